This is an optimization exercise on Yosys and OpenROAD, whose aim is small area, a short achievable clock period and few clock cycles per item, not a production implementation.
RTL that was checked went through simulation tests only; none was proved equivalent to the original.
The runs stand in the order in which they began. Some may have run side by side, so a run need not build on the results above it, and the first need not be the original design.
Not every run is shown, and edits may drop behaviour that the tests do not exercise.
The RTL of run 3 was laid out without a check of its function.
No activity file was given, so power comes from the tool's default toggle rates.

## design/flow/design.v

```verilog
package hsg_pkg;
	localparam int FIELD_W   = 32;
	localparam int DIM_W     = 3;
	localparam int STEPS_W   = 8;
	localparam int ACTIVE_W  = 4;
	localparam int PRIME_W   = 5;
	localparam int MAX_REPORT = 8;
	localparam logic [ACTIVE_W-1:0] ACTIVE_RESET = 4'd8;
	localparam logic [PRIME_W*MAX_REPORT-1:0] PRIMES = {
		5'd19, 5'd17, 5'd13, 5'd11, 5'd7, 5'd5, 5'd3, 5'd2
	};
	typedef struct packed {
		logic             restart;      
		logic             load;         
		logic             prep;         
		logic             seed;         
		logic             search;       
		logic             final_mul;    
		logic             write_unit;   
		logic             set_ovf;      
		logic             write_num;    
		logic             load_out;     
		logic             out_last;     
		logic [DIM_W-1:0] idx;          
	} hsg_cmd_t;
	typedef struct packed {
		logic ovf;        
		logic x_one;      
		logic fits;       
		logic lt;         
		logic out_free;   
	} hsg_sts_t;
endpackage
module hsg_ctrl #(
	parameter int USED_DIMS = 8
) (
	input  logic                          clk,
	input  logic                          arst_n,
	input  logic                          s_tvalid,
	output logic                          s_tready,
	input  logic                          in_restart,
	input  logic [hsg_pkg::STEPS_W-1:0]   in_steps,
	input  logic                          cfg_valid,
	output logic                          cfg_ready,
	input  logic [hsg_pkg::ACTIVE_W-1:0]  cfg_data,
	output hsg_pkg::hsg_cmd_t             cmd,
	input  hsg_pkg::hsg_sts_t             sts
);
	typedef enum logic [2:0] {
		S_IDLE,
		S_LOAD,
		S_PREP,
		S_DECIDE,
		S_SEARCH,
		S_WRITE,
		S_EMIT
	} state_t;
	localparam logic [hsg_pkg::ACTIVE_W-1:0] CAP = hsg_pkg::ACTIVE_W'(USED_DIMS);
	state_t              state_q;
	logic [hsg_pkg::ACTIVE_W-1:0] active_q;
	logic [hsg_pkg::ACTIVE_W-1:0] count_q;
	logic [hsg_pkg::STEPS_W-1:0]  steps_q;
	logic [hsg_pkg::DIM_W-1:0]    idx_q;
	logic [hsg_pkg::ACTIVE_W-1:0] count_cap;
	logic                last_dim;
	logic                accept;
	logic                step_done;
	assign count_cap = (active_q > CAP) ? CAP : active_q;
	assign last_dim  = ({1'b0, idx_q} == (count_q - hsg_pkg::ACTIVE_W'(1)));
	assign s_tready  = (state_q == S_IDLE);
	assign accept    = s_tvalid && s_tready;
	assign cfg_ready = 1'b1;
	assign step_done = ((state_q == S_DECIDE) && (sts.ovf || sts.x_one)) ||
		(state_q == S_WRITE);
	always_comb begin
		cmd          = '0;
		cmd.idx      = idx_q;
		cmd.out_last = last_dim;
		unique case (state_q)
			S_IDLE: begin
				cmd.restart = accept && in_restart;
			end
			S_LOAD: begin
				cmd.load = 1'b1;
			end
			S_PREP: begin
				cmd.prep = 1'b1;
			end
			S_DECIDE: begin
				cmd.write_unit = !sts.ovf && sts.x_one && sts.fits;
				cmd.set_ovf    = !sts.ovf && sts.x_one && !sts.fits;
				cmd.seed       = !sts.ovf && !sts.x_one;
			end
			S_SEARCH: begin
				cmd.search    = sts.lt;
				cmd.final_mul = !sts.lt;
			end
			S_WRITE: begin
				cmd.write_num = 1'b1;
			end
			S_EMIT: begin
				cmd.load_out = sts.out_free;
			end
			default: begin
				cmd = '0;
			end
		endcase
	end
	always_ff @(posedge clk or negedge arst_n) begin
		if (!arst_n) begin
			state_q  <= S_IDLE;
			active_q <= hsg_pkg::ACTIVE_RESET;
			count_q  <= '0;
			steps_q  <= '0;
			idx_q    <= '0;
		end else begin
			if (cfg_valid && cfg_ready) begin
				active_q <= cfg_data;
			end
			if (step_done) begin
				if (last_dim) begin
					idx_q   <= '0;
					steps_q <= steps_q - hsg_pkg::STEPS_W'(1);
					state_q <= (steps_q == hsg_pkg::STEPS_W'(1)) ? S_EMIT : S_LOAD;
				end else begin
					idx_q   <= idx_q + hsg_pkg::DIM_W'(1);
					state_q <= S_LOAD;
				end
			end else begin
				unique case (state_q)
					S_IDLE: begin
						if (accept) begin
							steps_q <= in_steps;
							count_q <= count_cap;
							idx_q   <= '0;
							if (count_cap == '0) begin
								state_q <= S_IDLE;
							end else if (in_steps == '0) begin
								state_q <= S_EMIT;
							end else begin
								state_q <= S_LOAD;
							end
						end
					end
					S_LOAD: begin
						state_q <= S_PREP;
					end
					S_PREP: begin
						state_q <= S_DECIDE;
					end
					S_DECIDE: begin
						state_q <= S_SEARCH;
					end
					S_SEARCH: begin
						if (!sts.lt) begin
							state_q <= S_WRITE;
						end
					end
					S_WRITE: begin
						state_q <= S_LOAD;
					end
					S_EMIT: begin
						if (sts.out_free) begin
							if (last_dim) begin
								idx_q   <= '0;
								state_q <= S_IDLE;
							end else begin
								idx_q <= idx_q + hsg_pkg::DIM_W'(1);
							end
						end
					end
					default: begin
						state_q <= S_IDLE;
					end
				endcase
			end
		end
	end
endmodule
module hsg_dpath #(
	parameter int FRAC_WIDTH = 32,
	parameter int USED_DIMS  = 8
) (
	input  logic                          clk,
	input  logic                          arst_n,
	input  hsg_pkg::hsg_cmd_t             cmd,
	output hsg_pkg::hsg_sts_t             sts,
	output logic                          out_valid,
	input  logic                          out_ready,
	output logic [hsg_pkg::DIM_W-1:0]     out_dim,
	output logic [hsg_pkg::FIELD_W-1:0]   out_num,
	output logic [hsg_pkg::FIELD_W-1:0]   out_den,
	output logic                          out_ovf,
	output logic                          out_last
);
	localparam int IDX_W = (USED_DIMS > 1) ? $clog2(USED_DIMS) : 1;
	localparam int MUL_B = hsg_pkg::PRIME_W + 1;
	localparam int MUL_W = FRAC_WIDTH + MUL_B;
	logic [FRAC_WIDTH-1:0] num_q [USED_DIMS];
	logic [FRAC_WIDTH-1:0] den_q [USED_DIMS];
	logic                  ovf_q [USED_DIMS];
	logic [FRAC_WIDTH-1:0] n_q;
	logic [FRAC_WIDTH-1:0] d_q;
	logic [FRAC_WIDTH-1:0] x_q;
	logic [FRAC_WIDTH-1:0] t_q;
	logic [hsg_pkg::PRIME_W-1:0]    p_q;
	logic                  wovf_q;
	logic [MUL_W-1:0]      mul_q;
	logic                  out_valid_q;
	logic [hsg_pkg::DIM_W-1:0]      out_dim_q;
	logic [hsg_pkg::FIELD_W-1:0]    out_num_q;
	logic [hsg_pkg::FIELD_W-1:0]    out_den_q;
	logic                  out_ovf_q;
	logic                  out_last_q;
	logic [IDX_W-1:0]      idx;
	logic [FRAC_WIDTH-1:0] mul_a;
	logic [MUL_B-1:0]      mul_b;
	logic [FRAC_WIDTH-1:0] new_num;
	assign idx     = cmd.idx[IDX_W-1:0];
	assign new_num = mul_q[FRAC_WIDTH-1:0] - x_q;
	always_comb begin
		priority if (cmd.prep) begin
			mul_a = d_q;
			mul_b = {1'b0, p_q};
		end else if (cmd.seed) begin
			mul_a = FRAC_WIDTH'(1);
			mul_b = {1'b0, p_q};
		end else if (cmd.final_mul) begin
			mul_a = t_q;
			mul_b = MUL_B'(p_q) + MUL_B'(1);
		end else begin
			mul_a = mul_q[FRAC_WIDTH-1:0];
			mul_b = {1'b0, p_q};
		end
	end
	always_ff @(posedge clk) begin
		if (cmd.load) begin
			n_q    <= num_q[idx];
			d_q    <= den_q[idx];
			wovf_q <= ovf_q[idx];
			p_q    <= hsg_pkg::PRIMES[hsg_pkg::PRIME_W*cmd.idx +: hsg_pkg::PRIME_W];
		end
		if (cmd.prep) begin
			x_q <= d_q - n_q;
		end
		if (cmd.seed) begin
			t_q <= FRAC_WIDTH'(1);
		end else if (cmd.search) begin
			t_q <= mul_q[FRAC_WIDTH-1:0];
		end
		if (cmd.prep || cmd.seed || cmd.search || cmd.final_mul) begin
			mul_q <= {{MUL_B{1'b0}}, mul_a} * {{FRAC_WIDTH{1'b0}}, mul_b};
		end
	end
	always_ff @(posedge clk or negedge arst_n) begin
		if (!arst_n) begin
			for (int i = 0; i < USED_DIMS; i++) begin
				num_q[i] <= '0;
				den_q[i] <= FRAC_WIDTH'(1);
				ovf_q[i] <= 1'b0;
			end
		end else if (cmd.restart) begin
			for (int i = 0; i < USED_DIMS; i++) begin
				num_q[i] <= '0;
				den_q[i] <= FRAC_WIDTH'(1);
				ovf_q[i] <= 1'b0;
			end
		end else begin
			if (cmd.write_unit) begin
				num_q[idx] <= FRAC_WIDTH'(1);
				den_q[idx] <= mul_q[FRAC_WIDTH-1:0];
			end
			if (cmd.set_ovf) begin
				ovf_q[idx] <= 1'b1;
			end
			if (cmd.write_num) begin
				num_q[idx] <= new_num;
			end
		end
	end
	always_ff @(posedge clk or negedge arst_n) begin
		if (!arst_n) begin
			out_valid_q <= 1'b0;
		end else if (cmd.load_out) begin
			out_valid_q <= 1'b1;
		end else if (out_ready) begin
			out_valid_q <= 1'b0;
		end
	end
	always_ff @(posedge clk) begin
		if (cmd.load_out) begin
			out_dim_q  <= cmd.idx;
			out_num_q  <= hsg_pkg::FIELD_W'(num_q[idx]);
			out_den_q  <= hsg_pkg::FIELD_W'(den_q[idx]);
			out_ovf_q  <= ovf_q[idx];
			out_last_q <= cmd.out_last;
		end
	end
	assign sts.ovf      = wovf_q;
	assign sts.x_one    = (x_q == FRAC_WIDTH'(1));
	assign sts.fits     = (mul_q[MUL_W-1:FRAC_WIDTH] == '0);
	assign sts.lt       = (mul_q < {{MUL_B{1'b0}}, x_q});
	assign sts.out_free = !out_valid_q || out_ready;
	assign out_valid = out_valid_q;
	assign out_dim   = out_dim_q;
	assign out_num   = out_num_q;
	assign out_den   = out_den_q;
	assign out_ovf   = out_ovf_q;
	assign out_last  = out_last_q;
endmodule
module halton_sequence_generator_unit #(
	parameter int DIMS       = 8,
	parameter int FRAC_WIDTH = 16
) (
	input  logic        clk,
	input  logic        arst_n,
	input  logic        s_tvalid,
	output logic        s_tready,
	input  logic [15:0] s_tdata,    
	output logic        m_tvalid,
	input  logic        m_tready,
	output logic [71:0] m_tdata,    
	output logic [0:0]  m_tuser,    
	output logic        m_tlast,
	input  logic        cfg_valid,
	output logic        cfg_ready,
	input  logic [3:0]  cfg_data    
);
	localparam int USED_DIMS = (DIMS < hsg_pkg::MAX_REPORT) ? DIMS : hsg_pkg::MAX_REPORT;
	hsg_pkg::hsg_cmd_t           cmd;
	hsg_pkg::hsg_sts_t           sts;
	logic [hsg_pkg::DIM_W-1:0]   out_dim;
	logic [hsg_pkg::FIELD_W-1:0] out_num;
	logic [hsg_pkg::FIELD_W-1:0] out_den;
	logic               out_ovf;
	hsg_ctrl #(
		.USED_DIMS (USED_DIMS)
	) u_ctrl (
		.clk        (clk),
		.arst_n     (arst_n),
		.s_tvalid   (s_tvalid),
		.s_tready   (s_tready),
		.in_restart (s_tdata[0]),
		.in_steps   (s_tdata[8:1]),
		.cfg_valid  (cfg_valid),
		.cfg_ready  (cfg_ready),
		.cfg_data   (cfg_data),
		.cmd        (cmd),
		.sts        (sts)
	);
	hsg_dpath #(
		.FRAC_WIDTH (FRAC_WIDTH),
		.USED_DIMS  (USED_DIMS)
	) u_dpath (
		.clk       (clk),
		.arst_n    (arst_n),
		.cmd       (cmd),
		.sts       (sts),
		.out_valid (m_tvalid),
		.out_ready (m_tready),
		.out_dim   (out_dim),
		.out_num   (out_num),
		.out_den   (out_den),
		.out_ovf   (out_ovf),
		.out_last  (m_tlast)
	);
	assign m_tdata = {5'd0, out_den, out_num, out_dim};
	assign m_tuser = out_ovf;
endmodule
```

## design/flow/run.sh

```bash
#!/bin/bash
# synth_recipe.tcl (not shown) runs the flow's synth.tcl, then flattens the netlist and writes it again
# the make line also repeats each setting of config.mk as NAME=value (left out here)
make -C /OpenROAD-flow-scripts/flow DESIGN_CONFIG=/design/flow/config.mk WORK_HOME=/design/flow/orfs CLKGATE_MAP_FILE= SYNTH_SCRIPT=/design/flow/synth_recipe.tcl finish
```

## design/flow/config.mk

```make
export PLATFORM = sky130hd
export DESIGN_NAME = halton_sequence_generator_unit
export DESIGN_NICKNAME = halton_sequence_generator_unit
export VERILOG_FILES = /design/flow/design.v
export SDC_FILE = /design/flow/constraint.sdc
export NUM_CORES = 4
export LEC_CHECK = 0
export CAP_MARGIN = 20
export CORE_MARGIN = 2
export CORE_UTILIZATION = 40
export SLEW_MARGIN = 20
```

## design/flow/constraint.sdc

```tcl
create_clock -name core_clock -period 10.0 [get_ports {clk}]
set_input_delay 2.0000 -clock core_clock [delete_from_list [all_inputs] [get_ports {clk}]]
set_output_delay 2.0000 -clock core_clock [all_outputs]
set_load 0.01 [all_outputs]
```

==> results of run 1 <==
==> cells in the mapped netlist (all sizes together), types with 22 or more instances <==
library cell / number / area share [%]
a22o: 95 / 3.6
mux2: 22 / 1.1
nor2: 123 / 2.0
xnor2: 28 / 1.1
buf: 59 / 1.6
nor3: 28 / 0.60
nand2: 701 / 11
inv: 151 / 2.4
a22oi: 59 / 1.9
edfxtp: 113 / 15
a21oi: 281 / 6.1
nand3: 43 / 0.93
fa: 59 / 5.1
clkbuf: 134 / 2.2
ha: 70 / 3.8
o21ai: 47 / 1.0
a31oi: 42 / 1.1
dfrtp: 278 / 30
==> kinds of logic after synthesis <==
kind of cell | count (synthesis) | share of synthesized area (%)
and+or+nand+nor | 974 | 17.1
AOI/OAI and AO/OA | 657 | 18.3
DFF | 416 | 47.0
buffers and inverters | 344 | 6.26
adders and majority gates | 129 | 8.86
xor gates and xnor gates | 34 | 1.28
muxes | 24 | 1.15
other | 2 | 0.0324
==> layer usage <==
layer	global-route usage, %	wire [um]
met1	33.8	31200
met2	39.1	33700
met3	4.06	5560
met4	10.1	2890
met5	0	13
==> how the worst min path moves through the flow <==
stage                             startpoint                            end  slack, ps
2_1_floorplan    u_dpath.t_q[2]$_SDFFE_PP0P_    u_dpath.t_q[2]$_SDFFE_PP0P_        450
3_3_place_gp     u_dpath.t_q[2]$_SDFFE_PP0P_    u_dpath.t_q[2]$_SDFFE_PP0P_        460
3_5_place_dp     u_dpath.t_q[2]$_SDFFE_PP0P_    u_dpath.t_q[2]$_SDFFE_PP0P_        470
4_1_cts          u_dpath.t_q[2]$_SDFFE_PP0P_    u_dpath.t_q[2]$_SDFFE_PP0P_        480
5_1_grt          u_dpath.t_q[3]$_SDFFE_PP0P_    u_dpath.t_q[3]$_SDFFE_PP0P_        510
6_report       u_dpath.num_q[7][2]$_DFF_PN0_  u_dpath.num_q[7][2]$_DFF_PN0_        480
==> worst reg2reg max path: cells and delay by family (launching register included) <==
| family | cells | cell delay, ps |
|---|---|---|
| AO/OA/AOI/OAI | 12 | 3240 |
| AND/OR/NAND/NOR | 2 | 300 |
| XOR/XNOR | 1 | 100 |
| adder cells (fa/ha/maj) | 6 | 2570 |
| multiplexers | 1 | 920 |
| buffers and inverters | 5 | 720 |
| flip-flops | 1 | 410 |
==> state kept, by name, summed over array words and instances, names as in the netlist, 3 cells and up <==
register           cells
u_dpath.out_num_q     16
u_dpath.den_q        128
u_dpath.p_q            5
u_dpath.n_q           16
u_dpath.mul_q         22
u_dpath.ovf_q          8
u_dpath.x_q           16
u_dpath.d_q           16
u_ctrl.steps_q         8
u_ctrl.state_q         3
u_dpath.out_den_q     16
u_dpath.num_q        128
u_dpath.t_q           16
u_ctrl.count_q         4
u_ctrl.idx_q           3
u_dpath.out_dim_q      3
u_ctrl.active_q        4
==> layout make-up <==
cell class / instances / share of cell area [%]
multi-input cells: 1856 / 42.8
flip-flops and latches: 416 / 41.9
clock buffers: 68 / 5.13
well taps: 765 / 3.68
repair buffers: 102 / 3.60
inverters: 151 / 2.18
clock inverters: 20 / 0.726
==> metrics by stage <==
step,util (%),instances
2_1_floorplan,-,2616
3_3_place_gp,42.5,3287
3_5_place_dp,42.5,3288
4_1_cts,45.1,3376
5_1_grt,45.2,3378
6_report,45.2,3378
==> results by group, run 1 <==
STA
  • Crit share post-route: between 80% and 90%
  • Worst-Margin Slew: about 1100 ps
  • Minimum clock period: 8510 ps
  • Final setup skew: 28.3 ps
  • Final worst slack: 1490 ps
  • Setup violators final: 0
  • Final hold violation count: 0
  • Setup Total Neg Slack: 0 ps
  • Relative slew slack: a little under a quarter
  • FMAX: ~0.12 GHz
  • Fin. max-slew vios: 0
  • RSZ-0062 raised after global routing: no
  • Hold WS: 477 ps

Setup path
  • Critical path depth in cells: 27
  • Worst-path fanout max: between 40 and 50
  • Largest stage delay, worst path: 920 ps
  • CP startpoint: u_dpath.mul_q[0]$_DFFE_PP_
  • Buf+Inv Stages, Crit Path: 5
  • Critical Path RT: approximately 10,000 ps
  • Worst endpoint data arrival time: between 8000 and 9000 ps
  • Critical setup path kind: flop to flop
  • Reg2reg start: u_dpath.mul_q[0]$_DFFE_PP_
  • Worst r2r path cells: 27
  • Crit-path slowest cell: mux2i_2
  • FF-to-FF End: u_dpath.mul_q[21]$_DFFE_PP_
  • Critical path endpoint category: flop
  • Reg-to-reg setup timing slack: 1490 ps
  • Worst path top cell family by delay: compound AO/OA/AOI/OAI gates
  • Startpoint types: flop
  • Critical Path End: u_dpath.mul_q[21]$_DFFE_PP_
  • Cell mode on critical path: fa_1

Synthesis
  • Post-synth EDFFs: 113
  • Cells after Synth: roughly 2,600
  • Asr flop ratio synth: between 60 and 70%
  • Number of synthesized register bits: 416
  • Synth warnings: 5
  • Cell Area, Synth: 23,200 um2
  • Yosys cell types: 71
  • Register area share after synthesis: a little under half
  • Mean post-synth cell area: ~9 um2
  • Ys flop type: dfrtp_1

Route
  • Post-route DRC violation count: 0
  • Routed len/inst: about 22 um
  • Iter 0 DRT Violations: 2,178
  • ANT nets after route: 0
  • Vias per cell: ~5.7
  • WL final: 73,400 um
  • Via count: between 15,000 and 20,000
  • 1st-pass router iterations: 6

Clock tree
  • CTS Root Cell: clkbuf_16
  • Hold_buf cts: 0
  • Clock slew at reported path FFs: around 60 ps
  • TritonCTS clock tree: done
  • CTS Buf Count: 47
  • Worst skew pair latency: ~590 ps
  • Setup repair bufs after CTS: 0
  • Clock sink count: between 400 and 500
  • CTS max path bufs: 3
  • PostCTS Resize Cnt: 0
  • # H-tree levels: 2

GRT
  • GRT overflow: 0
  • Largest net degree at the start of global routing: between 150 and 200
  • Vias in the first global route: 19,000
  • First-pass GRT wire length: between 100,000 and 150,000 um
  • GR Util All Layers: between 20% and 30%
  • Initial antenna violation count: 1

Final layout
  • Fill cell count: ~5,400
  • Commonest non-fill, non-tap cell in the layout: nand2_1
  • Reg area: approximately 11,000 um2
  • Layout Nets: 2,728
  • Layout Area Growth over Synthesis: 12.1%
  • Multi-input gate area: between 10,000 and 15,000 um2
  • Share of cells above drive strength 1: under 10%
  • Post-route cell area: about 26,000 um2
  • Most frequent cells in the layout: 700 x nand2_1, 279 x a21oi_1, 278 x dfrtp_1
  • N_diodes: 0

Placed design
  • Gpl congestion: just under 0.9
  • Post-Place Cell Area: 24,500 um2
  • Place WS: roughly 1600 ps
  • Post-DP HPWL: between 40,000 and 50,000 um
  • Port Buf Inserts: 56

Floorplanning
  • Initial Utilization: about two fifths
  • Io pins: 102
  • Die area: 60,000 um2
  • Die W: between 200 and 250 um
  • Core area: ~58,000 um2
  • Die height: between 200 and 250 um
  • Site Rows: 88

Hold path
  • Worst Hold Depth: 2
  • Min-Delay Path Class: flop to flop

Outcome
  • Outcome: complete, no violations

Run
  • Max_cap viols: 0
Testbench counts, summed over its fixed seeds: cycles 456,737, items 384.
Power of run 1 is not shown: the default activity estimate is doubtful for this run.
==> run 2, diff against run 1 <==
==> design/flow/design.v (replaced) <==
package hsg_pkg;
	localparam int NDIM     = 8;
	localparam int DIM_W    = 3;
	localparam int STEPS_W  = 8;
	localparam int ACTIVE_W = 4;
	localparam int FRAC_W   = 16;
	localparam logic [ACTIVE_W-1:0] ACTIVE_RESET = 4'd8;
	function automatic logic [FRAC_W-1:0] den_of(input logic [2:0] dim, input logic [3:0] k);
		den_of = 16'd0;
		case (dim)
			3'd0: case (k)
				4'd0: den_of = 16'd1;
				4'd1: den_of = 16'd2;
				4'd2: den_of = 16'd4;
				4'd3: den_of = 16'd8;
				4'd4: den_of = 16'd16;
				4'd5: den_of = 16'd32;
				4'd6: den_of = 16'd64;
				4'd7: den_of = 16'd128;
				4'd8: den_of = 16'd256;
				4'd9: den_of = 16'd512;
				4'd10: den_of = 16'd1024;
				4'd11: den_of = 16'd2048;
				4'd12: den_of = 16'd4096;
				4'd13: den_of = 16'd8192;
				4'd14: den_of = 16'd16384;
				4'd15: den_of = 16'd32768;
				default: den_of = 16'd0;
			endcase
			3'd1: case (k)
				4'd0: den_of = 16'd1;
				4'd1: den_of = 16'd3;
				4'd2: den_of = 16'd9;
				4'd3: den_of = 16'd27;
				4'd4: den_of = 16'd81;
				4'd5: den_of = 16'd243;
				4'd6: den_of = 16'd729;
				4'd7: den_of = 16'd2187;
				4'd8: den_of = 16'd6561;
				4'd9: den_of = 16'd19683;
				4'd10: den_of = 16'd59049;
				default: den_of = 16'd0;
			endcase
			3'd2: case (k)
				4'd0: den_of = 16'd1;
				4'd1: den_of = 16'd5;
				4'd2: den_of = 16'd25;
				4'd3: den_of = 16'd125;
				4'd4: den_of = 16'd625;
				4'd5: den_of = 16'd3125;
				4'd6: den_of = 16'd15625;
				default: den_of = 16'd0;
			endcase
			3'd3: case (k)
				4'd0: den_of = 16'd1;
				4'd1: den_of = 16'd7;
				4'd2: den_of = 16'd49;
				4'd3: den_of = 16'd343;
				4'd4: den_of = 16'd2401;
				4'd5: den_of = 16'd16807;
				default: den_of = 16'd0;
			endcase
			3'd4: case (k)
				4'd0: den_of = 16'd1;
				4'd1: den_of = 16'd11;
				4'd2: den_of = 16'd121;
				4'd3: den_of = 16'd1331;
				4'd4: den_of = 16'd14641;
				default: den_of = 16'd0;
			endcase
			3'd5: case (k)
				4'd0: den_of = 16'd1;
				4'd1: den_of = 16'd13;
				4'd2: den_of = 16'd169;
				4'd3: den_of = 16'd2197;
				4'd4: den_of = 16'd28561;
				default: den_of = 16'd0;
			endcase
			3'd6: case (k)
				4'd0: den_of = 16'd1;
				4'd1: den_of = 16'd17;
				4'd2: den_of = 16'd289;
				4'd3: den_of = 16'd4913;
				default: den_of = 16'd0;
			endcase
			3'd7: case (k)
				4'd0: den_of = 16'd1;
				4'd1: den_of = 16'd19;
				4'd2: den_of = 16'd361;
				4'd3: den_of = 16'd6859;
				default: den_of = 16'd0;
			endcase
			default: den_of = 16'd0;
		endcase
	endfunction
endpackage
module hsg_ctrl (
	input  logic                          clk,
	input  logic                          arst_n,
	input  logic                          s_tvalid,
	output logic                          s_tready,
	input  logic [15:0]                   s_tdata,
	input  logic                          cfg_valid,
	output logic                          cfg_ready,
	input  logic [hsg_pkg::ACTIVE_W-1:0]  cfg_data,
	input  logic                          pop,
	output logic [1:0]                    cnt,
	output logic                          e0_rst,
	output logic [7:0]                    e0_s,
	output logic [3:0]                    e0_c,
	output logic                          e1_rst,
	output logic [7:0]                    e1_s,
	output logic [3:0]                    e1_c
);
	logic [hsg_pkg::ACTIVE_W-1:0] active_q;
	logic [1:0] cnt_q;
	logic       accept;
	logic [1:0] cnt_pop;
	logic [3:0] cap;
	logic [12:0] e0_q, e1_q, in_e;
	assign cfg_ready = 1'b1;
	assign s_tready  = !cnt_q[1];
	assign accept    = s_tvalid && !cnt_q[1];
	assign cap       = (active_q > 4'd8) ? 4'd8 : active_q;
	assign in_e      = {cap, s_tdata[8:1], s_tdata[0]};
	assign cnt_pop   = cnt_q - {1'b0, pop};
	always_ff @(posedge clk or negedge arst_n) begin
		if (!arst_n) begin
			active_q <= hsg_pkg::ACTIVE_RESET;
			cnt_q    <= 2'd0;
		end else begin
			if (cfg_valid)
				active_q <= cfg_data;
			cnt_q <= cnt_pop + {1'b0, accept};
		end
	end
	always_ff @(posedge clk) begin
		if (accept && cnt_pop == 2'd0)
			e0_q <= in_e;
		else if (pop)
			e0_q <= e1_q;
		if (accept && cnt_pop != 2'd0)
			e1_q <= in_e;
	end
	assign cnt    = cnt_q;
	assign e0_rst = e0_q[0];
	assign e0_s   = e0_q[8:1];
	assign e0_c   = e0_q[12:9];
	assign e1_rst = e1_q[0];
	assign e1_s   = e1_q[8:1];
	assign e1_c   = e1_q[12:9];
endmodule
module hsg_dpath #(
	parameter int IDX = 0,     
	parameter int P   = 5,     
	parameter int E   = 1,     
	parameter int B   = 5,     
	parameter int K   = 6,     
	parameter int KP  = 6,     
	parameter int W   = 14,    
	parameter int DB  = 3,     
	parameter int CW  = 6      
) (
	input  logic         clk,
	input  logic         arst_n,
	input  logic [1:0]   cnt,
	input  logic         e0_rst,
	input  logic [7:0]   e0_s,
	input  logic [3:0]   e0_c,
	input  logic         e1_rst,
	input  logic [7:0]   e1_s,
	input  logic [3:0]   e1_c,
	input  logic         pop,
	input  logic         xfer,
	output logic         hold,
	output logic         d_zero,
	output logic         d_pos,
	output logic [W-1:0] num,
	output logic [3:0]   k,
	output logic         ovf
);
	localparam logic [1:0] S_IDLE = 2'd0, S_RUN = 2'd1, S_HOLD = 2'd2;
	localparam int P2 = P * P;
	localparam logic [W-1:0] NUM_MAX = W'(B ** K - 1);
	logic [1:0]      ph_q;
	logic [1:0]      d_q;
	logic [2:0]      j_q;
	logic            done_q;
	logic [K*DB-1:0] ring_q;
	logic [CW-1:0]   car_q;
	logic [W-1:0]    acc_q;
	logic [3:0]      k_q;
	logic            ovf_q;
	logic       ent_valid, ent_rst, act;
	logic [7:0] ent_s;
	logic [3:0] ent_c;
	assign ent_valid = (d_q == 2'd0) ? (cnt != 2'd0) : ((d_q == 2'd1) && (cnt == 2'd2));
	assign ent_rst   = d_q[0] ? e1_rst : e0_rst;
	assign ent_s     = d_q[0] ? e1_s   : e0_s;
	assign ent_c     = d_q[0] ? e1_c   : e0_c;
	assign act       = (ent_c > 4'(IDX));
	logic start, start_run, start_hold, start_skip, step, first;
	assign start      = (ph_q == S_IDLE) && ent_valid;
	assign start_skip = start && !act;
	assign start_hold = start && act && ovf_q && !ent_rst;
	assign start_run  = start && act && !(ovf_q && !ent_rst);
	assign first      = start_run;
	assign step       = start_run || (ph_q == S_RUN);
	logic [DB-1:0]   g;
	logic [8:0]      sum;
	logic [8:0]      qt;
	logic [DB-1:0]   r;
	logic [2:0]      jj;
	logic [3:0]      oldk;
	logic            dn, done_now, last, ovf_now;
	logic [W-1:0]    accin;
	assign g     = (first && ent_rst) ? '0 : ring_q[DB-1:0];
	assign sum   = 9'(g) + (first ? 9'(ent_s) : 9'(car_q));
	assign qt    = sum / 9'(B);
	assign r     = DB'(sum % 9'(B));
	assign jj    = first ? 3'd0 : j_q;
	assign oldk  = (first && ent_rst) ? 4'd0 : k_q;
	assign dn    = first ? 1'b0 : done_q;
	assign accin = first ? '0 : acc_q;
	assign last  = (jj == 3'(K - 1));
	assign done_now = !dn && (qt == 9'd0) && ((5'(E) * (5'(jj) + 5'd1)) >= 5'(oldk));
	assign ovf_now  = last && (qt != 9'd0);
	logic [W-1:0] acc_full, acc_part;
	logic [3:0]   m;
	generate
		if (E == 1) begin : g_e1
			assign acc_full = W'(accin * P) + W'(r);
			assign acc_part = acc_full;
			assign m        = 4'd1;
		end else if (E == 2) begin : g_e2
			logic [DB-1:0] d0, d1;
			assign d0 = DB'(r % P);
			assign d1 = DB'(r / P);
			assign acc_full = W'(accin * P2) + W'(d0 * P) + W'(d1);
			assign acc_part = (d1 == '0) ? (W'(accin * P) + W'(d0)) : acc_full;
			assign m        = (d1 == '0) ? 4'd1 : 4'd2;
		end else begin : g_e3
			assign acc_full = {accin[W-4:0], r[0], r[1], r[2]};
			assign acc_part = r[2] ? acc_full :
				r[1] ? {accin[W-3:0], r[0], r[1]} : {accin[W-2:0], r[0]};
			assign m        = r[2] ? 4'd3 : r[1] ? 4'd2 : 4'd1;
		end
	endgenerate
	always_ff @(posedge clk or negedge arst_n) begin
		if (!arst_n) begin
			ph_q   <= S_IDLE;
			d_q    <= 2'd0;
			ring_q <= '0;
			k_q    <= 4'd0;
			ovf_q  <= 1'b0;
		end else begin
			d_q <= d_q + {1'b0, (ph_q == S_HOLD && xfer) || start_skip} - {1'b0, pop};
			if (start_skip && ent_rst) begin
				ring_q <= '0;
				k_q    <= 4'd0;
				ovf_q  <= 1'b0;
			end
			if (start_hold)
				ph_q <= S_HOLD;
			if (ph_q == S_HOLD && xfer)
				ph_q <= S_IDLE;
			if (step) begin
				ring_q <= {r, ((first && ent_rst) ? {(K-1)*DB{1'b0}} : ring_q[K*DB-1:DB])};
				ph_q   <= last ? S_HOLD : S_RUN;
				if (first)
					ovf_q <= 1'b0;
				if (first && ent_rst)
					k_q <= 4'd0;
				if (done_now)
					k_q <= (r == '0) ? 4'd0 : 4'(E * jj) + m;
				if (ovf_now) begin
					k_q   <= 4'(KP);
					ovf_q <= 1'b1;
				end
			end
		end
	end
	always_ff @(posedge clk) begin
		if (step) begin
			car_q  <= CW'(qt);
			j_q    <= jj + 3'd1;
			done_q <= dn || done_now;
			if (ovf_now)
				acc_q <= NUM_MAX;
			else if (done_now)
				acc_q <= acc_part;
			else if (!dn)
				acc_q <= acc_full;
		end
	end
	assign hold   = (ph_q == S_HOLD);
	assign d_zero = (d_q == 2'd0);
	assign d_pos  = (d_q != 2'd0);
	assign num    = acc_q;
	assign k      = k_q;
	assign ovf    = ovf_q;
endmodule
module halton_sequence_generator_unit #(
	parameter int DIMS       = 8,
	parameter int FRAC_WIDTH = 16
) (
	input  logic        clk,
	input  logic        arst_n,
	input  logic        s_tvalid,
	output logic        s_tready,
	input  logic [15:0] s_tdata,    
	output logic        m_tvalid,
	input  logic        m_tready,
	output logic [71:0] m_tdata,    
	output logic [0:0]  m_tuser,    
	output logic        m_tlast,
	input  logic        cfg_valid,
	output logic        cfg_ready,
	input  logic [3:0]  cfg_data    
);
	logic [1:0] cnt;
	logic       e0_rst, e1_rst;
	logic [7:0] e0_s, e1_s;
	logic [3:0] e0_c, e1_c;
	logic       pop;
	hsg_ctrl u_ctrl (
		.clk       (clk),
		.arst_n    (arst_n),
		.s_tvalid  (s_tvalid),
		.s_tready  (s_tready),
		.s_tdata   (s_tdata),
		.cfg_valid (cfg_valid),
		.cfg_ready (cfg_ready),
		.cfg_data  (cfg_data),
		.pop       (pop),
		.cnt       (cnt),
		.e0_rst    (e0_rst),
		.e0_s      (e0_s),
		.e0_c      (e0_c),
		.e1_rst    (e1_rst),
		.e1_s      (e1_s),
		.e1_c      (e1_c)
	);
	logic [7:0]  hold, d_zero, d_pos, ovf, xfer_d;
	logic [15:0] num [8];
	logic [3:0]  k [8];
	logic [2:0] q_q;
	logic       xfer, last;
	generate
	hsg_dpath #(.IDX(0), .P(2), .E(3), .B(8), .K(5), .KP(15), .W(15), .DB(3), .CW(6)) u_dim0 ( 
		.clk(clk), .arst_n(arst_n), .cnt(cnt), 
		.e0_rst(e0_rst), .e0_s(e0_s), .e0_c(e0_c), .e1_rst(e1_rst), .e1_s(e1_s), .e1_c(e1_c), 
		.pop(pop), .xfer(xfer_d[0]), .hold(hold[0]), .d_zero(d_zero[0]), .d_pos(d_pos[0]), 
		.num(num[0][15-1:0]), .k(k[0]), .ovf(ovf[0])); 
	if (15 < 16) begin : g_pad0 assign num[0][15:15] = '0; end
	hsg_dpath #(.IDX(1), .P(3), .E(2), .B(9), .K(5), .KP(10), .W(16), .DB(4), .CW(5)) u_dim1 ( 
		.clk(clk), .arst_n(arst_n), .cnt(cnt), 
		.e0_rst(e0_rst), .e0_s(e0_s), .e0_c(e0_c), .e1_rst(e1_rst), .e1_s(e1_s), .e1_c(e1_c), 
		.pop(pop), .xfer(xfer_d[1]), .hold(hold[1]), .d_zero(d_zero[1]), .d_pos(d_pos[1]), 
		.num(num[1][16-1:0]), .k(k[1]), .ovf(ovf[1])); 
	if (16 < 16) begin : g_pad1 assign num[1][15:16] = '0; end
	hsg_dpath #(.IDX(2), .P(5), .E(1), .B(5), .K(6), .KP(6), .W(14), .DB(3), .CW(6)) u_dim2 ( 
		.clk(clk), .arst_n(arst_n), .cnt(cnt), 
		.e0_rst(e0_rst), .e0_s(e0_s), .e0_c(e0_c), .e1_rst(e1_rst), .e1_s(e1_s), .e1_c(e1_c), 
		.pop(pop), .xfer(xfer_d[2]), .hold(hold[2]), .d_zero(d_zero[2]), .d_pos(d_pos[2]), 
		.num(num[2][14-1:0]), .k(k[2]), .ovf(ovf[2])); 
	if (14 < 16) begin : g_pad2 assign num[2][15:14] = '0; end
	hsg_dpath #(.IDX(3), .P(7), .E(1), .B(7), .K(5), .KP(5), .W(15), .DB(3), .CW(6)) u_dim3 ( 
		.clk(clk), .arst_n(arst_n), .cnt(cnt), 
		.e0_rst(e0_rst), .e0_s(e0_s), .e0_c(e0_c), .e1_rst(e1_rst), .e1_s(e1_s), .e1_c(e1_c), 
		.pop(pop), .xfer(xfer_d[3]), .hold(hold[3]), .d_zero(d_zero[3]), .d_pos(d_pos[3]), 
		.num(num[3][15-1:0]), .k(k[3]), .ovf(ovf[3])); 
	if (15 < 16) begin : g_pad3 assign num[3][15:15] = '0; end
	hsg_dpath #(.IDX(4), .P(11), .E(1), .B(11), .K(4), .KP(4), .W(14), .DB(4), .CW(5)) u_dim4 ( 
		.clk(clk), .arst_n(arst_n), .cnt(cnt), 
		.e0_rst(e0_rst), .e0_s(e0_s), .e0_c(e0_c), .e1_rst(e1_rst), .e1_s(e1_s), .e1_c(e1_c), 
		.pop(pop), .xfer(xfer_d[4]), .hold(hold[4]), .d_zero(d_zero[4]), .d_pos(d_pos[4]), 
		.num(num[4][14-1:0]), .k(k[4]), .ovf(ovf[4])); 
	if (14 < 16) begin : g_pad4 assign num[4][15:14] = '0; end
	hsg_dpath #(.IDX(5), .P(13), .E(1), .B(13), .K(4), .KP(4), .W(15), .DB(4), .CW(5)) u_dim5 ( 
		.clk(clk), .arst_n(arst_n), .cnt(cnt), 
		.e0_rst(e0_rst), .e0_s(e0_s), .e0_c(e0_c), .e1_rst(e1_rst), .e1_s(e1_s), .e1_c(e1_c), 
		.pop(pop), .xfer(xfer_d[5]), .hold(hold[5]), .d_zero(d_zero[5]), .d_pos(d_pos[5]), 
		.num(num[5][15-1:0]), .k(k[5]), .ovf(ovf[5])); 
	if (15 < 16) begin : g_pad5 assign num[5][15:15] = '0; end
	hsg_dpath #(.IDX(6), .P(17), .E(1), .B(17), .K(3), .KP(3), .W(13), .DB(5), .CW(4)) u_dim6 ( 
		.clk(clk), .arst_n(arst_n), .cnt(cnt), 
		.e0_rst(e0_rst), .e0_s(e0_s), .e0_c(e0_c), .e1_rst(e1_rst), .e1_s(e1_s), .e1_c(e1_c), 
		.pop(pop), .xfer(xfer_d[6]), .hold(hold[6]), .d_zero(d_zero[6]), .d_pos(d_pos[6]), 
		.num(num[6][13-1:0]), .k(k[6]), .ovf(ovf[6])); 
	if (13 < 16) begin : g_pad6 assign num[6][15:13] = '0; end
	hsg_dpath #(.IDX(7), .P(19), .E(1), .B(19), .K(3), .KP(3), .W(13), .DB(5), .CW(4)) u_dim7 ( 
		.clk(clk), .arst_n(arst_n), .cnt(cnt), 
		.e0_rst(e0_rst), .e0_s(e0_s), .e0_c(e0_c), .e1_rst(e1_rst), .e1_s(e1_s), .e1_c(e1_c), 
		.pop(pop), .xfer(xfer_d[7]), .hold(hold[7]), .d_zero(d_zero[7]), .d_pos(d_pos[7]), 
		.num(num[7][13-1:0]), .k(k[7]), .ovf(ovf[7])); 
	if (13 < 16) begin : g_pad7 assign num[7][15:13] = '0; end
	endgenerate
	assign m_tvalid = hold[q_q] && d_zero[q_q];
	assign last     = ({1'b0, q_q} == (e0_c - 4'd1));
	assign xfer     = m_tvalid && m_tready;
	assign xfer_d   = xfer ? (8'd1 << q_q) : 8'd0;
	assign pop      = (xfer && last) || ((cnt != 2'd0) && (e0_c == 4'd0) && (&d_pos));
	always_ff @(posedge clk or negedge arst_n) begin
		if (!arst_n)
			q_q <= 3'd0;
		else if (xfer)
			q_q <= last ? 3'd0 : q_q + 3'd1;
	end
	assign m_tdata = {5'd0, 16'd0, hsg_pkg::den_of(q_q, k[q_q]), 16'd0, num[q_q], q_q};
	assign m_tuser = ovf[q_q];
	assign m_tlast = last;
endmodule
==> results by group, run 2 <==
Floorplanning
  • Io pins: 102 (unchanged)
  • Die W: 319 um (+30%)
  • Die area: 102,000 um2 (+70%)
  • Die height: 319 um (+30%)
  • Site Rows: 115 (+31%)
  • Initial Utilization: 40.4% (+0.055 points)
  • Core area: 98,300 um2 (+71%)

Final layout
  • Share of cells above drive strength 1: 20.2% (+13 points)
  • Layout Area Growth over Synthesis: 21.3%
  • Fill cell count: 9,168 (+68%)
  • Max reg flops: 20
  • Commonest non-fill, non-tap cell in the layout: buf_4
  • Biggest regs: u_dim1.ring_q x20, u_dim2.ring_q x18
  • Most frequent cells in the layout: 449 x buf_4, 400 x ha_1, 396 x nand2_1
  • Largest reg by FF count: u_dim1.ring_q
  • Layout Nets: 5,302 (+94%)

Setup path
  • Critical setup path kind: flop to flop
  • Worst-path fanout max: 5 (-90%)
  • Crit-path slowest cell: or4b_4
  • Worst path top cell family by delay: compound AO/OA/AOI/OAI gates
  • Critical path endpoint category: flop
  • Worst endpoint data arrival time: 12,280 ps (+3450 ps)
  • Startpoint types: flop
  • Critical Path RT: 10,340 ps (+30 ps)
  • Largest stage delay, worst path: 510 ps (-410 ps)
  • Cell mode on critical path: a21o_1
  • Buf+Inv Stages, Crit Path: 14 (+9)

STA
  • Fin. max-slew vios: 0 (unchanged)
  • FMAX: 0.0838 GHz (-29%)
  • Relative slew slack: 14.4% (-9.5 points)
  • RSZ-0062 raised after global routing: yes
  • Final worst slack: -1940 ps (-3430 ps)
  • Final setup skew: 84.2 ps (+55.8 ps)
  • Minimum clock period: 11,940 ps (+3430 ps)
  • Worst-Margin Slew: 1270 ps (+137 ps)
  • Crit share post-route: 119% (+34 points)
  • Final hold violation count: 0 (unchanged)
  • Hold WS: 448 ps (-29.0 ps)
  • Setup violators final: 13 (+13)

GRT
  • Largest net degree at the start of global routing: 93 (-46%)
  • GR Util All Layers: 23.3% (-1.4 points)
  • GRT overflow: 0 (unchanged)
  • Vias in the first global route: 33,500 (+76%)
  • First-pass GRT wire length: 189,000 um (+66%)
  • Initial antenna violation count: 2 (+1)

Route
  • 1st-pass router iterations: 6 (unchanged)
  • ANT nets after route: 0 (unchanged)
  • Iter 0 DRT Violations: 2,994 (+37%)
  • Via count: 34,300 (+78%)
  • WL final: 122,000 um (+66%)
  • Post-route DRC violation count: 0 (unchanged)
  • Vias per cell: 5.62 (-1.3%)
  • Routed len/inst: 19.9 um (-8.4%)

Placed design
  • Port Buf Inserts: 56 (unchanged)
  • Post-DP HPWL: 92,500 um (+94%)
  • Gpl congestion: 0.949 (+7.6%)

Synthesis
  • Cell taking the most area after synthesis: edfxtp_1
  • Ys flop type: edfxtp_1
  • Cells after Synth: 4,349 (+69%)
  • Yosys cell types: 141 (+99%)
  • Register area share after synthesis: 29.5% (-17 points)
  • Synth warnings: 13 (+8)
  • Number of synthesized register bits: 425 (+2.2%)
  • Mean post-synth cell area: 9.12 um2 (+1.4%)
  • Top cell type's share of synthesized area: 16.2% (-14 points)
  • Synth top cells by count: 430 x ha_1, 407 x nand2_1, 361 x inv_1, 219 x nor2_1, 214 x edfxtp_1
  • Cell Area, Synth: 39,700 um2 (+71%)
  • Post-synth EDFFs: 214 (+89%)
  • Asr flop ratio synth: 49.6% (-19 points)
  • Synth top area cells: edfxtp_1 16%, ha_1 14%, dfrtp_1 13%
  • Most numerous cell in the Yosys netlist: ha_1

Clock tree
  • CTS Buf Count: 54 (+15%)
  • Clock slew at reported path FFs: 60 ps (about the same)
  • Worst skew pair latency: 660 ps (+70 ps)
  • Clock sink count: 425 (+2.2%)
  • # H-tree levels: 2 (unchanged)
  • Hold_buf cts: 0 (unchanged)
  • CTS Root Cell: clkbuf_16
  • CTS max path bufs: 3 (unchanged)
  • TritonCTS clock tree: done

Run
  • Max_cap viols: 0 (unchanged)

Hold path
  • Min-Delay Path Class: flop to flop

Outcome
  • Layout check faults: setup timing
  • Outcome: finished with violations
run 2: worst paths after layout:
| check | startpoint | end | slack, ps | depth (start not counted) |
|---|---|---|---|---|
| worst max-delay path | u_dim1.d_q[0]$_DFF_PN0_ | u_dim1.acc_q[14]$_SDFFCE_PP1P_ | -1940 | 64 |
| worst min-delay path | u_dim4.ring_q[7]$_DFFE_PN0P_ | u_dim4.ring_q[3]$_DFFE_PN0P_ | 450 | 1 |
| worst max register to register | u_dim1.d_q[0]$_DFF_PN0_ | u_dim1.acc_q[14]$_SDFFCE_PP1P_ | -1940 | 64 |
| worst min register to register | u_dim4.ring_q[7]$_DFFE_PN0P_ | u_dim4.ring_q[3]$_DFFE_PN0P_ | 450 | 1 |
| max in group asynchronous | arst_n | u_dim3.d_q[0]$_DFF_PN0_ | 7050 | 2 |
| min in group asynchronous | arst_n | u_dim5.ring_q[12]$_DFFE_PN0P_ | 1390 | 1 |
run 2: logic make-up (layout without fill, tap and decap cells):
family                     count (synthesis)  count (layout)  synth area share (%)
muxes                                    169             169                  4.59
buffers and inverters                    588            1006                  6.14
DFF                                      425             425                  29.5
and+or+nand+nor                         1272            1273                  16.1
xor gates and xnor gates                 209             209                  4.74
other                                      2              53                0.0189
adders and majority gates                508             508                  17.4
AOI/OAI and AO/OA                       1176            1176                  21.5
run 2: metal layers:
metal | up-vias | routed length, um | global-route usage [%]
li1 | 16600 | - | -
met1 | 16700 | 54300 | 31.7
met2 | 953 | 55900 | 38.2
met3 | 147 | 7640 | 3.51
met4 | 0 | 3790 | 7.10
met5 | - | 0 | 0
run 2: metrics by stage:
| stage | util (%) | setup TNS, ps | std cells | cell area (um2) | worst slack, ps |
|---|---|---|---|---|---|
| after floorplan | - | -9530 | 4399 | 40100 | -1590 |
| after global placement | 45.1 | -17000 | 5931 | 44300 | -2080 |
| after detailed placement | 45.1 | -19400 | 5931 | 44300 | -2260 |
| after CTS | 47.5 | -14240 | 6050 | 46700 | -1890 |
| after global routing | 48.9 | -22170 | 6105 | 48100 | -2550 |
| final | 48.9 | -14760 | 6106 | 48100 | -1940 |
run 2: layout make-up:
type | count | area (um2) | area share, %
Sequential cell | 425 | 11700 | 24.3
Timing Repair Buffer | 532 | 4270 | 8.89
Multi-Input combinational cell | 3387 | 27200 | 56.6
Clock inverter | 21 | 239 | 0.497
Inverter | 372 | 1400 | 2.91
Antenna cell | 1 | 2.50 | 0.00520
Tap cell | 1287 | 1610 | 3.35
Clock buffer | 81 | 1650 | 3.43
run 2: repair_timing:
action | CTS | global route
cloned | 0 | 1
setup endpoints to repair | 22 | 39
setup buffers | 17 | 56
pin swaps | 51 | 106
resized for setup | 61 | 217
Testbench counts for the RTL of run 2, summed over its fixed seeds: cycles 3,120, items 384.
Power of run 2 is left out: the tool's default activity adds up to more than one toggle a clock period on the data nets, which glitch-free logic cannot reach.
==> run 3, diff against run 2 <==
==> design/flow/design.v (replaced) <==
package hsg_pkg;
	localparam int NDIM     = 8;
	localparam int DIM_W    = 3;
	localparam int STEPS_W  = 8;
	localparam int ACTIVE_W = 4;
	localparam int FRAC_W   = 16;
	localparam logic [ACTIVE_W-1:0] ACTIVE_RESET = 4'd8;
	function automatic logic [FRAC_W-1:0] den_of(input logic [2:0] dim, input logic [3:0] k);
		den_of = 16'd0;
		case (dim)
			3'd0: case (k)
				4'd0: den_of = 16'd1;
				4'd1: den_of = 16'd2;
				4'd2: den_of = 16'd4;
				4'd3: den_of = 16'd8;
				4'd4: den_of = 16'd16;
				4'd5: den_of = 16'd32;
				4'd6: den_of = 16'd64;
				4'd7: den_of = 16'd128;
				4'd8: den_of = 16'd256;
				4'd9: den_of = 16'd512;
				4'd10: den_of = 16'd1024;
				4'd11: den_of = 16'd2048;
				4'd12: den_of = 16'd4096;
				4'd13: den_of = 16'd8192;
				4'd14: den_of = 16'd16384;
				4'd15: den_of = 16'd32768;
				default: den_of = 16'd0;
			endcase
			3'd1: case (k)
				4'd0: den_of = 16'd1;
				4'd1: den_of = 16'd3;
				4'd2: den_of = 16'd9;
				4'd3: den_of = 16'd27;
				4'd4: den_of = 16'd81;
				4'd5: den_of = 16'd243;
				4'd6: den_of = 16'd729;
				4'd7: den_of = 16'd2187;
				4'd8: den_of = 16'd6561;
				4'd9: den_of = 16'd19683;
				4'd10: den_of = 16'd59049;
				default: den_of = 16'd0;
			endcase
			3'd2: case (k)
				4'd0: den_of = 16'd1;
				4'd1: den_of = 16'd5;
				4'd2: den_of = 16'd25;
				4'd3: den_of = 16'd125;
				4'd4: den_of = 16'd625;
				4'd5: den_of = 16'd3125;
				4'd6: den_of = 16'd15625;
				default: den_of = 16'd0;
			endcase
			3'd3: case (k)
				4'd0: den_of = 16'd1;
				4'd1: den_of = 16'd7;
				4'd2: den_of = 16'd49;
				4'd3: den_of = 16'd343;
				4'd4: den_of = 16'd2401;
				4'd5: den_of = 16'd16807;
				default: den_of = 16'd0;
			endcase
			3'd4: case (k)
				4'd0: den_of = 16'd1;
				4'd1: den_of = 16'd11;
				4'd2: den_of = 16'd121;
				4'd3: den_of = 16'd1331;
				4'd4: den_of = 16'd14641;
				default: den_of = 16'd0;
			endcase
			3'd5: case (k)
				4'd0: den_of = 16'd1;
				4'd1: den_of = 16'd13;
				4'd2: den_of = 16'd169;
				4'd3: den_of = 16'd2197;
				4'd4: den_of = 16'd28561;
				default: den_of = 16'd0;
			endcase
			3'd6: case (k)
				4'd0: den_of = 16'd1;
				4'd1: den_of = 16'd17;
				4'd2: den_of = 16'd289;
				4'd3: den_of = 16'd4913;
				default: den_of = 16'd0;
			endcase
			3'd7: case (k)
				4'd0: den_of = 16'd1;
				4'd1: den_of = 16'd19;
				4'd2: den_of = 16'd361;
				4'd3: den_of = 16'd6859;
				default: den_of = 16'd0;
			endcase
			default: den_of = 16'd0;
		endcase
	endfunction
endpackage
module hsg_ctrl (
	input  logic                          clk,
	input  logic                          arst_n,
	input  logic                          s_tvalid,
	output logic                          s_tready,
	input  logic [15:0]                   s_tdata,
	input  logic                          cfg_valid,
	output logic                          cfg_ready,
	input  logic [hsg_pkg::ACTIVE_W-1:0]  cfg_data,
	input  logic                          m_tready,
	input  logic [7:0]                    hold,      
	input  logic [7:0]                    taken,     
	output logic                          n_valid,
	output logic                          n_rst,
	output logic [7:0]                    n_s,
	output logic [3:0]                    n_c,
	output logic                          m_tvalid,
	output logic                          m_tlast,
	output logic [2:0]                    q,         
	output logic                          load,      
	output logic [7:0]                    xfer_d
);
	logic [hsg_pkg::ACTIVE_W-1:0] active_q;
	logic        nv_q, noc_q;
	logic [12:0] n_q;
	logic        cv_q;
	logic [3:0]  cc_q;
	logic [2:0]  q_q;
	logic        ov_q, ol_q;
	logic        accept, adv, last, claim, free;
	logic [3:0]  cap;
	assign cfg_ready = 1'b1;
	assign s_tready  = !nv_q;
	assign accept    = s_tvalid && !nv_q;
	assign cap       = (active_q > 4'd8) ? 4'd8 : active_q;
	assign adv      = !ov_q || m_tready;
	assign load     = adv && cv_q && hold[q_q];
	assign last     = ({1'b0, q_q} == (cc_q - 4'd1));
	assign xfer_d   = load ? (8'd1 << q_q) : 8'd0;
	assign claim    = nv_q && !noc_q && (!cv_q || (load && last));
	assign free     = nv_q && (&taken) && (noc_q || claim);
	always_ff @(posedge clk or negedge arst_n) begin
		if (!arst_n) begin
			active_q <= hsg_pkg::ACTIVE_RESET;
			nv_q     <= 1'b0;
			noc_q    <= 1'b0;
			cv_q     <= 1'b0;
			q_q      <= 3'd0;
			ov_q     <= 1'b0;
		end else begin
			if (cfg_valid)
				active_q <= cfg_data;
			if (accept) begin
				nv_q  <= 1'b1;
				noc_q <= 1'b0;
			end else if (free) begin
				nv_q  <= 1'b0;
			end else if (claim) begin
				noc_q <= 1'b1;
			end
			if (claim) begin
				cv_q <= (n_q[12:9] != 4'd0);
				q_q  <= 3'd0;
			end else if (load) begin
				cv_q <= !last;
				q_q  <= last ? 3'd0 : q_q + 3'd1;
			end
			if (load)
				ov_q <= 1'b1;
			else if (m_tready)
				ov_q <= 1'b0;
		end
	end
	always_ff @(posedge clk) begin
		if (accept)
			n_q <= {cap, s_tdata[8:1], s_tdata[0]};
		if (claim)
			cc_q <= n_q[12:9];
		if (load)
			ol_q <= last;
	end
	assign n_valid = nv_q;
	assign n_rst   = n_q[0];
	assign n_s     = n_q[8:1];
	assign n_c     = n_q[12:9];
	assign m_tvalid = ov_q;
	assign m_tlast  = ol_q;
	assign q       = q_q;
endmodule
module hsg_dpath #(
	parameter int IDX = 1,     
	parameter int P   = 5,     
	parameter int E   = 1,     
	parameter int B   = 5,     
	parameter int K   = 6,     
	parameter int KP  = 6,     
	parameter int W   = 14,    
	parameter int DB  = 3,     
	parameter int SW  = 6      
) (
	input  logic         clk,
	input  logic         arst_n,
	input  logic         n_valid,
	input  logic         n_rst,
	input  logic [7:0]   n_s,
	input  logic [3:0]   n_c,
	input  logic         xfer,
	output logic         hold,
	output logic         taken,
	output logic [W-1:0] num,
	output logic [3:0]   k,
	output logic         ovf
);
	localparam logic [1:0] S_IDLE = 2'd0, S_RUN = 2'd1, S_HOLD = 2'd2;
	localparam int P2 = P * P;
	localparam logic [W-1:0] NUM_MAX = W'(B ** K - 1);
	logic [1:0]      ph_q;
	logic            took_q;
	logic [2:0]      j_q;
	logic            done_q;
	logic [K*DB-1:0] ring_q;
	logic [DB-1:0]   sd_q;      
	logic [SW-1:0]   sh_q;      
	logic            cy_q;      
	logic [W-1:0]    acc_q;
	logic [3:0]      k_q;
	logic            ovf_q;
	logic act, start, start_run, clr, step;
	assign act       = (n_c > 4'(IDX));
	assign start     = (ph_q == S_IDLE) && n_valid && !took_q;
	assign start_run = start && act && !(ovf_q && !n_rst);
	assign clr       = start && n_rst;
	assign step      = (ph_q == S_RUN);
	logic [7:0] dv_in;
	logic [7:0] dv_q;
	logic [DB-1:0] dv_r;
	assign dv_in = step ? 8'(sh_q) : n_s;
	assign dv_q  = dv_in / 8'(B);
	assign dv_r  = DB'(dv_in % 8'(B));
	logic [DB:0]   t;
	logic          co;
	logic [DB-1:0] r;
	logic          done_now, last, ovf_now;
	assign t        = (DB+1)'(ring_q[DB-1:0]) + (DB+1)'(sd_q) + (DB+1)'(cy_q);
	assign co       = (t >= (DB+1)'(B));
	assign r        = co ? DB'(t - (DB+1)'(B)) : DB'(t);
	assign last     = (j_q == 3'(K - 1));
	assign done_now = !done_q && !co && (sh_q == '0) && ((5'(E) * (5'(j_q) + 5'd1)) >= 5'(k_q));
	assign ovf_now  = last && co;
	logic [W-1:0] acc_full, acc_part;
	logic [3:0]   m;
	generate
		if (E == 1) begin : g_e1
			assign acc_full = W'(acc_q * P) + W'(r);
			assign acc_part = acc_full;
			assign m        = 4'd1;
		end else begin : g_e2
			logic [DB-1:0] d0, d1;
			assign d0 = DB'(r % P);
			assign d1 = DB'(r / P);
			assign acc_full = W'(acc_q * P2) + W'(d0 * P) + W'(d1);
			assign acc_part = (d1 == '0) ? (W'(acc_q * P) + W'(d0)) : acc_full;
			assign m        = (d1 == '0) ? 4'd1 : 4'd2;
		end
	endgenerate
	always_ff @(posedge clk or negedge arst_n) begin
		if (!arst_n) begin
			ph_q   <= S_IDLE;
			took_q <= 1'b0;
			ring_q <= '0;
			k_q    <= 4'd0;
			ovf_q  <= 1'b0;
		end else begin
			took_q <= n_valid && (took_q || start);
			if (clr) begin
				ring_q <= '0;
				k_q    <= 4'd0;
				ovf_q  <= 1'b0;
			end
			if (start && act)
				ph_q <= start_run ? S_RUN : S_HOLD;
			if (ph_q == S_HOLD && xfer)
				ph_q <= S_IDLE;
			if (step) begin
				ring_q <= {r, ring_q[K*DB-1:DB]};
				if (last)
					ph_q <= S_HOLD;
				if (done_now)
					k_q <= (r == '0) ? 4'd0 : 4'(E) * 4'(j_q) + m;
				if (ovf_now) begin
					k_q   <= 4'(KP);
					ovf_q <= 1'b1;
				end
			end
		end
	end
	always_ff @(posedge clk) begin
		if (start_run || step) begin
			sd_q <= dv_r;
			sh_q <= SW'(dv_q);
		end
		if (start_run) begin
			cy_q   <= 1'b0;
			j_q    <= 3'd0;
			done_q <= 1'b0;
			acc_q  <= '0;
		end else if (step) begin
			cy_q   <= co;
			j_q    <= j_q + 3'd1;
			done_q <= done_q || done_now;
			if (ovf_now)
				acc_q <= NUM_MAX;
			else if (done_now)
				acc_q <= acc_part;
			else if (!done_q)
				acc_q <= acc_full;
		end
	end
	assign hold  = (ph_q == S_HOLD);
	assign taken = took_q || start;
	assign num   = acc_q;
	assign k     = k_q;
	assign ovf   = ovf_q;
endmodule
module hsg_dpath2 (
	input  logic         clk,
	input  logic         arst_n,
	input  logic         n_valid,
	input  logic         n_rst,
	input  logic [7:0]   n_s,
	input  logic [3:0]   n_c,
	input  logic         xfer,
	output logic         hold,
	output logic         taken,
	output logic [14:0]  num,
	output logic [3:0]   k,
	output logic         ovf
);
	logic        hold_q, took_q, ovf_q;
	logic [14:0] n_q;
	logic [3:0]  k_q;
	logic        act, start;
	logic [15:0] sum;
	logic [3:0]  len;
	assign act   = (n_c != 4'd0);
	assign start = !hold_q && n_valid && !took_q;
	assign sum   = 16'(n_rst ? 15'd0 : n_q) + 16'(n_s);
	always_comb begin
		len = 4'd0;
		for (int i = 0; i < 15; i++)
			if (sum[i])
				len = 4'(i + 1);
	end
	always_ff @(posedge clk or negedge arst_n) begin
		if (!arst_n) begin
			hold_q <= 1'b0;
			took_q <= 1'b0;
			n_q    <= 15'd0;
			k_q    <= 4'd0;
			ovf_q  <= 1'b0;
		end else begin
			took_q <= n_valid && (took_q || start);
			if (start && act)
				hold_q <= 1'b1;
			if (hold_q && xfer)
				hold_q <= 1'b0;
			if (start && n_rst) begin
				n_q   <= 15'd0;
				k_q   <= 4'd0;
				ovf_q <= 1'b0;
			end
			if (start && act && !(ovf_q && !n_rst)) begin
				if (sum[15]) begin
					n_q   <= 15'h7fff;
					k_q   <= 4'd15;
					ovf_q <= 1'b1;
				end else begin
					n_q   <= sum[14:0];
					k_q   <= len;
				end
			end
		end
	end
	always_comb begin
		num = 15'd0;
		for (int t = 0; t < 15; t++)
			for (int b = 0; b < 15; b++)
				if (32'(k_q) == b + t + 1)
					num[t] = n_q[b];
	end
	assign hold  = hold_q;
	assign taken = took_q || start;
	assign k     = k_q;
	assign ovf   = ovf_q;
endmodule
module halton_sequence_generator_unit #(
	parameter int DIMS       = 8,
	parameter int FRAC_WIDTH = 16
) (
	input  logic        clk,
	input  logic        arst_n,
	input  logic        s_tvalid,
	output logic        s_tready,
	input  logic [15:0] s_tdata,    
	output logic        m_tvalid,
	input  logic        m_tready,
	output logic [71:0] m_tdata,    
	output logic [0:0]  m_tuser,    
	output logic        m_tlast,
	input  logic        cfg_valid,
	output logic        cfg_ready,
	input  logic [3:0]  cfg_data    
);
	logic       n_valid, n_rst;
	logic [7:0] n_s;
	logic [3:0] n_c;
	logic [7:0] hold, taken, ovf, xfer_d;
	logic [2:0] q;
	logic       load;
	logic [15:0] num [8];
	logic [3:0]  k [8];
	hsg_ctrl u_ctrl (
		.clk       (clk),
		.arst_n    (arst_n),
		.s_tvalid  (s_tvalid),
		.s_tready  (s_tready),
		.s_tdata   (s_tdata),
		.cfg_valid (cfg_valid),
		.cfg_ready (cfg_ready),
		.cfg_data  (cfg_data),
		.m_tready  (m_tready),
		.hold      (hold),
		.taken     (taken),
		.n_valid   (n_valid),
		.n_rst     (n_rst),
		.n_s       (n_s),
		.n_c       (n_c),
		.m_tvalid  (m_tvalid),
		.m_tlast   (m_tlast),
		.q         (q),
		.load      (load),
		.xfer_d    (xfer_d)
	);
	hsg_dpath2 u_dim0 (
		.clk(clk), .arst_n(arst_n), .n_valid(n_valid), .n_rst(n_rst), .n_s(n_s), .n_c(n_c),
		.xfer(xfer_d[0]), .hold(hold[0]), .taken(taken[0]),
		.num(num[0][14:0]), .k(k[0]), .ovf(ovf[0]));
	assign num[0][15] = 1'b0;
	generate
	hsg_dpath #(.IDX(1), .P(3), .E(2), .B(9), .K(5), .KP(10), .W(16), .DB(4), .SW(5)) u_dim1 ( 
		.clk(clk), .arst_n(arst_n), .n_valid(n_valid), .n_rst(n_rst), .n_s(n_s), .n_c(n_c), 
		.xfer(xfer_d[1]), .hold(hold[1]), .taken(taken[1]), 
		.num(num[1][16-1:0]), .k(k[1]), .ovf(ovf[1])); 
	if (16 < 16) begin : g_pad1 assign num[1][15:16] = '0; end
	hsg_dpath #(.IDX(2), .P(5), .E(1), .B(5), .K(6), .KP(6), .W(14), .DB(3), .SW(6)) u_dim2 ( 
		.clk(clk), .arst_n(arst_n), .n_valid(n_valid), .n_rst(n_rst), .n_s(n_s), .n_c(n_c), 
		.xfer(xfer_d[2]), .hold(hold[2]), .taken(taken[2]), 
		.num(num[2][14-1:0]), .k(k[2]), .ovf(ovf[2])); 
	if (14 < 16) begin : g_pad2 assign num[2][15:14] = '0; end
	hsg_dpath #(.IDX(3), .P(7), .E(1), .B(7), .K(5), .KP(5), .W(15), .DB(3), .SW(6)) u_dim3 ( 
		.clk(clk), .arst_n(arst_n), .n_valid(n_valid), .n_rst(n_rst), .n_s(n_s), .n_c(n_c), 
		.xfer(xfer_d[3]), .hold(hold[3]), .taken(taken[3]), 
		.num(num[3][15-1:0]), .k(k[3]), .ovf(ovf[3])); 
	if (15 < 16) begin : g_pad3 assign num[3][15:15] = '0; end
	hsg_dpath #(.IDX(4), .P(11), .E(1), .B(11), .K(4), .KP(4), .W(14), .DB(4), .SW(5)) u_dim4 ( 
		.clk(clk), .arst_n(arst_n), .n_valid(n_valid), .n_rst(n_rst), .n_s(n_s), .n_c(n_c), 
		.xfer(xfer_d[4]), .hold(hold[4]), .taken(taken[4]), 
		.num(num[4][14-1:0]), .k(k[4]), .ovf(ovf[4])); 
	if (14 < 16) begin : g_pad4 assign num[4][15:14] = '0; end
	hsg_dpath #(.IDX(5), .P(13), .E(1), .B(13), .K(4), .KP(4), .W(15), .DB(4), .SW(5)) u_dim5 ( 
		.clk(clk), .arst_n(arst_n), .n_valid(n_valid), .n_rst(n_rst), .n_s(n_s), .n_c(n_c), 
		.xfer(xfer_d[5]), .hold(hold[5]), .taken(taken[5]), 
		.num(num[5][15-1:0]), .k(k[5]), .ovf(ovf[5])); 
	if (15 < 16) begin : g_pad5 assign num[5][15:15] = '0; end
	hsg_dpath #(.IDX(6), .P(17), .E(1), .B(17), .K(3), .KP(3), .W(13), .DB(5), .SW(4)) u_dim6 ( 
		.clk(clk), .arst_n(arst_n), .n_valid(n_valid), .n_rst(n_rst), .n_s(n_s), .n_c(n_c), 
		.xfer(xfer_d[6]), .hold(hold[6]), .taken(taken[6]), 
		.num(num[6][13-1:0]), .k(k[6]), .ovf(ovf[6])); 
	if (13 < 16) begin : g_pad6 assign num[6][15:13] = '0; end
	hsg_dpath #(.IDX(7), .P(19), .E(1), .B(19), .K(3), .KP(3), .W(13), .DB(5), .SW(4)) u_dim7 ( 
		.clk(clk), .arst_n(arst_n), .n_valid(n_valid), .n_rst(n_rst), .n_s(n_s), .n_c(n_c), 
		.xfer(xfer_d[7]), .hold(hold[7]), .taken(taken[7]), 
		.num(num[7][13-1:0]), .k(k[7]), .ovf(ovf[7])); 
	if (13 < 16) begin : g_pad7 assign num[7][15:13] = '0; end
	endgenerate
	logic [2:0]  od_q;
	logic [15:0] on_q, oden_q;
	logic        oo_q;
	always_ff @(posedge clk) begin
		if (load) begin
			od_q   <= q;
			on_q   <= num[q];
			oden_q <= hsg_pkg::den_of(q, k[q]);
			oo_q   <= ovf[q];
		end
	end
	assign m_tdata = {5'd0, 16'd0, oden_q, 16'd0, on_q, od_q};
	assign m_tuser = oo_q;
endmodule
==> results by group, run 3 <==
Outcome
  • Outcome: complete, no violations

Synthesis
  • Top cell type's share of synthesized area: 13.8% (-2.4 points)
  • Synth top cells by count: 534 x nand2_1, 403 x ha_1, 380 x inv_1, 280 x o21ai_0, 268 x nor2_1
  • Synth top area cells: dfrtp_1 14%, ha_1 14%, edfxtp_1 9.5%
  • Ys flop type: dfrtp_1
  • Cells after Synth: 4,246 (-2.4%)
  • Number of synthesized register bits: 456 (+7.3%)
  • Post-synth EDFFs: 117 (-45%)
  • Synth warnings: 13 (unchanged)
  • Mean post-synth cell area: 8.70 um2 (-4.6%)
  • Asr flop ratio synth: 44.7% (-4.9 points)
  • Most numerous cell in the Yosys netlist: nand2_1
  • Cell taking the most area after synthesis: dfrtp_1
  • Register area share after synthesis: 30.7% (+1.1 points)
  • Yosys cell types: 131 (-7.1%)
  • Cell Area, Synth: 36,900 um2 (-6.9%)

Setup path
  • Worst-path fanout max: 8 (+3)
  • Critical setup path kind: flop to flop
  • Worst endpoint data arrival time: 9420 ps (-2860 ps)
  • Worst r2r path cells: 37 (-42%)
  • Critical Path RT: 10,550 ps (+210 ps)
  • Startpoint types: flop
  • Critical path endpoint category: flop
  • Largest stage delay, worst path: 530 ps (+20 ps)
  • Crit-path slowest cell: fa_1

Run
  • Max_cap viols: 0 (unchanged)

STA
  • Setup Total Neg Slack: 0 ps (+14,760 ps)
  • Minimum clock period: 8870 ps (-3070 ps)
  • Fin. max-slew vios: 0 (unchanged)
  • Setup violators final: 0 (-13)
  • Crit share post-route: 88.7% (-31 points)
  • FMAX: 0.113 GHz (+35%)
  • RSZ-0062 raised after global routing: no
  • Relative slew slack: 15.0% (+0.65 points)
  • Worst-Margin Slew: 1260 ps (-12.2 ps)
  • Final setup skew: 30.9 ps (-53.2 ps)
  • Final hold violation count: 0 (unchanged)

Final layout
  • Commonest non-fill, non-tap cell in the layout: nand2_1
  • Fill cell count: 8,850 (-3.5%)
  • Layout Nets: 4,731 (-11%)
  • Multi-input gate area: 23,300 um2 (-15%)
  • Most frequent cells in the layout: 534 x nand2_1, 403 x ha_1, 380 x inv_1
  • Share of cells above drive strength 1: 7.40% (-13 points)
  • Layout Area Growth over Synthesis: 9.33%
  • N_diodes: 0 (-1)
  • Biggest regs: u_dim1.ring_q x20, u_dim2.ring_q x18
  • Largest reg by FF count: u_dim1.ring_q
  • Max reg flops: 20 (unchanged)
  • Reg area: 11,300 um2 (-3.3%)

Floorplanning
  • Site Rows: 111 (-3.5%)
  • Io pins: 102 (unchanged)
  • Die area: 94,800 um2 (-6.8%)
  • Die W: 308 um (-3.5%)
  • Die height: 308 um (-3.5%)
  • Core area: 91,500 um2 (-6.9%)
  • Initial Utilization: 40.4% (about the same)

Clock tree
  • CTS max path bufs: 3 (unchanged)
  • Hold_buf cts: 0 (unchanged)
  • Clock sink count: 456 (+7.3%)
  • CTS Root Cell: clkbuf_16
  • Clock slew at reported path FFs: 60 ps (about the same)
  • # H-tree levels: 2 (unchanged)
  • CTS Buf Count: 55 (+1.9%)
  • Setup repair bufs after CTS: 0 (-17)
  • TritonCTS clock tree: done
  • Worst skew pair latency: 640 ps (-20 ps)
  • PostCTS Resize Cnt: 0 (-100%)

GRT
  • First-pass GRT wire length: 163,000 um (-14%)
  • Largest net degree at the start of global routing: 88 (-5.4%)
  • GR Util All Layers: 21.3% (-2.0 points)
  • GRT overflow: 0 (unchanged)
  • Vias in the first global route: 29,100 (-13%)
  • Initial antenna violation count: 1 (-1)

Route
  • Vias per cell: 5.63 (about the same)
  • Iter 0 DRT Violations: 2,750 (-8.1%)
  • Post-route DRC violation count: 0 (unchanged)
  • WL final: 102,000 um (-16%)
  • Via count: 30,700 (-11%)
  • Routed len/inst: 18.6 um (-6.5%)
  • 1st-pass router iterations: 8 (+2)
  • ANT nets after route: 0 (unchanged)

Placed design
  • Gpl congestion: 0.942 (-0.82%)
  • Port Buf Inserts: 56 (unchanged)
  • Post-DP HPWL: 76,000 um (-18%)

Hold path
  • Min-Delay Path Class: flop to flop
  • Worst Hold Depth: 2 (+1)
-- run 3: changes by cell type in the layout (fill, tap and decap cells not counted), sizes merged, moves of 51 or more --
cell / change
nand2: +127
edfxtp: -97
dfxtp: +135
a21oi: +60
nor2: +51
and2: -134
buf: -427
o21ai: +58
a22o: -101
-- run 3: cells by family (layout without fill, tap and decap cells) --
kind of cell | count (synthesis) | count (layout) | synth area share, %
and+or+nand+nor | 1313 | 1313 | 16.8
DFF | 456 | 456 | 30.7
adders and majority gates | 484 | 484 | 18.0
xor gates and xnor gates | 211 | 211 | 5.04
AOI/OAI and AO/OA | 1060 | 1060 | 19.1
buffers and inverters | 605 | 594 | 6.91
other | 2 | 38 | 0.0203
muxes | 115 | 115 | 3.54
-- run 3: stage by stage --
stage | instance area [um2] | cells | hold slack, ps | setup slack [ps] | util (%)
finish | 40400 | 5457 | 471 | 1130 | 44.1
global route | 40400 | 5457 | 500 | 316 | 44.1
CTS | 40400 | 5457 | 477 | 1110 | 44.1
detailed placement | 38400 | 5353 | 463 | 1160 | 42.0
global placement | 38400 | 5353 | 457 | 1290 | 42.0
floorplan | 37100 | 4282 | 445 | 1990 | -
-- run 3: area by class of cell --
cell class	count	share of cell area (%)
multi-input cells	3221	57.6
repair buffers	105	2.31
clock inverters	32	0.830
inverters	385	3.58
well taps	1186	3.67
flip-flops and latches	456	28.0
clock buffers	72	3.98
-- run 3: final timing paths --
kind	from	endpoint	slack [ps]
max reg2reg	u_dim1.sd_q[0]$_DFFE_PP_	u_dim1.acc_q[14]$_SDFFE_PP0P_	1130
min reg2reg	u_dim2.ring_q[9]$_DFFE_PN0P_	u_dim2.ring_q[6]$_DFFE_PN0P_	470
min	u_dim2.ring_q[9]$_DFFE_PN0P_	u_dim2.ring_q[6]$_DFFE_PN0P_	470
max	u_dim1.sd_q[0]$_DFFE_PP_	u_dim1.acc_q[14]$_SDFFE_PP0P_	1130
min in group asynchronous	arst_n	u_dim1.ring_q[9]$_DFFE_PN0P_	1370
max in group asynchronous	arst_n	u_dim2.ring_q[12]$_DFFE_PN0P_	7190
-- run 3: critical path, delay by kind of cell (launching register included) --
family          cells  cell delay (ps)
flops               1              390
xor+xnor            2              440
buf+inv             6              550
fa+ha+maj          10             3350
compound gates     11             2020
mux                 4             1000
simple gates        4             1040
-- run 3: layer usage --
metal	up-vias	wire length, um	track usage (%)
li1	14900	-	-
met1	14700	47400	30.2
met2	897	44400	33.2
met3	180	6240	2.95
met4	0	3610	7.20
met5	-	0	0
Power of run 3 is left out for the same reason.
==> run 4, diff against run 3 <==
==> design/flow/design.v (replaced) <==
package hsg_pkg;
	localparam int NDIM     = 8;
	localparam int ACTIVE_W = 4;
	localparam int FRAC_W   = 16;
	localparam logic [ACTIVE_W-1:0] ACTIVE_RESET = 4'd8;
	function automatic logic [15:0] den_of(input logic [6:0] x);
		den_of[0] = (x == 7'd0) ||
			(x == 7'd16) ||
			(x == 7'd17) ||
			(x == 7'd18) ||
			(x == 7'd19) ||
			(x == 7'd20) ||
			(x == 7'd21) ||
			(x == 7'd22) ||
			(x == 7'd23) ||
			(x == 7'd24) ||
			(x == 7'd25) ||
			(x == 7'd26) ||
			(x == 7'd32) ||
			(x == 7'd33) ||
			(x == 7'd34) ||
			(x == 7'd35) ||
			(x == 7'd36) ||
			(x == 7'd37) ||
			(x == 7'd38) ||
			(x == 7'd48) ||
			(x == 7'd49) ||
			(x == 7'd50) ||
			(x == 7'd51) ||
			(x == 7'd52) ||
			(x == 7'd53) ||
			(x == 7'd64) ||
			(x == 7'd65) ||
			(x == 7'd66) ||
			(x == 7'd67) ||
			(x == 7'd68) ||
			(x == 7'd80) ||
			(x == 7'd81) ||
			(x == 7'd82) ||
			(x == 7'd83) ||
			(x == 7'd84) ||
			(x == 7'd96) ||
			(x == 7'd97) ||
			(x == 7'd98) ||
			(x == 7'd99) ||
			(x == 7'd112) ||
			(x == 7'd113) ||
			(x == 7'd114) ||
			(x == 7'd115);
		den_of[1] = (x == 7'd1) ||
			(x == 7'd17) ||
			(x == 7'd19) ||
			(x == 7'd21) ||
			(x == 7'd23) ||
			(x == 7'd25) ||
			(x == 7'd49) ||
			(x == 7'd51) ||
			(x == 7'd53) ||
			(x == 7'd65) ||
			(x == 7'd67) ||
			(x == 7'd113) ||
			(x == 7'd115);
		den_of[2] = (x == 7'd2) ||
			(x == 7'd33) ||
			(x == 7'd35) ||
			(x == 7'd37) ||
			(x == 7'd49) ||
			(x == 7'd51) ||
			(x == 7'd53) ||
			(x == 7'd81) ||
			(x == 7'd83);
		den_of[3] = (x == 7'd3) ||
			(x == 7'd18) ||
			(x == 7'd19) ||
			(x == 7'd22) ||
			(x == 7'd23) ||
			(x == 7'd26) ||
			(x == 7'd34) ||
			(x == 7'd35) ||
			(x == 7'd38) ||
			(x == 7'd65) ||
			(x == 7'd66) ||
			(x == 7'd81) ||
			(x == 7'd82) ||
			(x == 7'd114) ||
			(x == 7'd115);
		den_of[4] = (x == 7'd4) ||
			(x == 7'd19) ||
			(x == 7'd20) ||
			(x == 7'd21) ||
			(x == 7'd22) ||
			(x == 7'd34) ||
			(x == 7'd35) ||
			(x == 7'd36) ||
			(x == 7'd37) ||
			(x == 7'd50) ||
			(x == 7'd51) ||
			(x == 7'd66) ||
			(x == 7'd67) ||
			(x == 7'd68) ||
			(x == 7'd83) ||
			(x == 7'd84) ||
			(x == 7'd97) ||
			(x == 7'd99) ||
			(x == 7'd113);
		den_of[5] = (x == 7'd5) ||
			(x == 7'd21) ||
			(x == 7'd24) ||
			(x == 7'd25) ||
			(x == 7'd26) ||
			(x == 7'd35) ||
			(x == 7'd36) ||
			(x == 7'd37) ||
			(x == 7'd50) ||
			(x == 7'd52) ||
			(x == 7'd53) ||
			(x == 7'd66) ||
			(x == 7'd67) ||
			(x == 7'd68) ||
			(x == 7'd82) ||
			(x == 7'd98) ||
			(x == 7'd99) ||
			(x == 7'd114);
		den_of[6] = (x == 7'd6) ||
			(x == 7'd20) ||
			(x == 7'd21) ||
			(x == 7'd22) ||
			(x == 7'd25) ||
			(x == 7'd35) ||
			(x == 7'd36) ||
			(x == 7'd51) ||
			(x == 7'd52) ||
			(x == 7'd66) ||
			(x == 7'd114) ||
			(x == 7'd115);
		den_of[7] = (x == 7'd7) ||
			(x == 7'd21) ||
			(x == 7'd22) ||
			(x == 7'd23) ||
			(x == 7'd24) ||
			(x == 7'd25) ||
			(x == 7'd26) ||
			(x == 7'd53) ||
			(x == 7'd82) ||
			(x == 7'd83) ||
			(x == 7'd84) ||
			(x == 7'd115);
		den_of[8] = (x == 7'd8) ||
			(x == 7'd24) ||
			(x == 7'd38) ||
			(x == 7'd51) ||
			(x == 7'd52) ||
			(x == 7'd53) ||
			(x == 7'd67) ||
			(x == 7'd68) ||
			(x == 7'd84) ||
			(x == 7'd98) ||
			(x == 7'd99) ||
			(x == 7'd114);
		den_of[9] = (x == 7'd9) ||
			(x == 7'd22) ||
			(x == 7'd26) ||
			(x == 7'd36) ||
			(x == 7'd84) ||
			(x == 7'd99) ||
			(x == 7'd115);
		den_of[10] = (x == 7'd10) ||
			(x == 7'd25) ||
			(x == 7'd26) ||
			(x == 7'd37) ||
			(x == 7'd38) ||
			(x == 7'd67) ||
			(x == 7'd84);
		den_of[11] = (x == 7'd11) ||
			(x == 7'd23) ||
			(x == 7'd24) ||
			(x == 7'd25) ||
			(x == 7'd37) ||
			(x == 7'd38) ||
			(x == 7'd52) ||
			(x == 7'd68) ||
			(x == 7'd83) ||
			(x == 7'd84) ||
			(x == 7'd115);
		den_of[12] = (x == 7'd12) ||
			(x == 7'd24) ||
			(x == 7'd38) ||
			(x == 7'd68) ||
			(x == 7'd99) ||
			(x == 7'd115);
		den_of[13] = (x == 7'd13) ||
			(x == 7'd26) ||
			(x == 7'd38) ||
			(x == 7'd68) ||
			(x == 7'd84);
		den_of[14] = (x == 7'd14) ||
			(x == 7'd25) ||
			(x == 7'd26) ||
			(x == 7'd53) ||
			(x == 7'd84);
		den_of[15] = (x == 7'd15) ||
			(x == 7'd26);
	endfunction
	function automatic logic [11:0] hdig9(input logic [3:0] x);
		hdig9[0] = (x == 4'd1) ||
			(x == 4'd2) ||
			(x == 4'd3) ||
			(x == 4'd4) ||
			(x == 4'd10) ||
			(x == 4'd11) ||
			(x == 4'd12) ||
			(x == 4'd13);
		hdig9[1] = (x == 4'd1) ||
			(x == 4'd3) ||
			(x == 4'd6) ||
			(x == 4'd8) ||
			(x == 4'd10) ||
			(x == 4'd12) ||
			(x == 4'd15);
		hdig9[2] = (x == 4'd1) ||
			(x == 4'd2) ||
			(x == 4'd6) ||
			(x == 4'd7) ||
			(x == 4'd10) ||
			(x == 4'd11) ||
			(x == 4'd15);
		hdig9[3] = (x == 4'd5) ||
			(x == 4'd14);
		hdig9[4] = (x == 4'd1) ||
			(x == 4'd2) ||
			(x == 4'd3) ||
			(x == 4'd4) ||
			(x == 4'd6) ||
			(x == 4'd7) ||
			(x == 4'd8) ||
			(x == 4'd9) ||
			(x == 4'd11) ||
			(x == 4'd12) ||
			(x == 4'd13);
		hdig9[5] = (x == 4'd2) ||
			(x == 4'd4) ||
			(x == 4'd7) ||
			(x == 4'd9) ||
			(x == 4'd12) ||
			(x == 4'd14);
		hdig9[6] = (x == 4'd3) ||
			(x == 4'd4) ||
			(x == 4'd8) ||
			(x == 4'd9) ||
			(x == 4'd13) ||
			(x == 4'd14);
		hdig9[7] = (x == 4'd5) ||
			(x == 4'd10) ||
			(x == 4'd15);
		hdig9[8] = (x == 4'd6) ||
			(x == 4'd7) ||
			(x == 4'd8) ||
			(x == 4'd9) ||
			(x == 4'd10);
		hdig9[9] = (x == 4'd11) ||
			(x == 4'd12) ||
			(x == 4'd13) ||
			(x == 4'd14) ||
			(x == 4'd15);
		hdig9[10] = 1'b0;
		hdig9[11] = 1'b0;
	endfunction
	function automatic logic [10:0] gnorm9(input logic [5:0] x);
		gnorm9[0] = (x == 6'd1) ||
			(x == 6'd3) ||
			(x == 6'd5) ||
			(x == 6'd7) ||
			(x == 6'd10) ||
			(x == 6'd12) ||
			(x == 6'd14) ||
			(x == 6'd16) ||
			(x == 6'd19) ||
			(x == 6'd21) ||
			(x == 6'd23) ||
			(x == 6'd25) ||
			(x == 6'd28) ||
			(x == 6'd30) ||
			(x == 6'd32) ||
			(x == 6'd34);
		gnorm9[1] = (x == 6'd1) ||
			(x == 6'd2) ||
			(x == 6'd5) ||
			(x == 6'd6) ||
			(x == 6'd10) ||
			(x == 6'd11) ||
			(x == 6'd14) ||
			(x == 6'd15) ||
			(x == 6'd19) ||
			(x == 6'd20) ||
			(x == 6'd23) ||
			(x == 6'd24) ||
			(x == 6'd28) ||
			(x == 6'd29) ||
			(x == 6'd32) ||
			(x == 6'd33);
		gnorm9[2] = (x == 6'd2) ||
			(x == 6'd4) ||
			(x == 6'd5) ||
			(x == 6'd7) ||
			(x == 6'd11) ||
			(x == 6'd13) ||
			(x == 6'd14) ||
			(x == 6'd16) ||
			(x == 6'd20) ||
			(x == 6'd22) ||
			(x == 6'd23) ||
			(x == 6'd25) ||
			(x == 6'd29) ||
			(x == 6'd31) ||
			(x == 6'd32) ||
			(x == 6'd34);
		gnorm9[3] = (x == 6'd8) ||
			(x == 6'd17) ||
			(x == 6'd26) ||
			(x == 6'd35);
		gnorm9[4] = (x == 6'd1) ||
			(x == 6'd3) ||
			(x == 6'd5) ||
			(x == 6'd7) ||
			(x == 6'd10) ||
			(x == 6'd12) ||
			(x == 6'd14) ||
			(x == 6'd16) ||
			(x == 6'd19) ||
			(x == 6'd21) ||
			(x == 6'd23) ||
			(x == 6'd25) ||
			(x == 6'd28) ||
			(x == 6'd30) ||
			(x == 6'd32) ||
			(x == 6'd34);
		gnorm9[5] = (x == 6'd2) ||
			(x == 6'd3) ||
			(x == 6'd6) ||
			(x == 6'd7) ||
			(x == 6'd11) ||
			(x == 6'd12) ||
			(x == 6'd15) ||
			(x == 6'd16) ||
			(x == 6'd20) ||
			(x == 6'd21) ||
			(x == 6'd24) ||
			(x == 6'd25) ||
			(x == 6'd29) ||
			(x == 6'd30) ||
			(x == 6'd33) ||
			(x == 6'd34);
		gnorm9[6] = (x == 6'd4) ||
			(x == 6'd5) ||
			(x == 6'd6) ||
			(x == 6'd7) ||
			(x == 6'd13) ||
			(x == 6'd14) ||
			(x == 6'd15) ||
			(x == 6'd16) ||
			(x == 6'd22) ||
			(x == 6'd23) ||
			(x == 6'd24) ||
			(x == 6'd25) ||
			(x == 6'd31) ||
			(x == 6'd32) ||
			(x == 6'd33) ||
			(x == 6'd34);
		gnorm9[7] = (x == 6'd8) ||
			(x == 6'd17) ||
			(x == 6'd26) ||
			(x == 6'd35);
		gnorm9[8] = (x == 6'd0) ||
			(x == 6'd1) ||
			(x == 6'd2) ||
			(x == 6'd9) ||
			(x == 6'd10) ||
			(x == 6'd11) ||
			(x == 6'd18) ||
			(x == 6'd19) ||
			(x == 6'd20) ||
			(x == 6'd27) ||
			(x == 6'd28) ||
			(x == 6'd29);
		gnorm9[9] = (x == 6'd9) ||
			(x == 6'd10) ||
			(x == 6'd11) ||
			(x == 6'd12) ||
			(x == 6'd13) ||
			(x == 6'd14) ||
			(x == 6'd15) ||
			(x == 6'd16) ||
			(x == 6'd17) ||
			(x == 6'd27) ||
			(x == 6'd28) ||
			(x == 6'd29) ||
			(x == 6'd30) ||
			(x == 6'd31) ||
			(x == 6'd32) ||
			(x == 6'd33) ||
			(x == 6'd34) ||
			(x == 6'd35);
		gnorm9[10] = (x == 6'd18) ||
			(x == 6'd19) ||
			(x == 6'd20) ||
			(x == 6'd21) ||
			(x == 6'd22) ||
			(x == 6'd23) ||
			(x == 6'd24) ||
			(x == 6'd25) ||
			(x == 6'd26) ||
			(x == 6'd27) ||
			(x == 6'd28) ||
			(x == 6'd29) ||
			(x == 6'd30) ||
			(x == 6'd31) ||
			(x == 6'd32) ||
			(x == 6'd33) ||
			(x == 6'd34) ||
			(x == 6'd35);
	endfunction
	function automatic logic [9:0] hdig25(input logic [3:0] x);
		hdig25[0] = (x == 4'd2) ||
			(x == 4'd3) ||
			(x == 4'd5) ||
			(x == 4'd6) ||
			(x == 4'd8) ||
			(x == 4'd9) ||
			(x == 4'd11) ||
			(x == 4'd12) ||
			(x == 4'd15);
		hdig25[1] = (x == 4'd2) ||
			(x == 4'd3) ||
			(x == 4'd4) ||
			(x == 4'd8) ||
			(x == 4'd9) ||
			(x == 4'd10) ||
			(x == 4'd15);
		hdig25[2] = (x == 4'd2) ||
			(x == 4'd3) ||
			(x == 4'd4) ||
			(x == 4'd5) ||
			(x == 4'd6) ||
			(x == 4'd7) ||
			(x == 4'd15);
		hdig25[3] = (x == 4'd4) ||
			(x == 4'd7) ||
			(x == 4'd10) ||
			(x == 4'd13) ||
			(x == 4'd14) ||
			(x == 4'd15);
		hdig25[4] = (x == 4'd1) ||
			(x == 4'd3) ||
			(x == 4'd6) ||
			(x == 4'd9) ||
			(x == 4'd12) ||
			(x == 4'd14);
		hdig25[5] = (x == 4'd2) ||
			(x == 4'd3) ||
			(x == 4'd5) ||
			(x == 4'd6) ||
			(x == 4'd8) ||
			(x == 4'd9) ||
			(x == 4'd11) ||
			(x == 4'd12) ||
			(x == 4'd15);
		hdig25[6] = (x == 4'd4) ||
			(x == 4'd5) ||
			(x == 4'd6) ||
			(x == 4'd10) ||
			(x == 4'd11) ||
			(x == 4'd12);
		hdig25[7] = (x == 4'd7) ||
			(x == 4'd8) ||
			(x == 4'd9) ||
			(x == 4'd10) ||
			(x == 4'd11) ||
			(x == 4'd12);
		hdig25[8] = (x == 4'd13) ||
			(x == 4'd14) ||
			(x == 4'd15);
		hdig25[9] = 1'b0;
	endfunction
	function automatic logic [12:0] gnorm25(input logic [5:0] x);
		gnorm25[0] = (x == 6'd1) ||
			(x == 6'd3) ||
			(x == 6'd5) ||
			(x == 6'd7) ||
			(x == 6'd9) ||
			(x == 6'd11) ||
			(x == 6'd13) ||
			(x == 6'd15) ||
			(x == 6'd17) ||
			(x == 6'd19) ||
			(x == 6'd21) ||
			(x == 6'd23) ||
			(x == 6'd26) ||
			(x == 6'd28) ||
			(x == 6'd30) ||
			(x == 6'd32) ||
			(x == 6'd34) ||
			(x == 6'd36) ||
			(x == 6'd38) ||
			(x == 6'd40) ||
			(x == 6'd42) ||
			(x == 6'd44) ||
			(x == 6'd46) ||
			(x == 6'd48) ||
			(x == 6'd51) ||
			(x == 6'd53) ||
			(x == 6'd55) ||
			(x == 6'd57) ||
			(x == 6'd59) ||
			(x == 6'd61) ||
			(x == 6'd63);
		gnorm25[1] = (x == 6'd2) ||
			(x == 6'd3) ||
			(x == 6'd6) ||
			(x == 6'd7) ||
			(x == 6'd10) ||
			(x == 6'd11) ||
			(x == 6'd14) ||
			(x == 6'd15) ||
			(x == 6'd18) ||
			(x == 6'd19) ||
			(x == 6'd22) ||
			(x == 6'd23) ||
			(x == 6'd27) ||
			(x == 6'd28) ||
			(x == 6'd31) ||
			(x == 6'd32) ||
			(x == 6'd35) ||
			(x == 6'd36) ||
			(x == 6'd39) ||
			(x == 6'd40) ||
			(x == 6'd43) ||
			(x == 6'd44) ||
			(x == 6'd47) ||
			(x == 6'd48) ||
			(x == 6'd52) ||
			(x == 6'd53) ||
			(x == 6'd56) ||
			(x == 6'd57) ||
			(x == 6'd60) ||
			(x == 6'd61);
		gnorm25[2] = (x == 6'd1) ||
			(x == 6'd3) ||
			(x == 6'd4) ||
			(x == 6'd6) ||
			(x == 6'd9) ||
			(x == 6'd11) ||
			(x == 6'd12) ||
			(x == 6'd14) ||
			(x == 6'd17) ||
			(x == 6'd19) ||
			(x == 6'd20) ||
			(x == 6'd22) ||
			(x == 6'd26) ||
			(x == 6'd28) ||
			(x == 6'd29) ||
			(x == 6'd31) ||
			(x == 6'd34) ||
			(x == 6'd36) ||
			(x == 6'd37) ||
			(x == 6'd39) ||
			(x == 6'd42) ||
			(x == 6'd44) ||
			(x == 6'd45) ||
			(x == 6'd47) ||
			(x == 6'd51) ||
			(x == 6'd53) ||
			(x == 6'd54) ||
			(x == 6'd56) ||
			(x == 6'd59) ||
			(x == 6'd61) ||
			(x == 6'd62);
		gnorm25[3] = (x == 6'd2) ||
			(x == 6'd3) ||
			(x == 6'd7) ||
			(x == 6'd12) ||
			(x == 6'd16) ||
			(x == 6'd17) ||
			(x == 6'd21) ||
			(x == 6'd22) ||
			(x == 6'd24) ||
			(x == 6'd27) ||
			(x == 6'd28) ||
			(x == 6'd32) ||
			(x == 6'd37) ||
			(x == 6'd41) ||
			(x == 6'd42) ||
			(x == 6'd46) ||
			(x == 6'd47) ||
			(x == 6'd49) ||
			(x == 6'd52) ||
			(x == 6'd53) ||
			(x == 6'd57) ||
			(x == 6'd62);
		gnorm25[4] = (x == 6'd4) ||
			(x == 6'd8) ||
			(x == 6'd9) ||
			(x == 6'd13) ||
			(x == 6'd14) ||
			(x == 6'd18) ||
			(x == 6'd19) ||
			(x == 6'd23) ||
			(x == 6'd24) ||
			(x == 6'd29) ||
			(x == 6'd33) ||
			(x == 6'd34) ||
			(x == 6'd38) ||
			(x == 6'd39) ||
			(x == 6'd43) ||
			(x == 6'd44) ||
			(x == 6'd48) ||
			(x == 6'd49) ||
			(x == 6'd54) ||
			(x == 6'd58) ||
			(x == 6'd59) ||
			(x == 6'd63);
		gnorm25[5] = (x == 6'd1) ||
			(x == 6'd3) ||
			(x == 6'd5) ||
			(x == 6'd7) ||
			(x == 6'd9) ||
			(x == 6'd11) ||
			(x == 6'd13) ||
			(x == 6'd15) ||
			(x == 6'd17) ||
			(x == 6'd19) ||
			(x == 6'd21) ||
			(x == 6'd23) ||
			(x == 6'd26) ||
			(x == 6'd28) ||
			(x == 6'd30) ||
			(x == 6'd32) ||
			(x == 6'd34) ||
			(x == 6'd36) ||
			(x == 6'd38) ||
			(x == 6'd40) ||
			(x == 6'd42) ||
			(x == 6'd44) ||
			(x == 6'd46) ||
			(x == 6'd48) ||
			(x == 6'd51) ||
			(x == 6'd53) ||
			(x == 6'd55) ||
			(x == 6'd57) ||
			(x == 6'd59) ||
			(x == 6'd61) ||
			(x == 6'd63);
		gnorm25[6] = (x == 6'd2) ||
			(x == 6'd3) ||
			(x == 6'd6) ||
			(x == 6'd7) ||
			(x == 6'd10) ||
			(x == 6'd11) ||
			(x == 6'd14) ||
			(x == 6'd15) ||
			(x == 6'd18) ||
			(x == 6'd19) ||
			(x == 6'd22) ||
			(x == 6'd23) ||
			(x == 6'd27) ||
			(x == 6'd28) ||
			(x == 6'd31) ||
			(x == 6'd32) ||
			(x == 6'd35) ||
			(x == 6'd36) ||
			(x == 6'd39) ||
			(x == 6'd40) ||
			(x == 6'd43) ||
			(x == 6'd44) ||
			(x == 6'd47) ||
			(x == 6'd48) ||
			(x == 6'd52) ||
			(x == 6'd53) ||
			(x == 6'd56) ||
			(x == 6'd57) ||
			(x == 6'd60) ||
			(x == 6'd61);
		gnorm25[7] = (x == 6'd4) ||
			(x == 6'd5) ||
			(x == 6'd6) ||
			(x == 6'd7) ||
			(x == 6'd12) ||
			(x == 6'd13) ||
			(x == 6'd14) ||
			(x == 6'd15) ||
			(x == 6'd20) ||
			(x == 6'd21) ||
			(x == 6'd22) ||
			(x == 6'd23) ||
			(x == 6'd29) ||
			(x == 6'd30) ||
			(x == 6'd31) ||
			(x == 6'd32) ||
			(x == 6'd37) ||
			(x == 6'd38) ||
			(x == 6'd39) ||
			(x == 6'd40) ||
			(x == 6'd45) ||
			(x == 6'd46) ||
			(x == 6'd47) ||
			(x == 6'd48) ||
			(x == 6'd54) ||
			(x == 6'd55) ||
			(x == 6'd56) ||
			(x == 6'd57) ||
			(x == 6'd62) ||
			(x == 6'd63);
		gnorm25[8] = (x == 6'd8) ||
			(x == 6'd9) ||
			(x == 6'd10) ||
			(x == 6'd11) ||
			(x == 6'd12) ||
			(x == 6'd13) ||
			(x == 6'd14) ||
			(x == 6'd15) ||
			(x == 6'd24) ||
			(x == 6'd33) ||
			(x == 6'd34) ||
			(x == 6'd35) ||
			(x == 6'd36) ||
			(x == 6'd37) ||
			(x == 6'd38) ||
			(x == 6'd39) ||
			(x == 6'd40) ||
			(x == 6'd49) ||
			(x == 6'd58) ||
			(x == 6'd59) ||
			(x == 6'd60) ||
			(x == 6'd61) ||
			(x == 6'd62) ||
			(x == 6'd63);
		gnorm25[9] = (x == 6'd16) ||
			(x == 6'd17) ||
			(x == 6'd18) ||
			(x == 6'd19) ||
			(x == 6'd20) ||
			(x == 6'd21) ||
			(x == 6'd22) ||
			(x == 6'd23) ||
			(x == 6'd24) ||
			(x == 6'd41) ||
			(x == 6'd42) ||
			(x == 6'd43) ||
			(x == 6'd44) ||
			(x == 6'd45) ||
			(x == 6'd46) ||
			(x == 6'd47) ||
			(x == 6'd48) ||
			(x == 6'd49);
		gnorm25[10] = (x == 6'd0) ||
			(x == 6'd1) ||
			(x == 6'd2) ||
			(x == 6'd3) ||
			(x == 6'd4) ||
			(x == 6'd25) ||
			(x == 6'd26) ||
			(x == 6'd27) ||
			(x == 6'd28) ||
			(x == 6'd29) ||
			(x == 6'd50) ||
			(x == 6'd51) ||
			(x == 6'd52) ||
			(x == 6'd53) ||
			(x == 6'd54);
		gnorm25[11] = (x == 6'd25) ||
			(x == 6'd26) ||
			(x == 6'd27) ||
			(x == 6'd28) ||
			(x == 6'd29) ||
			(x == 6'd30) ||
			(x == 6'd31) ||
			(x == 6'd32) ||
			(x == 6'd33) ||
			(x == 6'd34) ||
			(x == 6'd35) ||
			(x == 6'd36) ||
			(x == 6'd37) ||
			(x == 6'd38) ||
			(x == 6'd39) ||
			(x == 6'd40) ||
			(x == 6'd41) ||
			(x == 6'd42) ||
			(x == 6'd43) ||
			(x == 6'd44) ||
			(x == 6'd45) ||
			(x == 6'd46) ||
			(x == 6'd47) ||
			(x == 6'd48) ||
			(x == 6'd49);
		gnorm25[12] = (x == 6'd50) ||
			(x == 6'd51) ||
			(x == 6'd52) ||
			(x == 6'd53) ||
			(x == 6'd54) ||
			(x == 6'd55) ||
			(x == 6'd56) ||
			(x == 6'd57) ||
			(x == 6'd58) ||
			(x == 6'd59) ||
			(x == 6'd60) ||
			(x == 6'd61) ||
			(x == 6'd62) ||
			(x == 6'd63);
	endfunction
	function automatic logic [8:0] hdig7(input logic [3:0] x);
		hdig7[0] = (x == 4'd4) ||
			(x == 4'd5) ||
			(x == 4'd6) ||
			(x == 4'd11) ||
			(x == 4'd12) ||
			(x == 4'd13);
		hdig7[1] = (x == 4'd1) ||
			(x == 4'd3) ||
			(x == 4'd5) ||
			(x == 4'd8) ||
			(x == 4'd10) ||
			(x == 4'd12) ||
			(x == 4'd15);
		hdig7[2] = (x == 4'd2) ||
			(x == 4'd3) ||
			(x == 4'd6) ||
			(x == 4'd9) ||
			(x == 4'd10) ||
			(x == 4'd13);
		hdig7[3] = (x == 4'd10) ||
			(x == 4'd13);
		hdig7[4] = (x == 4'd1) ||
			(x == 4'd3) ||
			(x == 4'd4) ||
			(x == 4'd6) ||
			(x == 4'd7) ||
			(x == 4'd9) ||
			(x == 4'd12) ||
			(x == 4'd15);
		hdig7[5] = (x == 4'd2) ||
			(x == 4'd3) ||
			(x == 4'd5) ||
			(x == 4'd6) ||
			(x == 4'd8) ||
			(x == 4'd9) ||
			(x == 4'd11) ||
			(x == 4'd12) ||
			(x == 4'd14) ||
			(x == 4'd15);
		hdig7[6] = (x == 4'd4) ||
			(x == 4'd5) ||
			(x == 4'd6) ||
			(x == 4'd10) ||
			(x == 4'd11) ||
			(x == 4'd12);
		hdig7[7] = (x == 4'd7) ||
			(x == 4'd8) ||
			(x == 4'd9) ||
			(x == 4'd10) ||
			(x == 4'd11) ||
			(x == 4'd12);
		hdig7[8] = (x == 4'd13) ||
			(x == 4'd14) ||
			(x == 4'd15);
	endfunction
	function automatic logic [8:0] gnorm7(input logic [5:0] x);
		gnorm7[0] = (x == 6'd1) ||
			(x == 6'd3) ||
			(x == 6'd5) ||
			(x == 6'd8) ||
			(x == 6'd10) ||
			(x == 6'd12) ||
			(x == 6'd15) ||
			(x == 6'd17) ||
			(x == 6'd19) ||
			(x == 6'd22) ||
			(x == 6'd24) ||
			(x == 6'd26);
		gnorm7[1] = (x == 6'd2) ||
			(x == 6'd3) ||
			(x == 6'd6) ||
			(x == 6'd9) ||
			(x == 6'd10) ||
			(x == 6'd13) ||
			(x == 6'd16) ||
			(x == 6'd17) ||
			(x == 6'd20) ||
			(x == 6'd23) ||
			(x == 6'd24) ||
			(x == 6'd27);
		gnorm7[2] = (x == 6'd4) ||
			(x == 6'd5) ||
			(x == 6'd6) ||
			(x == 6'd11) ||
			(x == 6'd12) ||
			(x == 6'd13) ||
			(x == 6'd18) ||
			(x == 6'd19) ||
			(x == 6'd20) ||
			(x == 6'd25) ||
			(x == 6'd26) ||
			(x == 6'd27);
		gnorm7[3] = (x == 6'd1) ||
			(x == 6'd3) ||
			(x == 6'd5) ||
			(x == 6'd8) ||
			(x == 6'd10) ||
			(x == 6'd12) ||
			(x == 6'd15) ||
			(x == 6'd17) ||
			(x == 6'd19) ||
			(x == 6'd22) ||
			(x == 6'd24) ||
			(x == 6'd26);
		gnorm7[4] = (x == 6'd2) ||
			(x == 6'd3) ||
			(x == 6'd6) ||
			(x == 6'd9) ||
			(x == 6'd10) ||
			(x == 6'd13) ||
			(x == 6'd16) ||
			(x == 6'd17) ||
			(x == 6'd20) ||
			(x == 6'd23) ||
			(x == 6'd24) ||
			(x == 6'd27);
		gnorm7[5] = (x == 6'd4) ||
			(x == 6'd5) ||
			(x == 6'd6) ||
			(x == 6'd11) ||
			(x == 6'd12) ||
			(x == 6'd13) ||
			(x == 6'd18) ||
			(x == 6'd19) ||
			(x == 6'd20) ||
			(x == 6'd25) ||
			(x == 6'd26) ||
			(x == 6'd27);
		gnorm7[6] = (x == 6'd0) ||
			(x == 6'd1) ||
			(x == 6'd2) ||
			(x == 6'd3) ||
			(x == 6'd4) ||
			(x == 6'd5) ||
			(x == 6'd6) ||
			(x == 6'd7) ||
			(x == 6'd8) ||
			(x == 6'd9) ||
			(x == 6'd10) ||
			(x == 6'd11) ||
			(x == 6'd12) ||
			(x == 6'd13) ||
			(x == 6'd14) ||
			(x == 6'd15) ||
			(x == 6'd16) ||
			(x == 6'd17) ||
			(x == 6'd18) ||
			(x == 6'd19) ||
			(x == 6'd20) ||
			(x == 6'd21) ||
			(x == 6'd22) ||
			(x == 6'd23) ||
			(x == 6'd24) ||
			(x == 6'd25) ||
			(x == 6'd26) ||
			(x == 6'd27);
		gnorm7[7] = (x == 6'd7) ||
			(x == 6'd8) ||
			(x == 6'd9) ||
			(x == 6'd10) ||
			(x == 6'd11) ||
			(x == 6'd12) ||
			(x == 6'd13) ||
			(x == 6'd21) ||
			(x == 6'd22) ||
			(x == 6'd23) ||
			(x == 6'd24) ||
			(x == 6'd25) ||
			(x == 6'd26) ||
			(x == 6'd27);
		gnorm7[8] = (x == 6'd14) ||
			(x == 6'd15) ||
			(x == 6'd16) ||
			(x == 6'd17) ||
			(x == 6'd18) ||
			(x == 6'd19) ||
			(x == 6'd20) ||
			(x == 6'd21) ||
			(x == 6'd22) ||
			(x == 6'd23) ||
			(x == 6'd24) ||
			(x == 6'd25) ||
			(x == 6'd26) ||
			(x == 6'd27);
	endfunction
	function automatic logic [11:0] hdig11(input logic [3:0] x);
		hdig11[0] = (x == 4'd1) ||
			(x == 4'd4) ||
			(x == 4'd5) ||
			(x == 4'd8) ||
			(x == 4'd9) ||
			(x == 4'd12) ||
			(x == 4'd15);
		hdig11[1] = (x == 4'd2) ||
			(x == 4'd5) ||
			(x == 4'd7) ||
			(x == 4'd8) ||
			(x == 4'd10) ||
			(x == 4'd13);
		hdig11[2] = (x == 4'd1) ||
			(x == 4'd3) ||
			(x == 4'd8) ||
			(x == 4'd10) ||
			(x == 4'd12) ||
			(x == 4'd14);
		hdig11[3] = (x == 4'd2) ||
			(x == 4'd4) ||
			(x == 4'd6) ||
			(x == 4'd13) ||
			(x == 4'd15);
		hdig11[4] = (x == 4'd1) ||
			(x == 4'd4) ||
			(x == 4'd5) ||
			(x == 4'd10) ||
			(x == 4'd11) ||
			(x == 4'd13) ||
			(x == 4'd14);
		hdig11[5] = (x == 4'd2) ||
			(x == 4'd5) ||
			(x == 4'd7) ||
			(x == 4'd9) ||
			(x == 4'd10) ||
			(x == 4'd12) ||
			(x == 4'd13) ||
			(x == 4'd15);
		hdig11[6] = (x == 4'd3) ||
			(x == 4'd4) ||
			(x == 4'd5) ||
			(x == 4'd11) ||
			(x == 4'd12) ||
			(x == 4'd13);
		hdig11[7] = (x == 4'd6) ||
			(x == 4'd7) ||
			(x == 4'd14) ||
			(x == 4'd15);
		hdig11[8] = (x == 4'd8) ||
			(x == 4'd9) ||
			(x == 4'd10) ||
			(x == 4'd11) ||
			(x == 4'd12) ||
			(x == 4'd13) ||
			(x == 4'd14) ||
			(x == 4'd15);
		hdig11[9] = 1'b0;
		hdig11[10] = 1'b0;
		hdig11[11] = 1'b0;
	endfunction
	function automatic logic [10:0] gnorm11(input logic [5:0] x);
		gnorm11[0] = (x == 6'd1) ||
			(x == 6'd3) ||
			(x == 6'd5) ||
			(x == 6'd7) ||
			(x == 6'd9) ||
			(x == 6'd12) ||
			(x == 6'd14) ||
			(x == 6'd16) ||
			(x == 6'd18) ||
			(x == 6'd20) ||
			(x == 6'd23) ||
			(x == 6'd25) ||
			(x == 6'd27) ||
			(x == 6'd29) ||
			(x == 6'd31) ||
			(x == 6'd34) ||
			(x == 6'd36) ||
			(x == 6'd38) ||
			(x == 6'd40) ||
			(x == 6'd42);
		gnorm11[1] = (x == 6'd2) ||
			(x == 6'd3) ||
			(x == 6'd6) ||
			(x == 6'd7) ||
			(x == 6'd10) ||
			(x == 6'd13) ||
			(x == 6'd14) ||
			(x == 6'd17) ||
			(x == 6'd18) ||
			(x == 6'd21) ||
			(x == 6'd24) ||
			(x == 6'd25) ||
			(x == 6'd28) ||
			(x == 6'd29) ||
			(x == 6'd32) ||
			(x == 6'd35) ||
			(x == 6'd36) ||
			(x == 6'd39) ||
			(x == 6'd40) ||
			(x == 6'd43);
		gnorm11[2] = (x == 6'd4) ||
			(x == 6'd5) ||
			(x == 6'd6) ||
			(x == 6'd7) ||
			(x == 6'd15) ||
			(x == 6'd16) ||
			(x == 6'd17) ||
			(x == 6'd18) ||
			(x == 6'd26) ||
			(x == 6'd27) ||
			(x == 6'd28) ||
			(x == 6'd29) ||
			(x == 6'd37) ||
			(x == 6'd38) ||
			(x == 6'd39) ||
			(x == 6'd40);
		gnorm11[3] = (x == 6'd8) ||
			(x == 6'd9) ||
			(x == 6'd10) ||
			(x == 6'd19) ||
			(x == 6'd20) ||
			(x == 6'd21) ||
			(x == 6'd30) ||
			(x == 6'd31) ||
			(x == 6'd32) ||
			(x == 6'd41) ||
			(x == 6'd42) ||
			(x == 6'd43);
		gnorm11[4] = (x == 6'd1) ||
			(x == 6'd3) ||
			(x == 6'd5) ||
			(x == 6'd7) ||
			(x == 6'd9) ||
			(x == 6'd12) ||
			(x == 6'd14) ||
			(x == 6'd16) ||
			(x == 6'd18) ||
			(x == 6'd20) ||
			(x == 6'd23) ||
			(x == 6'd25) ||
			(x == 6'd27) ||
			(x == 6'd29) ||
			(x == 6'd31) ||
			(x == 6'd34) ||
			(x == 6'd36) ||
			(x == 6'd38) ||
			(x == 6'd40) ||
			(x == 6'd42);
		gnorm11[5] = (x == 6'd2) ||
			(x == 6'd3) ||
			(x == 6'd6) ||
			(x == 6'd7) ||
			(x == 6'd10) ||
			(x == 6'd13) ||
			(x == 6'd14) ||
			(x == 6'd17) ||
			(x == 6'd18) ||
			(x == 6'd21) ||
			(x == 6'd24) ||
			(x == 6'd25) ||
			(x == 6'd28) ||
			(x == 6'd29) ||
			(x == 6'd32) ||
			(x == 6'd35) ||
			(x == 6'd36) ||
			(x == 6'd39) ||
			(x == 6'd40) ||
			(x == 6'd43);
		gnorm11[6] = (x == 6'd4) ||
			(x == 6'd5) ||
			(x == 6'd6) ||
			(x == 6'd7) ||
			(x == 6'd15) ||
			(x == 6'd16) ||
			(x == 6'd17) ||
			(x == 6'd18) ||
			(x == 6'd26) ||
			(x == 6'd27) ||
			(x == 6'd28) ||
			(x == 6'd29) ||
			(x == 6'd37) ||
			(x == 6'd38) ||
			(x == 6'd39) ||
			(x == 6'd40);
		gnorm11[7] = (x == 6'd8) ||
			(x == 6'd9) ||
			(x == 6'd10) ||
			(x == 6'd19) ||
			(x == 6'd20) ||
			(x == 6'd21) ||
			(x == 6'd30) ||
			(x == 6'd31) ||
			(x == 6'd32) ||
			(x == 6'd41) ||
			(x == 6'd42) ||
			(x == 6'd43);
		gnorm11[8] = (x == 6'd0) ||
			(x == 6'd1) ||
			(x == 6'd2) ||
			(x == 6'd3) ||
			(x == 6'd4) ||
			(x == 6'd5) ||
			(x == 6'd6) ||
			(x == 6'd7) ||
			(x == 6'd8) ||
			(x == 6'd9) ||
			(x == 6'd10) ||
			(x == 6'd11) ||
			(x == 6'd12) ||
			(x == 6'd13) ||
			(x == 6'd14) ||
			(x == 6'd15) ||
			(x == 6'd16) ||
			(x == 6'd17) ||
			(x == 6'd18) ||
			(x == 6'd19) ||
			(x == 6'd20) ||
			(x == 6'd21) ||
			(x == 6'd22) ||
			(x == 6'd23) ||
			(x == 6'd24) ||
			(x == 6'd25) ||
			(x == 6'd26) ||
			(x == 6'd27) ||
			(x == 6'd28) ||
			(x == 6'd29) ||
			(x == 6'd30) ||
			(x == 6'd31) ||
			(x == 6'd32) ||
			(x == 6'd33) ||
			(x == 6'd34) ||
			(x == 6'd35) ||
			(x == 6'd36) ||
			(x == 6'd37) ||
			(x == 6'd38) ||
			(x == 6'd39) ||
			(x == 6'd40) ||
			(x == 6'd41) ||
			(x == 6'd42) ||
			(x == 6'd43);
		gnorm11[9] = (x == 6'd11) ||
			(x == 6'd12) ||
			(x == 6'd13) ||
			(x == 6'd14) ||
			(x == 6'd15) ||
			(x == 6'd16) ||
			(x == 6'd17) ||
			(x == 6'd18) ||
			(x == 6'd19) ||
			(x == 6'd20) ||
			(x == 6'd21) ||
			(x == 6'd33) ||
			(x == 6'd34) ||
			(x == 6'd35) ||
			(x == 6'd36) ||
			(x == 6'd37) ||
			(x == 6'd38) ||
			(x == 6'd39) ||
			(x == 6'd40) ||
			(x == 6'd41) ||
			(x == 6'd42) ||
			(x == 6'd43);
		gnorm11[10] = (x == 6'd22) ||
			(x == 6'd23) ||
			(x == 6'd24) ||
			(x == 6'd25) ||
			(x == 6'd26) ||
			(x == 6'd27) ||
			(x == 6'd28) ||
			(x == 6'd29) ||
			(x == 6'd30) ||
			(x == 6'd31) ||
			(x == 6'd32) ||
			(x == 6'd33) ||
			(x == 6'd34) ||
			(x == 6'd35) ||
			(x == 6'd36) ||
			(x == 6'd37) ||
			(x == 6'd38) ||
			(x == 6'd39) ||
			(x == 6'd40) ||
			(x == 6'd41) ||
			(x == 6'd42) ||
			(x == 6'd43);
	endfunction
	function automatic logic [11:0] hdig13(input logic [3:0] x);
		hdig13[0] = (x == 4'd1) ||
			(x == 4'd3) ||
			(x == 4'd6) ||
			(x == 4'd8) ||
			(x == 4'd9) ||
			(x == 4'd11) ||
			(x == 4'd14);
		hdig13[1] = (x == 4'd1) ||
			(x == 4'd2) ||
			(x == 4'd5) ||
			(x == 4'd8) ||
			(x == 4'd11) ||
			(x == 4'd12) ||
			(x == 4'd14) ||
			(x == 4'd15);
		hdig13[2] = (x == 4'd2) ||
			(x == 4'd4) ||
			(x == 4'd6) ||
			(x == 4'd10) ||
			(x == 4'd11) ||
			(x == 4'd15);
		hdig13[3] = (x == 4'd3) ||
			(x == 4'd4) ||
			(x == 4'd7) ||
			(x == 4'd8) ||
			(x == 4'd12);
		hdig13[4] = (x == 4'd1) ||
			(x == 4'd3) ||
			(x == 4'd6) ||
			(x == 4'd8) ||
			(x == 4'd9) ||
			(x == 4'd12) ||
			(x == 4'd13) ||
			(x == 4'd15);
		hdig13[5] = (x == 4'd2) ||
			(x == 4'd3) ||
			(x == 4'd5) ||
			(x == 4'd6) ||
			(x == 4'd9) ||
			(x == 4'd13);
		hdig13[6] = (x == 4'd4) ||
			(x == 4'd5) ||
			(x == 4'd6) ||
			(x == 4'd10) ||
			(x == 4'd14) ||
			(x == 4'd15);
		hdig13[7] = (x == 4'd7) ||
			(x == 4'd8) ||
			(x == 4'd9) ||
			(x == 4'd10);
		hdig13[8] = (x == 4'd11) ||
			(x == 4'd12) ||
			(x == 4'd13) ||
			(x == 4'd14) ||
			(x == 4'd15);
		hdig13[9] = 1'b0;
		hdig13[10] = 1'b0;
		hdig13[11] = 1'b0;
	endfunction
	function automatic logic [10:0] gnorm13(input logic [5:0] x);
		gnorm13[0] = (x == 6'd1) ||
			(x == 6'd3) ||
			(x == 6'd5) ||
			(x == 6'd7) ||
			(x == 6'd9) ||
			(x == 6'd11) ||
			(x == 6'd14) ||
			(x == 6'd16) ||
			(x == 6'd18) ||
			(x == 6'd20) ||
			(x == 6'd22) ||
			(x == 6'd24) ||
			(x == 6'd27) ||
			(x == 6'd29) ||
			(x == 6'd31) ||
			(x == 6'd33) ||
			(x == 6'd35) ||
			(x == 6'd37) ||
			(x == 6'd40) ||
			(x == 6'd42) ||
			(x == 6'd44) ||
			(x == 6'd46) ||
			(x == 6'd48) ||
			(x == 6'd50);
		gnorm13[1] = (x == 6'd2) ||
			(x == 6'd3) ||
			(x == 6'd6) ||
			(x == 6'd7) ||
			(x == 6'd10) ||
			(x == 6'd11) ||
			(x == 6'd15) ||
			(x == 6'd16) ||
			(x == 6'd19) ||
			(x == 6'd20) ||
			(x == 6'd23) ||
			(x == 6'd24) ||
			(x == 6'd28) ||
			(x == 6'd29) ||
			(x == 6'd32) ||
			(x == 6'd33) ||
			(x == 6'd36) ||
			(x == 6'd37) ||
			(x == 6'd41) ||
			(x == 6'd42) ||
			(x == 6'd45) ||
			(x == 6'd46) ||
			(x == 6'd49) ||
			(x == 6'd50);
		gnorm13[2] = (x == 6'd4) ||
			(x == 6'd5) ||
			(x == 6'd6) ||
			(x == 6'd7) ||
			(x == 6'd12) ||
			(x == 6'd17) ||
			(x == 6'd18) ||
			(x == 6'd19) ||
			(x == 6'd20) ||
			(x == 6'd25) ||
			(x == 6'd30) ||
			(x == 6'd31) ||
			(x == 6'd32) ||
			(x == 6'd33) ||
			(x == 6'd38) ||
			(x == 6'd43) ||
			(x == 6'd44) ||
			(x == 6'd45) ||
			(x == 6'd46) ||
			(x == 6'd51);
		gnorm13[3] = (x == 6'd8) ||
			(x == 6'd9) ||
			(x == 6'd10) ||
			(x == 6'd11) ||
			(x == 6'd12) ||
			(x == 6'd21) ||
			(x == 6'd22) ||
			(x == 6'd23) ||
			(x == 6'd24) ||
			(x == 6'd25) ||
			(x == 6'd34) ||
			(x == 6'd35) ||
			(x == 6'd36) ||
			(x == 6'd37) ||
			(x == 6'd38) ||
			(x == 6'd47) ||
			(x == 6'd48) ||
			(x == 6'd49) ||
			(x == 6'd50) ||
			(x == 6'd51);
		gnorm13[4] = (x == 6'd1) ||
			(x == 6'd3) ||
			(x == 6'd5) ||
			(x == 6'd7) ||
			(x == 6'd9) ||
			(x == 6'd11) ||
			(x == 6'd14) ||
			(x == 6'd16) ||
			(x == 6'd18) ||
			(x == 6'd20) ||
			(x == 6'd22) ||
			(x == 6'd24) ||
			(x == 6'd27) ||
			(x == 6'd29) ||
			(x == 6'd31) ||
			(x == 6'd33) ||
			(x == 6'd35) ||
			(x == 6'd37) ||
			(x == 6'd40) ||
			(x == 6'd42) ||
			(x == 6'd44) ||
			(x == 6'd46) ||
			(x == 6'd48) ||
			(x == 6'd50);
		gnorm13[5] = (x == 6'd2) ||
			(x == 6'd3) ||
			(x == 6'd6) ||
			(x == 6'd7) ||
			(x == 6'd10) ||
			(x == 6'd11) ||
			(x == 6'd15) ||
			(x == 6'd16) ||
			(x == 6'd19) ||
			(x == 6'd20) ||
			(x == 6'd23) ||
			(x == 6'd24) ||
			(x == 6'd28) ||
			(x == 6'd29) ||
			(x == 6'd32) ||
			(x == 6'd33) ||
			(x == 6'd36) ||
			(x == 6'd37) ||
			(x == 6'd41) ||
			(x == 6'd42) ||
			(x == 6'd45) ||
			(x == 6'd46) ||
			(x == 6'd49) ||
			(x == 6'd50);
		gnorm13[6] = (x == 6'd4) ||
			(x == 6'd5) ||
			(x == 6'd6) ||
			(x == 6'd7) ||
			(x == 6'd12) ||
			(x == 6'd17) ||
			(x == 6'd18) ||
			(x == 6'd19) ||
			(x == 6'd20) ||
			(x == 6'd25) ||
			(x == 6'd30) ||
			(x == 6'd31) ||
			(x == 6'd32) ||
			(x == 6'd33) ||
			(x == 6'd38) ||
			(x == 6'd43) ||
			(x == 6'd44) ||
			(x == 6'd45) ||
			(x == 6'd46) ||
			(x == 6'd51);
		gnorm13[7] = (x == 6'd8) ||
			(x == 6'd9) ||
			(x == 6'd10) ||
			(x == 6'd11) ||
			(x == 6'd12) ||
			(x == 6'd21) ||
			(x == 6'd22) ||
			(x == 6'd23) ||
			(x == 6'd24) ||
			(x == 6'd25) ||
			(x == 6'd34) ||
			(x == 6'd35) ||
			(x == 6'd36) ||
			(x == 6'd37) ||
			(x == 6'd38) ||
			(x == 6'd47) ||
			(x == 6'd48) ||
			(x == 6'd49) ||
			(x == 6'd50) ||
			(x == 6'd51);
		gnorm13[8] = (x == 6'd0) ||
			(x == 6'd1) ||
			(x == 6'd2) ||
			(x == 6'd3) ||
			(x == 6'd4) ||
			(x == 6'd5) ||
			(x == 6'd6) ||
			(x == 6'd7) ||
			(x == 6'd8) ||
			(x == 6'd9) ||
			(x == 6'd10) ||
			(x == 6'd11) ||
			(x == 6'd12) ||
			(x == 6'd13) ||
			(x == 6'd14) ||
			(x == 6'd15) ||
			(x == 6'd16) ||
			(x == 6'd17) ||
			(x == 6'd18) ||
			(x == 6'd19) ||
			(x == 6'd20) ||
			(x == 6'd21) ||
			(x == 6'd22) ||
			(x == 6'd23) ||
			(x == 6'd24) ||
			(x == 6'd25) ||
			(x == 6'd26) ||
			(x == 6'd27) ||
			(x == 6'd28) ||
			(x == 6'd29) ||
			(x == 6'd30) ||
			(x == 6'd31) ||
			(x == 6'd32) ||
			(x == 6'd33) ||
			(x == 6'd34) ||
			(x == 6'd35) ||
			(x == 6'd36) ||
			(x == 6'd37) ||
			(x == 6'd38) ||
			(x == 6'd39) ||
			(x == 6'd40) ||
			(x == 6'd41) ||
			(x == 6'd42) ||
			(x == 6'd43) ||
			(x == 6'd44) ||
			(x == 6'd45) ||
			(x == 6'd46) ||
			(x == 6'd47) ||
			(x == 6'd48) ||
			(x == 6'd49) ||
			(x == 6'd50) ||
			(x == 6'd51);
		gnorm13[9] = (x == 6'd13) ||
			(x == 6'd14) ||
			(x == 6'd15) ||
			(x == 6'd16) ||
			(x == 6'd17) ||
			(x == 6'd18) ||
			(x == 6'd19) ||
			(x == 6'd20) ||
			(x == 6'd21) ||
			(x == 6'd22) ||
			(x == 6'd23) ||
			(x == 6'd24) ||
			(x == 6'd25) ||
			(x == 6'd39) ||
			(x == 6'd40) ||
			(x == 6'd41) ||
			(x == 6'd42) ||
			(x == 6'd43) ||
			(x == 6'd44) ||
			(x == 6'd45) ||
			(x == 6'd46) ||
			(x == 6'd47) ||
			(x == 6'd48) ||
			(x == 6'd49) ||
			(x == 6'd50) ||
			(x == 6'd51);
		gnorm13[10] = (x == 6'd26) ||
			(x == 6'd27) ||
			(x == 6'd28) ||
			(x == 6'd29) ||
			(x == 6'd30) ||
			(x == 6'd31) ||
			(x == 6'd32) ||
			(x == 6'd33) ||
			(x == 6'd34) ||
			(x == 6'd35) ||
			(x == 6'd36) ||
			(x == 6'd37) ||
			(x == 6'd38) ||
			(x == 6'd39) ||
			(x == 6'd40) ||
			(x == 6'd41) ||
			(x == 6'd42) ||
			(x == 6'd43) ||
			(x == 6'd44) ||
			(x == 6'd45) ||
			(x == 6'd46) ||
			(x == 6'd47) ||
			(x == 6'd48) ||
			(x == 6'd49) ||
			(x == 6'd50) ||
			(x == 6'd51);
	endfunction
	function automatic logic [9:0] hdig17(input logic [3:0] x);
		hdig17[0] = (x == 4'd2) ||
			(x == 4'd4) ||
			(x == 4'd6) ||
			(x == 4'd8) ||
			(x == 4'd10) ||
			(x == 4'd12) ||
			(x == 4'd14);
		hdig17[1] = (x == 4'd2) ||
			(x == 4'd3) ||
			(x == 4'd6) ||
			(x == 4'd7) ||
			(x == 4'd10) ||
			(x == 4'd11) ||
			(x == 4'd14) ||
			(x == 4'd15);
		hdig17[2] = (x == 4'd2) ||
			(x == 4'd3) ||
			(x == 4'd4) ||
			(x == 4'd5) ||
			(x == 4'd10) ||
			(x == 4'd11) ||
			(x == 4'd12) ||
			(x == 4'd13);
		hdig17[3] = (x == 4'd2) ||
			(x == 4'd3) ||
			(x == 4'd4) ||
			(x == 4'd5) ||
			(x == 4'd6) ||
			(x == 4'd7) ||
			(x == 4'd8) ||
			(x == 4'd9);
		hdig17[4] = (x == 4'd1);
		hdig17[5] = (x == 4'd2) ||
			(x == 4'd4) ||
			(x == 4'd6) ||
			(x == 4'd8) ||
			(x == 4'd10) ||
			(x == 4'd12) ||
			(x == 4'd14);
		hdig17[6] = (x == 4'd3) ||
			(x == 4'd4) ||
			(x == 4'd7) ||
			(x == 4'd8) ||
			(x == 4'd11) ||
			(x == 4'd12) ||
			(x == 4'd15);
		hdig17[7] = (x == 4'd5) ||
			(x == 4'd6) ||
			(x == 4'd7) ||
			(x == 4'd8) ||
			(x == 4'd13) ||
			(x == 4'd14) ||
			(x == 4'd15);
		hdig17[8] = (x == 4'd9) ||
			(x == 4'd10) ||
			(x == 4'd11) ||
			(x == 4'd12) ||
			(x == 4'd13) ||
			(x == 4'd14) ||
			(x == 4'd15);
		hdig17[9] = 1'b0;
	endfunction
	function automatic logic [12:0] gnorm17(input logic [5:0] x);
		gnorm17[0] = (x == 6'd1) ||
			(x == 6'd3) ||
			(x == 6'd5) ||
			(x == 6'd7) ||
			(x == 6'd9) ||
			(x == 6'd11) ||
			(x == 6'd13) ||
			(x == 6'd15) ||
			(x == 6'd18) ||
			(x == 6'd20) ||
			(x == 6'd22) ||
			(x == 6'd24) ||
			(x == 6'd26) ||
			(x == 6'd28) ||
			(x == 6'd30) ||
			(x == 6'd32) ||
			(x == 6'd35) ||
			(x == 6'd37) ||
			(x == 6'd39) ||
			(x == 6'd41) ||
			(x == 6'd43) ||
			(x == 6'd45) ||
			(x == 6'd47) ||
			(x == 6'd49) ||
			(x == 6'd52) ||
			(x == 6'd54) ||
			(x == 6'd56) ||
			(x == 6'd58) ||
			(x == 6'd60) ||
			(x == 6'd62);
		gnorm17[1] = (x == 6'd2) ||
			(x == 6'd3) ||
			(x == 6'd6) ||
			(x == 6'd7) ||
			(x == 6'd10) ||
			(x == 6'd11) ||
			(x == 6'd14) ||
			(x == 6'd15) ||
			(x == 6'd19) ||
			(x == 6'd20) ||
			(x == 6'd23) ||
			(x == 6'd24) ||
			(x == 6'd27) ||
			(x == 6'd28) ||
			(x == 6'd31) ||
			(x == 6'd32) ||
			(x == 6'd36) ||
			(x == 6'd37) ||
			(x == 6'd40) ||
			(x == 6'd41) ||
			(x == 6'd44) ||
			(x == 6'd45) ||
			(x == 6'd48) ||
			(x == 6'd49) ||
			(x == 6'd53) ||
			(x == 6'd54) ||
			(x == 6'd57) ||
			(x == 6'd58) ||
			(x == 6'd61) ||
			(x == 6'd62);
		gnorm17[2] = (x == 6'd4) ||
			(x == 6'd5) ||
			(x == 6'd6) ||
			(x == 6'd7) ||
			(x == 6'd12) ||
			(x == 6'd13) ||
			(x == 6'd14) ||
			(x == 6'd15) ||
			(x == 6'd21) ||
			(x == 6'd22) ||
			(x == 6'd23) ||
			(x == 6'd24) ||
			(x == 6'd29) ||
			(x == 6'd30) ||
			(x == 6'd31) ||
			(x == 6'd32) ||
			(x == 6'd38) ||
			(x == 6'd39) ||
			(x == 6'd40) ||
			(x == 6'd41) ||
			(x == 6'd46) ||
			(x == 6'd47) ||
			(x == 6'd48) ||
			(x == 6'd49) ||
			(x == 6'd55) ||
			(x == 6'd56) ||
			(x == 6'd57) ||
			(x == 6'd58) ||
			(x == 6'd63);
		gnorm17[3] = (x == 6'd8) ||
			(x == 6'd9) ||
			(x == 6'd10) ||
			(x == 6'd11) ||
			(x == 6'd12) ||
			(x == 6'd13) ||
			(x == 6'd14) ||
			(x == 6'd15) ||
			(x == 6'd25) ||
			(x == 6'd26) ||
			(x == 6'd27) ||
			(x == 6'd28) ||
			(x == 6'd29) ||
			(x == 6'd30) ||
			(x == 6'd31) ||
			(x == 6'd32) ||
			(x == 6'd42) ||
			(x == 6'd43) ||
			(x == 6'd44) ||
			(x == 6'd45) ||
			(x == 6'd46) ||
			(x == 6'd47) ||
			(x == 6'd48) ||
			(x == 6'd49) ||
			(x == 6'd59) ||
			(x == 6'd60) ||
			(x == 6'd61) ||
			(x == 6'd62) ||
			(x == 6'd63);
		gnorm17[4] = (x == 6'd16) ||
			(x == 6'd33) ||
			(x == 6'd50);
		gnorm17[5] = (x == 6'd1) ||
			(x == 6'd3) ||
			(x == 6'd5) ||
			(x == 6'd7) ||
			(x == 6'd9) ||
			(x == 6'd11) ||
			(x == 6'd13) ||
			(x == 6'd15) ||
			(x == 6'd18) ||
			(x == 6'd20) ||
			(x == 6'd22) ||
			(x == 6'd24) ||
			(x == 6'd26) ||
			(x == 6'd28) ||
			(x == 6'd30) ||
			(x == 6'd32) ||
			(x == 6'd35) ||
			(x == 6'd37) ||
			(x == 6'd39) ||
			(x == 6'd41) ||
			(x == 6'd43) ||
			(x == 6'd45) ||
			(x == 6'd47) ||
			(x == 6'd49) ||
			(x == 6'd52) ||
			(x == 6'd54) ||
			(x == 6'd56) ||
			(x == 6'd58) ||
			(x == 6'd60) ||
			(x == 6'd62);
		gnorm17[6] = (x == 6'd2) ||
			(x == 6'd3) ||
			(x == 6'd6) ||
			(x == 6'd7) ||
			(x == 6'd10) ||
			(x == 6'd11) ||
			(x == 6'd14) ||
			(x == 6'd15) ||
			(x == 6'd19) ||
			(x == 6'd20) ||
			(x == 6'd23) ||
			(x == 6'd24) ||
			(x == 6'd27) ||
			(x == 6'd28) ||
			(x == 6'd31) ||
			(x == 6'd32) ||
			(x == 6'd36) ||
			(x == 6'd37) ||
			(x == 6'd40) ||
			(x == 6'd41) ||
			(x == 6'd44) ||
			(x == 6'd45) ||
			(x == 6'd48) ||
			(x == 6'd49) ||
			(x == 6'd53) ||
			(x == 6'd54) ||
			(x == 6'd57) ||
			(x == 6'd58) ||
			(x == 6'd61) ||
			(x == 6'd62);
		gnorm17[7] = (x == 6'd4) ||
			(x == 6'd5) ||
			(x == 6'd6) ||
			(x == 6'd7) ||
			(x == 6'd12) ||
			(x == 6'd13) ||
			(x == 6'd14) ||
			(x == 6'd15) ||
			(x == 6'd21) ||
			(x == 6'd22) ||
			(x == 6'd23) ||
			(x == 6'd24) ||
			(x == 6'd29) ||
			(x == 6'd30) ||
			(x == 6'd31) ||
			(x == 6'd32) ||
			(x == 6'd38) ||
			(x == 6'd39) ||
			(x == 6'd40) ||
			(x == 6'd41) ||
			(x == 6'd46) ||
			(x == 6'd47) ||
			(x == 6'd48) ||
			(x == 6'd49) ||
			(x == 6'd55) ||
			(x == 6'd56) ||
			(x == 6'd57) ||
			(x == 6'd58) ||
			(x == 6'd63);
		gnorm17[8] = (x == 6'd8) ||
			(x == 6'd9) ||
			(x == 6'd10) ||
			(x == 6'd11) ||
			(x == 6'd12) ||
			(x == 6'd13) ||
			(x == 6'd14) ||
			(x == 6'd15) ||
			(x == 6'd25) ||
			(x == 6'd26) ||
			(x == 6'd27) ||
			(x == 6'd28) ||
			(x == 6'd29) ||
			(x == 6'd30) ||
			(x == 6'd31) ||
			(x == 6'd32) ||
			(x == 6'd42) ||
			(x == 6'd43) ||
			(x == 6'd44) ||
			(x == 6'd45) ||
			(x == 6'd46) ||
			(x == 6'd47) ||
			(x == 6'd48) ||
			(x == 6'd49) ||
			(x == 6'd59) ||
			(x == 6'd60) ||
			(x == 6'd61) ||
			(x == 6'd62) ||
			(x == 6'd63);
		gnorm17[9] = (x == 6'd16) ||
			(x == 6'd33) ||
			(x == 6'd50);
		gnorm17[10] = (x == 6'd0) ||
			(x == 6'd1) ||
			(x == 6'd2) ||
			(x == 6'd3) ||
			(x == 6'd4) ||
			(x == 6'd5) ||
			(x == 6'd6) ||
			(x == 6'd7) ||
			(x == 6'd8) ||
			(x == 6'd9) ||
			(x == 6'd10) ||
			(x == 6'd11) ||
			(x == 6'd12) ||
			(x == 6'd13) ||
			(x == 6'd14) ||
			(x == 6'd15) ||
			(x == 6'd16) ||
			(x == 6'd17) ||
			(x == 6'd18) ||
			(x == 6'd19) ||
			(x == 6'd20) ||
			(x == 6'd21) ||
			(x == 6'd22) ||
			(x == 6'd23) ||
			(x == 6'd24) ||
			(x == 6'd25) ||
			(x == 6'd26) ||
			(x == 6'd27) ||
			(x == 6'd28) ||
			(x == 6'd29) ||
			(x == 6'd30) ||
			(x == 6'd31) ||
			(x == 6'd32) ||
			(x == 6'd33) ||
			(x == 6'd34) ||
			(x == 6'd35) ||
			(x == 6'd36) ||
			(x == 6'd37) ||
			(x == 6'd38) ||
			(x == 6'd39) ||
			(x == 6'd40) ||
			(x == 6'd41) ||
			(x == 6'd42) ||
			(x == 6'd43) ||
			(x == 6'd44) ||
			(x == 6'd45) ||
			(x == 6'd46) ||
			(x == 6'd47) ||
			(x == 6'd48) ||
			(x == 6'd49) ||
			(x == 6'd50) ||
			(x == 6'd51) ||
			(x == 6'd52) ||
			(x == 6'd53) ||
			(x == 6'd54) ||
			(x == 6'd55) ||
			(x == 6'd56) ||
			(x == 6'd57) ||
			(x == 6'd58) ||
			(x == 6'd59) ||
			(x == 6'd60) ||
			(x == 6'd61) ||
			(x == 6'd62) ||
			(x == 6'd63);
		gnorm17[11] = (x == 6'd17) ||
			(x == 6'd18) ||
			(x == 6'd19) ||
			(x == 6'd20) ||
			(x == 6'd21) ||
			(x == 6'd22) ||
			(x == 6'd23) ||
			(x == 6'd24) ||
			(x == 6'd25) ||
			(x == 6'd26) ||
			(x == 6'd27) ||
			(x == 6'd28) ||
			(x == 6'd29) ||
			(x == 6'd30) ||
			(x == 6'd31) ||
			(x == 6'd32) ||
			(x == 6'd33) ||
			(x == 6'd51) ||
			(x == 6'd52) ||
			(x == 6'd53) ||
			(x == 6'd54) ||
			(x == 6'd55) ||
			(x == 6'd56) ||
			(x == 6'd57) ||
			(x == 6'd58) ||
			(x == 6'd59) ||
			(x == 6'd60) ||
			(x == 6'd61) ||
			(x == 6'd62) ||
			(x == 6'd63);
		gnorm17[12] = (x == 6'd34) ||
			(x == 6'd35) ||
			(x == 6'd36) ||
			(x == 6'd37) ||
			(x == 6'd38) ||
			(x == 6'd39) ||
			(x == 6'd40) ||
			(x == 6'd41) ||
			(x == 6'd42) ||
			(x == 6'd43) ||
			(x == 6'd44) ||
			(x == 6'd45) ||
			(x == 6'd46) ||
			(x == 6'd47) ||
			(x == 6'd48) ||
			(x == 6'd49) ||
			(x == 6'd50) ||
			(x == 6'd51) ||
			(x == 6'd52) ||
			(x == 6'd53) ||
			(x == 6'd54) ||
			(x == 6'd55) ||
			(x == 6'd56) ||
			(x == 6'd57) ||
			(x == 6'd58) ||
			(x == 6'd59) ||
			(x == 6'd60) ||
			(x == 6'd61) ||
			(x == 6'd62) ||
			(x == 6'd63);
	endfunction
	function automatic logic [9:0] hdig19(input logic [3:0] x);
		hdig19[0] = (x == 4'd2) ||
			(x == 4'd4) ||
			(x == 4'd6) ||
			(x == 4'd7) ||
			(x == 4'd9) ||
			(x == 4'd11) ||
			(x == 4'd14);
		hdig19[1] = (x == 4'd3) ||
			(x == 4'd4) ||
			(x == 4'd8) ||
			(x == 4'd9) ||
			(x == 4'd12) ||
			(x == 4'd13) ||
			(x == 4'd14);
		hdig19[2] = (x == 4'd2) ||
			(x == 4'd4) ||
			(x == 4'd5) ||
			(x == 4'd8) ||
			(x == 4'd11) ||
			(x == 4'd14) ||
			(x == 4'd15);
		hdig19[3] = (x == 4'd2) ||
			(x == 4'd3) ||
			(x == 4'd8) ||
			(x == 4'd9) ||
			(x == 4'd10) ||
			(x == 4'd14) ||
			(x == 4'd15);
		hdig19[4] = (x == 4'd1) ||
			(x == 4'd7) ||
			(x == 4'd13);
		hdig19[5] = (x == 4'd2) ||
			(x == 4'd4) ||
			(x == 4'd6) ||
			(x == 4'd7) ||
			(x == 4'd9) ||
			(x == 4'd11) ||
			(x == 4'd14);
		hdig19[6] = (x == 4'd3) ||
			(x == 4'd4) ||
			(x == 4'd8) ||
			(x == 4'd9) ||
			(x == 4'd12) ||
			(x == 4'd13) ||
			(x == 4'd14);
		hdig19[7] = (x == 4'd5) ||
			(x == 4'd6) ||
			(x == 4'd7) ||
			(x == 4'd8) ||
			(x == 4'd9) ||
			(x == 4'd15);
		hdig19[8] = (x == 4'd10) ||
			(x == 4'd11) ||
			(x == 4'd12) ||
			(x == 4'd13) ||
			(x == 4'd14) ||
			(x == 4'd15);
		hdig19[9] = 1'b0;
	endfunction
	function automatic logic [12:0] gnorm19(input logic [5:0] x);
		gnorm19[0] = (x == 6'd1) ||
			(x == 6'd3) ||
			(x == 6'd5) ||
			(x == 6'd7) ||
			(x == 6'd9) ||
			(x == 6'd11) ||
			(x == 6'd13) ||
			(x == 6'd15) ||
			(x == 6'd17) ||
			(x == 6'd20) ||
			(x == 6'd22) ||
			(x == 6'd24) ||
			(x == 6'd26) ||
			(x == 6'd28) ||
			(x == 6'd30) ||
			(x == 6'd32) ||
			(x == 6'd34) ||
			(x == 6'd36) ||
			(x == 6'd39) ||
			(x == 6'd41) ||
			(x == 6'd43) ||
			(x == 6'd45) ||
			(x == 6'd47) ||
			(x == 6'd49) ||
			(x == 6'd51) ||
			(x == 6'd53) ||
			(x == 6'd55) ||
			(x == 6'd58) ||
			(x == 6'd60) ||
			(x == 6'd62);
		gnorm19[1] = (x == 6'd2) ||
			(x == 6'd3) ||
			(x == 6'd6) ||
			(x == 6'd7) ||
			(x == 6'd10) ||
			(x == 6'd11) ||
			(x == 6'd14) ||
			(x == 6'd15) ||
			(x == 6'd18) ||
			(x == 6'd21) ||
			(x == 6'd22) ||
			(x == 6'd25) ||
			(x == 6'd26) ||
			(x == 6'd29) ||
			(x == 6'd30) ||
			(x == 6'd33) ||
			(x == 6'd34) ||
			(x == 6'd37) ||
			(x == 6'd40) ||
			(x == 6'd41) ||
			(x == 6'd44) ||
			(x == 6'd45) ||
			(x == 6'd48) ||
			(x == 6'd49) ||
			(x == 6'd52) ||
			(x == 6'd53) ||
			(x == 6'd56) ||
			(x == 6'd59) ||
			(x == 6'd60) ||
			(x == 6'd63);
		gnorm19[2] = (x == 6'd4) ||
			(x == 6'd5) ||
			(x == 6'd6) ||
			(x == 6'd7) ||
			(x == 6'd12) ||
			(x == 6'd13) ||
			(x == 6'd14) ||
			(x == 6'd15) ||
			(x == 6'd23) ||
			(x == 6'd24) ||
			(x == 6'd25) ||
			(x == 6'd26) ||
			(x == 6'd31) ||
			(x == 6'd32) ||
			(x == 6'd33) ||
			(x == 6'd34) ||
			(x == 6'd42) ||
			(x == 6'd43) ||
			(x == 6'd44) ||
			(x == 6'd45) ||
			(x == 6'd50) ||
			(x == 6'd51) ||
			(x == 6'd52) ||
			(x == 6'd53) ||
			(x == 6'd61) ||
			(x == 6'd62) ||
			(x == 6'd63);
		gnorm19[3] = (x == 6'd8) ||
			(x == 6'd9) ||
			(x == 6'd10) ||
			(x == 6'd11) ||
			(x == 6'd12) ||
			(x == 6'd13) ||
			(x == 6'd14) ||
			(x == 6'd15) ||
			(x == 6'd27) ||
			(x == 6'd28) ||
			(x == 6'd29) ||
			(x == 6'd30) ||
			(x == 6'd31) ||
			(x == 6'd32) ||
			(x == 6'd33) ||
			(x == 6'd34) ||
			(x == 6'd46) ||
			(x == 6'd47) ||
			(x == 6'd48) ||
			(x == 6'd49) ||
			(x == 6'd50) ||
			(x == 6'd51) ||
			(x == 6'd52) ||
			(x == 6'd53);
		gnorm19[4] = (x == 6'd16) ||
			(x == 6'd17) ||
			(x == 6'd18) ||
			(x == 6'd35) ||
			(x == 6'd36) ||
			(x == 6'd37) ||
			(x == 6'd54) ||
			(x == 6'd55) ||
			(x == 6'd56);
		gnorm19[5] = (x == 6'd1) ||
			(x == 6'd3) ||
			(x == 6'd5) ||
			(x == 6'd7) ||
			(x == 6'd9) ||
			(x == 6'd11) ||
			(x == 6'd13) ||
			(x == 6'd15) ||
			(x == 6'd17) ||
			(x == 6'd20) ||
			(x == 6'd22) ||
			(x == 6'd24) ||
			(x == 6'd26) ||
			(x == 6'd28) ||
			(x == 6'd30) ||
			(x == 6'd32) ||
			(x == 6'd34) ||
			(x == 6'd36) ||
			(x == 6'd39) ||
			(x == 6'd41) ||
			(x == 6'd43) ||
			(x == 6'd45) ||
			(x == 6'd47) ||
			(x == 6'd49) ||
			(x == 6'd51) ||
			(x == 6'd53) ||
			(x == 6'd55) ||
			(x == 6'd58) ||
			(x == 6'd60) ||
			(x == 6'd62);
		gnorm19[6] = (x == 6'd2) ||
			(x == 6'd3) ||
			(x == 6'd6) ||
			(x == 6'd7) ||
			(x == 6'd10) ||
			(x == 6'd11) ||
			(x == 6'd14) ||
			(x == 6'd15) ||
			(x == 6'd18) ||
			(x == 6'd21) ||
			(x == 6'd22) ||
			(x == 6'd25) ||
			(x == 6'd26) ||
			(x == 6'd29) ||
			(x == 6'd30) ||
			(x == 6'd33) ||
			(x == 6'd34) ||
			(x == 6'd37) ||
			(x == 6'd40) ||
			(x == 6'd41) ||
			(x == 6'd44) ||
			(x == 6'd45) ||
			(x == 6'd48) ||
			(x == 6'd49) ||
			(x == 6'd52) ||
			(x == 6'd53) ||
			(x == 6'd56) ||
			(x == 6'd59) ||
			(x == 6'd60) ||
			(x == 6'd63);
		gnorm19[7] = (x == 6'd4) ||
			(x == 6'd5) ||
			(x == 6'd6) ||
			(x == 6'd7) ||
			(x == 6'd12) ||
			(x == 6'd13) ||
			(x == 6'd14) ||
			(x == 6'd15) ||
			(x == 6'd23) ||
			(x == 6'd24) ||
			(x == 6'd25) ||
			(x == 6'd26) ||
			(x == 6'd31) ||
			(x == 6'd32) ||
			(x == 6'd33) ||
			(x == 6'd34) ||
			(x == 6'd42) ||
			(x == 6'd43) ||
			(x == 6'd44) ||
			(x == 6'd45) ||
			(x == 6'd50) ||
			(x == 6'd51) ||
			(x == 6'd52) ||
			(x == 6'd53) ||
			(x == 6'd61) ||
			(x == 6'd62) ||
			(x == 6'd63);
		gnorm19[8] = (x == 6'd8) ||
			(x == 6'd9) ||
			(x == 6'd10) ||
			(x == 6'd11) ||
			(x == 6'd12) ||
			(x == 6'd13) ||
			(x == 6'd14) ||
			(x == 6'd15) ||
			(x == 6'd27) ||
			(x == 6'd28) ||
			(x == 6'd29) ||
			(x == 6'd30) ||
			(x == 6'd31) ||
			(x == 6'd32) ||
			(x == 6'd33) ||
			(x == 6'd34) ||
			(x == 6'd46) ||
			(x == 6'd47) ||
			(x == 6'd48) ||
			(x == 6'd49) ||
			(x == 6'd50) ||
			(x == 6'd51) ||
			(x == 6'd52) ||
			(x == 6'd53);
		gnorm19[9] = (x == 6'd16) ||
			(x == 6'd17) ||
			(x == 6'd18) ||
			(x == 6'd35) ||
			(x == 6'd36) ||
			(x == 6'd37) ||
			(x == 6'd54) ||
			(x == 6'd55) ||
			(x == 6'd56);
		gnorm19[10] = (x == 6'd0) ||
			(x == 6'd1) ||
			(x == 6'd2) ||
			(x == 6'd3) ||
			(x == 6'd4) ||
			(x == 6'd5) ||
			(x == 6'd6) ||
			(x == 6'd7) ||
			(x == 6'd8) ||
			(x == 6'd9) ||
			(x == 6'd10) ||
			(x == 6'd11) ||
			(x == 6'd12) ||
			(x == 6'd13) ||
			(x == 6'd14) ||
			(x == 6'd15) ||
			(x == 6'd16) ||
			(x == 6'd17) ||
			(x == 6'd18) ||
			(x == 6'd19) ||
			(x == 6'd20) ||
			(x == 6'd21) ||
			(x == 6'd22) ||
			(x == 6'd23) ||
			(x == 6'd24) ||
			(x == 6'd25) ||
			(x == 6'd26) ||
			(x == 6'd27) ||
			(x == 6'd28) ||
			(x == 6'd29) ||
			(x == 6'd30) ||
			(x == 6'd31) ||
			(x == 6'd32) ||
			(x == 6'd33) ||
			(x == 6'd34) ||
			(x == 6'd35) ||
			(x == 6'd36) ||
			(x == 6'd37) ||
			(x == 6'd38) ||
			(x == 6'd39) ||
			(x == 6'd40) ||
			(x == 6'd41) ||
			(x == 6'd42) ||
			(x == 6'd43) ||
			(x == 6'd44) ||
			(x == 6'd45) ||
			(x == 6'd46) ||
			(x == 6'd47) ||
			(x == 6'd48) ||
			(x == 6'd49) ||
			(x == 6'd50) ||
			(x == 6'd51) ||
			(x == 6'd52) ||
			(x == 6'd53) ||
			(x == 6'd54) ||
			(x == 6'd55) ||
			(x == 6'd56) ||
			(x == 6'd57) ||
			(x == 6'd58) ||
			(x == 6'd59) ||
			(x == 6'd60) ||
			(x == 6'd61) ||
			(x == 6'd62) ||
			(x == 6'd63);
		gnorm19[11] = (x == 6'd19) ||
			(x == 6'd20) ||
			(x == 6'd21) ||
			(x == 6'd22) ||
			(x == 6'd23) ||
			(x == 6'd24) ||
			(x == 6'd25) ||
			(x == 6'd26) ||
			(x == 6'd27) ||
			(x == 6'd28) ||
			(x == 6'd29) ||
			(x == 6'd30) ||
			(x == 6'd31) ||
			(x == 6'd32) ||
			(x == 6'd33) ||
			(x == 6'd34) ||
			(x == 6'd35) ||
			(x == 6'd36) ||
			(x == 6'd37) ||
			(x == 6'd57) ||
			(x == 6'd58) ||
			(x == 6'd59) ||
			(x == 6'd60) ||
			(x == 6'd61) ||
			(x == 6'd62) ||
			(x == 6'd63);
		gnorm19[12] = (x == 6'd38) ||
			(x == 6'd39) ||
			(x == 6'd40) ||
			(x == 6'd41) ||
			(x == 6'd42) ||
			(x == 6'd43) ||
			(x == 6'd44) ||
			(x == 6'd45) ||
			(x == 6'd46) ||
			(x == 6'd47) ||
			(x == 6'd48) ||
			(x == 6'd49) ||
			(x == 6'd50) ||
			(x == 6'd51) ||
			(x == 6'd52) ||
			(x == 6'd53) ||
			(x == 6'd54) ||
			(x == 6'd55) ||
			(x == 6'd56) ||
			(x == 6'd57) ||
			(x == 6'd58) ||
			(x == 6'd59) ||
			(x == 6'd60) ||
			(x == 6'd61) ||
			(x == 6'd62) ||
			(x == 6'd63);
	endfunction
endpackage
module hsg_ctrl (
	input  logic                          clk,
	input  logic                          arst_n,
	input  logic                          s_tvalid,
	output logic                          s_tready,
	input  logic [15:0]                   s_tdata,
	input  logic                          cfg_valid,
	output logic                          cfg_ready,
	input  logic [hsg_pkg::ACTIVE_W-1:0]  cfg_data,
	input  logic                          m_tready,
	input  logic [7:0]                    hold,      
	input  logic [7:0]                    taken,     
	output logic                          n_valid,
	output logic                          n_rst,
	output logic [7:0]                    n_s,
	output logic [3:0]                    n_c,
	output logic                          m_tvalid,
	output logic                          m_tlast,
	output logic [2:0]                    q,         
	output logic                          load,      
	output logic                          adv,       
	output logic [7:0]                    xfer_d
);
	logic [hsg_pkg::ACTIVE_W-1:0] active_q;
	logic        nv_q, noc_q;
	logic [12:0] n_q;
	logic        cv_q;
	logic [3:0]  cc_q;
	logic [2:0]  q_q;
	logic        ov_q, ol_q;
	logic        accept, last, claim, free;
	logic [3:0]  cap;
	assign cfg_ready = 1'b1;
	assign s_tready  = !nv_q;
	assign accept    = s_tvalid && !nv_q;
	assign cap       = (active_q > 4'd8) ? 4'd8 : active_q;
	assign adv      = !ov_q || m_tready;
	assign load     = adv && cv_q && hold[q_q];
	assign last     = ({1'b0, q_q} == (cc_q - 4'd1));
	assign xfer_d   = load ? (8'd1 << q_q) : 8'd0;
	assign claim    = nv_q && !noc_q && (!cv_q || (load && last));
	assign free     = nv_q && (&taken) && (noc_q || claim);
	always_ff @(posedge clk or negedge arst_n) begin
		if (!arst_n) begin
			active_q <= hsg_pkg::ACTIVE_RESET;
			nv_q     <= 1'b0;
			noc_q    <= 1'b0;
			cv_q     <= 1'b0;
			q_q      <= 3'd0;
			ov_q     <= 1'b0;
		end else begin
			if (cfg_valid)
				active_q <= cfg_data;
			if (accept) begin
				nv_q  <= 1'b1;
				noc_q <= 1'b0;
			end else if (free) begin
				nv_q  <= 1'b0;
			end else if (claim) begin
				noc_q <= 1'b1;
			end
			if (claim) begin
				cv_q <= (n_q[12:9] != 4'd0);
				q_q  <= 3'd0;
			end else if (load) begin
				cv_q <= !last;
				q_q  <= last ? 3'd0 : q_q + 3'd1;
			end
			if (load)
				ov_q <= 1'b1;
			else if (m_tready)
				ov_q <= 1'b0;
		end
	end
	always_ff @(posedge clk) begin
		if (accept)
			n_q <= {cap, s_tdata[8:1], s_tdata[0]};
		if (claim)
			cc_q <= n_q[12:9];
		if (adv)
			ol_q <= last;
	end
	assign n_valid = nv_q;
	assign n_rst   = n_q[0];
	assign n_s     = n_q[8:1];
	assign n_c     = n_q[12:9];
	assign m_tvalid = ov_q;
	assign m_tlast  = ol_q;
	assign q       = q_q;
endmodule
module hsg_add #(
	parameter int W = 16
) (
	input  logic [W-1:0] a,
	input  logic [W-1:0] b,
	input  logic [W-1:0] c,
	input  logic [W-1:0] d,
	output logic [W-1:0] y
);
	localparam int L = $clog2(W);
	logic [W-1:0] s1, c1, s2, c2, u, v;
	assign s1 = a ^ b ^ c;
	assign c1 = ((a & b) | (a & c) | (b & c)) << 1;
	assign s2 = s1 ^ c1 ^ d;
	assign c2 = ((s1 & c1) | (s1 & d) | (c1 & d)) << 1;
	assign u  = s2;
	assign v  = c2;
	logic [W-1:0] g [L+1];
	logic [W-1:0] p [L+1];
	assign g[0] = u & v;
	assign p[0] = u ^ v;
	genvar l, i;
	generate
		for (l = 1; l <= L; l++) begin : g_lvl
			for (i = 0; i < W; i++) begin : g_bit
				if (((i >> (l - 1)) & 1) == 1) begin : g_node
					localparam int J = ((i >> (l - 1)) << (l - 1)) - 1;
					assign g[l][i] = g[l-1][i] | (p[l-1][i] & g[l-1][J]);
					assign p[l][i] = p[l-1][i] & p[l-1][J];
				end else begin : g_pass
					assign g[l][i] = g[l-1][i];
					assign p[l][i] = p[l-1][i];
				end
			end
		end
	endgenerate
	assign y = p[0] ^ {g[L][W-2:0], 1'b0};
endmodule
module hsg_dpath #(
	parameter int IDX = 1,     
	parameter int P   = 7,     
	parameter int E   = 1,     
	parameter int B   = 7,     
	parameter int K   = 5,     
	parameter int KP  = 5,     
	parameter int W   = 15,    
	parameter int DB  = 3,     
	parameter int ND  = 3      
) (
	input  logic         clk,
	input  logic         arst_n,
	input  logic         n_valid,
	input  logic         n_rst,
	input  logic [7:0]   n_s,
	input  logic [3:0]   n_c,
	input  logic         xfer,
	output logic         hold,
	output logic         taken,
	output logic [W-1:0] num,
	output logic [3:0]   k,
	output logic         ovf
);
	localparam logic [1:0] S_IDLE = 2'd0, S_RUN = 2'd1, S_LAG = 2'd2, S_HOLD = 2'd3;
	localparam logic [W-1:0] NUM_MAX = W'(B ** K - 1);
	logic [1:0]      ph_q;
	logic            took_q;
	logic [2:0]      j_q;
	logic            done_q;
	logic [K*DB-1:0] ring_q;
	logic [ND*DB-1:0] sh_q;     
	logic [3:0]      cy_q;      
	logic [W-1:0]    acc_q;
	logic [3:0]      k_q;
	logic            ovf_q;
	logic [DB-1:0]   x_q;       
	logic            part_q;    
	logic            upd_q;     
	logic            sat_q;     
	logic act, start, start_run, clr, step;
	assign act       = (n_c > 4'(IDX));
	assign start     = (ph_q == S_IDLE) && n_valid && !took_q;
	assign start_run = start && act && !(ovf_q && !n_rst);
	assign clr       = start && n_rst;
	assign step      = (ph_q == S_RUN);
	logic [DB+1:0]    t;
	logic [1:0]       co;
	logic             one_dig;
	logic [DB-1:0]    r, xr;
	logic [ND*DB-1:0] hd;
	assign t       = (DB+2)'(ring_q[DB-1:0]) + (DB+2)'(sh_q[DB-1:0]) + (DB+2)'(cy_q);
	logic [5:0]       t6;
	assign t6 = 6'(t);
	generate
		if (B == 9) begin : g_t9
			assign hd = hsg_pkg::hdig9(n_s[7:4]);
			assign {co, one_dig, r, xr} = hsg_pkg::gnorm9(t6);
		end else if (B == 25) begin : g_t25
			assign hd = hsg_pkg::hdig25(n_s[7:4]);
			assign {co, one_dig, r, xr} = hsg_pkg::gnorm25(t6);
		end else if (B == 7) begin : g_t7
			assign hd = hsg_pkg::hdig7(n_s[7:4]);
			assign {co, one_dig, r, xr} = hsg_pkg::gnorm7(t6);
		end else if (B == 11) begin : g_t11
			assign hd = hsg_pkg::hdig11(n_s[7:4]);
			assign {co, one_dig, r, xr} = hsg_pkg::gnorm11(t6);
		end else if (B == 13) begin : g_t13
			assign hd = hsg_pkg::hdig13(n_s[7:4]);
			assign {co, one_dig, r, xr} = hsg_pkg::gnorm13(t6);
		end else if (B == 17) begin : g_t17
			assign hd = hsg_pkg::hdig17(n_s[7:4]);
			assign {co, one_dig, r, xr} = hsg_pkg::gnorm17(t6);
		end else begin : g_t19
			assign hd = hsg_pkg::hdig19(n_s[7:4]);
			assign {co, one_dig, r, xr} = hsg_pkg::gnorm19(t6);
		end
	endgenerate
	logic done_now, last, ovf_now, part;
	assign last     = (j_q == 3'(K - 1));
	assign done_now = !done_q && (co == 2'd0) && (sh_q[ND*DB-1:DB] == '0) &&
	                  ((5'(E) * (5'(j_q) + 5'd1)) >= 5'(k_q));
	assign ovf_now  = last && (co != 2'd0);
	assign part     = (E == 2) && done_now && one_dig;
	logic [W-1:0] op_a, op_b, op_c, op_d, acc_new;
	generate
		if (B == 9) begin : g_h9
			assign op_a = part_q ? (acc_q << 1) : (acc_q << 3);
			assign op_b = acc_q;
			assign op_c = W'(x_q);
			assign op_d = '0;
		end else if (B == 25) begin : g_h25
			assign op_a = part_q ? (acc_q << 2) : (acc_q << 4);
			assign op_b = part_q ? '0 : (acc_q << 3);
			assign op_c = acc_q;
			assign op_d = W'(x_q);
		end else begin : g_h1
			assign op_a = ((B >> 4) & 1) ? (acc_q << 4) : ((B >> 3) & 1) ? (acc_q << 3) : (acc_q << 2);
			assign op_b = (B == 7)  ? (acc_q << 1) :
			              (B == 11) ? (acc_q << 1) :
			              (B == 13) ? (acc_q << 2) :
			              (B == 19) ? (acc_q << 1) : '0;
			assign op_c = acc_q;
			assign op_d = W'(x_q);
		end
	endgenerate
	hsg_add #(.W(W)) u_add (.a(op_a), .b(op_b), .c(op_c), .d(op_d), .y(acc_new));
	always_ff @(posedge clk or negedge arst_n) begin
		if (!arst_n) begin
			ph_q   <= S_IDLE;
			took_q <= 1'b0;
			ring_q <= '0;
			k_q    <= 4'd0;
			ovf_q  <= 1'b0;
		end else begin
			took_q <= n_valid && (took_q || start);
			if (clr) begin
				ring_q <= '0;
				k_q    <= 4'd0;
				ovf_q  <= 1'b0;
			end
			if (start && act)
				ph_q <= start_run ? S_RUN : S_HOLD;
			if (ph_q == S_LAG)
				ph_q <= S_HOLD;
			if (ph_q == S_HOLD && xfer)
				ph_q <= S_IDLE;
			if (step) begin
				ring_q <= {r, ring_q[K*DB-1:DB]};
				if (last)
					ph_q <= S_LAG;
				if (done_now)
					k_q <= (r == '0) ? 4'd0 : 4'(E * j_q) + (part ? 4'd1 : 4'(E));
				if (ovf_now) begin
					k_q   <= 4'(KP);
					ovf_q <= 1'b1;
				end
			end
		end
	end
	always_ff @(posedge clk) begin
		upd_q  <= step && !done_q;
		sat_q  <= step && ovf_now;
		x_q    <= part ? r : xr;
		part_q <= part;
		if (start_run) begin
			sh_q   <= hd;
			cy_q   <= n_s[3:0];
			j_q    <= 3'd0;
			done_q <= 1'b0;
		end else if (step) begin
			sh_q   <= {{DB{1'b0}}, sh_q[ND*DB-1:DB]};
			cy_q   <= 4'(co);
			j_q    <= j_q + 3'd1;
			done_q <= done_q || done_now;
		end
		if (start_run)
			acc_q <= '0;
		else if (sat_q)
			acc_q <= NUM_MAX;
		else if (upd_q)
			acc_q <= acc_new;
	end
	assign hold  = (ph_q == S_HOLD);
	assign taken = took_q || start;
	assign num   = acc_q;
	assign k     = k_q;
	assign ovf   = ovf_q;
endmodule
module hsg_dpath2 (
	input  logic         clk,
	input  logic         arst_n,
	input  logic         n_valid,
	input  logic         n_rst,
	input  logic [7:0]   n_s,
	input  logic [3:0]   n_c,
	input  logic         xfer,
	output logic         hold,
	output logic         taken,
	output logic [14:0]  num,
	output logic [3:0]   k,
	output logic         ovf
);
	logic        hold_q, took_q, ovf_q;
	logic [14:0] n_q;
	logic [3:0]  k_q;
	logic        act, start;
	logic [15:0] sum;
	logic [3:0]  len;
	assign act   = (n_c != 4'd0);
	assign start = !hold_q && n_valid && !took_q;
	hsg_add #(.W(16)) u_add (.a({1'b0, n_rst ? 15'd0 : n_q}), .b({8'd0, n_s}), .c(16'd0), .d(16'd0), .y(sum));
	always_comb begin
		len = 4'd0;
		for (int i = 0; i < 15; i++)
			if (sum[i])
				len = 4'(i + 1);
	end
	always_ff @(posedge clk or negedge arst_n) begin
		if (!arst_n) begin
			hold_q <= 1'b0;
			took_q <= 1'b0;
			n_q    <= 15'd0;
			k_q    <= 4'd0;
			ovf_q  <= 1'b0;
		end else begin
			took_q <= n_valid && (took_q || start);
			if (start && act)
				hold_q <= 1'b1;
			if (hold_q && xfer)
				hold_q <= 1'b0;
			if (start && n_rst) begin
				n_q   <= 15'd0;
				k_q   <= 4'd0;
				ovf_q <= 1'b0;
			end
			if (start && act && !(ovf_q && !n_rst)) begin
				if (sum[15]) begin
					n_q   <= 15'h7fff;
					k_q   <= 4'd15;
					ovf_q <= 1'b1;
				end else begin
					n_q   <= sum[14:0];
					k_q   <= len;
				end
			end
		end
	end
	always_comb begin
		num = 15'd0;
		for (int t = 0; t < 15; t++)
			for (int b = 0; b < 15; b++)
				if (32'(k_q) == b + t + 1)
					num[t] = n_q[b];
	end
	assign hold  = hold_q;
	assign taken = took_q || start;
	assign k     = k_q;
	assign ovf   = ovf_q;
endmodule
module halton_sequence_generator_unit #(
	parameter int DIMS       = 8,
	parameter int FRAC_WIDTH = 16
) (
	input  logic        clk,
	input  logic        arst_n,
	input  logic        s_tvalid,
	output logic        s_tready,
	input  logic [15:0] s_tdata,    
	output logic        m_tvalid,
	input  logic        m_tready,
	output logic [71:0] m_tdata,    
	output logic [0:0]  m_tuser,    
	output logic        m_tlast,
	input  logic        cfg_valid,
	output logic        cfg_ready,
	input  logic [3:0]  cfg_data    
);
	logic       n_valid, n_rst;
	logic [7:0] n_s;
	logic [3:0] n_c;
	logic [7:0] hold, taken, ovf, xfer_d;
	logic [2:0] q;
	logic       load, adv;
	logic [15:0] num [8];
	logic [3:0]  k [8];
	hsg_ctrl u_ctrl (
		.clk       (clk),
		.arst_n    (arst_n),
		.s_tvalid  (s_tvalid),
		.s_tready  (s_tready),
		.s_tdata   (s_tdata),
		.cfg_valid (cfg_valid),
		.cfg_ready (cfg_ready),
		.cfg_data  (cfg_data),
		.m_tready  (m_tready),
		.hold      (hold),
		.taken     (taken),
		.n_valid   (n_valid),
		.n_rst     (n_rst),
		.n_s       (n_s),
		.n_c       (n_c),
		.m_tvalid  (m_tvalid),
		.m_tlast   (m_tlast),
		.q         (q),
		.load      (load),
		.adv       (adv),
		.xfer_d    (xfer_d)
	);
	hsg_dpath2 u_dim0 (
		.clk(clk), .arst_n(arst_n), .n_valid(n_valid), .n_rst(n_rst), .n_s(n_s), .n_c(n_c),
		.xfer(xfer_d[0]), .hold(hold[0]), .taken(taken[0]),
		.num(num[0][14:0]), .k(k[0]), .ovf(ovf[0]));
	assign num[0][15] = 1'b0;
	generate
	hsg_dpath #(.IDX(1), .P(3), .E(2), .B(9), .K(5), .KP(10), .W(16), .DB(4), .ND(3)) u_dim1 ( 
		.clk(clk), .arst_n(arst_n), .n_valid(n_valid), .n_rst(n_rst), .n_s(n_s), .n_c(n_c), 
		.xfer(xfer_d[1]), .hold(hold[1]), .taken(taken[1]), 
		.num(num[1][16-1:0]), .k(k[1]), .ovf(ovf[1])); 
	if (16 < 16) begin : g_pad1 assign num[1][15:16] = '0; end
	hsg_dpath #(.IDX(2), .P(5), .E(2), .B(25), .K(3), .KP(6), .W(14), .DB(5), .ND(2)) u_dim2 ( 
		.clk(clk), .arst_n(arst_n), .n_valid(n_valid), .n_rst(n_rst), .n_s(n_s), .n_c(n_c), 
		.xfer(xfer_d[2]), .hold(hold[2]), .taken(taken[2]), 
		.num(num[2][14-1:0]), .k(k[2]), .ovf(ovf[2])); 
	if (14 < 16) begin : g_pad2 assign num[2][15:14] = '0; end
	hsg_dpath #(.IDX(3), .P(7), .E(1), .B(7), .K(5), .KP(5), .W(15), .DB(3), .ND(3)) u_dim3 ( 
		.clk(clk), .arst_n(arst_n), .n_valid(n_valid), .n_rst(n_rst), .n_s(n_s), .n_c(n_c), 
		.xfer(xfer_d[3]), .hold(hold[3]), .taken(taken[3]), 
		.num(num[3][15-1:0]), .k(k[3]), .ovf(ovf[3])); 
	if (15 < 16) begin : g_pad3 assign num[3][15:15] = '0; end
	hsg_dpath #(.IDX(4), .P(11), .E(1), .B(11), .K(4), .KP(4), .W(14), .DB(4), .ND(3)) u_dim4 ( 
		.clk(clk), .arst_n(arst_n), .n_valid(n_valid), .n_rst(n_rst), .n_s(n_s), .n_c(n_c), 
		.xfer(xfer_d[4]), .hold(hold[4]), .taken(taken[4]), 
		.num(num[4][14-1:0]), .k(k[4]), .ovf(ovf[4])); 
	if (14 < 16) begin : g_pad4 assign num[4][15:14] = '0; end
	hsg_dpath #(.IDX(5), .P(13), .E(1), .B(13), .K(4), .KP(4), .W(15), .DB(4), .ND(3)) u_dim5 ( 
		.clk(clk), .arst_n(arst_n), .n_valid(n_valid), .n_rst(n_rst), .n_s(n_s), .n_c(n_c), 
		.xfer(xfer_d[5]), .hold(hold[5]), .taken(taken[5]), 
		.num(num[5][15-1:0]), .k(k[5]), .ovf(ovf[5])); 
	if (15 < 16) begin : g_pad5 assign num[5][15:15] = '0; end
	hsg_dpath #(.IDX(6), .P(17), .E(1), .B(17), .K(3), .KP(3), .W(13), .DB(5), .ND(2)) u_dim6 ( 
		.clk(clk), .arst_n(arst_n), .n_valid(n_valid), .n_rst(n_rst), .n_s(n_s), .n_c(n_c), 
		.xfer(xfer_d[6]), .hold(hold[6]), .taken(taken[6]), 
		.num(num[6][13-1:0]), .k(k[6]), .ovf(ovf[6])); 
	if (13 < 16) begin : g_pad6 assign num[6][15:13] = '0; end
	hsg_dpath #(.IDX(7), .P(19), .E(1), .B(19), .K(3), .KP(3), .W(13), .DB(5), .ND(2)) u_dim7 ( 
		.clk(clk), .arst_n(arst_n), .n_valid(n_valid), .n_rst(n_rst), .n_s(n_s), .n_c(n_c), 
		.xfer(xfer_d[7]), .hold(hold[7]), .taken(taken[7]), 
		.num(num[7][13-1:0]), .k(k[7]), .ovf(ovf[7])); 
	if (13 < 16) begin : g_pad7 assign num[7][15:13] = '0; end
	endgenerate
	logic [2:0]  od_q;
	logic [15:0] on_q, oden_q;
	logic        oo_q;
	always_ff @(posedge clk) begin
		if (adv) begin
			od_q   <= q;
			on_q   <= num[q];
			oden_q <= hsg_pkg::den_of({q, k[q]});
			oo_q   <= ovf[q];
		end
	end
	assign m_tdata = {5'd0, 16'd0, oden_q, 16'd0, on_q, od_q};
	assign m_tuser = oo_q;
endmodule
--- a/design/flow/config.mk
+++ b/design/flow/config.mk
@@ -7,5 +7,6 @@
 export LEC_CHECK = 0
 export CAP_MARGIN = 20
 export CORE_MARGIN = 2
-export CORE_UTILIZATION = 40
+export CORE_UTILIZATION = 55
+export SETUP_SLACK_MARGIN = 5.0
 export SLEW_MARGIN = 20
==> results by group, run 4 <==
Outcome
  • Outcome: complete, no violations

Synthesis
  • Synth top cells by count: 403 x nand2_1, 399 x nor2_1, 317 x ha_1, 257 x o21ai_0, 245 x a21oi_1
  • Cells after Synth: 4,055 (-4.5%)
  • Asr flop ratio synth: 38.6% (-6.2 points)
  • Synth warnings: 25 (+12)
  • Most numerous cell in the Yosys netlist: nand2_1
  • Cell taking the most area after synthesis: dfrtp_1
  • Yosys cell types: 106 (-19%)
  • Mean post-synth cell area: 9.05 um2 (+4.0%)
  • Synth top area cells: dfrtp_1 14%, edfxtp_1 12%, ha_1 11%
  • Top cell type's share of synthesized area: 13.6% (-0.12 points)
  • Ys flop type: dfrtp_1
  • Number of synthesized register bits: 521 (+14%)
  • Post-synth EDFFs: 146 (+25%)
  • Register area share after synthesis: 35.1% (+4.5 points)
  • Cell Area, Synth: 36,700 um2 (-0.65%)

Route
  • Iter 0 DRT Violations: 3,029 (+10%)
  • Post-route DRC violation count: 0 (unchanged)
  • WL final: 109,000 um (+7.4%)
  • Via count: 31,000 (+0.84%)
  • Vias per cell: 6.31 (+12%)
  • Routed len/inst: 22.3 um (+19%)
  • 1st-pass router iterations: 6 (-2)
  • ANT nets after route: 0 (unchanged)

Setup path
  • Worst path top cell family by delay: compound AO/OA/AOI/OAI gates
  • Worst-path fanout max: 22 (+14)
  • Critical path endpoint category: flop
  • Reg-to-reg setup timing slack: 5300 ps (+4160 ps)
  • Startpoint types: flop
  • Reg2reg start: u_ctrl.q_q[0]$_DFFE_PN0P_
  • Crit-path slowest cell: ha_1
  • Worst r2r path cells: 10 (-73%)
  • Largest stage delay, worst path: 950 ps (+420 ps)
  • Crit path cell chain: ha_1 > a222oi_1 > a21o_1 > a31oi_2 > nand2b_1 > nor3_2 > nand2_1 > a21boi_0 > and3_1 > nand3_1
  • Buf+Inv Stages, Crit Path: 0 (-6)
  • Worst endpoint data arrival time: 5090 ps (-4330 ps)
  • Critical Path RT: 10,380 ps (-170 ps)
  • Critical setup path kind: flop to flop
  • FF-to-FF End: oden_q[0]$_DFFE_PN_

STA
  • Final setup skew: 23.3 ps (-7.63 ps)
  • Crit share post-route: 47.0% (-42 points)
  • FMAX: 0.213 GHz (+89%)
  • RSZ-0062 raised after global routing: no
  • Relative slew slack: 22.7% (+7.7 points)
  • Setup violators final: 0 (unchanged)
  • Worst-Margin Slew: 1160 ps (-107 ps)
  • Fin. max-slew vios: 0 (unchanged)
  • Minimum clock period: 4700 ps (-4160 ps)
  • Setup Total Neg Slack: 0 ps (unchanged)
  • Final hold violation count: 0 (unchanged)

Clock tree
  • # H-tree levels: 2 (unchanged)
  • Clock slew at reported path FFs: 60 ps (about the same)
  • Worst skew pair latency: 660 ps (+20 ps)
  • CTS max path bufs: 3 (unchanged)
  • TritonCTS clock tree: done
  • CTS Buf Count: 59 (+7.3%)
  • CTS Root Cell: clkbuf_16
  • Clock sink count: 521 (+14%)

Final layout
  • N_diodes: 0 (unchanged)
  • Reg area: 12,900 um2 (+14%)
  • Multi-input gate area: 22,100 um2 (-4.8%)
  • Share of cells above drive strength 1: 6.41% (-0.99 points)
  • Layout Nets: 4,442 (-6.1%)
  • Fill cell count: 5,784 (-35%)
  • Layout Area Growth over Synthesis: 8.44%
  • Commonest non-fill, non-tap cell in the layout: nand2_1
  • Largest reg by FF count: u_dim1.ring_q
  • Max reg flops: 20 (unchanged)
  • Most frequent cells in the layout: 403 x nand2_1, 397 x nor2_1, 317 x ha_1

Hold path
  • Hold Crit Endpoint: u_dim6.done_q$_SDFFE_PP0P_
  • Hold_sp: u_dim6.done_q$_SDFFE_PP0P_
  • Min-Delay Path Class: flop to flop
  • Worst Hold Depth: 2 (unchanged)

GRT
  • GR Util All Layers: 31.0% (+9.8 points)
  • GRT overflow: 0 (unchanged)
  • GRT Max-Usage Layer: met2
  • Initial antenna violation count: 3 (+2)
  • Vias in the first global route: 29,900 (+2.8%)
  • Met1 usage: 44.0% (+14 points)
  • Met2 Usage GRT: 49.4% (+16 points)
  • First-pass GRT wire length: 171,000 um (+5.1%)
  • Largest net degree at the start of global routing: 72 (-18%)
  • Met3 Usage GRT: 4.16% (+1.2 points)

Floorplanning
  • Site Rows: 94 (-15%)
  • Initial Utilization: 55.7% (+15 points)
  • Core area: 65,900 um2 (-28%)
  • Die area: 68,800 um2 (-27%)
  • Io pins: 102 (unchanged)
  • Die W: 262 um (-15%)
  • Die height: 262 um (-15%)

Run
  • Max_cap viols: 0 (unchanged)

Placed design
  • Port Buf Inserts: 56 (unchanged)
  • Post-DP HPWL: 82,000 um (+8.0%)
  • Gpl congestion: 0.924 (-1.9%)
==> run 4: changes by cell type after synthesis, sizes merged, moves of 49 or more <==
cell    delta
inv      -205
nand2    -131
nor2     +127
ha        -86
clkbuf    +72
xnor2     -49
==> run 4: metal layers <==
layer	share of wire, %	vias up	wire (um)
met4	2.9	0	3160
met1	44	15200	48300
li1	-	14400	-
met5	0	-	0
met3	6.6	189	7170
met2	46	1186	50500
==> run 4: repair_timing <==
action / CTS / global route
setup endpoints to repair: 0 / 10
hold buffers: 0 / 0
setup buffers: 0 / 5
resized for setup: 0 / 4
==> run 4: kinds of logic after synthesis <==
group                    count (synthesis)  share of synthesized area, %
buffers and inverters                  448                          5.03
XOR/XNOR                               156                          3.74
AND/OR/NAND/NOR                       1340                          17.0
other                                    2                        0.0205
flip-flops                             521                          35.1
AO/OA/AOI/OAI                         1056                          19.1
multiplexers                           104                          3.20
adder cells (fa/ha/maj)                428                          16.8
==> run 4: worst max-delay path by stage <==
stage / startpoint / slack (ps) / cells past startpoint / to
floorplan: m_tready / 5600 / 5 / u_ctrl.cc_q[0]$_DFFE_PP_
global route: u_ctrl.q_q[0]$_DFFE_PN0P_ / 5070 / 10 / oden_q[0]$_DFFE_PN_
global placement: u_dim1.sh_q[0]$_DFFE_PP_ / 5080 / 15 / u_dim1.k_q[2]$_DFF_PN0_
finish: u_ctrl.q_q[0]$_DFFE_PN0P_ / 5300 / 10 / oden_q[0]$_DFFE_PN_
detailed placement: u_dim1.sh_q[0]$_DFFE_PP_ / 5100 / 15 / u_dim1.k_q[3]$_DFF_PN0_
CTS: u_dim1.sh_q[0]$_DFFE_PP_ / 5070 / 15 / u_dim1.k_q[3]$_DFF_PN0_
==> run 4: layout make-up <==
type / count / area share (%)
clock buffers: 75 / 4.23
clock inverters: 37 / 0.915
multi-input cells: 3122 / 55.7
repair buffers: 106 / 2.36
flip-flops and latches: 521 / 32.4
well taps: 864 / 2.72
inverters: 181 / 1.72
==> run 4: stage by stage <==
stage	std cells	utilization [%]	hold slack (ps)	setup slack [ps]	cell area [um2]
2_1_floorplan	4091	-	404	5600	36800
3_3_place_gp	4788	57.2	436	5080	37700
3_5_place_dp	4788	57.2	443	5100	37700
4_1_cts	4900	60.3	452	5070	39700
5_1_grt	4906	60.4	466	5070	39800
6_report	4906	60.4	453	5300	39800
==> run 4: worst min-delay path: stages (launching register included) <==
cell and delay, ps:
dfxtp_1 310, inv_1 50, a21oi_1 50
Testbench counts for the RTL of run 4, summed over its fixed seeds: cycles 3,136, items 384.
Power of run 4 is left out for the same reason.
==> run 5, diff against run 4 <==
--- a/design/flow/config.mk
+++ b/design/flow/config.mk
@@ -8,5 +8,4 @@
 export CAP_MARGIN = 20
 export CORE_MARGIN = 2
 export CORE_UTILIZATION = 55
-export SETUP_SLACK_MARGIN = 5.0
 export SLEW_MARGIN = 20
==> results by group, run 5 <==
Synthesis
  • Register area share after synthesis: 35.1% (unchanged)
  • Compound-Gate Fraction of Synth Area: 19.1% (unchanged)
  • Adder-cell share of the synthesized area: 16.8% (unchanged)
  • Mux contribution to synthesized area: 3.20% (unchanged)
  • Mean post-synth cell area: 9.05 um2 (unchanged)
  • Yosys cell types: 106 (unchanged)
  • Cell Area, Synth: 36,700 um2 (unchanged)
  • XOR/XNOR Fraction of Synth Area: 3.74% (unchanged)
  • Cell taking the most area after synthesis: dfrtp_1
  • Post-synth EDFFs: 146 (unchanged)
  • Simple-Gate Fraction of Synth Area: 17.0% (unchanged)
  • Largest family of logic cells by synthesized area: compound AO/OA/AOI/OAI gates
  • Cells after Synth: 4,055 (unchanged)
  • Synth top area cells: dfrtp_1 14%, edfxtp_1 12%, ha_1 11%
  • Asr flop ratio synth: 38.6% (unchanged)
  • Number of synthesized register bits: 521 (unchanged)
  • Most numerous cell in the Yosys netlist: nand2_1
  • Synth top cells by count: 403 x nand2_1, 399 x nor2_1, 317 x ha_1, 257 x o21ai_0, 245 x a21oi_1
  • Synth warnings: 25 (unchanged)
  • Ys flop type: dfrtp_1
  • Top cell type's share of synthesized area: 13.6% (unchanged)

Final layout
  • Multi-input gate area: 22,100 um2 (about the same)
  • Commonest non-fill, non-tap cell in the layout: nand2_1
  • Max reg flops: 20 (unchanged)
  • Share of cells above drive strength 1: 6.19% (-0.22 points)
  • Reg area: 12,900 um2 (unchanged)
  • Fill cell count: 5,786 (+0.035%)
  • N_diodes: 0 (unchanged)
  • Largest reg by FF count: u_dim1.ring_q
  • Most frequent cells in the layout: 403 x nand2_1, 398 x nor2_1, 317 x ha_1
  • Layout Nets: 4,437 (-0.11%)
  • Core Util, Final: 60.3% (-0.082 points)
  • Post-Layout Cell Count: 4,901 (-0.10%)
  • Layout Area Growth over Synthesis: 8.29%

Floorplanning
  • Die area: 68,800 um2 (unchanged)
  • Core area: 65,900 um2 (unchanged)
  • Site Rows: 94 (unchanged)
  • Io pins: 102 (unchanged)
  • Die W: 262 um (unchanged)
  • Initial Utilization: 55.7% (unchanged)
  • Die height: 262 um (unchanged)

STA
  • Setup Total Neg Slack: 0 ps (unchanged)
  • Final setup skew: 24.5 ps (+1.24 ps)
  • Fin. max-slew vios: 0 (unchanged)
  • Worst-Margin Slew: 1170 ps (+12.7 ps)
  • Relative slew slack: 21.5% (-1.2 points)
  • RSZ-0062 raised after global routing: no
  • Final hold violation count: 0 (unchanged)
  • Crit share post-route: 49.7% (+2.7 points)
  • FMAX: 0.201 GHz (-5.3%)
  • Minimum clock period: 4970 ps (+265 ps)
  • Setup violators final: 0 (unchanged)

GRT
  • GR Util All Layers: 31.0% (unchanged)
  • GRT overflow: 0 (unchanged)
  • First-pass GRT wire length: 171,000 um (unchanged)
  • Largest net degree at the start of global routing: 72 (unchanged)
  • Initial antenna violation count: 3 (unchanged)
  • Vias in the first global route: 29,900 (unchanged)

Clock tree
  • Clock sink count: 521 (unchanged)
  • PostCTS Resize Cnt: 0 (unchanged)
  • TritonCTS clock tree: done
  • Hold_buf cts: 0 (unchanged)
  • # H-tree levels: 2 (unchanged)
  • CTS Buf Count: 59 (unchanged)
  • Worst skew pair latency: 660 ps (about the same)
  • CTS Root Cell: clkbuf_16
  • Setup repair bufs after CTS: 0 (unchanged)
  • Clock slew at reported path FFs: 70 ps (about the same)
  • CTS max path bufs: 3 (unchanged)

Setup path
  • Worst-path fanout max: 16 (-27%)
  • Largest stage delay, worst path: 910 ps (-40 ps)
  • Crit path cell chain: ha_1 > fa_1 > inv_1 > fa_1 > clkinv_1 > nand2_1 > nor4_1 > a31oi_1 > o221ai_4 > nor4b_2 > nand3_1 > ha_1 > ha_1 > xnor2_1 > o211ai_1
  • Worst r2r path cells: 15 (+5)
  • Worst endpoint data arrival time: 5530 ps (+440 ps)
  • Cell mode on critical path: ha_1
  • Critical path endpoint category: flop
  • Startpoint types: flop
  • Critical Path RT: 10,570 ps (+190 ps)
  • Crit-path slowest cell: fa_1
  • Reg-to-reg setup timing slack: 5030 ps (-270 ps)
  • Reg2reg start: u_dim1.sh_q[0]$_DFFE_PP_
  • FF-to-FF End: u_dim1.k_q[3]$_DFF_PN0_
  • Critical setup path kind: flop to flop

Placed design
  • Port Buf Inserts: 56 (unchanged)
  • Placed insts: 4,788 (unchanged)
  • Post-DP HPWL: 82,000 um (unchanged)
  • Gpl congestion: 0.924 (unchanged)

Hold path
  • Worst Hold Depth: 2 (unchanged)
  • Min-Delay Path Class: flop to flop
  • Hold_sp: u_dim6.done_q$_SDFFE_PP0P_
  • Hold Crit Endpoint: u_dim6.done_q$_SDFFE_PP0P_

Route
  • Routed len/inst: 22.3 um (+0.15%)
  • Post-route DRC violation count: 0 (unchanged)
  • Iter 0 DRT Violations: 3,159 (+4.3%)
  • ANT nets after route: 0 (unchanged)
  • Via count: 31,000 (-0.019%)
  • Vias per cell: 6.32 (about the same)
  • 1st-pass router iterations: 8 (+2)
  • WL final: 109,000 um (about the same)

Outcome
  • Outcome: complete, no violations

Run
  • Max_cap viols: 0 (unchanged)
run 5: area by class of cell:
| class | instances | area share, % |
|---|---|---|
| clock inverter | 37 | 0.916 |
| inverter | 181 | 1.71 |
| timing repair buffer | 101 | 2.26 |
| clock buffer | 75 | 4.23 |
| tap | 864 | 2.72 |
| multi-input combinational | 3122 | 55.7 |
| sequential | 521 | 32.5 |
run 5: worst max-delay path, delay by kind of cell, from the launching register on:
family | cells | cell delay, ps
adders and majority gates | 5 | 2110
DFF | 1 | 370
xor gates and xnor gates | 1 | 120
buffers and inverters | 2 | 690
and+or+nand+nor | 4 | 920
AOI/OAI and AO/OA | 3 | 650
run 5: worst max path at each step:
stage,startpoint,endpoint,slack [ps],cells past startpoint
floorplan,m_tready,u_ctrl.cc_q[0]$_DFFE_PP_,5600,5
global placement,u_dim1.sh_q[0]$_DFFE_PP_,u_dim1.k_q[2]$_DFF_PN0_,5080,15
detailed placement,u_dim1.sh_q[0]$_DFFE_PP_,u_dim1.k_q[3]$_DFF_PN0_,5100,15
CTS,u_dim1.sh_q[0]$_DFFE_PP_,u_dim1.k_q[3]$_DFF_PN0_,5070,15
global route,u_dim1.sh_q[0]$_DFFE_PP_,u_dim1.k_q[3]$_DFF_PN0_,4620,15
finish,u_dim1.sh_q[0]$_DFFE_PP_,u_dim1.k_q[3]$_DFF_PN0_,5030,15
run 5: cells by family after synthesis:
| family | after synthesis |
|---|---|
| AO/OA/AOI/OAI | 1056 |
| XOR/XNOR | 156 |
| adder cells (fa/ha/maj) | 428 |
| buffers and inverters | 448 |
| flip-flops | 521 |
| multiplexers | 104 |
| other | 2 |
| AND/OR/NAND/NOR | 1340 |
run 5: metal layers:
layer  global-route usage, %  share of wire [%]
met3                    4.16                6.6
met4                    9.81                3.0
met2                    49.4                 46
met1                    44.0                 44
met5                       0                  0
run 5: stage by stage:
| step | hold slack (ps) | setup WS [ps] | instance area, um2 |
|---|---|---|---|
| 3_3_place_gp | 436 | 5080 | 37700 |
| 6_report | 454 | 5030 | 39700 |
| 4_1_cts | 452 | 5070 | 39700 |
| 3_5_place_dp | 443 | 5100 | 37700 |
| 2_1_floorplan | 404 | 5600 | 36800 |
| 5_1_grt | 466 | 4620 | 39700 |
Power of run 5 is left out for the same reason.
==> run 6, diff against run 5 <==
--- a/design/flow/design.v
+++ b/design/flow/design.v
@@ -265,60 +265,116 @@
 		hdig9[10] = 1'b0;
 		hdig9[11] = 1'b0;
 	endfunction
-	function automatic logic [10:0] gnorm9(input logic [5:0] x);
+	function automatic logic [20:0] gnorm9(input logic [5:0] x);
 		gnorm9[0] = (x == 6'd1) ||
 			(x == 6'd3) ||
 			(x == 6'd5) ||
 			(x == 6'd7) ||
+			(x == 6'd8) ||
 			(x == 6'd10) ||
 			(x == 6'd12) ||
 			(x == 6'd14) ||
 			(x == 6'd16) ||
+			(x == 6'd17) ||
 			(x == 6'd19) ||
 			(x == 6'd21) ||
 			(x == 6'd23) ||
 			(x == 6'd25) ||
+			(x == 6'd26) ||
 			(x == 6'd28) ||
 			(x == 6'd30) ||
 			(x == 6'd32) ||
-			(x == 6'd34);
+			(x == 6'd34) ||
+			(x == 6'd35);
 		gnorm9[1] = (x == 6'd1) ||
 			(x == 6'd2) ||
 			(x == 6'd5) ||
 			(x == 6'd6) ||
+			(x == 6'd8) ||
 			(x == 6'd10) ||
 			(x == 6'd11) ||
 			(x == 6'd14) ||
 			(x == 6'd15) ||
+			(x == 6'd17) ||
 			(x == 6'd19) ||
 			(x == 6'd20) ||
 			(x == 6'd23) ||
 			(x == 6'd24) ||
+			(x == 6'd26) ||
 			(x == 6'd28) ||
 			(x == 6'd29) ||
 			(x == 6'd32) ||
-			(x == 6'd33);
+			(x == 6'd33) ||
+			(x == 6'd35);
 		gnorm9[2] = (x == 6'd2) ||
 			(x == 6'd4) ||
 			(x == 6'd5) ||
 			(x == 6'd7) ||
+			(x == 6'd8) ||
 			(x == 6'd11) ||
 			(x == 6'd13) ||
 			(x == 6'd14) ||
 			(x == 6'd16) ||
+			(x == 6'd17) ||
 			(x == 6'd20) ||
 			(x == 6'd22) ||
 			(x == 6'd23) ||
 			(x == 6'd25) ||
+			(x == 6'd26) ||
 			(x == 6'd29) ||
 			(x == 6'd31) ||
 			(x == 6'd32) ||
-			(x == 6'd34);
+			(x == 6'd34) ||
+			(x == 6'd35);
 		gnorm9[3] = (x == 6'd8) ||
 			(x == 6'd17) ||
 			(x == 6'd26) ||
 			(x == 6'd35);
-		gnorm9[4] = (x == 6'd1) ||
+		gnorm9[4] = 1'b0;
+		gnorm9[5] = 1'b0;
+		gnorm9[6] = 1'b0;
+		gnorm9[7] = (x == 6'd1) ||
+			(x == 6'd2) ||
+			(x == 6'd3) ||
+			(x == 6'd4) ||
+			(x == 6'd5) ||
+			(x == 6'd6) ||
+			(x == 6'd7) ||
+			(x == 6'd8) ||
+			(x == 6'd10) ||
+			(x == 6'd11) ||
+			(x == 6'd12) ||
+			(x == 6'd13) ||
+			(x == 6'd14) ||
+			(x == 6'd15) ||
+			(x == 6'd16) ||
+			(x == 6'd17) ||
+			(x == 6'd19) ||
+			(x == 6'd20) ||
+			(x == 6'd21) ||
+			(x == 6'd22) ||
+			(x == 6'd23) ||
+			(x == 6'd24) ||
+			(x == 6'd25) ||
+			(x == 6'd26) ||
+			(x == 6'd28) ||
+			(x == 6'd29) ||
+			(x == 6'd30) ||
+			(x == 6'd31) ||
+			(x == 6'd32) ||
+			(x == 6'd33) ||
+			(x == 6'd34) ||
+			(x == 6'd35);
+		gnorm9[8] = 1'b0;
+		gnorm9[9] = 1'b0;
+		gnorm9[10] = (x == 6'd2) ||
+			(x == 6'd11) ||
+			(x == 6'd20) ||
+			(x == 6'd29);
+		gnorm9[11] = 1'b0;
+		gnorm9[12] = 1'b0;
+		gnorm9[13] = 1'b0;
+		gnorm9[14] = (x == 6'd1) ||
 			(x == 6'd3) ||
 			(x == 6'd5) ||
 			(x == 6'd7) ||
@@ -334,7 +390,7 @@
 			(x == 6'd30) ||
 			(x == 6'd32) ||
 			(x == 6'd34);
-		gnorm9[5] = (x == 6'd2) ||
+		gnorm9[15] = (x == 6'd2) ||
 			(x == 6'd3) ||
 			(x == 6'd6) ||
 			(x == 6'd7) ||
@@ -350,7 +406,7 @@
 			(x == 6'd30) ||
 			(x == 6'd33) ||
 			(x == 6'd34);
-		gnorm9[6] = (x == 6'd4) ||
+		gnorm9[16] = (x == 6'd4) ||
 			(x == 6'd5) ||
 			(x == 6'd6) ||
 			(x == 6'd7) ||
@@ -366,11 +422,11 @@
 			(x == 6'd32) ||
 			(x == 6'd33) ||
 			(x == 6'd34);
-		gnorm9[7] = (x == 6'd8) ||
+		gnorm9[17] = (x == 6'd8) ||
 			(x == 6'd17) ||
 			(x == 6'd26) ||
 			(x == 6'd35);
-		gnorm9[8] = (x == 6'd0) ||
+		gnorm9[18] = (x == 6'd0) ||
 			(x == 6'd1) ||
 			(x == 6'd2) ||
 			(x == 6'd9) ||
@@ -382,7 +438,7 @@
 			(x == 6'd27) ||
 			(x == 6'd28) ||
 			(x == 6'd29);
-		gnorm9[9] = (x == 6'd9) ||
+		gnorm9[19] = (x == 6'd9) ||
 			(x == 6'd10) ||
 			(x == 6'd11) ||
 			(x == 6'd12) ||
@@ -400,7 +456,7 @@
 			(x == 6'd33) ||
 			(x == 6'd34) ||
 			(x == 6'd35);
-		gnorm9[10] = (x == 6'd18) ||
+		gnorm9[20] = (x == 6'd18) ||
 			(x == 6'd19) ||
 			(x == 6'd20) ||
 			(x == 6'd21) ||
@@ -481,144 +537,276 @@
 			(x == 4'd15);
 		hdig25[9] = 1'b0;
 	endfunction
-	function automatic logic [12:0] gnorm25(input logic [5:0] x);
-		gnorm25[0] = (x == 6'd1) ||
-			(x == 6'd3) ||
+	function automatic logic [21:0] gnorm25(input logic [5:0] x);
+		gnorm25[0] = (x == 6'd0) ||
+			(x == 6'd2) ||
+			(x == 6'd4) ||
+			(x == 6'd6) ||
+			(x == 6'd8) ||
+			(x == 6'd10) ||
+			(x == 6'd12) ||
+			(x == 6'd14) ||
+			(x == 6'd16) ||
+			(x == 6'd18) ||
+			(x == 6'd20) ||
+			(x == 6'd22) ||
+			(x == 6'd24) ||
+			(x == 6'd25) ||
+			(x == 6'd27) ||
+			(x == 6'd29) ||
+			(x == 6'd31) ||
+			(x == 6'd33) ||
+			(x == 6'd35) ||
+			(x == 6'd37) ||
+			(x == 6'd39) ||
+			(x == 6'd41) ||
+			(x == 6'd43) ||
+			(x == 6'd45) ||
+			(x == 6'd47) ||
+			(x == 6'd49) ||
+			(x == 6'd50) ||
+			(x == 6'd52) ||
+			(x == 6'd54) ||
+			(x == 6'd56) ||
+			(x == 6'd58) ||
+			(x == 6'd60) ||
+			(x == 6'd62);
+		gnorm25[1] = (x == 6'd1) ||
+			(x == 6'd2) ||
 			(x == 6'd5) ||
-			(x == 6'd7) ||
+			(x == 6'd6) ||
 			(x == 6'd9) ||
-			(x == 6'd11) ||
+			(x == 6'd10) ||
 			(x == 6'd13) ||
-			(x == 6'd15) ||
+			(x == 6'd14) ||
 			(x == 6'd17) ||
-			(x == 6'd19) ||
+			(x == 6'd18) ||
 			(x == 6'd21) ||
-			(x == 6'd23) ||
+			(x == 6'd22) ||
 			(x == 6'd26) ||
-			(x == 6'd28) ||
+			(x == 6'd27) ||
 			(x == 6'd30) ||
-			(x == 6'd32) ||
+			(x == 6'd31) ||
 			(x == 6'd34) ||
-			(x == 6'd36) ||
+			(x == 6'd35) ||
 			(x == 6'd38) ||
-			(x == 6'd40) ||
+			(x == 6'd39) ||
 			(x == 6'd42) ||
-			(x == 6'd44) ||
+			(x == 6'd43) ||
 			(x == 6'd46) ||
-			(x == 6'd48) ||
+			(x == 6'd47) ||
 			(x == 6'd51) ||
-			(x == 6'd53) ||
+			(x == 6'd52) ||
 			(x == 6'd55) ||
-			(x == 6'd57) ||
+			(x == 6'd56) ||
 			(x == 6'd59) ||
-			(x == 6'd61) ||
+			(x == 6'd60) ||
 			(x == 6'd63);
-		gnorm25[1] = (x == 6'd2) ||
-			(x == 6'd3) ||
+		gnorm25[2] = (x == 6'd1) ||
+			(x == 6'd4) ||
 			(x == 6'd6) ||
 			(x == 6'd7) ||
-			(x == 6'd10) ||
-			(x == 6'd11) ||
+			(x == 6'd9) ||
+			(x == 6'd12) ||
 			(x == 6'd14) ||
 			(x == 6'd15) ||
-			(x == 6'd18) ||
-			(x == 6'd19) ||
+			(x == 6'd17) ||
+			(x == 6'd20) ||
 			(x == 6'd22) ||
 			(x == 6'd23) ||
-			(x == 6'd27) ||
-			(x == 6'd28) ||
+			(x == 6'd26) ||
+			(x == 6'd29) ||
 			(x == 6'd31) ||
 			(x == 6'd32) ||
-			(x == 6'd35) ||
-			(x == 6'd36) ||
+			(x == 6'd34) ||
+			(x == 6'd37) ||
 			(x == 6'd39) ||
 			(x == 6'd40) ||
-			(x == 6'd43) ||
-			(x == 6'd44) ||
+			(x == 6'd42) ||
+			(x == 6'd45) ||
 			(x == 6'd47) ||
 			(x == 6'd48) ||
-			(x == 6'd52) ||
-			(x == 6'd53) ||
+			(x == 6'd51) ||
+			(x == 6'd54) ||
 			(x == 6'd56) ||
 			(x == 6'd57) ||
-			(x == 6'd60) ||
-			(x == 6'd61);
-		gnorm25[2] = (x == 6'd1) ||
-			(x == 6'd3) ||
-			(x == 6'd4) ||
-			(x == 6'd6) ||
-			(x == 6'd9) ||
+			(x == 6'd59) ||
+			(x == 6'd62);
+		gnorm25[3] = (x == 6'd2) ||
+			(x == 6'd7) ||
 			(x == 6'd11) ||
 			(x == 6'd12) ||
-			(x == 6'd14) ||
+			(x == 6'd16) ||
 			(x == 6'd17) ||
 			(x == 6'd19) ||
-			(x == 6'd20) ||
+			(x == 6'd21) ||
 			(x == 6'd22) ||
-			(x == 6'd26) ||
-			(x == 6'd28) ||
-			(x == 6'd29) ||
-			(x == 6'd31) ||
-			(x == 6'd34) ||
+			(x == 6'd24) ||
+			(x == 6'd27) ||
+			(x == 6'd32) ||
 			(x == 6'd36) ||
 			(x == 6'd37) ||
-			(x == 6'd39) ||
+			(x == 6'd41) ||
 			(x == 6'd42) ||
 			(x == 6'd44) ||
-			(x == 6'd45) ||
+			(x == 6'd46) ||
 			(x == 6'd47) ||
-			(x == 6'd51) ||
+			(x == 6'd49) ||
+			(x == 6'd52) ||
+			(x == 6'd57) ||
+			(x == 6'd61) ||
+			(x == 6'd62);
+		gnorm25[4] = (x == 6'd3) ||
+			(x == 6'd4) ||
+			(x == 6'd8) ||
+			(x == 6'd9) ||
+			(x == 6'd13) ||
+			(x == 6'd14) ||
+			(x == 6'd18) ||
+			(x == 6'd19) ||
+			(x == 6'd23) ||
+			(x == 6'd24) ||
+			(x == 6'd28) ||
+			(x == 6'd29) ||
+			(x == 6'd33) ||
+			(x == 6'd34) ||
+			(x == 6'd38) ||
+			(x == 6'd39) ||
+			(x == 6'd43) ||
+			(x == 6'd44) ||
+			(x == 6'd48) ||
+			(x == 6'd49) ||
 			(x == 6'd53) ||
 			(x == 6'd54) ||
-			(x == 6'd56) ||
+			(x == 6'd58) ||
 			(x == 6'd59) ||
-			(x == 6'd61) ||
-			(x == 6'd62);
-		gnorm25[3] = (x == 6'd2) ||
+			(x == 6'd63);
+		gnorm25[5] = 1'b0;
+		gnorm25[6] = 1'b0;
+		gnorm25[7] = (x == 6'd1) ||
 			(x == 6'd3) ||
+			(x == 6'd4) ||
+			(x == 6'd5) ||
+			(x == 6'd6) ||
 			(x == 6'd7) ||
+			(x == 6'd8) ||
+			(x == 6'd9) ||
+			(x == 6'd10) ||
+			(x == 6'd11) ||
 			(x == 6'd12) ||
+			(x == 6'd13) ||
+			(x == 6'd14) ||
+			(x == 6'd15) ||
 			(x == 6'd16) ||
 			(x == 6'd17) ||
+			(x == 6'd18) ||
+			(x == 6'd19) ||
+			(x == 6'd20) ||
 			(x == 6'd21) ||
 			(x == 6'd22) ||
+			(x == 6'd23) ||
 			(x == 6'd24) ||
-			(x == 6'd27) ||
+			(x == 6'd26) ||
 			(x == 6'd28) ||
+			(x == 6'd29) ||
+			(x == 6'd30) ||
+			(x == 6'd31) ||
 			(x == 6'd32) ||
+			(x == 6'd33) ||
+			(x == 6'd34) ||
+			(x == 6'd35) ||
+			(x == 6'd36) ||
 			(x == 6'd37) ||
+			(x == 6'd38) ||
+			(x == 6'd39) ||
+			(x == 6'd40) ||
 			(x == 6'd41) ||
 			(x == 6'd42) ||
+			(x == 6'd43) ||
+			(x == 6'd44) ||
+			(x == 6'd45) ||
 			(x == 6'd46) ||
 			(x == 6'd47) ||
+			(x == 6'd48) ||
 			(x == 6'd49) ||
-			(x == 6'd52) ||
+			(x == 6'd51) ||
 			(x == 6'd53) ||
+			(x == 6'd54) ||
+			(x == 6'd55) ||
+			(x == 6'd56) ||
 			(x == 6'd57) ||
-			(x == 6'd62);
-		gnorm25[4] = (x == 6'd4) ||
+			(x == 6'd58) ||
+			(x == 6'd59) ||
+			(x == 6'd60) ||
+			(x == 6'd61) ||
+			(x == 6'd62) ||
+			(x == 6'd63);
+		gnorm25[8] = (x == 6'd2) ||
+			(x == 6'd3) ||
+			(x == 6'd4) ||
+			(x == 6'd5) ||
+			(x == 6'd6) ||
+			(x == 6'd7) ||
 			(x == 6'd8) ||
 			(x == 6'd9) ||
+			(x == 6'd10) ||
+			(x == 6'd11) ||
+			(x == 6'd12) ||
 			(x == 6'd13) ||
 			(x == 6'd14) ||
+			(x == 6'd15) ||
+			(x == 6'd16) ||
+			(x == 6'd17) ||
 			(x == 6'd18) ||
 			(x == 6'd19) ||
+			(x == 6'd20) ||
+			(x == 6'd21) ||
+			(x == 6'd22) ||
 			(x == 6'd23) ||
 			(x == 6'd24) ||
+			(x == 6'd27) ||
+			(x == 6'd28) ||
 			(x == 6'd29) ||
+			(x == 6'd30) ||
+			(x == 6'd31) ||
+			(x == 6'd32) ||
 			(x == 6'd33) ||
 			(x == 6'd34) ||
+			(x == 6'd35) ||
+			(x == 6'd36) ||
+			(x == 6'd37) ||
 			(x == 6'd38) ||
 			(x == 6'd39) ||
+			(x == 6'd40) ||
+			(x == 6'd41) ||
+			(x == 6'd42) ||
 			(x == 6'd43) ||
 			(x == 6'd44) ||
+			(x == 6'd45) ||
+			(x == 6'd46) ||
+			(x == 6'd47) ||
 			(x == 6'd48) ||
 			(x == 6'd49) ||
+			(x == 6'd52) ||
+			(x == 6'd53) ||
 			(x == 6'd54) ||
+			(x == 6'd55) ||
+			(x == 6'd56) ||
+			(x == 6'd57) ||
 			(x == 6'd58) ||
 			(x == 6'd59) ||
+			(x == 6'd60) ||
+			(x == 6'd61) ||
+			(x == 6'd62) ||
 			(x == 6'd63);
-		gnorm25[5] = (x == 6'd1) ||
+		gnorm25[9] = 1'b0;
+		gnorm25[10] = 1'b0;
+		gnorm25[11] = 1'b0;
+		gnorm25[12] = (x == 6'd4) ||
+			(x == 6'd29) ||
+			(x == 6'd54);
+		gnorm25[13] = 1'b0;
+		gnorm25[14] = (x == 6'd1) ||
 			(x == 6'd3) ||
 			(x == 6'd5) ||
 			(x == 6'd7) ||
@@ -649,7 +837,7 @@
 			(x == 6'd59) ||
 			(x == 6'd61) ||
 			(x == 6'd63);
-		gnorm25[6] = (x == 6'd2) ||
+		gnorm25[15] = (x == 6'd2) ||
 			(x == 6'd3) ||
 			(x == 6'd6) ||
 			(x == 6'd7) ||
@@ -679,7 +867,7 @@
 			(x == 6'd57) ||
 			(x == 6'd60) ||
 			(x == 6'd61);
-		gnorm25[7] = (x == 6'd4) ||
+		gnorm25[16] = (x == 6'd4) ||
 			(x == 6'd5) ||
 			(x == 6'd6) ||
 			(x == 6'd7) ||
@@ -709,7 +897,7 @@
 			(x == 6'd57) ||
 			(x == 6'd62) ||
 			(x == 6'd63);
-		gnorm25[8] = (x == 6'd8) ||
+		gnorm25[17] = (x == 6'd8) ||
 			(x == 6'd9) ||
 			(x == 6'd10) ||
 			(x == 6'd11) ||
@@ -733,7 +921,7 @@
 			(x == 6'd61) ||
 			(x == 6'd62) ||
 			(x == 6'd63);
-		gnorm25[9] = (x == 6'd16) ||
+		gnorm25[18] = (x == 6'd16) ||
 			(x == 6'd17) ||
 			(x == 6'd18) ||
 			(x == 6'd19) ||
@@ -751,7 +939,7 @@
 			(x == 6'd47) ||
 			(x == 6'd48) ||
 			(x == 6'd49);
-		gnorm25[10] = (x == 6'd0) ||
+		gnorm25[19] = (x == 6'd0) ||
 			(x == 6'd1) ||
 			(x == 6'd2) ||
 			(x == 6'd3) ||
@@ -766,7 +954,7 @@
 			(x == 6'd52) ||
 			(x == 6'd53) ||
 			(x == 6'd54);
-		gnorm25[11] = (x == 6'd25) ||
+		gnorm25[20] = (x == 6'd25) ||
 			(x == 6'd26) ||
 			(x == 6'd27) ||
 			(x == 6'd28) ||
@@ -791,7 +979,7 @@
 			(x == 6'd47) ||
 			(x == 6'd48) ||
 			(x == 6'd49);
-		gnorm25[12] = (x == 6'd50) ||
+		gnorm25[21] = (x == 6'd50) ||
 			(x == 6'd51) ||
 			(x == 6'd52) ||
 			(x == 6'd53) ||
@@ -862,7 +1050,7 @@
 			(x == 4'd14) ||
 			(x == 4'd15);
 	endfunction
-	function automatic logic [8:0] gnorm7(input logic [5:0] x);
+	function automatic logic [19:0] gnorm7(input logic [5:0] x);
 		gnorm7[0] = (x == 6'd1) ||
 			(x == 6'd3) ||
 			(x == 6'd5) ||
@@ -899,7 +1087,18 @@
 			(x == 6'd25) ||
 			(x == 6'd26) ||
 			(x == 6'd27);
-		gnorm7[3] = (x == 6'd1) ||
+		gnorm7[3] = 1'b0;
+		gnorm7[4] = 1'b0;
+		gnorm7[5] = 1'b0;
+		gnorm7[6] = 1'b0;
+		gnorm7[7] = 1'b0;
+		gnorm7[8] = 1'b0;
+		gnorm7[9] = 1'b0;
+		gnorm7[10] = 1'b0;
+		gnorm7[11] = 1'b0;
+		gnorm7[12] = 1'b0;
+		gnorm7[13] = 1'b0;
+		gnorm7[14] = (x == 6'd1) ||
 			(x == 6'd3) ||
 			(x == 6'd5) ||
 			(x == 6'd8) ||
@@ -911,7 +1110,7 @@
 			(x == 6'd22) ||
 			(x == 6'd24) ||
 			(x == 6'd26);
-		gnorm7[4] = (x == 6'd2) ||
+		gnorm7[15] = (x == 6'd2) ||
 			(x == 6'd3) ||
 			(x == 6'd6) ||
 			(x == 6'd9) ||
@@ -923,7 +1122,7 @@
 			(x == 6'd23) ||
 			(x == 6'd24) ||
 			(x == 6'd27);
-		gnorm7[5] = (x == 6'd4) ||
+		gnorm7[16] = (x == 6'd4) ||
 			(x == 6'd5) ||
 			(x == 6'd6) ||
 			(x == 6'd11) ||
@@ -935,7 +1134,7 @@
 			(x == 6'd25) ||
 			(x == 6'd26) ||
 			(x == 6'd27);
-		gnorm7[6] = (x == 6'd0) ||
+		gnorm7[17] = (x == 6'd0) ||
 			(x == 6'd1) ||
 			(x == 6'd2) ||
 			(x == 6'd3) ||
@@ -963,7 +1162,7 @@
 			(x == 6'd25) ||
 			(x == 6'd26) ||
 			(x == 6'd27);
-		gnorm7[7] = (x == 6'd7) ||
+		gnorm7[18] = (x == 6'd7) ||
 			(x == 6'd8) ||
 			(x == 6'd9) ||
 			(x == 6'd10) ||
@@ -977,7 +1176,7 @@
 			(x == 6'd25) ||
 			(x == 6'd26) ||
 			(x == 6'd27);
-		gnorm7[8] = (x == 6'd14) ||
+		gnorm7[19] = (x == 6'd14) ||
 			(x == 6'd15) ||
 			(x == 6'd16) ||
 			(x == 6'd17) ||
@@ -1054,7 +1253,7 @@
 		hdig11[10] = 1'b0;
 		hdig11[11] = 1'b0;
 	endfunction
-	function automatic logic [10:0] gnorm11(input logic [5:0] x);
+	function automatic logic [20:0] gnorm11(input logic [5:0] x);
 		gnorm11[0] = (x == 6'd1) ||
 			(x == 6'd3) ||
 			(x == 6'd5) ||
@@ -1075,55 +1274,81 @@
 			(x == 6'd38) ||
 			(x == 6'd40) ||
 			(x == 6'd42);
-		gnorm11[1] = (x == 6'd2) ||
+		gnorm11[1] = (x == 6'd0) ||
+			(x == 6'd1) ||
+			(x == 6'd4) ||
+			(x == 6'd5) ||
+			(x == 6'd8) ||
+			(x == 6'd9) ||
+			(x == 6'd11) ||
+			(x == 6'd12) ||
+			(x == 6'd15) ||
+			(x == 6'd16) ||
+			(x == 6'd19) ||
+			(x == 6'd20) ||
+			(x == 6'd22) ||
+			(x == 6'd23) ||
+			(x == 6'd26) ||
+			(x == 6'd27) ||
+			(x == 6'd30) ||
+			(x == 6'd31) ||
+			(x == 6'd33) ||
+			(x == 6'd34) ||
+			(x == 6'd37) ||
+			(x == 6'd38) ||
+			(x == 6'd41) ||
+			(x == 6'd42);
+		gnorm11[2] = (x == 6'd2) ||
 			(x == 6'd3) ||
-			(x == 6'd6) ||
-			(x == 6'd7) ||
+			(x == 6'd4) ||
+			(x == 6'd5) ||
 			(x == 6'd10) ||
 			(x == 6'd13) ||
 			(x == 6'd14) ||
-			(x == 6'd17) ||
-			(x == 6'd18) ||
+			(x == 6'd15) ||
+			(x == 6'd16) ||
 			(x == 6'd21) ||
 			(x == 6'd24) ||
 			(x == 6'd25) ||
-			(x == 6'd28) ||
-			(x == 6'd29) ||
+			(x == 6'd26) ||
+			(x == 6'd27) ||
 			(x == 6'd32) ||
 			(x == 6'd35) ||
 			(x == 6'd36) ||
-			(x == 6'd39) ||
-			(x == 6'd40) ||
-			(x == 6'd43);
-		gnorm11[2] = (x == 6'd4) ||
-			(x == 6'd5) ||
-			(x == 6'd6) ||
-			(x == 6'd7) ||
-			(x == 6'd15) ||
-			(x == 6'd16) ||
-			(x == 6'd17) ||
-			(x == 6'd18) ||
-			(x == 6'd26) ||
-			(x == 6'd27) ||
-			(x == 6'd28) ||
-			(x == 6'd29) ||
 			(x == 6'd37) ||
 			(x == 6'd38) ||
-			(x == 6'd39) ||
-			(x == 6'd40);
-		gnorm11[3] = (x == 6'd8) ||
+			(x == 6'd43);
+		gnorm11[3] = (x == 6'd6) ||
+			(x == 6'd7) ||
+			(x == 6'd8) ||
 			(x == 6'd9) ||
 			(x == 6'd10) ||
+			(x == 6'd17) ||
+			(x == 6'd18) ||
 			(x == 6'd19) ||
 			(x == 6'd20) ||
 			(x == 6'd21) ||
+			(x == 6'd28) ||
+			(x == 6'd29) ||
 			(x == 6'd30) ||
 			(x == 6'd31) ||
 			(x == 6'd32) ||
+			(x == 6'd39) ||
+			(x == 6'd40) ||
 			(x == 6'd41) ||
 			(x == 6'd42) ||
 			(x == 6'd43);
-		gnorm11[4] = (x == 6'd1) ||
+		gnorm11[4] = 1'b0;
+		gnorm11[5] = 1'b0;
+		gnorm11[6] = 1'b0;
+		gnorm11[7] = 1'b0;
+		gnorm11[8] = 1'b0;
+		gnorm11[9] = 1'b0;
+		gnorm11[10] = 1'b0;
+		gnorm11[11] = 1'b0;
+		gnorm11[12] = 1'b0;
+		gnorm11[13] = 1'b0;
+		gnorm11[14] = (x == 6'd1) ||
 			(x == 6'd3) ||
 			(x == 6'd5) ||
 			(x == 6'd7) ||
@@ -1143,7 +1368,7 @@
 			(x == 6'd38) ||
 			(x == 6'd40) ||
 			(x == 6'd42);
-		gnorm11[5] = (x == 6'd2) ||
+		gnorm11[15] = (x == 6'd2) ||
 			(x == 6'd3) ||
 			(x == 6'd6) ||
 			(x == 6'd7) ||
@@ -1163,7 +1388,7 @@
 			(x == 6'd39) ||
 			(x == 6'd40) ||
 			(x == 6'd43);
-		gnorm11[6] = (x == 6'd4) ||
+		gnorm11[16] = (x == 6'd4) ||
 			(x == 6'd5) ||
 			(x == 6'd6) ||
 			(x == 6'd7) ||
@@ -1179,7 +1404,7 @@
 			(x == 6'd38) ||
 			(x == 6'd39) ||
 			(x == 6'd40);
-		gnorm11[7] = (x == 6'd8) ||
+		gnorm11[17] = (x == 6'd8) ||
 			(x == 6'd9) ||
 			(x == 6'd10) ||
 			(x == 6'd19) ||
@@ -1191,7 +1416,7 @@
 			(x == 6'd41) ||
 			(x == 6'd42) ||
 			(x == 6'd43);
-		gnorm11[8] = (x == 6'd0) ||
+		gnorm11[18] = (x == 6'd0) ||
 			(x == 6'd1) ||
 			(x == 6'd2) ||
 			(x == 6'd3) ||
@@ -1235,7 +1460,7 @@
 			(x == 6'd41) ||
 			(x == 6'd42) ||
 			(x == 6'd43);
-		gnorm11[9] = (x == 6'd11) ||
+		gnorm11[19] = (x == 6'd11) ||
 			(x == 6'd12) ||
 			(x == 6'd13) ||
 			(x == 6'd14) ||
@@ -1257,7 +1482,7 @@
 			(x == 6'd41) ||
 			(x == 6'd42) ||
 			(x == 6'd43);
-		gnorm11[10] = (x == 6'd22) ||
+		gnorm11[20] = (x == 6'd22) ||
 			(x == 6'd23) ||
 			(x == 6'd24) ||
 			(x == 6'd25) ||
@@ -1340,7 +1565,7 @@
 		hdig13[10] = 1'b0;
 		hdig13[11] = 1'b0;
 	endfunction
-	function automatic logic [10:0] gnorm13(input logic [5:0] x);
+	function automatic logic [20:0] gnorm13(input logic [5:0] x);
 		gnorm13[0] = (x == 6'd1) ||
 			(x == 6'd3) ||
 			(x == 6'd5) ||
@@ -1365,71 +1590,101 @@
 			(x == 6'd46) ||
 			(x == 6'd48) ||
 			(x == 6'd50);
-		gnorm13[1] = (x == 6'd2) ||
+		gnorm13[1] = (x == 6'd0) ||
+			(x == 6'd1) ||
+			(x == 6'd4) ||
+			(x == 6'd5) ||
+			(x == 6'd8) ||
+			(x == 6'd9) ||
+			(x == 6'd12) ||
+			(x == 6'd13) ||
+			(x == 6'd14) ||
+			(x == 6'd17) ||
+			(x == 6'd18) ||
+			(x == 6'd21) ||
+			(x == 6'd22) ||
+			(x == 6'd25) ||
+			(x == 6'd26) ||
+			(x == 6'd27) ||
+			(x == 6'd30) ||
+			(x == 6'd31) ||
+			(x == 6'd34) ||
+			(x == 6'd35) ||
+			(x == 6'd38) ||
+			(x == 6'd39) ||
+			(x == 6'd40) ||
+			(x == 6'd43) ||
+			(x == 6'd44) ||
+			(x == 6'd47) ||
+			(x == 6'd48) ||
+			(x == 6'd51);
+		gnorm13[2] = (x == 6'd2) ||
 			(x == 6'd3) ||
-			(x == 6'd6) ||
-			(x == 6'd7) ||
+			(x == 6'd4) ||
+			(x == 6'd5) ||
 			(x == 6'd10) ||
 			(x == 6'd11) ||
+			(x == 6'd12) ||
 			(x == 6'd15) ||
 			(x == 6'd16) ||
-			(x == 6'd19) ||
-			(x == 6'd20) ||
+			(x == 6'd17) ||
+			(x == 6'd18) ||
 			(x == 6'd23) ||
 			(x == 6'd24) ||
+			(x == 6'd25) ||
 			(x == 6'd28) ||
 			(x == 6'd29) ||
-			(x == 6'd32) ||
-			(x == 6'd33) ||
+			(x == 6'd30) ||
+			(x == 6'd31) ||
 			(x == 6'd36) ||
 			(x == 6'd37) ||
+			(x == 6'd38) ||
 			(x == 6'd41) ||
 			(x == 6'd42) ||
-			(x == 6'd45) ||
-			(x == 6'd46) ||
-			(x == 6'd49) ||
-			(x == 6'd50);
-		gnorm13[2] = (x == 6'd4) ||
-			(x == 6'd5) ||
-			(x == 6'd6) ||
-			(x == 6'd7) ||
-			(x == 6'd12) ||
-			(x == 6'd17) ||
-			(x == 6'd18) ||
-			(x == 6'd19) ||
-			(x == 6'd20) ||
-			(x == 6'd25) ||
-			(x == 6'd30) ||
-			(x == 6'd31) ||
-			(x == 6'd32) ||
-			(x == 6'd33) ||
-			(x == 6'd38) ||
 			(x == 6'd43) ||
 			(x == 6'd44) ||
-			(x == 6'd45) ||
-			(x == 6'd46) ||
+			(x == 6'd49) ||
+			(x == 6'd50) ||
 			(x == 6'd51);
-		gnorm13[3] = (x == 6'd8) ||
+		gnorm13[3] = (x == 6'd6) ||
+			(x == 6'd7) ||
+			(x == 6'd8) ||
 			(x == 6'd9) ||
 			(x == 6'd10) ||
 			(x == 6'd11) ||
 			(x == 6'd12) ||
+			(x == 6'd19) ||
+			(x == 6'd20) ||
 			(x == 6'd21) ||
 			(x == 6'd22) ||
 			(x == 6'd23) ||
 			(x == 6'd24) ||
 			(x == 6'd25) ||
+			(x == 6'd32) ||
+			(x == 6'd33) ||
 			(x == 6'd34) ||
 			(x == 6'd35) ||
 			(x == 6'd36) ||
 			(x == 6'd37) ||
 			(x == 6'd38) ||
+			(x == 6'd45) ||
+			(x == 6'd46) ||
 			(x == 6'd47) ||
 			(x == 6'd48) ||
 			(x == 6'd49) ||
 			(x == 6'd50) ||
 			(x == 6'd51);
-		gnorm13[4] = (x == 6'd1) ||
+		gnorm13[4] = 1'b0;
+		gnorm13[5] = 1'b0;
+		gnorm13[6] = 1'b0;
+		gnorm13[7] = 1'b0;
+		gnorm13[8] = 1'b0;
+		gnorm13[9] = 1'b0;
+		gnorm13[10] = 1'b0;
+		gnorm13[11] = 1'b0;
+		gnorm13[12] = 1'b0;
+		gnorm13[13] = 1'b0;
+		gnorm13[14] = (x == 6'd1) ||
 			(x == 6'd3) ||
 			(x == 6'd5) ||
 			(x == 6'd7) ||
@@ -1453,7 +1708,7 @@
 			(x == 6'd46) ||
 			(x == 6'd48) ||
 			(x == 6'd50);
-		gnorm13[5] = (x == 6'd2) ||
+		gnorm13[15] = (x == 6'd2) ||
 			(x == 6'd3) ||
 			(x == 6'd6) ||
 			(x == 6'd7) ||
@@ -1477,7 +1732,7 @@
 			(x == 6'd46) ||
 			(x == 6'd49) ||
 			(x == 6'd50);
-		gnorm13[6] = (x == 6'd4) ||
+		gnorm13[16] = (x == 6'd4) ||
 			(x == 6'd5) ||
 			(x == 6'd6) ||
 			(x == 6'd7) ||
@@ -1497,7 +1752,7 @@
 			(x == 6'd45) ||
 			(x == 6'd46) ||
 			(x == 6'd51);
-		gnorm13[7] = (x == 6'd8) ||
+		gnorm13[17] = (x == 6'd8) ||
 			(x == 6'd9) ||
 			(x == 6'd10) ||
 			(x == 6'd11) ||
@@ -1517,7 +1772,7 @@
 			(x == 6'd49) ||
 			(x == 6'd50) ||
 			(x == 6'd51);
-		gnorm13[8] = (x == 6'd0) ||
+		gnorm13[18] = (x == 6'd0) ||
 			(x == 6'd1) ||
 			(x == 6'd2) ||
 			(x == 6'd3) ||
@@ -1569,7 +1824,7 @@
 			(x == 6'd49) ||
 			(x == 6'd50) ||
 			(x == 6'd51);
-		gnorm13[9] = (x == 6'd13) ||
+		gnorm13[19] = (x == 6'd13) ||
 			(x == 6'd14) ||
 			(x == 6'd15) ||
 			(x == 6'd16) ||
@@ -1595,7 +1850,7 @@
 			(x == 6'd49) ||
 			(x == 6'd50) ||
 			(x == 6'd51);
-		gnorm13[10] = (x == 6'd26) ||
+		gnorm13[20] = (x == 6'd26) ||
 			(x == 6'd27) ||
 			(x == 6'd28) ||
 			(x == 6'd29) ||
@@ -1685,7 +1940,7 @@
 			(x == 4'd15);
 		hdig17[9] = 1'b0;
 	endfunction
-	function automatic logic [12:0] gnorm17(input logic [5:0] x);
+	function automatic logic [21:0] gnorm17(input logic [5:0] x);
 		gnorm17[0] = (x == 6'd1) ||
 			(x == 6'd3) ||
 			(x == 6'd5) ||
@@ -1694,6 +1949,7 @@
 			(x == 6'd11) ||
 			(x == 6'd13) ||
 			(x == 6'd15) ||
+			(x == 6'd16) ||
 			(x == 6'd18) ||
 			(x == 6'd20) ||
 			(x == 6'd22) ||
@@ -1702,6 +1958,7 @@
 			(x == 6'd28) ||
 			(x == 6'd30) ||
 			(x == 6'd32) ||
+			(x == 6'd33) ||
 			(x == 6'd35) ||
 			(x == 6'd37) ||
 			(x == 6'd39) ||
@@ -1710,6 +1967,7 @@
 			(x == 6'd45) ||
 			(x == 6'd47) ||
 			(x == 6'd49) ||
+			(x == 6'd50) ||
 			(x == 6'd52) ||
 			(x == 6'd54) ||
 			(x == 6'd56) ||
@@ -1724,6 +1982,7 @@
 			(x == 6'd11) ||
 			(x == 6'd14) ||
 			(x == 6'd15) ||
+			(x == 6'd16) ||
 			(x == 6'd19) ||
 			(x == 6'd20) ||
 			(x == 6'd23) ||
@@ -1732,6 +1991,7 @@
 			(x == 6'd28) ||
 			(x == 6'd31) ||
 			(x == 6'd32) ||
+			(x == 6'd33) ||
 			(x == 6'd36) ||
 			(x == 6'd37) ||
 			(x == 6'd40) ||
@@ -1740,6 +2000,7 @@
 			(x == 6'd45) ||
 			(x == 6'd48) ||
 			(x == 6'd49) ||
+			(x == 6'd50) ||
 			(x == 6'd53) ||
 			(x == 6'd54) ||
 			(x == 6'd57) ||
@@ -1754,6 +2015,7 @@
 			(x == 6'd13) ||
 			(x == 6'd14) ||
 			(x == 6'd15) ||
+			(x == 6'd16) ||
 			(x == 6'd21) ||
 			(x == 6'd22) ||
 			(x == 6'd23) ||
@@ -1762,6 +2024,7 @@
 			(x == 6'd30) ||
 			(x == 6'd31) ||
 			(x == 6'd32) ||
+			(x == 6'd33) ||
 			(x == 6'd38) ||
 			(x == 6'd39) ||
 			(x == 6'd40) ||
@@ -1770,6 +2033,7 @@
 			(x == 6'd47) ||
 			(x == 6'd48) ||
 			(x == 6'd49) ||
+			(x == 6'd50) ||
 			(x == 6'd55) ||
 			(x == 6'd56) ||
 			(x == 6'd57) ||
@@ -1783,6 +2047,7 @@
 			(x == 6'd13) ||
 			(x == 6'd14) ||
 			(x == 6'd15) ||
+			(x == 6'd16) ||
 			(x == 6'd25) ||
 			(x == 6'd26) ||
 			(x == 6'd27) ||
@@ -1791,6 +2056,7 @@
 			(x == 6'd30) ||
 			(x == 6'd31) ||
 			(x == 6'd32) ||
+			(x == 6'd33) ||
 			(x == 6'd42) ||
 			(x == 6'd43) ||
 			(x == 6'd44) ||
@@ -1799,6 +2065,7 @@
 			(x == 6'd47) ||
 			(x == 6'd48) ||
 			(x == 6'd49) ||
+			(x == 6'd50) ||
 			(x == 6'd59) ||
 			(x == 6'd60) ||
 			(x == 6'd61) ||
@@ -1807,7 +2074,16 @@
 		gnorm17[4] = (x == 6'd16) ||
 			(x == 6'd33) ||
 			(x == 6'd50);
-		gnorm17[5] = (x == 6'd1) ||
+		gnorm17[5] = 1'b0;
+		gnorm17[6] = 1'b0;
+		gnorm17[7] = 1'b0;
+		gnorm17[8] = 1'b0;
+		gnorm17[9] = 1'b0;
+		gnorm17[10] = 1'b0;
+		gnorm17[11] = 1'b0;
+		gnorm17[12] = 1'b0;
+		gnorm17[13] = 1'b0;
+		gnorm17[14] = (x == 6'd1) ||
 			(x == 6'd3) ||
 			(x == 6'd5) ||
 			(x == 6'd7) ||
@@ -1837,7 +2113,7 @@
 			(x == 6'd58) ||
 			(x == 6'd60) ||
 			(x == 6'd62);
-		gnorm17[6] = (x == 6'd2) ||
+		gnorm17[15] = (x == 6'd2) ||
 			(x == 6'd3) ||
 			(x == 6'd6) ||
 			(x == 6'd7) ||
@@ -1867,7 +2143,7 @@
 			(x == 6'd58) ||
 			(x == 6'd61) ||
 			(x == 6'd62);
-		gnorm17[7] = (x == 6'd4) ||
+		gnorm17[16] = (x == 6'd4) ||
 			(x == 6'd5) ||
 			(x == 6'd6) ||
 			(x == 6'd7) ||
@@ -1896,7 +2172,7 @@
 			(x == 6'd57) ||
 			(x == 6'd58) ||
 			(x == 6'd63);
-		gnorm17[8] = (x == 6'd8) ||
+		gnorm17[17] = (x == 6'd8) ||
 			(x == 6'd9) ||
 			(x == 6'd10) ||
 			(x == 6'd11) ||
@@ -1925,10 +2201,10 @@
 			(x == 6'd61) ||
 			(x == 6'd62) ||
 			(x == 6'd63);
-		gnorm17[9] = (x == 6'd16) ||
+		gnorm17[18] = (x == 6'd16) ||
 			(x == 6'd33) ||
 			(x == 6'd50);
-		gnorm17[10] = (x == 6'd0) ||
+		gnorm17[19] = (x == 6'd0) ||
 			(x == 6'd1) ||
 			(x == 6'd2) ||
 			(x == 6'd3) ||
@@ -1992,7 +2268,7 @@
 			(x == 6'd61) ||
 			(x == 6'd62) ||
 			(x == 6'd63);
-		gnorm17[11] = (x == 6'd17) ||
+		gnorm17[20] = (x == 6'd17) ||
 			(x == 6'd18) ||
 			(x == 6'd19) ||
 			(x == 6'd20) ||
@@ -2022,7 +2298,7 @@
 			(x == 6'd61) ||
 			(x == 6'd62) ||
 			(x == 6'd63);
-		gnorm17[12] = (x == 6'd34) ||
+		gnorm17[21] = (x == 6'd34) ||
 			(x == 6'd35) ||
 			(x == 6'd36) ||
 			(x == 6'd37) ||
@@ -2113,95 +2389,129 @@
 			(x == 4'd15);
 		hdig19[9] = 1'b0;
 	endfunction
-	function automatic logic [12:0] gnorm19(input logic [5:0] x);
-		gnorm19[0] = (x == 6'd1) ||
-			(x == 6'd3) ||
-			(x == 6'd5) ||
-			(x == 6'd7) ||
-			(x == 6'd9) ||
-			(x == 6'd11) ||
-			(x == 6'd13) ||
+	function automatic logic [21:0] gnorm19(input logic [5:0] x);
+		gnorm19[0] = (x == 6'd0) ||
+			(x == 6'd2) ||
+			(x == 6'd4) ||
+			(x == 6'd6) ||
+			(x == 6'd8) ||
+			(x == 6'd10) ||
+			(x == 6'd12) ||
+			(x == 6'd14) ||
 			(x == 6'd15) ||
+			(x == 6'd16) ||
 			(x == 6'd17) ||
-			(x == 6'd20) ||
-			(x == 6'd22) ||
-			(x == 6'd24) ||
-			(x == 6'd26) ||
-			(x == 6'd28) ||
-			(x == 6'd30) ||
-			(x == 6'd32) ||
+			(x == 6'd18) ||
+			(x == 6'd19) ||
+			(x == 6'd21) ||
+			(x == 6'd23) ||
+			(x == 6'd25) ||
+			(x == 6'd27) ||
+			(x == 6'd29) ||
+			(x == 6'd31) ||
+			(x == 6'd33) ||
 			(x == 6'd34) ||
+			(x == 6'd35) ||
 			(x == 6'd36) ||
-			(x == 6'd39) ||
-			(x == 6'd41) ||
-			(x == 6'd43) ||
-			(x == 6'd45) ||
-			(x == 6'd47) ||
-			(x == 6'd49) ||
-			(x == 6'd51) ||
+			(x == 6'd37) ||
+			(x == 6'd38) ||
+			(x == 6'd40) ||
+			(x == 6'd42) ||
+			(x == 6'd44) ||
+			(x == 6'd46) ||
+			(x == 6'd48) ||
+			(x == 6'd50) ||
+			(x == 6'd52) ||
 			(x == 6'd53) ||
+			(x == 6'd54) ||
 			(x == 6'd55) ||
-			(x == 6'd58) ||
-			(x == 6'd60) ||
-			(x == 6'd62);
-		gnorm19[1] = (x == 6'd2) ||
-			(x == 6'd3) ||
+			(x == 6'd56) ||
+			(x == 6'd57) ||
+			(x == 6'd59) ||
+			(x == 6'd61) ||
+			(x == 6'd63);
+		gnorm19[1] = (x == 6'd1) ||
+			(x == 6'd2) ||
+			(x == 6'd5) ||
 			(x == 6'd6) ||
-			(x == 6'd7) ||
+			(x == 6'd9) ||
 			(x == 6'd10) ||
-			(x == 6'd11) ||
+			(x == 6'd13) ||
 			(x == 6'd14) ||
 			(x == 6'd15) ||
+			(x == 6'd16) ||
+			(x == 6'd17) ||
 			(x == 6'd18) ||
+			(x == 6'd20) ||
 			(x == 6'd21) ||
-			(x == 6'd22) ||
+			(x == 6'd24) ||
 			(x == 6'd25) ||
-			(x == 6'd26) ||
+			(x == 6'd28) ||
 			(x == 6'd29) ||
-			(x == 6'd30) ||
+			(x == 6'd32) ||
 			(x == 6'd33) ||
 			(x == 6'd34) ||
+			(x == 6'd35) ||
+			(x == 6'd36) ||
 			(x == 6'd37) ||
+			(x == 6'd39) ||
 			(x == 6'd40) ||
-			(x == 6'd41) ||
+			(x == 6'd43) ||
 			(x == 6'd44) ||
-			(x == 6'd45) ||
+			(x == 6'd47) ||
 			(x == 6'd48) ||
-			(x == 6'd49) ||
+			(x == 6'd51) ||
 			(x == 6'd52) ||
 			(x == 6'd53) ||
+			(x == 6'd54) ||
+			(x == 6'd55) ||
 			(x == 6'd56) ||
+			(x == 6'd58) ||
 			(x == 6'd59) ||
-			(x == 6'd60) ||
+			(x == 6'd62) ||
 			(x == 6'd63);
-		gnorm19[2] = (x == 6'd4) ||
+		gnorm19[2] = (x == 6'd3) ||
+			(x == 6'd4) ||
 			(x == 6'd5) ||
 			(x == 6'd6) ||
-			(x == 6'd7) ||
+			(x == 6'd11) ||
 			(x == 6'd12) ||
 			(x == 6'd13) ||
 			(x == 6'd14) ||
 			(x == 6'd15) ||
+			(x == 6'd16) ||
+			(x == 6'd17) ||
+			(x == 6'd18) ||
+			(x == 6'd22) ||
 			(x == 6'd23) ||
 			(x == 6'd24) ||
 			(x == 6'd25) ||
-			(x == 6'd26) ||
+			(x == 6'd30) ||
 			(x == 6'd31) ||
 			(x == 6'd32) ||
 			(x == 6'd33) ||
 			(x == 6'd34) ||
+			(x == 6'd35) ||
+			(x == 6'd36) ||
+			(x == 6'd37) ||
+			(x == 6'd41) ||
 			(x == 6'd42) ||
 			(x == 6'd43) ||
 			(x == 6'd44) ||
-			(x == 6'd45) ||
+			(x == 6'd49) ||
 			(x == 6'd50) ||
 			(x == 6'd51) ||
 			(x == 6'd52) ||
 			(x == 6'd53) ||
+			(x == 6'd54) ||
+			(x == 6'd55) ||
+			(x == 6'd56) ||
+			(x == 6'd60) ||
 			(x == 6'd61) ||
 			(x == 6'd62) ||
 			(x == 6'd63);
-		gnorm19[3] = (x == 6'd8) ||
+		gnorm19[3] = (x == 6'd7) ||
+			(x == 6'd8) ||
 			(x == 6'd9) ||
 			(x == 6'd10) ||
 			(x == 6'd11) ||
@@ -2209,6 +2519,10 @@
 			(x == 6'd13) ||
 			(x == 6'd14) ||
 			(x == 6'd15) ||
+			(x == 6'd16) ||
+			(x == 6'd17) ||
+			(x == 6'd18) ||
+			(x == 6'd26) ||
 			(x == 6'd27) ||
 			(x == 6'd28) ||
 			(x == 6'd29) ||
@@ -2217,6 +2531,10 @@
 			(x == 6'd32) ||
 			(x == 6'd33) ||
 			(x == 6'd34) ||
+			(x == 6'd35) ||
+			(x == 6'd36) ||
+			(x == 6'd37) ||
+			(x == 6'd45) ||
 			(x == 6'd46) ||
 			(x == 6'd47) ||
 			(x == 6'd48) ||
@@ -2224,8 +2542,20 @@
 			(x == 6'd50) ||
 			(x == 6'd51) ||
 			(x == 6'd52) ||
-			(x == 6'd53);
-		gnorm19[4] = (x == 6'd16) ||
+			(x == 6'd53) ||
+			(x == 6'd54) ||
+			(x == 6'd55) ||
+			(x == 6'd56);
+		gnorm19[4] = (x == 6'd15) ||
+			(x == 6'd17) ||
+			(x == 6'd18) ||
+			(x == 6'd34) ||
+			(x == 6'd36) ||
+			(x == 6'd37) ||
+			(x == 6'd53) ||
+			(x == 6'd55) ||
+			(x == 6'd56);
+		gnorm19[5] = (x == 6'd16) ||
 			(x == 6'd17) ||
 			(x == 6'd18) ||
 			(x == 6'd35) ||
@@ -2234,7 +2564,17 @@
 			(x == 6'd54) ||
 			(x == 6'd55) ||
 			(x == 6'd56);
-		gnorm19[5] = (x == 6'd1) ||
+		gnorm19[6] = (x == 6'd18) ||
+			(x == 6'd37) ||
+			(x == 6'd56);
+		gnorm19[7] = 1'b0;
+		gnorm19[8] = 1'b0;
+		gnorm19[9] = 1'b0;
+		gnorm19[10] = 1'b0;
+		gnorm19[11] = 1'b0;
+		gnorm19[12] = 1'b0;
+		gnorm19[13] = 1'b0;
+		gnorm19[14] = (x == 6'd1) ||
 			(x == 6'd3) ||
 			(x == 6'd5) ||
 			(x == 6'd7) ||
@@ -2264,7 +2604,7 @@
 			(x == 6'd58) ||
 			(x == 6'd60) ||
 			(x == 6'd62);
-		gnorm19[6] = (x == 6'd2) ||
+		gnorm19[15] = (x == 6'd2) ||
 			(x == 6'd3) ||
 			(x == 6'd6) ||
 			(x == 6'd7) ||
@@ -2294,7 +2634,7 @@
 			(x == 6'd59) ||
 			(x == 6'd60) ||
 			(x == 6'd63);
-		gnorm19[7] = (x == 6'd4) ||
+		gnorm19[16] = (x == 6'd4) ||
 			(x == 6'd5) ||
 			(x == 6'd6) ||
 			(x == 6'd7) ||
@@ -2321,7 +2661,7 @@
 			(x == 6'd61) ||
 			(x == 6'd62) ||
 			(x == 6'd63);
-		gnorm19[8] = (x == 6'd8) ||
+		gnorm19[17] = (x == 6'd8) ||
 			(x == 6'd9) ||
 			(x == 6'd10) ||
 			(x == 6'd11) ||
@@ -2345,7 +2685,7 @@
 			(x == 6'd51) ||
 			(x == 6'd52) ||
 			(x == 6'd53);
-		gnorm19[9] = (x == 6'd16) ||
+		gnorm19[18] = (x == 6'd16) ||
 			(x == 6'd17) ||
 			(x == 6'd18) ||
 			(x == 6'd35) ||
@@ -2354,7 +2694,7 @@
 			(x == 6'd54) ||
 			(x == 6'd55) ||
 			(x == 6'd56);
-		gnorm19[10] = (x == 6'd0) ||
+		gnorm19[19] = (x == 6'd0) ||
 			(x == 6'd1) ||
 			(x == 6'd2) ||
 			(x == 6'd3) ||
@@ -2418,7 +2758,7 @@
 			(x == 6'd61) ||
 			(x == 6'd62) ||
 			(x == 6'd63);
-		gnorm19[11] = (x == 6'd19) ||
+		gnorm19[20] = (x == 6'd19) ||
 			(x == 6'd20) ||
 			(x == 6'd21) ||
 			(x == 6'd22) ||
@@ -2444,7 +2784,7 @@
 			(x == 6'd61) ||
 			(x == 6'd62) ||
 			(x == 6'd63);
-		gnorm19[12] = (x == 6'd38) ||
+		gnorm19[21] = (x == 6'd38) ||
 			(x == 6'd39) ||
 			(x == 6'd40) ||
 			(x == 6'd41) ||
@@ -2491,6 +2831,7 @@
 	output logic                          m_tvalid,
 	output logic                          m_tlast,
 	output logic [2:0]                    q,         
+	output logic [7:0]                    qh,        
 	output logic                          load,      
 	output logic                          adv,       
 	output logic [7:0]                    xfer_d
@@ -2499,19 +2840,19 @@
 	logic        nv_q, noc_q;
 	logic [12:0] n_q;
 	logic        cv_q;
-	logic [3:0]  cc_q;
 	logic [2:0]  q_q;
-	logic        ov_q, ol_q;
+	logic        ov_q, ol_q, sr_q;
+	logic [7:0]  qh_q, ls_q;     
 	logic        accept, last, claim, free;
 	logic [3:0]  cap;
 	assign cfg_ready = 1'b1;
-	assign s_tready  = !nv_q;
+	assign s_tready  = sr_q;
 	assign accept    = s_tvalid && !nv_q;
 	assign cap       = (active_q > 4'd8) ? 4'd8 : active_q;
 	assign adv      = !ov_q || m_tready;
-	assign load     = adv && cv_q && hold[q_q];
-	assign last     = ({1'b0, q_q} == (cc_q - 4'd1));
-	assign xfer_d   = load ? (8'd1 << q_q) : 8'd0;
+	assign load     = adv && cv_q && |(hold & qh_q);
+	assign last     = |(qh_q & ls_q);
+	assign xfer_d   = load ? qh_q : 8'd0;
 	assign claim    = nv_q && !noc_q && (!cv_q || (load && last));
 	assign free     = nv_q && (&taken) && (noc_q || claim);
 	always_ff @(posedge clk or negedge arst_n) begin
@@ -2521,10 +2862,13 @@
 			noc_q    <= 1'b0;
 			cv_q     <= 1'b0;
 			q_q      <= 3'd0;
+			qh_q     <= 8'd1;
 			ov_q     <= 1'b0;
+			sr_q     <= 1'b1;
 		end else begin
 			if (cfg_valid)
 				active_q <= cfg_data;
+			sr_q <= !(accept || (nv_q && !free));
 			if (accept) begin
 				nv_q  <= 1'b1;
 				noc_q <= 1'b0;
@@ -2536,9 +2880,11 @@
 			if (claim) begin
 				cv_q <= (n_q[12:9] != 4'd0);
 				q_q  <= 3'd0;
+				qh_q <= 8'd1;
 			end else if (load) begin
 				cv_q <= !last;
 				q_q  <= last ? 3'd0 : q_q + 3'd1;
+				qh_q <= last ? 8'd1 : {qh_q[6:0], qh_q[7]};
 			end
 			if (load)
 				ov_q <= 1'b1;
@@ -2550,7 +2896,7 @@
 		if (accept)
 			n_q <= {cap, s_tdata[8:1], s_tdata[0]};
 		if (claim)
-			cc_q <= n_q[12:9];
+			ls_q <= (n_q[12:9] == 4'd0) ? 8'd0 : (8'd1 << (n_q[11:9] - 3'd1));
 		if (adv)
 			ol_q <= last;
 	end
@@ -2561,27 +2907,32 @@
 	assign m_tvalid = ov_q;
 	assign m_tlast  = ol_q;
 	assign q       = q_q;
+	assign qh      = qh_q;
 endmodule
 module hsg_add #(
-	parameter int W = 16
+	parameter int W = 16,
+	parameter int N = 2
 ) (
 	input  logic [W-1:0] a,
 	input  logic [W-1:0] b,
 	input  logic [W-1:0] c,
-	input  logic [W-1:0] d,
+	input  logic         cin,
 	output logic [W-1:0] y
 );
 	localparam int L = $clog2(W);
-	logic [W-1:0] s1, c1, s2, c2, u, v;
-	assign s1 = a ^ b ^ c;
-	assign c1 = ((a & b) | (a & c) | (b & c)) << 1;
-	assign s2 = s1 ^ c1 ^ d;
-	assign c2 = ((s1 & c1) | (s1 & d) | (c1 & d)) << 1;
-	assign u  = s2;
-	assign v  = c2;
+	logic [W-1:0] u, v;
+	generate
+		if (N == 3) begin : g_csa
+			assign u = a ^ b ^ c;
+			assign v = ((a & b) | (a & c) | (b & c)) << 1;
+		end else begin : g_two
+			assign u = a;
+			assign v = b;
+		end
+	endgenerate
 	logic [W-1:0] g [L+1];
 	logic [W-1:0] p [L+1];
-	assign g[0] = u & v;
+	assign g[0] = (u & v) | {{(W-1){1'b0}}, cin & (u[0] ^ v[0])};
 	assign p[0] = u ^ v;
 	genvar l, i;
 	generate
@@ -2598,7 +2949,7 @@
 			end
 		end
 	endgenerate
-	assign y = p[0] ^ {g[L][W-2:0], 1'b0};
+	assign y = p[0] ^ {g[L][W-2:0], cin};
 endmodule
 module hsg_dpath #(
 	parameter int IDX = 1,     
@@ -2636,7 +2987,7 @@
 	logic [W-1:0]    acc_q;
 	logic [3:0]      k_q;
 	logic            ovf_q;
-	logic [DB-1:0]   x_q;       
+	logic [6:0]      x_q;       
 	logic            part_q;    
 	logic            upd_q;     
 	logic            sat_q;     
@@ -2649,64 +3000,88 @@
 	logic [DB+1:0]    t;
 	logic [1:0]       co;
 	logic             one_dig;
-	logic [DB-1:0]    r, xr;
+	logic [DB-1:0]    r;
+	logic [6:0]       hf, hp;    
 	logic [ND*DB-1:0] hd;
-	assign t       = (DB+2)'(ring_q[DB-1:0]) + (DB+2)'(sh_q[DB-1:0]) + (DB+2)'(cy_q);
+	hsg_add #(.W(DB+2), .N(3)) u_tadd (
+		.a((DB+2)'(ring_q[DB-1:0])), .b((DB+2)'(sh_q[DB-1:0])), .c((DB+2)'(cy_q)), .cin(1'b0), .y(t));
 	logic [5:0]       t6;
 	assign t6 = 6'(t);
 	generate
 		if (B == 9) begin : g_t9
 			assign hd = hsg_pkg::hdig9(n_s[7:4]);
-			assign {co, one_dig, r, xr} = hsg_pkg::gnorm9(t6);
+			assign {co, one_dig, r, hp, hf} = hsg_pkg::gnorm9(t6);
 		end else if (B == 25) begin : g_t25
 			assign hd = hsg_pkg::hdig25(n_s[7:4]);
-			assign {co, one_dig, r, xr} = hsg_pkg::gnorm25(t6);
+			assign {co, one_dig, r, hp, hf} = hsg_pkg::gnorm25(t6);
 		end else if (B == 7) begin : g_t7
 			assign hd = hsg_pkg::hdig7(n_s[7:4]);
-			assign {co, one_dig, r, xr} = hsg_pkg::gnorm7(t6);
+			assign {co, one_dig, r, hp, hf} = hsg_pkg::gnorm7(t6);
 		end else if (B == 11) begin : g_t11
 			assign hd = hsg_pkg::hdig11(n_s[7:4]);
-			assign {co, one_dig, r, xr} = hsg_pkg::gnorm11(t6);
+			assign {co, one_dig, r, hp, hf} = hsg_pkg::gnorm11(t6);
 		end else if (B == 13) begin : g_t13
 			assign hd = hsg_pkg::hdig13(n_s[7:4]);
-			assign {co, one_dig, r, xr} = hsg_pkg::gnorm13(t6);
+			assign {co, one_dig, r, hp, hf} = hsg_pkg::gnorm13(t6);
 		end else if (B == 17) begin : g_t17
 			assign hd = hsg_pkg::hdig17(n_s[7:4]);
-			assign {co, one_dig, r, xr} = hsg_pkg::gnorm17(t6);
+			assign {co, one_dig, r, hp, hf} = hsg_pkg::gnorm17(t6);
 		end else begin : g_t19
 			assign hd = hsg_pkg::hdig19(n_s[7:4]);
-			assign {co, one_dig, r, xr} = hsg_pkg::gnorm19(t6);
+			assign {co, one_dig, r, hp, hf} = hsg_pkg::gnorm19(t6);
 		end
 	endgenerate
+	logic [3:0] k_full, k_part;
+	assign k_full = 4'(E) * (4'(j_q) + 4'd1);
+	assign k_part = 4'(E) * 4'(j_q) + 4'd1;
 	logic done_now, last, ovf_now, part;
 	assign last     = (j_q == 3'(K - 1));
 	assign done_now = !done_q && (co == 2'd0) && (sh_q[ND*DB-1:DB] == '0) &&
 	                  ((5'(E) * (5'(j_q) + 5'd1)) >= 5'(k_q));
 	assign ovf_now  = last && (co != 2'd0);
 	assign part     = (E == 2) && done_now && one_dig;
-	logic [W-1:0] op_a, op_b, op_c, op_d, acc_new;
+	logic [W-1:0] op_a, op_b, op_c, acc_new;
+	logic         op_ci;
 	generate
 		if (B == 9) begin : g_h9
-			assign op_a = part_q ? (acc_q << 1) : (acc_q << 3);
-			assign op_b = acc_q;
-			assign op_c = W'(x_q);
-			assign op_d = '0;
+			assign op_a  = part_q ? ((acc_q << 1) | W'(x_q[0])) : ((acc_q << 3) | W'(x_q[2:0]));
+			assign op_b  = acc_q;
+			assign op_c  = '0;
+			assign op_ci = x_q[3];
 		end else if (B == 25) begin : g_h25
-			assign op_a = part_q ? (acc_q << 2) : (acc_q << 4);
-			assign op_b = part_q ? '0 : (acc_q << 3);
-			assign op_c = acc_q;
-			assign op_d = W'(x_q);
-		end else begin : g_h1
-			assign op_a = ((B >> 4) & 1) ? (acc_q << 4) : ((B >> 3) & 1) ? (acc_q << 3) : (acc_q << 2);
-			assign op_b = (B == 7)  ? (acc_q << 1) :
-			              (B == 11) ? (acc_q << 1) :
-			              (B == 13) ? (acc_q << 2) :
-			              (B == 19) ? (acc_q << 1) : '0;
-			assign op_c = acc_q;
-			assign op_d = W'(x_q);
+			assign op_a  = part_q ? ((acc_q << 2) | W'(x_q[1:0])) : ((acc_q << 5) | W'(x_q[4:0]));
+			assign op_b  = part_q ? '0 : ~(acc_q << 3);
+			assign op_c  = acc_q;
+			assign op_ci = x_q[5];
+		end else if (B == 7) begin : g_h7
+			assign op_a  = (acc_q << 3) | W'(x_q[2:0]);
+			assign op_b  = ~acc_q;
+			assign op_c  = '0;
+			assign op_ci = 1'b1;
+		end else if (B == 11) begin : g_h11
+			assign op_a  = (acc_q << 4) | W'(x_q[3:0]);
+			assign op_b  = ~(acc_q << 2);
+			assign op_c  = ~acc_q;
+			assign op_ci = 1'b0;
+		end else if (B == 13) begin : g_h13
+			assign op_a  = (acc_q << 4) | W'(x_q[3:0]);
+			assign op_b  = ~(acc_q << 1);
+			assign op_c  = ~acc_q;
+			assign op_ci = 1'b0;
+		end else if (B == 17) begin : g_h17
+			assign op_a  = (acc_q << 4) | W'(x_q[3:0]);
+			assign op_b  = acc_q;
+			assign op_c  = '0;
+			assign op_ci = x_q[4];
+		end else begin : g_h19
+			assign op_a  = (acc_q << 4) | W'(x_q[3:0]);
+			assign op_b  = (acc_q << 2) | W'(x_q[5:4]);
+			assign op_c  = ~acc_q;
+			assign op_ci = x_q[6];
 		end
 	endgenerate
-	hsg_add #(.W(W)) u_add (.a(op_a), .b(op_b), .c(op_c), .d(op_d), .y(acc_new));
+	localparam int HN = (B == 9 || B == 7 || B == 17) ? 2 : 3;
+	hsg_add #(.W(W), .N(HN)) u_add (.a(op_a), .b(op_b), .c(op_c), .cin(op_ci), .y(acc_new));
 	always_ff @(posedge clk or negedge arst_n) begin
 		if (!arst_n) begin
 			ph_q   <= S_IDLE;
@@ -2732,7 +3107,7 @@
 				if (last)
 					ph_q <= S_LAG;
 				if (done_now)
-					k_q <= (r == '0) ? 4'd0 : 4'(E * j_q) + (part ? 4'd1 : 4'(E));
+					k_q <= (r == '0) ? 4'd0 : part ? k_part : k_full;
 				if (ovf_now) begin
 					k_q   <= 4'(KP);
 					ovf_q <= 1'b1;
@@ -2743,7 +3118,7 @@
 	always_ff @(posedge clk) begin
 		upd_q  <= step && !done_q;
 		sat_q  <= step && ovf_now;
-		x_q    <= part ? r : xr;
+		x_q    <= part ? hp : hf;
 		part_q <= part;
 		if (start_run) begin
 			sh_q   <= hd;
@@ -2783,32 +3158,36 @@
 	output logic [3:0]   k,
 	output logic         ovf
 );
-	logic        hold_q, took_q, ovf_q;
+	logic        hold_q, took_q, ovf_q, len_q;
 	logic [14:0] n_q;
 	logic [3:0]  k_q;
 	logic        act, start;
 	logic [15:0] sum;
 	logic [3:0]  len;
 	assign act   = (n_c != 4'd0);
-	assign start = !hold_q && n_valid && !took_q;
-	hsg_add #(.W(16)) u_add (.a({1'b0, n_rst ? 15'd0 : n_q}), .b({8'd0, n_s}), .c(16'd0), .d(16'd0), .y(sum));
+	assign start = !hold_q && !len_q && n_valid && !took_q;
+	hsg_add #(.W(16), .N(2)) u_add (.a({1'b0, n_q}), .b({8'd0, n_s}), .c(16'd0), .cin(1'b0), .y(sum));
 	always_comb begin
 		len = 4'd0;
 		for (int i = 0; i < 15; i++)
-			if (sum[i])
+			if (n_q[i])
 				len = 4'(i + 1);
 	end
 	always_ff @(posedge clk or negedge arst_n) begin
 		if (!arst_n) begin
 			hold_q <= 1'b0;
+			len_q  <= 1'b0;
 			took_q <= 1'b0;
 			n_q    <= 15'd0;
 			k_q    <= 4'd0;
 			ovf_q  <= 1'b0;
 		end else begin
 			took_q <= n_valid && (took_q || start);
-			if (start && act)
+			len_q <= start && act;
+			if (len_q) begin
 				hold_q <= 1'b1;
+				k_q    <= len;
+			end
 			if (hold_q && xfer)
 				hold_q <= 1'b0;
 			if (start && n_rst) begin
@@ -2816,14 +3195,14 @@
 				k_q   <= 4'd0;
 				ovf_q <= 1'b0;
 			end
-			if (start && act && !(ovf_q && !n_rst)) begin
+			if (start && act && n_rst) begin
+				n_q   <= 15'(n_s);
+			end else if (start && act && !ovf_q) begin
 				if (sum[15]) begin
 					n_q   <= 15'h7fff;
-					k_q   <= 4'd15;
 					ovf_q <= 1'b1;
 				end else begin
 					n_q   <= sum[14:0];
-					k_q   <= len;
 				end
 			end
 		end
@@ -2863,6 +3242,7 @@
 	logic [3:0] n_c;
 	logic [7:0] hold, taken, ovf, xfer_d;
 	logic [2:0] q;
+	logic [7:0] qh;
 	logic       load, adv;
 	logic [15:0] num [8];
 	logic [3:0]  k [8];
@@ -2885,6 +3265,7 @@
 		.m_tvalid  (m_tvalid),
 		.m_tlast   (m_tlast),
 		.q         (q),
+		.qh        (qh),
 		.load      (load),
 		.adv       (adv),
 		.xfer_d    (xfer_d)
@@ -2934,12 +3315,25 @@
 	logic [2:0]  od_q;
 	logic [15:0] on_q, oden_q;
 	logic        oo_q;
+	logic [15:0] sel_num;
+	logic [3:0]  sel_k;
+	logic        sel_ovf;
+	always_comb begin
+		sel_num = '0;
+		sel_k   = '0;
+		sel_ovf = 1'b0;
+		for (int i = 0; i < 8; i++) begin
+			sel_num = sel_num | (num[i] & {16{qh[i]}});
+			sel_k   = sel_k | (k[i] & {4{qh[i]}});
+			sel_ovf = sel_ovf | (ovf[i] & qh[i]);
+		end
+	end
 	always_ff @(posedge clk) begin
 		if (adv) begin
 			od_q   <= q;
-			on_q   <= num[q];
-			oden_q <= hsg_pkg::den_of({q, k[q]});
-			oo_q   <= ovf[q];
+			on_q   <= sel_num;
+			oden_q <= hsg_pkg::den_of({q, sel_k});
+			oo_q   <= sel_ovf;
 		end
 	end
 	assign m_tdata = {5'd0, 16'd0, oden_q, 16'd0, on_q, od_q};
--- a/design/flow/config.mk
+++ b/design/flow/config.mk
@@ -8,4 +8,5 @@
 export CAP_MARGIN = 20
 export CORE_MARGIN = 2
 export CORE_UTILIZATION = 55
+export SETUP_SLACK_MARGIN = 5.0
 export SLEW_MARGIN = 20
==> results by group, run 6 <==
STA
  • Relative slew slack: 25.2% (+3.7 points)
  • RSZ-0062 raised after global routing: no
  • Worst-Margin Slew: 1110 ps (-61.3 ps)
  • Setup Total Neg Slack: 0 ps (unchanged)
  • FMAX: 0.220 GHz (+9.1%)
  • Fin. max-slew vios: 0 (unchanged)
  • Setup violators final: 0 (unchanged)
  • Final worst slack: 5450 ps (+415 ps)
  • Final hold violation count: 0 (unchanged)
  • Crit share post-route: 45.5% (-4.1 points)
  • Final setup skew: 23.5 ps (-1.03 ps)
  • Minimum clock period: 4550 ps (-415 ps)

Setup path
  • Buf+Inv Stages, Crit Path: 1 (-1)
  • Worst-path fanout max: 24 (+8)
  • Crit path cell chain: fa_1 > ha_1 > a21o_1 > a21o_1 > fa_2 > clkinv_1 > o41ai_1 > a22oi_1 > nor2_4 > mux2_2 > nand3_1 > o311ai_0
  • Worst endpoint data arrival time: 5040 ps (-490 ps)
  • Cell mode on critical path: a21o_1
  • Reg2reg start: u_dim2.cy_q[2]$_SDFFCE_PN0P_
  • Critical setup path kind: flop to flop
  • Critical Path RT: 10,480 ps (-90 ps)
  • Worst path top cell family by delay: adder cells
  • Worst r2r path cells: 12 (-3)
  • Critical path endpoint category: flop
  • FF-to-FF End: u_dim2.k_q[2]$_DFF_PN0_
  • Crit-path slowest cell: fa_2
  • Reg-to-reg setup timing slack: 5450 ps (+410 ps)
  • Startpoint types: flop
  • Largest stage delay, worst path: 830 ps (-80 ps)

Synthesis
  • Register area share after synthesis: 37.4% (+2.2 points)
  • Number of synthesized register bits: 538 (+3.3%)
  • Post-synth EDFFs: 150 (+2.7%)
  • Cell taking the most area after synthesis: dfrtp_1
  • Ys flop type: dfrtp_1
  • Cells after Synth: 4,057 (+0.049%)
  • Asr flop ratio synth: 39.2% (+0.64 points)
  • Yosys cell types: 105 (-0.94%)
  • Synth warnings: 40 (+60%)
  • Synth top area cells: dfrtp_1 15%, edfxtp_1 13%, dfxtp_1 9.9%
  • Mean post-synth cell area: 8.79 um2 (-2.8%)
  • Cell Area, Synth: 35,700 um2 (-2.8%)
  • Most numerous cell in the Yosys netlist: nand2_1
  • Synth top cells by count: 453 x nand2_1, 415 x nor2_1, 274 x o21ai_0, 264 x inv_1, 235 x a21oi_1
  • Top cell type's share of synthesized area: 14.6% (+0.95 points)

Route
  • WL final: 107,000 um (-2.4%)
  • Post-route DRC violation count: 0 (unchanged)
  • 1st-pass router iterations: 8 (unchanged)
  • ANT nets after route: 0 (unchanged)
  • Routed len/inst: 21.9 um (-1.9%)
  • Vias per cell: 6.29 (-0.43%)
  • Iter 0 DRT Violations: 3,241 (+2.6%)
  • Via count: 30,700 (-0.94%)

Clock tree
  • # H-tree levels: 2 (unchanged)
  • CTS Root Cell: clkbuf_16
  • CTS max path bufs: 3 (unchanged)
  • CTS Buf Count: 61 (+3.4%)
  • Worst skew pair latency: 630 ps (-30 ps)
  • Clock slew at reported path FFs: 60 ps (about the same)
  • TritonCTS clock tree: done
  • Clock sink count: 538 (+3.3%)
  • Setup repair bufs after CTS: 0 (unchanged)

Final layout
  • Largest reg by FF count: u_dim1.ring_q
  • Most frequent cells in the layout: 453 x nand2_1, 415 x nor2_1, 274 x o21ai_0
  • Commonest non-fill, non-tap cell in the layout: nand2_1
  • Multi-input gate area: 20,200 um2 (-8.9%)
  • Reg area: 13,300 um2 (+3.4%)
  • Max reg flops: 20 (unchanged)
  • Core Util, Final: 60.3% (about the same)
  • N_diodes: 0 (unchanged)
  • Layout Nets: 4,285 (-3.4%)
  • Fill cell count: 5,634 (-2.6%)
  • Layout Area Growth over Synthesis: 8.57%
  • Share of cells above drive strength 1: 6.17% (-0.025 points)
  • Post-route cell area: 38,700 um2 (-2.5%)

Floorplanning
  • Die W: 259 um (-1.4%)
  • Die area: 66,900 um2 (-2.8%)
  • Io pins: 102 (unchanged)
  • Die height: 259 um (-1.4%)
  • Initial Utilization: 55.5% (-0.18 points)
  • Core area: 64,200 um2 (-2.5%)
  • Site Rows: 93 (-1.1%)

Run
  • Max_cap viols: 0 (unchanged)

GRT
  • GR Util All Layers: 31.4% (+0.33 points)
  • GRT overflow: 0 (unchanged)
  • Vias in the first global route: 29,200 (-2.0%)
  • First-pass GRT wire length: 166,000 um (-2.6%)
  • Initial antenna violation count: 1 (-2)
  • Largest net degree at the start of global routing: 93 (+29%)

Placed design
  • Post-Place Cell Area: 36,500 um2 (-3.0%)
  • Gpl congestion: 0.960 (+3.9%)
  • Post-DP HPWL: 78,000 um (-4.9%)
  • Port Buf Inserts: 56 (unchanged)
  • Place WS: 4960 ps (-141 ps)

Hold path
  • Min-Delay Path Class: flop to flop
  • Hold Crit Endpoint: u_dim5.j_q[1]$_SDFFE_PP0P_
  • Worst Hold Depth: 2 (unchanged)
  • Hold_sp: u_dim5.j_q[1]$_SDFFE_PP0P_

Outcome
  • Outcome: complete, no violations
-- run 6: cell types whose count changed after synthesis, sizes merged, moves of 13 or more --
cell    before  now
nor2b       86   57
nand3      113   79
xnor2      105   73
and2        44   31
nand2      403  454
nor2       400  418
a22oi       29   70
nand2b      48   34
nor3        98  114
ha         317  173
a211oi      42   55
inv        177  266
buf         70  102
o21ai      264  284
-- run 6: worst register-to-register path: cells and delay by family, from the launching register on --
family          cells  cell delay [ps]
fa+ha+maj           3             1640
compound gates      5             1200
buf+inv             1              400
flops               1              390
simple gates        2              380
mux                 1              380
-- run 6: repair_timing --
item,in CTS,in global routing
hold buffers,0,0
endpoints found under the setup margin,0,5
gates resized for setup,0,2
-- run 6: metal layers --
| metal | up-vias | share of wire [%] | global-route usage [%] |
|---|---|---|---|
| met3 | 211 | 7.1 | 3.94 |
| met2 | 1297 | 45 | 49.1 |
| met1 | 15000 | 44 | 44.5 |
| li1 | 14200 | - | - |
| met4 | 2 | 3.9 | 12.0 |
| met5 | - | 0.0094 | 0 |
-- run 6: worst max-delay path by stage --
stage                            startpoint                         to  slack (ps)  cells past startpoint
6_report       u_dim2.cy_q[2]$_SDFFCE_PN0P_    u_dim2.k_q[2]$_DFF_PN0_        5450                     12
5_1_grt        u_dim7.cy_q[2]$_SDFFCE_PN0P_    u_dim7.k_q[3]$_DFF_PN0_        5160                     11
4_1_cts        u_dim7.cy_q[2]$_SDFFCE_PN0P_    u_dim7.k_q[3]$_DFF_PN0_        5090                     11
3_5_place_dp                       m_tready  u_ctrl.q_q[0]$_DFFE_PN0P_        4960                     10
3_3_place_gp                       m_tready  u_ctrl.q_q[0]$_DFFE_PN0P_        5000                     10
2_1_floorplan                      m_tready  u_ctrl.q_q[0]$_DFFE_PN0P_        5050                      7
-- run 6: cell type report --
| class | count | area share, % |
|---|---|---|
| Clock buffer | 76 | 4.46 |
| Clock inverter | 38 | 1.15 |
| Inverter | 277 | 2.68 |
| Multi-Input combinational cell | 2985 | 52.1 |
| Sequential cell | 538 | 34.4 |
| Tap cell | 855 | 2.76 |
| Timing Repair Buffer | 107 | 2.45 |
-- run 6: metrics by stage --
step,hold WS [ps],instances
detailed placement,449,4762
floorplan,402,4093
global route,488,4876
global placement,451,4762
finish,473,4876
CTS,469,4876
-- run 6: cell families after synthesis --
group	count (synthesis)	share of synthesized area [%]
fa+ha+maj	290	12.6
mux	88	2.69
compound gates	1118	20.7
other cells	2	0.0211
simple gates	1328	16.9
buf+inv	570	6.55
flops	538	37.4
xor+xnor	123	3.10
Testbench counts for the RTL of run 6, summed over its fixed seeds: cycles 3,136, items 384.
Power of run 6 is not shown: the default activity estimate is doubtful for this run.
==> run 7, diff against run 6 <==
--- a/design/flow/config.mk
+++ b/design/flow/config.mk
@@ -7,6 +7,6 @@
 export LEC_CHECK = 0
 export CAP_MARGIN = 20
 export CORE_MARGIN = 2
-export CORE_UTILIZATION = 55
+export CORE_UTILIZATION = 70
 export SETUP_SLACK_MARGIN = 5.0
 export SLEW_MARGIN = 20
==> results by group, run 7 <==
Setup path
  • Crit-path slowest cell: fa_2
  • Critical setup path kind: flop to flop
  • Worst path top cell family by delay: adder cells
  • Crit path cell chain: fa_1 > ha_1 > a21o_1 > a21o_1 > fa_2 > clkinv_1 > o41ai_1 > a22oi_1 > nor2_4 > mux2_2 > nand3_1 > o311ai_0
  • Critical Path RT: 10,490 ps (about the same)
  • Cell mode on critical path: a21o_1
  • Startpoint types: flop
  • Worst-path fanout max: 24 (unchanged)
  • Buf+Inv Stages, Crit Path: 1 (unchanged)
  • Largest stage delay, worst path: 810 ps (-20 ps)
  • Critical path endpoint category: flop
  • Worst endpoint data arrival time: 5180 ps (+140 ps)
  • Critical path depth in cells: 12 (unchanged)
  • Worst r2r path cells: 12 (unchanged)

Route
  • Via count: 31,800 (+3.8%)
  • Routed len/inst: 22.6 um (+3.5%)
  • Vias per cell: 6.80 (+8.0%)
  • 1st-pass router iterations: 9 (+1)
  • Post-route DRC violation count: 0 (unchanged)
  • ANT nets after route: 0 (unchanged)
  • Iter 0 DRT Violations: 4,585 (+41%)
  • WL final: 106,000 um (-0.54%)

Floorplanning
  • Die area: 52,800 um2 (-21%)
  • Die height: 230 um (-11%)
  • Core area: 50,300 um2 (-22%)
  • Initial Utilization: 71.0% (+15 points)
  • Die W: 230 um (-11%)
  • Site Rows: 82 (-12%)
  • Io pins: 102 (unchanged)

GRT
  • Initial antenna violation count: 6 (+5)
  • Vias in the first global route: 30,200 (+3.1%)
  • GRT overflow: 0 (unchanged)
  • GR Util All Layers: 39.4% (+8.1 points)
  • Largest net degree at the start of global routing: 76 (-18%)
  • First-pass GRT wire length: 166,000 um (-0.46%)

Final layout
  • Largest reg by FF count: u_dim1.ring_q
  • Commonest non-fill, non-tap cell in the layout: nand2_1
  • Layout Area Growth over Synthesis: 7.23%
  • Most frequent cells in the layout: 453 x nand2_1, 415 x nor2_1, 274 x o21ai_0
  • Share of cells above drive strength 1: 5.88% (-0.28 points)
  • Max reg flops: 20 (unchanged)
  • Layout Nets: 4,277 (-0.19%)
  • Fill cell count: 3,477 (-38%)

Clock tree
  • PostCTS Resize Cnt: 0 (unchanged)
  • CTS max path bufs: 3 (unchanged)
  • Clock slew at reported path FFs: 60 ps (about the same)
  • Worst skew pair latency: 660 ps (+30 ps)
  • # H-tree levels: 2 (unchanged)
  • CTS Root Cell: clkbuf_16
  • TritonCTS clock tree: done
  • Hold_buf cts: 0 (unchanged)
  • CTS Buf Count: 57 (-6.6%)
  • Clock sink count: 538 (unchanged)
  • Setup repair bufs after CTS: 0 (unchanged)

Synthesis
  • Synth warnings: 40 (unchanged)
  • Mean post-synth cell area: 8.79 um2 (unchanged)
  • Number of synthesized register bits: 538 (unchanged)
  • Asr flop ratio synth: 39.2% (unchanged)
  • Register area share after synthesis: 37.4% (unchanged)
  • Top cell type's share of synthesized area: 14.6% (unchanged)
  • Most numerous cell in the Yosys netlist: nand2_1
  • Synth top area cells: dfrtp_1 15%, edfxtp_1 13%, dfxtp_1 9.9%
  • Yosys cell types: 105 (unchanged)
  • Cell Area, Synth: 35,700 um2 (unchanged)
  • Cells after Synth: 4,057 (unchanged)
  • Cell taking the most area after synthesis: dfrtp_1
  • Post-synth EDFFs: 150 (unchanged)
  • Ys flop type: dfrtp_1
  • Synth top cells by count: 453 x nand2_1, 415 x nor2_1, 274 x o21ai_0, 264 x inv_1, 235 x a21oi_1

Placed design
  • Port Buf Inserts: 56 (unchanged)
  • Post-DP HPWL: 76,000 um (-2.6%)
  • Gpl congestion: 0.984 (+2.5%)

STA
  • FMAX: 0.213 GHz (-3.0%)
  • Setup violators final: 0 (unchanged)
  • Fin. max-slew vios: 0 (unchanged)
  • Final hold violation count: 0 (unchanged)
  • RSZ-0062 raised after global routing: no
  • Minimum clock period: 4690 ps (+142 ps)
  • Worst-Margin Slew: 1160 ps (+50.3 ps)
  • Relative slew slack: 22.9% (-2.4 points)
  • Setup Total Neg Slack: 0 ps (unchanged)
  • Crit share post-route: 46.9% (+1.4 points)
  • Final setup skew: 52.1 ps (+28.6 ps)

Outcome
  • Outcome: complete, no violations

Hold path
  • Worst Hold Depth: 1 (-1)
  • Min-Delay Path Class: flop to flop

Run
  • Max_cap viols: 0 (unchanged)
-- run 7: final cells by class --
cell class,instances,area (um2),share of cell area [%]
clock inverters,43,408,1.07
clock buffers,65,1540,4.03
well taps,672,841,2.20
inverters,277,1040,2.72
flip-flops and latches,538,13300,34.9
multi-input cells,2985,20200,52.7
repair buffers,103,922,2.41
diodes,1,2.50,0.00654
-- run 7: final timing paths --
check,start,endpoint,slack (ps)
setup / recovery,u_dim2.cy_q[2]$_SDFFCE_PN0P_,u_dim2.k_q[2]$_DFF_PN0_,5310
hold / removal,u_dim2.done_q$_SDFFE_PP0P_,u_dim2.upd_q$_DFF_P_,470
setup reg to reg,u_dim2.cy_q[2]$_SDFFCE_PN0P_,u_dim2.k_q[2]$_DFF_PN0_,5310
hold reg to reg,u_dim2.done_q$_SDFFE_PP0P_,u_dim2.upd_q$_DFF_P_,470
max in group asynchronous,arst_n,u_dim0.n_q[11]$_DFFE_PN0P_,7250
min in group asynchronous,arst_n,u_dim6.ring_q[4]$_DFFE_PN0P_,1310
-- run 7: layer usage --
layer / up-vias / routed length, um / global-route usage (%) / part of all wire, %
li1: 14200 / - / - / -
met1: 15200 / 40300 / 52.7 / 38
met2: 2078 / 48500 / 62.3 / 46
met3: 397 / 11500 / 7.59 / 11
met4: 6 / 5650 / 18.7 / 5.3
met5: - / 50 / 0 / 0.047
-- run 7: worst register-to-register path, stage by stage, from the launching register on --
cell      delay, ps
edfxtp_1        420
fa_1            520
ha_1            320
a21o_1          180
a21o_1          180
fa_2            810
clkinv_1        370
o41ai_1         450
a22oi_1         290
nor2_4          410
mux2_2          380
nand3_1          80
o311ai_0        130
-- run 7: kinds of logic after synthesis --
group                      after synthesis  share of synthesized area (%)
muxes                                   88                           2.69
adders and majority gates              290                           12.6
buffers and inverters                  570                           6.55
other                                    2                         0.0211
xor gates and xnor gates               123                           3.10
DFF                                    538                           37.4
AOI/OAI and AO/OA                     1118                           20.7
and+or+nand+nor                       1328                           16.9
-- run 7: per-stage QoR --
step	hold slack, ps	utilization, %	cells	instance area (um2)	setup WS [ps]
2_1_floorplan	402	-	4093	35800	5050
3_3_place_gp	448	72.1	4573	36300	5100
3_5_place_dp	442	72.1	4573	36300	5040
4_1_cts	456	76.0	4681	38200	5060
5_1_grt	486	76.1	4683	38200	5070
6_report	467	76.1	4684	38300	5310
Power of run 7 is not shown: the default activity estimate is doubtful for this run.
==> run 8, diff against run 7 <==
--- a/design/flow/design.v
+++ b/design/flow/design.v
@@ -2843,18 +2843,37 @@
 	logic [2:0]  q_q;
 	logic        ov_q, ol_q, sr_q;
 	logic [7:0]  qh_q, ls_q;     
-	logic        accept, last, claim, free;
+	logic        accept, last, claim;
 	logic [3:0]  cap;
 	assign cfg_ready = 1'b1;
 	assign s_tready  = sr_q;
 	assign accept    = s_tvalid && !nv_q;
 	assign cap       = (active_q > 4'd8) ? 4'd8 : active_q;
 	assign adv      = !ov_q || m_tready;
-	assign load     = adv && cv_q && |(hold & qh_q);
+	logic avail;
+	assign avail    = cv_q && |(hold & qh_q);
 	assign last     = |(qh_q & ls_q);
-	assign xfer_d   = load ? qh_q : 8'd0;
-	assign claim    = nv_q && !noc_q && (!cv_q || (load && last));
-	assign free     = nv_q && (&taken) && (noc_q || claim);
+	assign xfer_d   = {8{adv}} & (avail ? qh_q : 8'd0);
+	logic       cl_n [2];
+	logic       nv_n [2], noc_n [2], cv_n [2], sr_n [2];
+	logic [2:0] q_n [2];
+	logic [7:0] qh_n [2];
+	genvar ga;
+	generate
+		for (ga = 0; ga < 2; ga++) begin : g_adv
+			logic ld, fr;
+			assign ld        = (ga == 1) && avail;
+			assign cl_n[ga]  = nv_q && !noc_q && (!cv_q || (ld && last));
+			assign fr        = nv_q && (&taken) && (noc_q || cl_n[ga]);
+			assign sr_n[ga]  = !(accept || (nv_q && !fr));
+			assign nv_n[ga]  = accept ? 1'b1 : fr ? 1'b0 : nv_q;
+			assign noc_n[ga] = accept ? 1'b0 : (!fr && cl_n[ga]) ? 1'b1 : noc_q;
+			assign cv_n[ga]  = cl_n[ga] ? (n_q[12:9] != 4'd0) : ld ? !last : cv_q;
+			assign q_n[ga]   = cl_n[ga] ? 3'd0 : ld ? (last ? 3'd0 : q_q + 3'd1) : q_q;
+			assign qh_n[ga]  = cl_n[ga] ? 8'd1 : ld ? (last ? 8'd1 : {qh_q[6:0], qh_q[7]}) : qh_q;
+		end
+	endgenerate
+	assign claim = adv ? cl_n[1] : cl_n[0];
 	always_ff @(posedge clk or negedge arst_n) begin
 		if (!arst_n) begin
 			active_q <= hsg_pkg::ACTIVE_RESET;
@@ -2868,34 +2887,19 @@
 		end else begin
 			if (cfg_valid)
 				active_q <= cfg_data;
-			sr_q <= !(accept || (nv_q && !free));
-			if (accept) begin
-				nv_q  <= 1'b1;
-				noc_q <= 1'b0;
-			end else if (free) begin
-				nv_q  <= 1'b0;
-			end else if (claim) begin
-				noc_q <= 1'b1;
-			end
-			if (claim) begin
-				cv_q <= (n_q[12:9] != 4'd0);
-				q_q  <= 3'd0;
-				qh_q <= 8'd1;
-			end else if (load) begin
-				cv_q <= !last;
-				q_q  <= last ? 3'd0 : q_q + 3'd1;
-				qh_q <= last ? 8'd1 : {qh_q[6:0], qh_q[7]};
-			end
-			if (load)
-				ov_q <= 1'b1;
-			else if (m_tready)
-				ov_q <= 1'b0;
+			sr_q  <= adv ? sr_n[1]  : sr_n[0];
+			nv_q  <= adv ? nv_n[1]  : nv_n[0];
+			noc_q <= adv ? noc_n[1] : noc_n[0];
+			cv_q  <= adv ? cv_n[1]  : cv_n[0];
+			q_q   <= adv ? q_n[1]   : q_n[0];
+			qh_q  <= adv ? qh_n[1]  : qh_n[0];
+			ov_q  <= adv ? avail : 1'b1;
 		end
 	end
 	always_ff @(posedge clk) begin
 		if (accept)
 			n_q <= {cap, s_tdata[8:1], s_tdata[0]};
-		if (claim)
+		if (adv ? cl_n[1] : cl_n[0])
 			ls_q <= (n_q[12:9] == 4'd0) ? 8'd0 : (8'd1 << (n_q[11:9] - 3'd1));
 		if (adv)
 			ol_q <= last;
@@ -2984,6 +2988,7 @@
 	logic [K*DB-1:0] ring_q;
 	logic [ND*DB-1:0] sh_q;     
 	logic [3:0]      cy_q;      
+	logic [DB:0]     u_q;       
 	logic [W-1:0]    acc_q;
 	logic [3:0]      k_q;
 	logic            ovf_q;
@@ -2991,11 +2996,13 @@
 	logic            part_q;    
 	logic            upd_q;     
 	logic            sat_q;     
-	logic act, start, start_run, clr, step;
+	logic fresh_q;
+	logic act, start, start_run, clr, step, rst_e;
+	assign rst_e     = n_rst || fresh_q;
 	assign act       = (n_c > 4'(IDX));
 	assign start     = (ph_q == S_IDLE) && n_valid && !took_q;
-	assign start_run = start && act && !(ovf_q && !n_rst);
-	assign clr       = start && n_rst;
+	assign start_run = start && act && !(ovf_q && !rst_e);
+	assign clr       = start && rst_e;
 	assign step      = (ph_q == S_RUN);
 	logic [DB+1:0]    t;
 	logic [1:0]       co;
@@ -3003,8 +3010,13 @@
 	logic [DB-1:0]    r;
 	logic [6:0]       hf, hp;    
 	logic [ND*DB-1:0] hd;
-	hsg_add #(.W(DB+2), .N(3)) u_tadd (
-		.a((DB+2)'(ring_q[DB-1:0])), .b((DB+2)'(sh_q[DB-1:0])), .c((DB+2)'(cy_q)), .cin(1'b0), .y(t));
+	hsg_add #(.W(DB+2), .N(2)) u_tadd (
+		.a((DB+2)'(u_q)), .b((DB+2)'(cy_q)), .c('0), .cin(1'b0), .y(t));
+	logic [DB-1:0] un_a, un_b;
+	logic [DB:0]   u_new;
+	assign un_a  = step ? ring_q[2*DB-1:DB] : (clr ? '0 : ring_q[DB-1:0]);
+	assign un_b  = step ? sh_q[2*DB-1:DB] : hd[DB-1:0];
+	assign u_new = (DB+1)'(un_a) + (DB+1)'(un_b);
 	logic [5:0]       t6;
 	assign t6 = 6'(t);
 	generate
@@ -3084,34 +3096,36 @@
 	hsg_add #(.W(W), .N(HN)) u_add (.a(op_a), .b(op_b), .c(op_c), .cin(op_ci), .y(acc_new));
 	always_ff @(posedge clk or negedge arst_n) begin
 		if (!arst_n) begin
-			ph_q   <= S_IDLE;
-			took_q <= 1'b0;
-			ring_q <= '0;
-			k_q    <= 4'd0;
-			ovf_q  <= 1'b0;
+			ph_q    <= S_IDLE;
+			took_q  <= 1'b0;
+			fresh_q <= 1'b1;
 		end else begin
 			took_q <= n_valid && (took_q || start);
-			if (clr) begin
-				ring_q <= '0;
-				k_q    <= 4'd0;
-				ovf_q  <= 1'b0;
-			end
+			if (start)
+				fresh_q <= 1'b0;
 			if (start && act)
 				ph_q <= start_run ? S_RUN : S_HOLD;
 			if (ph_q == S_LAG)
 				ph_q <= S_HOLD;
 			if (ph_q == S_HOLD && xfer)
 				ph_q <= S_IDLE;
-			if (step) begin
-				ring_q <= {r, ring_q[K*DB-1:DB]};
-				if (last)
-					ph_q <= S_LAG;
-				if (done_now)
-					k_q <= (r == '0) ? 4'd0 : part ? k_part : k_full;
-				if (ovf_now) begin
-					k_q   <= 4'(KP);
-					ovf_q <= 1'b1;
-				end
+			if (step && last)
+				ph_q <= S_LAG;
+		end
+	end
+	always_ff @(posedge clk) begin
+		if (clr) begin
+			ring_q <= '0;
+			k_q    <= 4'd0;
+			ovf_q  <= 1'b0;
+		end
+		if (step) begin
+			ring_q <= {r, ring_q[K*DB-1:DB]};
+			if (done_now)
+				k_q <= (r == '0) ? 4'd0 : part ? k_part : k_full;
+			if (ovf_now) begin
+				k_q   <= 4'(KP);
+				ovf_q <= 1'b1;
 			end
 		end
 	end
@@ -3123,11 +3137,13 @@
 		if (start_run) begin
 			sh_q   <= hd;
 			cy_q   <= n_s[3:0];
+			u_q    <= u_new;
 			j_q    <= 3'd0;
 			done_q <= 1'b0;
 		end else if (step) begin
 			sh_q   <= {{DB{1'b0}}, sh_q[ND*DB-1:DB]};
 			cy_q   <= 4'(co);
+			u_q    <= u_new;
 			j_q    <= j_q + 3'd1;
 			done_q <= done_q || done_now;
 		end
@@ -3158,7 +3174,7 @@
 	output logic [3:0]   k,
 	output logic         ovf
 );
-	logic        hold_q, took_q, ovf_q, len_q;
+	logic        hold_q, took_q, ovf_q, len_q, fresh_q, rst_e;
 	logic [14:0] n_q;
 	logic [3:0]  k_q;
 	logic        act, start;
@@ -3166,6 +3182,7 @@
 	logic [3:0]  len;
 	assign act   = (n_c != 4'd0);
 	assign start = !hold_q && !len_q && n_valid && !took_q;
+	assign rst_e = n_rst || fresh_q;
 	hsg_add #(.W(16), .N(2)) u_add (.a({1'b0, n_q}), .b({8'd0, n_s}), .c(16'd0), .cin(1'b0), .y(sum));
 	always_comb begin
 		len = 4'd0;
@@ -3175,45 +3192,49 @@
 	end
 	always_ff @(posedge clk or negedge arst_n) begin
 		if (!arst_n) begin
-			hold_q <= 1'b0;
-			len_q  <= 1'b0;
-			took_q <= 1'b0;
-			n_q    <= 15'd0;
-			k_q    <= 4'd0;
-			ovf_q  <= 1'b0;
+			hold_q  <= 1'b0;
+			len_q   <= 1'b0;
+			took_q  <= 1'b0;
+			fresh_q <= 1'b1;
 		end else begin
 			took_q <= n_valid && (took_q || start);
 			len_q <= start && act;
-			if (len_q) begin
+			if (start)
+				fresh_q <= 1'b0;
+			if (len_q)
 				hold_q <= 1'b1;
-				k_q    <= len;
-			end
 			if (hold_q && xfer)
 				hold_q <= 1'b0;
-			if (start && n_rst) begin
-				n_q   <= 15'd0;
-				k_q   <= 4'd0;
-				ovf_q <= 1'b0;
-			end
-			if (start && act && n_rst) begin
-				n_q   <= 15'(n_s);
-			end else if (start && act && !ovf_q) begin
-				if (sum[15]) begin
-					n_q   <= 15'h7fff;
-					ovf_q <= 1'b1;
-				end else begin
-					n_q   <= sum[14:0];
-				end
+		end
+	end
+	always_ff @(posedge clk) begin
+		if (len_q)
+			k_q <= len;
+		if (start && rst_e) begin
+			n_q   <= 15'd0;
+			k_q   <= 4'd0;
+			ovf_q <= 1'b0;
+		end
+		if (start && act && rst_e) begin
+			n_q   <= 15'(n_s);
+		end else if (start && act && !ovf_q) begin
+			if (sum[15]) begin
+				n_q   <= 15'h7fff;
+				ovf_q <= 1'b1;
+			end else begin
+				n_q   <= sum[14:0];
 			end
 		end
 	end
+	logic [14:0] rv, s1, s2, s4;
 	always_comb begin
-		num = 15'd0;
-		for (int t = 0; t < 15; t++)
-			for (int b = 0; b < 15; b++)
-				if (32'(k_q) == b + t + 1)
-					num[t] = n_q[b];
+		for (int i = 0; i < 15; i++)
+			rv[i] = n_q[14-i];
 	end
+	assign s1  = k_q[0] ? rv : (rv >> 1);
+	assign s2  = k_q[1] ? s1 : (s1 >> 2);
+	assign s4  = k_q[2] ? s2 : (s2 >> 4);
+	assign num = k_q[3] ? s4 : (s4 >> 8);
 	assign hold  = hold_q;
 	assign taken = took_q || start;
 	assign k     = k_q;
--- a/design/flow/config.mk
+++ b/design/flow/config.mk
@@ -7,6 +7,6 @@
 export LEC_CHECK = 0
 export CAP_MARGIN = 20
 export CORE_MARGIN = 2
-export CORE_UTILIZATION = 70
+export CORE_UTILIZATION = 55
 export SETUP_SLACK_MARGIN = 5.0
 export SLEW_MARGIN = 20
==> results by group, run 8 <==
STA
  • Hold WS: 447 ps (-20.6 ps)
  • FMAX: 0.220 GHz (+3.3%)
  • Final worst slack: 5460 ps (+150 ps)
  • Relative slew slack: 25.3% (+2.4 points)
  • Final setup skew: 20.2 ps (-31.9 ps)
  • Setup violators final: 0 (unchanged)
  • RSZ-0062 raised after global routing: no
  • Minimum clock period: 4540 ps (-150 ps)
  • Final hold violation count: 0 (unchanged)
  • Setup Total Neg Slack: 0 ps (unchanged)
  • Worst-Margin Slew: 1120 ps (-39.9 ps)
  • Crit share post-route: 45.4% (-1.5 points)
  • Fin. max-slew vios: 0 (unchanged)

Final layout
  • Commonest non-fill, non-tap cell in the layout: nor2_1
  • Layout Nets: 4,233 (-1.0%)
  • Post-route cell area: 39,100 um2 (+2.3%)
  • Share of cells above drive strength 1: 5.66% (-0.22 points)
  • Max reg flops: 20 (unchanged)
  • N_diodes: 0 (-1)
  • Most frequent cells in the layout: 461 x nor2_1, 317 x nand2_1, 277 x edfxtp_1
  • Layout Area Growth over Synthesis: 8.58%
  • Largest reg by FF count: u_dim1.ring_q

Floorplanning
  • Core area: 64,600 um2 (+28%)
  • Die W: 260 um (+13%)
  • Die area: 67,600 um2 (+28%)
  • Initial Utilization: 55.8% (-15 points)
  • Site Rows: 93 (+13%)
  • Die height: 260 um (+13%)
  • Io pins: 102 (unchanged)

Synthesis
  • Top cell type's share of synthesized area: 23.1% (+8.5 points)
  • Post-synth EDFFs: 277 (+85%)
  • Synth warnings: 47 (+18%)
  • Yosys cell types: 89 (-15%)
  • Cell Area, Synth: 36,000 um2 (+1.0%)
  • Synth top cells by count: 461 x nor2_1, 317 x nand2_1, 277 x edfxtp_1, 274 x a21oi_1, 267 x inv_1
  • Cells after Synth: 3,963 (-2.3%)
  • Number of synthesized register bits: 553 (+2.8%)
  • Mean post-synth cell area: 9.09 um2 (+3.4%)
  • Most numerous cell in the Yosys netlist: nor2_1
  • Cell taking the most area after synthesis: edfxtp_1
  • Ys flop type: edfxtp_1
  • Synth top area cells: edfxtp_1 23%, dfxtp_1 12%, ha_1 7.1%
  • Asr flop ratio synth: 9.40% (-30 points)
  • Register area share after synthesis: 39.2% (+1.8 points)

Clock tree
  • Setup repair bufs after CTS: 0 (unchanged)
  • Clock sink count: 553 (+2.8%)
  • Hold_buf cts: 0 (unchanged)
  • CTS Buf Count: 61 (+7.0%)
  • CTS Root Cell: clkbuf_16
  • # H-tree levels: 2 (unchanged)
  • CTS max path bufs: 3 (unchanged)
  • Worst skew pair latency: 650 ps (about the same)
  • PostCTS Resize Cnt: 0 (unchanged)
  • TritonCTS clock tree: done
  • Clock slew at reported path FFs: 60 ps (about the same)

Power and ir drop
  • Seq pwr share: between 20% and 30%
  • Max VDD drop: 0.000203 V
  • Leak: approximately 16 nW
  • Internal power: ~7.1 mW
  • Power per cell area: roughly 320 nW/um2
  • Power consumption: roughly 13 mW
  • Logic pwr share: about 52%
  • Switching share of power: between 40% and 50%
  • Sw Pwr: 5.46 mW
  • Clock group share of total power: a little under a fifth

Route
  • Iter 0 DRT Violations: 3,057 (-33%)
  • Post-route DRC violation count: 0 (unchanged)
  • Vias per cell: 6.17 (-9.2%)
  • WL final: 103,000 um (-2.7%)
  • 1st-pass router iterations: 12 (+3)
  • ANT nets after route: 0 (unchanged)
  • Routed len/inst: 21.4 um (-5.2%)
  • Via count: 29,700 (-6.8%)

GRT
  • Initial antenna violation count: 1 (-5)
  • GR Util All Layers: 30.2% (-9.2 points)
  • Largest net degree at the start of global routing: 53 (-30%)
  • GRT overflow: 0 (unchanged)
  • First-pass GRT wire length: 161,000 um (-3.1%)
  • Vias in the first global route: 28,300 (-6.1%)

Setup path
  • Worst endpoint data arrival time: 5070 ps (-110 ps)
  • CP startpoint: u_dim7.u_q[0]$_DFFE_PP_
  • Startpoint types: flop
  • Worst-path fanout max: 24 (unchanged)
  • Critical setup path kind: flop to flop
  • Critical Path RT: 10,530 ps (+40 ps)
  • Critical path endpoint category: flop
  • Reg2reg start: u_dim7.u_q[0]$_DFFE_PP_

Outcome
  • Outcome: complete, no violations

Hold path
  • Min-Delay Path Class: flop to flop
  • Hold_sp: u_dim7.done_q$_SDFFE_PP0P_

Placed design
  • Post-DP HPWL: 76,700 um (+1.0%)
  • Port Buf Inserts: 56 (unchanged)
  • Post-Place Cell Area: 37,000 um2 (+2.0%)
  • Gpl congestion: 0.946 (-3.9%)
  • Place WS: 5480 ps (+443 ps)

Run
  • Max_cap viols: 0 (unchanged)
[run 8: changes by cell type in the layout (fill, tap and decap cells not counted), moves of 37 or more]
cell / change
nand2_1: -136
dfrtp_1: -167
nor2_1: +46
a21o_1: +43
a21oi_1: +37
and2_1: +94
a22o_1: -37
o21ai_0: -90
edfxtp_1: +127
dfxtp_1: +47
[run 8: power by group through the flow]
stage,Clock (mW),Combinational (mW),Sequential [mW]
final,2.36,6.57,3.65
after global routing,2.49,7.33,3.71
after CTS,2.40,6.51,3.64
after detailed placement,0,6.46,3.69
after global placement,0,6.23,3.67
after floorplan,0,4.96,3.38
[run 8: kinds of logic after synthesis]
family,synth area share [%]
other cells,0.0208
compound gates,18.4
simple gates,17.3
xor+xnor,3.52
buf+inv,6.03
mux,2.88
fa+ha+maj,12.7
flops,39.2
[run 8: layout make-up]
type | instances | area [um2]
fill | 5568 | 25400
multi-input combinational | 2912 | 19900
sequential | 553 | 14100
clock buffer | 86 | 1770
tap | 855 | 1070
inverter | 272 | 1020
timing repair buffer | 102 | 901
clock inverter | 30 | 355
[run 8: path summary, 6_finish.rpt]
path,depth (start not counted),end,slack (ps)
max in group asynchronous,2,u_ctrl.active_q[2]$_DFFE_PN0P_,7860
max,10,u_dim7.k_q[2]$_DFF_P_,5460
max reg2reg,10,u_dim7.k_q[2]$_DFF_P_,5460
min,1,u_dim7.upd_q$_DFF_P_,450
min reg2reg,1,u_dim7.upd_q$_DFF_P_,450
min in group asynchronous,2,u_dim1.took_q$_DFF_PN0_,1570
[run 8: layer usage]
layer	vias to the layer above	wire length, um	track usage (%)	share of wire [%]
met5	-	0	0	0
met4	0	3700	10.5	3.6
met3	189	7060	4.59	6.8
met2	1088	47500	48.4	46
met1	14500	44900	41.7	44
li1	13900	-	-	-
[run 8: worst max-delay path: stages (launching register included)]
cell	delay, ps
edfxtp_1	390
ha_1	230
fa_1	470
fa_1	1100
and3b_1	250
or3_1	340
a32o_1	230
a22oi_1	400
nand2b_1	100
or4_1	630
a32o_1	290
[run 8: stage by stage]
step / std cells / util [%]
after detailed placement: 4694 / 57.3
after global placement: 4694 / 57.3
final: 4810 / 60.6
after floorplan: 3999 / -
after global routing: 4810 / 60.6
after CTS: 4810 / 60.6
Testbench counts for the RTL of run 8, summed over its fixed seeds: cycles 3,136, items 384.
==> run 9, diff against run 8 <==
--- a/design/flow/design.v
+++ b/design/flow/design.v
@@ -265,119 +265,11 @@
 		hdig9[10] = 1'b0;
 		hdig9[11] = 1'b0;
 	endfunction
-	function automatic logic [20:0] gnorm9(input logic [5:0] x);
+	function automatic logic [6:0] gnorm9(input logic [5:0] x);
 		gnorm9[0] = (x == 6'd1) ||
 			(x == 6'd3) ||
 			(x == 6'd5) ||
 			(x == 6'd7) ||
-			(x == 6'd8) ||
-			(x == 6'd10) ||
-			(x == 6'd12) ||
-			(x == 6'd14) ||
-			(x == 6'd16) ||
-			(x == 6'd17) ||
-			(x == 6'd19) ||
-			(x == 6'd21) ||
-			(x == 6'd23) ||
-			(x == 6'd25) ||
-			(x == 6'd26) ||
-			(x == 6'd28) ||
-			(x == 6'd30) ||
-			(x == 6'd32) ||
-			(x == 6'd34) ||
-			(x == 6'd35);
-		gnorm9[1] = (x == 6'd1) ||
-			(x == 6'd2) ||
-			(x == 6'd5) ||
-			(x == 6'd6) ||
-			(x == 6'd8) ||
-			(x == 6'd10) ||
-			(x == 6'd11) ||
-			(x == 6'd14) ||
-			(x == 6'd15) ||
-			(x == 6'd17) ||
-			(x == 6'd19) ||
-			(x == 6'd20) ||
-			(x == 6'd23) ||
-			(x == 6'd24) ||
-			(x == 6'd26) ||
-			(x == 6'd28) ||
-			(x == 6'd29) ||
-			(x == 6'd32) ||
-			(x == 6'd33) ||
-			(x == 6'd35);
-		gnorm9[2] = (x == 6'd2) ||
-			(x == 6'd4) ||
-			(x == 6'd5) ||
-			(x == 6'd7) ||
-			(x == 6'd8) ||
-			(x == 6'd11) ||
-			(x == 6'd13) ||
-			(x == 6'd14) ||
-			(x == 6'd16) ||
-			(x == 6'd17) ||
-			(x == 6'd20) ||
-			(x == 6'd22) ||
-			(x == 6'd23) ||
-			(x == 6'd25) ||
-			(x == 6'd26) ||
-			(x == 6'd29) ||
-			(x == 6'd31) ||
-			(x == 6'd32) ||
-			(x == 6'd34) ||
-			(x == 6'd35);
-		gnorm9[3] = (x == 6'd8) ||
-			(x == 6'd17) ||
-			(x == 6'd26) ||
-			(x == 6'd35);
-		gnorm9[4] = 1'b0;
-		gnorm9[5] = 1'b0;
-		gnorm9[6] = 1'b0;
-		gnorm9[7] = (x == 6'd1) ||
-			(x == 6'd2) ||
-			(x == 6'd3) ||
-			(x == 6'd4) ||
-			(x == 6'd5) ||
-			(x == 6'd6) ||
-			(x == 6'd7) ||
-			(x == 6'd8) ||
-			(x == 6'd10) ||
-			(x == 6'd11) ||
-			(x == 6'd12) ||
-			(x == 6'd13) ||
-			(x == 6'd14) ||
-			(x == 6'd15) ||
-			(x == 6'd16) ||
-			(x == 6'd17) ||
-			(x == 6'd19) ||
-			(x == 6'd20) ||
-			(x == 6'd21) ||
-			(x == 6'd22) ||
-			(x == 6'd23) ||
-			(x == 6'd24) ||
-			(x == 6'd25) ||
-			(x == 6'd26) ||
-			(x == 6'd28) ||
-			(x == 6'd29) ||
-			(x == 6'd30) ||
-			(x == 6'd31) ||
-			(x == 6'd32) ||
-			(x == 6'd33) ||
-			(x == 6'd34) ||
-			(x == 6'd35);
-		gnorm9[8] = 1'b0;
-		gnorm9[9] = 1'b0;
-		gnorm9[10] = (x == 6'd2) ||
-			(x == 6'd11) ||
-			(x == 6'd20) ||
-			(x == 6'd29);
-		gnorm9[11] = 1'b0;
-		gnorm9[12] = 1'b0;
-		gnorm9[13] = 1'b0;
-		gnorm9[14] = (x == 6'd1) ||
-			(x == 6'd3) ||
-			(x == 6'd5) ||
-			(x == 6'd7) ||
 			(x == 6'd10) ||
 			(x == 6'd12) ||
 			(x == 6'd14) ||
@@ -390,7 +282,7 @@
 			(x == 6'd30) ||
 			(x == 6'd32) ||
 			(x == 6'd34);
-		gnorm9[15] = (x == 6'd2) ||
+		gnorm9[1] = (x == 6'd2) ||
 			(x == 6'd3) ||
 			(x == 6'd6) ||
 			(x == 6'd7) ||
@@ -406,7 +298,7 @@
 			(x == 6'd30) ||
 			(x == 6'd33) ||
 			(x == 6'd34);
-		gnorm9[16] = (x == 6'd4) ||
+		gnorm9[2] = (x == 6'd4) ||
 			(x == 6'd5) ||
 			(x == 6'd6) ||
 			(x == 6'd7) ||
@@ -422,11 +314,11 @@
 			(x == 6'd32) ||
 			(x == 6'd33) ||
 			(x == 6'd34);
-		gnorm9[17] = (x == 6'd8) ||
+		gnorm9[3] = (x == 6'd8) ||
 			(x == 6'd17) ||
 			(x == 6'd26) ||
 			(x == 6'd35);
-		gnorm9[18] = (x == 6'd0) ||
+		gnorm9[4] = (x == 6'd0) ||
 			(x == 6'd1) ||
 			(x == 6'd2) ||
 			(x == 6'd9) ||
@@ -438,7 +330,7 @@
 			(x == 6'd27) ||
 			(x == 6'd28) ||
 			(x == 6'd29);
-		gnorm9[19] = (x == 6'd9) ||
+		gnorm9[5] = (x == 6'd9) ||
 			(x == 6'd10) ||
 			(x == 6'd11) ||
 			(x == 6'd12) ||
@@ -456,7 +348,7 @@
 			(x == 6'd33) ||
 			(x == 6'd34) ||
 			(x == 6'd35);
-		gnorm9[20] = (x == 6'd18) ||
+		gnorm9[6] = (x == 6'd18) ||
 			(x == 6'd19) ||
 			(x == 6'd20) ||
 			(x == 6'd21) ||
@@ -475,6 +367,30 @@
 			(x == 6'd34) ||
 			(x == 6'd35);
 	endfunction
+	function automatic logic [6:0] henc9(input logic [4:0] x);
+		henc9[0] = (x == 5'd1) ||
+			(x == 5'd3) ||
+			(x == 5'd5) ||
+			(x == 5'd7) ||
+			(x == 5'd8) ||
+			(x == 5'd17) ||
+			(x == 5'd18);
+		henc9[1] = (x == 5'd1) ||
+			(x == 5'd2) ||
+			(x == 5'd5) ||
+			(x == 5'd6) ||
+			(x == 5'd8);
+		henc9[2] = (x == 5'd2) ||
+			(x == 5'd4) ||
+			(x == 5'd5) ||
+			(x == 5'd7) ||
+			(x == 5'd8);
+		henc9[3] = (x == 5'd8) ||
+			(x == 5'd18);
+		henc9[4] = 1'b0;
+		henc9[5] = 1'b0;
+		henc9[6] = 1'b0;
+	endfunction
 	function automatic logic [9:0] hdig25(input logic [3:0] x);
 		hdig25[0] = (x == 4'd2) ||
 			(x == 4'd3) ||
@@ -537,307 +453,39 @@
 			(x == 4'd15);
 		hdig25[9] = 1'b0;
 	endfunction
-	function automatic logic [21:0] gnorm25(input logic [5:0] x);
-		gnorm25[0] = (x == 6'd0) ||
-			(x == 6'd2) ||
-			(x == 6'd4) ||
-			(x == 6'd6) ||
-			(x == 6'd8) ||
-			(x == 6'd10) ||
-			(x == 6'd12) ||
-			(x == 6'd14) ||
-			(x == 6'd16) ||
-			(x == 6'd18) ||
-			(x == 6'd20) ||
-			(x == 6'd22) ||
-			(x == 6'd24) ||
-			(x == 6'd25) ||
-			(x == 6'd27) ||
-			(x == 6'd29) ||
-			(x == 6'd31) ||
-			(x == 6'd33) ||
-			(x == 6'd35) ||
-			(x == 6'd37) ||
-			(x == 6'd39) ||
-			(x == 6'd41) ||
-			(x == 6'd43) ||
-			(x == 6'd45) ||
-			(x == 6'd47) ||
-			(x == 6'd49) ||
-			(x == 6'd50) ||
-			(x == 6'd52) ||
-			(x == 6'd54) ||
-			(x == 6'd56) ||
-			(x == 6'd58) ||
-			(x == 6'd60) ||
-			(x == 6'd62);
-		gnorm25[1] = (x == 6'd1) ||
-			(x == 6'd2) ||
-			(x == 6'd5) ||
-			(x == 6'd6) ||
-			(x == 6'd9) ||
-			(x == 6'd10) ||
-			(x == 6'd13) ||
-			(x == 6'd14) ||
-			(x == 6'd17) ||
-			(x == 6'd18) ||
-			(x == 6'd21) ||
-			(x == 6'd22) ||
-			(x == 6'd26) ||
-			(x == 6'd27) ||
-			(x == 6'd30) ||
-			(x == 6'd31) ||
-			(x == 6'd34) ||
-			(x == 6'd35) ||
-			(x == 6'd38) ||
-			(x == 6'd39) ||
-			(x == 6'd42) ||
-			(x == 6'd43) ||
-			(x == 6'd46) ||
-			(x == 6'd47) ||
-			(x == 6'd51) ||
-			(x == 6'd52) ||
-			(x == 6'd55) ||
-			(x == 6'd56) ||
-			(x == 6'd59) ||
-			(x == 6'd60) ||
-			(x == 6'd63);
-		gnorm25[2] = (x == 6'd1) ||
-			(x == 6'd4) ||
-			(x == 6'd6) ||
-			(x == 6'd7) ||
-			(x == 6'd9) ||
-			(x == 6'd12) ||
-			(x == 6'd14) ||
-			(x == 6'd15) ||
-			(x == 6'd17) ||
-			(x == 6'd20) ||
-			(x == 6'd22) ||
-			(x == 6'd23) ||
-			(x == 6'd26) ||
-			(x == 6'd29) ||
-			(x == 6'd31) ||
-			(x == 6'd32) ||
-			(x == 6'd34) ||
-			(x == 6'd37) ||
-			(x == 6'd39) ||
-			(x == 6'd40) ||
-			(x == 6'd42) ||
-			(x == 6'd45) ||
-			(x == 6'd47) ||
-			(x == 6'd48) ||
-			(x == 6'd51) ||
-			(x == 6'd54) ||
-			(x == 6'd56) ||
-			(x == 6'd57) ||
-			(x == 6'd59) ||
-			(x == 6'd62);
-		gnorm25[3] = (x == 6'd2) ||
-			(x == 6'd7) ||
-			(x == 6'd11) ||
-			(x == 6'd12) ||
-			(x == 6'd16) ||
-			(x == 6'd17) ||
-			(x == 6'd19) ||
-			(x == 6'd21) ||
-			(x == 6'd22) ||
-			(x == 6'd24) ||
-			(x == 6'd27) ||
-			(x == 6'd32) ||
-			(x == 6'd36) ||
-			(x == 6'd37) ||
-			(x == 6'd41) ||
-			(x == 6'd42) ||
-			(x == 6'd44) ||
-			(x == 6'd46) ||
-			(x == 6'd47) ||
-			(x == 6'd49) ||
-			(x == 6'd52) ||
-			(x == 6'd57) ||
-			(x == 6'd61) ||
-			(x == 6'd62);
-		gnorm25[4] = (x == 6'd3) ||
-			(x == 6'd4) ||
-			(x == 6'd8) ||
-			(x == 6'd9) ||
-			(x == 6'd13) ||
-			(x == 6'd14) ||
-			(x == 6'd18) ||
-			(x == 6'd19) ||
-			(x == 6'd23) ||
-			(x == 6'd24) ||
-			(x == 6'd28) ||
-			(x == 6'd29) ||
-			(x == 6'd33) ||
-			(x == 6'd34) ||
-			(x == 6'd38) ||
-			(x == 6'd39) ||
-			(x == 6'd43) ||
-			(x == 6'd44) ||
-			(x == 6'd48) ||
-			(x == 6'd49) ||
-			(x == 6'd53) ||
-			(x == 6'd54) ||
-			(x == 6'd58) ||
-			(x == 6'd59) ||
-			(x == 6'd63);
-		gnorm25[5] = 1'b0;
-		gnorm25[6] = 1'b0;
-		gnorm25[7] = (x == 6'd1) ||
+	function automatic logic [7:0] gnorm25(input logic [5:0] x);
+		gnorm25[0] = (x == 6'd1) ||
 			(x == 6'd3) ||
-			(x == 6'd4) ||
 			(x == 6'd5) ||
-			(x == 6'd6) ||
 			(x == 6'd7) ||
-			(x == 6'd8) ||
 			(x == 6'd9) ||
-			(x == 6'd10) ||
 			(x == 6'd11) ||
-			(x == 6'd12) ||
 			(x == 6'd13) ||
-			(x == 6'd14) ||
 			(x == 6'd15) ||
-			(x == 6'd16) ||
 			(x == 6'd17) ||
-			(x == 6'd18) ||
 			(x == 6'd19) ||
-			(x == 6'd20) ||
 			(x == 6'd21) ||
-			(x == 6'd22) ||
 			(x == 6'd23) ||
-			(x == 6'd24) ||
 			(x == 6'd26) ||
 			(x == 6'd28) ||
-			(x == 6'd29) ||
 			(x == 6'd30) ||
-			(x == 6'd31) ||
 			(x == 6'd32) ||
-			(x == 6'd33) ||
 			(x == 6'd34) ||
-			(x == 6'd35) ||
 			(x == 6'd36) ||
-			(x == 6'd37) ||
 			(x == 6'd38) ||
-			(x == 6'd39) ||
 			(x == 6'd40) ||
-			(x == 6'd41) ||
 			(x == 6'd42) ||
-			(x == 6'd43) ||
 			(x == 6'd44) ||
-			(x == 6'd45) ||
 			(x == 6'd46) ||
-			(x == 6'd47) ||
 			(x == 6'd48) ||
-			(x == 6'd49) ||
 			(x == 6'd51) ||
 			(x == 6'd53) ||
-			(x == 6'd54) ||
 			(x == 6'd55) ||
-			(x == 6'd56) ||
 			(x == 6'd57) ||
-			(x == 6'd58) ||
 			(x == 6'd59) ||
-			(x == 6'd60) ||
 			(x == 6'd61) ||
-			(x == 6'd62) ||
 			(x == 6'd63);
-		gnorm25[8] = (x == 6'd2) ||
-			(x == 6'd3) ||
-			(x == 6'd4) ||
-			(x == 6'd5) ||
-			(x == 6'd6) ||
-			(x == 6'd7) ||
-			(x == 6'd8) ||
-			(x == 6'd9) ||
-			(x == 6'd10) ||
-			(x == 6'd11) ||
-			(x == 6'd12) ||
-			(x == 6'd13) ||
-			(x == 6'd14) ||
-			(x == 6'd15) ||
-			(x == 6'd16) ||
-			(x == 6'd17) ||
-			(x == 6'd18) ||
-			(x == 6'd19) ||
-			(x == 6'd20) ||
-			(x == 6'd21) ||
-			(x == 6'd22) ||
-			(x == 6'd23) ||
-			(x == 6'd24) ||
-			(x == 6'd27) ||
-			(x == 6'd28) ||
-			(x == 6'd29) ||
-			(x == 6'd30) ||
-			(x == 6'd31) ||
-			(x == 6'd32) ||
-			(x == 6'd33) ||
-			(x == 6'd34) ||
-			(x == 6'd35) ||
-			(x == 6'd36) ||
-			(x == 6'd37) ||
-			(x == 6'd38) ||
-			(x == 6'd39) ||
-			(x == 6'd40) ||
-			(x == 6'd41) ||
-			(x == 6'd42) ||
-			(x == 6'd43) ||
-			(x == 6'd44) ||
-			(x == 6'd45) ||
-			(x == 6'd46) ||
-			(x == 6'd47) ||
-			(x == 6'd48) ||
-			(x == 6'd49) ||
-			(x == 6'd52) ||
-			(x == 6'd53) ||
-			(x == 6'd54) ||
-			(x == 6'd55) ||
-			(x == 6'd56) ||
-			(x == 6'd57) ||
-			(x == 6'd58) ||
-			(x == 6'd59) ||
-			(x == 6'd60) ||
-			(x == 6'd61) ||
-			(x == 6'd62) ||
-			(x == 6'd63);
-		gnorm25[9] = 1'b0;
-		gnorm25[10] = 1'b0;
-		gnorm25[11] = 1'b0;
-		gnorm25[12] = (x == 6'd4) ||
-			(x == 6'd29) ||
-			(x == 6'd54);
-		gnorm25[13] = 1'b0;
-		gnorm25[14] = (x == 6'd1) ||
-			(x == 6'd3) ||
-			(x == 6'd5) ||
-			(x == 6'd7) ||
-			(x == 6'd9) ||
-			(x == 6'd11) ||
-			(x == 6'd13) ||
-			(x == 6'd15) ||
-			(x == 6'd17) ||
-			(x == 6'd19) ||
-			(x == 6'd21) ||
-			(x == 6'd23) ||
-			(x == 6'd26) ||
-			(x == 6'd28) ||
-			(x == 6'd30) ||
-			(x == 6'd32) ||
-			(x == 6'd34) ||
-			(x == 6'd36) ||
-			(x == 6'd38) ||
-			(x == 6'd40) ||
-			(x == 6'd42) ||
-			(x == 6'd44) ||
-			(x == 6'd46) ||
-			(x == 6'd48) ||
-			(x == 6'd51) ||
-			(x == 6'd53) ||
-			(x == 6'd55) ||
-			(x == 6'd57) ||
-			(x == 6'd59) ||
-			(x == 6'd61) ||
-			(x == 6'd63);
-		gnorm25[15] = (x == 6'd2) ||
+		gnorm25[1] = (x == 6'd2) ||
 			(x == 6'd3) ||
 			(x == 6'd6) ||
 			(x == 6'd7) ||
@@ -867,7 +515,7 @@
 			(x == 6'd57) ||
 			(x == 6'd60) ||
 			(x == 6'd61);
-		gnorm25[16] = (x == 6'd4) ||
+		gnorm25[2] = (x == 6'd4) ||
 			(x == 6'd5) ||
 			(x == 6'd6) ||
 			(x == 6'd7) ||
@@ -897,7 +545,7 @@
 			(x == 6'd57) ||
 			(x == 6'd62) ||
 			(x == 6'd63);
-		gnorm25[17] = (x == 6'd8) ||
+		gnorm25[3] = (x == 6'd8) ||
 			(x == 6'd9) ||
 			(x == 6'd10) ||
 			(x == 6'd11) ||
@@ -921,7 +569,7 @@
 			(x == 6'd61) ||
 			(x == 6'd62) ||
 			(x == 6'd63);
-		gnorm25[18] = (x == 6'd16) ||
+		gnorm25[4] = (x == 6'd16) ||
 			(x == 6'd17) ||
 			(x == 6'd18) ||
 			(x == 6'd19) ||
@@ -939,7 +587,7 @@
 			(x == 6'd47) ||
 			(x == 6'd48) ||
 			(x == 6'd49);
-		gnorm25[19] = (x == 6'd0) ||
+		gnorm25[5] = (x == 6'd0) ||
 			(x == 6'd1) ||
 			(x == 6'd2) ||
 			(x == 6'd3) ||
@@ -954,7 +602,7 @@
 			(x == 6'd52) ||
 			(x == 6'd53) ||
 			(x == 6'd54);
-		gnorm25[20] = (x == 6'd25) ||
+		gnorm25[6] = (x == 6'd25) ||
 			(x == 6'd26) ||
 			(x == 6'd27) ||
 			(x == 6'd28) ||
@@ -979,7 +627,7 @@
 			(x == 6'd47) ||
 			(x == 6'd48) ||
 			(x == 6'd49);
-		gnorm25[21] = (x == 6'd50) ||
+		gnorm25[7] = (x == 6'd50) ||
 			(x == 6'd51) ||
 			(x == 6'd52) ||
 			(x == 6'd53) ||
@@ -994,6 +642,73 @@
 			(x == 6'd62) ||
 			(x == 6'd63);
 	endfunction
+	function automatic logic [6:0] henc25(input logic [5:0] x);
+		henc25[0] = (x == 6'd0) ||
+			(x == 6'd2) ||
+			(x == 6'd4) ||
+			(x == 6'd6) ||
+			(x == 6'd8) ||
+			(x == 6'd10) ||
+			(x == 6'd12) ||
+			(x == 6'd14) ||
+			(x == 6'd16) ||
+			(x == 6'd18) ||
+			(x == 6'd20) ||
+			(x == 6'd22) ||
+			(x == 6'd24) ||
+			(x == 6'd33) ||
+			(x == 6'd35) ||
+			(x == 6'd36);
+		henc25[1] = (x == 6'd1) ||
+			(x == 6'd2) ||
+			(x == 6'd5) ||
+			(x == 6'd6) ||
+			(x == 6'd9) ||
+			(x == 6'd10) ||
+			(x == 6'd13) ||
+			(x == 6'd14) ||
+			(x == 6'd17) ||
+			(x == 6'd18) ||
+			(x == 6'd21) ||
+			(x == 6'd22) ||
+			(x == 6'd34) ||
+			(x == 6'd35) ||
+			(x == 6'd36);
+		henc25[2] = (x == 6'd1) ||
+			(x == 6'd4) ||
+			(x == 6'd6) ||
+			(x == 6'd7) ||
+			(x == 6'd9) ||
+			(x == 6'd12) ||
+			(x == 6'd14) ||
+			(x == 6'd15) ||
+			(x == 6'd17) ||
+			(x == 6'd20) ||
+			(x == 6'd22) ||
+			(x == 6'd23);
+		henc25[3] = (x == 6'd2) ||
+			(x == 6'd7) ||
+			(x == 6'd11) ||
+			(x == 6'd12) ||
+			(x == 6'd16) ||
+			(x == 6'd17) ||
+			(x == 6'd19) ||
+			(x == 6'd21) ||
+			(x == 6'd22) ||
+			(x == 6'd24);
+		henc25[4] = (x == 6'd3) ||
+			(x == 6'd4) ||
+			(x == 6'd8) ||
+			(x == 6'd9) ||
+			(x == 6'd13) ||
+			(x == 6'd14) ||
+			(x == 6'd18) ||
+			(x == 6'd19) ||
+			(x == 6'd23) ||
+			(x == 6'd24);
+		henc25[5] = (x == 6'd36);
+		henc25[6] = 1'b0;
+	endfunction
 	function automatic logic [8:0] hdig7(input logic [3:0] x);
 		hdig7[0] = (x == 4'd4) ||
 			(x == 4'd5) ||
@@ -1050,7 +765,7 @@
 			(x == 4'd14) ||
 			(x == 4'd15);
 	endfunction
-	function automatic logic [19:0] gnorm7(input logic [5:0] x);
+	function automatic logic [5:0] gnorm7(input logic [5:0] x);
 		gnorm7[0] = (x == 6'd1) ||
 			(x == 6'd3) ||
 			(x == 6'd5) ||
@@ -1087,54 +802,7 @@
 			(x == 6'd25) ||
 			(x == 6'd26) ||
 			(x == 6'd27);
-		gnorm7[3] = 1'b0;
-		gnorm7[4] = 1'b0;
-		gnorm7[5] = 1'b0;
-		gnorm7[6] = 1'b0;
-		gnorm7[7] = 1'b0;
-		gnorm7[8] = 1'b0;
-		gnorm7[9] = 1'b0;
-		gnorm7[10] = 1'b0;
-		gnorm7[11] = 1'b0;
-		gnorm7[12] = 1'b0;
-		gnorm7[13] = 1'b0;
-		gnorm7[14] = (x == 6'd1) ||
-			(x == 6'd3) ||
-			(x == 6'd5) ||
-			(x == 6'd8) ||
-			(x == 6'd10) ||
-			(x == 6'd12) ||
-			(x == 6'd15) ||
-			(x == 6'd17) ||
-			(x == 6'd19) ||
-			(x == 6'd22) ||
-			(x == 6'd24) ||
-			(x == 6'd26);
-		gnorm7[15] = (x == 6'd2) ||
-			(x == 6'd3) ||
-			(x == 6'd6) ||
-			(x == 6'd9) ||
-			(x == 6'd10) ||
-			(x == 6'd13) ||
-			(x == 6'd16) ||
-			(x == 6'd17) ||
-			(x == 6'd20) ||
-			(x == 6'd23) ||
-			(x == 6'd24) ||
-			(x == 6'd27);
-		gnorm7[16] = (x == 6'd4) ||
-			(x == 6'd5) ||
-			(x == 6'd6) ||
-			(x == 6'd11) ||
-			(x == 6'd12) ||
-			(x == 6'd13) ||
-			(x == 6'd18) ||
-			(x == 6'd19) ||
-			(x == 6'd20) ||
-			(x == 6'd25) ||
-			(x == 6'd26) ||
-			(x == 6'd27);
-		gnorm7[17] = (x == 6'd0) ||
+		gnorm7[3] = (x == 6'd0) ||
 			(x == 6'd1) ||
 			(x == 6'd2) ||
 			(x == 6'd3) ||
@@ -1162,7 +830,7 @@
 			(x == 6'd25) ||
 			(x == 6'd26) ||
 			(x == 6'd27);
-		gnorm7[18] = (x == 6'd7) ||
+		gnorm7[4] = (x == 6'd7) ||
 			(x == 6'd8) ||
 			(x == 6'd9) ||
 			(x == 6'd10) ||
@@ -1176,7 +844,7 @@
 			(x == 6'd25) ||
 			(x == 6'd26) ||
 			(x == 6'd27);
-		gnorm7[19] = (x == 6'd14) ||
+		gnorm7[5] = (x == 6'd14) ||
 			(x == 6'd15) ||
 			(x == 6'd16) ||
 			(x == 6'd17) ||
@@ -1191,6 +859,21 @@
 			(x == 6'd26) ||
 			(x == 6'd27);
 	endfunction
+	function automatic logic [6:0] henc7(input logic [3:0] x);
+		henc7[0] = (x == 4'd1) ||
+			(x == 4'd3) ||
+			(x == 4'd5);
+		henc7[1] = (x == 4'd2) ||
+			(x == 4'd3) ||
+			(x == 4'd6);
+		henc7[2] = (x == 4'd4) ||
+			(x == 4'd5) ||
+			(x == 4'd6);
+		henc7[3] = 1'b0;
+		henc7[4] = 1'b0;
+		henc7[5] = 1'b0;
+		henc7[6] = 1'b0;
+	endfunction
 	function automatic logic [11:0] hdig11(input logic [3:0] x);
 		hdig11[0] = (x == 4'd1) ||
 			(x == 4'd4) ||
@@ -1253,7 +936,7 @@
 		hdig11[10] = 1'b0;
 		hdig11[11] = 1'b0;
 	endfunction
-	function automatic logic [20:0] gnorm11(input logic [5:0] x);
+	function automatic logic [6:0] gnorm11(input logic [5:0] x);
 		gnorm11[0] = (x == 6'd1) ||
 			(x == 6'd3) ||
 			(x == 6'd5) ||
@@ -1274,101 +957,7 @@
 			(x == 6'd38) ||
 			(x == 6'd40) ||
 			(x == 6'd42);
-		gnorm11[1] = (x == 6'd0) ||
-			(x == 6'd1) ||
-			(x == 6'd4) ||
-			(x == 6'd5) ||
-			(x == 6'd8) ||
-			(x == 6'd9) ||
-			(x == 6'd11) ||
-			(x == 6'd12) ||
-			(x == 6'd15) ||
-			(x == 6'd16) ||
-			(x == 6'd19) ||
-			(x == 6'd20) ||
-			(x == 6'd22) ||
-			(x == 6'd23) ||
-			(x == 6'd26) ||
-			(x == 6'd27) ||
-			(x == 6'd30) ||
-			(x == 6'd31) ||
-			(x == 6'd33) ||
-			(x == 6'd34) ||
-			(x == 6'd37) ||
-			(x == 6'd38) ||
-			(x == 6'd41) ||
-			(x == 6'd42);
-		gnorm11[2] = (x == 6'd2) ||
-			(x == 6'd3) ||
-			(x == 6'd4) ||
-			(x == 6'd5) ||
-			(x == 6'd10) ||
-			(x == 6'd13) ||
-			(x == 6'd14) ||
-			(x == 6'd15) ||
-			(x == 6'd16) ||
-			(x == 6'd21) ||
-			(x == 6'd24) ||
-			(x == 6'd25) ||
-			(x == 6'd26) ||
-			(x == 6'd27) ||
-			(x == 6'd32) ||
-			(x == 6'd35) ||
-			(x == 6'd36) ||
-			(x == 6'd37) ||
-			(x == 6'd38) ||
-			(x == 6'd43);
-		gnorm11[3] = (x == 6'd6) ||
-			(x == 6'd7) ||
-			(x == 6'd8) ||
-			(x == 6'd9) ||
-			(x == 6'd10) ||
-			(x == 6'd17) ||
-			(x == 6'd18) ||
-			(x == 6'd19) ||
-			(x == 6'd20) ||
-			(x == 6'd21) ||
-			(x == 6'd28) ||
-			(x == 6'd29) ||
-			(x == 6'd30) ||
-			(x == 6'd31) ||
-			(x == 6'd32) ||
-			(x == 6'd39) ||
-			(x == 6'd40) ||
-			(x == 6'd41) ||
-			(x == 6'd42) ||
-			(x == 6'd43);
-		gnorm11[4] = 1'b0;
-		gnorm11[5] = 1'b0;
-		gnorm11[6] = 1'b0;
-		gnorm11[7] = 1'b0;
-		gnorm11[8] = 1'b0;
-		gnorm11[9] = 1'b0;
-		gnorm11[10] = 1'b0;
-		gnorm11[11] = 1'b0;
-		gnorm11[12] = 1'b0;
-		gnorm11[13] = 1'b0;
-		gnorm11[14] = (x == 6'd1) ||
-			(x == 6'd3) ||
-			(x == 6'd5) ||
-			(x == 6'd7) ||
-			(x == 6'd9) ||
-			(x == 6'd12) ||
-			(x == 6'd14) ||
-			(x == 6'd16) ||
-			(x == 6'd18) ||
-			(x == 6'd20) ||
-			(x == 6'd23) ||
-			(x == 6'd25) ||
-			(x == 6'd27) ||
-			(x == 6'd29) ||
-			(x == 6'd31) ||
-			(x == 6'd34) ||
-			(x == 6'd36) ||
-			(x == 6'd38) ||
-			(x == 6'd40) ||
-			(x == 6'd42);
-		gnorm11[15] = (x == 6'd2) ||
+		gnorm11[1] = (x == 6'd2) ||
 			(x == 6'd3) ||
 			(x == 6'd6) ||
 			(x == 6'd7) ||
@@ -1388,7 +977,7 @@
 			(x == 6'd39) ||
 			(x == 6'd40) ||
 			(x == 6'd43);
-		gnorm11[16] = (x == 6'd4) ||
+		gnorm11[2] = (x == 6'd4) ||
 			(x == 6'd5) ||
 			(x == 6'd6) ||
 			(x == 6'd7) ||
@@ -1404,7 +993,7 @@
 			(x == 6'd38) ||
 			(x == 6'd39) ||
 			(x == 6'd40);
-		gnorm11[17] = (x == 6'd8) ||
+		gnorm11[3] = (x == 6'd8) ||
 			(x == 6'd9) ||
 			(x == 6'd10) ||
 			(x == 6'd19) ||
@@ -1416,7 +1005,7 @@
 			(x == 6'd41) ||
 			(x == 6'd42) ||
 			(x == 6'd43);
-		gnorm11[18] = (x == 6'd0) ||
+		gnorm11[4] = (x == 6'd0) ||
 			(x == 6'd1) ||
 			(x == 6'd2) ||
 			(x == 6'd3) ||
@@ -1460,7 +1049,7 @@
 			(x == 6'd41) ||
 			(x == 6'd42) ||
 			(x == 6'd43);
-		gnorm11[19] = (x == 6'd11) ||
+		gnorm11[5] = (x == 6'd11) ||
 			(x == 6'd12) ||
 			(x == 6'd13) ||
 			(x == 6'd14) ||
@@ -1482,7 +1071,7 @@
 			(x == 6'd41) ||
 			(x == 6'd42) ||
 			(x == 6'd43);
-		gnorm11[20] = (x == 6'd22) ||
+		gnorm11[6] = (x == 6'd22) ||
 			(x == 6'd23) ||
 			(x == 6'd24) ||
 			(x == 6'd25) ||
@@ -1505,6 +1094,32 @@
 			(x == 6'd42) ||
 			(x == 6'd43);
 	endfunction
+	function automatic logic [6:0] henc11(input logic [4:0] x);
+		henc11[0] = (x == 5'd1) ||
+			(x == 5'd3) ||
+			(x == 5'd5) ||
+			(x == 5'd7) ||
+			(x == 5'd9);
+		henc11[1] = (x == 5'd0) ||
+			(x == 5'd1) ||
+			(x == 5'd4) ||
+			(x == 5'd5) ||
+			(x == 5'd8) ||
+			(x == 5'd9);
+		henc11[2] = (x == 5'd2) ||
+			(x == 5'd3) ||
+			(x == 5'd4) ||
+			(x == 5'd5) ||
+			(x == 5'd10);
+		henc11[3] = (x == 5'd6) ||
+			(x == 5'd7) ||
+			(x == 5'd8) ||
+			(x == 5'd9) ||
+			(x == 5'd10);
+		henc11[4] = 1'b0;
+		henc11[5] = 1'b0;
+		henc11[6] = 1'b0;
+	endfunction
 	function automatic logic [11:0] hdig13(input logic [3:0] x);
 		hdig13[0] = (x == 4'd1) ||
 			(x == 4'd3) ||
@@ -1565,7 +1180,7 @@
 		hdig13[10] = 1'b0;
 		hdig13[11] = 1'b0;
 	endfunction
-	function automatic logic [20:0] gnorm13(input logic [5:0] x);
+	function automatic logic [6:0] gnorm13(input logic [5:0] x);
 		gnorm13[0] = (x == 6'd1) ||
 			(x == 6'd3) ||
 			(x == 6'd5) ||
@@ -1590,125 +1205,7 @@
 			(x == 6'd46) ||
 			(x == 6'd48) ||
 			(x == 6'd50);
-		gnorm13[1] = (x == 6'd0) ||
-			(x == 6'd1) ||
-			(x == 6'd4) ||
-			(x == 6'd5) ||
-			(x == 6'd8) ||
-			(x == 6'd9) ||
-			(x == 6'd12) ||
-			(x == 6'd13) ||
-			(x == 6'd14) ||
-			(x == 6'd17) ||
-			(x == 6'd18) ||
-			(x == 6'd21) ||
-			(x == 6'd22) ||
-			(x == 6'd25) ||
-			(x == 6'd26) ||
-			(x == 6'd27) ||
-			(x == 6'd30) ||
-			(x == 6'd31) ||
-			(x == 6'd34) ||
-			(x == 6'd35) ||
-			(x == 6'd38) ||
-			(x == 6'd39) ||
-			(x == 6'd40) ||
-			(x == 6'd43) ||
-			(x == 6'd44) ||
-			(x == 6'd47) ||
-			(x == 6'd48) ||
-			(x == 6'd51);
-		gnorm13[2] = (x == 6'd2) ||
-			(x == 6'd3) ||
-			(x == 6'd4) ||
-			(x == 6'd5) ||
-			(x == 6'd10) ||
-			(x == 6'd11) ||
-			(x == 6'd12) ||
-			(x == 6'd15) ||
-			(x == 6'd16) ||
-			(x == 6'd17) ||
-			(x == 6'd18) ||
-			(x == 6'd23) ||
-			(x == 6'd24) ||
-			(x == 6'd25) ||
-			(x == 6'd28) ||
-			(x == 6'd29) ||
-			(x == 6'd30) ||
-			(x == 6'd31) ||
-			(x == 6'd36) ||
-			(x == 6'd37) ||
-			(x == 6'd38) ||
-			(x == 6'd41) ||
-			(x == 6'd42) ||
-			(x == 6'd43) ||
-			(x == 6'd44) ||
-			(x == 6'd49) ||
-			(x == 6'd50) ||
-			(x == 6'd51);
-		gnorm13[3] = (x == 6'd6) ||
-			(x == 6'd7) ||
-			(x == 6'd8) ||
-			(x == 6'd9) ||
-			(x == 6'd10) ||
-			(x == 6'd11) ||
-			(x == 6'd12) ||
-			(x == 6'd19) ||
-			(x == 6'd20) ||
-			(x == 6'd21) ||
-			(x == 6'd22) ||
-			(x == 6'd23) ||
-			(x == 6'd24) ||
-			(x == 6'd25) ||
-			(x == 6'd32) ||
-			(x == 6'd33) ||
-			(x == 6'd34) ||
-			(x == 6'd35) ||
-			(x == 6'd36) ||
-			(x == 6'd37) ||
-			(x == 6'd38) ||
-			(x == 6'd45) ||
-			(x == 6'd46) ||
-			(x == 6'd47) ||
-			(x == 6'd48) ||
-			(x == 6'd49) ||
-			(x == 6'd50) ||
-			(x == 6'd51);
-		gnorm13[4] = 1'b0;
-		gnorm13[5] = 1'b0;
-		gnorm13[6] = 1'b0;
-		gnorm13[7] = 1'b0;
-		gnorm13[8] = 1'b0;
-		gnorm13[9] = 1'b0;
-		gnorm13[10] = 1'b0;
-		gnorm13[11] = 1'b0;
-		gnorm13[12] = 1'b0;
-		gnorm13[13] = 1'b0;
-		gnorm13[14] = (x == 6'd1) ||
-			(x == 6'd3) ||
-			(x == 6'd5) ||
-			(x == 6'd7) ||
-			(x == 6'd9) ||
-			(x == 6'd11) ||
-			(x == 6'd14) ||
-			(x == 6'd16) ||
-			(x == 6'd18) ||
-			(x == 6'd20) ||
-			(x == 6'd22) ||
-			(x == 6'd24) ||
-			(x == 6'd27) ||
-			(x == 6'd29) ||
-			(x == 6'd31) ||
-			(x == 6'd33) ||
-			(x == 6'd35) ||
-			(x == 6'd37) ||
-			(x == 6'd40) ||
-			(x == 6'd42) ||
-			(x == 6'd44) ||
-			(x == 6'd46) ||
-			(x == 6'd48) ||
-			(x == 6'd50);
-		gnorm13[15] = (x == 6'd2) ||
+		gnorm13[1] = (x == 6'd2) ||
 			(x == 6'd3) ||
 			(x == 6'd6) ||
 			(x == 6'd7) ||
@@ -1732,7 +1229,7 @@
 			(x == 6'd46) ||
 			(x == 6'd49) ||
 			(x == 6'd50);
-		gnorm13[16] = (x == 6'd4) ||
+		gnorm13[2] = (x == 6'd4) ||
 			(x == 6'd5) ||
 			(x == 6'd6) ||
 			(x == 6'd7) ||
@@ -1752,7 +1249,7 @@
 			(x == 6'd45) ||
 			(x == 6'd46) ||
 			(x == 6'd51);
-		gnorm13[17] = (x == 6'd8) ||
+		gnorm13[3] = (x == 6'd8) ||
 			(x == 6'd9) ||
 			(x == 6'd10) ||
 			(x == 6'd11) ||
@@ -1772,7 +1269,7 @@
 			(x == 6'd49) ||
 			(x == 6'd50) ||
 			(x == 6'd51);
-		gnorm13[18] = (x == 6'd0) ||
+		gnorm13[4] = (x == 6'd0) ||
 			(x == 6'd1) ||
 			(x == 6'd2) ||
 			(x == 6'd3) ||
@@ -1824,7 +1321,7 @@
 			(x == 6'd49) ||
 			(x == 6'd50) ||
 			(x == 6'd51);
-		gnorm13[19] = (x == 6'd13) ||
+		gnorm13[5] = (x == 6'd13) ||
 			(x == 6'd14) ||
 			(x == 6'd15) ||
 			(x == 6'd16) ||
@@ -1850,7 +1347,7 @@
 			(x == 6'd49) ||
 			(x == 6'd50) ||
 			(x == 6'd51);
-		gnorm13[20] = (x == 6'd26) ||
+		gnorm13[6] = (x == 6'd26) ||
 			(x == 6'd27) ||
 			(x == 6'd28) ||
 			(x == 6'd29) ||
@@ -1877,6 +1374,38 @@
 			(x == 6'd50) ||
 			(x == 6'd51);
 	endfunction
+	function automatic logic [6:0] henc13(input logic [4:0] x);
+		henc13[0] = (x == 5'd1) ||
+			(x == 5'd3) ||
+			(x == 5'd5) ||
+			(x == 5'd7) ||
+			(x == 5'd9) ||
+			(x == 5'd11);
+		henc13[1] = (x == 5'd0) ||
+			(x == 5'd1) ||
+			(x == 5'd4) ||
+			(x == 5'd5) ||
+			(x == 5'd8) ||
+			(x == 5'd9) ||
+			(x == 5'd12);
+		henc13[2] = (x == 5'd2) ||
+			(x == 5'd3) ||
+			(x == 5'd4) ||
+			(x == 5'd5) ||
+			(x == 5'd10) ||
+			(x == 5'd11) ||
+			(x == 5'd12);
+		henc13[3] = (x == 5'd6) ||
+			(x == 5'd7) ||
+			(x == 5'd8) ||
+			(x == 5'd9) ||
+			(x == 5'd10) ||
+			(x == 5'd11) ||
+			(x == 5'd12);
+		henc13[4] = 1'b0;
+		henc13[5] = 1'b0;
+		henc13[6] = 1'b0;
+	endfunction
 	function automatic logic [9:0] hdig17(input logic [3:0] x);
 		hdig17[0] = (x == 4'd2) ||
 			(x == 4'd4) ||
@@ -1940,7 +1469,7 @@
 			(x == 4'd15);
 		hdig17[9] = 1'b0;
 	endfunction
-	function automatic logic [21:0] gnorm17(input logic [5:0] x);
+	function automatic logic [7:0] gnorm17(input logic [5:0] x);
 		gnorm17[0] = (x == 6'd1) ||
 			(x == 6'd3) ||
 			(x == 6'd5) ||
@@ -1949,7 +1478,6 @@
 			(x == 6'd11) ||
 			(x == 6'd13) ||
 			(x == 6'd15) ||
-			(x == 6'd16) ||
 			(x == 6'd18) ||
 			(x == 6'd20) ||
 			(x == 6'd22) ||
@@ -1958,7 +1486,6 @@
 			(x == 6'd28) ||
 			(x == 6'd30) ||
 			(x == 6'd32) ||
-			(x == 6'd33) ||
 			(x == 6'd35) ||
 			(x == 6'd37) ||
 			(x == 6'd39) ||
@@ -1967,7 +1494,6 @@
 			(x == 6'd45) ||
 			(x == 6'd47) ||
 			(x == 6'd49) ||
-			(x == 6'd50) ||
 			(x == 6'd52) ||
 			(x == 6'd54) ||
 			(x == 6'd56) ||
@@ -1982,7 +1508,6 @@
 			(x == 6'd11) ||
 			(x == 6'd14) ||
 			(x == 6'd15) ||
-			(x == 6'd16) ||
 			(x == 6'd19) ||
 			(x == 6'd20) ||
 			(x == 6'd23) ||
@@ -1991,7 +1516,6 @@
 			(x == 6'd28) ||
 			(x == 6'd31) ||
 			(x == 6'd32) ||
-			(x == 6'd33) ||
 			(x == 6'd36) ||
 			(x == 6'd37) ||
 			(x == 6'd40) ||
@@ -2000,7 +1524,6 @@
 			(x == 6'd45) ||
 			(x == 6'd48) ||
 			(x == 6'd49) ||
-			(x == 6'd50) ||
 			(x == 6'd53) ||
 			(x == 6'd54) ||
 			(x == 6'd57) ||
@@ -2015,7 +1538,6 @@
 			(x == 6'd13) ||
 			(x == 6'd14) ||
 			(x == 6'd15) ||
-			(x == 6'd16) ||
 			(x == 6'd21) ||
 			(x == 6'd22) ||
 			(x == 6'd23) ||
@@ -2024,7 +1546,6 @@
 			(x == 6'd30) ||
 			(x == 6'd31) ||
 			(x == 6'd32) ||
-			(x == 6'd33) ||
 			(x == 6'd38) ||
 			(x == 6'd39) ||
 			(x == 6'd40) ||
@@ -2033,7 +1554,6 @@
 			(x == 6'd47) ||
 			(x == 6'd48) ||
 			(x == 6'd49) ||
-			(x == 6'd50) ||
 			(x == 6'd55) ||
 			(x == 6'd56) ||
 			(x == 6'd57) ||
@@ -2047,7 +1567,6 @@
 			(x == 6'd13) ||
 			(x == 6'd14) ||
 			(x == 6'd15) ||
-			(x == 6'd16) ||
 			(x == 6'd25) ||
 			(x == 6'd26) ||
 			(x == 6'd27) ||
@@ -2056,7 +1575,6 @@
 			(x == 6'd30) ||
 			(x == 6'd31) ||
 			(x == 6'd32) ||
-			(x == 6'd33) ||
 			(x == 6'd42) ||
 			(x == 6'd43) ||
 			(x == 6'd44) ||
@@ -2065,7 +1583,6 @@
 			(x == 6'd47) ||
 			(x == 6'd48) ||
 			(x == 6'd49) ||
-			(x == 6'd50) ||
 			(x == 6'd59) ||
 			(x == 6'd60) ||
 			(x == 6'd61) ||
@@ -2074,137 +1591,7 @@
 		gnorm17[4] = (x == 6'd16) ||
 			(x == 6'd33) ||
 			(x == 6'd50);
-		gnorm17[5] = 1'b0;
-		gnorm17[6] = 1'b0;
-		gnorm17[7] = 1'b0;
-		gnorm17[8] = 1'b0;
-		gnorm17[9] = 1'b0;
-		gnorm17[10] = 1'b0;
-		gnorm17[11] = 1'b0;
-		gnorm17[12] = 1'b0;
-		gnorm17[13] = 1'b0;
-		gnorm17[14] = (x == 6'd1) ||
-			(x == 6'd3) ||
-			(x == 6'd5) ||
-			(x == 6'd7) ||
-			(x == 6'd9) ||
-			(x == 6'd11) ||
-			(x == 6'd13) ||
-			(x == 6'd15) ||
-			(x == 6'd18) ||
-			(x == 6'd20) ||
-			(x == 6'd22) ||
-			(x == 6'd24) ||
-			(x == 6'd26) ||
-			(x == 6'd28) ||
-			(x == 6'd30) ||
-			(x == 6'd32) ||
-			(x == 6'd35) ||
-			(x == 6'd37) ||
-			(x == 6'd39) ||
-			(x == 6'd41) ||
-			(x == 6'd43) ||
-			(x == 6'd45) ||
-			(x == 6'd47) ||
-			(x == 6'd49) ||
-			(x == 6'd52) ||
-			(x == 6'd54) ||
-			(x == 6'd56) ||
-			(x == 6'd58) ||
-			(x == 6'd60) ||
-			(x == 6'd62);
-		gnorm17[15] = (x == 6'd2) ||
-			(x == 6'd3) ||
-			(x == 6'd6) ||
-			(x == 6'd7) ||
-			(x == 6'd10) ||
-			(x == 6'd11) ||
-			(x == 6'd14) ||
-			(x == 6'd15) ||
-			(x == 6'd19) ||
-			(x == 6'd20) ||
-			(x == 6'd23) ||
-			(x == 6'd24) ||
-			(x == 6'd27) ||
-			(x == 6'd28) ||
-			(x == 6'd31) ||
-			(x == 6'd32) ||
-			(x == 6'd36) ||
-			(x == 6'd37) ||
-			(x == 6'd40) ||
-			(x == 6'd41) ||
-			(x == 6'd44) ||
-			(x == 6'd45) ||
-			(x == 6'd48) ||
-			(x == 6'd49) ||
-			(x == 6'd53) ||
-			(x == 6'd54) ||
-			(x == 6'd57) ||
-			(x == 6'd58) ||
-			(x == 6'd61) ||
-			(x == 6'd62);
-		gnorm17[16] = (x == 6'd4) ||
-			(x == 6'd5) ||
-			(x == 6'd6) ||
-			(x == 6'd7) ||
-			(x == 6'd12) ||
-			(x == 6'd13) ||
-			(x == 6'd14) ||
-			(x == 6'd15) ||
-			(x == 6'd21) ||
-			(x == 6'd22) ||
-			(x == 6'd23) ||
-			(x == 6'd24) ||
-			(x == 6'd29) ||
-			(x == 6'd30) ||
-			(x == 6'd31) ||
-			(x == 6'd32) ||
-			(x == 6'd38) ||
-			(x == 6'd39) ||
-			(x == 6'd40) ||
-			(x == 6'd41) ||
-			(x == 6'd46) ||
-			(x == 6'd47) ||
-			(x == 6'd48) ||
-			(x == 6'd49) ||
-			(x == 6'd55) ||
-			(x == 6'd56) ||
-			(x == 6'd57) ||
-			(x == 6'd58) ||
-			(x == 6'd63);
-		gnorm17[17] = (x == 6'd8) ||
-			(x == 6'd9) ||
-			(x == 6'd10) ||
-			(x == 6'd11) ||
-			(x == 6'd12) ||
-			(x == 6'd13) ||
-			(x == 6'd14) ||
-			(x == 6'd15) ||
-			(x == 6'd25) ||
-			(x == 6'd26) ||
-			(x == 6'd27) ||
-			(x == 6'd28) ||
-			(x == 6'd29) ||
-			(x == 6'd30) ||
-			(x == 6'd31) ||
-			(x == 6'd32) ||
-			(x == 6'd42) ||
-			(x == 6'd43) ||
-			(x == 6'd44) ||
-			(x == 6'd45) ||
-			(x == 6'd46) ||
-			(x == 6'd47) ||
-			(x == 6'd48) ||
-			(x == 6'd49) ||
-			(x == 6'd59) ||
-			(x == 6'd60) ||
-			(x == 6'd61) ||
-			(x == 6'd62) ||
-			(x == 6'd63);
-		gnorm17[18] = (x == 6'd16) ||
-			(x == 6'd33) ||
-			(x == 6'd50);
-		gnorm17[19] = (x == 6'd0) ||
+		gnorm17[5] = (x == 6'd0) ||
 			(x == 6'd1) ||
 			(x == 6'd2) ||
 			(x == 6'd3) ||
@@ -2268,7 +1655,7 @@
 			(x == 6'd61) ||
 			(x == 6'd62) ||
 			(x == 6'd63);
-		gnorm17[20] = (x == 6'd17) ||
+		gnorm17[6] = (x == 6'd17) ||
 			(x == 6'd18) ||
 			(x == 6'd19) ||
 			(x == 6'd20) ||
@@ -2298,7 +1685,7 @@
 			(x == 6'd61) ||
 			(x == 6'd62) ||
 			(x == 6'd63);
-		gnorm17[21] = (x == 6'd34) ||
+		gnorm17[7] = (x == 6'd34) ||
 			(x == 6'd35) ||
 			(x == 6'd36) ||
 			(x == 6'd37) ||
@@ -2329,6 +1716,47 @@
 			(x == 6'd62) ||
 			(x == 6'd63);
 	endfunction
+	function automatic logic [6:0] henc17(input logic [5:0] x);
+		henc17[0] = (x == 6'd1) ||
+			(x == 6'd3) ||
+			(x == 6'd5) ||
+			(x == 6'd7) ||
+			(x == 6'd9) ||
+			(x == 6'd11) ||
+			(x == 6'd13) ||
+			(x == 6'd15) ||
+			(x == 6'd16);
+		henc17[1] = (x == 6'd2) ||
+			(x == 6'd3) ||
+			(x == 6'd6) ||
+			(x == 6'd7) ||
+			(x == 6'd10) ||
+			(x == 6'd11) ||
+			(x == 6'd14) ||
+			(x == 6'd15) ||
+			(x == 6'd16);
+		henc17[2] = (x == 6'd4) ||
+			(x == 6'd5) ||
+			(x == 6'd6) ||
+			(x == 6'd7) ||
+			(x == 6'd12) ||
+			(x == 6'd13) ||
+			(x == 6'd14) ||
+			(x == 6'd15) ||
+			(x == 6'd16);
+		henc17[3] = (x == 6'd8) ||
+			(x == 6'd9) ||
+			(x == 6'd10) ||
+			(x == 6'd11) ||
+			(x == 6'd12) ||
+			(x == 6'd13) ||
+			(x == 6'd14) ||
+			(x == 6'd15) ||
+			(x == 6'd16);
+		henc17[4] = (x == 6'd16);
+		henc17[5] = 1'b0;
+		henc17[6] = 1'b0;
+	endfunction
 	function automatic logic [9:0] hdig19(input logic [3:0] x);
 		hdig19[0] = (x == 4'd2) ||
 			(x == 4'd4) ||
@@ -2389,192 +1817,8 @@
 			(x == 4'd15);
 		hdig19[9] = 1'b0;
 	endfunction
-	function automatic logic [21:0] gnorm19(input logic [5:0] x);
-		gnorm19[0] = (x == 6'd0) ||
-			(x == 6'd2) ||
-			(x == 6'd4) ||
-			(x == 6'd6) ||
-			(x == 6'd8) ||
-			(x == 6'd10) ||
-			(x == 6'd12) ||
-			(x == 6'd14) ||
-			(x == 6'd15) ||
-			(x == 6'd16) ||
-			(x == 6'd17) ||
-			(x == 6'd18) ||
-			(x == 6'd19) ||
-			(x == 6'd21) ||
-			(x == 6'd23) ||
-			(x == 6'd25) ||
-			(x == 6'd27) ||
-			(x == 6'd29) ||
-			(x == 6'd31) ||
-			(x == 6'd33) ||
-			(x == 6'd34) ||
-			(x == 6'd35) ||
-			(x == 6'd36) ||
-			(x == 6'd37) ||
-			(x == 6'd38) ||
-			(x == 6'd40) ||
-			(x == 6'd42) ||
-			(x == 6'd44) ||
-			(x == 6'd46) ||
-			(x == 6'd48) ||
-			(x == 6'd50) ||
-			(x == 6'd52) ||
-			(x == 6'd53) ||
-			(x == 6'd54) ||
-			(x == 6'd55) ||
-			(x == 6'd56) ||
-			(x == 6'd57) ||
-			(x == 6'd59) ||
-			(x == 6'd61) ||
-			(x == 6'd63);
-		gnorm19[1] = (x == 6'd1) ||
-			(x == 6'd2) ||
-			(x == 6'd5) ||
-			(x == 6'd6) ||
-			(x == 6'd9) ||
-			(x == 6'd10) ||
-			(x == 6'd13) ||
-			(x == 6'd14) ||
-			(x == 6'd15) ||
-			(x == 6'd16) ||
-			(x == 6'd17) ||
-			(x == 6'd18) ||
-			(x == 6'd20) ||
-			(x == 6'd21) ||
-			(x == 6'd24) ||
-			(x == 6'd25) ||
-			(x == 6'd28) ||
-			(x == 6'd29) ||
-			(x == 6'd32) ||
-			(x == 6'd33) ||
-			(x == 6'd34) ||
-			(x == 6'd35) ||
-			(x == 6'd36) ||
-			(x == 6'd37) ||
-			(x == 6'd39) ||
-			(x == 6'd40) ||
-			(x == 6'd43) ||
-			(x == 6'd44) ||
-			(x == 6'd47) ||
-			(x == 6'd48) ||
-			(x == 6'd51) ||
-			(x == 6'd52) ||
-			(x == 6'd53) ||
-			(x == 6'd54) ||
-			(x == 6'd55) ||
-			(x == 6'd56) ||
-			(x == 6'd58) ||
-			(x == 6'd59) ||
-			(x == 6'd62) ||
-			(x == 6'd63);
-		gnorm19[2] = (x == 6'd3) ||
-			(x == 6'd4) ||
-			(x == 6'd5) ||
-			(x == 6'd6) ||
-			(x == 6'd11) ||
-			(x == 6'd12) ||
-			(x == 6'd13) ||
-			(x == 6'd14) ||
-			(x == 6'd15) ||
-			(x == 6'd16) ||
-			(x == 6'd17) ||
-			(x == 6'd18) ||
-			(x == 6'd22) ||
-			(x == 6'd23) ||
-			(x == 6'd24) ||
-			(x == 6'd25) ||
-			(x == 6'd30) ||
-			(x == 6'd31) ||
-			(x == 6'd32) ||
-			(x == 6'd33) ||
-			(x == 6'd34) ||
-			(x == 6'd35) ||
-			(x == 6'd36) ||
-			(x == 6'd37) ||
-			(x == 6'd41) ||
-			(x == 6'd42) ||
-			(x == 6'd43) ||
-			(x == 6'd44) ||
-			(x == 6'd49) ||
-			(x == 6'd50) ||
-			(x == 6'd51) ||
-			(x == 6'd52) ||
-			(x == 6'd53) ||
-			(x == 6'd54) ||
-			(x == 6'd55) ||
-			(x == 6'd56) ||
-			(x == 6'd60) ||
-			(x == 6'd61) ||
-			(x == 6'd62) ||
-			(x == 6'd63);
-		gnorm19[3] = (x == 6'd7) ||
-			(x == 6'd8) ||
-			(x == 6'd9) ||
-			(x == 6'd10) ||
-			(x == 6'd11) ||
-			(x == 6'd12) ||
-			(x == 6'd13) ||
-			(x == 6'd14) ||
-			(x == 6'd15) ||
-			(x == 6'd16) ||
-			(x == 6'd17) ||
-			(x == 6'd18) ||
-			(x == 6'd26) ||
-			(x == 6'd27) ||
-			(x == 6'd28) ||
-			(x == 6'd29) ||
-			(x == 6'd30) ||
-			(x == 6'd31) ||
-			(x == 6'd32) ||
-			(x == 6'd33) ||
-			(x == 6'd34) ||
-			(x == 6'd35) ||
-			(x == 6'd36) ||
-			(x == 6'd37) ||
-			(x == 6'd45) ||
-			(x == 6'd46) ||
-			(x == 6'd47) ||
-			(x == 6'd48) ||
-			(x == 6'd49) ||
-			(x == 6'd50) ||
-			(x == 6'd51) ||
-			(x == 6'd52) ||
-			(x == 6'd53) ||
-			(x == 6'd54) ||
-			(x == 6'd55) ||
-			(x == 6'd56);
-		gnorm19[4] = (x == 6'd15) ||
-			(x == 6'd17) ||
-			(x == 6'd18) ||
-			(x == 6'd34) ||
-			(x == 6'd36) ||
-			(x == 6'd37) ||
-			(x == 6'd53) ||
-			(x == 6'd55) ||
-			(x == 6'd56);
-		gnorm19[5] = (x == 6'd16) ||
-			(x == 6'd17) ||
-			(x == 6'd18) ||
-			(x == 6'd35) ||
-			(x == 6'd36) ||
-			(x == 6'd37) ||
-			(x == 6'd54) ||
-			(x == 6'd55) ||
-			(x == 6'd56);
-		gnorm19[6] = (x == 6'd18) ||
-			(x == 6'd37) ||
-			(x == 6'd56);
-		gnorm19[7] = 1'b0;
-		gnorm19[8] = 1'b0;
-		gnorm19[9] = 1'b0;
-		gnorm19[10] = 1'b0;
-		gnorm19[11] = 1'b0;
-		gnorm19[12] = 1'b0;
-		gnorm19[13] = 1'b0;
-		gnorm19[14] = (x == 6'd1) ||
+	function automatic logic [7:0] gnorm19(input logic [5:0] x);
+		gnorm19[0] = (x == 6'd1) ||
 			(x == 6'd3) ||
 			(x == 6'd5) ||
 			(x == 6'd7) ||
@@ -2604,7 +1848,7 @@
 			(x == 6'd58) ||
 			(x == 6'd60) ||
 			(x == 6'd62);
-		gnorm19[15] = (x == 6'd2) ||
+		gnorm19[1] = (x == 6'd2) ||
 			(x == 6'd3) ||
 			(x == 6'd6) ||
 			(x == 6'd7) ||
@@ -2634,7 +1878,7 @@
 			(x == 6'd59) ||
 			(x == 6'd60) ||
 			(x == 6'd63);
-		gnorm19[16] = (x == 6'd4) ||
+		gnorm19[2] = (x == 6'd4) ||
 			(x == 6'd5) ||
 			(x == 6'd6) ||
 			(x == 6'd7) ||
@@ -2661,7 +1905,7 @@
 			(x == 6'd61) ||
 			(x == 6'd62) ||
 			(x == 6'd63);
-		gnorm19[17] = (x == 6'd8) ||
+		gnorm19[3] = (x == 6'd8) ||
 			(x == 6'd9) ||
 			(x == 6'd10) ||
 			(x == 6'd11) ||
@@ -2685,7 +1929,7 @@
 			(x == 6'd51) ||
 			(x == 6'd52) ||
 			(x == 6'd53);
-		gnorm19[18] = (x == 6'd16) ||
+		gnorm19[4] = (x == 6'd16) ||
 			(x == 6'd17) ||
 			(x == 6'd18) ||
 			(x == 6'd35) ||
@@ -2694,7 +1938,7 @@
 			(x == 6'd54) ||
 			(x == 6'd55) ||
 			(x == 6'd56);
-		gnorm19[19] = (x == 6'd0) ||
+		gnorm19[5] = (x == 6'd0) ||
 			(x == 6'd1) ||
 			(x == 6'd2) ||
 			(x == 6'd3) ||
@@ -2758,7 +2002,7 @@
 			(x == 6'd61) ||
 			(x == 6'd62) ||
 			(x == 6'd63);
-		gnorm19[20] = (x == 6'd19) ||
+		gnorm19[6] = (x == 6'd19) ||
 			(x == 6'd20) ||
 			(x == 6'd21) ||
 			(x == 6'd22) ||
@@ -2784,7 +2028,7 @@
 			(x == 6'd61) ||
 			(x == 6'd62) ||
 			(x == 6'd63);
-		gnorm19[21] = (x == 6'd38) ||
+		gnorm19[7] = (x == 6'd38) ||
 			(x == 6'd39) ||
 			(x == 6'd40) ||
 			(x == 6'd41) ||
@@ -2811,6 +2055,63 @@
 			(x == 6'd62) ||
 			(x == 6'd63);
 	endfunction
+	function automatic logic [6:0] henc19(input logic [5:0] x);
+		henc19[0] = (x == 6'd0) ||
+			(x == 6'd2) ||
+			(x == 6'd4) ||
+			(x == 6'd6) ||
+			(x == 6'd8) ||
+			(x == 6'd10) ||
+			(x == 6'd12) ||
+			(x == 6'd14) ||
+			(x == 6'd15) ||
+			(x == 6'd16) ||
+			(x == 6'd17) ||
+			(x == 6'd18);
+		henc19[1] = (x == 6'd1) ||
+			(x == 6'd2) ||
+			(x == 6'd5) ||
+			(x == 6'd6) ||
+			(x == 6'd9) ||
+			(x == 6'd10) ||
+			(x == 6'd13) ||
+			(x == 6'd14) ||
+			(x == 6'd15) ||
+			(x == 6'd16) ||
+			(x == 6'd17) ||
+			(x == 6'd18);
+		henc19[2] = (x == 6'd3) ||
+			(x == 6'd4) ||
+			(x == 6'd5) ||
+			(x == 6'd6) ||
+			(x == 6'd11) ||
+			(x == 6'd12) ||
+			(x == 6'd13) ||
+			(x == 6'd14) ||
+			(x == 6'd15) ||
+			(x == 6'd16) ||
+			(x == 6'd17) ||
+			(x == 6'd18);
+		henc19[3] = (x == 6'd7) ||
+			(x == 6'd8) ||
+			(x == 6'd9) ||
+			(x == 6'd10) ||
+			(x == 6'd11) ||
+			(x == 6'd12) ||
+			(x == 6'd13) ||
+			(x == 6'd14) ||
+			(x == 6'd15) ||
+			(x == 6'd16) ||
+			(x == 6'd17) ||
+			(x == 6'd18);
+		henc19[4] = (x == 6'd15) ||
+			(x == 6'd17) ||
+			(x == 6'd18);
+		henc19[5] = (x == 6'd16) ||
+			(x == 6'd17) ||
+			(x == 6'd18);
+		henc19[6] = (x == 6'd18);
+	endfunction
 endpackage
 module hsg_ctrl (
 	input  logic                          clk,
@@ -2992,7 +2293,7 @@
 	logic [W-1:0]    acc_q;
 	logic [3:0]      k_q;
 	logic            ovf_q;
-	logic [6:0]      x_q;       
+	logic [DB-1:0]   x_q;       
 	logic            part_q;    
 	logic            upd_q;     
 	logic            sat_q;     
@@ -3008,7 +2309,7 @@
 	logic [1:0]       co;
 	logic             one_dig;
 	logic [DB-1:0]    r;
-	logic [6:0]       hf, hp;    
+	logic [6:0]       hx;        
 	logic [ND*DB-1:0] hd;
 	hsg_add #(.W(DB+2), .N(2)) u_tadd (
 		.a((DB+2)'(u_q)), .b((DB+2)'(cy_q)), .c('0), .cin(1'b0), .y(t));
@@ -3022,25 +2323,32 @@
 	generate
 		if (B == 9) begin : g_t9
 			assign hd = hsg_pkg::hdig9(n_s[7:4]);
-			assign {co, one_dig, r, hp, hf} = hsg_pkg::gnorm9(t6);
+			assign {co, one_dig, r} = hsg_pkg::gnorm9(t6);
+			assign hx = hsg_pkg::henc9({part_q, x_q});
 		end else if (B == 25) begin : g_t25
 			assign hd = hsg_pkg::hdig25(n_s[7:4]);
-			assign {co, one_dig, r, hp, hf} = hsg_pkg::gnorm25(t6);
+			assign {co, one_dig, r} = hsg_pkg::gnorm25(t6);
+			assign hx = hsg_pkg::henc25({part_q, x_q});
 		end else if (B == 7) begin : g_t7
 			assign hd = hsg_pkg::hdig7(n_s[7:4]);
-			assign {co, one_dig, r, hp, hf} = hsg_pkg::gnorm7(t6);
+			assign {co, one_dig, r} = hsg_pkg::gnorm7(t6);
+			assign hx = hsg_pkg::henc7({part_q, x_q});
 		end else if (B == 11) begin : g_t11
 			assign hd = hsg_pkg::hdig11(n_s[7:4]);
-			assign {co, one_dig, r, hp, hf} = hsg_pkg::gnorm11(t6);
+			assign {co, one_dig, r} = hsg_pkg::gnorm11(t6);
+			assign hx = hsg_pkg::henc11({part_q, x_q});
 		end else if (B == 13) begin : g_t13
 			assign hd = hsg_pkg::hdig13(n_s[7:4]);
-			assign {co, one_dig, r, hp, hf} = hsg_pkg::gnorm13(t6);
+			assign {co, one_dig, r} = hsg_pkg::gnorm13(t6);
+			assign hx = hsg_pkg::henc13({part_q, x_q});
 		end else if (B == 17) begin : g_t17
 			assign hd = hsg_pkg::hdig17(n_s[7:4]);
-			assign {co, one_dig, r, hp, hf} = hsg_pkg::gnorm17(t6);
+			assign {co, one_dig, r} = hsg_pkg::gnorm17(t6);
+			assign hx = hsg_pkg::henc17({part_q, x_q});
 		end else begin : g_t19
 			assign hd = hsg_pkg::hdig19(n_s[7:4]);
-			assign {co, one_dig, r, hp, hf} = hsg_pkg::gnorm19(t6);
+			assign {co, one_dig, r} = hsg_pkg::gnorm19(t6);
+			assign hx = hsg_pkg::henc19({part_q, x_q});
 		end
 	endgenerate
 	logic [3:0] k_full, k_part;
@@ -3056,40 +2364,40 @@
 	logic         op_ci;
 	generate
 		if (B == 9) begin : g_h9
-			assign op_a  = part_q ? ((acc_q << 1) | W'(x_q[0])) : ((acc_q << 3) | W'(x_q[2:0]));
+			assign op_a  = part_q ? ((acc_q << 1) | W'(hx[0])) : ((acc_q << 3) | W'(hx[2:0]));
 			assign op_b  = acc_q;
 			assign op_c  = '0;
-			assign op_ci = x_q[3];
+			assign op_ci = hx[3];
 		end else if (B == 25) begin : g_h25
-			assign op_a  = part_q ? ((acc_q << 2) | W'(x_q[1:0])) : ((acc_q << 5) | W'(x_q[4:0]));
+			assign op_a  = part_q ? ((acc_q << 2) | W'(hx[1:0])) : ((acc_q << 5) | W'(hx[4:0]));
 			assign op_b  = part_q ? '0 : ~(acc_q << 3);
 			assign op_c  = acc_q;
-			assign op_ci = x_q[5];
+			assign op_ci = hx[5];
 		end else if (B == 7) begin : g_h7
-			assign op_a  = (acc_q << 3) | W'(x_q[2:0]);
+			assign op_a  = (acc_q << 3) | W'(hx[2:0]);
 			assign op_b  = ~acc_q;
 			assign op_c  = '0;
 			assign op_ci = 1'b1;
 		end else if (B == 11) begin : g_h11
-			assign op_a  = (acc_q << 4) | W'(x_q[3:0]);
+			assign op_a  = (acc_q << 4) | W'(hx[3:0]);
 			assign op_b  = ~(acc_q << 2);
 			assign op_c  = ~acc_q;
 			assign op_ci = 1'b0;
 		end else if (B == 13) begin : g_h13
-			assign op_a  = (acc_q << 4) | W'(x_q[3:0]);
+			assign op_a  = (acc_q << 4) | W'(hx[3:0]);
 			assign op_b  = ~(acc_q << 1);
 			assign op_c  = ~acc_q;
 			assign op_ci = 1'b0;
 		end else if (B == 17) begin : g_h17
-			assign op_a  = (acc_q << 4) | W'(x_q[3:0]);
+			assign op_a  = (acc_q << 4) | W'(hx[3:0]);
 			assign op_b  = acc_q;
 			assign op_c  = '0;
-			assign op_ci = x_q[4];
+			assign op_ci = hx[4];
 		end else begin : g_h19
-			assign op_a  = (acc_q << 4) | W'(x_q[3:0]);
-			assign op_b  = (acc_q << 2) | W'(x_q[5:4]);
+			assign op_a  = (acc_q << 4) | W'(hx[3:0]);
+			assign op_b  = (acc_q << 2) | W'(hx[5:4]);
 			assign op_c  = ~acc_q;
-			assign op_ci = x_q[6];
+			assign op_ci = hx[6];
 		end
 	endgenerate
 	localparam int HN = (B == 9 || B == 7 || B == 17) ? 2 : 3;
@@ -3132,7 +2440,7 @@
 	always_ff @(posedge clk) begin
 		upd_q  <= step && !done_q;
 		sat_q  <= step && ovf_now;
-		x_q    <= part ? hp : hf;
+		x_q    <= r;
 		part_q <= part;
 		if (start_run) begin
 			sh_q   <= hd;
==> results by group, run 9 <==
GRT
  • First-pass GRT wire length: 154,000 um (-4.1%)
  • Largest net degree at the start of global routing: 53 (unchanged)
  • Initial antenna violation count: 0 (-1)
  • Vias in the first global route: 27,600 (-2.7%)
  • GRT overflow: 0 (unchanged)
  • GR Util All Layers: 29.5% (-0.68 points)

Synthesis
  • Top cell type's share of synthesized area: 23.6% (+0.54 points)
  • Post-synth EDFFs: 277 (unchanged)
  • Mean post-synth cell area: 9.18 um2 (+0.95%)
  • Cell Area, Synth: 35,200 um2 (-2.3%)
  • Register area share after synthesis: 39.9% (+0.75 points)
  • Synth warnings: 47 (unchanged)
  • Cell taking the most area after synthesis: edfxtp_1
  • Most numerous cell in the Yosys netlist: nor2_1
  • Yosys cell types: 102 (+15%)
  • Ys flop type: edfxtp_1
  • Asr flop ratio synth: 9.45% (+0.051 points)
  • Number of synthesized register bits: 550 (-0.54%)
  • Synth top cells by count: 437 x nor2_1, 288 x nand2_1, 277 x edfxtp_1, 266 x a21oi_1, 261 x inv_1
  • Synth top area cells: edfxtp_1 24%, dfxtp_1 13%, ha_1 7.2%
  • Cells after Synth: 3,836 (-3.2%)

STA
  • Fin. max-slew vios: 0 (unchanged)
  • Crit share post-route: 44.5% (-0.95 points)
  • Worst-Margin Slew: 1150 ps (+33.5 ps)
  • Final setup skew: 24.4 ps (+4.22 ps)
  • Setup Total Neg Slack: 0 ps (unchanged)
  • RSZ-0062 raised after global routing: no
  • FMAX: 0.225 GHz (+2.1%)
  • Relative slew slack: 22.9% (-2.3 points)
  • Setup violators final: 0 (unchanged)
  • Final hold violation count: 0 (unchanged)
  • Minimum clock period: 4450 ps (-95.3 ps)

Clock tree
  • # H-tree levels: 3 (+1)
  • CTS Buf Count: 66 (+8.2%)
  • PostCTS Resize Cnt: 0 (unchanged)
  • CTS Root Cell: clkbuf_16
  • Clock slew at reported path FFs: 60 ps (about the same)
  • Clock sink count: 550 (-0.54%)
  • CTS max path bufs: 3 (unchanged)
  • Setup repair bufs after CTS: 0 (unchanged)
  • TritonCTS clock tree: done
  • Hold_buf cts: 0 (unchanged)
  • Worst skew pair latency: 610 ps (-40 ps)

Setup path
  • Worst-path fanout max: 14 (-42%)
  • Worst r2r path cells: 12 (+2)
  • Largest stage delay, worst path: 840 ps (-260 ps)
  • Worst endpoint data arrival time: 4920 ps (-150 ps)
  • Critical path depth in cells: 12 (+2)
  • Buf+Inv Stages, Crit Path: 1 (+1)
  • Critical setup path kind: flop to flop
  • Critical Path RT: 10,480 ps (-50 ps)
  • Startpoint types: flop
  • Critical path endpoint category: flop
  • Crit path cell chain: ha_1 > fa_1 > fa_1 > xor2_1 > mux2i_1 > o31ai_1 > a2111oi_0 > buf_4 > and4b_1 > o21ai_1 > a21oi_1 > o21ai_1
  • Worst path top cell family by delay: adder cells
  • Crit-path slowest cell: xor2_1

Floorplanning
  • Die height: 257 um (-1.1%)
  • Core area: 63,200 um2 (-2.1%)
  • Site Rows: 92 (-1.1%)
  • Die area: 66,100 um2 (-2.3%)
  • Io pins: 102 (unchanged)
  • Initial Utilization: 55.7% (-0.082 points)
  • Die W: 257 um (-1.1%)

Final layout
  • Commonest non-fill, non-tap cell in the layout: nor2_1
  • N_diodes: 0 (unchanged)
  • Share of cells above drive strength 1: 5.81% (+0.15 points)
  • Core Util, Final: 60.8% (+0.21 points)
  • Max reg flops: 20 (unchanged)
  • Largest reg by FF count: u_dim1.ring_q
  • Post-route cell area: 38,400 um2 (-1.8%)
  • Layout Area Growth over Synthesis: 9.12%
  • Layout Nets: 4,129 (-2.5%)
  • Most frequent cells in the layout: 437 x nor2_1, 288 x nand2_1, 277 x edfxtp_1

Run
  • Max_cap viols: 0 (unchanged)

Route
  • Iter 0 DRT Violations: 2,411 (-21%)
  • Vias per cell: 6.04 (-2.0%)
  • Routed len/inst: 20.9 um (-2.7%)
  • Post-route DRC violation count: 0 (unchanged)
  • Via count: 28,400 (-4.3%)
  • 1st-pass router iterations: 6 (-6)
  • ANT nets after route: 0 (unchanged)
  • WL final: 98,000 um (-5.0%)

Hold path
  • Min-Delay Path Class: flop to flop
  • Worst Hold Depth: 2 (+1)

Placed design
  • Post-Place Cell Area: 36,200 um2 (-2.1%)
  • Post-DP HPWL: 73,600 um (-4.1%)
  • Gpl congestion: 0.915 (-3.3%)
  • Port Buf Inserts: 56 (unchanged)

Outcome
  • Outcome: complete, no violations
==> run 9: cell types whose count changed after synthesis, sizes merged, moves of 10 or more <==
cell and delta:
nor4 +10, o22ai -10, a211oi -10, mux2 -10, a31oi -12, nor2 -25
xor2 -12, buf -18, nor4b -10, nand2 -29, o21a +13, a221oi -16
o21ai +17
==> run 9: cell families after synthesis <==
group	synth area share, %
AND/OR/NAND/NOR	17.7
AO/OA/AOI/OAI	17.6
flip-flops	39.9
buffers and inverters	5.79
adder cells (fa/ha/maj)	13.0
XOR/XNOR	3.44
multiplexers	2.57
other	0.0213
==> run 9: area by class of cell <==
class	instances	area [um2]
Clock buffer	88	1870
Clock inverter	34	324
Fill cell	5390	24800
Inverter	264	991
Multi-Input combinational cell	2822	19300
Sequential cell	550	14100
Tap cell	846	1060
Timing Repair Buffer	96	856
==> run 9: path summary, 6_finish.rpt <==
| kind | from | to | slack (ps) |
|---|---|---|---|
| max | u_dim4.u_q[0]$_DFFE_PP_ | u_dim4.k_q[2]$_DFF_P_ | 5550 |
| min | u_dim6.done_q$_SDFFE_PP0P_ | u_dim6.done_q$_SDFFE_PP0P_ | 470 |
| max reg2reg | u_dim4.u_q[0]$_DFFE_PP_ | u_dim4.k_q[2]$_DFF_P_ | 5550 |
| min reg2reg | u_dim6.done_q$_SDFFE_PP0P_ | u_dim6.done_q$_SDFFE_PP0P_ | 470 |
| max in group asynchronous | arst_n | u_dim1.ph_q[1]$_DFFE_PN0P_ | 7870 |
| min in group asynchronous | arst_n | u_ctrl.qh_q[3]$_DFFE_PN0P_ | 1550 |
==> run 9: tightest hold or removal path, delay by kind of cell (launching register included) <==
kind                   cells  cell delay, ps
flip-flops                 1             320
buffers and inverters      1              50
AO/OA/AOI/OAI              1              50
==> run 9: routing by layer <==
| metal | wire length, um | track usage [%] |
|---|---|---|
| met5 | 0 | 0 |
| met4 | 3650 | 11.9 |
| met3 | 5780 | 3.59 |
| met2 | 45300 | 48.1 |
| met1 | 43300 | 40.2 |
==> run 9: per-stage QoR <==
stage,std cells,hold slack [ps],setup WS [ps]
floorplan,3872,407,5690
global placement,4577,438,5240
detailed placement,4577,451,5160
CTS,4699,473,5600
global route,4700,492,5120
finish,4700,466,5550
Testbench counts for the RTL of run 9, summed over its fixed seeds: cycles 3,136, items 384.
Power of run 9 is not shown: the default activity estimate is doubtful for this run.
==> run 10, diff against run 9 <==
--- a/design/flow/design.v
+++ b/design/flow/design.v
@@ -2289,7 +2289,6 @@
 	logic [K*DB-1:0] ring_q;
 	logic [ND*DB-1:0] sh_q;     
 	logic [3:0]      cy_q;      
-	logic [DB:0]     u_q;       
 	logic [W-1:0]    acc_q;
 	logic [3:0]      k_q;
 	logic            ovf_q;
@@ -2297,6 +2296,8 @@
 	logic            part_q;    
 	logic            upd_q;     
 	logic            sat_q;     
+	logic            kd_q;      
+	logic            kz_q;      
 	logic fresh_q;
 	logic act, start, start_run, clr, step, rst_e;
 	assign rst_e     = n_rst || fresh_q;
@@ -2311,13 +2312,8 @@
 	logic [DB-1:0]    r;
 	logic [6:0]       hx;        
 	logic [ND*DB-1:0] hd;
-	hsg_add #(.W(DB+2), .N(2)) u_tadd (
-		.a((DB+2)'(u_q)), .b((DB+2)'(cy_q)), .c('0), .cin(1'b0), .y(t));
-	logic [DB-1:0] un_a, un_b;
-	logic [DB:0]   u_new;
-	assign un_a  = step ? ring_q[2*DB-1:DB] : (clr ? '0 : ring_q[DB-1:0]);
-	assign un_b  = step ? sh_q[2*DB-1:DB] : hd[DB-1:0];
-	assign u_new = (DB+1)'(un_a) + (DB+1)'(un_b);
+	hsg_add #(.W(DB+2), .N(3)) u_tadd (
+		.a((DB+2)'(ring_q[DB-1:0])), .b((DB+2)'(sh_q[DB-1:0])), .c((DB+2)'(cy_q)), .cin(1'b0), .y(t));
 	logic [5:0]       t6;
 	assign t6 = 6'(t);
 	generate
@@ -2352,8 +2348,8 @@
 		end
 	endgenerate
 	logic [3:0] k_full, k_part;
-	assign k_full = 4'(E) * (4'(j_q) + 4'd1);
-	assign k_part = 4'(E) * 4'(j_q) + 4'd1;
+	assign k_full = 4'(E) * 4'(j_q);
+	assign k_part = 4'(E) * 4'(j_q) - 4'(E) + 4'd1;
 	logic done_now, last, ovf_now, part;
 	assign last     = (j_q == 3'(K - 1));
 	assign done_now = !done_q && (co == 2'd0) && (sh_q[ND*DB-1:DB] == '0) &&
@@ -2429,29 +2425,29 @@
 		end
 		if (step) begin
 			ring_q <= {r, ring_q[K*DB-1:DB]};
-			if (done_now)
-				k_q <= (r == '0) ? 4'd0 : part ? k_part : k_full;
-			if (ovf_now) begin
-				k_q   <= 4'(KP);
-				ovf_q <= 1'b1;
-			end
+		end
+		if (kd_q)
+			k_q <= kz_q ? 4'd0 : part_q ? k_part : k_full;
+		if (sat_q) begin
+			k_q   <= 4'(KP);
+			ovf_q <= 1'b1;
 		end
 	end
 	always_ff @(posedge clk) begin
 		upd_q  <= step && !done_q;
 		sat_q  <= step && ovf_now;
+		kd_q   <= step && done_now;
+		kz_q   <= (r == '0);
 		x_q    <= r;
 		part_q <= part;
 		if (start_run) begin
 			sh_q   <= hd;
 			cy_q   <= n_s[3:0];
-			u_q    <= u_new;
 			j_q    <= 3'd0;
 			done_q <= 1'b0;
 		end else if (step) begin
 			sh_q   <= {{DB{1'b0}}, sh_q[ND*DB-1:DB]};
 			cy_q   <= 4'(co);
-			u_q    <= u_new;
 			j_q    <= j_q + 3'd1;
 			done_q <= done_q || done_now;
 		end
==> results by group, run 10 <==
Power and ir drop
  • Logic pwr share: 48.9%
  • Max VDD drop: 0.000221 V
  • Seq pwr share: a little over 30%
  • Internal power: 6.33 mW
  • Power per cell area: a little under 300 nW/um2
  • Power consumption: around 11 mW
  • Leak: between 15 and 20 nW
  • Sw Pwr: roughly 4.6 mW
  • Clock group share of total power: roughly a fifth
  • Switching share of power: a little over two fifths

Synthesis
  • Synth warnings: 47 (unchanged)
  • Cell Area, Synth: 34,200 um2 (-3.0%)
  • Mean post-synth cell area: 9.37 um2 (+2.1%)
  • Cell taking the most area after synthesis: edfxtp_1
  • Ys flop type: edfxtp_1
  • Register area share after synthesis: 41.1% (+1.2 points)
  • Simple-Gate Fraction of Synth Area: 17.3% (-0.46 points)
  • XOR/XNOR Fraction of Synth Area: 3.04% (-0.39 points)
  • Adder-cell share of the synthesized area: 13.1% (+0.15 points)
  • Number of synthesized register bits: 552 (+0.36%)
  • Synth top area cells: edfxtp_1 24%, dfxtp_1 13%, fa_1 6.7%
  • Top cell type's share of synthesized area: 23.7% (+0.12 points)
  • Cells after Synth: 3,645 (-5.0%)
  • Mux contribution to synthesized area: 3.00% (+0.43 points)
  • Compound-Gate Fraction of Synth Area: 16.7% (-0.85 points)
  • Post-synth EDFFs: 270 (-2.5%)
  • Synth top cells by count: 393 x nor2_1, 275 x nand2_1, 270 x edfxtp_1, 253 x inv_1, 230 x dfxtp_1
  • Most numerous cell in the Yosys netlist: nor2_1
  • Asr flop ratio synth: 9.42% (-0.034 points)
  • Yosys cell types: 89 (-13%)
  • Largest family of logic cells by synthesized area: simple AND/OR/NAND/NOR gates

Setup path
  • Worst-path fanout max: 17 (+3)
  • Critical setup path kind: flop to flop
  • Largest stage delay, worst path: 630 ps (-210 ps)
  • Startpoint types: flop
  • Crit-path slowest cell: xnor2_2
  • Critical Path RT: 10,360 ps (-120 ps)
  • Buf+Inv Stages, Crit Path: 1 (unchanged)
  • Worst path top cell family by delay: compound AO/OA/AOI/OAI gates
  • Critical path endpoint category: flop
  • Cell mode on critical path: nor2_1
  • Worst endpoint data arrival time: 4580 ps (-340 ps)
  • Crit path cell chain: fa_1 > ha_1 > inv_1 > fa_1 > xnor2_2 > nor2_1 > a21oi_1 > nor2_1 > a311oi_1 > a21oi_1 > a2111oi_1 > nor2_1

Placed design
  • Post-DP HPWL: 69,200 um (-5.9%)
  • Port Buf Inserts: 56 (unchanged)
  • Gpl congestion: 0.923 (+0.79%)

Clock tree
  • CTS max path bufs: 3 (unchanged)
  • Worst skew pair latency: 650 ps (+40 ps)
  • Clock sink count: 552 (+0.36%)
  • Setup repair bufs after CTS: 0 (unchanged)
  • CTS Buf Count: 60 (-9.1%)
  • PostCTS Resize Cnt: 0 (unchanged)
  • # H-tree levels: 2 (-1)
  • CTS Root Cell: clkbuf_16
  • Hold_buf cts: 0 (unchanged)
  • TritonCTS clock tree: done
  • Clock slew at reported path FFs: 60 ps (about the same)

Floorplanning
  • Die height: 253 um (-1.5%)
  • Die area: 64,100 um2 (-3.0%)
  • Core area: 61,600 um2 (-2.5%)
  • Site Rows: 91 (-1.1%)
  • Io pins: 102 (unchanged)
  • Die W: 253 um (-1.5%)
  • Initial Utilization: 55.5% (-0.27 points)

Outcome
  • Outcome: complete, no violations

STA
  • FMAX: 0.237 GHz (+5.3%)
  • RSZ-0062 raised after global routing: no
  • Setup Total Neg Slack: 0 ps (unchanged)
  • Relative slew slack: 26.0% (+3.0 points)
  • Crit share post-route: 42.2% (-2.2 points)
  • Worst-Margin Slew: 1110 ps (-44.4 ps)
  • Fin. max-slew vios: 0 (unchanged)
  • Final setup skew: 31.3 ps (+6.91 ps)
  • Final hold violation count: 0 (unchanged)
  • Minimum clock period: 4220 ps (-224 ps)
  • Setup violators final: 0 (unchanged)

Route
  • Routed len/inst: 20.8 um (about the same)
  • Vias per cell: 6.04 (about the same)
  • 1st-pass router iterations: 8 (+2)
  • ANT nets after route: 0 (unchanged)
  • Iter 0 DRT Violations: 2,451 (+1.7%)
  • Via count: 27,200 (-4.3%)
  • Post-route DRC violation count: 0 (unchanged)
  • WL final: 93,800 um (-4.3%)

Final layout
  • Core Util, Final: 60.4% (-0.46 points)
  • Max reg flops: 20 (unchanged)
  • Layout Area Growth over Synthesis: 8.83%
  • Layout Nets: 3,922 (-5.0%)
  • Largest reg by FF count: u_dim1.ring_q
  • Commonest non-fill, non-tap cell in the layout: nor2_1
  • Share of cells above drive strength 1: 5.85% (+0.033 points)
  • Most frequent cells in the layout: 393 x nor2_1, 275 x nand2_1, 270 x edfxtp_1

GRT
  • GRT overflow: 0 (unchanged)
  • Vias in the first global route: 25,700 (-6.8%)
  • Initial antenna violation count: 0 (unchanged)
  • GR Util All Layers: 29.1% (-0.45 points)
  • Largest net degree at the start of global routing: 58 (+9.4%)
  • First-pass GRT wire length: 145,000 um (-6.1%)

Run
  • Max_cap viols: 0 (unchanged)

Hold path
  • Min-Delay Path Class: flop to flop
==> run 10: cell count changes after synthesis, moves of 20 or more <==
cell / delta
ha_1: -31
a21o_1: -51
xnor2_1: -23
a21oi_1: -38
o21ai_0: +20
nor2_1: -44
==> run 10: logic make-up after synthesis <==
group                      count (synthesis)
AOI/OAI and AO/OA                        883
xor gates and xnor gates                 117
and+or+nand+nor                         1221
DFF                                      552
adders and majority gates                289
muxes                                     96
buffers and inverters                    485
other                                      2
==> run 10: final timing paths <==
path	slack (ps)	startpoint	cells past startpoint	end
max in group asynchronous	7890	arst_n	2	u_ctrl.qh_q[3]$_DFFE_PN0P_
min in group asynchronous	1540	arst_n	2	u_ctrl.active_q[0]$_DFFE_PN0P_
worst min-delay path	440	u_dim7.done_q$_SDFFE_PP0P_	1	u_dim7.upd_q$_DFF_P_
worst max-delay path	5780	u_dim5.cy_q[1]$_DFFE_PP_	12	u_dim5.ring_q[14]$_SDFFCE_PN0P_
worst max register to register	5780	u_dim5.cy_q[1]$_DFFE_PP_	12	u_dim5.ring_q[14]$_SDFFCE_PN0P_
worst min register to register	440	u_dim7.done_q$_SDFFE_PP0P_	1	u_dim7.upd_q$_DFF_P_
==> run 10: per-stage QoR <==
step                      hold slack (ps)  std cells  instance area (um2)  setup slack (ps)
after detailed placement              422       4384                35200              5580
after global placement                426       4384                35200              5610
after CTS                             442       4498                37200              5520
after global routing                  496       4498                37200              5380
final                                 441       4499                37200              5780
after floorplan                       401       3681                34300              6360
==> run 10: final cells by class <==
| class | instances | area, um2 |
|---|---|---|
| clock buffers | 84 | 1750 |
| flip-flops and latches | 552 | 14000 |
| well taps | 837 | 1050 |
| clock inverters | 30 | 225 |
| diodes | 1 | 2.50 |
| inverters | 259 | 972 |
| repair buffers | 92 | 826 |
| fillers | 5247 | 24400 |
| multi-input cells | 2644 | 18300 |
==> run 10: layer usage <==
metal  track usage [%]  wire (um)
met5                 0          0
met4              11.2       3500
met3              4.24       6720
met2              46.3      42900
met1              40.2      40600
==> run 10: power by group through the flow <==
stage | Combinational [mW] | Clock (mW) | Sequential [mW]
floorplan | 4.10 | 0 | 3.17
global placement | 5.08 | 0 | 3.42
detailed placement | 5.27 | 0 | 3.43
CTS | 5.31 | 2.23 | 3.39
global route | 6.01 | 2.32 | 3.44
finish | 5.35 | 2.19 | 3.39
Testbench counts for the RTL of run 10, summed over its fixed seeds: cycles 3,136, items 384.
==> run 11, diff against run 10 <==
--- a/design/flow/design.v
+++ b/design/flow/design.v
@@ -2289,6 +2289,7 @@
 	logic [K*DB-1:0] ring_q;
 	logic [ND*DB-1:0] sh_q;     
 	logic [3:0]      cy_q;      
+	logic [DB:0]     u_q;       
 	logic [W-1:0]    acc_q;
 	logic [3:0]      k_q;
 	logic            ovf_q;
@@ -2312,8 +2313,13 @@
 	logic [DB-1:0]    r;
 	logic [6:0]       hx;        
 	logic [ND*DB-1:0] hd;
-	hsg_add #(.W(DB+2), .N(3)) u_tadd (
-		.a((DB+2)'(ring_q[DB-1:0])), .b((DB+2)'(sh_q[DB-1:0])), .c((DB+2)'(cy_q)), .cin(1'b0), .y(t));
+	hsg_add #(.W(DB+2), .N(2)) u_tadd (
+		.a((DB+2)'(u_q)), .b((DB+2)'(cy_q)), .c('0), .cin(1'b0), .y(t));
+	logic [DB-1:0] un_a, un_b;
+	logic [DB:0]   u_new;
+	assign un_a  = step ? ring_q[2*DB-1:DB] : (clr ? '0 : ring_q[DB-1:0]);
+	assign un_b  = step ? sh_q[2*DB-1:DB] : hd[DB-1:0];
+	assign u_new = (DB+1)'(un_a) + (DB+1)'(un_b);
 	logic [5:0]       t6;
 	assign t6 = 6'(t);
 	generate
@@ -2443,11 +2449,13 @@
 		if (start_run) begin
 			sh_q   <= hd;
 			cy_q   <= n_s[3:0];
+			u_q    <= u_new;
 			j_q    <= 3'd0;
 			done_q <= 1'b0;
 		end else if (step) begin
 			sh_q   <= {{DB{1'b0}}, sh_q[ND*DB-1:DB]};
 			cy_q   <= 4'(co);
+			u_q    <= u_new;
 			j_q    <= j_q + 3'd1;
 			done_q <= done_q || done_now;
 		end
==> results by group, run 11 <==
Clock tree
  • Worst skew pair latency: 610 ps (-40 ps)
  • # H-tree levels: 3 (+1)
  • CTS Root Cell: clkbuf_16
  • TritonCTS clock tree: done
  • CTS max path bufs: 3 (unchanged)
  • Clock slew at reported path FFs: 60 ps (about the same)
  • Clock sink count: 559 (+1.3%)
  • Hold_buf cts: 0 (unchanged)
  • CTS Buf Count: 67 (+12%)
  • PostCTS Resize Cnt: 0 (unchanged)
  • Setup repair bufs after CTS: 0 (unchanged)

Route
  • Via count: 28,000 (+3.1%)
  • WL final: 96,600 um (+3.0%)
  • Post-route DRC violation count: 0 (unchanged)
  • Routed len/inst: 20.8 um (-0.13%)
  • 1st-pass router iterations: 6 (-2)
  • ANT nets after route: 0 (unchanged)
  • Iter 0 DRT Violations: 2,596 (+5.9%)
  • Vias per cell: 6.04 (about the same)

Final layout
  • Commonest non-fill, non-tap cell in the layout: nor2_1
  • Largest reg by FF count: u_dim1.ring_q
  • Most frequent cells in the layout: 440 x nor2_1, 282 x nand2_1, 277 x edfxtp_1
  • Layout Area Growth over Synthesis: 9.51%
  • Share of cells above drive strength 1: 5.72% (-0.13 points)
  • Reg area: 14,200 um2 (+1.5%)
  • N_diodes: 0 (-1)
  • Max reg flops: 20 (unchanged)
  • Multi-input gate area: 18,900 um2 (+3.1%)
  • Fill cell count: 5,367 (+2.3%)
  • Layout Nets: 4,066 (+3.7%)

Synthesis
  • Register area share after synthesis: 40.7% (-0.41 points)
  • Cell Area, Synth: 35,000 um2 (+2.5%)
  • Synth warnings: 47 (unchanged)
  • Synth top area cells: edfxtp_1 24%, dfxtp_1 13%, ha_1 7.2%
  • Cells after Synth: 3,783 (+3.8%)
  • Number of synthesized register bits: 559 (+1.3%)
  • Asr flop ratio synth: 9.30% (-0.12 points)
  • Cell taking the most area after synthesis: edfxtp_1
  • Synth top cells by count: 441 x nor2_1, 282 x nand2_1, 277 x edfxtp_1, 265 x a21oi_1, 250 x inv_1
  • Mean post-synth cell area: 9.26 um2 (-1.2%)
  • Ys flop type: edfxtp_1
  • Most numerous cell in the Yosys netlist: nor2_1
  • Top cell type's share of synthesized area: 23.8% (about the same)
  • Post-synth EDFFs: 277 (+2.6%)
  • Yosys cell types: 96 (+7.9%)

Setup path
  • Startpoint types: flop
  • Worst-path fanout max: 10 (-7)
  • Critical setup path kind: flop to flop
  • Critical path endpoint category: flop
  • Critical Path RT: 10,500 ps (+140 ps)
  • Worst endpoint data arrival time: 4470 ps (-110 ps)

Power and ir drop
  • Internal power: 7.02 mW (+11%)
  • Clock group share of total power: 21.3% (+1.3 points)
  • Seq pwr share: 29.4% (-1.6 points)
  • Logic pwr share: 49.4% (+0.5 points)
  • Power consumption: 12.1 mW (+11%)
  • Switching share of power: 42.0% (-0.080 points)
  • Power per cell area: 316 nW/um2 (+7.3%)
  • Leak: 16.0 nW (+3.8%)
  • Sw Pwr: 5.08 mW (+10%)
  • Max VDD drop: 0.000286 V (+30%)

STA
  • Crit share post-route: 39.8% (-2.5 points)
  • Setup Total Neg Slack: 0 ps (unchanged)
  • Setup violators final: 0 (unchanged)
  • FMAX: 0.252 GHz (+6.3%)
  • RSZ-0062 raised after global routing: no
  • Relative slew slack: 34.1% (+8.2 points)
  • Fin. max-slew vios: 0 (unchanged)
  • Final setup skew: 22.5 ps (-8.83 ps)
  • Minimum clock period: 3980 ps (-249 ps)
  • Worst-Margin Slew: 988 ps (-118 ps)
  • Final hold violation count: 0 (unchanged)

Floorplanning
  • Die height: 256 um (+1.2%)
  • Die W: 256 um (+1.2%)
  • Core area: 63,000 um2 (+2.2%)
  • Die area: 65,700 um2 (+2.5%)
  • Initial Utilization: 55.6% (+0.16 points)
  • Site Rows: 92 (+1.1%)
  • Io pins: 102 (unchanged)

GRT
  • GRT overflow: 0 (unchanged)
  • Largest net degree at the start of global routing: 53 (-8.6%)
  • GR Util All Layers: 29.3% (+0.20 points)
  • Initial antenna violation count: 2 (+2)
  • First-pass GRT wire length: 152,000 um (+5.4%)
  • Vias in the first global route: 27,200 (+5.8%)

Placed design
  • Port Buf Inserts: 56 (unchanged)
  • Post-DP HPWL: 72,200 um (+4.3%)
  • Gpl congestion: 0.963 (+4.4%)

Outcome
  • Outcome: complete, no violations

Hold path
  • Min-Delay Path Class: flop to flop

Run
  • Max_cap viols: 0 (unchanged)
-- run 11: area by class of cell --
cell class | count | area share (%)
clock buffers | 95 | 5.27
multi-input cells | 2762 | 49.3
well taps | 846 | 2.76
clock inverters | 28 | 0.848
repair buffers | 95 | 2.21
inverters | 255 | 2.50
flip-flops and latches | 559 | 37.1
-- run 11: worst paths after layout --
| path | from | cells after the start | to | slack (ps) |
|---|---|---|---|---|
| setup / recovery | u_dim2.x_q[0]$_DFF_P_ | 16 | u_dim2.acc_q[13]$_SDFFE_PP0P_ | 6020 |
| hold / removal | u_dim6.done_q$_SDFFE_PP0P_ | 1 | u_dim6.upd_q$_DFF_P_ | 450 |
| setup reg to reg | u_dim2.x_q[0]$_DFF_P_ | 16 | u_dim2.acc_q[13]$_SDFFE_PP0P_ | 6020 |
| hold reg to reg | u_dim6.done_q$_SDFFE_PP0P_ | 1 | u_dim6.upd_q$_DFF_P_ | 450 |
| max in group asynchronous | arst_n | 2 | u_ctrl.q_q[2]$_DFFE_PN0P_ | 7910 |
| min in group asynchronous | arst_n | 2 | u_dim2.ph_q[0]$_DFFE_PN0P_ | 1570 |
-- run 11: cell families (layout without fill, tap and decap cells) --
family / Yosys count / count (layout) / share of synthesized area [%]
AOI/OAI and AO/OA: 950 / 950 / 17.7
xor gates and xnor gates: 135 / 135 / 3.42
adders and majority gates: 302 / 302 / 12.9
buffers and inverters: 498 / 473 / 5.81
DFF: 559 / 559 / 40.7
muxes: 81 / 81 / 2.48
other: 2 / 38 / 0.0214
and+or+nand+nor: 1256 / 1256 / 17.0
-- run 11: per-stage QoR --
step           std cells  hold slack, ps  setup WS (ps)  instance area, um2  util, %
3_3_place_gp        4517             443           5450               36000     57.2
3_5_place_dp        4517             450           5420               36000     57.2
5_1_grt             4640             457           5630               38400     60.9
2_1_floorplan       3819             405           6090               35200        -
6_report            4640             449           6020               38400     60.9
4_1_cts             4640             454           6040               38300     60.9
-- run 11: layer usage --
metal / global-route usage, % / routed length, um
met1: 39.5 / 41400
met2: 47.9 / 45100
met3: 4.34 / 6750
met4: 10.9 / 3390
met5: 0 / 13
-- run 11: power by group through the flow --
stage	clock [mW]	sequential, mW	combinational (mW)
4_1_cts	2.62	3.54	5.92
6_report	2.57	3.56	5.97
5_1_grt	2.71	3.62	6.66
3_3_place_gp	0	3.57	5.67
3_5_place_dp	0	3.59	5.88
2_1_floorplan	0	3.33	4.52
-- run 11: worst max-delay path: stages, from the launching register on --
cell and delay, ps:
dfxtp_1 490, nor2_1 150, nand2_1 110, a21boi_0 170, o21ai_0 90, and3_1 210
fa_1 500, inv_1 60, fa_1 440, nor2b_1 120, o21ai_0 130, a21oi_1 380
o211ai_1 230, a31oi_1 240, xnor2_1 140, o21a_1 180, o31a_1 220
Testbench counts for the RTL of run 11, summed over its fixed seeds: cycles 3,136, items 384.
==> run 12, diff against run 11 <==
--- a/design/flow/design.v
+++ b/design/flow/design.v
@@ -2192,8 +2192,10 @@
 			nv_q  <= adv ? nv_n[1]  : nv_n[0];
 			noc_q <= adv ? noc_n[1] : noc_n[0];
 			cv_q  <= adv ? cv_n[1]  : cv_n[0];
-			q_q   <= adv ? q_n[1]   : q_n[0];
-			qh_q  <= adv ? qh_n[1]  : qh_n[0];
+			if (adv) begin
+				q_q  <= q_n[1];
+				qh_q <= qh_n[1];
+			end
 			ov_q  <= adv ? avail : 1'b1;
 		end
 	end
@@ -2289,11 +2291,10 @@
 	logic [K*DB-1:0] ring_q;
 	logic [ND*DB-1:0] sh_q;     
 	logic [3:0]      cy_q;      
-	logic [DB:0]     u_q;       
 	logic [W-1:0]    acc_q;
 	logic [3:0]      k_q;
 	logic            ovf_q;
-	logic [DB-1:0]   x_q;       
+	logic [6:0]      x_q;       
 	logic            part_q;    
 	logic            upd_q;     
 	logic            sat_q;     
@@ -2313,44 +2314,39 @@
 	logic [DB-1:0]    r;
 	logic [6:0]       hx;        
 	logic [ND*DB-1:0] hd;
-	hsg_add #(.W(DB+2), .N(2)) u_tadd (
-		.a((DB+2)'(u_q)), .b((DB+2)'(cy_q)), .c('0), .cin(1'b0), .y(t));
-	logic [DB-1:0] un_a, un_b;
-	logic [DB:0]   u_new;
-	assign un_a  = step ? ring_q[2*DB-1:DB] : (clr ? '0 : ring_q[DB-1:0]);
-	assign un_b  = step ? sh_q[2*DB-1:DB] : hd[DB-1:0];
-	assign u_new = (DB+1)'(un_a) + (DB+1)'(un_b);
+	hsg_add #(.W(DB+2), .N(3)) u_tadd (
+		.a((DB+2)'(ring_q[DB-1:0])), .b((DB+2)'(sh_q[DB-1:0])), .c((DB+2)'(cy_q)), .cin(1'b0), .y(t));
 	logic [5:0]       t6;
 	assign t6 = 6'(t);
 	generate
 		if (B == 9) begin : g_t9
 			assign hd = hsg_pkg::hdig9(n_s[7:4]);
 			assign {co, one_dig, r} = hsg_pkg::gnorm9(t6);
-			assign hx = hsg_pkg::henc9({part_q, x_q});
+			assign hx = hsg_pkg::henc9({part, r});
 		end else if (B == 25) begin : g_t25
 			assign hd = hsg_pkg::hdig25(n_s[7:4]);
 			assign {co, one_dig, r} = hsg_pkg::gnorm25(t6);
-			assign hx = hsg_pkg::henc25({part_q, x_q});
+			assign hx = hsg_pkg::henc25({part, r});
 		end else if (B == 7) begin : g_t7
 			assign hd = hsg_pkg::hdig7(n_s[7:4]);
 			assign {co, one_dig, r} = hsg_pkg::gnorm7(t6);
-			assign hx = hsg_pkg::henc7({part_q, x_q});
+			assign hx = hsg_pkg::henc7({part, r});
 		end else if (B == 11) begin : g_t11
 			assign hd = hsg_pkg::hdig11(n_s[7:4]);
 			assign {co, one_dig, r} = hsg_pkg::gnorm11(t6);
-			assign hx = hsg_pkg::henc11({part_q, x_q});
+			assign hx = hsg_pkg::henc11({part, r});
 		end else if (B == 13) begin : g_t13
 			assign hd = hsg_pkg::hdig13(n_s[7:4]);
 			assign {co, one_dig, r} = hsg_pkg::gnorm13(t6);
-			assign hx = hsg_pkg::henc13({part_q, x_q});
+			assign hx = hsg_pkg::henc13({part, r});
 		end else if (B == 17) begin : g_t17
 			assign hd = hsg_pkg::hdig17(n_s[7:4]);
 			assign {co, one_dig, r} = hsg_pkg::gnorm17(t6);
-			assign hx = hsg_pkg::henc17({part_q, x_q});
+			assign hx = hsg_pkg::henc17({part, r});
 		end else begin : g_t19
 			assign hd = hsg_pkg::hdig19(n_s[7:4]);
 			assign {co, one_dig, r} = hsg_pkg::gnorm19(t6);
-			assign hx = hsg_pkg::henc19({part_q, x_q});
+			assign hx = hsg_pkg::henc19({part, r});
 		end
 	endgenerate
 	logic [3:0] k_full, k_part;
@@ -2366,40 +2362,40 @@
 	logic         op_ci;
 	generate
 		if (B == 9) begin : g_h9
-			assign op_a  = part_q ? ((acc_q << 1) | W'(hx[0])) : ((acc_q << 3) | W'(hx[2:0]));
+			assign op_a  = part_q ? ((acc_q << 1) | W'(x_q[0])) : ((acc_q << 3) | W'(x_q[2:0]));
 			assign op_b  = acc_q;
 			assign op_c  = '0;
-			assign op_ci = hx[3];
+			assign op_ci = x_q[3];
 		end else if (B == 25) begin : g_h25
-			assign op_a  = part_q ? ((acc_q << 2) | W'(hx[1:0])) : ((acc_q << 5) | W'(hx[4:0]));
+			assign op_a  = part_q ? ((acc_q << 2) | W'(x_q[1:0])) : ((acc_q << 5) | W'(x_q[4:0]));
 			assign op_b  = part_q ? '0 : ~(acc_q << 3);
 			assign op_c  = acc_q;
-			assign op_ci = hx[5];
+			assign op_ci = x_q[5];
 		end else if (B == 7) begin : g_h7
-			assign op_a  = (acc_q << 3) | W'(hx[2:0]);
+			assign op_a  = (acc_q << 3) | W'(x_q[2:0]);
 			assign op_b  = ~acc_q;
 			assign op_c  = '0;
 			assign op_ci = 1'b1;
 		end else if (B == 11) begin : g_h11
-			assign op_a  = (acc_q << 4) | W'(hx[3:0]);
+			assign op_a  = (acc_q << 4) | W'(x_q[3:0]);
 			assign op_b  = ~(acc_q << 2);
 			assign op_c  = ~acc_q;
 			assign op_ci = 1'b0;
 		end else if (B == 13) begin : g_h13
-			assign op_a  = (acc_q << 4) | W'(hx[3:0]);
+			assign op_a  = (acc_q << 4) | W'(x_q[3:0]);
 			assign op_b  = ~(acc_q << 1);
 			assign op_c  = ~acc_q;
 			assign op_ci = 1'b0;
 		end else if (B == 17) begin : g_h17
-			assign op_a  = (acc_q << 4) | W'(hx[3:0]);
+			assign op_a  = (acc_q << 4) | W'(x_q[3:0]);
 			assign op_b  = acc_q;
 			assign op_c  = '0;
-			assign op_ci = hx[4];
+			assign op_ci = x_q[4];
 		end else begin : g_h19
-			assign op_a  = (acc_q << 4) | W'(hx[3:0]);
-			assign op_b  = (acc_q << 2) | W'(hx[5:4]);
+			assign op_a  = (acc_q << 4) | W'(x_q[3:0]);
+			assign op_b  = (acc_q << 2) | W'(x_q[5:4]);
 			assign op_c  = ~acc_q;
-			assign op_ci = hx[6];
+			assign op_ci = x_q[6];
 		end
 	endgenerate
 	localparam int HN = (B == 9 || B == 7 || B == 17) ? 2 : 3;
@@ -2444,18 +2440,16 @@
 		sat_q  <= step && ovf_now;
 		kd_q   <= step && done_now;
 		kz_q   <= (r == '0);
-		x_q    <= r;
+		x_q    <= hx;
 		part_q <= part;
 		if (start_run) begin
 			sh_q   <= hd;
 			cy_q   <= n_s[3:0];
-			u_q    <= u_new;
 			j_q    <= 3'd0;
 			done_q <= 1'b0;
 		end else if (step) begin
 			sh_q   <= {{DB{1'b0}}, sh_q[ND*DB-1:DB]};
 			cy_q   <= 4'(co);
-			u_q    <= u_new;
 			j_q    <= j_q + 3'd1;
 			done_q <= done_q || done_now;
 		end
@@ -2486,16 +2480,18 @@
 	output logic [3:0]   k,
 	output logic         ovf
 );
-	logic        hold_q, took_q, ovf_q, len_q, fresh_q, rst_e;
+	logic        hold_q, took_q, ovf_q, hi_q, len_q, fresh_q, rst_e, cf_q;
 	logic [14:0] n_q;
 	logic [3:0]  k_q;
 	logic        act, start;
-	logic [15:0] sum;
+	logic [8:0]  lo;
+	logic [7:0]  hi;
 	logic [3:0]  len;
 	assign act   = (n_c != 4'd0);
-	assign start = !hold_q && !len_q && n_valid && !took_q;
+	assign start = !hold_q && !hi_q && !len_q && n_valid && !took_q;
 	assign rst_e = n_rst || fresh_q;
-	hsg_add #(.W(16), .N(2)) u_add (.a({1'b0, n_q}), .b({8'd0, n_s}), .c(16'd0), .cin(1'b0), .y(sum));
+	hsg_add #(.W(9), .N(2)) u_add (.a({1'b0, rst_e ? 8'd0 : n_q[7:0]}), .b({1'b0, n_s}), .c(9'd0), .cin(1'b0), .y(lo));
+	assign hi = {1'b0, n_q[14:8]} + {7'd0, cf_q};
 	always_comb begin
 		len = 4'd0;
 		for (int i = 0; i < 15; i++)
@@ -2505,12 +2501,14 @@
 	always_ff @(posedge clk or negedge arst_n) begin
 		if (!arst_n) begin
 			hold_q  <= 1'b0;
+			hi_q    <= 1'b0;
 			len_q   <= 1'b0;
 			took_q  <= 1'b0;
 			fresh_q <= 1'b1;
 		end else begin
 			took_q <= n_valid && (took_q || start);
-			len_q <= start && act;
+			hi_q  <= start && act;
+			len_q <= hi_q;
 			if (start)
 				fresh_q <= 1'b0;
 			if (len_q)
@@ -2527,14 +2525,17 @@
 			k_q   <= 4'd0;
 			ovf_q <= 1'b0;
 		end
-		if (start && act && rst_e) begin
-			n_q   <= 15'(n_s);
-		end else if (start && act && !ovf_q) begin
-			if (sum[15]) begin
+		cf_q <= 1'b0;
+		if (start && act && (rst_e || !ovf_q)) begin
+			n_q[7:0] <= lo[7:0];
+			cf_q     <= lo[8];
+		end
+		if (hi_q) begin
+			if (hi[7]) begin
 				n_q   <= 15'h7fff;
 				ovf_q <= 1'b1;
 			end else begin
-				n_q   <= sum[14:0];
+				n_q[14:8] <= hi[6:0];
 			end
 		end
 	end
--- a/design/flow/config.mk
+++ b/design/flow/config.mk
@@ -5,6 +5,7 @@
 export SDC_FILE = /design/flow/constraint.sdc
 export NUM_CORES = 4
 export LEC_CHECK = 0
+export ABC_AREA = 1
 export CAP_MARGIN = 20
 export CORE_MARGIN = 2
 export CORE_UTILIZATION = 55
==> results by group, run 12 <==
Outcome
  • Outcome: complete, no violations

Synthesis
  • Most numerous cell in the Yosys netlist: nand2_1
  • Post-synth EDFFs: 269 (-2.9%)
  • Top cell type's share of synthesized area: 22.7% (-1.1 points)
  • Asr flop ratio synth: 9.52% (+0.21 points)
  • Number of synthesized register bits: 557 (-0.36%)
  • Mean post-synth cell area: 7.72 um2 (-17%)
  • Synth top cells by count: 930 x nand2_1, 790 x inv_1, 598 x nor2_1, 298 x a21oi_1, 282 x nand3_1
  • Cell Area, Synth: 35,600 um2 (+1.8%)
  • Ys flop type: edfxtp_1
  • Register area share after synthesis: 39.6% (-1.0 points)
  • Synth warnings: 50 (+6.4%)
  • Synth top area cells: edfxtp_1 23%, dfxtp_1 13%, nand2_1 9.8%
  • Yosys cell types: 65 (-32%)
  • Cells after Synth: 4,615 (+22%)
  • Cell taking the most area after synthesis: edfxtp_1

Setup path
  • Reg-to-reg setup timing slack: 5800 ps (-220 ps)
  • Worst endpoint data arrival time: 4700 ps (+230 ps)
  • Critical path endpoint category: flop
  • Worst-path fanout max: 30 (+20)
  • Critical Path RT: 10,500 ps (about the same)
  • Startpoint types: flop
  • Critical setup path kind: flop to flop

Clock tree
  • Clock slew at reported path FFs: 60 ps (about the same)
  • CTS Root Cell: clkbuf_16
  • Clock sink count: 557 (-0.36%)
  • CTS max path bufs: 3 (unchanged)
  • Hold_buf cts: 0 (unchanged)
  • CTS Buf Count: 66 (-1.5%)
  • PostCTS Resize Cnt: 0 (unchanged)
  • # H-tree levels: 3 (unchanged)
  • Worst skew pair latency: 610 ps (about the same)
  • Setup repair bufs after CTS: 0 (unchanged)
  • TritonCTS clock tree: done

Final layout
  • Layout Nets: 4,968 (+22%)
  • Post-route cell area: 39,000 um2 (+1.7%)
  • Post-Layout Cell Count: 5,563 (+20%)
  • Max reg flops: 20 (unchanged)
  • Largest reg by FF count: u_dim1.ring_q
  • Commonest non-fill, non-tap cell in the layout: nand2_1
  • Most frequent cells in the layout: 930 x nand2_1, 789 x inv_1, 598 x nor2_1
  • N_diodes: 0 (unchanged)
  • Share of cells above drive strength 1: 4.40% (-1.3 points)
  • Core Util, Final: 60.8% (-0.16 points)
  • Layout Area Growth over Synthesis: 9.47% (about the same)

Route
  • 1st-pass router iterations: 6 (unchanged)
  • DRT met1 WL: 44,800 um (+8.4%)
  • Via count: 30,900 (+10%)
  • Metal2 WL: 46,100 um (+2.4%)
  • Iter 0 DRT Violations: 3,190 (+23%)
  • Post-route DRC violation count: 0 (unchanged)
  • WL final: 101,000 um (+4.9%)
  • Wire length on met3: 7390 um (+9.5%)
  • ANT nets after route: 0 (unchanged)
  • Routed len/inst: 18.2 um (-13%)
  • Vias per cell: 5.56 (-8.0%)
  • DR top layer: met5

Run
  • Max_cap viols: 0 (unchanged)

Placed design
  • Post-DP HPWL: 76,900 um (+6.5%)
  • Port Buf Inserts: 56 (unchanged)
  • Gpl congestion: 0.968 (+0.51%)
  • Post-Place Cell Area: 36,900 um2 (+2.4%)
  • Placed insts: 5,442 (+20%)

STA
  • FMAX: 0.238 GHz (-5.3%)
  • Minimum clock period: 4200 ps (+224 ps)
  • Setup Total Neg Slack: 0 ps (unchanged)
  • Relative slew slack: 29.4% (-4.7 points)
  • Worst-Margin Slew: 1060 ps (+69.4 ps)
  • Final hold violation count: 0 (unchanged)
  • Final setup skew: 20.2 ps (-2.24 ps)
  • RSZ-0062 raised after global routing: no
  • Crit share post-route: 42.0% (+2.2 points)
  • Fin. max-slew vios: 0 (unchanged)
  • Setup violators final: 0 (unchanged)

Hold path
  • Min-Delay Path Class: flop to flop

Floorplanning
  • Site Rows: 93 (+1.1%)
  • Die height: 259 um (+0.88%)
  • Initial Utilization: 55.5% (-0.12 points)
  • Core area: 64,200 um2 (+2.0%)
  • Io pins: 102 (unchanged)
  • Die W: 259 um (+0.88%)
  • Die area: 66,900 um2 (+1.8%)

GRT
  • GRT overflow: 0 (unchanged)
  • Initial antenna violation count: 1 (-1)
  • GR Util All Layers: 30.1% (+0.80 points)
  • Largest net degree at the start of global routing: 54 (+1.9%)
  • First-pass GRT wire length: 157,000 um (+3.4%)
  • Vias in the first global route: 28,900 (+6.3%)
## run 12: worst paths after layout
check,start,end,depth (start not counted)
min in group asynchronous,arst_n,u_ctrl.ov_q$_DFF_PN0_,2
max,u_dim1.part_q$_DFF_P_,u_dim1.acc_q[9]$_SDFFE_PP0P_,15
min,u_dim7.done_q$_SDFFE_PP0P_,u_dim7.upd_q$_DFF_P_,1
max reg2reg,u_dim1.part_q$_DFF_P_,u_dim1.acc_q[9]$_SDFFE_PP0P_,15
max in group asynchronous,arst_n,u_dim7.ph_q[0]$_DFFE_PN0P_,2
min reg2reg,u_dim7.done_q$_SDFFE_PP0P_,u_dim7.upd_q$_DFF_P_,1
## run 12: area by class of cell
type	count	area, um2
well taps	855	1070
clock buffers	96	1970
inverters	818	3070
clock inverters	25	199
repair buffers	70	661
fillers	6053	25200
flip-flops and latches	557	14100
multi-input cells	3142	17900
## run 12: per-layer routing
layer / vias up / GRT usage (%)
li1: 15100 / -
met4: 2 / 9.09
met5: - / 0
met3: 195 / 5.25
met2: 1125 / 48.1
met1: 14500 / 41.8
## run 12: worst max-delay path, cell delays in order, from the launching register on
cell      delay (ps)
dfxtp_1          990
inv_1            350
o21ai_0          330
fa_1             270
nand3_1          100
nand3_1           70
inv_1             70
o311ai_0         840
inv_1            150
fa_1             420
nand2_1           80
inv_1             30
o21ai_0          150
o211ai_1         110
nand2_1           90
inv_1             40
## run 12: logic make-up after synthesis
logic type / count (synthesis) / synth area share (%)
AND/OR/NAND/NOR: 2041 / 24.1
buffers and inverters: 952 / 10.5
AO/OA/AOI/OAI: 724 / 11.9
flip-flops: 557 / 39.6
adder cells (fa/ha/maj): 288 / 12.6
XOR/XNOR: 50 / 1.23
other: 2 / 0.0211
multiplexers: 1 / 0.0281
## run 12: metrics by stage
step / hold WS [ps] / worst slack, ps
after detailed placement: 428 / 5590
after global routing: 468 / 5270
after global placement: 421 / 5610
final: 432 / 5800
after floorplan: 403 / 6310
after CTS: 431 / 5800
Testbench counts for the RTL of run 12, summed over its fixed seeds: cycles 3,136, items 384.
Power of run 12 is left out: the tool's default activity adds up to more than one toggle a clock period on the data nets, which glitch-free logic cannot reach.
==> run 13, diff against run 12 <==
--- a/design/flow/design.v
+++ b/design/flow/design.v
@@ -2291,10 +2291,11 @@
 	logic [K*DB-1:0] ring_q;
 	logic [ND*DB-1:0] sh_q;     
 	logic [3:0]      cy_q;      
+	logic [DB:0]     u_q;       
 	logic [W-1:0]    acc_q;
 	logic [3:0]      k_q;
 	logic            ovf_q;
-	logic [6:0]      x_q;       
+	logic [DB-1:0]   x_q;       
 	logic            part_q;    
 	logic            upd_q;     
 	logic            sat_q;     
@@ -2314,39 +2315,44 @@
 	logic [DB-1:0]    r;
 	logic [6:0]       hx;        
 	logic [ND*DB-1:0] hd;
-	hsg_add #(.W(DB+2), .N(3)) u_tadd (
-		.a((DB+2)'(ring_q[DB-1:0])), .b((DB+2)'(sh_q[DB-1:0])), .c((DB+2)'(cy_q)), .cin(1'b0), .y(t));
+	hsg_add #(.W(DB+2), .N(2)) u_tadd (
+		.a((DB+2)'(u_q)), .b((DB+2)'(cy_q)), .c('0), .cin(1'b0), .y(t));
+	logic [DB-1:0] un_a, un_b;
+	logic [DB:0]   u_new;
+	assign un_a  = step ? ring_q[2*DB-1:DB] : (clr ? '0 : ring_q[DB-1:0]);
+	assign un_b  = step ? sh_q[2*DB-1:DB] : hd[DB-1:0];
+	assign u_new = (DB+1)'(un_a) + (DB+1)'(un_b);
 	logic [5:0]       t6;
 	assign t6 = 6'(t);
 	generate
 		if (B == 9) begin : g_t9
 			assign hd = hsg_pkg::hdig9(n_s[7:4]);
 			assign {co, one_dig, r} = hsg_pkg::gnorm9(t6);
-			assign hx = hsg_pkg::henc9({part, r});
+			assign hx = hsg_pkg::henc9({part_q, x_q});
 		end else if (B == 25) begin : g_t25
 			assign hd = hsg_pkg::hdig25(n_s[7:4]);
 			assign {co, one_dig, r} = hsg_pkg::gnorm25(t6);
-			assign hx = hsg_pkg::henc25({part, r});
+			assign hx = hsg_pkg::henc25({part_q, x_q});
 		end else if (B == 7) begin : g_t7
 			assign hd = hsg_pkg::hdig7(n_s[7:4]);
 			assign {co, one_dig, r} = hsg_pkg::gnorm7(t6);
-			assign hx = hsg_pkg::henc7({part, r});
+			assign hx = hsg_pkg::henc7({part_q, x_q});
 		end else if (B == 11) begin : g_t11
 			assign hd = hsg_pkg::hdig11(n_s[7:4]);
 			assign {co, one_dig, r} = hsg_pkg::gnorm11(t6);
-			assign hx = hsg_pkg::henc11({part, r});
+			assign hx = hsg_pkg::henc11({part_q, x_q});
 		end else if (B == 13) begin : g_t13
 			assign hd = hsg_pkg::hdig13(n_s[7:4]);
 			assign {co, one_dig, r} = hsg_pkg::gnorm13(t6);
-			assign hx = hsg_pkg::henc13({part, r});
+			assign hx = hsg_pkg::henc13({part_q, x_q});
 		end else if (B == 17) begin : g_t17
 			assign hd = hsg_pkg::hdig17(n_s[7:4]);
 			assign {co, one_dig, r} = hsg_pkg::gnorm17(t6);
-			assign hx = hsg_pkg::henc17({part, r});
+			assign hx = hsg_pkg::henc17({part_q, x_q});
 		end else begin : g_t19
 			assign hd = hsg_pkg::hdig19(n_s[7:4]);
 			assign {co, one_dig, r} = hsg_pkg::gnorm19(t6);
-			assign hx = hsg_pkg::henc19({part, r});
+			assign hx = hsg_pkg::henc19({part_q, x_q});
 		end
 	endgenerate
 	logic [3:0] k_full, k_part;
@@ -2362,40 +2368,40 @@
 	logic         op_ci;
 	generate
 		if (B == 9) begin : g_h9
-			assign op_a  = part_q ? ((acc_q << 1) | W'(x_q[0])) : ((acc_q << 3) | W'(x_q[2:0]));
+			assign op_a  = part_q ? ((acc_q << 1) | W'(hx[0])) : ((acc_q << 3) | W'(hx[2:0]));
 			assign op_b  = acc_q;
 			assign op_c  = '0;
-			assign op_ci = x_q[3];
+			assign op_ci = hx[3];
 		end else if (B == 25) begin : g_h25
-			assign op_a  = part_q ? ((acc_q << 2) | W'(x_q[1:0])) : ((acc_q << 5) | W'(x_q[4:0]));
+			assign op_a  = part_q ? ((acc_q << 2) | W'(hx[1:0])) : ((acc_q << 5) | W'(hx[4:0]));
 			assign op_b  = part_q ? '0 : ~(acc_q << 3);
 			assign op_c  = acc_q;
-			assign op_ci = x_q[5];
+			assign op_ci = hx[5];
 		end else if (B == 7) begin : g_h7
-			assign op_a  = (acc_q << 3) | W'(x_q[2:0]);
+			assign op_a  = (acc_q << 3) | W'(hx[2:0]);
 			assign op_b  = ~acc_q;
 			assign op_c  = '0;
 			assign op_ci = 1'b1;
 		end else if (B == 11) begin : g_h11
-			assign op_a  = (acc_q << 4) | W'(x_q[3:0]);
+			assign op_a  = (acc_q << 4) | W'(hx[3:0]);
 			assign op_b  = ~(acc_q << 2);
 			assign op_c  = ~acc_q;
 			assign op_ci = 1'b0;
 		end else if (B == 13) begin : g_h13
-			assign op_a  = (acc_q << 4) | W'(x_q[3:0]);
+			assign op_a  = (acc_q << 4) | W'(hx[3:0]);
 			assign op_b  = ~(acc_q << 1);
 			assign op_c  = ~acc_q;
 			assign op_ci = 1'b0;
 		end else if (B == 17) begin : g_h17
-			assign op_a  = (acc_q << 4) | W'(x_q[3:0]);
+			assign op_a  = (acc_q << 4) | W'(hx[3:0]);
 			assign op_b  = acc_q;
 			assign op_c  = '0;
-			assign op_ci = x_q[4];
+			assign op_ci = hx[4];
 		end else begin : g_h19
-			assign op_a  = (acc_q << 4) | W'(x_q[3:0]);
-			assign op_b  = (acc_q << 2) | W'(x_q[5:4]);
+			assign op_a  = (acc_q << 4) | W'(hx[3:0]);
+			assign op_b  = (acc_q << 2) | W'(hx[5:4]);
 			assign op_c  = ~acc_q;
-			assign op_ci = x_q[6];
+			assign op_ci = hx[6];
 		end
 	endgenerate
 	localparam int HN = (B == 9 || B == 7 || B == 17) ? 2 : 3;
@@ -2440,16 +2446,18 @@
 		sat_q  <= step && ovf_now;
 		kd_q   <= step && done_now;
 		kz_q   <= (r == '0);
-		x_q    <= hx;
+		x_q    <= r;
 		part_q <= part;
 		if (start_run) begin
 			sh_q   <= hd;
 			cy_q   <= n_s[3:0];
+			u_q    <= u_new;
 			j_q    <= 3'd0;
 			done_q <= 1'b0;
 		end else if (step) begin
 			sh_q   <= {{DB{1'b0}}, sh_q[ND*DB-1:DB]};
 			cy_q   <= 4'(co);
+			u_q    <= u_new;
 			j_q    <= j_q + 3'd1;
 			done_q <= done_q || done_now;
 		end
--- a/design/flow/config.mk
+++ b/design/flow/config.mk
@@ -5,7 +5,6 @@
 export SDC_FILE = /design/flow/constraint.sdc
 export NUM_CORES = 4
 export LEC_CHECK = 0
-export ABC_AREA = 1
 export CAP_MARGIN = 20
 export CORE_MARGIN = 2
 export CORE_UTILIZATION = 55
==> results by group, run 13 <==
Outcome
  • Outcome: complete, no violations

Route
  • DRT met1 WL: 43,300 um (-3.5%)
  • WL final: 97,700 um (-3.5%)
  • ANT nets after route: 0 (unchanged)
  • Metal2 WL: 44,700 um (-3.0%)
  • Iter 0 DRT Violations: 2,591 (-19%)
  • Wire length on met3: 5820 um (-21%)
  • Via count: 28,200 (-8.8%)
  • Vias per cell: 6.07 (+9.1%)
  • Post-route DRC violation count: 0 (unchanged)
  • 1st-pass router iterations: 8 (+2)
  • DR top layer: met4
  • Routed len/inst: 21.0 um (+15%)

Setup path
  • Reg2reg start: u_dim5.u_q[0]$_DFFE_PP_
  • Worst-path fanout max: 17 (-43%)
  • FF-to-FF End: u_dim5.ring_q[14]$_SDFFCE_PN0P_
  • Cell mode on critical path: fa_1
  • Critical setup path kind: flop to flop
  • Worst r2r path cells: 10 (-5)
  • Crit path cell chain: ha_1 > fa_1 > fa_1 > xnor2_2 > nor2_1 > a32o_1 > a22oi_1 > o31ai_1 > a2111o_1 > and2_1
  • Critical path endpoint category: flop
  • Critical Path End: u_dim5.ring_q[14]$_SDFFCE_PN0P_
  • Buf+Inv Stages, Crit Path: 0 (-5)
  • Critical path depth in cells: 10 (-5)
  • CP startpoint: u_dim5.u_q[0]$_DFFE_PP_
  • Crit-path slowest cell: xnor2_2
  • Startpoint types: flop
  • Largest stage delay, worst path: 650 ps (-340 ps)
  • Worst endpoint data arrival time: 4520 ps (-180 ps)
  • Reg-to-reg setup timing slack: 5890 ps (+90 ps)
  • Worst path top cell family by delay: adder cells
  • Critical Path RT: 10,410 ps (-90 ps)

Placed design
  • Post-DP HPWL: 73,200 um (-4.8%)
  • Gpl congestion: 0.936 (-3.3%)
  • Place WS: 5470 ps (-122 ps)
  • Port Buf Inserts: 56 (unchanged)

GRT
  • Largest net degree at the start of global routing: 59 (+9.3%)
  • GR Util All Layers: 29.3% (-0.75 points)
  • Initial antenna violation count: 0 (-1)
  • GRT overflow: 0 (unchanged)
  • First-pass GRT wire length: 152,000 um (-3.3%)
  • Vias in the first global route: 26,900 (-7.0%)

Clock tree
  • Hold_buf cts: 0 (unchanged)
  • Worst skew pair latency: 660 ps (+50 ps)
  • Setup repair bufs after CTS: 0 (unchanged)
  • PostCTS Resize Cnt: 0 (unchanged)
  • CTS Root Cell: clkbuf_16
  • Clock slew at reported path FFs: 60 ps (about the same)
  • CTS max path bufs: 3 (unchanged)
  • Clock sink count: 561 (+0.72%)
  • TritonCTS clock tree: done
  • # H-tree levels: 2 (-1)
  • CTS Buf Count: 61 (-7.6%)

Final layout
  • Commonest non-fill, non-tap cell in the layout: nor2_1
  • N_diodes: 0 (unchanged)
  • Share of cells above drive strength 1: 5.78% (+1.4 points)
  • Most frequent cells in the layout: 436 x nor2_1, 308 x nand2_1, 276 x edfxtp_1
  • Layout Area Growth over Synthesis: 8.97%
  • Max reg flops: 20 (unchanged)
  • Largest reg by FF count: u_dim1.ring_q
  • Reg area: 14,300 um2 (+1.1%)
  • Fill cell count: 5,439 (-10%)
  • Layout Nets: 4,079 (-18%)
  • Multi-input gate area: 19,000 um2 (+5.7%)

Hold path
  • Min-Delay Path Class: flop to flop
  • Worst Hold Depth: 1 (unchanged)

STA
  • Final setup skew: 16.0 ps (-4.22 ps)
  • Minimum clock period: 4110 ps (-90.9 ps)
  • Crit share post-route: 41.1% (-0.91 points)
  • Setup violators final: 0 (unchanged)
  • Relative slew slack: 24.1% (-5.3 points)
  • FMAX: 0.243 GHz (+2.2%)
  • Worst-Margin Slew: 1140 ps (+81.6 ps)
  • Final hold violation count: 0 (unchanged)
  • Fin. max-slew vios: 0 (unchanged)
  • Setup Total Neg Slack: 0 ps (unchanged)
  • RSZ-0062 raised after global routing: no
  • Final worst slack: 5890 ps (+90.9 ps)

Floorplanning
  • Core area: 63,100 um2 (-1.8%)
  • Io pins: 102 (unchanged)
  • Die height: 257 um (-0.79%)
  • Initial Utilization: 55.6% (+0.11 points)
  • Die area: 65,800 um2 (-1.6%)
  • Die W: 257 um (-0.79%)
  • Site Rows: 92 (-1.1%)

Synthesis
  • Post-synth EDFFs: 276 (+2.6%)
  • Cell Area, Synth: 35,100 um2 (-1.6%)
  • Cell taking the most area after synthesis: edfxtp_1
  • Ys flop type: edfxtp_1
  • Most numerous cell in the Yosys netlist: nor2_1
  • Mean post-synth cell area: 9.27 um2 (+20%)
  • Asr flop ratio synth: 9.45% (-0.068 points)
  • Register area share after synthesis: 40.7% (+1.1 points)
  • Synth top cells by count: 436 x nor2_1, 308 x nand2_1, 276 x edfxtp_1, 252 x inv_1, 243 x a21oi_1
  • Synth top area cells: edfxtp_1 24%, dfxtp_1 13%, ha_1 7.2%
  • Number of synthesized register bits: 561 (+0.72%)
  • Top cell type's share of synthesized area: 23.6% (+0.97 points)
  • Yosys cell types: 88 (+35%)
  • Cells after Synth: 3,785 (-18%)
  • Synth warnings: 50 (unchanged)

Run
  • Max_cap viols: 0 (unchanged)
-- run 13: changes by cell type after synthesis, moves of 70 or more --
cell / delta
inv_1: -538
clkbuf_1: +101
and2_1: +136
nor2_1: -162
a21o_1: +76
mux2i_1: +70
nand3_1: -211
nand2_1: -622
-- run 13: final cells by class --
cell class | count | share of cell area (%)
Inverter | 255 | 2.50
Clock inverter | 36 | 0.946
Timing Repair Buffer | 99 | 2.31
Clock buffer | 80 | 4.54
Tap cell | 846 | 2.77
Sequential cell | 561 | 37.3
Multi-Input combinational cell | 2774 | 49.6
-- run 13: how the worst min path moves through the flow --
stage / from / endpoint / slack, ps
floorplan: u_dim0.hi_q$_DFF_PN0_ / u_dim0.len_q$_DFF_PN0_ / 350
global placement: u_dim7.done_q$_SDFFE_PP0P_ / u_dim7.done_q$_SDFFE_PP0P_ / 450
detailed placement: u_dim4.done_q$_SDFFE_PP0P_ / u_dim4.upd_q$_DFF_P_ / 460
CTS: u_dim4.done_q$_SDFFE_PP0P_ / u_dim4.upd_q$_DFF_P_ / 460
global route: u_dim4.done_q$_SDFFE_PP0P_ / u_dim4.upd_q$_DFF_P_ / 490
finish: u_dim4.done_q$_SDFFE_PP0P_ / u_dim4.upd_q$_DFF_P_ / 460
-- run 13: stage by stage --
| stage | util, % | cell area (um2) | hold slack [ps] | std cells |
|---|---|---|---|---|
| 2_1_floorplan | - | 35200 | 352 | 3821 |
| 3_3_place_gp | 57.3 | 36100 | 449 | 4534 |
| 3_5_place_dp | 57.3 | 36100 | 455 | 4534 |
| 4_1_cts | 60.6 | 38200 | 459 | 4650 |
| 5_1_grt | 60.6 | 38200 | 492 | 4651 |
| 6_report | 60.6 | 38200 | 462 | 4651 |
-- run 13: kinds of logic (layout without fill, tap and decap cells) --
group,count (synthesis),count (layout),synth area share [%]
AOI/OAI and AO/OA,899,899,16.6
xor gates and xnor gates,132,132,3.36
DFF,561,561,40.7
other,2,38,0.0214
muxes,100,100,3.02
adders and majority gates,304,304,13.0
and+or+nand+nor,1301,1301,17.6
buffers and inverters,486,470,5.68
-- run 13: worst register-to-register path, cell delays in order (launching register included) --
cell,delay (ps)
edfxtp_1,360
ha_1,230
fa_1,480
fa_1,540
xnor2_2,650
nor2_1,200
a32o_1,350
a22oi_1,190
o31ai_1,150
a2111o_1,530
and2_1,210
-- run 13: metal layers --
metal / up-vias / GRT usage [%]
li1: 13200 / -
met1: 13700 / 40.9
met2: 1028 / 46.9
met3: 204 / 3.13
met4: 0 / 11.8
met5: - / 0
Testbench counts for the RTL of run 13, summed over its fixed seeds: cycles 3,136, items 384.
Power of run 13 is not shown: the default activity estimate is doubtful for this run.
==> run 14, diff against run 13 <==
--- a/design/flow/design.v
+++ b/design/flow/design.v
@@ -2290,8 +2290,8 @@
 	logic            done_q;
 	logic [K*DB-1:0] ring_q;
 	logic [ND*DB-1:0] sh_q;     
-	logic [3:0]      cy_q;      
-	logic [DB:0]     u_q;       
+	logic [1:0]      cy_q;      
+	logic [5:0]      u_q;       
 	logic [W-1:0]    acc_q;
 	logic [3:0]      k_q;
 	logic            ovf_q;
@@ -2318,10 +2318,11 @@
 	hsg_add #(.W(DB+2), .N(2)) u_tadd (
 		.a((DB+2)'(u_q)), .b((DB+2)'(cy_q)), .c('0), .cin(1'b0), .y(t));
 	logic [DB-1:0] un_a, un_b;
-	logic [DB:0]   u_new;
+	logic [5:0]    u_new;
 	assign un_a  = step ? ring_q[2*DB-1:DB] : (clr ? '0 : ring_q[DB-1:0]);
 	assign un_b  = step ? sh_q[2*DB-1:DB] : hd[DB-1:0];
-	assign u_new = (DB+1)'(un_a) + (DB+1)'(un_b);
+	hsg_add #(.W(6), .N(3)) u_uadd (
+		.a(6'(un_a)), .b(6'(un_b)), .c(step ? 6'd0 : 6'(n_s[3:0])), .cin(1'b0), .y(u_new));
 	logic [5:0]       t6;
 	assign t6 = 6'(t);
 	generate
@@ -2450,13 +2451,13 @@
 		part_q <= part;
 		if (start_run) begin
 			sh_q   <= hd;
-			cy_q   <= n_s[3:0];
+			cy_q   <= 2'd0;
 			u_q    <= u_new;
 			j_q    <= 3'd0;
 			done_q <= 1'b0;
 		end else if (step) begin
 			sh_q   <= {{DB{1'b0}}, sh_q[ND*DB-1:DB]};
-			cy_q   <= 4'(co);
+			cy_q   <= co;
 			u_q    <= u_new;
 			j_q    <= j_q + 3'd1;
 			done_q <= done_q || done_now;
==> results by group, run 14 <==
STA
  • Final setup skew: 28.4 ps (+12.4 ps)
  • Relative slew slack: 21.5% (-2.6 points)
  • Minimum clock period: 4360 ps (+253 ps)
  • Fin. max-slew vios: 0 (unchanged)
  • RSZ-0062 raised after global routing: no
  • Final worst slack: 5640 ps (-253 ps)
  • Crit share post-route: 43.6% (+2.5 points)
  • Worst-Margin Slew: 1180 ps (+39.0 ps)
  • Setup violators final: 0 (unchanged)
  • Final hold violation count: 0 (unchanged)
  • FMAX: 0.229 GHz (-5.8%)
  • Setup Total Neg Slack: 0 ps (unchanged)

GRT
  • Initial antenna violation count: 1 (+1)
  • GRT overflow: 0 (unchanged)
  • GR Util All Layers: 28.8% (-0.51 points)
  • Vias in the first global route: 25,800 (-4.0%)
  • Largest net degree at the start of global routing: 59 (unchanged)
  • First-pass GRT wire length: 146,000 um (-4.4%)

Synthesis
  • Asr flop ratio synth: 9.62% (+0.17 points)
  • Synth top area cells: edfxtp_1 22%, dfxtp_1 14%, fa_1 7.1%
  • Register area share after synthesis: 40.0% (-0.71 points)
  • Cell Area, Synth: 34,600 um2 (-1.4%)
  • Number of synthesized register bits: 551 (-1.8%)
  • Yosys cell types: 94 (+6.8%)
  • Post-synth EDFFs: 252 (-8.7%)
  • Synth warnings: 53 (+6.0%)
  • Mean post-synth cell area: 9.31 um2 (+0.45%)
  • Cell taking the most area after synthesis: edfxtp_1
  • Top cell type's share of synthesized area: 21.9% (-1.8 points)
  • Cells after Synth: 3,716 (-1.8%)
  • Most numerous cell in the Yosys netlist: nor2_1
  • Ys flop type: edfxtp_1
  • Synth top cells by count: 335 x nor2_1, 308 x nand2_1, 272 x inv_1, 252 x edfxtp_1, 246 x dfxtp_1

Placed design
  • Post-DP HPWL: 69,400 um (-5.2%)
  • Placed insts: 4,444 (-2.0%)
  • Gpl congestion: 0.946 (+1.2%)
  • Place WS: 5440 ps (-32.2 ps)
  • Port Buf Inserts: 56 (unchanged)

Clock tree
  • CTS Root Cell: clkbuf_16
  • Clock slew at reported path FFs: 60 ps (about the same)
  • TritonCTS clock tree: done
  • Clock sink count: 551 (-1.8%)
  • CTS Buf Count: 60 (-1.6%)
  • PostCTS Resize Cnt: 0 (unchanged)
  • Hold_buf cts: 0 (unchanged)
  • CTS max path bufs: 3 (unchanged)
  • Setup repair bufs after CTS: 0 (unchanged)
  • Worst skew pair latency: 640 ps (-20 ps)
  • # H-tree levels: 2 (unchanged)

Final layout
  • Largest reg by FF count: u_dim1.ring_q
  • Most frequent cells in the layout: 335 x nor2_1, 308 x nand2_1, 272 x inv_1
  • Layout Area Growth over Synthesis: 8.71%
  • Layout Nets: 4,006 (-1.8%)
  • Max reg flops: 20 (unchanged)
  • Share of cells above drive strength 1: 5.72% (-0.058 points)
  • Fill cell count: 5,321 (-2.2%)
  • Post-Layout Cell Count: 4,559 (-2.0%)
  • Commonest non-fill, non-tap cell in the layout: nor2_1

Route
  • ANT nets after route: 0 (unchanged)
  • Iter 0 DRT Violations: 2,771 (+6.9%)
  • Post-route DRC violation count: 0 (unchanged)
  • Vias per cell: 6.03 (-0.63%)
  • WL final: 93,600 um (-4.2%)
  • Via count: 27,500 (-2.6%)
  • 1st-pass router iterations: 7 (-1)
  • Routed len/inst: 20.5 um (-2.3%)

Floorplanning
  • Die area: 64,900 um2 (-1.4%)
  • Io pins: 102 (unchanged)
  • Core area: 61,900 um2 (-1.8%)
  • Die height: 255 um (-0.68%)
  • Die W: 255 um (-0.68%)
  • Initial Utilization: 55.9% (+0.24 points)
  • Site Rows: 91 (-1.1%)

Power and ir drop
  • Power consumption: ~12 mW
  • Power per cell area: 328 nW/um2
  • Leak: roughly 16 nW
  • Max VDD drop: ~0.00019 V

Setup path
  • Worst-path fanout max: 23 (+6)
  • Critical setup path kind: flop to flop
  • Critical path endpoint category: flop
  • Critical Path RT: 10,400 ps (about the same)
  • Startpoint types: flop
  • Worst endpoint data arrival time: 4760 ps (+240 ps)

Outcome
  • Outcome: complete, no violations

Run
  • Max_cap viols: 0 (unchanged)

Hold path
  • Min-Delay Path Class: flop to flop
## run 14: changes by cell type after synthesis, sizes merged, moves of 10 or more
cell    change
nor2      -101
and3       +12
nor2b      -17
fa         +22
mux2i      -13
a21o       -26
dfxtp      +14
ha         -13
o211ai     -11
inv        +20
a211oi     -10
edfxtp     -24
o21ai      +36
nand3      +37
## run 14: kinds of logic after synthesis
kind of cell | after synthesis | synth area share [%]
AND/OR/NAND/NOR | 1224 | 17.1
flip-flops | 551 | 40.0
other | 2 | 0.0217
buffers and inverters | 510 | 6.03
multiplexers | 90 | 2.79
XOR/XNOR | 125 | 3.23
adder cells (fa/ha/maj) | 312 | 13.9
AO/OA/AOI/OAI | 902 | 16.9
## run 14: layout make-up
class / count / area (um2) / area share, %
diodes: 1 / 2.50 / 0.00665
clock buffers: 80 / 1680 / 4.47
clock inverters: 33 / 377 / 1.00
inverters: 276 / 1040 / 2.75
multi-input cells: 2691 / 18800 / 50.1
flip-flops and latches: 551 / 13800 / 36.8
well taps: 837 / 1050 / 2.78
repair buffers: 90 / 808 / 2.15
## run 14: worst max-delay path, cell delays in order, from the launching register on
cell     delay, ps
dfrtp_1        320
buf_4          250
nor4b_1        670
o21ai_0        550
and2_1         390
a21oi_1        260
fa_1           470
inv_1           80
ha_1           220
a21o_1         170
a21o_1         180
fa_1           380
xor2_1         150
## run 14: stage by stage
stage	hold WS [ps]	utilization (%)	cell area, um2
final	461	60.7	37600
after global routing	470	60.7	37600
after CTS	457	60.7	37600
after detailed placement	438	57.4	35500
after global placement	425	57.4	35500
after floorplan	395	-	34700
## run 14: path summary, 6_finish.rpt
| path | start | to | slack, ps | depth (start not counted) |
|---|---|---|---|---|
| worst min register to register | u_dim6.done_q$_SDFFE_PP0P_ | u_dim6.upd_q$_DFF_P_ | 460 | 1 |
| min in group asynchronous | arst_n | u_dim2.took_q$_DFF_PN0_ | 1560 | 2 |
| max in group asynchronous | arst_n | u_dim3.took_q$_DFF_PN0_ | 7890 | 2 |
| worst min-delay path | u_dim6.done_q$_SDFFE_PP0P_ | u_dim6.upd_q$_DFF_P_ | 460 | 1 |
| worst max register to register | u_ctrl.nv_q$_DFFE_PN0P_ | u_dim7.u_q[5]$_DFFE_PP_ | 5640 | 12 |
| worst max-delay path | u_ctrl.nv_q$_DFFE_PN0P_ | u_dim7.u_q[5]$_DFFE_PP_ | 5640 | 12 |
## run 14: power breakdown
group / leakage (nW) / internal (mW) / switching [mW]
clock: 0.999 / 1.34 / 0.959
combinational: 9.87 / 2.66 / 3.66
sequential: 5.08 / 3.04 / 0.672
## run 14: metal layers
metal	GRT usage, %	vias to the layer above	share of wire [%]
li1	-	13000	-
met1	40.7	13400	45
met2	46.3	925	46
met3	3.55	172	6.0
met4	9.11	0	3.4
met5	0	-	0
Testbench counts for the RTL of run 14, summed over its fixed seeds: cycles 3,136, items 384.
==> run 15, diff against run 14 <==
--- a/design/flow/design.v
+++ b/design/flow/design.v
@@ -2181,8 +2181,6 @@
 			nv_q     <= 1'b0;
 			noc_q    <= 1'b0;
 			cv_q     <= 1'b0;
-			q_q      <= 3'd0;
-			qh_q     <= 8'd1;
 			ov_q     <= 1'b0;
 			sr_q     <= 1'b1;
 		end else begin
@@ -2192,14 +2190,16 @@
 			nv_q  <= adv ? nv_n[1]  : nv_n[0];
 			noc_q <= adv ? noc_n[1] : noc_n[0];
 			cv_q  <= adv ? cv_n[1]  : cv_n[0];
-			if (adv) begin
-				q_q  <= q_n[1];
-				qh_q <= qh_n[1];
-			end
 			ov_q  <= adv ? avail : 1'b1;
 		end
 	end
 	always_ff @(posedge clk) begin
+		if (adv) begin
+			q_q  <= q_n[1];
+			qh_q <= qh_n[1];
+		end
+	end
+	always_ff @(posedge clk) begin
 		if (accept)
 			n_q <= {cap, s_tdata[8:1], s_tdata[0]};
 		if (adv ? cl_n[1] : cl_n[0])
==> results by group, run 15 <==
Outcome
  • Outcome: complete, no violations

Final layout
  • Multi-input gate area: 18,800 um2 (-0.21%)
  • Most frequent cells in the layout: 390 x nor2_1, 292 x nand2_1, 268 x inv_1
  • Layout Nets: 4,039 (+0.82%)
  • Max reg flops: 20 (unchanged)
  • Largest reg by FF count: u_dim1.ring_q
  • Fill cell count: 5,359 (+0.71%)
  • Reg area: 13,900 um2 (+0.39%)
  • Layout Area Growth over Synthesis: 8.79% (about the same)
  • Share of cells above drive strength 1: 5.46% (-0.26 points)
  • Core Util, Final: 60.8% (about the same)
  • Commonest non-fill, non-tap cell in the layout: nor2_1

Setup path
  • Critical path endpoint category: flop
  • Worst path top cell family by delay: adder cells
  • Crit path cell chain: nor4b_1 > o21ai_0 > and2_1 > a21oi_1 > fa_1 > inv_1 > ha_1 > a21o_1 > a21o_1 > fa_1 > xor2_1
  • Largest stage delay, worst path: 670 ps (about the same)
  • Critical setup path kind: flop to flop
  • Startpoint types: flop
  • Worst endpoint data arrival time: 4550 ps (-210 ps)
  • Buf+Inv Stages, Crit Path: 1 (-1)
  • Critical Path RT: 10,410 ps (about the same)
  • Worst-path fanout max: 7 (-70%)
  • Crit-path slowest cell: nor4b_1

Route
  • WL final: 94,000 um (+0.43%)
  • Via count: 27,600 (+0.49%)
  • ANT nets after route: 0 (unchanged)
  • Vias per cell: 6.01 (-0.25%)
  • Post-route DRC violation count: 0 (unchanged)
  • Routed len/inst: 20.5 um (-0.32%)
  • 1st-pass router iterations: 6 (-1)
  • Iter 0 DRT Violations: 2,600 (-6.2%)

Synthesis
  • Yosys cell types: 82 (-13%)
  • Cell taking the most area after synthesis: edfxtp_1
  • Simple-Gate Fraction of Synth Area: 17.7% (+0.59 points)
  • Post-synth EDFFs: 263 (+4.4%)
  • Most numerous cell in the Yosys netlist: nor2_1
  • Synth top cells by count: 390 x nor2_1, 292 x nand2_1, 268 x inv_1, 263 x edfxtp_1, 254 x a21oi_1
  • Cell Area, Synth: 34,600 um2 (about the same)
  • Register area share after synthesis: 40.1% (+0.15 points)
  • Synth top area cells: edfxtp_1 23%, dfxtp_1 14%, fa_1 7.1%
  • Mux contribution to synthesized area: 2.51% (-0.27 points)
  • Adder-cell share of the synthesized area: 14.0% (+0.049 points)
  • Synth warnings: 53 (unchanged)
  • XOR/XNOR Fraction of Synth Area: 3.11% (-0.12 points)
  • Mean post-synth cell area: 9.23 um2 (-0.84%)
  • Ys flop type: edfxtp_1
  • Cells after Synth: 3,748 (+0.86%)
  • Number of synthesized register bits: 551 (unchanged)
  • Top cell type's share of synthesized area: 22.8% (+0.95 points)
  • Compound-Gate Fraction of Synth Area: 16.5% (-0.35 points)
  • Asr flop ratio synth: 7.62% (-2.0 points)
  • Largest family of logic cells by synthesized area: simple AND/OR/NAND/NOR gates

Clock tree
  • CTS max path bufs: 3 (unchanged)
  • Hold_buf cts: 0 (unchanged)
  • Worst skew pair latency: 660 ps (+20 ps)
  • Clock sink count: 551 (unchanged)
  • PostCTS Resize Cnt: 0 (unchanged)
  • CTS Root Cell: clkbuf_16
  • Setup repair bufs after CTS: 0 (unchanged)
  • TritonCTS clock tree: done
  • CTS Buf Count: 60 (unchanged)
  • # H-tree levels: 2 (unchanged)
  • Clock slew at reported path FFs: 60 ps (about the same)

Placed design
  • Port Buf Inserts: 56 (unchanged)
  • Gpl congestion: 0.981 (+3.7%)
  • Post-DP HPWL: 70,200 um (+1.1%)

STA
  • Final hold violation count: 0 (unchanged)
  • Worst-Margin Slew: 1130 ps (-46.5 ps)
  • RSZ-0062 raised after global routing: no
  • Setup Total Neg Slack: 0 ps (unchanged)
  • Crit share post-route: 41.3% (-2.3 points)
  • Fin. max-slew vios: 0 (unchanged)
  • Setup violators final: 0 (unchanged)
  • Relative slew slack: 24.3% (+2.9 points)
  • Minimum clock period: 4130 ps (-227 ps)
  • Final setup skew: 47.7 ps (+19.2 ps)
  • FMAX: 0.242 GHz (+5.5%)

Floorplanning
  • Io pins: 102 (unchanged)
  • Core area: 61,900 um2 (unchanged)
  • Initial Utilization: 55.9% (about the same)
  • Site Rows: 91 (unchanged)
  • Die height: 255 um (about the same)
  • Die area: 64,900 um2 (about the same)
  • Die W: 255 um (about the same)

GRT
  • First-pass GRT wire length: 147,000 um (+0.69%)
  • GRT overflow: 0 (unchanged)
  • Vias in the first global route: 26,100 (+1.4%)
  • GR Util All Layers: 29.0% (+0.20 points)
  • Initial antenna violation count: 3 (+2)
  • Largest net degree at the start of global routing: 62 (+5.1%)

Hold path
  • Min-Delay Path Class: flop to flop

Run
  • Max_cap viols: 0 (unchanged)
run 15: worst register-to-register path: cells and delay by family, from the launching register on:
kind	cells	cell delay, ps
fa+ha+maj	3	1090
compound gates	4	1060
simple gates	2	1040
flops	1	450
xor+xnor	1	170
buf+inv	1	90
run 15: final timing paths:
| check | start | endpoint | slack (ps) | depth (start not counted) |
|---|---|---|---|---|
| max | u_dim7.ph_q[1]$_DFFE_PN0P_ | u_dim7.u_q[5]$_DFFE_PP_ | 5870 | 11 |
| min | u_dim7.done_q$_SDFFE_PP0P_ | u_dim7.upd_q$_DFF_P_ | 450 | 1 |
| max reg2reg | u_dim7.ph_q[1]$_DFFE_PN0P_ | u_dim7.u_q[5]$_DFFE_PP_ | 5870 | 11 |
| min reg2reg | u_dim7.done_q$_SDFFE_PP0P_ | u_dim7.upd_q$_DFF_P_ | 450 | 1 |
| max in group asynchronous | arst_n | u_dim0.len_q$_DFF_PN0_ | 8200 | 1 |
| min in group asynchronous | arst_n | u_dim7.ph_q[1]$_DFFE_PN0P_ | 1340 | 1 |
run 15: layout make-up:
type	instances	area share, %
clock buffer	81	4.45
clock inverter	33	1.00
multi-input combinational	2724	49.9
timing repair buffer	94	2.24
tap	837	2.78
sequential	551	36.9
inverter	272	2.71
antenna	1	0.00665
run 15: logic make-up after synthesis:
logic type | after synthesis
xor gates and xnor gates | 121
muxes | 81
buffers and inverters | 509
and+or+nand+nor | 1276
other | 2
adders and majority gates | 313
AOI/OAI and AO/OA | 895
DFF | 551
run 15: metal layers:
| metal | up-vias | GRT usage, % | wire length (um) |
|---|---|---|---|
| li1 | 13100 | - | - |
| met1 | 13400 | 39.6 | 41200 |
| met2 | 949 | 47.5 | 43800 |
| met3 | 191 | 3.20 | 5280 |
| met4 | 6 | 11.5 | 3650 |
| met5 | - | 0 | 45 |
run 15: through the flow:
step                      setup WS, ps  instances  instance area (um2)  hold slack, ps
after floorplan                   6000       3784                34700             352
after global placement            5720       4478                35600             441
after detailed placement          5600       4478                35600             435
after CTS                         5590       4592                37600             445
after global routing              5690       4593                37600             476
final                             5870       4593                37600             453
Testbench counts for the RTL of run 15, summed over its fixed seeds: cycles 3,136, items 384.
Power of run 15 is left out: the tool's default activity adds up to more than one toggle a clock period on the data nets, which glitch-free logic cannot reach.
==> run 16, diff against run 15 <==
==> design/flow/design.v: back to that of run 11 <==
--- a/design/flow/config.mk
+++ b/design/flow/config.mk
@@ -8,5 +8,6 @@
 export CAP_MARGIN = 20
 export CORE_MARGIN = 2
 export CORE_UTILIZATION = 55
+export CTS_BUF_LIST = sky130_fd_sc_hd__clkbuf_4 sky130_fd_sc_hd__clkbuf_8
 export SETUP_SLACK_MARGIN = 5.0
 export SLEW_MARGIN = 20
==> results by group, run 16 <==
Outcome
  • Outcome: complete, no violations

Final layout
  • Layout Area Growth over Synthesis: 8.94%
  • Most frequent cells in the layout: 440 x nor2_1, 282 x nand2_1, 277 x edfxtp_1
  • Largest reg by FF count: u_dim1.ring_q
  • Layout Nets: 4,099 (+1.5%)
  • Post-route cell area: 38,200 um2 (+1.4%)
  • Max reg flops: 20 (unchanged)
  • Share of cells above drive strength 1: 7.38% (+1.9 points)
  • Commonest non-fill, non-tap cell in the layout: nor2_1
  • Fill cell count: 5,436 (+1.4%)

Synthesis
  • Asr flop ratio synth: 9.30% (+1.7 points)
  • Yosys cell types: 96 (+17%)
  • Synth top cells by count: 441 x nor2_1, 282 x nand2_1, 277 x edfxtp_1, 265 x a21oi_1, 250 x inv_1
  • Ys flop type: edfxtp_1
  • Cell Area, Synth: 35,000 um2 (+1.2%)
  • Number of synthesized register bits: 559 (+1.5%)
  • Synth top area cells: edfxtp_1 24%, dfxtp_1 13%, ha_1 7.2%
  • Register area share after synthesis: 40.7% (+0.52 points)
  • Most numerous cell in the Yosys netlist: nor2_1
  • Top cell type's share of synthesized area: 23.8% (+0.92 points)
  • Cells after Synth: 3,783 (+0.93%)
  • Post-synth EDFFs: 277 (+5.3%)
  • Cell taking the most area after synthesis: edfxtp_1
  • Mean post-synth cell area: 9.26 um2 (+0.29%)
  • Synth warnings: 47 (-11%)

Clock tree
  • Setup repair bufs after CTS: 0 (unchanged)
  • Clock slew at reported path FFs: 60 ps (about the same)
  • CTS Buf Count: 100 (+67%)
  • # H-tree levels: 3 (+1)
  • Hold_buf cts: 0 (unchanged)
  • TritonCTS clock tree: done
  • Clock sink count: 559 (+1.5%)
  • CTS Root Cell: clkbuf_8
  • CTS max path bufs: 3 (unchanged)
  • Worst skew pair latency: 710 ps (+50 ps)
  • PostCTS Resize Cnt: 0 (unchanged)

GRT
  • Initial antenna violation count: 2 (-1)
  • Largest net degree at the start of global routing: 53 (-15%)
  • GR Util All Layers: 29.5% (+0.44 points)
  • GRT overflow: 0 (unchanged)
  • First-pass GRT wire length: 153,000 um (+4.3%)
  • Vias in the first global route: 27,400 (+4.8%)

STA
  • Minimum clock period: 3960 ps (-178 ps)
  • RSZ-0062 raised after global routing: no
  • Final setup skew: 25.0 ps (-22.6 ps)
  • Setup Total Neg Slack: 0 ps (unchanged)
  • Relative slew slack: 34.8% (+11 points)
  • Fin. max-slew vios: 0 (unchanged)
  • FMAX: 0.253 GHz (+4.5%)
  • Hold WS: 457 ps (+4.25 ps)
  • Crit share post-route: 39.6% (-1.8 points)
  • Worst-Margin Slew: 978 ps (-154 ps)
  • Final hold violation count: 0 (unchanged)
  • Setup violators final: 0 (unchanged)

Route
  • Iter 0 DRT Violations: 2,614 (+0.54%)
  • Post-route DRC violation count: 0 (unchanged)
  • ANT nets after route: 0 (unchanged)
  • Routed len/inst: 20.7 um (+1.1%)
  • WL final: 97,400 um (+3.6%)
  • 1st-pass router iterations: 6 (unchanged)
  • Vias per cell: 6.01 (about the same)
  • Via count: 28,300 (+2.4%)

Placed design
  • Port Buf Inserts: 56 (unchanged)
  • Post-DP HPWL: 72,200 um (+2.7%)
  • Post-Place Cell Area: 36,000 um2 (+1.2%)
  • Gpl congestion: 0.963 (-1.9%)

Hold path
  • Min-Delay Path Class: flop to flop

Floorplanning
  • Site Rows: 92 (+1.1%)
  • Io pins: 102 (unchanged)
  • Die area: 65,700 um2 (+1.2%)
  • Die W: 256 um (+0.60%)
  • Die height: 256 um (+0.60%)
  • Initial Utilization: 55.6% (-0.24 points)
  • Core area: 63,000 um2 (+1.7%)

Setup path
  • Worst endpoint data arrival time: 4490 ps (-60 ps)
  • Worst r2r path cells: 11 (unchanged)
  • Reg-to-reg setup timing slack: 6040 ps (+180 ps)
  • FF-to-FF End: u_dim7.kz_q$_DFF_P_
  • Critical Path RT: 10,540 ps (+130 ps)
  • Reg2reg start: u_dim7.u_q[0]$_DFFE_PP_
  • Critical setup path kind: flop to flop
  • Startpoint types: flop
  • Worst-path fanout max: 11 (+4)
  • Critical path endpoint category: flop
  • CP startpoint: u_dim7.u_q[0]$_DFFE_PP_
  • Critical Path End: u_dim7.kz_q$_DFF_P_

Power and ir drop
  • Power per cell area: 310 nW/um2
  • Power consumption: about 12 mW
  • Max VDD drop: 0.000287 V
  • Leak: roughly 16 nW

Run
  • Max_cap viols: 0 (unchanged)
-- run 16: cell types whose count changed after synthesis, sizes merged, moves of 15 or more --
cell	before	now
a21o	54	84
fa	123	100
o21ai	202	187
nand3	94	64
and2	144	121
dfxtp	246	230
inv	268	251
nor2	390	441
-- run 16: power by group --
part	leakage, nW	internal (mW)	switching (mW)	total (mW)
Sequential	5.17	2.99	0.573	3.56
Combinational	9.69	2.47	3.51	5.98
Clock	1.14	1.28	0.999	2.28
-- run 16: worst min path at each step --
stage | slack (ps) | cells after the start | start | endpoint
floorplan | 410 | 1 | u_dim6.done_q$_SDFFE_PP0P_ | u_dim6.upd_q$_DFF_P_
global placement | 440 | 1 | u_dim6.done_q$_SDFFE_PP0P_ | u_dim6.upd_q$_DFF_P_
detailed placement | 450 | 1 | u_dim6.done_q$_SDFFE_PP0P_ | u_dim6.upd_q$_DFF_P_
CTS | 450 | 1 | u_dim7.done_q$_SDFFE_PP0P_ | u_dim7.upd_q$_DFF_P_
global route | 460 | 1 | u_dim6.done_q$_SDFFE_PP0P_ | u_dim6.upd_q$_DFF_P_
finish | 460 | 1 | u_dim6.done_q$_SDFFE_PP0P_ | u_dim6.upd_q$_DFF_P_
-- run 16: layout make-up --
type / count / area [um2] / share of cell area (%)
Timing Repair Buffer: 95 / 848 / 2.22
Sequential cell: 559 / 14200 / 37.3
Antenna cell: 1 / 2.50 / 0.00656
Tap cell: 846 / 1060 / 2.77
Clock inverter: 36 / 249 / 0.653
Multi-Input combinational cell: 2762 / 18900 / 49.6
Inverter: 255 / 957 / 2.51
Clock buffer: 153 / 1890 / 4.96
-- run 16: logic make-up after synthesis --
| family | after synthesis | share of synthesized area (%) |
|---|---|---|
| AO/OA/AOI/OAI | 950 | 17.7 |
| flip-flops | 559 | 40.7 |
| AND/OR/NAND/NOR | 1256 | 17.0 |
| adder cells (fa/ha/maj) | 302 | 12.9 |
| other | 2 | 0.0214 |
| buffers and inverters | 498 | 5.81 |
| XOR/XNOR | 135 | 3.42 |
| multiplexers | 81 | 2.48 |
-- run 16: worst max-delay path: stages (launching register included) --
cell,delay (ps)
edfxtp_1,370
ha_1,220
fa_1,470
a21o_1,200
a21o_1,170
ha_1,240
xor2_1,660
nand2_1,260
o21ai_0,220
o22ai_1,100
a211oi_1,670
nor4_1,200
-- run 16: layer usage --
metal  vias up  wire length [um]  track usage, %
li1      13300                 -               -
met1     13700             41900            39.8
met2      1101             45100            47.9
met3       206              6610            4.49
met4         0              3800            11.3
met5         -                 0               0
-- run 16: through the flow --
stage	cells	util (%)	setup WS, ps
after floorplan	3819	-	6090
after global placement	4517	57.2	5450
after detailed placement	4517	57.2	5420
after CTS	4706	60.6	6050
after global routing	4707	60.6	5630
final	4707	60.6	6040
Testbench counts for the RTL of run 16, summed over its fixed seeds: cycles 3,136, items 384.
==> run 17, diff against run 16 <==
==> design/flow/design.v: back to that of run 15 <==
==> results by group, run 17 <==
GRT
  • GRT overflow: 0 (unchanged)
  • GRT Max-Usage Layer: met2
  • Met1 usage: 39.3% (-0.49 points)
  • Initial antenna violation count: 3 (+1)
  • Met2 Usage GRT: 47.4% (-0.47 points)
  • Vias in the first global route: 26,400 (-3.5%)
  • Largest net degree at the start of global routing: 62 (+17%)
  • GR Util All Layers: 29.1% (-0.30 points)
  • Met3 Usage GRT: 3.97% (-0.52 points)
  • First-pass GRT wire length: 147,000 um (-3.9%)

Final layout
  • Layout Nets: 4,074 (-0.61%)
  • Share of cells above drive strength 1: 6.99% (-0.39 points)
  • Max reg flops: 20 (unchanged)
  • Commonest non-fill, non-tap cell in the layout: nor2_1
  • Largest reg by FF count: u_dim1.ring_q
  • Most frequent cells in the layout: 390 x nor2_1, 292 x nand2_1, 268 x inv_1
  • Layout Area Growth over Synthesis: 8.65%

Route
  • WL final: 94,200 um (-3.3%)
  • 1st-pass router iterations: 6 (unchanged)
  • Post-route DRC violation count: 0 (unchanged)
  • Routed len/inst: 20.2 um (-2.4%)
  • Via count: 27,800 (-1.8%)
  • Iter 0 DRT Violations: 2,636 (+0.84%)
  • ANT nets after route: 0 (unchanged)
  • Vias per cell: 5.96 (-0.84%)

Clock tree
  • TritonCTS clock tree: done
  • Clock sink count: 551 (-1.4%)
  • Hold_buf cts: 0 (unchanged)
  • PostCTS Resize Cnt: 0 (unchanged)
  • CTS max path bufs: 3 (unchanged)
  • Setup repair bufs after CTS: 0 (unchanged)
  • CTS Buf Count: 95 (-5.0%)
  • Clock slew at reported path FFs: 60 ps (about the same)
  • Worst skew pair latency: 710 ps (about the same)
  • # H-tree levels: 3 (unchanged)
  • CTS Root Cell: clkbuf_8

Floorplanning
  • Initial Utilization: 55.9% (+0.24 points)
  • Io pins: 102 (unchanged)
  • Die W: 255 um (-0.60%)
  • Die area: 64,900 um2 (-1.2%)
  • Site Rows: 91 (-1.1%)
  • Core area: 61,900 um2 (-1.6%)
  • Die height: 255 um (-0.60%)

Synthesis
  • Cell Area, Synth: 34,600 um2 (-1.2%)
  • Most numerous cell in the Yosys netlist: nor2_1
  • Ys flop type: edfxtp_1
  • Number of synthesized register bits: 551 (-1.4%)
  • Mean post-synth cell area: 9.23 um2 (-0.29%)
  • Cell taking the most area after synthesis: edfxtp_1
  • Post-synth EDFFs: 263 (-5.1%)
  • Synth top cells by count: 390 x nor2_1, 292 x nand2_1, 268 x inv_1, 263 x edfxtp_1, 254 x a21oi_1
  • Synth top area cells: edfxtp_1 23%, dfxtp_1 14%, fa_1 7.1%
  • Yosys cell types: 82 (-15%)
  • Asr flop ratio synth: 7.62% (-1.7 points)
  • Register area share after synthesis: 40.1% (-0.52 points)
  • Top cell type's share of synthesized area: 22.8% (-0.92 points)
  • Synth warnings: 53 (+13%)
  • Cells after Synth: 3,748 (-0.93%)

Setup path
  • Worst-path fanout max: 7 (-4)
  • Critical setup path kind: flop to flop
  • Reg-to-reg setup timing slack: 5850 ps (-190 ps)
  • Worst r2r path cells: 11 (unchanged)
  • Critical Path RT: 10,460 ps (-80 ps)
  • Startpoint types: flop
  • Reg2reg start: u_dim7.ph_q[1]$_DFFE_PN0P_
  • Critical path endpoint category: flop
  • FF-to-FF End: u_dim7.u_q[5]$_DFFE_PP_
  • Worst endpoint data arrival time: 4600 ps (+110 ps)

Outcome
  • Outcome: complete, no violations

Hold path
  • Hold Crit Endpoint: u_dim7.upd_q$_DFF_P_
  • Min-Delay Path Class: flop to flop
  • Hold_sp: u_dim7.done_q$_SDFFE_PP0P_
  • Worst Hold Depth: 1 (unchanged)

STA
  • Final setup skew: 32.3 ps (+7.21 ps)
  • Crit share post-route: 41.5% (+1.9 points)
  • Setup violators final: 0 (unchanged)
  • Setup Total Neg Slack: 0 ps (unchanged)
  • Relative slew slack: 27.1% (-7.7 points)
  • Worst-Margin Slew: 1090 ps (+112 ps)
  • Final hold violation count: 0 (unchanged)
  • Minimum clock period: 4150 ps (+193 ps)
  • RSZ-0062 raised after global routing: no
  • Fin. max-slew vios: 0 (unchanged)
  • FMAX: 0.241 GHz (-4.6%)

Placed design
  • Port Buf Inserts: 56 (unchanged)
  • Post-DP HPWL: 70,200 um (-2.7%)
  • Gpl congestion: 0.981 (+1.9%)

Run
  • Max_cap viols: 0 (unchanged)
==> run 17: changes by cell type after synthesis, sizes merged, moves of 15 or more <==
cell / delta
nand3: +30
nor2: -51
a21o: -30
and2: +23
fa: +23
dfxtp: +16
inv: +17
o21ai: +15
==> run 17: area by class of cell <==
cell class              count  area, um2
inverters                 272       1020
multi-input cells        2724      18800
clock inverters            44        328
well taps                 837       1050
fillers                  5377      24400
diodes                      4       10.0
repair buffers             94        843
clock buffers             134       1670
flip-flops and latches    551      13900
==> run 17: metrics by stage <==
step	utilization, %	instances	setup WS [ps]	hold WS, ps	instance area [um2]
after global placement	57.4	4478	5720	441	35600
after detailed placement	57.4	4478	5600	435	35600
after floorplan	-	3784	6000	352	34700
after CTS	60.7	4656	5610	439	37600
after global routing	60.7	4658	5680	463	37600
final	60.7	4660	5850	448	37600
==> run 17: worst max path at each step <==
stage | endpoint | start | cells after the start | slack, ps
after floorplan | u_ctrl.ls_q[0]$_SDFFCE_PP0P_ | m_tready | 5 | 6000
after global placement | u_dim1.acc_q[15]$_SDFFE_PP0P_ | u_dim1.part_q$_DFF_P_ | 12 | 5720
after detailed placement | u_dim1.acc_q[15]$_SDFFE_PP0P_ | u_dim1.part_q$_DFF_P_ | 12 | 5600
after CTS | u_dim1.acc_q[15]$_SDFFE_PP0P_ | u_dim1.part_q$_DFF_P_ | 12 | 5610
after global routing | u_dim7.u_q[5]$_DFFE_PP_ | u_dim7.ph_q[1]$_DFFE_PN0P_ | 11 | 5680
final | u_dim7.u_q[5]$_DFFE_PP_ | u_dim7.ph_q[1]$_DFFE_PN0P_ | 11 | 5850
==> run 17: logic make-up after synthesis <==
kind of cell	Yosys count	share of synthesized area (%)
adders and majority gates	313	14.0
other	2	0.0217
muxes	81	2.51
and+or+nand+nor	1276	17.7
buffers and inverters	509	5.98
AOI/OAI and AO/OA	895	16.5
xor gates and xnor gates	121	3.11
DFF	551	40.1
==> run 17: worst max-delay path, cell delays in order (launching register included) <==
cell and delay (ps):
dfrtp_1 450, nor4b_1 660, o21ai_0 430, and2_1 370
a21oi_1 280, fa_1 480, inv_1 80, ha_1 220
a21o_1 180, a21o_1 180, fa_1 390, xor2_1 170
==> run 17: metal layers <==
metal,vias up,wire [um]
met3,210,5310
met4,2,3920
li1,13200,-
met5,-,11
met2,939,43600
met1,13500,41300
Testbench counts for the RTL of run 17, summed over its fixed seeds: cycles 3,136, items 384.
Power of run 17 is left out: the tool's default activity adds up to more than one toggle a clock period on the data nets, which glitch-free logic cannot reach.
==> run 18, diff against run 17 <==
==> design/flow/design.v: back to that of run 11 <==
--- a/design/flow/config.mk
+++ b/design/flow/config.mk
@@ -5,9 +5,9 @@
 export SDC_FILE = /design/flow/constraint.sdc
 export NUM_CORES = 4
 export LEC_CHECK = 0
-export CAP_MARGIN = 20
+export CAP_MARGIN = 5
 export CORE_MARGIN = 2
 export CORE_UTILIZATION = 55
 export CTS_BUF_LIST = sky130_fd_sc_hd__clkbuf_4 sky130_fd_sc_hd__clkbuf_8
 export SETUP_SLACK_MARGIN = 5.0
-export SLEW_MARGIN = 20
+export SLEW_MARGIN = 5
==> results by group, run 18 <==
Outcome
  • Outcome: complete, no violations

STA
  • Setup violators final: 0 (unchanged)
  • Crit share post-route: 40.3% (-1.1 points)
  • Final hold violation count: 0 (unchanged)
  • Minimum clock period: 4030 ps (-114 ps)
  • Relative slew slack: 17.6% (-9.5 points)
  • Worst-Margin Slew: 1230 ps (+138 ps)
  • RSZ-0062 raised after global routing: no
  • FMAX: 0.248 GHz (+2.8%)
  • Fin. max-slew vios: 0 (unchanged)
  • Final setup skew: 32.9 ps (+0.628 ps)
  • Setup Total Neg Slack: 0 ps (unchanged)
  • Final worst slack: 5970 ps (+114 ps)

Power and ir drop
  • Clock group share of total power: about a fifth
  • Power consumption: around 12 mW
  • Switching share of power: a little over two fifths
  • Sw Pwr: ~5 mW
  • Power per cell area: just over 300 nW/um2
  • Max VDD drop: ~0.00031 V
  • Leak: around 16 nW
  • Seq pwr share: 30.0%
  • Logic pwr share: just over 50%
  • Internal power: approximately 6.8 mW

Synthesis
  • Ys flop type: edfxtp_1
  • Top cell type's share of synthesized area: 23.8% (+0.92 points)
  • Synth warnings: 47 (-11%)
  • Cells after Synth: 3,783 (+0.93%)
  • Post-synth EDFFs: 277 (+5.3%)
  • Register area share after synthesis: 40.7% (+0.52 points)
  • Synth top cells by count: 441 x nor2_1, 282 x nand2_1, 277 x edfxtp_1, 265 x a21oi_1, 250 x inv_1
  • Asr flop ratio synth: 9.30% (+1.7 points)
  • Yosys cell types: 96 (+17%)
  • Synth top area cells: edfxtp_1 24%, dfxtp_1 13%, ha_1 7.2%
  • Cell taking the most area after synthesis: edfxtp_1
  • Cell Area, Synth: 35,000 um2 (+1.2%)
  • Most numerous cell in the Yosys netlist: nor2_1
  • Number of synthesized register bits: 559 (+1.5%)
  • Mean post-synth cell area: 9.26 um2 (+0.29%)

Clock tree
  • Setup repair bufs after CTS: 0 (unchanged)
  • CTS max path bufs: 3 (unchanged)
  • PostCTS Resize Cnt: 0 (unchanged)
  • Clock slew at reported path FFs: 60 ps (about the same)
  • Clock sink count: 559 (+1.5%)
  • Worst skew pair latency: 710 ps (about the same)
  • TritonCTS clock tree: done
  • CTS Root Cell: clkbuf_8
  • CTS Buf Count: 101 (+6.3%)
  • # H-tree levels: 3 (unchanged)
  • Hold_buf cts: 0 (unchanged)

Final layout
  • Post-Layout Cell Count: 4,708 (+1.0%)
  • Largest reg by FF count: u_dim1.ring_q
  • Post-route cell area: 38,200 um2 (+1.6%)
  • Commonest non-fill, non-tap cell in the layout: nor2_1
  • Layout Area Growth over Synthesis: 9.04%
  • Max reg flops: 20 (unchanged)
  • Share of cells above drive strength 1: 7.49% (+0.49 points)
  • Most frequent cells in the layout: 441 x nor2_1, 282 x nand2_1, 277 x edfxtp_1
  • Layout Nets: 4,100 (+0.64%)

Floorplanning
  • Die height: 256 um (+0.60%)
  • Site Rows: 92 (+1.1%)
  • Core area: 63,000 um2 (+1.7%)
  • Io pins: 102 (unchanged)
  • Initial Utilization: 55.6% (-0.24 points)
  • Die W: 256 um (+0.60%)
  • Die area: 65,700 um2 (+1.2%)

Setup path
  • Crit-path slowest cell: dfxtp_1
  • Startpoint types: flop
  • Critical setup path kind: flop to flop
  • FF-to-FF End: u_dim2.acc_q[13]$_SDFFE_PP0P_
  • Critical path endpoint category: flop
  • Critical Path RT: 10,570 ps (+110 ps)
  • Largest stage delay, worst path: 530 ps (-130 ps)
  • Worst r2r path cells: 15 (+4)
  • Critical Path End: u_dim2.acc_q[13]$_SDFFE_PP0P_
  • Reg-to-reg setup timing slack: 5970 ps (+110 ps)
  • Worst-path fanout max: 10 (+3)
  • CP startpoint: u_dim2.x_q[2]$_DFF_P_
  • Reg2reg start: u_dim2.x_q[2]$_DFF_P_
  • Crit path cell chain: inv_1 > maj3_1 > a221oi_1 > nor2_1 > a21oi_1 > fa_1 > inv_1 > ha_1 > o21ai_0 > a21oi_1 > o211ai_1 > a31oi_1 > xnor2_1 > nor3_1 > o31a_1
  • Worst endpoint data arrival time: 4600 ps (about the same)

Route
  • Post-route DRC violation count: 0 (unchanged)
  • Via count: 28,300 (+1.9%)
  • ANT nets after route: 0 (unchanged)
  • Vias per cell: 6.01 (+0.85%)
  • Routed len/inst: 20.6 um (+2.2%)
  • WL final: 97,200 um (+3.2%)
  • 1st-pass router iterations: 7 (+1)
  • Iter 0 DRT Violations: 2,635 (-0.038%)

GRT
  • Initial antenna violation count: 4 (+1)
  • GR Util All Layers: 29.2% (+0.10 points)
  • Largest net degree at the start of global routing: 53 (-15%)
  • First-pass GRT wire length: 152,000 um (+3.4%)
  • GRT overflow: 0 (unchanged)
  • Vias in the first global route: 27,400 (+3.5%)

Hold path
  • Min-Delay Path Class: flop to flop

Placed design
  • Port Buf Inserts: 56 (unchanged)
  • Place WS: 5450 ps (-144 ps)
  • Post-DP HPWL: 72,100 um (+2.7%)
  • Post-Place Cell Area: 36,000 um2 (+1.2%)
  • Placed insts: 4,517 (+0.87%)
  • Gpl congestion: 0.963 (-1.9%)

Run
  • Max_cap viols: 0 (unchanged)
[run 18: changes by cell type in the layout (fill, tap and decap cells not counted), sizes merged, moves of 14 or more]
cell,change
dfxtp,-16
nand2b,-14
and2,-23
edfxtp,+14
nand3,-30
clkinv,-16
a21o,+30
inv,-17
o21ai,-15
clkbuf,+29
nor2,+51
fa,-23
[run 18: metal layers]
layer / track usage, % / part of all wire, % / wire, um
met1: 39.4 / 43 / 41700
met2: 47.3 / 46 / 45000
met3: 4.26 / 6.9 / 6750
met4: 12.3 / 3.8 / 3720
met5: 0 / 0.029 / 28
[run 18: worst min path at each step]
stage	start	end	depth (start not counted)
finish	u_dim6.done_q$_SDFFE_PP0P_	u_dim6.upd_q$_DFF_P_	1
global route	u_dim6.done_q$_SDFFE_PP0P_	u_dim6.upd_q$_DFF_P_	1
CTS	u_dim6.done_q$_SDFFE_PP0P_	u_dim6.upd_q$_DFF_P_	1
detailed placement	u_dim6.done_q$_SDFFE_PP0P_	u_dim6.upd_q$_DFF_P_	1
global placement	u_dim6.done_q$_SDFFE_PP0P_	u_dim6.upd_q$_DFF_P_	1
floorplan	u_dim6.done_q$_SDFFE_PP0P_	u_dim6.upd_q$_DFF_P_	1
[run 18: area by class of cell]
class | instances | area (um2)
antenna | 1 | 2.50
clock buffer | 163 | 1960
clock inverter | 27 | 228
fill | 5420 | 24800
inverter | 255 | 957
multi-input combinational | 2762 | 18900
sequential | 559 | 14200
tap | 846 | 1060
timing repair buffer | 95 | 848
[run 18: power groups by stage]
stage | clock, mW | sequential, mW | combinational [mW]
2_1_floorplan | 0 | 3.33 | 4.52
3_3_place_gp | 0 | 3.57 | 5.67
3_5_place_dp | 0 | 3.59 | 5.88
4_1_cts | 2.35 | 3.55 | 5.92
5_1_grt | 2.46 | 3.62 | 6.66
6_report | 2.31 | 3.56 | 5.98
[run 18: critical path, delay by kind of cell, from the launching register on]
| kind | cells | cell delay [ps] |
|---|---|---|
| AOI/OAI and AO/OA | 7 | 1600 |
| adders and majority gates | 3 | 1040 |
| DFF | 1 | 530 |
| buffers and inverters | 2 | 280 |
| xor gates and xnor gates | 1 | 270 |
| and+or+nand+nor | 2 | 170 |
[run 18: kinds of logic after synthesis]
logic type	count (synthesis)	synth area share, %
flip-flops	559	40.7
adder cells (fa/ha/maj)	302	12.9
XOR/XNOR	135	3.42
buffers and inverters	498	5.81
multiplexers	81	2.48
AO/OA/AOI/OAI	950	17.7
other	2	0.0214
AND/OR/NAND/NOR	1256	17.0
[run 18: through the flow]
| stage | util [%] | hold WS (ps) |
|---|---|---|
| after global routing | 60.6 | 467 |
| after detailed placement | 57.2 | 451 |
| after CTS | 60.6 | 464 |
| final | 60.6 | 461 |
| after floorplan | - | 405 |
| after global placement | 57.2 | 443 |
Testbench counts for the RTL of run 18, summed over its fixed seeds: cycles 3,136, items 384.
==> run 19, diff against run 18 <==
--- a/design/flow/config.mk
+++ b/design/flow/config.mk
@@ -5,9 +5,9 @@
 export SDC_FILE = /design/flow/constraint.sdc
 export NUM_CORES = 4
 export LEC_CHECK = 0
-export CAP_MARGIN = 5
+export CAP_MARGIN = 20
 export CORE_MARGIN = 2
-export CORE_UTILIZATION = 55
+export CORE_UTILIZATION = 48
 export CTS_BUF_LIST = sky130_fd_sc_hd__clkbuf_4 sky130_fd_sc_hd__clkbuf_8
 export SETUP_SLACK_MARGIN = 5.0
-export SLEW_MARGIN = 5
+export SLEW_MARGIN = 20
==> results by group, run 19 <==
Setup path
  • Critical setup path kind: flop to flop
  • Reg-to-reg setup timing slack: 5920 ps (-50 ps)
  • Critical Path End: u_dim7.u_q[5]$_DFFE_PP_
  • Critical path endpoint category: flop
  • Worst-path fanout max: 49 (+39)
  • Startpoint types: flop
  • FF-to-FF End: u_dim7.u_q[5]$_DFFE_PP_
  • Worst r2r path cells: 12 (-3)
  • Critical Path RT: 10,440 ps (-130 ps)
  • CP startpoint: u_ctrl.n_q[7]$_DFFE_PP_
  • Worst endpoint data arrival time: 4520 ps (-80 ps)
  • Reg2reg start: u_ctrl.n_q[7]$_DFFE_PP_

Floorplanning
  • Site Rows: 99 (+7.6%)
  • Die W: 274 um (+6.9%)
  • Die area: 75,100 um2 (+14%)
  • Die height: 274 um (+6.9%)
  • Initial Utilization: 48.2% (-7.4 points)
  • Io pins: 102 (unchanged)
  • Core area: 72,600 um2 (+15%)

Placed design
  • Gpl congestion: 0.916 (-4.9%)
  • Post-DP HPWL: 69,200 um (-4.0%)
  • Port Buf Inserts: 56 (unchanged)
  • Placed insts: 4,622 (+2.3%)
  • Post-Place Cell Area: 36,100 um2 (+0.25%)

Power and ir drop
  • Seq pwr share: 30.7% (+0.7 points)
  • Switching share of power: 42.3% (-0.46 points)
  • Sw Pwr: 4.95 mW (-2.4%)
  • Internal power: 6.74 mW (-0.53%)
  • Power per cell area: 306 nW/um2 (-1.4%)
  • Clock group share of total power: 19.5% (about the same)
  • Max VDD drop: 0.000270 V (-14%)
  • Leak: 16.0 nW (-0.43%)
  • Logic pwr share: 49.8% (-0.7 points)

Synthesis
  • Synth top area cells: edfxtp_1 24%, dfxtp_1 13%, ha_1 7.2%
  • Post-synth EDFFs: 277 (unchanged)
  • Register area share after synthesis: 40.7% (unchanged)
  • Top cell type's share of synthesized area: 23.8% (unchanged)
  • Number of synthesized register bits: 559 (unchanged)
  • Cell Area, Synth: 35,000 um2 (unchanged)
  • Most numerous cell in the Yosys netlist: nor2_1
  • Ys flop type: edfxtp_1
  • Synth warnings: 47 (unchanged)
  • Cell taking the most area after synthesis: edfxtp_1
  • Synth top cells by count: 441 x nor2_1, 282 x nand2_1, 277 x edfxtp_1, 265 x a21oi_1, 250 x inv_1
  • Asr flop ratio synth: 9.30% (unchanged)
  • Yosys cell types: 96 (unchanged)
  • Mean post-synth cell area: 9.26 um2 (unchanged)
  • Cells after Synth: 3,783 (unchanged)

STA
  • Setup Total Neg Slack: 0 ps (unchanged)
  • Minimum clock period: 4080 ps (+46.0 ps)
  • Final hold violation count: 0 (unchanged)
  • Final setup skew: 32.9 ps (+0.0259 ps)
  • Setup violators final: 0 (unchanged)
  • Crit share post-route: 40.8% (+0.46 points)
  • RSZ-0062 raised after global routing: no
  • FMAX: 0.245 GHz (-1.1%)
  • Worst-Margin Slew: 1010 ps (-214 ps)
  • Hold WS: 452 ps (-9.26 ps)
  • Relative slew slack: 30.6% (+13 points)
  • Fin. max-slew vios: 0 (unchanged)

GRT
  • Largest net degree at the start of global routing: 53 (unchanged)
  • GRT overflow: 0 (unchanged)
  • Met2 Usage GRT: 39.9% (-7.4 points)
  • GRT Max-Usage Layer: met2
  • Initial antenna violation count: 1 (-3)
  • Vias in the first global route: 25,800 (-5.7%)
  • Met3 Usage GRT: 3.72% (-0.54 points)
  • First-pass GRT wire length: 149,000 um (-2.0%)
  • GR Util All Layers: 25.3% (-3.9 points)
  • Met1 usage: 36.2% (-3.2 points)

Route
  • Via count: 27,600 (-2.5%)
  • WL final: 94,900 um (-2.4%)
  • 1st-pass router iterations: 8 (+1)
  • Iter 0 DRT Violations: 2,372 (-10%)
  • Post-route DRC violation count: 0 (unchanged)
  • ANT nets after route: 0 (unchanged)
  • Vias per cell: 5.73 (-4.6%)
  • Routed len/inst: 19.7 um (-4.5%)

Final layout
  • Post-Layout Cell Count: 4,814 (+2.3%)
  • Most frequent cells in the layout: 441 x nor2_1, 282 x nand2_1, 277 x edfxtp_1
  • Largest reg by FF count: u_dim1.ring_q
  • Share of cells above drive strength 1: 7.27% (-0.22 points)
  • Max reg flops: 20 (unchanged)
  • Post-route cell area: 38,200 um2 (+0.12%)
  • Layout Nets: 4,092 (-0.20%)
  • Fill cell count: 6,799 (+25%)
  • Layout Area Growth over Synthesis: 9.17%
  • Commonest non-fill, non-tap cell in the layout: nor2_1

Clock tree
  • # H-tree levels: 3 (unchanged)
  • Worst skew pair latency: 710 ps (about the same)
  • Hold_buf cts: 0 (unchanged)
  • Setup repair bufs after CTS: 0 (unchanged)
  • PostCTS Resize Cnt: 0 (unchanged)
  • Clock sink count: 559 (unchanged)
  • CTS Root Cell: clkbuf_8
  • CTS max path bufs: 3 (unchanged)
  • Clock slew at reported path FFs: 60 ps (about the same)
  • TritonCTS clock tree: done
  • CTS Buf Count: 100 (-0.99%)

Outcome
  • Outcome: complete, no violations

Hold path
  • Min-Delay Path Class: flop to flop
  • Hold_sp: u_dim6.done_q$_SDFFE_PP0P_

Run
  • Max_cap viols: 0 (unchanged)
-- run 19: changes by cell type in the layout (fill, tap and decap cells not counted), sizes merged --
cell      delta
clkbuf       -7
bufinv       +1
diode        +1
clkinvlp     +2
inv          -2
clkinv       +5
buf          -7
-- run 19: through the flow --
step	setup slack, ps	total power, mW	util [%]
finish	5920	11.7	52.7
global route	5600	12.7	52.7
CTS	5970	11.7	52.6
detailed placement	5280	9.35	49.7
global placement	5310	9.29	49.7
floorplan	6090	7.84	-
-- run 19: metal layers --
metal / share of wire [%] / wire length, um
met1: 46 / 44000
met2: 45 / 42700
met3: 6.3 / 5980
met4: 2.3 / 2200
met5: 0 / 0
-- run 19: cell type report --
cell class	instances	area, um2	share of cell area, %
Clock buffer	156	1870	4.88
Inverter	255	957	2.50
Timing Repair Buffer	88	800	2.09
Antenna cell	2	5.00	0.0131
Multi-Input combinational cell	2762	18900	49.4
Clock inverter	33	263	0.687
Sequential cell	559	14200	37.2
Tap cell	959	1200	3.14
-- run 19: critical path, stage by stage, from the launching register on --
cell and delay, ps:
edfxtp_1 330, buf_4 420, inv_1 450, nand2_1 480
nor2_1 130, a311oi_1 660, a21oi_1 300, ha_1 360
a21o_1 160, a21oi_1 220, nor2b_1 70, o21ai_0 150
nand2b_1 70
-- run 19: how the worst min path moves through the flow --
stage                                      end  slack, ps  cells past startpoint
after floorplan           u_dim6.upd_q$_DFF_P_        410                      1
after global placement    u_dim6.upd_q$_DFF_P_        420                      1
after detailed placement  u_dim6.upd_q$_DFF_P_        430                      1
after CTS                 u_dim6.upd_q$_DFF_P_        450                      1
after global routing      u_dim6.upd_q$_DFF_P_        460                      1
final                     u_dim6.upd_q$_DFF_P_        450                      1
-- run 19: power by group through the flow --
| stage | Clock (mW) | Sequential, mW | Combinational, mW |
|---|---|---|---|
| after global placement | 0 | 3.61 | 5.68 |
| after detailed placement | 0 | 3.62 | 5.73 |
| after global routing | 2.44 | 3.66 | 6.56 |
| after CTS | 2.34 | 3.58 | 5.78 |
| final | 2.28 | 3.59 | 5.82 |
| after floorplan | 0 | 3.33 | 4.52 |
-- run 19: cells by family after synthesis --
kind of cell             Yosys count  share of synthesized area (%)
buffers and inverters            498                           5.81
AND/OR/NAND/NOR                 1256                           17.0
flip-flops                       559                           40.7
adder cells (fa/ha/maj)          302                           12.9
multiplexers                      81                           2.48
other                              2                         0.0214
XOR/XNOR                         135                           3.42
AO/OA/AOI/OAI                    950                           17.7
==> run 20, diff against run 19 <==
--- a/design/flow/config.mk
+++ b/design/flow/config.mk
@@ -7,7 +7,8 @@
 export LEC_CHECK = 0
 export CAP_MARGIN = 20
 export CORE_MARGIN = 2
-export CORE_UTILIZATION = 48
+export CORE_UTILIZATION = 55
 export CTS_BUF_LIST = sky130_fd_sc_hd__clkbuf_4 sky130_fd_sc_hd__clkbuf_8
+export PLACE_DENSITY = 0.7
 export SETUP_SLACK_MARGIN = 5.0
 export SLEW_MARGIN = 20
==> results by group, run 20 <==
Final layout
  • Commonest non-fill, non-tap cell in the layout: nor2_1
  • Fill cell count: 5,484 (-19%)
  • Reg area: 14,200 um2 (unchanged)
  • Layout Nets: 4,091 (-0.024%)
  • Share of cells above drive strength 1: 7.12% (-0.14 points)
  • Multi-input gate area: 18,900 um2 (about the same)
  • Largest reg by FF count: u_dim1.ring_q
  • Layout Area Growth over Synthesis: 9.16% (about the same)
  • Most frequent cells in the layout: 441 x nor2_1, 282 x nand2_1, 277 x edfxtp_1
  • Max reg flops: 20 (unchanged)
  • Post-Layout Cell Count: 4,694 (-2.5%)

Setup path
  • Largest stage delay, worst path: 750 ps (+90 ps)
  • Worst endpoint data arrival time: 4620 ps (+100 ps)
  • Crit path cell chain: clkdlybuf4s50_1 > nor2b_1 > inv_2 > buf_4 > nand3_1 > nor2_1 > mux2_2
  • Critical path endpoint category: flop
  • Reg-to-reg setup timing slack: 6070 ps (+150 ps)
  • Critical Path RT: 10,650 ps (+210 ps)
  • Critical setup path kind: input pin to flop
  • Worst-path fanout max: 40 (-18%)
  • Crit-path slowest cell: nor2_1
  • Startpoint types: input pin

Floorplanning
  • Initial Utilization: 55.6% (+7.4 points)
  • Die height: 256 um (-6.5%)
  • Die area: 65,700 um2 (-13%)
  • Io pins: 102 (unchanged)
  • Core area: 63,000 um2 (-13%)
  • Die W: 256 um (-6.5%)
  • Site Rows: 92 (-7.1%)

GRT
  • GR Util All Layers: 27.6% (+2.2 points)
  • First-pass GRT wire length: 144,000 um (-3.2%)
  • Vias in the first global route: 26,000 (+0.70%)
  • Largest net degree at the start of global routing: 53 (unchanged)
  • Initial antenna violation count: 3 (+2)
  • GRT overflow: 0 (unchanged)

Route
  • WL final: 92,100 um (-3.0%)
  • Iter 0 DRT Violations: 2,679 (+13%)
  • Routed len/inst: 19.6 um (-0.53%)
  • Via count: 27,900 (+1.3%)
  • Post-route DRC violation count: 0 (unchanged)
  • ANT nets after route: 0 (unchanged)
  • Vias per cell: 5.95 (+3.8%)
  • 1st-pass router iterations: 6 (-2)

Clock tree
  • TritonCTS clock tree: done
  • CTS max path bufs: 3 (unchanged)
  • Hold_buf cts: 0 (unchanged)
  • Setup repair bufs after CTS: 0 (unchanged)
  • Worst skew pair latency: 720 ps (about the same)
  • # H-tree levels: 3 (unchanged)
  • CTS Buf Count: 97 (-3.0%)
  • Clock sink count: 559 (unchanged)
  • CTS Root Cell: clkbuf_8
  • Clock slew at reported path FFs: 70 ps (about the same)
  • PostCTS Resize Cnt: 0 (unchanged)

Power and ir drop
  • Switching share of power: 41.8% (-0.50 points)
  • Leak: 16.0 nW (+0.36%)
  • Clock group share of total power: 20.5% (+1.0 points)
  • Power per cell area: 309 nW/um2 (+1.2%)
  • Seq pwr share: 30.0% (-0.7 points)
  • Sw Pwr: 4.95 mW (about the same)
  • Power consumption: 11.8 mW (+1.2%)
  • Logic pwr share: 49.5% (-0.3 points)
  • Internal power: 6.88 mW (+2.1%)
  • Max VDD drop: 0.000143 V (-47%)

STA
  • Final worst slack: 6030 ps (+106 ps)
  • Fin. max-slew vios: 0 (unchanged)
  • Final setup skew: 41.3 ps (+8.38 ps)
  • Crit share post-route: 39.7% (-1.1 points)
  • RSZ-0062 raised after global routing: no
  • FMAX: 0.252 GHz (+2.7%)
  • Setup Total Neg Slack: 0 ps (unchanged)
  • Setup violators final: 0 (unchanged)
  • Minimum clock period: 3970 ps (-106 ps)
  • Worst-Margin Slew: 1160 ps (+142 ps)
  • Relative slew slack: 20.9% (-9.7 points)
  • Final hold violation count: 0 (unchanged)
  • Hold WS: 429 ps (-23.3 ps)

Placed design
  • Placed insts: 4,511 (-2.4%)
  • Gpl congestion: 0.951 (+3.9%)
  • Post-DP HPWL: 66,700 um (-3.6%)
  • Place WS: 5360 ps (+81.7 ps)
  • Port Buf Inserts: 56 (unchanged)

Synthesis
  • Post-synth EDFFs: 277 (unchanged)
  • Register area share after synthesis: 40.7% (unchanged)
  • Top cell type's share of synthesized area: 23.8% (unchanged)
  • Synth top area cells: edfxtp_1 24%, dfxtp_1 13%, ha_1 7.2%
  • Cell taking the most area after synthesis: edfxtp_1
  • Yosys cell types: 96 (unchanged)
  • Cells after Synth: 3,783 (unchanged)
  • Asr flop ratio synth: 9.30% (unchanged)
  • Synth top cells by count: 441 x nor2_1, 282 x nand2_1, 277 x edfxtp_1, 265 x a21oi_1, 250 x inv_1
  • Cell Area, Synth: 35,000 um2 (unchanged)
  • Synth warnings: 47 (unchanged)
  • Mean post-synth cell area: 9.26 um2 (unchanged)
  • Ys flop type: edfxtp_1
  • Number of synthesized register bits: 559 (unchanged)
  • Most numerous cell in the Yosys netlist: nor2_1

Hold path
  • Min-Delay Path Class: flop to flop

Run
  • Max_cap viols: 0 (unchanged)

Outcome
  • Outcome: complete, no violations
run 20: cell count changes in the layout (fill, tap and decap cells not counted), moves of 2 or more:
cell / delta
clkbuf_4: -15
clkbuf_8: +2
bufinv_16: +7
buf_4: +2
clkinv_2: -2
run 20: per-stage QoR:
step,util [%],cell area [um2]
5_1_grt,60.7,38200
3_3_place_gp,57.1,35900
2_1_floorplan,-,35200
4_1_cts,60.7,38200
3_5_place_dp,57.1,35900
6_report,60.7,38200
run 20: worst max-delay path, delay by kind of cell:
| family | cells | cell delay, ps |
|---|---|---|
| mux | 1 | 290 |
| simple gates | 3 | 1290 |
| buf+inv | 3 | 1040 |
run 20: area by class of cell:
cell class	instances	area share, %
Timing Repair Buffer	90	2.13
Clock buffer	143	4.66
Inverter	255	2.50
Sequential cell	559	37.2
Tap cell	846	2.77
Multi-Input combinational cell	2762	49.4
Antenna cell	1	0.00655
Clock inverter	38	1.25
run 20: final timing paths:
kind                                        endpoint                  startpoint  depth (start not counted)
min in group asynchronous  u_ctrl.q_q[2]$_DFFE_PN0P_                      arst_n                          2
hold reg to reg                 u_dim6.upd_q$_DFF_P_  u_dim6.done_q$_SDFFE_PP0P_                          1
max in group asynchronous    u_dim6.took_q$_DFF_PN0_                      arst_n                          2
setup / recovery           u_ctrl.q_q[0]$_DFFE_PN0P_                    m_tready                          7
hold / removal                  u_dim6.upd_q$_DFF_P_  u_dim6.done_q$_SDFFE_PP0P_                          1
setup reg to reg             u_dim7.u_q[4]$_DFFE_PP_     u_ctrl.n_q[5]$_DFFE_PP_                         11
run 20: per-layer routing:
metal	share of wire, %	GRT usage, %	vias to the layer above
li1	-	-	13400
met1	43	37.7	13300
met2	46	44.2	1144
met3	8.7	4.97	174
met4	2.9	9.32	0
met5	0	0	-
run 20: logic make-up (layout without fill, tap and decap cells):
group                      Yosys count  after routing  synth area share (%)
adders and majority gates          302            302                  12.9
muxes                               81             81                  2.48
AOI/OAI and AO/OA                  950            950                  17.7
xor gates and xnor gates           135            135                  3.42
DFF                                559            559                  40.7
and+or+nand+nor                   1256           1256                  17.0
other                                2             39                0.0214
buffers and inverters              498            526                  5.81
run 20: power groups by stage:
stage / clock network (mW) / logic, mW / registers (mW)
4_1_cts: 2.47 / 5.77 / 3.53
5_1_grt: 2.57 / 6.54 / 3.61
3_5_place_dp: 0 / 5.72 / 3.57
2_1_floorplan: 0 / 4.52 / 3.33
3_3_place_gp: 0 / 5.63 / 3.57
6_report: 2.43 / 5.85 / 3.55

-- static timing again, ports no longer ideal --
The results above use ideal ports. As a check the final layouts listed here were re-extracted and re-timed, cells and wires unchanged. Step 1, drivers: a clkbuf_16 drives clk and a buf_2 each remaining input, both assumed. Step 2, shift: input delay + t, output delay - t, t = (earliest + latest rising clock arrival at the registers) / 2. This alone moves slack from input paths to output paths. a / b / c = ideal / step 1 / step 2; a / b = the first two.
run | t, ns | setup slack, ns | cell pins on the clock port's net
run 1 | 0.642 | 1.489 / 1.489 / 1.489 | 1
run 2 | 0.692 | -1.939 / -1.939 / -1.939 | 1
run 3 | 0.696 | 1.134 / 1.134 / 1.134 | 1
run 4 | 0.710 | 5.299 / 5.299 / 5.147 | 1
run 5 | 0.710 | 5.034 / 5.034 / 5.034 | 1
run 6 | 0.686 | 5.449 / 5.449 / 4.893 | 1
run 7 | 0.699 | 5.307 / 5.307 / 4.870 | 1
run 8 | 0.702 | 5.456 / 5.456 / 5.456 | 1
run 9 | 0.660 | 5.552 / 5.552 / 5.114 | 1
run 10 | 0.700 | 5.776 / 5.776 / 5.776 | 1
run 11 | 0.665 | 6.025 / 6.025 / 5.422 | 1
run 12 | 0.671 | 5.801 / 5.801 / 5.537 | 1
run 13 | 0.718 | 5.892 / 5.892 / 5.447 | 1
run 14 | 0.688 | 5.639 / 5.639 / 5.423 | 1
run 15 | 0.709 | 5.866 / 5.866 / 5.866 | 1
run 16 | 0.765 | 6.044 / 6.044 / 5.403 | 1
run 17 | 0.752 | 5.851 / 5.851 / 5.851 | 1
run 18 | 0.746 | 5.966 / 5.966 / 5.417 | 1
run 19 | 0.755 | 5.920 / 5.920 / 5.207 | 1
run 20 | 0.764 | 6.026 / 6.062 / 5.297 | 1
The setup slack of run 20, which loses most, moves by +0.036 ns with the drivers and by -0.729 ns with both steps.
